This is an optimization exercise on Yosys and OpenROAD, whose aim is small area, a short achievable clock period and few clock cycles per item, not a production implementation. At most, simulation tests tie the RTL to the original design; equivalence was not proved. Order is by start time. A run may have started before the one above it ended, and the first run may already hold edits. The series may have gaps, and a smaller design here may also do less where the tests do not look. Only the layout flow was run in run 23; the RTL was not checked for function there. No activity file was given, so power comes from the tool's default toggle rates.

<file path="design/flow/config.mk">
export PLATFORM = sky130hd
export DESIGN_NAME = hb_interp2
export DESIGN_NICKNAME = hb_interp2
export VERILOG_FILES = /design/flow/design.v
export SDC_FILE = /design/flow/constraint.sdc
export NUM_CORES = 4
export LEC_CHECK = 0
export CAP_MARGIN = 20
export CORE_MARGIN = 2
export CORE_UTILIZATION = 40
export PLACE_DENSITY = 0.6
export SLEW_MARGIN = 20
</file>
<file path="design/flow/constraint.sdc">
create_clock -name core_clock -period 6.0 [get_ports {clk}]
set_input_delay 1.2000 -clock core_clock [delete_from_list [all_inputs] [get_ports {clk}]]
set_output_delay 1.2000 -clock core_clock [all_outputs]
set_load 0.01 [all_outputs]
</file>
<file path="design/flow/design.v">
module hb_interp2 #(
    parameter int unsigned DW   = 16,
    parameter int unsigned ACCW = 36
) (
    input  logic                 clk,
    input  logic                 reset,
    input  logic signed [DW-1:0] x_in,
    input  logic                 x_in_valid,
    output logic                 x_in_ready,
    output logic signed [DW-1:0] y_out,
    output logic                 y_out_valid
);
    typedef enum logic [2:0] {StIdle, StPair, StMult, StAcc, StOutA, StOutB} state_e;
    localparam logic signed [ACCW-1:0] YMax = {{(ACCW-DW+1){1'b0}}, {(DW-1){1'b1}}};
    localparam logic signed [ACCW-1:0] YMin = {{(ACCW-DW+1){1'b1}}, {(DW-1){1'b0}}};
    state_e                 state_q, state_d;
    logic signed [DW-1:0]   d_q[14], d_d[14];
    logic signed [DW:0]     p_q[7], p_d[7];
    logic signed [DW-1:0]   ctr_q, ctr_d;
    logic signed [ACCW-1:0] prod_q[7], prod_d[7];
    logic signed [ACCW-1:0] acc_q, acc_d;
    logic signed [DW-1:0]   y_q, y_d;
    logic                   yv_q, yv_d;
    logic signed [ACCW-1:0] pe[7];
    logic signed [ACCW-1:0] m[7];
    logic signed [ACCW-1:0] acc_sum;
    logic signed [ACCW-1:0] sh;
    assign x_in_ready  = (state_q == StIdle);
    assign y_out       = y_q;
    assign y_out_valid = yv_q;
    always_comb begin
        for (int k = 0; k < 7; k++) begin
            pe[k] = $signed({{(ACCW-DW-1){p_q[k][DW]}}, p_q[k]});
        end
        m[0] = (pe[0] <<< 1) + pe[0];
        m[1] = -((pe[1] <<< 4) + (pe[1] <<< 3) + pe[1]);
        m[2] = (pe[2] <<< 6) + (pe[2] <<< 5) + (pe[2] <<< 4) + (pe[2] <<< 2) + pe[2];
        m[3] = -((pe[3] <<< 8) + (pe[3] <<< 7) + (pe[3] <<< 3) + (pe[3] <<< 1));
        m[4] = (pe[4] <<< 10) + (pe[4] <<< 5) + (pe[4] <<< 4) + (pe[4] <<< 2) + (pe[4] <<< 1);
        m[5] = -((pe[5] <<< 11) + (pe[5] <<< 9) + (pe[5] <<< 7) + (pe[5] <<< 6) + pe[5]);
        m[6] = (pe[6] <<< 13) + (pe[6] <<< 10) + (pe[6] <<< 9) + (pe[6] <<< 8)
             + (pe[6] <<< 7) + (pe[6] <<< 5) + (pe[6] <<< 4) + (pe[6] <<< 2) + pe[6];
        acc_sum = '0;
        for (int k = 0; k < 7; k++) begin
            acc_sum = acc_sum + prod_q[k];
        end
        sh = acc_q >>> 14;
    end
    always_comb begin
        state_d = state_q;
        for (int k = 0; k < 14; k++) begin
            d_d[k] = d_q[k];
        end
        for (int k = 0; k < 7; k++) begin
            p_d[k]    = p_q[k];
            prod_d[k] = prod_q[k];
        end
        ctr_d   = ctr_q;
        acc_d   = acc_q;
        y_d     = y_q;
        yv_d    = 1'b0;
        unique case (state_q)
            StIdle: begin
                if (x_in_valid) begin
                    d_d[0] = x_in;
                    for (int k = 1; k < 14; k++) begin
                        d_d[k] = d_q[k-1];
                    end
                    state_d = StPair;
                end
            end
            StPair: begin
                for (int k = 0; k < 7; k++) begin
                    p_d[k] = $signed({d_q[k][DW-1], d_q[k]}) + $signed({d_q[13-k][DW-1], d_q[13-k]});
                end
                ctr_d   = d_q[6];
                state_d = StMult;
            end
            StMult: begin
                for (int k = 0; k < 7; k++) begin
                    prod_d[k] = m[k];
                end
                state_d = StAcc;
            end
            StAcc: begin
                acc_d   = acc_sum;
                state_d = StOutA;
            end
            StOutA: begin
                if (sh > YMax) begin
                    y_d = YMax[DW-1:0];
                end else if (sh < YMin) begin
                    y_d = YMin[DW-1:0];
                end else begin
                    y_d = sh[DW-1:0];
                end
                yv_d    = 1'b1;
                state_d = StOutB;
            end
            StOutB: begin
                y_d     = ctr_q;
                yv_d    = 1'b1;
                state_d = StIdle;
            end
            default: state_d = StIdle;
        endcase
    end
    always_ff @(posedge clk or posedge reset) begin
        if (reset) begin
            state_q <= StIdle;
            for (int k = 0; k < 14; k++) begin
                d_q[k] <= '0;
            end
            for (int k = 0; k < 7; k++) begin
                p_q[k]    <= '0;
                prod_q[k] <= '0;
            end
            ctr_q <= '0;
            acc_q <= '0;
            y_q   <= '0;
            yv_q  <= 1'b0;
        end else begin
            state_q <= state_d;
            for (int k = 0; k < 14; k++) begin
                d_q[k] <= d_d[k];
            end
            for (int k = 0; k < 7; k++) begin
                p_q[k]    <= p_d[k];
                prod_q[k] <= prod_d[k];
            end
            ctr_q   <= ctr_d;
            acc_q   <= acc_d;
            y_q     <= y_d;
            yv_q    <= yv_d;
        end
    end
endmodule
</file>
<file path="design/flow/run.sh">
#!/bin/bash
# synth_recipe.tcl (not shown) runs the flow's synth.tcl, then flattens the netlist and writes it again
# the make line also repeats each setting of config.mk as NAME=value (left out here)
make -C /OpenROAD-flow-scripts/flow DESIGN_CONFIG=/design/flow/config.mk WORK_HOME=/design/flow/orfs CLKGATE_MAP_FILE= SYNTH_SCRIPT=/design/flow/synth_recipe.tcl finish
</file>
==> impl_metrics.toml, run 1 <==
[yosys]
synth_edf_count = 0
synthXorXnorAreaFrac = 0.0411
netlist_area_um2 = 48300
synth-compound-area-share = 0.122
seq_area_frac_synth = 0.321
ys_ff_latch = 620
synthMuxAreaShare = 0.0509
syn_nets = 5720
synth-simple-area-share = 0.0947
syn_inst = 4790
synthAdderAreaFrac = 0.305
yosysWarningCount = 9
yosysUniqueCellTypes = 78
synth_comb_area_leader = "adder cells"
syn_avg_cell_area_um2 = 10.1
yosys_most_used_dff = "dfrtp_1"
async_reset_ff_frac = 1.00

[critical_path]
reg2reg_depth = 19
regToRegEndpoint = "prod_q[6][31]"
cp.arrival_ps = 6050
crit_required_ps = 6510
path_class = "flop to flop"
rrSetupSlack_ps = 450
end_kind = "flop"
setup.worst_path.start = "p_q[6][7]"
critPathMaxFanout = 7
startpoint_type = "flop"
r2r-start = "p_q[6][7]"
worstSetupEndpoint = "prod_q[6][31]"

[sta]
max_freq_mhz = 180
period_minus_slack_ps = 5550
slew_headroom = 0.360
rsz0062_at_grt = "false"
fin_skew_ps = 28.2
worst_pin_slew_ps = 960
drv_slew = 0
fin_crit_sh = 0.924
holdWs_ps = 478
hold_violations = 0
setup_viol = 0

[cts]
clkTransAtPathRegs_ps = 60
clock_latency_ps = 660
cts.path.max_buffers = 3
clkSinkCount = 620
hold_buffers = 0
cts_tree = "built"
cts_root_buffer = "clkbuf_16"
h-tree-depth = 3
cts-buffers-inserted = 78

[detailed_routing]
ant_nets = 0
wl_met2_um = 54500
dr_total_vias = 33100
viasPerCell = 5.10
drc_errors = 0
routed-wl-met3_um = 4290
wl_per_cell_um = 18.9
dr.pass1.iters = 7
drt-met1-wl_um = 59500
top_layer = "met5"
drt_iter0_drc = 1865
wl_um = 122000

[global_route]
track_usage = 0.205
grt_pass1_wl_um = 195000
antenna_found_initial = 1
grt_pass1_vias = 33300
grt_max_degree = 169
grt-ovfl-total = 0

[finish]
fin_nets = 5744
design_area_um2 = 53200
area_delta_synth_final_pct = 10.1
diodes = 0
drive_gt1_frac = 0.0858

[place]
place_hpwl_um = 96500
io_buffers = 36
place.gp.congestion = 0.857
place_area_um2 = 50600

[worst_hold_path]
hp-class = "flop to flop"

[floorplanning]
die_y_um = 352
coreArea_um2 = 120000
io_pins = 37
die_w_um = 352
start_util = 0.403
die-area_um2 = 124000
row_count = 127

[run_status]
status = "timing/DRC/antenna clean"

[run]
maxCapViolations = 0
[what timing repair did]
action	4_1_cts	5_1_grt
endpoints found under the setup margin	0	3
setup buffers	0	0
gates resized for setup	0	1
[critical path, stage by stage (launching register included)]
cell and delay (ps):
dfrtp_1 610, inv_1 230, fa_1 530, inv_1 60, fa_1 450, fa_1 510
inv_1 50, fa_1 470, inv_1 50, ha_1 330, a21oi_1 220, o211ai_1 110
a21oi_1 180, nor2_1 110, a41oi_1 420, a211oi_1 160, a211o_1 350, a21oi_1 310
xor2_1 170, o21ai_0 80
[metal layers]
| metal | vias to the layer above | global-route usage |
|---|---|---|
| met1 | 16400 | 0.297 |
| met4 | 2 | 0.0687 |
| li1 | 16000 | - |
| met2 | 492 | 0.315 |
| met3 | 170 | 0.0268 |
| met5 | - | 0 |
[cells by family after synthesis]
logic type / count (synthesis)
buffers and inverters: 838
XOR/XNOR: 227
multiplexers: 219
adder cells (fa/ha/maj): 911
flip-flops: 620
AND/OR/NAND/NOR: 1032
AO/OA/AOI/OAI: 943
[final cells by class]
type / count / area, µm²
timing repair buffer: 64 / 683
multi-input combinational: 3332 / 29700
clock buffer: 111 / 2270
fill: 11500 / 66700
sequential: 620 / 15500
clock inverter: 28 / 334
inverter: 718 / 2700
tap: 1612 / 2020
[flip-flops by register name, summed over array words and instances (netlist names)]
signal,flops
ctr_q,16
yv_q,1
acc_q,22
d_q,224
p_q,119
prod_q,219
state_q,3
y_q,16
[how the worst min path moves through the flow]
stage | startpoint | endpoint | slack (ps) | cells past startpoint
after floorplan | prod_q[0][14] | prod_q[0][14] | 440 | 2
after global placement | prod_q[0][12] | prod_q[0][12] | 460 | 2
after detailed placement | ctr_q[0] | ctr_q[0] | 470 | 2
after CTS | ctr_q[0] | ctr_q[0] | 480 | 2
after global routing | prod_q[1][28] | prod_q[1][28] | 500 | 2
final | prod_q[1][6] | prod_q[1][6] | 480 | 2
[cells in the final DEF, fill, tap and decap left out, types with 26 or more instances in the layout]
cell / count
a211oi_1: 44
a21o_1: 102
a21oi_1: 163
and3_1: 26
clkbuf_16: 80
clkdlybuf4s50_1: 36
dfrtp_1: 619
fa_1: 447
ha_1: 464
inv_1: 717
mux2_2: 214
nand2_1: 557
nand2b_1: 34
nand3_1: 72
nor2_1: 149
nor3_1: 68
o21ai_0: 364
o31ai_1: 34
or3_1: 30
xnor2_1: 124
xor2_1: 103
[cells in the mapped netlist, types with 9 or more instances]
library cell,n,area share
o211ai_1,13,0.0020
a21boi_0,13,0.0020
nand4_1,12,0.0016
nand2b_1,35,0.0045
a211o_1,9,0.0016
xnor2_1,124,0.022
dfrtp_1,620,0.32
o221ai_1,17,0.0031
ha_1,464,0.12
mux2_2,214,0.050
xor2_1,103,0.019
a21o_1,102,0.016
nor2b_1,20,0.0026
nor3_1,68,0.0070
nor3b_1,12,0.0019
inv_1,718,0.056
o21bai_1,25,0.0039
or3_1,30,0.0039
a31o_2,15,0.0027
and3_1,26,0.0034
nand3b_1,10,0.0016
nand3_1,72,0.0075
o31ai_1,34,0.0053
o21a_1,24,0.0037
a21oi_1,164,0.017
o21ai_1,17,0.0018
nor2_1,149,0.012
a211oi_1,44,0.0068
nand2_1,558,0.043
o21ai_0,364,0.038
fa_1,447,0.19
clkbuf_1,113,0.0088
and2_1,15,0.0019
a31oi_1,23,0.0030
[stage by stage]
stage,std cells,util,setup TNS (ps),setup WS [ps]
floorplan,4790,-,-2271050,-3660
global placement,6346,0.422,0,450
detailed placement,6346,0.422,0,445
CTS,6485,0.444,0,419
global route,6485,0.444,0,39.3
finish,6485,0.444,0,454
Testbench counts, summed over its fixed seeds: cycles 12,288, samples 2,048.
Power of run 1 is not shown: default switching activity piles up to over one toggle a cycle in this logic, so the estimate is an artifact.
==> run 2: changes to the inputs <==
==> design/flow/design.v (replaced) <==
module hb_interp2 #(
    parameter int unsigned DW   = 16,
    parameter int unsigned ACCW = 36
) (
    input  logic                 clk,
    input  logic                 reset,
    input  logic signed [DW-1:0] x_in,
    input  logic                 x_in_valid,
    output logic                 x_in_ready,
    output logic signed [DW-1:0] y_out,
    output logic                 y_out_valid
);
    logic ph, rq, vq, v1, v2, v3, v4, v5, yv;
    logic [15:0] xr;
    logic [7:0] ra[14], rb[14];
    logic [8:0] q0, q1, q2, q3, q4, q5, q6;
    logic [23:0] ta, tb, z;
    logic [15:0] r2, u2, y;
    logic [15:0] bsel, asat;
    logic sa, sb;
    logic [7:0] pa[14];
    assign x_in_ready  = ph & ~rq;
    assign y_out       = y;
    assign y_out_valid = yv;
    always_ff @(posedge clk or posedge reset) begin
        if (reset) rq <= 1'b1;
        else       rq <= 1'b0;
    end
    always_ff @(posedge clk or posedge reset) begin
        if (reset) begin
            ph <= 1'b0; vq <= 1'b0; v1 <= 1'b0; v2 <= 1'b0; v3 <= 1'b0;
            v4 <= 1'b0; v5 <= 1'b0; yv <= 1'b0;
        end else begin
            ph <= ~ph;
            vq <= x_in_valid & x_in_ready;
            v1 <= vq; v2 <= v1; v3 <= v2; v4 <= v3; v5 <= v4;
            yv <= v4 | v5;
        end
    end
    assign sa = vq & ~rq;
    assign sb = ~vq & ~rq;
    always_ff @(posedge clk) begin
        xr <= x_in;
        ra[0] <= ({8{sa}} & xr[7:0]) | ({8{sb}} & rb[0]);
        rb[0] <= ({8{sa}} & xr[15:8]) | ({8{sb}} & ra[0]);
        for (int k = 1; k < 14; k++) begin
            ra[k] <= ({8{sa}} & rb[k-1]) | ({8{sb}} & rb[k]);
            rb[k] <= ({8{sa}} & ra[k-1]) | ({8{sb}} & ra[k]);
        end
    end
    always_comb begin
        for (int k = 0; k < 14; k++) pa[k] = {ra[k][7] ^ ~ph, ra[k][6:0]};
    end
    always_ff @(posedge clk) begin
        q0 <= {1'b0, pa[0]} + {1'b0, pa[13]};
        q1 <= {1'b0, pa[1]} + {1'b0, pa[12]};
        q2 <= {1'b0, pa[2]} + {1'b0, pa[11]};
        q3 <= {1'b0, pa[3]} + {1'b0, pa[10]};
        q4 <= {1'b0, pa[4]} + {1'b0, pa[9]};
        q5 <= {1'b0, pa[5]} + {1'b0, pa[8]};
        q6 <= {1'b0, pa[6]} + {1'b0, pa[7]};
    end
    wire s1, c2, s3, c4, s5, c6, s7, c8, s9, c10, s11, c12, s13, c14, s15, c16, s17, c18, s19, c20, s21, c22, s23, c24, s25, c26, s27, c28, s29, c30, s31, c32, s33, c34, s35, c36, s37, c38, s39, c40, s41, c42, s43, c44, s45, c46, s47, c48, s49, c50, s51, c52, s53, c54, s55, c56, s57, c58, s59, c60, s61, c62, s63, c64, s65, c66, s67, c68, s69, c70, s71, c72, s73, c74, s75, c76, s77, c78, s79, c80, s81, c82, s83, c84, s85, c86, s87, c88, s89, c90, s91, c92, s93, c94, s95, c96, s97, c98, s99, c100, s101, c102, s103, c104, s105, c106, s107, c108, s109, c110, s111, c112, s113, c114, s115, c116, s117, c118, s119, c120, s121, c122, s123, c124, s125, c126, s127, c128, s129, c130, s131, c132, s133, c134, s135, c136, s137, c138, s139, c140, s141, c142, s143, c144, s145, c146, s147, c148, s149, c150, s151, c152, s153, c154, s155, c156, s157, c158, s159, c160, s161, c162, s163, c164, s165, c166, s167, c168, s169, c170, s171, c172, s173, c174, s175, c176, s177, c178, s179, c180, s181, c182, s183, c184, s185, c186, s187, c188, s189, c190, s191, c192, s193, c194, s195, c196, s197, c198, s199, c200, s201, c202, s203, c204, s205, c206, s207, c208, s209, c210, s211, c212, s213, c214, s215, c216, s217, c218, s219, c220, s221, c222, s223, c224, s225, c226, s227, c228, s229, c230, s231, c232, s233, c234, s235, c236, s237, c238, s239, c240, s241, c242, s243, c244, s245, c246, s247, c248, s249, c250, s251, c252, s253, c254, s255, c256, s257, c258, s259, c260, s261, c262, s263, c264, s265, c266, s267, c268, s269, c270, s271, c272, s273, c274, s275, c276, s277, c278, s279, c280, s281, c282, s283, c284, s285, c286, s287, c288, s289, c290, s291, c292, s293, c294, s295, c296, s297, c298, s299, c300, s301, c302, s303, c304, s305, c306, s307, c308, s309, c310, s311, c312, s313, c314, s315, c316, s317, c318, s319, c320, s321, c322, s323, c324, s325, c326, s327, c328, s329, c330, s331, c332, s333, c334, s335, c336, s337, c338, s339, c340, s341, c342, s343, c344, s345, c346, s347, c348, s349, c350, s351, c352, s353, c354, s355, c356, s357, c358, s359, c360, s361, c362, s363, c364, s365, c366, s367, c368, s369, c370, s371, c372, s373, c374, s375, c376, s377, c378, s379, c380, s381, c382, s383, c384, s385, c386, s387, c388, s389, c390, s391, c392, s393, c394, s395, c396, s397, c398, s399, c400, s401, c402, s403, c404, s405, c406, s407, c408, s409, c410, s411, c412, s413, c414, s415, c416, s417, c418, s419, c420, s421, c422, s423, c424, s425, c426, s427, c428, s429, c430, s431, c432, s433, c434, s435, c436, s437, c438, s439, c440, s441, c442, s443, c444, s445, c446, s447, c448, s449, c450, s451, c452, s453, c454, s455, c456, s457, c458, s459, c460, s461, c462, s463, c464, s465, c466, s467, c468, s469, c470, s471, c472, s473, c474, s475, c476, s477, c478, s479, c480, s481, c482;
    assign s1 = q0[7] ^ q0[6] ^ ~q1[7];
    assign c2 = (q0[7] & q0[6]) | (q0[7] & ~q1[7]) | (q0[6] & ~q1[7]);
    assign s3 = q1[4] ^ ~q1[2];
    assign c4 = q1[4] & ~q1[2];
    assign s5 = q0[8] ^ q0[7] ^ ~q1[8];
    assign c6 = (q0[8] & q0[7]) | (q0[8] & ~q1[8]) | (q0[7] & ~q1[8]);
    assign s7 = q1[5] ^ ~q1[3] ^ q2[8];
    assign c8 = (q1[5] & ~q1[3]) | (q1[5] & q2[8]) | (~q1[3] & q2[8]);
    assign s9 = q2[6] ^ ~q2[4] ^ q2[1];
    assign c10 = (q2[6] & ~q2[4]) | (q2[6] & q2[1]) | (~q2[4] & q2[1]);
    assign s11 = q0[8] ^ q1[6] ^ ~q1[4];
    assign c12 = (q0[8] & q1[6]) | (q0[8] & ~q1[4]) | (q1[6] & ~q1[4]);
    assign s13 = q2[7] ^ ~q2[5];
    assign c14 = q2[7] & ~q2[5];
    assign s15 = q1[7] ^ ~q1[5];
    assign c16 = q1[7] & ~q1[5];
    assign s17 = q0[4] ^ q0[3] ^ ~q1[4];
    assign c18 = (q0[4] & q0[3]) | (q0[4] & ~q1[4]) | (q0[3] & ~q1[4]);
    assign s19 = q1[1] ^ q2[4];
    assign c20 = q1[1] & q2[4];
    assign s21 = q0[5] ^ q0[4] ^ ~q1[5];
    assign c22 = (q0[5] & q0[4]) | (q0[5] & ~q1[5]) | (q0[4] & ~q1[5]);
    assign s23 = q1[2] ^ ~q1[0] ^ q2[5];
    assign c24 = (q1[2] & ~q1[0]) | (q1[2] & q2[5]) | (~q1[0] & q2[5]);
    assign s25 = q2[3] ^ ~q2[1];
    assign c26 = q2[3] & ~q2[1];
    assign s27 = q0[6] ^ q0[5] ^ ~q1[6];
    assign c28 = (q0[6] & q0[5]) | (q0[6] & ~q1[6]) | (q0[5] & ~q1[6]);
    assign s29 = q1[3] ^ ~q1[1] ^ q2[6];
    assign c30 = (q1[3] & ~q1[1]) | (q1[3] & q2[6]) | (~q1[1] & q2[6]);
    assign s31 = q2[4] ^ ~q2[2] ^ ~q3[5];
    assign c32 = (q2[4] & ~q2[2]) | (q2[4] & ~q3[5]) | (~q2[2] & ~q3[5]);
    assign s33 = ~q3[3] ^ ~q4[5] ^ ~q4[3];
    assign c34 = (~q3[3] & ~q4[5]) | (~q3[3] & ~q4[3]) | (~q4[5] & ~q4[3]);
    assign s35 = q4[0] ^ ~q5[6];
    assign c36 = q4[0] & ~q5[6];
    assign s37 = s1 ^ s3 ^ q2[7];
    assign c38 = (s1 & s3) | (s1 & q2[7]) | (s3 & q2[7]);
    assign s39 = q2[5] ^ ~q2[3] ^ q2[0];
    assign c40 = (q2[5] & ~q2[3]) | (q2[5] & q2[0]) | (~q2[3] & q2[0]);
    assign s41 = ~q3[6] ^ ~q3[4] ^ q3[0];
    assign c42 = (~q3[6] & ~q3[4]) | (~q3[6] & q3[0]) | (~q3[4] & q3[0]);
    assign s43 = ~q4[6] ^ ~q4[4] ^ q4[1];
    assign c44 = (~q4[6] & ~q4[4]) | (~q4[6] & q4[1]) | (~q4[4] & q4[1]);
    assign s45 = ~q5[7] ^ q5[1] ^ q6[7];
    assign c46 = (~q5[7] & q5[1]) | (~q5[7] & q6[7]) | (q5[1] & q6[7]);
    assign s47 = q6[5] ^ ~q6[3];
    assign c48 = q6[5] & ~q6[3];
    assign s49 = s5 ^ s7 ^ s9;
    assign c50 = (s5 & s7) | (s5 & s9) | (s7 & s9);
    assign s51 = ~q3[7] ^ ~q3[5] ^ q3[1];
    assign c52 = (~q3[7] & ~q3[5]) | (~q3[7] & q3[1]) | (~q3[5] & q3[1]);
    assign s53 = ~q4[7] ^ ~q4[5] ^ q4[2];
    assign c54 = (~q4[7] & ~q4[5]) | (~q4[7] & q4[2]) | (~q4[5] & q4[2]);
    assign s55 = ~q5[8] ^ q5[2] ^ q5[0];
    assign c56 = (~q5[8] & q5[2]) | (~q5[8] & q5[0]) | (q5[2] & q5[0]);
    assign s57 = q6[8] ^ q6[6] ^ ~q6[4];
    assign c58 = (q6[8] & q6[6]) | (q6[8] & ~q6[4]) | (q6[6] & ~q6[4]);
    assign s59 = ~q6[2] ^ ph ^ c2;
    assign c60 = (~q6[2] & ph) | (~q6[2] & c2) | (ph & c2);
    assign s61 = s11 ^ s13 ^ q2[2];
    assign c62 = (s11 & s13) | (s11 & q2[2]) | (s13 & q2[2]);
    assign s63 = ~q3[8] ^ ~q3[6] ^ q3[2];
    assign c64 = (~q3[8] & ~q3[6]) | (~q3[8] & q3[2]) | (~q3[6] & q3[2]);
    assign s65 = ~q3[0] ^ ~q4[8] ^ ~q4[6];
    assign c66 = (~q3[0] & ~q4[8]) | (~q3[0] & ~q4[6]) | (~q4[8] & ~q4[6]);
    assign s67 = q4[3] ^ q5[3] ^ q5[1];
    assign c68 = (q4[3] & q5[3]) | (q4[3] & q5[1]) | (q5[3] & q5[1]);
    assign s69 = q6[7] ^ ~q6[5] ^ ~q6[3];
    assign c70 = (q6[7] & ~q6[5]) | (q6[7] & ~q6[3]) | (~q6[5] & ~q6[3]);
    assign s71 = 1'b1 ^ c6 ^ c8;
    assign c72 = (1'b1 & c6) | (1'b1 & c8) | (c6 & c8);
    assign s73 = s15 ^ q2[8] ^ ~q2[6];
    assign c74 = (s15 & q2[8]) | (s15 & ~q2[6]) | (q2[8] & ~q2[6]);
    assign s75 = q2[3] ^ ~q3[7] ^ q3[3];
    assign c76 = (q2[3] & ~q3[7]) | (q2[3] & q3[3]) | (~q3[7] & q3[3]);
    assign s77 = ~q3[1] ^ ~q4[7] ^ q4[4];
    assign c78 = (~q3[1] & ~q4[7]) | (~q3[1] & q4[4]) | (~q4[7] & q4[4]);
    assign s79 = q4[0] ^ q5[4] ^ q5[2];
    assign c80 = (q4[0] & q5[4]) | (q4[0] & q5[2]) | (q5[4] & q5[2]);
    assign s81 = q5[0] ^ q6[8] ^ ~q6[6];
    assign c82 = (q5[0] & q6[8]) | (q5[0] & ~q6[6]) | (q6[8] & ~q6[6]);
    assign s83 = ~q6[4] ^ 1'b1 ^ c12;
    assign c84 = (~q6[4] & 1'b1) | (~q6[4] & c12) | (1'b1 & c12);
    assign s85 = q1[8] ^ ~q1[6] ^ ~q2[7];
    assign c86 = (q1[8] & ~q1[6]) | (q1[8] & ~q2[7]) | (~q1[6] & ~q2[7]);
    assign s87 = q2[4] ^ ~q3[8] ^ q3[4];
    assign c88 = (q2[4] & ~q3[8]) | (q2[4] & q3[4]) | (~q3[8] & q3[4]);
    assign s89 = ~q3[2] ^ ~q4[8] ^ q4[5];
    assign c90 = (~q3[2] & ~q4[8]) | (~q3[2] & q4[5]) | (~q4[8] & q4[5]);
    assign s91 = q4[1] ^ q5[5] ^ q5[3];
    assign c92 = (q4[1] & q5[5]) | (q4[1] & q5[3]) | (q5[5] & q5[3]);
    assign s93 = q5[1] ^ ~q6[7] ^ ~q6[5];
    assign c94 = (q5[1] & ~q6[7]) | (q5[1] & ~q6[5]) | (~q6[7] & ~q6[5]);
    assign s95 = ~q1[7] ^ ~q2[8] ^ q2[5];
    assign c96 = (~q1[7] & ~q2[8]) | (~q1[7] & q2[5]) | (~q2[8] & q2[5]);
    assign s97 = q3[5] ^ ~q3[3] ^ q4[6];
    assign c98 = (q3[5] & ~q3[3]) | (q3[5] & q4[6]) | (~q3[3] & q4[6]);
    assign s99 = q4[2] ^ q5[6] ^ q5[4];
    assign c100 = (q4[2] & q5[6]) | (q4[2] & q5[4]) | (q5[6] & q5[4]);
    assign s101 = ~q1[8] ^ q2[6] ^ q3[6];
    assign c102 = (~q1[8] & q2[6]) | (~q1[8] & q3[6]) | (q2[6] & q3[6]);
    assign s103 = ~q3[4] ^ q4[7] ^ q4[3];
    assign c104 = (~q3[4] & q4[7]) | (~q3[4] & q4[3]) | (q4[7] & q4[3]);
    assign s105 = q2[7] ^ q3[7] ^ ~q3[5];
    assign c106 = (q2[7] & q3[7]) | (q2[7] & ~q3[5]) | (q3[7] & ~q3[5]);
    assign s107 = q0[2] ^ q0[1] ^ ~q1[2];
    assign c108 = (q0[2] & q0[1]) | (q0[2] & ~q1[2]) | (q0[1] & ~q1[2]);
    assign s109 = q0[3] ^ q0[2] ^ ~q1[3];
    assign c110 = (q0[3] & q0[2]) | (q0[3] & ~q1[3]) | (q0[2] & ~q1[3]);
    assign s111 = q1[0] ^ q2[3] ^ q2[1];
    assign c112 = (q1[0] & q2[3]) | (q1[0] & q2[1]) | (q2[3] & q2[1]);
    assign s113 = ~q3[2] ^ ~q3[0];
    assign c114 = ~q3[2] & ~q3[0];
    assign s115 = s17 ^ s19 ^ q2[2];
    assign c116 = (s17 & s19) | (s17 & q2[2]) | (s19 & q2[2]);
    assign s117 = ~q2[0] ^ ~q3[3] ^ ~q3[1];
    assign c118 = (~q2[0] & ~q3[3]) | (~q2[0] & ~q3[1]) | (~q3[3] & ~q3[1]);
    assign s119 = ~q4[3] ^ ~q4[1] ^ ~q5[4];
    assign c120 = (~q4[3] & ~q4[1]) | (~q4[3] & ~q5[4]) | (~q4[1] & ~q5[4]);
    assign s121 = q6[4] ^ q6[2];
    assign c122 = q6[4] & q6[2];
    assign s123 = s21 ^ s23 ^ s25;
    assign c124 = (s21 & s23) | (s21 & s25) | (s23 & s25);
    assign s125 = ~q3[4] ^ ~q3[2] ^ ~q4[4];
    assign c126 = (~q3[4] & ~q3[2]) | (~q3[4] & ~q4[4]) | (~q3[2] & ~q4[4]);
    assign s127 = ~q4[2] ^ ~q5[5] ^ q6[5];
    assign c128 = (~q4[2] & ~q5[5]) | (~q4[2] & q6[5]) | (~q5[5] & q6[5]);
    assign s129 = q6[3] ^ ~q6[1] ^ c18;
    assign c130 = (q6[3] & ~q6[1]) | (q6[3] & c18) | (~q6[1] & c18);
    assign s131 = s27 ^ s29 ^ s31;
    assign c132 = (s27 & s29) | (s27 & s31) | (s29 & s31);
    assign s133 = s33 ^ s35 ^ q5[0];
    assign c134 = (s33 & s35) | (s33 & q5[0]) | (s35 & q5[0]);
    assign s135 = q6[6] ^ q6[4] ^ ~q6[2];
    assign c136 = (q6[6] & q6[4]) | (q6[6] & ~q6[2]) | (q6[4] & ~q6[2]);
    assign s137 = ~q6[0] ^ c22 ^ c24;
    assign c138 = (~q6[0] & c22) | (~q6[0] & c24) | (c22 & c24);
    assign s139 = s37 ^ s39 ^ s41;
    assign c140 = (s37 & s39) | (s37 & s41) | (s39 & s41);
    assign s141 = s43 ^ s45 ^ s47;
    assign c142 = (s43 & s45) | (s43 & s47) | (s45 & s47);
    assign s143 = ~q6[1] ^ 1'b1 ^ c28;
    assign c144 = (~q6[1] & 1'b1) | (~q6[1] & c28) | (1'b1 & c28);
    assign s145 = c30 ^ c32 ^ c34;
    assign c146 = (c30 & c32) | (c30 & c34) | (c32 & c34);
    assign s147 = s49 ^ s51 ^ s53;
    assign c148 = (s49 & s51) | (s49 & s53) | (s51 & s53);
    assign s149 = s55 ^ s57 ^ s59;
    assign c150 = (s55 & s57) | (s55 & s59) | (s57 & s59);
    assign s151 = c4 ^ c38 ^ c40;
    assign c152 = (c4 & c38) | (c4 & c40) | (c38 & c40);
    assign s153 = c42 ^ c44 ^ c46;
    assign c154 = (c42 & c44) | (c42 & c46) | (c44 & c46);
    assign s155 = s61 ^ s63 ^ s65;
    assign c156 = (s61 & s63) | (s61 & s65) | (s63 & s65);
    assign s157 = s67 ^ s69 ^ s71;
    assign c158 = (s67 & s69) | (s67 & s71) | (s69 & s71);
    assign s159 = c10 ^ c50 ^ c52;
    assign c160 = (c10 & c50) | (c10 & c52) | (c50 & c52);
    assign s161 = c54 ^ c56 ^ c58;
    assign c162 = (c54 & c56) | (c54 & c58) | (c56 & c58);
    assign s163 = s73 ^ s75 ^ s77;
    assign c164 = (s73 & s75) | (s73 & s77) | (s75 & s77);
    assign s165 = s79 ^ s81 ^ s83;
    assign c166 = (s79 & s81) | (s79 & s83) | (s81 & s83);
    assign s167 = c14 ^ c62 ^ c64;
    assign c168 = (c14 & c62) | (c14 & c64) | (c62 & c64);
    assign s169 = c66 ^ c68 ^ c70;
    assign c170 = (c66 & c68) | (c66 & c70) | (c68 & c70);
    assign s171 = s85 ^ s87 ^ s89;
    assign c172 = (s85 & s87) | (s85 & s89) | (s87 & s89);
    assign s173 = s91 ^ s93 ^ q6[0];
    assign c174 = (s91 & s93) | (s91 & q6[0]) | (s93 & q6[0]);
    assign s175 = c16 ^ c74 ^ c76;
    assign c176 = (c16 & c74) | (c16 & c76) | (c74 & c76);
    assign s177 = c78 ^ c80 ^ c82;
    assign c178 = (c78 & c80) | (c78 & c82) | (c80 & c82);
    assign s179 = s95 ^ s97 ^ s99;
    assign c180 = (s95 & s97) | (s95 & s99) | (s97 & s99);
    assign s181 = q5[2] ^ ~q5[0] ^ ~q6[8];
    assign c182 = (q5[2] & ~q5[0]) | (q5[2] & ~q6[8]) | (~q5[0] & ~q6[8]);
    assign s183 = ~q6[6] ^ q6[1] ^ c86;
    assign c184 = (~q6[6] & q6[1]) | (~q6[6] & c86) | (q6[1] & c86);
    assign s185 = c88 ^ c90 ^ c92;
    assign c186 = (c88 & c90) | (c88 & c92) | (c90 & c92);
    assign s187 = s101 ^ s103 ^ q5[7];
    assign c188 = (s101 & s103) | (s101 & q5[7]) | (s103 & q5[7]);
    assign s189 = q5[5] ^ q5[3] ^ ~q5[1];
    assign c190 = (q5[5] & q5[3]) | (q5[5] & ~q5[1]) | (q5[3] & ~q5[1]);
    assign s191 = ~q6[7] ^ q6[2] ^ q6[0];
    assign c192 = (~q6[7] & q6[2]) | (~q6[7] & q6[0]) | (q6[2] & q6[0]);
    assign s193 = 1'b1 ^ c96 ^ c98;
    assign c194 = (1'b1 & c96) | (1'b1 & c98) | (c96 & c98);
    assign s195 = s105 ^ q4[8] ^ q4[4];
    assign c196 = (s105 & q4[8]) | (s105 & q4[4]) | (q4[8] & q4[4]);
    assign s197 = q5[8] ^ q5[6] ^ q5[4];
    assign c198 = (q5[8] & q5[6]) | (q5[8] & q5[4]) | (q5[6] & q5[4]);
    assign s199 = ~q5[2] ^ ~q6[8] ^ q6[3];
    assign c200 = (~q5[2] & ~q6[8]) | (~q5[2] & q6[3]) | (~q6[8] & q6[3]);
    assign s201 = q6[1] ^ 1'b1 ^ c102;
    assign c202 = (q6[1] & 1'b1) | (q6[1] & c102) | (1'b1 & c102);
    assign s203 = q2[8] ^ q3[8] ^ ~q3[6];
    assign c204 = (q2[8] & q3[8]) | (q2[8] & ~q3[6]) | (q3[8] & ~q3[6]);
    assign s205 = q4[5] ^ q5[7] ^ q5[5];
    assign c206 = (q4[5] & q5[7]) | (q4[5] & q5[5]) | (q5[7] & q5[5]);
    assign s207 = ~q5[3] ^ q6[4] ^ q6[2];
    assign c208 = (~q5[3] & q6[4]) | (~q5[3] & q6[2]) | (q6[4] & q6[2]);
    assign s209 = ~q3[7] ^ q4[6];
    assign c210 = ~q3[7] & q4[6];
    assign s211 = q0[1] ^ q0[0] ^ ~q1[1];
    assign c212 = (q0[1] & q0[0]) | (q0[1] & ~q1[1]) | (q0[0] & ~q1[1]);
    assign s213 = q2[1] ^ ~q3[0];
    assign c214 = q2[1] & ~q3[0];
    assign s215 = s107 ^ q2[2] ^ q2[0];
    assign c216 = (s107 & q2[2]) | (s107 & q2[0]) | (q2[2] & q2[0]);
    assign s217 = ~q3[1] ^ ~q4[1] ^ ~q5[2];
    assign c218 = (~q3[1] & ~q4[1]) | (~q3[1] & ~q5[2]) | (~q4[1] & ~q5[2]);
    assign s219 = q6[2] ^ q6[0];
    assign c220 = q6[2] & q6[0];
    assign s221 = s109 ^ s111 ^ s113;
    assign c222 = (s109 & s111) | (s109 & s113) | (s111 & s113);
    assign s223 = ~q4[2] ^ ~q4[0] ^ ~q5[3];
    assign c224 = (~q4[2] & ~q4[0]) | (~q4[2] & ~q5[3]) | (~q4[0] & ~q5[3]);
    assign s225 = q6[3] ^ q6[1] ^ c108;
    assign c226 = (q6[3] & q6[1]) | (q6[3] & c108) | (q6[1] & c108);
    assign s227 = s115 ^ s117 ^ s119;
    assign c228 = (s115 & s117) | (s115 & s119) | (s117 & s119);
    assign s229 = s121 ^ ~q6[0] ^ 1'b1;
    assign c230 = (s121 & ~q6[0]) | (s121 & 1'b1) | (~q6[0] & 1'b1);
    assign s231 = c110 ^ c112 ^ c114;
    assign c232 = (c110 & c112) | (c110 & c114) | (c112 & c114);
    assign s233 = s123 ^ s125 ^ s127;
    assign c234 = (s123 & s125) | (s123 & s127) | (s125 & s127);
    assign s235 = s129 ^ c20 ^ c116;
    assign c236 = (s129 & c20) | (s129 & c116) | (c20 & c116);
    assign s237 = c118 ^ c120 ^ c122;
    assign c238 = (c118 & c120) | (c118 & c122) | (c120 & c122);
    assign s239 = s131 ^ s133 ^ s135;
    assign c240 = (s131 & s133) | (s131 & s135) | (s133 & s135);
    assign s241 = s137 ^ c26 ^ c124;
    assign c242 = (s137 & c26) | (s137 & c124) | (c26 & c124);
    assign s243 = c126 ^ c128 ^ c130;
    assign c244 = (c126 & c128) | (c126 & c130) | (c128 & c130);
    assign s245 = s139 ^ s141 ^ s143;
    assign c246 = (s139 & s141) | (s139 & s143) | (s141 & s143);
    assign s247 = s145 ^ c36 ^ c132;
    assign c248 = (s145 & c36) | (s145 & c132) | (c36 & c132);
    assign s249 = c134 ^ c136 ^ c138;
    assign c250 = (c134 & c136) | (c134 & c138) | (c136 & c138);
    assign s251 = s147 ^ s149 ^ s151;
    assign c252 = (s147 & s149) | (s147 & s151) | (s149 & s151);
    assign s253 = s153 ^ c48 ^ c140;
    assign c254 = (s153 & c48) | (s153 & c140) | (c48 & c140);
    assign s255 = c142 ^ c144 ^ c146;
    assign c256 = (c142 & c144) | (c142 & c146) | (c144 & c146);
    assign s257 = s155 ^ s157 ^ s159;
    assign c258 = (s155 & s157) | (s155 & s159) | (s157 & s159);
    assign s259 = s161 ^ c60 ^ c148;
    assign c260 = (s161 & c60) | (s161 & c148) | (c60 & c148);
    assign s261 = c150 ^ c152 ^ c154;
    assign c262 = (c150 & c152) | (c150 & c154) | (c152 & c154);
    assign s263 = s163 ^ s165 ^ s167;
    assign c264 = (s163 & s165) | (s163 & s167) | (s165 & s167);
    assign s265 = s169 ^ c72 ^ c156;
    assign c266 = (s169 & c72) | (s169 & c156) | (c72 & c156);
    assign s267 = c158 ^ c160 ^ c162;
    assign c268 = (c158 & c160) | (c158 & c162) | (c160 & c162);
    assign s269 = s171 ^ s173 ^ s175;
    assign c270 = (s171 & s173) | (s171 & s175) | (s173 & s175);
    assign s271 = s177 ^ c84 ^ c164;
    assign c272 = (s177 & c84) | (s177 & c164) | (c84 & c164);
    assign s273 = c166 ^ c168 ^ c170;
    assign c274 = (c166 & c168) | (c166 & c170) | (c168 & c170);
    assign s275 = s179 ^ s181 ^ s183;
    assign c276 = (s179 & s181) | (s179 & s183) | (s181 & s183);
    assign s277 = s185 ^ c94 ^ c172;
    assign c278 = (s185 & c94) | (s185 & c172) | (c94 & c172);
    assign s279 = c174 ^ c176 ^ c178;
    assign c280 = (c174 & c176) | (c174 & c178) | (c176 & c178);
    assign s281 = s187 ^ s189 ^ s191;
    assign c282 = (s187 & s189) | (s187 & s191) | (s189 & s191);
    assign s283 = s193 ^ c100 ^ c180;
    assign c284 = (s193 & c100) | (s193 & c180) | (c100 & c180);
    assign s285 = c182 ^ c184 ^ c186;
    assign c286 = (c182 & c184) | (c182 & c186) | (c184 & c186);
    assign s287 = s195 ^ s197 ^ s199;
    assign c288 = (s195 & s197) | (s195 & s199) | (s197 & s199);
    assign s289 = s201 ^ c104 ^ c188;
    assign c290 = (s201 & c104) | (s201 & c188) | (c104 & c188);
    assign s291 = c190 ^ c192 ^ c194;
    assign c292 = (c190 & c192) | (c190 & c194) | (c192 & c194);
    assign s293 = s203 ^ s205 ^ s207;
    assign c294 = (s203 & s205) | (s203 & s207) | (s205 & s207);
    assign s295 = 1'b1 ^ c106 ^ c196;
    assign c296 = (1'b1 & c106) | (1'b1 & c196) | (c106 & c196);
    assign s297 = c198 ^ c200 ^ c202;
    assign c298 = (c198 & c200) | (c198 & c202) | (c200 & c202);
    assign s299 = s209 ^ q5[8] ^ q5[6];
    assign c300 = (s209 & q5[8]) | (s209 & q5[6]) | (q5[8] & q5[6]);
    assign s301 = ~q5[4] ^ q6[5] ^ q6[3];
    assign c302 = (~q5[4] & q6[5]) | (~q5[4] & q6[3]) | (q6[5] & q6[3]);
    assign s303 = c204 ^ c206 ^ c208;
    assign c304 = (c204 & c206) | (c204 & c208) | (c206 & c208);
    assign s305 = ~q3[8] ^ q4[7] ^ q5[7];
    assign c306 = (~q3[8] & q4[7]) | (~q3[8] & q5[7]) | (q4[7] & q5[7]);
    assign s307 = ~q5[5] ^ q6[6] ^ q6[4];
    assign c308 = (~q5[5] & q6[6]) | (~q5[5] & q6[4]) | (q6[6] & q6[4]);
    assign s309 = 1'b1 ^ c210;
    assign c310 = 1'b1 & c210;
    assign s311 = q4[8] ^ q5[8] ^ ~q5[6];
    assign c312 = (q4[8] & q5[8]) | (q4[8] & ~q5[6]) | (q5[8] & ~q5[6]);
    assign s313 = q0[0] ^ ~q1[0];
    assign c314 = q0[0] & ~q1[0];
    assign s315 = s211 ^ s213 ^ ~q4[0];
    assign c316 = (s211 & s213) | (s211 & ~q4[0]) | (s213 & ~q4[0]);
    assign s317 = ~q5[1] ^ q6[1];
    assign c318 = ~q5[1] & q6[1];
    assign s319 = s215 ^ s217 ^ s219;
    assign c320 = (s215 & s217) | (s215 & s219) | (s217 & s219);
    assign s321 = 1'b1 ^ c212 ^ c214;
    assign c322 = (1'b1 & c212) | (1'b1 & c214) | (c212 & c214);
    assign s323 = s221 ^ s223 ^ s225;
    assign c324 = (s221 & s223) | (s221 & s225) | (s223 & s225);
    assign s325 = c216 ^ c218 ^ c220;
    assign c326 = (c216 & c218) | (c216 & c220) | (c218 & c220);
    assign s327 = s227 ^ s229 ^ s231;
    assign c328 = (s227 & s229) | (s227 & s231) | (s229 & s231);
    assign s329 = c222 ^ c224 ^ c226;
    assign c330 = (c222 & c224) | (c222 & c226) | (c224 & c226);
    assign s331 = s233 ^ s235 ^ s237;
    assign c332 = (s233 & s235) | (s233 & s237) | (s235 & s237);
    assign s333 = c228 ^ c230 ^ c232;
    assign c334 = (c228 & c230) | (c228 & c232) | (c230 & c232);
    assign s335 = s239 ^ s241 ^ s243;
    assign c336 = (s239 & s241) | (s239 & s243) | (s241 & s243);
    assign s337 = c234 ^ c236 ^ c238;
    assign c338 = (c234 & c236) | (c234 & c238) | (c236 & c238);
    assign s339 = s245 ^ s247 ^ s249;
    assign c340 = (s245 & s247) | (s245 & s249) | (s247 & s249);
    assign s341 = c240 ^ c242 ^ c244;
    assign c342 = (c240 & c242) | (c240 & c244) | (c242 & c244);
    assign s343 = s251 ^ s253 ^ s255;
    assign c344 = (s251 & s253) | (s251 & s255) | (s253 & s255);
    assign s345 = c246 ^ c248 ^ c250;
    assign c346 = (c246 & c248) | (c246 & c250) | (c248 & c250);
    assign s347 = s257 ^ s259 ^ s261;
    assign c348 = (s257 & s259) | (s257 & s261) | (s259 & s261);
    assign s349 = c252 ^ c254 ^ c256;
    assign c350 = (c252 & c254) | (c252 & c256) | (c254 & c256);
    assign s351 = s263 ^ s265 ^ s267;
    assign c352 = (s263 & s265) | (s263 & s267) | (s265 & s267);
    assign s353 = c258 ^ c260 ^ c262;
    assign c354 = (c258 & c260) | (c258 & c262) | (c260 & c262);
    assign s355 = s269 ^ s271 ^ s273;
    assign c356 = (s269 & s271) | (s269 & s273) | (s271 & s273);
    assign s357 = c264 ^ c266 ^ c268;
    assign c358 = (c264 & c266) | (c264 & c268) | (c266 & c268);
    assign s359 = s275 ^ s277 ^ s279;
    assign c360 = (s275 & s277) | (s275 & s279) | (s277 & s279);
    assign s361 = c270 ^ c272 ^ c274;
    assign c362 = (c270 & c272) | (c270 & c274) | (c272 & c274);
    assign s363 = s281 ^ s283 ^ s285;
    assign c364 = (s281 & s283) | (s281 & s285) | (s283 & s285);
    assign s365 = c276 ^ c278 ^ c280;
    assign c366 = (c276 & c278) | (c276 & c280) | (c278 & c280);
    assign s367 = s287 ^ s289 ^ s291;
    assign c368 = (s287 & s289) | (s287 & s291) | (s289 & s291);
    assign s369 = c282 ^ c284 ^ c286;
    assign c370 = (c282 & c284) | (c282 & c286) | (c284 & c286);
    assign s371 = s293 ^ s295 ^ s297;
    assign c372 = (s293 & s295) | (s293 & s297) | (s295 & s297);
    assign s373 = c288 ^ c290 ^ c292;
    assign c374 = (c288 & c290) | (c288 & c292) | (c290 & c292);
    assign s375 = s299 ^ s301 ^ s303;
    assign c376 = (s299 & s301) | (s299 & s303) | (s301 & s303);
    assign s377 = c294 ^ c296 ^ c298;
    assign c378 = (c294 & c296) | (c294 & c298) | (c296 & c298);
    assign s379 = s305 ^ s307 ^ s309;
    assign c380 = (s305 & s307) | (s305 & s309) | (s307 & s309);
    assign s381 = c300 ^ c302 ^ c304;
    assign c382 = (c300 & c302) | (c300 & c304) | (c302 & c304);
    assign s383 = s311 ^ q6[7] ^ q6[5];
    assign c384 = (s311 & q6[7]) | (s311 & q6[5]) | (q6[7] & q6[5]);
    assign s385 = c306 ^ c308 ^ c310;
    assign c386 = (c306 & c308) | (c306 & c310) | (c308 & c310);
    assign s387 = ~q5[7] ^ q6[8] ^ q6[6];
    assign c388 = (~q5[7] & q6[8]) | (~q5[7] & q6[6]) | (q6[8] & q6[6]);
    assign s389 = 1'b1 ^ c312;
    assign c390 = 1'b1 & c312;
    assign s391 = ~q5[8] ^ q6[7];
    assign c392 = ~q5[8] & q6[7];
    assign s393 = s313 ^ q2[0];
    assign c394 = s313 & q2[0];
    assign s395 = s315 ^ s317 ^ 1'b1;
    assign c396 = (s315 & s317) | (s315 & 1'b1) | (s317 & 1'b1);
    assign s397 = s319 ^ s321 ^ c316;
    assign c398 = (s319 & s321) | (s319 & c316) | (s321 & c316);
    assign s399 = s323 ^ s325 ^ c320;
    assign c400 = (s323 & s325) | (s323 & c320) | (s325 & c320);
    assign s401 = s327 ^ s329 ^ c324;
    assign c402 = (s327 & s329) | (s327 & c324) | (s329 & c324);
    assign s403 = s331 ^ s333 ^ c328;
    assign c404 = (s331 & s333) | (s331 & c328) | (s333 & c328);
    assign s405 = s335 ^ s337 ^ c332;
    assign c406 = (s335 & s337) | (s335 & c332) | (s337 & c332);
    assign s407 = s339 ^ s341 ^ c336;
    assign c408 = (s339 & s341) | (s339 & c336) | (s341 & c336);
    assign s409 = s343 ^ s345 ^ c340;
    assign c410 = (s343 & s345) | (s343 & c340) | (s345 & c340);
    assign s411 = s347 ^ s349 ^ c344;
    assign c412 = (s347 & s349) | (s347 & c344) | (s349 & c344);
    assign s413 = s351 ^ s353 ^ c348;
    assign c414 = (s351 & s353) | (s351 & c348) | (s353 & c348);
    assign s415 = s355 ^ s357 ^ c352;
    assign c416 = (s355 & s357) | (s355 & c352) | (s357 & c352);
    assign s417 = s359 ^ s361 ^ c356;
    assign c418 = (s359 & s361) | (s359 & c356) | (s361 & c356);
    assign s419 = s363 ^ s365 ^ c360;
    assign c420 = (s363 & s365) | (s363 & c360) | (s365 & c360);
    assign s421 = s367 ^ s369 ^ c364;
    assign c422 = (s367 & s369) | (s367 & c364) | (s369 & c364);
    assign s423 = s371 ^ s373 ^ c368;
    assign c424 = (s371 & s373) | (s371 & c368) | (s373 & c368);
    assign s425 = s375 ^ s377 ^ c372;
    assign c426 = (s375 & s377) | (s375 & c372) | (s377 & c372);
    assign s427 = s379 ^ s381 ^ c376;
    assign c428 = (s379 & s381) | (s379 & c376) | (s381 & c376);
    assign s429 = s383 ^ s385 ^ c380;
    assign c430 = (s383 & s385) | (s383 & c380) | (s385 & c380);
    assign s431 = s387 ^ s389 ^ c384;
    assign c432 = (s387 & s389) | (s387 & c384) | (s389 & c384);
    assign s433 = s391 ^ 1'b1 ^ c388;
    assign c434 = (s391 & 1'b1) | (s391 & c388) | (1'b1 & c388);
    assign s435 = q6[8] ^ ph;
    assign c436 = q6[8] & ph;
    assign s437 = s393 ^ ~q5[0];
    assign c438 = s393 & ~q5[0];
    assign s439 = s395 ^ c314 ^ c394;
    assign c440 = (s395 & c314) | (s395 & c394) | (c314 & c394);
    assign s441 = s397 ^ c318 ^ c396;
    assign c442 = (s397 & c318) | (s397 & c396) | (c318 & c396);
    assign s443 = s399 ^ c322 ^ c398;
    assign c444 = (s399 & c322) | (s399 & c398) | (c322 & c398);
    assign s445 = s401 ^ c326 ^ c400;
    assign c446 = (s401 & c326) | (s401 & c400) | (c326 & c400);
    assign s447 = s403 ^ c330 ^ c402;
    assign c448 = (s403 & c330) | (s403 & c402) | (c330 & c402);
    assign s449 = s405 ^ c334 ^ c404;
    assign c450 = (s405 & c334) | (s405 & c404) | (c334 & c404);
    assign s451 = s407 ^ c338 ^ c406;
    assign c452 = (s407 & c338) | (s407 & c406) | (c338 & c406);
    assign s453 = s409 ^ c342 ^ c408;
    assign c454 = (s409 & c342) | (s409 & c408) | (c342 & c408);
    assign s455 = s411 ^ c346 ^ c410;
    assign c456 = (s411 & c346) | (s411 & c410) | (c346 & c410);
    assign s457 = s413 ^ c350 ^ c412;
    assign c458 = (s413 & c350) | (s413 & c412) | (c350 & c412);
    assign s459 = s415 ^ c354 ^ c414;
    assign c460 = (s415 & c354) | (s415 & c414) | (c354 & c414);
    assign s461 = s417 ^ c358 ^ c416;
    assign c462 = (s417 & c358) | (s417 & c416) | (c358 & c416);
    assign s463 = s419 ^ c362 ^ c418;
    assign c464 = (s419 & c362) | (s419 & c418) | (c362 & c418);
    assign s465 = s421 ^ c366 ^ c420;
    assign c466 = (s421 & c366) | (s421 & c420) | (c366 & c420);
    assign s467 = s423 ^ c370 ^ c422;
    assign c468 = (s423 & c370) | (s423 & c422) | (c370 & c422);
    assign s469 = s425 ^ c374 ^ c424;
    assign c470 = (s425 & c374) | (s425 & c424) | (c374 & c424);
    assign s471 = s427 ^ c378 ^ c426;
    assign c472 = (s427 & c378) | (s427 & c426) | (c378 & c426);
    assign s473 = s429 ^ c382 ^ c428;
    assign c474 = (s429 & c382) | (s429 & c428) | (c382 & c428);
    assign s475 = s431 ^ c386 ^ c430;
    assign c476 = (s431 & c386) | (s431 & c430) | (c386 & c430);
    assign s477 = s433 ^ c390 ^ c432;
    assign c478 = (s433 & c390) | (s433 & c432) | (c390 & c432);
    assign s479 = s435 ^ c392 ^ c434;
    assign c480 = (s435 & c392) | (s435 & c434) | (c392 & c434);
    assign s481 = ~ph ^ c436;
    assign c482 = ~ph & c436;
    always_ff @(posedge clk) begin
        ta <= {1'b1, s481, s479, s477, s475, s473, s471, s469, s467, s465, s463, s461, s459, s457, s455, s453, s451, s449, s447, s445, s443, s441, s439, s437};
        tb <= {c482, c480, c478, c476, c474, c472, c470, c468, c466, c464, c462, c460, c458, c456, c454, c452, c450, c448, c446, c444, c442, c440, c438, q6[0]};
    end
    assign z = ta + tb + ({24{~ph}} & {{8{r2[15]}}, r2});
    always_comb begin
        if (z[22] != z[21]) asat = z[22] ? 16'h8000 : 16'h7fff;
        else                asat = z[21:6];
        if (v1 & v3)      bsel = {rb[8], ra[8]};
        else if (v1 | v3) bsel = {rb[7], ra[7]};
        else              bsel = {rb[6], ra[6]};
    end
    always_ff @(posedge clk) begin
        r2 <= z[23:8];
        y  <= ph ? bsel : asat;
    end
endmodule
==> impl_metrics.toml, run 2 <==
[pwr]
total_leakage_power_uw = 0.0101
p_sw_frac = 0.299
p_int_uw = 4980
p_seq_frac = 0.405
net-switching-power_uw = 2120
powerDensity_nw_per_um2 = 299
worst_ir_drop_vdd_mv = 0.219
comb_power_share = 0.218
power.clock.fraction = 0.377

[critical_path]
startpoint_type = "flop"
end_kind = "flop"
path_buf_inv = 0
critPathMaxFanout = 26
critical_path.top_delay_family = "compound AO/OA/AOI/OAI gates"
path_cells = "nor2b_1 -> fa_1 -> ha_1 -> a21oi_1 -> o211ai_1 -> a21oi_1 -> a221oi_2 -> o21ai_1 -> a31oi_4 -> a22oi_1"
cp.arrival_ps = 4890
cp_common_cell = "a21oi_1"
max_stage_delay_ps = 850
critPathSlowestCell = "nor2b_1"
path_class = "flop to flop"
crit_required_ps = 6480

[yosys]
synth_top_cell_by_area = "dfxtp_1"
ys_ff_latch = 391
yosysUniqueCellTypes = 62
yosys_most_used_dff = "dfxtp_1"
netlist_area_um2 = 21300
yosysWarningCount = 4
synth_area_leaders = "dfxtp_1 36%, fa_1 22%, mux2i_1 11%, ha_1 6.3%, inv_1 6.0%"
synth_common_cells = "382 x dfxtp_1, 342 x inv_1, 239 x fa_1"
synth_most_common_cell = "dfxtp_1"
syn_nets = 2343
synth_edf_count = 0
synth_top_area_share = 0.359
syn_inst = 1977
async_reset_ff_frac = 0.0230
syn_avg_cell_area_um2 = 10.8
seq_area_frac_synth = 0.370

[cts]
cts_root_buffer = "clkbuf_16"
ctsResizeCount = 0
post_cts_buffers = 0
cts.path.max_buffers = 3
cts-buffers-inserted = 43
clock_latency_ps = 580
cts_tree = "built"
clkSinkCount = 391
clkTransAtPathRegs_ps = 60
h-tree-depth = 2
hold_buffers = 0

[finish]
n_fill_cell = 4883
drive_gt1_frac = 0.0479
area_delta_synth_final_pct = 11.5
final_common_cell = "dfxtp_1"
diodes = 0
fin_cells = 2714
multiInputGateArea_um2 = 11800
design_area_um2 = 23700
fin_nets = 2358
largestRegisters = "ra (112), rb (112), tb (24)"
seq_area_um2 = 7880
final_cell_mix = "382 x dfxtp_1, 342 x inv_1, 239 x fa_1"

[sta]
hold_violations = 0
max_freq_mhz = 226
slew_headroom = 0.315
drv_slew = 0
fin_crit_sh = 0.736
holdWs_ps = 357
finalSetupTns_ps = 0
setup_ws_ps = 1580
period_minus_slack_ps = 4420
fin_skew_ps = 18.7
worst_pin_slew_ps = 1020
rsz0062_at_grt = "false"
setup_viol = 0

[global_route]
grt-ovfl-total = 0
grt_pass1_wl_um = 82400
grt_max_degree = 135
grt_pass1_vias = 14300
antenna_found_initial = 2
track_usage = 0.195

[run]
maxCapViolations = 0

[detailed_routing]
drt_iter0_drc = 687
viasPerCell = 4.87
wl_um = 52500
ant_nets = 0
drc_errors = 0
wl_per_cell_um = 19.4
dr_total_vias = 13200
dr.pass1.iters = 4

[floorplanning]
die_w_um = 235
die_y_um = 235
start_util = 0.405
coreArea_um2 = 52600
io_pins = 37
die-area_um2 = 55100
row_count = 84

[place]
place.gp.congestion = 0.920
io_buffers = 36
place_hpwl_um = 42100
place_area_um2 = 22300
pre_cts_slack_ps = 1590
placed_cells = 2635

[worst_hold_path]
hp-class = "flop to flop"

[run_status]
status = "timing/DRC/antenna clean"
==> run 2: cell types whose count changed in the layout (fill, tap and decap cells not counted), sizes merged, moves of 214 or more <==
cell and delta:
mux2i +220, dfxtp +382, dfrtp -612, nand2 -539, mux2 -214, ha -356
inv -375, o21ai -346
==> run 2: through the flow <==
stage,total power [µW],utilization
6_report,7090,0.452
4_1_cts,7190,0.452
5_1_grt,7430,0.452
3_3_place_gp,4460,0.424
2_1_floorplan,3910,-
3_5_place_dp,4480,0.424
==> run 2: cells by family after synthesis <==
family,count (synthesis),share of synthesized area
buf+inv,414,0.0743
flops,391,0.370
fa+ha+maj,347,0.288
simple gates,319,0.0629
mux,225,0.106
compound gates,213,0.0711
xor+xnor,67,0.0276
other cells,1,0.000176
==> run 2: path summary, 6_finish.rpt <==
kind	depth (start not counted)	to	startpoint	slack, ps
max	10	y[13]	ph	1580
min	0	v3	v2	360
max reg2reg	10	y[13]	ph	1580
min reg2reg	0	v3	v2	360
max in group asynchronous	2	rq	reset	4770
min in group asynchronous	2	vq	reset	920
==> run 2: cell type report <==
cell class	count	area share
multi-input combinational	1172	0.499
sequential	391	0.332
inverter	343	0.0542
clock buffer	62	0.0535
tap	688	0.0363
timing repair buffer	41	0.0173
clock inverter	17	0.00775
==> run 2: power by group through the flow <==
stage	sequential, µW	combinational, µW	clock (µW)
after detailed placement	2940	1540	0
after floorplan	2920	987	0
after global routing	2890	1690	2850
after global placement	2940	1520	0
after CTS	2880	1550	2760
final	2870	1550	2670
==> run 2: routing by layer <==
layer,global-route usage,up-vias,wire [µm]
met1,0.251,6569,23200
li1,-,6305,-
met2,0.325,249,24800
met3,0.0385,83,2650
met4,0.0735,2,1850
met5,0,-,13
Testbench counts for the RTL of run 2, summed over its fixed seeds: cycles 4,136, samples 2,048.
==> run 3: changes to the inputs <==
==> design/flow/design.v (replaced) <==
module hb_interp2 #(
    parameter int unsigned DW   = 16,
    parameter int unsigned ACCW = 36
) (
    input  logic                 clk,
    input  logic                 reset,
    input  logic signed [DW-1:0] x_in,
    input  logic                 x_in_valid,
    output logic                 x_in_ready,
    output logic signed [DW-1:0] y_out,
    output logic                 y_out_valid
);
    logic ph, sa, sb, v1, v2, v3, v4, v5, yv;
    logic [15:0] xr;
    logic [7:0] ra[14], rb[14];
    logic [7:0] pa[14];
    logic [8:0] q0, q1, q2, q3, q4, q5, q6;
    logic [23:0] ta, tb, z;
    logic [15:0] r2, y;
    logic [15:0] bsel, asat;
    logic acc;
    assign x_in_ready  = ph;
    assign y_out       = y;
    assign y_out_valid = yv;
    assign acc         = x_in_valid & ph;
    always_ff @(posedge clk or posedge reset) begin
        if (reset) begin
            ph <= 1'b0; sa <= 1'b0; sb <= 1'b0; v1 <= 1'b0; v2 <= 1'b0; v3 <= 1'b0;
            v4 <= 1'b0; v5 <= 1'b0; yv <= 1'b0;
        end else begin
            ph <= ~ph;
            sa <= acc;
            sb <= ~acc;
            v1 <= sa; v2 <= v1; v3 <= v2; v4 <= v3; v5 <= v4;
            yv <= v4 | v5;
        end
    end
    always_ff @(posedge clk) begin
        xr <= x_in;
        ra[0] <= ({8{sa}} & xr[7:0]) | ({8{sb}} & rb[0]);
        rb[0] <= ({8{sa}} & xr[15:8]) | ({8{sb}} & ra[0]);
        for (int k = 1; k < 14; k++) begin
            ra[k] <= ({8{sa}} & rb[k-1]) | ({8{sb}} & rb[k]);
            rb[k] <= ({8{sa}} & ra[k-1]) | ({8{sb}} & ra[k]);
        end
    end
    always_comb begin
        for (int k = 0; k < 14; k++) pa[k] = {ra[k][7] ^ ~ph, ra[k][6:0]};
    end
    always_ff @(posedge clk) begin
        q0 <= {1'b0, pa[0]} + {1'b0, pa[13]};
        q1 <= {1'b0, pa[1]} + {1'b0, pa[12]};
        q2 <= {1'b0, pa[2]} + {1'b0, pa[11]};
        q3 <= {1'b0, pa[3]} + {1'b0, pa[10]};
        q4 <= {1'b0, pa[4]} + {1'b0, pa[9]};
        q5 <= {1'b0, pa[5]} + {1'b0, pa[8]};
        q6 <= {1'b0, pa[6]} + {1'b0, pa[7]};
    end
    wire s1, c2, s3, c4, s5, c6, s7, c8, s9, c10, s11, c12, s13, c14, s15, c16;
    wire s17, c18, s19, c20, s21, c22, s23, c24, s25, c26, s27, c28, s29, c30, s31, c32;
    wire s33, c34, s35, c36, s37, c38, s39, c40, s41, c42, s43, c44, s45, c46, s47, c48;
    wire s49, c50, s51, c52, s53, c54, s55, c56, s57, c58, n59, s60, c61, s62, c63, s64;
    wire c65, s66, c67, s68, c69, s70, c71, s72, c73, s74, c75, s76, c77, s78, c79, s80;
    wire c81, s82, c83, s84, c85, s86, c87, s88, c89, s90, c91, s92, c93, s94, c95, s96;
    wire c97, s98, c99, s100, c101, s102, c103, s104, c105, s106, c107, s108, c109, s110, c111, s112;
    wire c113, s114, c115, s116, c117, s118, c119, s120, c121, s122, c123, s124, c125, s126, c127, s128;
    wire c129, s130, c131, s132, c133, s134, c135, s136, c137, s138, c139, s140, c141, s142, c143, s144;
    wire c145, s146, c147, s148, c149, s150, c151, s152, c153, s154, c155, s156, c157, s158, c159, s160;
    wire c161, s162, c163, s164, c165, s166, c167, s168, c169, s170, c171, s172, c173, s174, c175, s176;
    wire c177, s178, c179, s180, c181, s182, c183, s184, c185, s186, c187, s188, c189, s190, c191, s192;
    wire c193, s194, c195, s196, c197, s198, c199, s200, c201, s202, c203, s204, c205, s206, c207, s208;
    wire c209, s210, c211, s212, c213, s214, c215, s216, c217, s218, c219, s220, c221, s222, c223, s224;
    wire c225, s226, c227, s228, c229, s230, c231, n232, s233, c234, s235, c236, s237, c238, n239, s240;
    wire c241, s242, c243, s244, c245, n246, s247, c248, s249, c250, s251, c252, n253, s254, c255, s256;
    wire c257, s258, c259, n260, s261, c262, s263, c264, s265, c266, s267, c268, s269, c270, s271, c272;
    wire n273, s274, c275, s276, c277, s278, c279, n280, s281, c282, s283, c284, s285, c286, n287, s288;
    wire c289, s290, c291, s292, c293, s294, c295, s296, c297, s298, c299, n300, s301, c302, s303, c304;
    wire s305, c306, s307, c308, s309, c310, s311, c312, s313, c314, s315, c316, s317, c318, s319, c320;
    wire s321, c322, s323, c324, s325, c326, s327, c328, s329, c330, s331, c332, s333, c334, n335, s336;
    wire c337, s338, c339, n340, s341, c342, s343, c344, n345, s346, c347, s348, c349, n350, s351, c352;
    wire s353, c354, s355, c356, s357, c358, s359, c360, s361, c362, n363, s364, c365, s366, c367, n368;
    wire s369, c370, s371, c372, n373, s374, c375, s376, c377, n378, s379, c380, s381, c382, n383, s384;
    wire c385, s386, c387, n388, s389, c390, s391, c392, n393, s394, c395, s396, c397, n398, s399, c400;
    wire s401, c402, n403, s404, c405, s406, c407, n408, s409, c410, s411, c412, s413, c414, s415, c416;
    wire s417, c418, n419, s420, c421, s422, c423, s424, c425, s426, c427, n428, s429, c430, n431, s432;
    wire c433, n434, s435, c436, n437, s438, c439, n440, s441, c442, n443, s444, c445, n446, s447, c448;
    wire n449, s450, c451, n452, s453, c454, n455, s456, c457, n458, s459, c460, n461, s462, c463, n464;
    wire s465, c466, n467, s468, c469, n470, s471, c472, s473, c474, s475, c476, s477, c478, n479, s480;
    wire c481, n482, s483, c484, n485, s486, c487, n488, s489, c490, n491, s492, c493, n494, s495, c496;
    wire n497, s498, c499, n500, s501, c502, n503, s504, c505, n506, s507, c508, n509, s510, c511, n512;
    wire s513, c514, n515, s516, c517, n518, s519, c520, n521, s522, c523, n524, s525, c526, n527, s528;
    wire c529, n530, s531, c532, n533, s534, c535, n536, s537, c538, s539, c540, s541, c542;
    assign s1 = q1[7] ^ q1[2] ^ q2[3];
    assign c2 = (q1[7] & q1[2]) | (q1[7] & q2[3]) | (q1[2] & q2[3]);
    assign s3 = q0[7] ^ q0[6];
    assign c4 = q0[7] & q0[6];
    assign s5 = q1[8] ^ q1[3] ^ q2[4];
    assign c6 = (q1[8] & q1[3]) | (q1[8] & q2[4]) | (q1[3] & q2[4]);
    assign s7 = q3[7] ^ q3[5] ^ q4[7];
    assign c8 = (q3[7] & q3[5]) | (q3[7] & q4[7]) | (q3[5] & q4[7]);
    assign s9 = q4[5] ^ q5[8] ^ q6[4];
    assign c10 = (q4[5] & q5[8]) | (q4[5] & q6[4]) | (q5[8] & q6[4]);
    assign s11 = q1[4] ^ q2[5] ^ q3[8];
    assign c12 = (q1[4] & q2[5]) | (q1[4] & q3[8]) | (q2[5] & q3[8]);
    assign s13 = q0[8] ^ q1[6];
    assign c14 = q0[8] & q1[6];
    assign s15 = q1[7] ^ q2[8];
    assign c16 = q1[7] & q2[8];
    assign s17 = q1[4] ^ q2[0] ^ q3[3];
    assign c18 = (q1[4] & q2[0]) | (q1[4] & q3[3]) | (q2[0] & q3[3]);
    assign s19 = q0[4] ^ q0[3];
    assign c20 = q0[4] & q0[3];
    assign s21 = q1[5] ^ q1[0] ^ q2[1];
    assign c22 = (q1[5] & q1[0]) | (q1[5] & q2[1]) | (q1[0] & q2[1]);
    assign s23 = q3[4] ^ q3[2] ^ q4[4];
    assign c24 = (q3[4] & q3[2]) | (q3[4] & q4[4]) | (q3[2] & q4[4]);
    assign s25 = q0[5] ^ q0[4];
    assign c26 = q0[5] & q0[4];
    assign s27 = q1[6] ^ q1[1] ^ q2[2];
    assign c28 = (q1[6] & q1[1]) | (q1[6] & q2[2]) | (q1[1] & q2[2]);
    assign s29 = q3[5] ^ q3[3] ^ q4[5];
    assign c30 = (q3[5] & q3[3]) | (q3[5] & q4[5]) | (q3[3] & q4[5]);
    assign s31 = q4[3] ^ q5[6] ^ q6[2];
    assign c32 = (q4[3] & q5[6]) | (q4[3] & q6[2]) | (q5[6] & q6[2]);
    assign s33 = q0[6] ^ q0[5] ^ q1[3];
    assign c34 = (q0[6] & q0[5]) | (q0[6] & q1[3]) | (q0[5] & q1[3]);
    assign s35 = q2[6] ^ q2[4];
    assign c36 = q2[6] & q2[4];
    assign s37 = s1 ^ q3[6] ^ q3[4];
    assign c38 = (s1 & q3[6]) | (s1 & q3[4]) | (q3[6] & q3[4]);
    assign s39 = q4[6] ^ q4[4] ^ q5[7];
    assign c40 = (q4[6] & q4[4]) | (q4[6] & q5[7]) | (q4[4] & q5[7]);
    assign s41 = s3 ^ q1[4] ^ q2[7];
    assign c42 = (s3 & q1[4]) | (s3 & q2[7]) | (q1[4] & q2[7]);
    assign s43 = q2[5] ^ q2[0] ^ q3[0];
    assign c44 = (q2[5] & q2[0]) | (q2[5] & q3[0]) | (q2[0] & q3[0]);
    assign s45 = q4[1] ^ q5[1] ^ q6[7];
    assign c46 = (q4[1] & q5[1]) | (q4[1] & q6[7]) | (q5[1] & q6[7]);
    assign s47 = q6[5] ^ 1;
    assign c48 = q6[5] & 1'b1;
    assign s49 = s5 ^ s7 ^ s9;
    assign c50 = (s5 & s7) | (s5 & s9) | (s7 & s9);
    assign s51 = q0[8] ^ q0[7] ^ q1[5];
    assign c52 = (q0[8] & q0[7]) | (q0[8] & q1[5]) | (q0[7] & q1[5]);
    assign s53 = q2[8] ^ q2[6] ^ q2[1];
    assign c54 = (q2[8] & q2[6]) | (q2[8] & q2[1]) | (q2[6] & q2[1]);
    assign s55 = q3[1] ^ q4[2] ^ q5[2];
    assign c56 = (q3[1] & q4[2]) | (q3[1] & q5[2]) | (q4[2] & q5[2]);
    assign s57 = q5[0] ^ q6[8] ^ q6[6];
    assign c58 = (q5[0] & q6[8]) | (q5[0] & q6[6]) | (q6[8] & q6[6]);
    assign n59 = ~ph;
    assign s60 = q6[2] ^ n59 ^ c2;
    assign c61 = (q6[2] & n59) | (q6[2] & c2) | (n59 & c2);
    assign s62 = s11 ^ q3[6] ^ q3[0];
    assign c63 = (s11 & q3[6]) | (s11 & q3[0]) | (q3[6] & q3[0]);
    assign s64 = q4[8] ^ q4[6] ^ q6[5];
    assign c65 = (q4[8] & q4[6]) | (q4[8] & q6[5]) | (q4[6] & q6[5]);
    assign s66 = q6[3] ^ c6 ^ c8;
    assign c67 = (q6[3] & c6) | (q6[3] & c8) | (c6 & c8);
    assign s68 = s13 ^ q2[7] ^ q2[2];
    assign c69 = (s13 & q2[7]) | (s13 & q2[2]) | (q2[7] & q2[2]);
    assign s70 = q3[2] ^ q4[3] ^ q5[3];
    assign c71 = (q3[2] & q4[3]) | (q3[2] & q5[3]) | (q4[3] & q5[3]);
    assign s72 = q5[1] ^ q6[7] ^ 1'b1;
    assign c73 = (q5[1] & q6[7]) | (q5[1] & 1'b1) | (q6[7] & 1'b1);
    assign s74 = q1[5] ^ q2[6] ^ q3[7];
    assign c75 = (q1[5] & q2[6]) | (q1[5] & q3[7]) | (q2[6] & q3[7]);
    assign s76 = q3[1] ^ q4[7] ^ q6[6];
    assign c77 = (q3[1] & q4[7]) | (q3[1] & q6[6]) | (q4[7] & q6[6]);
    assign s78 = s15 ^ q2[3] ^ q3[3];
    assign c79 = (s15 & q2[3]) | (s15 & q3[3]) | (q2[3] & q3[3]);
    assign s80 = q4[4] ^ q4[0] ^ q5[4];
    assign c81 = (q4[4] & q4[0]) | (q4[4] & q5[4]) | (q4[0] & q5[4]);
    assign s82 = q5[2] ^ q5[0] ^ q6[8];
    assign c83 = (q5[2] & q5[0]) | (q5[2] & q6[8]) | (q5[0] & q6[8]);
    assign s84 = q6[4] ^ c12 ^ 1'b0;
    assign c85 = (q6[4] & c12) | (q6[4] & 1'b0) | (c12 & 1'b0);
    assign s86 = q1[6] ^ q2[7] ^ q3[8];
    assign c87 = (q1[6] & q2[7]) | (q1[6] & q3[8]) | (q2[7] & q3[8]);
    assign s88 = q3[2] ^ q4[8] ^ q6[7];
    assign c89 = (q3[2] & q4[8]) | (q3[2] & q6[7]) | (q4[8] & q6[7]);
    assign s90 = q1[8] ^ q2[4] ^ q3[4];
    assign c91 = (q1[8] & q2[4]) | (q1[8] & q3[4]) | (q2[4] & q3[4]);
    assign s92 = q4[5] ^ q4[1] ^ q5[5];
    assign c93 = (q4[5] & q4[1]) | (q4[5] & q5[5]) | (q4[1] & q5[5]);
    assign s94 = q5[3] ^ q5[1] ^ q6[0];
    assign c95 = (q5[3] & q5[1]) | (q5[3] & q6[0]) | (q5[1] & q6[0]);
    assign s96 = q1[7] ^ q2[8] ^ q3[3];
    assign c97 = (q1[7] & q2[8]) | (q1[7] & q3[3]) | (q2[8] & q3[3]);
    assign s98 = q5[0] ^ q6[8] ^ q6[6];
    assign c99 = (q5[0] & q6[8]) | (q5[0] & q6[6]) | (q6[8] & q6[6]);
    assign s100 = q2[5] ^ q3[5] ^ q4[6];
    assign c101 = (q2[5] & q3[5]) | (q2[5] & q4[6]) | (q3[5] & q4[6]);
    assign s102 = q1[8] ^ q3[4] ^ q5[1];
    assign c103 = (q1[8] & q3[4]) | (q1[8] & q5[1]) | (q3[4] & q5[1]);
    assign s104 = q2[6] ^ q3[6] ^ q4[7];
    assign c105 = (q2[6] & q3[6]) | (q2[6] & q4[7]) | (q3[6] & q4[7]);
    assign s106 = q3[5] ^ q5[2] ^ q6[8];
    assign c107 = (q3[5] & q5[2]) | (q3[5] & q6[8]) | (q5[2] & q6[8]);
    assign s108 = q1[2] ^ q3[1] ^ q4[1];
    assign c109 = (q1[2] & q3[1]) | (q1[2] & q4[1]) | (q3[1] & q4[1]);
    assign s110 = q1[3] ^ q3[2] ^ q3[0];
    assign c111 = (q1[3] & q3[2]) | (q1[3] & q3[0]) | (q3[2] & q3[0]);
    assign s112 = q4[2] ^ q4[0] ^ q5[3];
    assign c113 = (q4[2] & q4[0]) | (q4[2] & q5[3]) | (q4[0] & q5[3]);
    assign s114 = q0[3] ^ q0[2];
    assign c115 = q0[3] & q0[2];
    assign s116 = s17 ^ q3[1] ^ q4[3];
    assign c117 = (s17 & q3[1]) | (s17 & q4[3]) | (q3[1] & q4[3]);
    assign s118 = q4[1] ^ q5[4] ^ q6[0];
    assign c119 = (q4[1] & q5[4]) | (q4[1] & q6[0]) | (q5[4] & q6[0]);
    assign s120 = s19 ^ q1[1] ^ q2[4];
    assign c121 = (s19 & q1[1]) | (s19 & q2[4]) | (q1[1] & q2[4]);
    assign s122 = q2[2] ^ q6[4];
    assign c123 = q2[2] & q6[4];
    assign s124 = s21 ^ s23 ^ q4[2];
    assign c125 = (s21 & s23) | (s21 & q4[2]) | (s23 & q4[2]);
    assign s126 = q5[5] ^ q6[1] ^ c18;
    assign c127 = (q5[5] & q6[1]) | (q5[5] & c18) | (q6[1] & c18);
    assign s128 = s25 ^ q1[2] ^ q2[5];
    assign c129 = (s25 & q1[2]) | (s25 & q2[5]) | (q1[2] & q2[5]);
    assign s130 = q2[3] ^ q6[5] ^ q6[3];
    assign c131 = (q2[3] & q6[5]) | (q2[3] & q6[3]) | (q6[5] & q6[3]);
    assign s132 = s27 ^ s29 ^ s31;
    assign c133 = (s27 & s29) | (s27 & s31) | (s29 & s31);
    assign s134 = q6[0] ^ c22 ^ c24;
    assign c135 = (q6[0] & c22) | (q6[0] & c24) | (c22 & c24);
    assign s136 = s33 ^ s35 ^ q4[0];
    assign c137 = (s33 & s35) | (s33 & q4[0]) | (s35 & q4[0]);
    assign s138 = q5[0] ^ q6[6] ^ q6[4];
    assign c139 = (q5[0] & q6[6]) | (q5[0] & q6[4]) | (q6[6] & q6[4]);
    assign s140 = s37 ^ s39 ^ q6[3];
    assign c141 = (s37 & s39) | (s37 & q6[3]) | (s39 & q6[3]);
    assign s142 = q6[1] ^ c28 ^ c30;
    assign c143 = (q6[1] & c28) | (q6[1] & c30) | (c28 & c30);
    assign s144 = s41 ^ s43 ^ s45;
    assign c145 = (s41 & s43) | (s41 & s45) | (s43 & s45);
    assign s146 = s47 ^ c34 ^ c36;
    assign c147 = (s47 & c34) | (s47 & c36) | (c34 & c36);
    assign s148 = s49 ^ s60 ^ c38;
    assign c149 = (s49 & s60) | (s49 & c38) | (s60 & c38);
    assign s150 = s51 ^ s53 ^ s55;
    assign c151 = (s51 & s53) | (s51 & s55) | (s53 & s55);
    assign s152 = s57 ^ c4 ^ c42;
    assign c153 = (s57 & c4) | (s57 & c42) | (c4 & c42);
    assign s154 = c44 ^ c46 ^ c48;
    assign c155 = (c44 & c46) | (c44 & c48) | (c46 & c48);
    assign s156 = s62 ^ s64 ^ s66;
    assign c157 = (s62 & s64) | (s62 & s66) | (s64 & s66);
    assign s158 = c10 ^ c50 ^ c61;
    assign c159 = (c10 & c50) | (c10 & c61) | (c50 & c61);
    assign s160 = s68 ^ s70 ^ s72;
    assign c161 = (s68 & s70) | (s68 & s72) | (s70 & s72);
    assign s162 = c52 ^ c54 ^ c56;
    assign c163 = (c52 & c54) | (c52 & c56) | (c54 & c56);
    assign s164 = s74 ^ s76 ^ s84;
    assign c165 = (s74 & s76) | (s74 & s84) | (s76 & s84);
    assign s166 = c63 ^ c65 ^ c67;
    assign c167 = (c63 & c65) | (c63 & c67) | (c65 & c67);
    assign s168 = s78 ^ s80 ^ s82;
    assign c169 = (s78 & s80) | (s78 & s82) | (s80 & s82);
    assign s170 = c14 ^ c69 ^ c71;
    assign c171 = (c14 & c69) | (c14 & c71) | (c69 & c71);
    assign s172 = s86 ^ s88 ^ q6[5];
    assign c173 = (s86 & s88) | (s86 & q6[5]) | (s88 & q6[5]);
    assign s174 = c75 ^ c77 ^ c85;
    assign c175 = (c75 & c77) | (c75 & c85) | (c77 & c85);
    assign s176 = s90 ^ s92 ^ s94;
    assign c177 = (s90 & s92) | (s90 & s94) | (s92 & s94);
    assign s178 = c16 ^ c79 ^ c81;
    assign c179 = (c16 & c79) | (c16 & c81) | (c79 & c81);
    assign s180 = s96 ^ s98 ^ c87;
    assign c181 = (s96 & s98) | (s96 & c87) | (s98 & c87);
    assign s182 = s100 ^ q4[2] ^ q5[6];
    assign c183 = (s100 & q4[2]) | (s100 & q5[6]) | (q4[2] & q5[6]);
    assign s184 = q5[4] ^ q5[2] ^ q6[1];
    assign c185 = (q5[4] & q5[2]) | (q5[4] & q6[1]) | (q5[2] & q6[1]);
    assign s186 = c91 ^ c93 ^ c95;
    assign c187 = (c91 & c93) | (c91 & c95) | (c93 & c95);
    assign s188 = s102 ^ q6[7] ^ c97;
    assign c189 = (s102 & q6[7]) | (s102 & c97) | (q6[7] & c97);
    assign s190 = s104 ^ q4[3] ^ q5[7];
    assign c191 = (s104 & q4[3]) | (s104 & q5[7]) | (q4[3] & q5[7]);
    assign s192 = q5[5] ^ q5[3] ^ q6[2];
    assign c193 = (q5[5] & q5[3]) | (q5[5] & q6[2]) | (q5[3] & q6[2]);
    assign s194 = q6[0] ^ c101 ^ 1'b1;
    assign c195 = (q6[0] & c101) | (q6[0] & 1'b1) | (c101 & 1'b1);
    assign s196 = q2[7] ^ q3[7] ^ q4[8];
    assign c197 = (q2[7] & q3[7]) | (q2[7] & q4[8]) | (q3[7] & q4[8]);
    assign s198 = q4[4] ^ q5[8] ^ q5[6];
    assign c199 = (q4[4] & q5[8]) | (q4[4] & q5[6]) | (q5[8] & q5[6]);
    assign s200 = q5[4] ^ q6[3] ^ q6[1];
    assign c201 = (q5[4] & q6[3]) | (q5[4] & q6[1]) | (q6[3] & q6[1]);
    assign s202 = s106 ^ c103 ^ 1'b0;
    assign c203 = (s106 & c103) | (s106 & 1'b0) | (c103 & 1'b0);
    assign s204 = q3[6] ^ q5[3] ^ c107;
    assign c205 = (q3[6] & q5[3]) | (q3[6] & c107) | (q5[3] & c107);
    assign s206 = q2[8] ^ q3[8] ^ q4[5];
    assign c207 = (q2[8] & q3[8]) | (q2[8] & q4[5]) | (q3[8] & q4[5]);
    assign s208 = q5[7] ^ q5[5] ^ q6[4];
    assign c209 = (q5[7] & q5[5]) | (q5[7] & q6[4]) | (q5[5] & q6[4]);
    assign s210 = q4[6] ^ q5[8];
    assign c211 = q4[6] & q5[8];
    assign s212 = q1[1] ^ q3[0] ^ q4[0];
    assign c213 = (q1[1] & q3[0]) | (q1[1] & q4[0]) | (q3[0] & q4[0]);
    assign s214 = q0[1] ^ q0[0];
    assign c215 = q0[1] & q0[0];
    assign s216 = q0[2] ^ q0[1] ^ q2[2];
    assign c217 = (q0[2] & q0[1]) | (q0[2] & q2[2]) | (q0[1] & q2[2]);
    assign s218 = q2[0] ^ q6[2] ^ q6[0];
    assign c219 = (q2[0] & q6[2]) | (q2[0] & q6[0]) | (q6[2] & q6[0]);
    assign s220 = 1 ^ s108;
    assign c221 = 1'b1 & ~s108;
    assign s222 = s110 ^ s112 ^ c109;
    assign c223 = (s110 & s112) | (s110 & c109) | (s112 & c109);
    assign s224 = s114 ^ q1[0] ^ q2[3];
    assign c225 = (s114 & q1[0]) | (s114 & q2[3]) | (q1[0] & q2[3]);
    assign s226 = q2[1] ^ q6[3] ^ q6[1];
    assign c227 = (q2[1] & q6[3]) | (q2[1] & q6[1]) | (q6[3] & q6[1]);
    assign s228 = s116 ^ s118 ^ c111;
    assign c229 = (s116 & s118) | (s116 & c111) | (s118 & c111);
    assign s230 = s120 ^ s122 ^ q6[2];
    assign c231 = (s120 & s122) | (s120 & q6[2]) | (s122 & q6[2]);
    assign n232 = ~c113;
    assign s233 = 1'b1 ^ n232 ^ c115;
    assign c234 = (1'b1 & n232) | (1'b1 & c115) | (n232 & c115);
    assign s235 = s124 ^ s126 ^ c117;
    assign c236 = (s124 & s126) | (s124 & c117) | (s126 & c117);
    assign s237 = s128 ^ s130 ^ c20;
    assign c238 = (s128 & s130) | (s128 & c20) | (s130 & c20);
    assign n239 = ~c119;
    assign s240 = n239 ^ c121 ^ c123;
    assign c241 = (n239 & c121) | (n239 & c123) | (c121 & c123);
    assign s242 = s132 ^ s134 ^ c125;
    assign c243 = (s132 & s134) | (s132 & c125) | (s134 & c125);
    assign s244 = s136 ^ s138 ^ c26;
    assign c245 = (s136 & s138) | (s136 & c26) | (s138 & c26);
    assign n246 = ~c127;
    assign s247 = n246 ^ c129 ^ c131;
    assign c248 = (n246 & c129) | (n246 & c131) | (c129 & c131);
    assign s249 = s140 ^ s142 ^ c32;
    assign c250 = (s140 & s142) | (s140 & c32) | (s142 & c32);
    assign s251 = s144 ^ s146 ^ c137;
    assign c252 = (s144 & s146) | (s144 & c137) | (s146 & c137);
    assign n253 = ~c139;
    assign s254 = c133 ^ c135 ^ n253;
    assign c255 = (c133 & c135) | (c133 & n253) | (c135 & n253);
    assign s256 = s148 ^ c40 ^ c141;
    assign c257 = (s148 & c40) | (s148 & c141) | (c40 & c141);
    assign s258 = s150 ^ s152 ^ s154;
    assign c259 = (s150 & s152) | (s150 & s154) | (s152 & s154);
    assign n260 = ~c143;
    assign s261 = n260 ^ c145 ^ c147;
    assign c262 = (n260 & c145) | (n260 & c147) | (c145 & c147);
    assign s263 = s156 ^ s158 ^ c149;
    assign c264 = (s156 & s158) | (s156 & c149) | (s158 & c149);
    assign s265 = s160 ^ s162 ^ c58;
    assign c266 = (s160 & s162) | (s160 & c58) | (s162 & c58);
    assign s267 = c151 ^ c153 ^ c155;
    assign c268 = (c151 & c153) | (c151 & c155) | (c153 & c155);
    assign s269 = s164 ^ s166 ^ c157;
    assign c270 = (s164 & s166) | (s164 & c157) | (s166 & c157);
    assign s271 = s168 ^ s170 ^ c73;
    assign c272 = (s168 & s170) | (s168 & c73) | (s170 & c73);
    assign n273 = ~c159;
    assign s274 = n273 ^ c161 ^ c163;
    assign c275 = (n273 & c161) | (n273 & c163) | (c161 & c163);
    assign s276 = s172 ^ s174 ^ c165;
    assign c277 = (s172 & s174) | (s172 & c165) | (s174 & c165);
    assign s278 = s176 ^ s178 ^ c83;
    assign c279 = (s176 & s178) | (s176 & c83) | (s178 & c83);
    assign n280 = ~c167;
    assign s281 = n280 ^ c169 ^ c171;
    assign c282 = (n280 & c169) | (n280 & c171) | (c169 & c171);
    assign s283 = s180 ^ c89 ^ c173;
    assign c284 = (s180 & c89) | (s180 & c173) | (c89 & c173);
    assign s285 = s182 ^ s184 ^ s186;
    assign c286 = (s182 & s184) | (s182 & s186) | (s184 & s186);
    assign n287 = ~c175;
    assign s288 = n287 ^ c177 ^ c179;
    assign c289 = (n287 & c177) | (n287 & c179) | (c177 & c179);
    assign s290 = s188 ^ c99 ^ c181;
    assign c291 = (s188 & c99) | (s188 & c181) | (c99 & c181);
    assign s292 = s190 ^ s192 ^ s194;
    assign c293 = (s190 & s192) | (s190 & s194) | (s192 & s194);
    assign s294 = c183 ^ c185 ^ c187;
    assign c295 = (c183 & c185) | (c183 & c187) | (c185 & c187);
    assign s296 = s196 ^ s198 ^ s200;
    assign c297 = (s196 & s198) | (s196 & s200) | (s198 & s200);
    assign s298 = c105 ^ c191 ^ c193;
    assign c299 = (c105 & c191) | (c105 & c193) | (c191 & c193);
    assign n300 = ~c195;
    assign s301 = s202 ^ c189 ^ n300;
    assign c302 = (s202 & c189) | (s202 & n300) | (c189 & n300);
    assign s303 = s206 ^ s208 ^ q6[2];
    assign c304 = (s206 & s208) | (s206 & q6[2]) | (s208 & q6[2]);
    assign s305 = c197 ^ c199 ^ c201;
    assign c306 = (c197 & c199) | (c197 & c201) | (c199 & c201);
    assign s307 = s204 ^ c203 ^ 1'b0;
    assign c308 = (s204 & c203) | (s204 & 1'b0) | (c203 & 1'b0);
    assign s309 = q3[7] ^ q5[4] ^ c205;
    assign c310 = (q3[7] & q5[4]) | (q3[7] & c205) | (q5[4] & c205);
    assign s311 = s210 ^ q5[6] ^ q6[5];
    assign c312 = (s210 & q5[6]) | (s210 & q6[5]) | (q5[6] & q6[5]);
    assign s313 = q6[3] ^ c207 ^ c209;
    assign c314 = (q6[3] & c207) | (q6[3] & c209) | (c207 & c209);
    assign s315 = q4[7] ^ q5[7] ^ q6[6];
    assign c316 = (q4[7] & q5[7]) | (q4[7] & q6[6]) | (q5[7] & q6[6]);
    assign s317 = q3[8] ^ q5[5] ^ 1'b0;
    assign c318 = (q3[8] & q5[5]) | (q3[8] & 1'b0) | (q5[5] & 1'b0);
    assign s319 = q6[4] ^ c211;
    assign c320 = q6[4] & c211;
    assign s321 = q4[8] ^ q5[8] ^ q6[7];
    assign c322 = (q4[8] & q5[8]) | (q4[8] & q6[7]) | (q5[8] & q6[7]);
    assign s323 = q0[0] ^ q2[0];
    assign c324 = q0[0] & q2[0];
    assign s325 = s214 ^ q2[1] ^ q6[1];
    assign c326 = (s214 & q2[1]) | (s214 & q6[1]) | (q2[1] & q6[1]);
    assign s327 = 1 ^ s212;
    assign c328 = 1'b1 & ~s212;
    assign s329 = s220 ^ q5[2] ^ c213;
    assign c330 = (s220 & q5[2]) | (s220 & c213) | (q5[2] & c213);
    assign s331 = s216 ^ s218 ^ c215;
    assign c332 = (s216 & s218) | (s216 & c215) | (s218 & c215);
    assign s333 = s224 ^ s226 ^ c217;
    assign c334 = (s224 & s226) | (s224 & c217) | (s226 & c217);
    assign n335 = ~s222;
    assign s336 = n335 ^ c219 ^ c221;
    assign c337 = (n335 & c219) | (n335 & c221) | (c219 & c221);
    assign s338 = s230 ^ s233 ^ c225;
    assign c339 = (s230 & s233) | (s230 & c225) | (s233 & c225);
    assign n340 = ~c227;
    assign s341 = s228 ^ c223 ^ n340;
    assign c342 = (s228 & c223) | (s228 & n340) | (c223 & n340);
    assign s343 = s237 ^ s240 ^ c231;
    assign c344 = (s237 & s240) | (s237 & c231) | (s240 & c231);
    assign n345 = ~c234;
    assign s346 = s235 ^ c229 ^ n345;
    assign c347 = (s235 & c229) | (s235 & n345) | (c229 & n345);
    assign s348 = s244 ^ s247 ^ c238;
    assign c349 = (s244 & s247) | (s244 & c238) | (s247 & c238);
    assign n350 = ~c241;
    assign s351 = s242 ^ c236 ^ n350;
    assign c352 = (s242 & c236) | (s242 & n350) | (c236 & n350);
    assign s353 = s249 ^ s254 ^ c243;
    assign c354 = (s249 & s254) | (s249 & c243) | (s254 & c243);
    assign s355 = s251 ^ c245 ^ c248;
    assign c356 = (s251 & c245) | (s251 & c248) | (c245 & c248);
    assign s357 = s256 ^ c250 ^ c255;
    assign c358 = (s256 & c250) | (s256 & c255) | (c250 & c255);
    assign s359 = s258 ^ s261 ^ c252;
    assign c360 = (s258 & s261) | (s258 & c252) | (s261 & c252);
    assign s361 = s265 ^ s267 ^ c259;
    assign c362 = (s265 & s267) | (s265 & c259) | (s267 & c259);
    assign n363 = ~c262;
    assign s364 = s263 ^ c257 ^ n363;
    assign c365 = (s263 & c257) | (s263 & n363) | (c257 & n363);
    assign s366 = s271 ^ s274 ^ c266;
    assign c367 = (s271 & s274) | (s271 & c266) | (s274 & c266);
    assign n368 = ~c268;
    assign s369 = s269 ^ c264 ^ n368;
    assign c370 = (s269 & c264) | (s269 & n368) | (c264 & n368);
    assign s371 = s278 ^ s281 ^ c272;
    assign c372 = (s278 & s281) | (s278 & c272) | (s281 & c272);
    assign n373 = ~c275;
    assign s374 = s276 ^ c270 ^ n373;
    assign c375 = (s276 & c270) | (s276 & n373) | (c270 & n373);
    assign s376 = s285 ^ s288 ^ c279;
    assign c377 = (s285 & s288) | (s285 & c279) | (s288 & c279);
    assign n378 = ~c282;
    assign s379 = s283 ^ c277 ^ n378;
    assign c380 = (s283 & c277) | (s283 & n378) | (c277 & n378);
    assign s381 = s292 ^ s294 ^ c286;
    assign c382 = (s292 & s294) | (s292 & c286) | (s294 & c286);
    assign n383 = ~c289;
    assign s384 = s290 ^ c284 ^ n383;
    assign c385 = (s290 & c284) | (s290 & n383) | (c284 & n383);
    assign s386 = s296 ^ s298 ^ c293;
    assign c387 = (s296 & s298) | (s296 & c293) | (s298 & c293);
    assign n388 = ~c295;
    assign s389 = s301 ^ c291 ^ n388;
    assign c390 = (s301 & c291) | (s301 & n388) | (c291 & n388);
    assign s391 = s303 ^ s305 ^ c297;
    assign c392 = (s303 & s305) | (s303 & c297) | (s305 & c297);
    assign n393 = ~c299;
    assign s394 = s307 ^ n393 ^ c302;
    assign c395 = (s307 & n393) | (s307 & c302) | (n393 & c302);
    assign s396 = s311 ^ s313 ^ c304;
    assign c397 = (s311 & s313) | (s311 & c304) | (s313 & c304);
    assign n398 = ~c306;
    assign s399 = s309 ^ n398 ^ c308;
    assign c400 = (s309 & n398) | (s309 & c308) | (n398 & c308);
    assign s401 = s315 ^ s319 ^ c312;
    assign c402 = (s315 & s319) | (s315 & c312) | (s319 & c312);
    assign n403 = ~c314;
    assign s404 = s317 ^ c310 ^ n403;
    assign c405 = (s317 & c310) | (s317 & n403) | (c310 & n403);
    assign s406 = s321 ^ q6[5] ^ c316;
    assign c407 = (s321 & q6[5]) | (s321 & c316) | (q6[5] & c316);
    assign n408 = ~c320;
    assign s409 = q5[6] ^ c318 ^ n408;
    assign c410 = (q5[6] & c318) | (q5[6] & n408) | (c318 & n408);
    assign s411 = q6[8] ^ q6[6] ^ c322;
    assign c412 = (q6[8] & q6[6]) | (q6[8] & c322) | (q6[6] & c322);
    assign s413 = 1 ^ q5[7];
    assign c414 = 1'b1 & ~q5[7];
    assign s415 = q6[7] ^ 1;
    assign c416 = q6[7] & 1'b1;
    assign s417 = s323 ^ q6[0];
    assign c418 = s323 & q6[0];
    assign n419 = ~s325;
    assign s420 = n419 ^ s327 ^ q5[1];
    assign c421 = (n419 & s327) | (n419 & q5[1]) | (s327 & q5[1]);
    assign s422 = s331 ^ c326 ^ c328;
    assign c423 = (s331 & c326) | (s331 & c328) | (c326 & c328);
    assign s424 = s333 ^ s336 ^ c332;
    assign c425 = (s333 & s336) | (s333 & c332) | (s336 & c332);
    assign s426 = s338 ^ c334 ^ c337;
    assign c427 = (s338 & c334) | (s338 & c337) | (c334 & c337);
    assign n428 = ~s346;
    assign s429 = s343 ^ n428 ^ c339;
    assign c430 = (s343 & n428) | (s343 & c339) | (n428 & c339);
    assign n431 = ~s351;
    assign s432 = s348 ^ n431 ^ c344;
    assign c433 = (s348 & n431) | (s348 & c344) | (n431 & c344);
    assign n434 = ~s353;
    assign s435 = n434 ^ s355 ^ c349;
    assign c436 = (n434 & s355) | (n434 & c349) | (s355 & c349);
    assign n437 = ~s359;
    assign s438 = s357 ^ n437 ^ c354;
    assign c439 = (s357 & n437) | (s357 & c354) | (n437 & c354);
    assign n440 = ~s361;
    assign s441 = n440 ^ s364 ^ c358;
    assign c442 = (n440 & s364) | (n440 & c358) | (s364 & c358);
    assign n443 = ~s369;
    assign s444 = s366 ^ n443 ^ c362;
    assign c445 = (s366 & n443) | (s366 & c362) | (n443 & c362);
    assign n446 = ~s374;
    assign s447 = s371 ^ n446 ^ c367;
    assign c448 = (s371 & n446) | (s371 & c367) | (n446 & c367);
    assign n449 = ~s379;
    assign s450 = s376 ^ n449 ^ c372;
    assign c451 = (s376 & n449) | (s376 & c372) | (n449 & c372);
    assign n452 = ~s384;
    assign s453 = s381 ^ n452 ^ c377;
    assign c454 = (s381 & n452) | (s381 & c377) | (n452 & c377);
    assign n455 = ~s389;
    assign s456 = s386 ^ n455 ^ c382;
    assign c457 = (s386 & n455) | (s386 & c382) | (n455 & c382);
    assign n458 = ~s394;
    assign s459 = s391 ^ n458 ^ c387;
    assign c460 = (s391 & n458) | (s391 & c387) | (n458 & c387);
    assign n461 = ~s399;
    assign s462 = s396 ^ n461 ^ c392;
    assign c463 = (s396 & n461) | (s396 & c392) | (n461 & c392);
    assign n464 = ~s404;
    assign s465 = s401 ^ n464 ^ c397;
    assign c466 = (s401 & n464) | (s401 & c397) | (n464 & c397);
    assign n467 = ~s409;
    assign s468 = s406 ^ n467 ^ c402;
    assign c469 = (s406 & n467) | (s406 & c402) | (n467 & c402);
    assign n470 = ~s413;
    assign s471 = s411 ^ n470 ^ c407;
    assign c472 = (s411 & n470) | (s411 & c407) | (n470 & c407);
    assign s473 = s415 ^ c412 ^ c414;
    assign c474 = (s415 & c412) | (s415 & c414) | (c412 & c414);
    assign s475 = q6[8] ^ ph;
    assign c476 = q6[8] & ph;
    assign s477 = s417 ^ q1[0];
    assign c478 = s417 & ~q1[0];
    assign n479 = ~s420;
    assign s480 = n479 ^ c324 ^ c418;
    assign c481 = (n479 & c324) | (n479 & c418) | (c324 & c418);
    assign n482 = ~s422;
    assign s483 = n482 ^ s329 ^ c421;
    assign c484 = (n482 & s329) | (n482 & c421) | (s329 & c421);
    assign n485 = ~c330;
    assign s486 = s424 ^ n485 ^ c423;
    assign c487 = (s424 & n485) | (s424 & c423) | (n485 & c423);
    assign n488 = ~s341;
    assign s489 = s426 ^ n488 ^ c425;
    assign c490 = (s426 & n488) | (s426 & c425) | (n488 & c425);
    assign n491 = ~c342;
    assign s492 = s429 ^ n491 ^ c427;
    assign c493 = (s429 & n491) | (s429 & c427) | (n491 & c427);
    assign n494 = ~c347;
    assign s495 = s432 ^ n494 ^ c430;
    assign c496 = (s432 & n494) | (s432 & c430) | (n494 & c430);
    assign n497 = ~c352;
    assign s498 = s435 ^ n497 ^ c433;
    assign c499 = (s435 & n497) | (s435 & c433) | (n497 & c433);
    assign n500 = ~s438;
    assign s501 = n500 ^ c356 ^ c436;
    assign c502 = (n500 & c356) | (n500 & c436) | (c356 & c436);
    assign n503 = ~c360;
    assign s504 = s441 ^ n503 ^ c439;
    assign c505 = (s441 & n503) | (s441 & c439) | (n503 & c439);
    assign n506 = ~s444;
    assign s507 = n506 ^ c365 ^ c442;
    assign c508 = (n506 & c365) | (n506 & c442) | (c365 & c442);
    assign n509 = ~c370;
    assign s510 = s447 ^ n509 ^ c445;
    assign c511 = (s447 & n509) | (s447 & c445) | (n509 & c445);
    assign n512 = ~c375;
    assign s513 = s450 ^ n512 ^ c448;
    assign c514 = (s450 & n512) | (s450 & c448) | (n512 & c448);
    assign n515 = ~c380;
    assign s516 = s453 ^ n515 ^ c451;
    assign c517 = (s453 & n515) | (s453 & c451) | (n515 & c451);
    assign n518 = ~c385;
    assign s519 = s456 ^ n518 ^ c454;
    assign c520 = (s456 & n518) | (s456 & c454) | (n518 & c454);
    assign n521 = ~c390;
    assign s522 = s459 ^ n521 ^ c457;
    assign c523 = (s459 & n521) | (s459 & c457) | (n521 & c457);
    assign n524 = ~c395;
    assign s525 = s462 ^ n524 ^ c460;
    assign c526 = (s462 & n524) | (s462 & c460) | (n524 & c460);
    assign n527 = ~c400;
    assign s528 = s465 ^ n527 ^ c463;
    assign c529 = (s465 & n527) | (s465 & c463) | (n527 & c463);
    assign n530 = ~c405;
    assign s531 = s468 ^ n530 ^ c466;
    assign c532 = (s468 & n530) | (s468 & c466) | (n530 & c466);
    assign n533 = ~c410;
    assign s534 = s471 ^ n533 ^ c469;
    assign c535 = (s471 & n533) | (s471 & c469) | (n533 & c469);
    assign n536 = ~q5[8];
    assign s537 = s473 ^ n536 ^ c472;
    assign c538 = (s473 & n536) | (s473 & c472) | (n536 & c472);
    assign s539 = s475 ^ c416 ^ c474;
    assign c540 = (s475 & c416) | (s475 & c474) | (c416 & c474);
    assign s541 = c476 ^ ph;
    assign c542 = c476 & ~ph;
    always_ff @(posedge clk) begin
        ta <= {1'b1, s541, s539, s537, s534, s531, s528, s525, s522, s519, s516, s513, s510, s507, s504, s501, s498, s495, s492, s489, s486, s483, s480, s477};
        tb <= {c542, c540, c538, c535, c532, c529, c526, c523, c520, c517, c514, c511, c508, c505, c502, c499, c496, c493, c490, c487, c484, c481, c478, q5[0]};
    end
    assign z = (ta ^ 24'h400605) + (tb ^ 24'h000c09) + ({24{~ph}} & {{8{r2[15]}}, r2});
    always_comb begin
        if (z[22] != z[21]) asat = z[22] ? 16'h8000 : 16'h7fff;
        else                asat = z[21:6];
        if (v1 & v3)      bsel = {rb[8], ra[8]};
        else if (v1 | v3) bsel = {rb[7], ra[7]};
        else              bsel = {rb[6], ra[6]};
    end
    always_ff @(posedge clk) begin
        r2 <= z[23:8];
        y  <= ph ? bsel : asat;
    end
endmodule
==> impl_metrics.toml, run 3 <==
[sta]
max_freq_mhz = 226
setup_viol = 0
worst_pin_slew_ps = 1220
hold_violations = 0
fin_skew_ps = 19.4
drv_slew = 0
finalSetupTns_ps = 0
fin_crit_sh = 0.736
slew_headroom = 0.185
rsz0062_at_grt = "false"
period_minus_slack_ps = 4420

[global_route]
track_usage = 0.200
grt_pass1_vias = 13000
grt_max_degree = 226
antenna_found_initial = 1
grt-ovfl-total = 0
grt_pass1_wl_um = 76500

[finish]
largestRegisters = "ra (112), rb (112), tb (24)"
diodes = 0
fin_nets = 2088
n_fill_cell = 4590
drive_gt1_frac = 0.0529
final_common_cell = "dfxtp_1"
final_cell_mix = "382 x dfxtp_1, 329 x inv_1, 241 x fa_1"
fin_util = 0.454
area_delta_synth_final_pct = 12.2

[cts]
clock_latency_ps = 560
clkTransAtPathRegs_ps = 60
cts-buffers-inserted = 43
ctsResizeCount = 0
hold_buffers = 0
post_cts_buffers = 0
h-tree-depth = 2
clkSinkCount = 391
cts_tree = "built"
cts_root_buffer = "clkbuf_16"
cts.path.max_buffers = 3

[detailed_routing]
wl_per_cell_um = 20.4
dr.pass1.iters = 5
dr_total_vias = 12200
drt_iter0_drc = 718
drc_errors = 0
wl_um = 49300
viasPerCell = 5.02
ant_nets = 0

[yosys]
synth_common_cells = "382 x dfxtp_1, 329 x inv_1, 241 x fa_1"
syn_avg_cell_area_um2 = 11.6
synth_edf_count = 0
netlist_area_um2 = 19800
syn_nets = 2064
yosysUniqueCellTypes = 55
ys_ff_latch = 391
synth_area_leaders = "dfxtp_1 39%, fa_1 24%, a22o_1 9.9%, ha_1 6.3%, inv_1 6.2%"
yosysWarningCount = 4
synth_most_common_cell = "dfxtp_1"
synth_top_area_share = 0.387
async_reset_ff_frac = 0.0230
syn_inst = 1704
seq_area_frac_synth = 0.398
yosys_most_used_dff = "dfxtp_1"
synth_top_cell_by_area = "dfxtp_1"

[run]
maxCapViolations = 0

[floorplanning]
coreArea_um2 = 48800
die_w_um = 226
die-area_um2 = 51200
die_y_um = 226
start_util = 0.405
io_pins = 37
row_count = 81

[critical_path]
critPathMaxFanout = 14
startpoint_type = "flop"
end_kind = "flop"
path_class = "flop to flop"
crit_required_ps = 6380
cp.arrival_ps = 4800

[place]
place_hpwl_um = 38400
place.gp.congestion = 0.915
io_buffers = 36

[run_status]
status = "timing/DRC/antenna clean"

[worst_hold_path]
hp-class = "flop to flop"
[run 3: path summary, 6_finish.rpt]
check / from / to / slack (ps) / depth (start not counted)
max in group asynchronous: reset / sb / 4830 / 2
hold / removal: v2 / v3 / 350 / 0
setup / recovery: ph / y[12] / 1580 / 13
hold reg to reg: v2 / v3 / 350 / 0
setup reg to reg: ph / y[12] / 1580 / 13
min in group asynchronous: reset / v4 / 900 / 2
[run 3: through the flow]
stage,area [µm²],hold WS [ps],worst slack (ps),std cells
after floorplan,19800,331,1910,1704
after detailed placement,20800,337,1590,2347
after global routing,22200,368,1180,2422
after global placement,20800,333,1700,2347
after CTS,22200,351,1550,2422
final,22200,351,1580,2422
[run 3: per-layer routing]
| layer | part of all wire | up-vias | track usage |
|---|---|---|---|
| met5 | 0 | - | 0 |
| met4 | 0.018 | 0 | 0.0429 |
| met3 | 0.042 | 52 | 0.0307 |
| met2 | 0.48 | 240 | 0.332 |
| met1 | 0.46 | 6211 | 0.276 |
| li1 | - | 5664 | - |
[run 3: cell families after synthesis]
kind of cell / Yosys count / synth area share
compound gates: 410 / 0.162
xor+xnor: 72 / 0.0319
fa+ha+maj: 342 / 0.308
buf+inv: 391 / 0.0747
flops: 391 / 0.398
mux: 1 / 0.000506
simple gates: 97 / 0.0249
[run 3: critical path, stage by stage, from the launching register on]
cell and delay (ps):
dfrtp_2 390, inv_1 470, nand2_1 180, inv_1 350, fa_1 490, ha_1 390, a21o_1 190, a21o_1 180
a21oi_1 260, nor3_1 80, a211oi_1 500, a21oi_2 150, nor2_2 420, a22oi_1 160
[run 3: area by class of cell]
cell class                 instances  area (µm²)  share of cell area
multi-input combinational        922       10400               0.470
inverter                         329        1230              0.0557
sequential                       391        7880               0.355
clock inverter                    16         169             0.00761
timing repair buffer              41         410              0.0185
tap                              664         831              0.0374
clock buffer                      59        1240              0.0557
Testbench counts for the RTL of run 3, summed over its fixed seeds: cycles 4,136, samples 2,048.
Power of run 3 is left out: the tool's default activity adds up to more than one toggle a clock period on the data nets, which glitch-free logic cannot reach.
==> run 4: changes to the inputs <==
==> design/flow/design.v (replaced) <==
module hb_interp2 #(
    parameter int unsigned DW   = 16,
    parameter int unsigned ACCW = 36
) (
    input  logic                 clk,
    input  logic                 reset,
    input  logic signed [DW-1:0] x_in,
    input  logic                 x_in_valid,
    output logic                 x_in_ready,
    output logic signed [DW-1:0] y_out,
    output logic                 y_out_valid
);
    logic ph, ph_a, ph_b, ph_c, sa, sb, v1, v2, v3, v4, v5, v6, yv;
    logic [15:0] xr;
    logic [7:0] ra[14], rb[14];
    logic [7:0] pa[14];
    logic [10:0] q0;
    logic [8:0] q1;
    logic [8:0] q2;
    logic [8:0] q3;
    logic [8:0] q4;
    logic [8:0] q5;
    logic [11:0] q6;
    logic [8:0] s0, s1, s2, s3, s4, s5, s6;
    logic [23:0] ta, tb, tc, za, zb, z;
    logic [17:0] zr;
    logic [15:0] o3, y, bsel, asat;
    logic acc;
    assign x_in_ready  = ph;
    assign y_out       = y;
    assign y_out_valid = yv;
    assign acc         = x_in_valid & ph;
    always_ff @(posedge clk or posedge reset) begin
        if (reset) begin
            ph <= 1'b0; ph_a <= 1'b0; ph_b <= 1'b0; ph_c <= 1'b0;
            sa <= 1'b0; sb <= 1'b0; v1 <= 1'b0; v2 <= 1'b0; v3 <= 1'b0;
            v4 <= 1'b0; v5 <= 1'b0; v6 <= 1'b0; yv <= 1'b0;
        end else begin
            ph <= ~ph; ph_a <= ~ph_a; ph_b <= ~ph_b; ph_c <= ~ph_c;
            sa <= acc;
            sb <= ~acc;
            v1 <= sa; v2 <= v1; v3 <= v2; v4 <= v3; v5 <= v4; v6 <= v5;
            yv <= v5 | v6;
        end
    end
    always_ff @(posedge clk) begin
        xr <= x_in;
        ra[0] <= ({8{sa}} & xr[7:0]) | ({8{sb}} & rb[0]);
        rb[0] <= ({8{sa}} & xr[15:8]) | ({8{sb}} & ra[0]);
        for (int k = 1; k < 14; k++) begin
            ra[k] <= ({8{sa}} & rb[k-1]) | ({8{sb}} & rb[k]);
            rb[k] <= ({8{sa}} & ra[k-1]) | ({8{sb}} & ra[k]);
        end
    end
    always_comb begin
        for (int k = 0; k < 14; k++) pa[k] = {ra[k][7] ^ ~ph_a, ra[k][6:0]};
        s0 = {1'b0, pa[0]} + {1'b0, pa[13]};
        s1 = {1'b0, pa[1]} + {1'b0, pa[12]};
        s2 = {1'b0, pa[2]} + {1'b0, pa[11]};
        s3 = {1'b0, pa[3]} + {1'b0, pa[10]};
        s4 = {1'b0, pa[4]} + {1'b0, pa[9]};
        s5 = {1'b0, pa[5]} + {1'b0, pa[8]};
        s6 = {1'b0, pa[6]} + {1'b0, pa[7]};
    end
    always_ff @(posedge clk) begin
        q0 <= {2'b0, s0} + {s0, 1'b0};
        q1 <= s1;
        q2 <= s2;
        q3 <= s3;
        q4 <= s4;
        q5 <= s5;
        q6 <= {3'b0, s6} + {s6, 2'b0};
    end
    wire ts1, tc2, ts3, tc4, ts5, tc6, ts7, tc8, ts9, tc10, ts11, tc12, tn13, ts14, tc15, tn16;
    wire ts17, tc18, ts19, tc20, ts21, tc22, ts23, tc24, ts25, tc26, ts27, tc28, ts29, tc30, ts31, tc32;
    wire ts33, tc34, ts35, tc36, tn37, ts38, tc39, ts40, tc41, tn42, ts43, tc44, tn45, ts46, tc47, tn48;
    wire ts49, tc50, ts51, tc52, ts53, tc54, ts55, tc56, ts57, tc58, ts59, tc60, ts61, tc62, tn63, ts64;
    wire tc65, tn66, ts67, tc68, tn69, ts70, tc71, ts72, tc73, ts74, tc75, ts76, tc77, ts78, tc79, ts80;
    wire tc81, ts82, tc83, ts84, tc85, ts86, tc87, ts88, tc89, tn90, ts91, tc92, tn93, ts94, tc95, tn96;
    wire ts97, tc98, ts99, tc100, ts101, tc102, ts103, tc104, ts105, tc106, ts107, tc108, ts109, tc110, ts111, tc112;
    wire ts113, tc114, ts115, tc116, ts117, tc118, tn119, ts120, tc121, tn122, ts123, tc124, ts125, tc126, tn127, ts128;
    wire tc129, ts130, tc131, ts132, tc133, ts134, tc135, ts136, tc137, ts138, tc139, ts140, tc141, ts142, tc143, ts144;
    wire tc145, ts146, tc147, ts148, tc149, ts150, tc151, ts152, tc153, ts154, tc155, tn156, ts157, tc158, tn159, ts160;
    wire tc161, tn162, ts163, tc164, ts165, tc166, ts167, tc168, ts169, tc170, ts171, tc172, ts173, tc174, ts175, tc176;
    wire ts177, tc178, ts179, tc180, ts181, tc182, tn183, ts184, tc185, tn186, ts187, tc188, tn189, ts190, tc191, tn192;
    wire ts193, tc194, tn195, ts196, tc197, ts198, tc199, ts200, tc201, ts202, tc203, ts204, tc205, ts206, tc207, ts208;
    wire tc209, ts210, tc211, tn212, ts213, tc214, ts215, tc216, ts217, tc218, ts219, tc220, ts221, tc222, tn223, ts224;
    wire tc225, tn226, ts227, tc228, tn229, ts230, tc231, ts232, tc233, ts234, tc235, ts236, tc237, ts238, tc239, ts240;
    wire tc241, ts242, tc243, ts244, tc245, tn246, ts247, tc248, ts249, tc250, tn251, ts252, tc253, ts254, tc255, tn256;
    wire ts257, tc258, tn259, ts260, tc261, tn262, ts263, tc264, tn265, ts266, tc267, ts268, tc269, ts270, tc271, ts272;
    wire tc273, tn274, ts275, tc276, ts277, tc278, ts279, tc280, tn281, ts282, tc283, ts284, tc285, tn286, ts287, tc288;
    wire tn289, ts290, tc291, tn292, ts293, tc294, tn295, ts296, tc297, ts298, tc299, ts300, tc301, ts302, tc303, tn304;
    wire ts305, tc306, tn307, ts308, tc309, ts310, tc311, tn312, ts313, tc314, ts315, tc316, tn317, ts318, tc319, tn320;
    wire ts321, tc322, ts323, tc324, ts325, tc326, ts327, tc328, ts329, tc330, ts331, tc332, ts333, tc334, tn335, ts336;
    wire tc337, ts338, tc339, tn340, ts341, tc342, ts343, tc344, ts345, tc346, ts347, tc348, ts349, tc350, ts351, tc352;
    wire tn353, ts354, tc355, tn356, ts357, tc358, ts359, tc360, tn361, ts362, tc363, ts364, tc365, ts366, tc367, tn368;
    wire ts369, tc370, tn371, ts372, tc373, tn374, ts375, tc376, ts377, tc378, ts379, tc380, ts381, tc382, tn383, ts384;
    wire tc385, tn386, ts387, tc388, tn389, ts390, tc391, ts392, tc393, tn394, ts395, tc396, ts397, tc398, tn399, ts400;
    wire tc401;
    assign ts1 = q0[0] ^ q2[0] ^ q6[0];
    assign tc2 = (q0[0] & q2[0]) | (q0[0] & q6[0]) | (q2[0] & q6[0]);
    assign ts3 = q1[1] ^ q3[0] ^ q4[0];
    assign tc4 = (q1[1] & q3[0]) | (q1[1] & q4[0]) | (q3[0] & q4[0]);
    assign ts5 = q0[1] ^ q2[1] ^ q6[1];
    assign tc6 = (q0[1] & q2[1]) | (q0[1] & q6[1]) | (q2[1] & q6[1]);
    assign ts7 = q5[1] ^ tc2;
    assign tc8 = ~q5[1] & tc2;
    assign ts9 = q1[2] ^ q3[1] ^ q4[1];
    assign tc10 = (q1[2] & q3[1]) | (q1[2] & q4[1]) | (q3[1] & q4[1]);
    assign ts11 = q0[2] ^ q2[2] ^ q2[0];
    assign tc12 = (q0[2] & q2[2]) | (q0[2] & q2[0]) | (q2[2] & q2[0]);
    assign tn13 = ~q5[2];
    assign ts14 = q6[2] ^ tn13 ^ tc6;
    assign tc15 = (q6[2] & tn13) | (q6[2] & tc6) | (tn13 & tc6);
    assign tn16 = ~ts11;
    assign ts17 = tc4 ^ tn16 ^ ts9;
    assign tc18 = (tc4 & tn16) | (tc4 & ts9) | (tn16 & ts9);
    assign ts19 = q1[3] ^ q3[2] ^ q3[0];
    assign tc20 = (q1[3] & q3[2]) | (q1[3] & q3[0]) | (q3[2] & q3[0]);
    assign ts21 = q4[2] ^ q4[0] ^ q5[3];
    assign tc22 = (q4[2] & q4[0]) | (q4[2] & q5[3]) | (q4[0] & q5[3]);
    assign ts23 = q0[3] ^ q1[0] ^ q2[3];
    assign tc24 = (q0[3] & q1[0]) | (q0[3] & q2[3]) | (q1[0] & q2[3]);
    assign ts25 = q2[1] ^ q6[3] ^ tc12;
    assign tc26 = (q2[1] & q6[3]) | (q2[1] & tc12) | (q6[3] & tc12);
    assign ts27 = tc10 ^ ts19 ^ ts21;
    assign tc28 = (tc10 & ts19) | (tc10 & ts21) | (ts19 & ts21);
    assign ts29 = ts23 ^ tc15 ^ ts25;
    assign tc30 = (ts23 & tc15) | (ts23 & ts25) | (tc15 & ts25);
    assign ts31 = q1[4] ^ q2[0] ^ q3[3];
    assign tc32 = (q1[4] & q2[0]) | (q1[4] & q3[3]) | (q2[0] & q3[3]);
    assign ts33 = q3[1] ^ q4[3] ^ q4[1];
    assign tc34 = (q3[1] & q4[3]) | (q3[1] & q4[1]) | (q4[3] & q4[1]);
    assign ts35 = q0[4] ^ q1[1] ^ q2[4];
    assign tc36 = (q0[4] & q1[1]) | (q0[4] & q2[4]) | (q1[1] & q2[4]);
    assign tn37 = ~q5[4];
    assign ts38 = q2[2] ^ q6[4] ^ tn37;
    assign tc39 = (q2[2] & q6[4]) | (q2[2] & tn37) | (q6[4] & tn37);
    assign ts40 = q6[0] ^ tc20 ^ tc22;
    assign tc41 = (q6[0] & tc20) | (q6[0] & tc22) | (tc20 & tc22);
    assign tn42 = ~ts31;
    assign ts43 = tc24 ^ ts35 ^ tn42;
    assign tc44 = (tc24 & ts35) | (tc24 & tn42) | (ts35 & tn42);
    assign tn45 = ~ts33;
    assign ts46 = tn45 ^ ts38 ^ tc26;
    assign tc47 = (tn45 & ts38) | (tn45 & tc26) | (ts38 & tc26);
    assign tn48 = ~ts43;
    assign ts49 = tc28 ^ ts40 ^ tn48;
    assign tc50 = (tc28 & ts40) | (tc28 & tn48) | (ts40 & tn48);
    assign ts51 = q1[5] ^ q1[0] ^ q2[1];
    assign tc52 = (q1[5] & q1[0]) | (q1[5] & q2[1]) | (q1[0] & q2[1]);
    assign ts53 = q3[4] ^ q3[2] ^ q4[4];
    assign tc54 = (q3[4] & q3[2]) | (q3[4] & q4[4]) | (q3[2] & q4[4]);
    assign ts55 = q4[2] ^ q5[5] ^ q6[1];
    assign tc56 = (q4[2] & q5[5]) | (q4[2] & q6[1]) | (q5[5] & q6[1]);
    assign ts57 = q0[5] ^ q1[2] ^ q2[5];
    assign tc58 = (q0[5] & q1[2]) | (q0[5] & q2[5]) | (q1[2] & q2[5]);
    assign ts59 = q2[3] ^ q6[5] ^ tc36;
    assign tc60 = (q2[3] & q6[5]) | (q2[3] & tc36) | (q6[5] & tc36);
    assign ts61 = tc32 ^ tc34 ^ ts51;
    assign tc62 = (tc32 & tc34) | (tc32 & ts51) | (tc34 & ts51);
    assign tn63 = ~ts53;
    assign ts64 = tc39 ^ ts57 ^ tn63;
    assign tc65 = (tc39 & ts57) | (tc39 & tn63) | (ts57 & tn63);
    assign tn66 = ~ts59;
    assign ts67 = ts55 ^ tc41 ^ tn66;
    assign tc68 = (ts55 & tc41) | (ts55 & tn66) | (tc41 & tn66);
    assign tn69 = ~ts61;
    assign ts70 = tc44 ^ tn69 ^ ts64;
    assign tc71 = (tc44 & tn69) | (tc44 & ts64) | (tn69 & ts64);
    assign ts72 = tc47 ^ ts67;
    assign tc73 = tc47 & ~ts67;
    assign ts74 = q1[6] ^ q1[1] ^ q2[2];
    assign tc75 = (q1[6] & q1[1]) | (q1[6] & q2[2]) | (q1[1] & q2[2]);
    assign ts76 = q3[5] ^ q3[3] ^ q4[5];
    assign tc77 = (q3[5] & q3[3]) | (q3[5] & q4[5]) | (q3[3] & q4[5]);
    assign ts78 = q4[3] ^ q5[6] ^ q6[2];
    assign tc79 = (q4[3] & q5[6]) | (q4[3] & q6[2]) | (q5[6] & q6[2]);
    assign ts80 = q0[6] ^ q1[3] ^ q2[6];
    assign tc81 = (q0[6] & q1[3]) | (q0[6] & q2[6]) | (q1[3] & q2[6]);
    assign ts82 = q2[4] ^ q4[0] ^ q5[0];
    assign tc83 = (q2[4] & q4[0]) | (q2[4] & q5[0]) | (q4[0] & q5[0]);
    assign ts84 = tc52 ^ tc54 ^ tc56;
    assign tc85 = (tc52 & tc54) | (tc52 & tc56) | (tc54 & tc56);
    assign ts86 = ts74 ^ ts76 ^ ts78;
    assign tc87 = (ts74 & ts76) | (ts74 & ts78) | (ts76 & ts78);
    assign ts88 = q6[6] ^ tc58 ^ ts80;
    assign tc89 = (q6[6] & tc58) | (q6[6] & ts80) | (tc58 & ts80);
    assign tn90 = ~tc62;
    assign ts91 = ts82 ^ tc60 ^ tn90;
    assign tc92 = (ts82 & tc60) | (ts82 & tn90) | (tc60 & tn90);
    assign tn93 = ~ts84;
    assign ts94 = tn93 ^ tc65 ^ ts88;
    assign tc95 = (tn93 & tc65) | (tn93 & ts88) | (tc65 & ts88);
    assign tn96 = ~ts91;
    assign ts97 = ts86 ^ tc68 ^ tn96;
    assign tc98 = (ts86 & tc68) | (ts86 & tn96) | (tc68 & tn96);
    assign ts99 = tc71 ^ ts94;
    assign tc100 = tc71 & ts94;
    assign ts101 = q1[7] ^ q1[2] ^ q2[3];
    assign tc102 = (q1[7] & q1[2]) | (q1[7] & q2[3]) | (q1[2] & q2[3]);
    assign ts103 = q3[6] ^ q3[4] ^ q4[6];
    assign tc104 = (q3[6] & q3[4]) | (q3[6] & q4[6]) | (q3[4] & q4[6]);
    assign ts105 = q4[4] ^ q5[7] ^ q6[3];
    assign tc106 = (q4[4] & q5[7]) | (q4[4] & q6[3]) | (q5[7] & q6[3]);
    assign ts107 = q0[7] ^ q1[4] ^ q2[7];
    assign tc108 = (q0[7] & q1[4]) | (q0[7] & q2[7]) | (q1[4] & q2[7]);
    assign ts109 = q2[5] ^ q2[0] ^ q3[0];
    assign tc110 = (q2[5] & q2[0]) | (q2[5] & q3[0]) | (q2[0] & q3[0]);
    assign ts111 = q4[1] ^ q5[1] ^ q6[7];
    assign tc112 = (q4[1] & q5[1]) | (q4[1] & q6[7]) | (q5[1] & q6[7]);
    assign ts113 = tc75 ^ tc77 ^ tc79;
    assign tc114 = (tc75 & tc77) | (tc75 & tc79) | (tc77 & tc79);
    assign ts115 = ts101 ^ ts103 ^ ts105;
    assign tc116 = (ts101 & ts103) | (ts101 & ts105) | (ts103 & ts105);
    assign ts117 = tc81 ^ tc83 ^ ts107;
    assign tc118 = (tc81 & tc83) | (tc81 & ts107) | (tc83 & ts107);
    assign tn119 = ~tc85;
    assign ts120 = ts109 ^ ts111 ^ tn119;
    assign tc121 = (ts109 & ts111) | (ts109 & tn119) | (ts111 & tn119);
    assign tn122 = ~tc89;
    assign ts123 = tn122 ^ tc87 ^ ts113;
    assign tc124 = (tn122 & tc87) | (tn122 & ts113) | (tc87 & ts113);
    assign ts125 = ts117 ^ tc92 ^ ts120;
    assign tc126 = (ts117 & tc92) | (ts117 & ts120) | (tc92 & ts120);
    assign tn127 = ~tc95;
    assign ts128 = ts115 ^ tn127 ^ ts123;
    assign tc129 = (ts115 & tn127) | (ts115 & ts123) | (tn127 & ts123);
    assign ts130 = tc100 ^ ts125;
    assign tc131 = tc100 & ts125;
    assign ts132 = q1[8] ^ q1[3] ^ q2[4];
    assign tc133 = (q1[8] & q1[3]) | (q1[8] & q2[4]) | (q1[3] & q2[4]);
    assign ts134 = q3[7] ^ q3[5] ^ q4[7];
    assign tc135 = (q3[7] & q3[5]) | (q3[7] & q4[7]) | (q3[5] & q4[7]);
    assign ts136 = q4[5] ^ q5[8] ^ q6[4];
    assign tc137 = (q4[5] & q5[8]) | (q4[5] & q6[4]) | (q5[8] & q6[4]);
    assign ts138 = q0[8] ^ q1[5] ^ q2[8];
    assign tc139 = (q0[8] & q1[5]) | (q0[8] & q2[8]) | (q1[5] & q2[8]);
    assign ts140 = q2[6] ^ q2[1] ^ q3[1];
    assign tc141 = (q2[6] & q2[1]) | (q2[6] & q3[1]) | (q2[1] & q3[1]);
    assign ts142 = q4[2] ^ q5[2] ^ q5[0];
    assign tc143 = (q4[2] & q5[2]) | (q4[2] & q5[0]) | (q5[2] & q5[0]);
    assign ts144 = tc102 ^ tc104 ^ tc106;
    assign tc145 = (tc102 & tc104) | (tc102 & tc106) | (tc104 & tc106);
    assign ts146 = q6[8] ^ tc108 ^ tc110;
    assign tc147 = (q6[8] & tc108) | (q6[8] & tc110) | (tc108 & tc110);
    assign ts148 = ts132 ^ ts134 ^ ts136;
    assign tc149 = (ts132 & ts134) | (ts132 & ts136) | (ts134 & ts136);
    assign ts150 = tc112 ^ ts138 ^ ts140;
    assign tc151 = (tc112 & ts138) | (tc112 & ts140) | (ts138 & ts140);
    assign ts152 = tc114 ^ tc116 ^ ts144;
    assign tc153 = (tc114 & tc116) | (tc114 & ts144) | (tc116 & ts144);
    assign ts154 = ts142 ^ tc118 ^ ts146;
    assign tc155 = (ts142 & tc118) | (ts142 & ts146) | (tc118 & ts146);
    assign tn156 = ~ts148;
    assign ts157 = ts150 ^ tn156 ^ tc121;
    assign tc158 = (ts150 & tn156) | (ts150 & tc121) | (tn156 & tc121);
    assign tn159 = ~ts154;
    assign ts160 = tc124 ^ tn159 ^ ts152;
    assign tc161 = (tc124 & tn159) | (tc124 & ts152) | (tn159 & ts152);
    assign tn162 = ~tc129;
    assign ts163 = tc126 ^ ts157 ^ tn162;
    assign tc164 = (tc126 & ts157) | (tc126 & tn162) | (ts157 & tn162);
    assign ts165 = q1[4] ^ q2[5] ^ q3[8];
    assign tc166 = (q1[4] & q2[5]) | (q1[4] & q3[8]) | (q2[5] & q3[8]);
    assign ts167 = q3[6] ^ q3[0] ^ q4[8];
    assign tc168 = (q3[6] & q3[0]) | (q3[6] & q4[8]) | (q3[0] & q4[8]);
    assign ts169 = q0[9] ^ q1[6] ^ q2[7];
    assign tc170 = (q0[9] & q1[6]) | (q0[9] & q2[7]) | (q1[6] & q2[7]);
    assign ts171 = q2[2] ^ q3[2] ^ q4[3];
    assign tc172 = (q2[2] & q3[2]) | (q2[2] & q4[3]) | (q3[2] & q4[3]);
    assign ts173 = q5[3] ^ q5[1] ^ q6[9];
    assign tc174 = (q5[3] & q5[1]) | (q5[3] & q6[9]) | (q5[1] & q6[9]);
    assign ts175 = q4[6] ^ q6[5] ^ tc133;
    assign tc176 = (q4[6] & q6[5]) | (q4[6] & tc133) | (q6[5] & tc133);
    assign ts177 = tc139 ^ tc141 ^ tc143;
    assign tc178 = (tc139 & tc141) | (tc139 & tc143) | (tc141 & tc143);
    assign ts179 = tc135 ^ tc137 ^ ts165;
    assign tc180 = (tc135 & tc137) | (tc135 & ts165) | (tc137 & ts165);
    assign ts181 = ts169 ^ ts171 ^ ts173;
    assign tc182 = (ts169 & ts171) | (ts169 & ts173) | (ts171 & ts173);
    assign tn183 = ~tc147;
    assign ts184 = ts167 ^ tn183 ^ tc145;
    assign tc185 = (ts167 & tn183) | (ts167 & tc145) | (tn183 & tc145);
    assign tn186 = ~tc149;
    assign ts187 = tc151 ^ ts177 ^ tn186;
    assign tc188 = (tc151 & ts177) | (tc151 & tn186) | (ts177 & tn186);
    assign tn189 = ~ts181;
    assign ts190 = ts175 ^ tn189 ^ ts179;
    assign tc191 = (ts175 & tn189) | (ts175 & ts179) | (tn189 & ts179);
    assign tn192 = ~tc155;
    assign ts193 = tn192 ^ tc153 ^ ts184;
    assign tc194 = (tn192 & tc153) | (tn192 & ts184) | (tc153 & ts184);
    assign tn195 = ~ts190;
    assign ts196 = ts187 ^ tn195 ^ tc158;
    assign tc197 = (ts187 & tn195) | (ts187 & tc158) | (tn195 & tc158);
    assign ts198 = tc161 ^ ts193;
    assign tc199 = tc161 | ts193;
    assign ts200 = q1[5] ^ q2[6] ^ q3[7];
    assign tc201 = (q1[5] & q2[6]) | (q1[5] & q3[7]) | (q2[6] & q3[7]);
    assign ts202 = q3[1] ^ q4[7] ^ q6[6];
    assign tc203 = (q3[1] & q4[7]) | (q3[1] & q6[6]) | (q4[7] & q6[6]);
    assign ts204 = q0[10] ^ q1[7] ^ q2[8];
    assign tc205 = (q0[10] & q1[7]) | (q0[10] & q2[8]) | (q1[7] & q2[8]);
    assign ts206 = q2[3] ^ q3[3] ^ q4[4];
    assign tc207 = (q2[3] & q3[3]) | (q2[3] & q4[4]) | (q3[3] & q4[4]);
    assign ts208 = q4[0] ^ q5[4] ^ q5[2];
    assign tc209 = (q4[0] & q5[4]) | (q4[0] & q5[2]) | (q5[4] & q5[2]);
    assign ts210 = q5[0] ^ q6[10] ^ tc170;
    assign tc211 = (q5[0] & q6[10]) | (q5[0] & tc170) | (q6[10] & tc170);
    assign tn212 = ~tc166;
    assign ts213 = tc172 ^ tc174 ^ tn212;
    assign tc214 = (tc172 & tc174) | (tc172 & tn212) | (tc174 & tn212);
    assign ts215 = tc168 ^ ts200 ^ ts202;
    assign tc216 = (tc168 & ts200) | (tc168 & ts202) | (ts200 & ts202);
    assign ts217 = ts204 ^ ts206 ^ ts208;
    assign tc218 = (ts204 & ts206) | (ts204 & ts208) | (ts206 & ts208);
    assign ts219 = tc178 ^ tc182 ^ ts210;
    assign tc220 = (tc178 & tc182) | (tc178 & ts210) | (tc182 & ts210);
    assign ts221 = tc176 ^ tc180 ^ ts215;
    assign tc222 = (tc176 & tc180) | (tc176 & ts215) | (tc180 & ts215);
    assign tn223 = ~tc185;
    assign ts224 = ts213 ^ ts217 ^ tn223;
    assign tc225 = (ts213 & ts217) | (ts213 & tn223) | (ts217 & tn223);
    assign tn226 = ~tc191;
    assign ts227 = tc188 ^ ts219 ^ tn226;
    assign tc228 = (tc188 & ts219) | (tc188 & tn226) | (ts219 & tn226);
    assign tn229 = ~ts224;
    assign ts230 = ts221 ^ tn229 ^ tc194;
    assign tc231 = (ts221 & tn229) | (ts221 & tc194) | (tn229 & tc194);
    assign ts232 = ts227 ^ tc199;
    assign tc233 = ts227 & ~tc199;
    assign ts234 = q1[6] ^ q2[7] ^ q3[8];
    assign tc235 = (q1[6] & q2[7]) | (q1[6] & q3[8]) | (q2[7] & q3[8]);
    assign ts236 = q3[2] ^ q4[8] ^ q6[7];
    assign tc237 = (q3[2] & q4[8]) | (q3[2] & q6[7]) | (q4[8] & q6[7]);
    assign ts238 = q1[8] ^ q2[4] ^ q3[4];
    assign tc239 = (q1[8] & q2[4]) | (q1[8] & q3[4]) | (q2[4] & q3[4]);
    assign ts240 = q4[5] ^ q4[1] ^ q5[5];
    assign tc241 = (q4[5] & q4[1]) | (q4[5] & q5[5]) | (q4[1] & q5[5]);
    assign ts242 = q5[3] ^ q5[1] ^ q6[11];
    assign tc243 = (q5[3] & q5[1]) | (q5[3] & q6[11]) | (q5[1] & q6[11]);
    assign ts244 = q6[0] ^ tc205 ^ tc207;
    assign tc245 = (q6[0] & tc205) | (q6[0] & tc207) | (tc205 & tc207);
    assign tn246 = ~tc209;
    assign ts247 = tn246 ^ tc201 ^ tc203;
    assign tc248 = (tn246 & tc201) | (tn246 & tc203) | (tc201 & tc203);
    assign ts249 = ts238 ^ ts240 ^ ts242;
    assign tc250 = (ts238 & ts240) | (ts238 & ts242) | (ts240 & ts242);
    assign tn251 = ~tc211;
    assign ts252 = ts234 ^ ts236 ^ tn251;
    assign tc253 = (ts234 & ts236) | (ts234 & tn251) | (ts236 & tn251);
    assign ts254 = tc214 ^ tc218 ^ ts244;
    assign tc255 = (tc214 & tc218) | (tc214 & ts244) | (tc218 & ts244);
    assign tn256 = ~ts249;
    assign ts257 = tc216 ^ ts247 ^ tn256;
    assign tc258 = (tc216 & ts247) | (tc216 & tn256) | (ts247 & tn256);
    assign tn259 = ~ts252;
    assign ts260 = tc220 ^ tn259 ^ ts254;
    assign tc261 = (tc220 & tn259) | (tc220 & ts254) | (tn259 & ts254);
    assign tn262 = ~tc225;
    assign ts263 = tc222 ^ ts257 ^ tn262;
    assign tc264 = (tc222 & ts257) | (tc222 & tn262) | (ts257 & tn262);
    assign tn265 = ~tc231;
    assign ts266 = tc228 ^ ts260 ^ tn265;
    assign tc267 = (tc228 & ts260) | (tc228 & tn265) | (ts260 & tn265);
    assign ts268 = q1[7] ^ q2[8] ^ q3[3];
    assign tc269 = (q1[7] & q2[8]) | (q1[7] & q3[3]) | (q2[8] & q3[3]);
    assign ts270 = q2[5] ^ q3[5] ^ q4[6];
    assign tc271 = (q2[5] & q3[5]) | (q2[5] & q4[6]) | (q3[5] & q4[6]);
    assign ts272 = q4[2] ^ q5[6] ^ q5[4];
    assign tc273 = (q4[2] & q5[6]) | (q4[2] & q5[4]) | (q5[6] & q5[4]);
    assign tn274 = ~q5[0];
    assign ts275 = q5[2] ^ q6[1] ^ tn274;
    assign tc276 = (q5[2] & q6[1]) | (q5[2] & tn274) | (q6[1] & tn274);
    assign ts277 = q6[8] ^ tc235 ^ tc237;
    assign tc278 = (q6[8] & tc235) | (q6[8] & tc237) | (tc235 & tc237);
    assign ts279 = tc239 ^ tc241 ^ tc243;
    assign tc280 = (tc239 & tc241) | (tc239 & tc243) | (tc241 & tc243);
    assign tn281 = ~ts268;
    assign ts282 = ts270 ^ ts272 ^ tn281;
    assign tc283 = (ts270 & ts272) | (ts270 & tn281) | (ts272 & tn281);
    assign ts284 = ts275 ^ tc245 ^ tc250;
    assign tc285 = (ts275 & tc245) | (ts275 & tc250) | (tc245 & tc250);
    assign tn286 = ~ts279;
    assign ts287 = tc248 ^ tn286 ^ ts277;
    assign tc288 = (tc248 & tn286) | (tc248 & ts277) | (tn286 & ts277);
    assign tn289 = ~tc253;
    assign ts290 = ts282 ^ tn289 ^ tc255;
    assign tc291 = (ts282 & tn289) | (ts282 & tc255) | (tn289 & tc255);
    assign tn292 = ~ts284;
    assign ts293 = tn292 ^ tc258 ^ ts287;
    assign tc294 = (tn292 & tc258) | (tn292 & ts287) | (tc258 & ts287);
    assign tn295 = ~ts293;
    assign ts296 = tc261 ^ ts290 ^ tn295;
    assign tc297 = (tc261 & ts290) | (tc261 & tn295) | (ts290 & tn295);
    assign ts298 = q1[8] ^ q3[4] ^ q5[1];
    assign tc299 = (q1[8] & q3[4]) | (q1[8] & q5[1]) | (q3[4] & q5[1]);
    assign ts300 = q2[6] ^ q3[6] ^ q4[7];
    assign tc301 = (q2[6] & q3[6]) | (q2[6] & q4[7]) | (q3[6] & q4[7]);
    assign ts302 = q4[3] ^ q5[7] ^ q5[5];
    assign tc303 = (q4[3] & q5[7]) | (q4[3] & q5[5]) | (q5[7] & q5[5]);
    assign tn304 = ~q6[9];
    assign ts305 = q5[3] ^ q6[2] ^ tn304;
    assign tc306 = (q5[3] & q6[2]) | (q5[3] & tn304) | (q6[2] & tn304);
    assign tn307 = ~tc269;
    assign ts308 = tc271 ^ tc273 ^ tn307;
    assign tc309 = (tc271 & tc273) | (tc271 & tn307) | (tc273 & tn307);
    assign ts310 = tc276 ^ ts300 ^ ts302;
    assign tc311 = (tc276 & ts300) | (tc276 & ts302) | (ts300 & ts302);
    assign tn312 = ~ts298;
    assign ts313 = tn312 ^ ts305 ^ tc280;
    assign tc314 = (tn312 & ts305) | (tn312 & tc280) | (ts305 & tc280);
    assign ts315 = tc283 ^ ts308 ^ ts310;
    assign tc316 = (tc283 & ts308) | (tc283 & ts310) | (ts308 & ts310);
    assign tn317 = ~tc278;
    assign ts318 = tn317 ^ tc285 ^ ts313;
    assign tc319 = (tn317 & tc285) | (tn317 & ts313) | (tc285 & ts313);
    assign tn320 = ~tc288;
    assign ts321 = tn320 ^ ts315 ^ tc291;
    assign tc322 = (tn320 & ts315) | (tn320 & tc291) | (ts315 & tc291);
    assign ts323 = ts318 ^ tc294;
    assign tc324 = ts318 & ~tc294;
    assign ts325 = q3[5] ^ q5[2] ^ q6[10];
    assign tc326 = (q3[5] & q5[2]) | (q3[5] & q6[10]) | (q5[2] & q6[10]);
    assign ts327 = q2[7] ^ q3[7] ^ q4[8];
    assign tc328 = (q2[7] & q3[7]) | (q2[7] & q4[8]) | (q3[7] & q4[8]);
    assign ts329 = q4[4] ^ q5[8] ^ q5[6];
    assign tc330 = (q4[4] & q5[8]) | (q4[4] & q5[6]) | (q5[8] & q5[6]);
    assign ts331 = q5[4] ^ q6[3] ^ tc301;
    assign tc332 = (q5[4] & q6[3]) | (q5[4] & tc301) | (q6[3] & tc301);
    assign ts333 = tc303 ^ tc306 ^ ts327;
    assign tc334 = (tc303 & tc306) | (tc303 & ts327) | (tc306 & ts327);
    assign tn335 = ~ts329;
    assign ts336 = tc299 ^ tn335 ^ ts325;
    assign tc337 = (tc299 & tn335) | (tc299 & ts325) | (tn335 & ts325);
    assign ts338 = tc309 ^ tc311 ^ ts331;
    assign tc339 = (tc309 & tc311) | (tc309 & ts331) | (tc311 & ts331);
    assign tn340 = ~ts336;
    assign ts341 = ts333 ^ tn340 ^ tc314;
    assign tc342 = (ts333 & tn340) | (ts333 & tc314) | (tn340 & tc314);
    assign ts343 = tc316 ^ ts338 ^ tc319;
    assign tc344 = (tc316 & ts338) | (tc316 & tc319) | (ts338 & tc319);
    assign ts345 = ts341 ^ tc324;
    assign tc346 = ts341 & tc324;
    assign ts347 = q3[6] ^ q5[3] ^ q6[11];
    assign tc348 = (q3[6] & q5[3]) | (q3[6] & q6[11]) | (q5[3] & q6[11]);
    assign ts349 = q2[8] ^ q3[8] ^ q4[5];
    assign tc350 = (q2[8] & q3[8]) | (q2[8] & q4[5]) | (q3[8] & q4[5]);
    assign ts351 = q5[7] ^ q5[5] ^ q6[4];
    assign tc352 = (q5[7] & q5[5]) | (q5[7] & q6[4]) | (q5[5] & q6[4]);
    assign tn353 = ~tc326;
    assign ts354 = tc328 ^ tc330 ^ tn353;
    assign tc355 = (tc328 & tc330) | (tc328 & tn353) | (tc330 & tn353);
    assign tn356 = ~ts347;
    assign ts357 = ts349 ^ ts351 ^ tn356;
    assign tc358 = (ts349 & ts351) | (ts349 & tn356) | (ts351 & tn356);
    assign ts359 = tc332 ^ tc334 ^ ts354;
    assign tc360 = (tc332 & tc334) | (tc332 & ts354) | (tc334 & ts354);
    assign tn361 = ~tc337;
    assign ts362 = tn361 ^ ts357 ^ tc339;
    assign tc363 = (tn361 & ts357) | (tn361 & tc339) | (ts357 & tc339);
    assign ts364 = ts359 ^ tc342 ^ ts362;
    assign tc365 = (ts359 & tc342) | (ts359 & ts362) | (tc342 & ts362);
    assign ts366 = q4[6] ^ q5[8] ^ q5[6];
    assign tc367 = (q4[6] & q5[8]) | (q4[6] & q5[6]) | (q5[8] & q5[6]);
    assign tn368 = ~q6[5];
    assign ts369 = tn368 ^ q3[7] ^ q5[4];
    assign tc370 = (tn368 & q3[7]) | (tn368 & q5[4]) | (q3[7] & q5[4]);
    assign tn371 = ~tc348;
    assign ts372 = tc350 ^ tc352 ^ tn371;
    assign tc373 = (tc350 & tc352) | (tc350 & tn371) | (tc352 & tn371);
    assign tn374 = ~ts369;
    assign ts375 = ts366 ^ tn374 ^ tc355;
    assign tc376 = (ts366 & tn374) | (ts366 & tc355) | (tn374 & tc355);
    assign ts377 = tc358 ^ ts372 ^ tc360;
    assign tc378 = (tc358 & ts372) | (tc358 & tc360) | (ts372 & tc360);
    assign ts379 = ts375 ^ tc363;
    assign tc380 = ts375 & tc363;
    assign ts381 = q4[7] ^ q5[7] ^ q6[6];
    assign tc382 = (q4[7] & q5[7]) | (q4[7] & q6[6]) | (q5[7] & q6[6]);
    assign tn383 = ~tc367;
    assign ts384 = q3[8] ^ q5[5] ^ tn383;
    assign tc385 = (q3[8] & q5[5]) | (q3[8] & tn383) | (q5[5] & tn383);
    assign tn386 = ~tc370;
    assign ts387 = tn386 ^ ts381 ^ tc373;
    assign tc388 = (tn386 & ts381) | (tn386 & tc373) | (ts381 & tc373);
    assign tn389 = ~ts384;
    assign ts390 = tn389 ^ tc376 ^ ts387;
    assign tc391 = (tn389 & tc376) | (tn389 & ts387) | (tc376 & ts387);
    assign ts392 = q4[8] ^ q5[8] ^ q6[7];
    assign tc393 = (q4[8] & q5[8]) | (q4[8] & q6[7]) | (q5[8] & q6[7]);
    assign tn394 = ~q5[6];
    assign ts395 = tn394 ^ tc382 ^ ts392;
    assign tc396 = (tn394 & tc382) | (tn394 & ts392) | (tc382 & ts392);
    assign ts397 = tc385 ^ ts395;
    assign tc398 = ~tc385 & ts395;
    assign tn399 = ~q5[7];
    assign ts400 = q6[8] ^ tn399 ^ tc393;
    assign tc401 = (q6[8] & tn399) | (q6[8] & tc393) | (tn399 & tc393);
    always_ff @(posedge clk) begin
        ta <= {1'b1, q6[11], q6[10], q5[8], tc396, tc388, tc378, ts377, tc344, tc322, ts321, tc264, ts263, tc197, ts196, ts160, tc98, tc73, tc50, tc30, tc18, tc8, ts5, q1[0]};
        tb <= {1'b1, 1'b1, 1'b1, q6[9], tc398, tc391, tc380, tc365, tc346, ts343, tc297, tc267, tc233, ts230, tc164, tc131, ts128, ts97, ts70, ts46, ts27, ts14, ts3, q5[0]};
        tc <= {1'b1, 1'b1, 1'b1, tc401, ts400, ts397, ts390, ts379, ts364, ts345, ts323, ts296, ts266, ts232, ts198, ts163, ts130, ts99, ts72, ts49, ts29, ts17, ts7, ts1};
    end
    assign o3 = ph_b ? 16'hdc56 : zr[17:2];
    wire un1, us2, uc3, un4, us5, uc6, us7, uc8, un9, us10, uc11, un12, us13, uc14, un15, us16;
    wire uc17, un18, us19, uc20, un21, us22, uc23, un24, us25, uc26, un27, us28, uc29, un30, us31, uc32;
    wire un33, us34, uc35, un36, us37, uc38, un39, us40, uc41, un42, us43, uc44, un45, us46, uc47, un48;
    wire us49, uc50, us51, uc52, us53, uc54, un55, us56, uc57, un58, us59, uc60, un61, us62, uc63, un64;
    wire us65, uc66, un67, us68, uc69, us70, uc71, un72, us73, uc74, us75, uc76, us77, uc78, us79, uc80;
    wire us81, uc82, us83, uc84, us85, uc86, us87, uc88, us89, uc90, un91, us92, uc93, un94, us95, uc96;
    wire us97, uc98, us99, uc100, us101, uc102, un103, us104, uc105, us106, uc107, us108, uc109, us110, uc111;
    assign un1 = ~tc[0];
    assign us2 = un1 ^ ta[0] ^ tb[0];
    assign uc3 = (un1 & ta[0]) | (un1 & tb[0]) | (ta[0] & tb[0]);
    assign un4 = ~ta[1];
    assign us5 = un4 ^ tb[1] ^ tc[1];
    assign uc6 = (un4 & tb[1]) | (un4 & tc[1]) | (tb[1] & tc[1]);
    assign us7 = o3[1] ^ uc3;
    assign uc8 = o3[1] & ~uc3;
    assign un9 = ~tc[2];
    assign us10 = ta[2] ^ tb[2] ^ un9;
    assign uc11 = (ta[2] & tb[2]) | (ta[2] & un9) | (tb[2] & un9);
    assign un12 = ~uc6;
    assign us13 = o3[2] ^ un12 ^ us10;
    assign uc14 = (o3[2] & un12) | (o3[2] & us10) | (un12 & us10);
    assign un15 = ~tc[3];
    assign us16 = un15 ^ ta[3] ^ tb[3];
    assign uc17 = (un15 & ta[3]) | (un15 & tb[3]) | (ta[3] & tb[3]);
    assign un18 = ~us16;
    assign us19 = o3[3] ^ uc11 ^ un18;
    assign uc20 = (o3[3] & uc11) | (o3[3] & un18) | (uc11 & un18);
    assign un21 = ~tc[4];
    assign us22 = ta[4] ^ tb[4] ^ un21;
    assign uc23 = (ta[4] & tb[4]) | (ta[4] & un21) | (tb[4] & un21);
    assign un24 = ~uc17;
    assign us25 = o3[4] ^ un24 ^ us22;
    assign uc26 = (o3[4] & un24) | (o3[4] & us22) | (un24 & us22);
    assign un27 = ~tb[5];
    assign us28 = un27 ^ ta[5] ^ tc[5];
    assign uc29 = (un27 & ta[5]) | (un27 & tc[5]) | (ta[5] & tc[5]);
    assign un30 = ~us28;
    assign us31 = o3[5] ^ uc23 ^ un30;
    assign uc32 = (o3[5] & uc23) | (o3[5] & un30) | (uc23 & un30);
    assign un33 = ~tb[6];
    assign us34 = ta[6] ^ tc[6] ^ un33;
    assign uc35 = (ta[6] & tc[6]) | (ta[6] & un33) | (tc[6] & un33);
    assign un36 = ~uc29;
    assign us37 = o3[6] ^ un36 ^ us34;
    assign uc38 = (o3[6] & un36) | (o3[6] & us34) | (un36 & us34);
    assign un39 = ~tc[7];
    assign us40 = un39 ^ ta[7] ^ tb[7];
    assign uc41 = (un39 & ta[7]) | (un39 & tb[7]) | (ta[7] & tb[7]);
    assign un42 = ~us40;
    assign us43 = o3[7] ^ uc35 ^ un42;
    assign uc44 = (o3[7] & uc35) | (o3[7] & un42) | (uc35 & un42);
    assign un45 = ~ta[8];
    assign us46 = tb[8] ^ tc[8] ^ un45;
    assign uc47 = (tb[8] & tc[8]) | (tb[8] & un45) | (tc[8] & un45);
    assign un48 = ~uc41;
    assign us49 = o3[8] ^ un48 ^ us46;
    assign uc50 = (o3[8] & un48) | (o3[8] & us46) | (un48 & us46);
    assign us51 = ta[9] ^ tb[9] ^ tc[9];
    assign uc52 = (ta[9] & tb[9]) | (ta[9] & tc[9]) | (tb[9] & tc[9]);
    assign us53 = o3[9] ^ uc47 ^ us51;
    assign uc54 = (o3[9] & uc47) | (o3[9] & us51) | (uc47 & us51);
    assign un55 = ~ta[10];
    assign us56 = un55 ^ tb[10] ^ tc[10];
    assign uc57 = (un55 & tb[10]) | (un55 & tc[10]) | (tb[10] & tc[10]);
    assign un58 = ~us56;
    assign us59 = uc52 ^ o3[10] ^ un58;
    assign uc60 = (uc52 & o3[10]) | (uc52 & un58) | (o3[10] & un58);
    assign un61 = ~ta[11];
    assign us62 = tb[11] ^ tc[11] ^ un61;
    assign uc63 = (tb[11] & tc[11]) | (tb[11] & un61) | (tc[11] & un61);
    assign un64 = ~uc57;
    assign us65 = o3[11] ^ un64 ^ us62;
    assign uc66 = (o3[11] & un64) | (o3[11] & us62) | (un64 & us62);
    assign un67 = ~ta[12];
    assign us68 = tb[12] ^ tc[12] ^ un67;
    assign uc69 = (tb[12] & tc[12]) | (tb[12] & un67) | (tc[12] & un67);
    assign us70 = o3[12] ^ uc63 ^ us68;
    assign uc71 = (o3[12] & uc63) | (o3[12] & us68) | (uc63 & us68);
    assign un72 = ~tc[13];
    assign us73 = ta[13] ^ tb[13] ^ un72;
    assign uc74 = (ta[13] & tb[13]) | (ta[13] & un72) | (tb[13] & un72);
    assign us75 = o3[13] ^ uc69 ^ us73;
    assign uc76 = (o3[13] & uc69) | (o3[13] & us73) | (uc69 & us73);
    assign us77 = ta[14] ^ tb[14] ^ tc[14];
    assign uc78 = (ta[14] & tb[14]) | (ta[14] & tc[14]) | (tb[14] & tc[14]);
    assign us79 = o3[14] ^ uc74 ^ us77;
    assign uc80 = (o3[14] & uc74) | (o3[14] & us77) | (uc74 & us77);
    assign us81 = ta[15] ^ tb[15] ^ tc[15];
    assign uc82 = (ta[15] & tb[15]) | (ta[15] & tc[15]) | (tb[15] & tc[15]);
    assign us83 = uc78 ^ o3[15] ^ us81;
    assign uc84 = (uc78 & o3[15]) | (uc78 & us81) | (o3[15] & us81);
    assign us85 = ta[16] ^ tb[16] ^ tc[16];
    assign uc86 = (ta[16] & tb[16]) | (ta[16] & tc[16]) | (tb[16] & tc[16]);
    assign us87 = uc82 ^ ph_b ^ us85;
    assign uc88 = (uc82 & ph_b) | (uc82 & us85) | (ph_b & us85);
    assign us89 = ta[17] ^ tb[17] ^ tc[17];
    assign uc90 = (ta[17] & tb[17]) | (ta[17] & tc[17]) | (tb[17] & tc[17]);
    assign un91 = ~ph_b;
    assign us92 = uc86 ^ un91 ^ us89;
    assign uc93 = (uc86 & un91) | (uc86 & us89) | (un91 & us89);
    assign un94 = ~tc[18];
    assign us95 = ta[18] ^ tb[18] ^ un94;
    assign uc96 = (ta[18] & tb[18]) | (ta[18] & un94) | (tb[18] & un94);
    assign us97 = uc90 ^ us95;
    assign uc98 = uc90 & us95;
    assign us99 = ta[19] ^ tb[19] ^ tc[19];
    assign uc100 = (ta[19] & tb[19]) | (ta[19] & tc[19]) | (tb[19] & tc[19]);
    assign us101 = un91 ^ uc96 ^ us99;
    assign uc102 = (un91 & uc96) | (un91 & us99) | (uc96 & us99);
    assign un103 = ~ta[20];
    assign us104 = tb[20] ^ tc[20] ^ un103;
    assign uc105 = (tb[20] & tc[20]) | (tb[20] & un103) | (tc[20] & un103);
    assign us106 = uc100 ^ un91 ^ us104;
    assign uc107 = (uc100 & un91) | (uc100 & us104) | (un91 & us104);
    assign us108 = 1'b1 ^ ta[21] ^ uc105;
    assign uc109 = (1'b1 & ta[21]) | (1'b1 & uc105) | (ta[21] & uc105);
    assign us110 = ta[22] ^ ph_b;
    assign uc111 = ta[22] & ph_b;
    assign za = {~ph_b, uc109, uc107, uc102, uc98, uc93, uc88, uc84, uc80, uc76, uc71, uc66, uc60, uc54, uc50, uc44, uc38, uc32, uc26, uc20, uc14, uc8, ~us5, o3[0]};
    assign zb = {uc111, us110, us108, us106, us101, us97, us92, us87, us83, us79, us75, us70, us65, us59, us53, us49, us43, us37, us31, us25, us19, us13, ~us7, ~us2};
    assign z = za + zb;
    always_ff @(posedge clk) begin
        zr <= z[23:6];
    end
    always_comb begin
        if (zr[16] != zr[15]) asat = zr[16] ? 16'h8000 : 16'h7fff;
        else                  asat = zr[15:0];
        if (v2 & v4)      bsel = {ra[8], rb[8]};
        else if (v2 | v4) bsel = {ra[7], rb[7]};
        else              bsel = {ra[6], rb[6]};
    end
    always_ff @(posedge clk) begin
        y <= ph_c ? asat : bsel;
    end
endmodule
--- a/design/flow/config.mk
+++ b/design/flow/config.mk
@@ -8,5 +8,8 @@
 export CAP_MARGIN = 20
 export CORE_MARGIN = 2
 export CORE_UTILIZATION = 40
+export CTS_BUF_LIST = sky130_fd_sc_hd__clkbuf_8
+export CTS_CLUSTER_SIZE = 30
 export PLACE_DENSITY = 0.6
+export SETUP_SLACK_MARGIN = 3.2
 export SLEW_MARGIN = 20
==> impl_metrics.toml, run 4 <==
[yosys]
synth_top_area_share = 0.399
netlist_area_um2 = 20400
async_reset_ff_frac = 0.0310
ys_ff_latch = 420
synth_edf_count = 0
synth_most_common_cell = "dfxtp_1"
seq_area_frac_synth = 0.415
syn_inst = 1807
syn_avg_cell_area_um2 = 11.3
syn_nets = 2138
yosysUniqueCellTypes = 51
yosysWarningCount = 4
synth_area_leaders = "dfxtp_1 40%, fa_1 21%, a22o_1 9.6%, ha_1 6.3%, inv_1 6.1%"
yosys_most_used_dff = "dfxtp_1"
synth_common_cells = "407 x dfxtp_1, 333 x inv_1, 224 x a22o_1"
synth_top_cell_by_area = "dfxtp_1"

[sta]
setup_viol = 0
period_minus_slack_ps = 3280
rsz0062_at_grt = "true"
max_freq_mhz = 305
drv_slew = 0
slew_headroom = 0.283
fin_crit_sh = 0.547
worst_pin_slew_ps = 1070
finalSetupTns_ps = 0
hold_violations = 0
fin_skew_ps = 43.0

[floorplanning]
start_util = 0.406
row_count = 82
die_y_um = 230
die-area_um2 = 52800
io_pins = 37
die_w_um = 230
coreArea_um2 = 50300

[critical_path]
path_class = "flop to flop"
cp.arrival_ps = 3820
regToRegEndpoint = "zr[10]"
rrSetupSlack_ps = 2720
r2r-start = "ta[2]"
startpoint_type = "flop"
end_kind = "flop"
reg2reg_depth = 13
path_cells = "fa_1 -> inv_2 -> fa_1 -> inv_1 -> ha_1 -> o211a_1 -> o311a_4 -> nor3_4 -> buf_12 -> a31oi_4 -> o311a_4 -> a41oi_2 -> xnor2_1"
crit_required_ps = 6540
critPathMaxFanout = 7
critPathSlowestCell = "fa_1"
max_stage_delay_ps = 540

[run_status]
status = "timing/DRC/antenna clean"

[finish]
largestRegisters = "ra (112), rb (112), ta (23)"
fin_nets = 2257
diodes = 0
area_delta_synth_final_pct = 19.7
n_fill_cell = 4590
drive_gt1_frac = 0.243
final_common_cell = "dfxtp_1"
final_cell_mix = "349 x dfxtp_1, 292 x inv_1, 224 x a22o_1"
fin_cells = 2652

[global_route]
antenna_found_initial = 2
track_usage = 0.198
grt_pass1_wl_um = 80200
grt_max_degree = 226
grt_pass1_vias = 14000
grt-ovfl-total = 0

[worst_hold_path]
hold_path_depth = 0
min_from = "v1"
hold_end = "v2"
hp-class = "flop to flop"

[detailed_routing]
wl_um = 51200
ant_nets = 0
drc_errors = 0
wl_per_cell_um = 19.3
viasPerCell = 4.92
dr.pass1.iters = 5
drt_iter0_drc = 697
dr_total_vias = 13000

[cts]
cts.path.max_buffers = 3
hold_buffers = 0
h-tree-depth = 3
clock_latency_ps = 680
clkTransAtPathRegs_ps = 60
cts-buffers-inserted = 72
clkSinkCount = 420
cts_root_buffer = "clkbuf_8"
cts_tree = "built"

[place]
placed_cells = 2449
place.gp.congestion = 0.908
place_hpwl_um = 38200
io_buffers = 36

[run]
maxCapViolations = 0
run 4: changes by cell type in the layout (fill, tap and decap cells not counted), moves of 37 or more:
cell,change
buf_4,+63
clkbuf_16,-43
clkbuf_8,+77
fa_1,-98
fa_2,+67
inv_1,-37
inv_2,+55
run 4: kinds of logic (layout without fill, tap and decap cells):
kind of cell / Yosys count / after routing / synth area share
flip-flops: 420 / 420 / 0.415
AO/OA/AOI/OAI: 411 / 411 / 0.154
buffers and inverters: 403 / 576 / 0.0742
adder cells (fa/ha/maj): 323 / 323 / 0.274
AND/OR/NAND/NOR: 149 / 149 / 0.0361
XOR/XNOR: 71 / 71 / 0.0305
multiplexers: 30 / 30 / 0.0156
run 4: timing repair:
item,in CTS,in global routing
setup buffers,50,25
resized for setup,184,110
setup endpoints to repair,49,42
pin swaps,71,79
run 4: per-stage QoR:
| step | hold slack (ps) | cell area, µm² | util | setup WS (ps) |
|---|---|---|---|---|
| 2_1_floorplan | 331 | 20600 | - | 2920 |
| 3_3_place_gp | 333 | 21500 | 0.428 | 2630 |
| 3_5_place_dp | 336 | 21500 | 0.428 | 2530 |
| 4_1_cts | 349 | 23800 | 0.474 | 2720 |
| 5_1_grt | 354 | 24400 | 0.486 | 2560 |
| 6_report | 348 | 24400 | 0.486 | 2720 |
run 4: how the worst max path moves through the flow:
stage,from,to,slack (ps),cells after the start
3_3_place_gp,ta[13],zr[16],2630,12
5_1_grt,ta[2],zr[10],2560,13
2_1_floorplan,tc[2],zr[11],2920,13
4_1_cts,tc[2],zr[11],2720,14
6_report,ta[2],zr[10],2720,13
3_5_place_dp,ta[13],zr[16],2530,12
run 4: layout make-up:
| cell class | count | area (µm²) | share of cell area |
|---|---|---|---|
| flip-flops and latches | 420 | 8640 | 0.354 |
| multi-input cells | 984 | 11200 | 0.458 |
| well taps | 672 | 841 | 0.0344 |
| clock inverters | 41 | 244 | 0.00999 |
| inverters | 333 | 1280 | 0.0526 |
| clock buffers | 87 | 1200 | 0.0490 |
| repair buffers | 115 | 1020 | 0.0419 |
run 4: worst max-delay path: cells and delay by family, from the launching register on:
family / cells / cell delay [ps]
AO/OA/AOI/OAI: 5 / 1090
XOR/XNOR: 1 / 90
adder cells (fa/ha/maj): 3 / 1300
buffers and inverters: 3 / 210
flip-flops: 1 / 320
AND/OR/NAND/NOR: 1 / 150
run 4: per-layer routing:
| layer | vias to the layer above | track usage | share of wire |
|---|---|---|---|
| met3 | 113 | 0.0355 | 0.034 |
| met1 | 6467 | 0.256 | 0.45 |
| met5 | - | 0 | 0 |
| met2 | 242 | 0.326 | 0.48 |
| li1 | 6226 | - | - |
| met4 | 0 | 0.0883 | 0.042 |
Testbench counts for the RTL of run 4, summed over its fixed seeds: cycles 4,144, samples 2,048.
Power of run 4 is left out for the same reason.
==> run 5: changes to the inputs <==
--- a/design/flow/config.mk
+++ b/design/flow/config.mk
@@ -8,8 +8,7 @@
 export CAP_MARGIN = 20
 export CORE_MARGIN = 2
 export CORE_UTILIZATION = 40
-export CTS_BUF_LIST = sky130_fd_sc_hd__clkbuf_8
-export CTS_CLUSTER_SIZE = 30
+export CTS_BUF_LIST = sky130_fd_sc_hd__clkbuf_4 sky130_fd_sc_hd__clkbuf_8
 export PLACE_DENSITY = 0.6
-export SETUP_SLACK_MARGIN = 3.2
+export SETUP_SLACK_MARGIN = 2.8
 export SLEW_MARGIN = 20
==> impl_metrics.toml, run 5 <==
[floorplanning]
die_w_um = 230
die-area_um2 = 52800
row_count = 82
die_y_um = 230
start_util = 0.406
coreArea_um2 = 50300
io_pins = 37

[global_route]
grt_pass1_wl_um = 77500
grt-ovfl-total = 0
track_usage = 0.193
antenna_found_initial = 0
grt_pass1_vias = 13600
grt_max_degree = 226

[yosys]
netlist_area_um2 = 20400
synth_area_leaders = "dfxtp_1 40%, fa_1 21%, a22o_1 9.6%, ha_1 6.3%, inv_1 6.1%"
async_reset_ff_frac = 0.0310
syn_nets = 2138
synth_top_cell_by_area = "dfxtp_1"
yosys_most_used_dff = "dfxtp_1"
synth_most_common_cell = "dfxtp_1"
syn_inst = 1807
synth_common_cells = "407 x dfxtp_1, 333 x inv_1, 224 x a22o_1"
synth_top_area_share = 0.399
ys_ff_latch = 420
yosysUniqueCellTypes = 51
synth_edf_count = 0
yosysWarningCount = 4
seq_area_frac_synth = 0.415
syn_avg_cell_area_um2 = 11.3

[cts]
clkTransAtPathRegs_ps = 60
hold_buffers = 0
cts_root_buffer = "clkbuf_8"
h-tree-depth = 3
clkSinkCount = 420
cts_tree = "built"
cts.path.max_buffers = 3
cts-buffers-inserted = 74
clock_latency_ps = 670

[finish]
final_common_cell = "dfxtp_1"
final_cell_mix = "375 x dfxtp_1, 323 x inv_1, 224 x a22o_1"
multiInputGateArea_um2 = 10700
seq_area_um2 = 8540
n_fill_cell = 4694
drive_gt1_frac = 0.132
largestRegisters = "ra (112), rb (112), ta (23)"
area_delta_synth_final_pct = 14.6
fin_nets = 2193

[detailed_routing]
ant_nets = 0
drt_iter0_drc = 866
wl_um = 49900
dr.pass1.iters = 8
drc_errors = 0
viasPerCell = 4.87
dr_total_vias = 12600
wl_per_cell_um = 19.3

[place]
place_hpwl_um = 38300
io_buffers = 36
place.gp.congestion = 0.913
pre_cts_slack_ps = 2330

[critical_path]
cp.arrival_ps = 3720
r2r-start = "ta[2]"
crit_required_ps = 6520
end_kind = "flop"
reg2reg_depth = 12
path_class = "flop to flop"
regToRegEndpoint = "zr[12]"
max_stage_delay_ps = 540
critPathSlowestCell = "fa_1"
critPathMaxFanout = 7
rrSetupSlack_ps = 2800
path_cells = "fa_1 -> inv_2 -> fa_1 -> inv_1 -> ha_1 -> o211a_1 -> o311a_4 -> nor3_4 -> a31oi_4 -> o311a_4 -> nor4_4 -> a211oi_1"
startpoint_type = "flop"

[worst_hold_path]
hold_path_depth = 0
min_from = "v1"
hold_end = "v2"
hp-class = "flop to flop"

[sta]
slew_headroom = 0.260
hold_violations = 0
fin_crit_sh = 0.534
max_freq_mhz = 312
period_minus_slack_ps = 3200
rsz0062_at_grt = "true"
worst_pin_slew_ps = 1110
finalSetupTns_ps = 0
drv_slew = 0
setup_ws_ps = 2800
fin_skew_ps = 48.3
setup_viol = 0

[run]
maxCapViolations = 0

[run_status]
status = "timing/DRC/antenna clean"
[run 5: cell counts after synthesis]
Identical to the previous run, type by type.
[run 5: cells by family (layout without fill, tap and decap cells)]
kind of cell / count (synthesis) / in the layout / share of synthesized area
xor gates and xnor gates: 71 / 71 / 0.0305
muxes: 30 / 30 / 0.0156
buffers and inverters: 403 / 514 / 0.0742
AOI/OAI and AO/OA: 411 / 411 / 0.154
adders and majority gates: 323 / 323 / 0.274
and+or+nand+nor: 149 / 149 / 0.0361
DFF: 420 / 420 / 0.415
other: 0 / 2 / 0
[run 5: layout make-up]
class / instances / area share
Clock inverter: 21 / 0.00744
Antenna cell: 2 / 0.000214
Multi-Input combinational cell: 984 / 0.456
Sequential cell: 420 / 0.365
Inverter: 333 / 0.0536
Timing Repair Buffer: 49 / 0.0203
Tap cell: 672 / 0.0360
Clock buffer: 111 / 0.0605
[run 5: layer usage]
layer  up-vias  track usage  wire length (µm)
li1       6103            -                 -
met1      6225        0.250             22900
met2       216        0.322             23800
met3        85       0.0334              1750
met4         0       0.0750              1430
met5         -            0                 0
[run 5: worst max path at each step]
stage           from      to  slack [ps]  cells after the start
2_1_floorplan  ta[2]  zr[12]        2820                     12
3_3_place_gp    ph_b  zr[12]        2450                     12
3_5_place_dp    ph_b  zr[12]        2330                     12
4_1_cts        ta[2]  zr[10]        2670                     12
5_1_grt        ta[2]  zr[10]        2640                     12
6_report       ta[2]  zr[12]        2800                     12
[run 5: timing repair]
action	CTS	global route
gates cloned	0	0
pin swaps	10	22
endpoints found under the hold margin	0	0
gates resized for setup	43	58
setup endpoints to repair	15	24
setup buffers	4	5
[run 5: worst max-delay path: cells and delay by family (launching register included)]
| family | cells | cell delay, ps |
|---|---|---|
| flip-flops | 1 | 320 |
| buffers and inverters | 2 | 80 |
| AO/OA/AOI/OAI | 5 | 960 |
| adder cells (fa/ha/maj) | 3 | 1320 |
| AND/OR/NAND/NOR | 2 | 380 |
[run 5: stage by stage]
step / utilization / hold WS [ps] / cells / cell area (µm²)
floorplan: - / 331 / 1807 / 20400
global placement: 0.425 / 331 / 2449 / 21400
detailed placement: 0.425 / 335 / 2449 / 21400
CTS: 0.461 / 340 / 2585 / 23200
global route: 0.465 / 344 / 2590 / 23400
finish: 0.465 / 338 / 2592 / 23400
Power of run 5 is left out for the same reason.
==> run 6: changes to the inputs <==
--- a/design/flow/config.mk
+++ b/design/flow/config.mk
@@ -8,7 +8,8 @@
 export CAP_MARGIN = 20
 export CORE_MARGIN = 2
 export CORE_UTILIZATION = 40
-export CTS_BUF_LIST = sky130_fd_sc_hd__clkbuf_4 sky130_fd_sc_hd__clkbuf_8
+export CTS_CLUSTER_DIAMETER = 100
+export CTS_CLUSTER_SIZE = 30
 export PLACE_DENSITY = 0.6
 export SETUP_SLACK_MARGIN = 2.8
 export SLEW_MARGIN = 20
==> impl_metrics.toml, run 6 <==
[sta]
rsz0062_at_grt = "true"
period_minus_slack_ps = 3230
max_freq_mhz = 310
setup_viol = 0
finalSetupTns_ps = 0
fin_skew_ps = 19.7
fin_crit_sh = 0.538
hold_violations = 0
slew_headroom = 0.294
worst_pin_slew_ps = 1060
drv_slew = 0

[yosys]
synth_most_common_cell = "dfxtp_1"
synth_comb_area_leader = "adder cells"
synthXorXnorAreaFrac = 0.0305
synth_top_cell_by_area = "dfxtp_1"
synth-compound-area-share = 0.154
ys_ff_latch = 420
async_reset_ff_frac = 0.0310
netlist_area_um2 = 20400
synth_top_area_share = 0.399
yosys_most_used_dff = "dfxtp_1"
syn_inst = 1807
synthMuxAreaShare = 0.0156
seq_area_frac_synth = 0.415
syn_nets = 2138
yosysWarningCount = 4
synth-simple-area-share = 0.0361
syn_avg_cell_area_um2 = 11.3
synth_area_leaders = "dfxtp_1 40%, fa_1 21%, a22o_1 9.6%, ha_1 6.3%, inv_1 6.1%"
synth_edf_count = 0
yosysUniqueCellTypes = 51
synthAdderAreaFrac = 0.274
synth_common_cells = "407 x dfxtp_1, 333 x inv_1, 224 x a22o_1"

[cts]
clkSinkCount = 420
cts_tree = "built"
clock_latency_ps = 560
clkTransAtPathRegs_ps = 110
cts_root_buffer = "clkbuf_16"
cts.path.max_buffers = 3
cts-buffers-inserted = 18
h-tree-depth = 1
hold_buffers = 0

[place]
io_buffers = 36
place.gp.congestion = 0.913
place_hpwl_um = 38300

[critical_path]
startpoint_type = "flop"
rrSetupSlack_ps = 2770
path_class = "flop to flop"
cp.arrival_ps = 3660
r2r-start = "ta[2]"
regToRegEndpoint = "zr[12]"
end_kind = "flop"
crit_required_ps = 6430
critPathMaxFanout = 7
reg2reg_depth = 12

[worst_hold_path]
hold_path_depth = 0
hold_end = "v4"
min_from = "v3"
hp-class = "flop to flop"

[floorplanning]
row_count = 82
io_pins = 37
coreArea_um2 = 50300
die-area_um2 = 52800
start_util = 0.406
die_w_um = 230
die_y_um = 230

[detailed_routing]
drc_errors = 0
dr.pass1.iters = 5
wl_per_cell_um = 19.5
dr_total_vias = 12300
drt_iter0_drc = 821
ant_nets = 0
viasPerCell = 4.94
wl_um = 48400

[finish]
diodes = 0
drive_gt1_frac = 0.0809
largestRegisters = "ra (112), rb (112), ta (23)"
area_delta_synth_final_pct = 9.46
final_common_cell = "dfxtp_1"
n_fill_cell = 4781
fin_nets = 2142
final_cell_mix = "371 x dfxtp_1, 325 x inv_1, 224 x a22o_1"

[global_route]
antenna_found_initial = 0
grt_max_degree = 226
grt_pass1_wl_um = 75200
track_usage = 0.185
grt_pass1_vias = 12900
grt-ovfl-total = 0

[run_status]
status = "timing/DRC/antenna clean"

[run]
maxCapViolations = 0
run 6: cell types whose count changed in the layout (fill, tap and decap cells not counted), sizes merged:
cell / before / now
buf: 13 / 18
clkbuf: 111 / 22
inv: 337 / 334
clkinv: 16 / 4
diode: 2 / 0
bufinv: 1 / 0
run 6: cell families (layout without fill, tap and decap cells):
group | count (synthesis) | in the layout
AO/OA/AOI/OAI | 411 | 411
XOR/XNOR | 71 | 71
adder cells (fa/ha/maj) | 323 | 323
buffers and inverters | 403 | 414
flip-flops | 420 | 420
multiplexers | 30 | 30
AND/OR/NAND/NOR | 149 | 149
run 6: stage by stage:
step / setup slack (ps) / std cells / util / instance area [µm²] / hold slack (ps)
5_1_grt: 2650 / 2490 / 0.444 / 22300 / 370
3_3_place_gp: 2450 / 2449 / 0.425 / 21400 / 331
4_1_cts: 2670 / 2481 / 0.440 / 22100 / 360
2_1_floorplan: 2820 / 1807 / - / 20400 / 331
3_5_place_dp: 2330 / 2449 / 0.425 / 21400 / 335
6_report: 2770 / 2490 / 0.444 / 22300 / 358
run 6: repair_timing:
action | CTS | global route
gates resized for setup | 49 | 47
setup endpoints to repair | 16 | 24
pin swaps | 11 | 20
setup buffers | 5 | 9
run 6: area by class of cell:
class                   instances  area, µm²  area share
well taps                     672        841      0.0377
repair buffers                 54        512      0.0229
inverters                     333       1250      0.0561
clock buffers                  22        508      0.0227
multi-input cells             984      10600       0.476
clock inverters                 5       35.0     0.00157
flip-flops and latches        420       8550       0.383
run 6: worst max-delay path by stage:
stage	start	to	slack, ps	depth (start not counted)
floorplan	ta[2]	zr[12]	2820	12
global placement	ph_b	zr[12]	2450	12
detailed placement	ph_b	zr[12]	2330	12
CTS	ta[2]	zr[10]	2670	12
global route	ta[2]	zr[11]	2650	12
finish	ta[2]	zr[12]	2770	12
run 6: critical path: stages (launching register included):
cell,delay [ps]
dfxtp_2,340
fa_1,540
inv_2,40
fa_1,520
inv_1,40
ha_1,260
o211a_1,220
o311a_1,150
nor3_4,220
a31oi_4,130
o311a_4,380
nor4_4,180
a211oi_1,90
run 6: per-layer routing:
layer  share of wire  vias to the layer above  track usage  routed length, µm
met4           0.033                        0       0.0581               1580
met3           0.031                       71       0.0197               1480
li1                -                     5951            -                  -
met1            0.46                     6096        0.249              22500
met2            0.47                      176        0.311              22900
met5               0                        -            0                  0
Power of run 6 is left out for the same reason.
==> run 7: changes to the inputs <==
--- a/design/flow/config.mk
+++ b/design/flow/config.mk
@@ -7,9 +7,9 @@
 export LEC_CHECK = 0
 export CAP_MARGIN = 20
 export CORE_MARGIN = 2
-export CORE_UTILIZATION = 40
+export CORE_UTILIZATION = 65
 export CTS_CLUSTER_DIAMETER = 100
 export CTS_CLUSTER_SIZE = 30
-export PLACE_DENSITY = 0.6
+export PLACE_DENSITY = 0.75
 export SETUP_SLACK_MARGIN = 2.8
 export SLEW_MARGIN = 20
==> impl_metrics.toml, run 7 <==
[run_status]
status = "timing/DRC/antenna clean"

[detailed_routing]
wl_per_cell_um = 20.6
drc_errors = 0
dr.pass1.iters = 5
viasPerCell = 5.69
ant_nets = 0
dr_total_vias = 12600
wl_um = 45800
drt_iter0_drc = 712

[critical_path]
end_kind = "flop"
max_stage_delay_ps = 520
cp.arrival_ps = 3650
path_cells = "fa_1 -> inv_1 -> fa_1 -> inv_2 -> ha_4 -> o211a_1 -> o311a_1 -> nor3_4 -> a31oi_4 -> o311a_4 -> a41oi_2 -> xnor2_1"
cp_common_cell = "fa_1"
critPathSlowestCell = "fa_1"
critical_path.top_delay_family = "adder cells"
crit_required_ps = 6470
regToRegEndpoint = "zr[10]"
rrSetupSlack_ps = 2820
reg2reg_depth = 12
path_class = "flop to flop"
r2r-start = "ta[2]"
startpoint_type = "flop"
path_buf_inv = 2
critPathMaxFanout = 7
path_depth = 12

[yosys]
seq_area_frac_synth = 0.415
yosysWarningCount = 4
ys_ff_latch = 420
syn_avg_cell_area_um2 = 11.3
synth_top_area_share = 0.399
yosysUniqueCellTypes = 51
syn_inst = 1807
synth_area_leaders = "dfxtp_1 40%, fa_1 21%, a22o_1 9.6%, ha_1 6.3%, inv_1 6.1%"
synth_common_cells = "407 x dfxtp_1, 333 x inv_1, 224 x a22o_1"
synth_top_cell_by_area = "dfxtp_1"
synth_edf_count = 0
async_reset_ff_frac = 0.0310
syn_nets = 2138
synth_most_common_cell = "dfxtp_1"
yosys_most_used_dff = "dfxtp_1"
netlist_area_um2 = 20400

[sta]
hold_violations = 0
drv_slew = 0
max_freq_mhz = 314
worst_pin_slew_ps = 1010
setup_viol = 0
fin_skew_ps = 30.9
holdWs_ps = 362
rsz0062_at_grt = "true"
finalSetupTns_ps = 0
period_minus_slack_ps = 3180
slew_headroom = 0.325
fin_crit_sh = 0.530

[cts]
cts-buffers-inserted = 18
h-tree-depth = 1
hold_buffers = 0
cts.path.max_buffers = 3
clock_latency_ps = 530
clkTransAtPathRegs_ps = 110
cts_tree = "built"
cts_root_buffer = "clkbuf_16"
clkSinkCount = 420

[floorplanning]
start_util = 0.663
die_w_um = 181
io_pins = 37
die-area_um2 = 32800
die_y_um = 181
row_count = 64
coreArea_um2 = 30700

[run]
maxCapViolations = 0

[global_route]
grt_pass1_wl_um = 72000
grt-ovfl-total = 0
grt_max_degree = 183
grt_pass1_vias = 13000
track_usage = 0.286
antenna_found_initial = 1

[worst_hold_path]
hold_path_depth = 0
hold_end = "v2"
min_from = "v1"
hp-class = "flop to flop"

[finish]
n_fill_cell = 2263
area_delta_synth_final_pct = 8.21
final_common_cell = "dfxtp_1"
fin_nets = 2148
largestRegisters = "ra (112), rb (112), ta (23)"
drive_gt1_frac = 0.0784
final_cell_mix = "380 x dfxtp_1, 328 x inv_1, 224 x a22o_1"

[place]
io_buffers = 36
place.gp.congestion = 0.962
place_hpwl_um = 36100
==> run 7: timing repair <==
item,in CTS,in global routing
pin swaps,17,23
resized for setup,32,56
setup buffers,9,10
setup endpoints to repair,17,24
==> run 7: cells by family after synthesis <==
kind of cell	Yosys count	synth area share
mux	30	0.0156
buf+inv	403	0.0742
xor+xnor	71	0.0305
fa+ha+maj	323	0.274
flops	420	0.415
simple gates	149	0.0361
compound gates	411	0.154
==> run 7: how the worst max path moves through the flow <==
stage	startpoint	to	slack, ps
finish	ta[2]	zr[10]	2820
global route	ta[2]	zr[10]	2670
CTS	ta[2]	zr[10]	2750
detailed placement	ph_b	zr[12]	2400
global placement	ph_b	zr[12]	2440
floorplan	ta[2]	zr[12]	2820
==> run 7: metrics by stage <==
| step | cells | util | setup WS, ps | area [µm²] |
|---|---|---|---|---|
| 6_report | 2221 | 0.718 | 2820 | 22100 |
| 5_1_grt | 2219 | 0.718 | 2670 | 22100 |
| 4_1_cts | 2208 | 0.708 | 2750 | 21800 |
| 3_5_place_dp | 2173 | 0.684 | 2400 | 21000 |
| 3_3_place_gp | 2173 | 0.684 | 2440 | 21000 |
| 2_1_floorplan | 1807 | - | 2820 | 20400 |
==> run 7: metal layers <==
metal / wire [µm] / up-vias / GRT usage / part of all wire
li1: - / 5960 / - / -
met5: 0 / - / 0 / 0
met1: 19800 / 6313 / 0.382 / 0.43
met2: 21700 / 258 / 0.477 / 0.47
met4: 2330 / 0 / 0.123 / 0.051
met3: 1890 / 96 / 0.0316 / 0.041
==> run 7: final cells by class <==
type                    count  area, µm²  share of cell area
diodes                      2       5.00            0.000227
multi-input cells         984      10700               0.484
repair buffers             60        573              0.0260
clock inverters             2       37.5             0.00170
clock buffers              24        504              0.0228
flip-flops and latches    420       8530               0.386
inverters                 333       1250              0.0567
well taps                 396        495              0.0224
Power of run 7 is left out for the same reason.
==> run 8: changes to the inputs <==
==> design/flow/flow/run.sh (new file) <==
#!/bin/bash
# Standard ORFS flow, with one netlist clean-up between synthesis and floorplan:
# flow/fapol.py removes inverters around full-adder cells (logic unchanged).
set -euo pipefail
R=orfs/results/sky130hd/hb_interp2/base
bash standard.sh synth > synth.log 2>&1
cp $R/1_2_yosys.v $R/1_2_yosys.std.v
python3 flow/fapol.py $R/1_2_yosys.std.v $R/1_2_yosys.v > fapol.log 2>&1
touch $R/1_2_yosys.v
bash standard.sh finish > finish.log 2>&1
==> design/flow/flow/fapol.py (new file) <==
#!/usr/bin/env python3
"""Inverter clean-up around full adders in a mapped sky130 netlist.

A full adder is self-dual: FA(~a, ~b, ~c) = (~sum, ~cout). Yosys' adder extraction often
leaves inverters on the inputs and outputs of fa cells. This script gives each fa cell a
flag 'flipped' (its pins then carry the complements of the original values), chooses the
flags greedily to need as few inverters as possible, and rewrites the netlist with the
inverters that are then needed. The logic function of the module is unchanged.
Usage: fapol.py IN.v OUT.v"""
import re, sys
from collections import defaultdict

src = open(sys.argv[1]).read()
inst_re = re.compile(r'^(\s*)(sky130_fd_sc_hd__\w+)\s+(\S+)\s*\((.*?)\);\n', re.S | re.M)
pin_re = re.compile(r'\.(\w+)\(\s*(.*?)\s*\)\s*(?:,|$)', re.S)

insts = []
for m in inst_re.finditer(src):
    pins = [(p, n.strip()) for p, n in pin_re.findall(m.group(4))]
    insts.append(dict(start=m.start(), end=m.end(), cell=m.group(2), name=m.group(3), pins=pins))

OUT_PINS = {"X", "Y", "Q", "Q_N", "SUM", "COUT", "HI", "LO"}
def is_inv(c): return re.match(r"sky130_fd_sc_hd__(clk)?inv_\d+$", c) is not None
def is_fa(c): return re.match(r"sky130_fd_sc_hd__fa_\d+$", c) is not None

driver = {}
loads = defaultdict(list)   # net -> [(inst index, pin)]
for i, it in enumerate(insts):
    for p, n in it["pins"]:
        if p in OUT_PINS: driver[n] = (i, p)
        else: loads[n].append((i, p))

# nets used outside cell pins (ports, assigns) are left as they are
port_nets = set()
hdr = src[:insts[0]["start"]] if insts else src
for m in re.finditer(r'^\s*(input|output)\s+(?:\[(\d+):(\d+)\]\s*)?(\S+?);', src, re.M):
    nm = m.group(4)
    if m.group(2):
        for b in range(int(m.group(3)), int(m.group(2)) + 1):
            port_nets.add(f"{nm}[{b}]")
    port_nets.add(nm)

inv_idx = [i for i, it in enumerate(insts) if it["cell"] == "sky130_fd_sc_hd__inv_1"]
fa_idx = [i for i, it in enumerate(insts) if is_fa(it["cell"])]

# managed inverters: inv_1 whose output is not a port net
managed = set()
for i in inv_idx:
    pins = dict(insts[i]["pins"])
    if pins["Y"] in port_nets or pins["A"] in port_nets and False:
        continue
    managed.add(i)

def base_of(net):
    """follow managed inverters back: returns (base net, parity)"""
    k = 0
    seen = 0
    while net in driver and driver[net][0] in managed and seen < 8:
        net = dict(insts[driver[net][0]]["pins"])["A"]
        k ^= 1; seen += 1
    return net, k

# consumers: every non-managed-inverter input pin; record its base and parity
cons = []   # (inst, pin, base, parity)
for i, it in enumerate(insts):
    if i in managed: continue
    for p, n in it["pins"]:
        if p in OUT_PINS: continue
        b, k = base_of(n)
        cons.append((i, p, b, k))
# port outputs driven through managed inverters also count as consumers
for n in port_nets:
    if n in driver and driver[n][0] in managed:
        pass  # excluded above (managed excludes inverters driving ports)

fa_set = set(fa_idx)
flip = defaultdict(int)
def drv_flip(b):
    d = driver.get(b)
    return flip[d[0]] if d and d[0] in fa_set else 0
by_base = defaultdict(list)
for c in cons: by_base[c[2]].append(c)
def need(c):
    i, p, b, k = c
    return k ^ drv_flip(b) ^ (flip[i] if i in fa_set else 0)
def base_cost(b):
    s = set(need(c) for c in by_base[b])
    return 1 if 1 in s else 0
# bases touched by an fa (as driver or consumer)
fa_bases = defaultdict(set)
for c in cons:
    if c[0] in fa_set: fa_bases[c[0]].add(c[2])
for i in fa_idx:
    for p, n in insts[i]["pins"]:
        if p in OUT_PINS: fa_bases[i].add(n)

before = sum(base_cost(b) for b in by_base)
for it_ in range(20):
    changed = 0
    for i in fa_idx:
        bs = fa_bases[i]
        c0 = sum(base_cost(b) for b in bs)
        flip[i] ^= 1
        c1 = sum(base_cost(b) for b in bs)
        if c1 < c0: changed += 1
        else: flip[i] ^= 1
    if not changed: break
after = sum(base_cost(b) for b in by_base)
sys.stderr.write(f"fapol: {len(managed)} inverters managed; needed before {before}, after {after}; "
                 f"{sum(flip.values())} of {len(fa_idx)} fa flipped\n")

# rewrite: drop managed inverters, reconnect consumers to base or to a new inverter
newinv = {}
new_wires = []
def inv_of(b):
    if b not in newinv:
        w = f"_fapol_{len(newinv)}_"
        newinv[b] = w
        new_wires.append(w)
    return newinv[b]
repl = {}   # (inst, pin) -> net
for c in cons:
    i, p, b, k = c
    repl[(i, p)] = inv_of(b) if need(c) else b

def esc(n):
    return n + " " if n.startswith("\\") else n
out = []
pos = 0
for i, it in enumerate(insts):
    out.append(src[pos:it["start"]])
    pos = it["end"]
    if i in managed:
        continue
    pins = []
    for p, n in it["pins"]:
        pins.append((p, repl.get((i, p), n)))
    body = ",\n".join(f"    .{p}({esc(n)})" for p, n in pins)
    out.append(f"  {it['cell']} {it['name']} (\n{body}\n  );\n")
rest = src[pos:]
# new inverters before endmodule
invs = "".join(f"  sky130_fd_sc_hd__inv_1 _fapol_inv_{j}_ (\n    .A({esc(b)}),\n    .Y({w})\n  );\n"
               for j, (b, w) in enumerate(newinv.items()))
rest = rest.replace("endmodule", invs + "endmodule", 1)
text = "".join(out) + rest
# declare new wires after the module header's first wire declaration
decl = "".join(f"  wire {w};\n" for w in new_wires)
text = re.sub(r'(\n\s*wire )', "\n" + decl.rstrip("\n") + r'\1', text, count=1)
open(sys.argv[2], "w").write(text)
==> design/flow/standard.sh (new file) <==
#!/bin/bash
# synth_recipe.tcl (not shown) runs the flow's synth.tcl, then flattens the netlist and writes it again
# the make line also repeats each setting of config.mk as NAME=value (left out here)
make -C /OpenROAD-flow-scripts/flow DESIGN_CONFIG=/design/flow/config.mk WORK_HOME=/design/flow/orfs CLKGATE_MAP_FILE= SYNTH_SCRIPT=/design/flow/synth_recipe.tcl "${@:-finish}"
removed: design/flow/run.sh
==> impl_metrics.toml, run 8 <==
[global_route]
grt_max_degree = 226
track_usage = 0.302
grt_pass1_vias = 12500
grt_pass1_wl_um = 71500
antenna_found_initial = 3
grt-ovfl-total = 0

[detailed_routing]
drc_errors = 0
wl_um = 46200
ant_nets = 0
wl_per_cell_um = 22.7
dr.pass1.iters = 5
dr_total_vias = 12100
viasPerCell = 5.95
drt_iter0_drc = 785

[sta]
setup_viol = 0
drv_slew = 0
hold_violations = 0
period_minus_slack_ps = 3250
finalSetupTns_ps = 0
fin_crit_sh = 0.541
slew_headroom = 0.288
rsz0062_at_grt = "true"
max_freq_mhz = 308
worst_pin_slew_ps = 1070
fin_skew_ps = 23.1
holdWs_ps = 361

[cts]
cts_root_buffer = "clkbuf_16"
clkTransAtPathRegs_ps = 110
h-tree-depth = 1
clock_latency_ps = 550
cts-buffers-inserted = 18
clkSinkCount = 420
cts_tree = "built"
cts.path.max_buffers = 3

[finish]
fin_nets = 1971
multiInputGateArea_um2 = 10700
seq_area_um2 = 8540
n_fill_cell = 2077
diodes = 0
largestRegisters = "ra (112), rb (112), ta (23)"
fin_util = 0.719
final_cell_mix = "374 x dfxtp_1, 224 x a22o_1, 200 x fa_1"
area_delta_synth_final_pct = 8.60
final_common_cell = "dfxtp_1"
drive_gt1_frac = 0.0959

[critical_path]
rrSetupSlack_ps = 2750
crit_required_ps = 6470
end_kind = "flop"
startpoint_type = "flop"
cp.arrival_ps = 3720
critPathMaxFanout = 5
path_class = "flop to flop"

[floorplanning]
die_y_um = 178
row_count = 63
die-area_um2 = 31800
coreArea_um2 = 29800
start_util = 0.662
io_pins = 37
die_w_um = 178

[yosys]
syn_inst = 1630
yosysWarningCount = 4
syn_nets = 1961
netlist_area_um2 = 19700
syn_avg_cell_area_um2 = 12.1

[run_status]
status = "timing/DRC/antenna clean"

[place]
io_buffers = 36
place.gp.congestion = 0.944
place_hpwl_um = 36100

[worst_hold_path]
hp-class = "flop to flop"

[run]
maxCapViolations = 0
-- run 8: repair_timing --
action,4_1_cts,5_1_grt
gates resized for setup,33,71
pin swaps,17,22
endpoints found under the setup margin,14,23
hold buffers,0,0
hold endpoints to repair,0,0
setup buffers,9,10
-- run 8: worst max-delay path, cell delays in order (launching register included) --
cell     delay, ps
dfxtp_2        340
fa_1           500
fa_1           600
ha_4           230
and4_1         200
nor2b_4        130
nor3_4         280
buf_4          170
buf_6           90
buf_6           90
o21ai_4         80
o41ai_2        260
xor2_1         200
-- run 8: cell type report --
class,instances,area share
Sequential cell,420,0.398
Timing Repair Buffer,60,0.0271
Clock inverter,4,0.00269
Tap cell,390,0.0228
Clock buffer,23,0.0219
Multi-Input combinational cell,984,0.500
Inverter,156,0.0276
-- run 8: final timing paths --
kind,depth (start not counted),from,endpoint
setup / recovery,12,tc[8],zr[17]
hold / removal,0,v3,v4
setup reg to reg,12,tc[8],zr[17]
hold reg to reg,0,v3,v4
max in group asynchronous,2,reset,sb
min in group asynchronous,2,reset,v1
-- run 8: metal layers --
metal / global-route usage / wire, µm / part of all wire
met4: 0.0932 / 1680 / 0.036
met1: 0.407 / 19500 / 0.42
met2: 0.522 / 23000 / 0.50
met3: 0.0273 / 2040 / 0.044
met5: 0 / 0 / 0
-- run 8: metrics by stage --
stage | cell area [µm²] | cells | worst slack, ps
finish | 21400 | 2037 | 2750
global route | 21400 | 2037 | 2670
CTS | 21100 | 2026 | 2730
detailed placement | 20400 | 1990 | 2440
global placement | 20400 | 1990 | 2500
floorplan | 19700 | 1630 | 2820
Power of run 8 is left out for the same reason.
==> run 9: changes to the inputs <==
==> design/flow/run.sh (new file) <==
#!/bin/bash
# synth_recipe.tcl (not shown) runs the flow's synth.tcl, then flattens the netlist and writes it again
# the make line also repeats each setting of config.mk as NAME=value (left out here)
make -C /OpenROAD-flow-scripts/flow DESIGN_CONFIG=/design/flow/config.mk WORK_HOME=/design/flow/orfs CLKGATE_MAP_FILE= SYNTH_SCRIPT=/design/flow/synth_recipe.tcl finish
--- a/design/flow/config.mk
+++ b/design/flow/config.mk
@@ -5,11 +5,11 @@
 export SDC_FILE = /design/flow/constraint.sdc
 export NUM_CORES = 4
 export LEC_CHECK = 0
-export CAP_MARGIN = 20
+export CAP_MARGIN = 5
 export CORE_MARGIN = 2
 export CORE_UTILIZATION = 65
 export CTS_CLUSTER_DIAMETER = 100
 export CTS_CLUSTER_SIZE = 30
 export PLACE_DENSITY = 0.75
 export SETUP_SLACK_MARGIN = 2.8
-export SLEW_MARGIN = 20
+export SLEW_MARGIN = 5
removed: design/flow/flow/run.sh
removed: design/flow/flow/fapol.py
removed: design/flow/standard.sh
==> impl_metrics.toml, run 9 <==
[critical_path]
max_stage_delay_ps = 520
critPathSlowestCell = "fa_1"
critPathMaxFanout = 7
worstSetupEndpoint = "zr[10]"
reg2reg_depth = 12
cp.arrival_ps = 3650
setup.worst_path.start = "ta[2]"
r2r-start = "ta[2]"
path_class = "flop to flop"
crit_required_ps = 6470
regToRegEndpoint = "zr[10]"
rrSetupSlack_ps = 2820
path_cells = "fa_1 -> inv_1 -> fa_1 -> inv_2 -> ha_4 -> o211a_1 -> o311a_1 -> nor3_4 -> a31oi_4 -> o311a_4 -> a41oi_2 -> xnor2_1"
cp_common_cell = "fa_1"
end_kind = "flop"
startpoint_type = "flop"

[detailed_routing]
dr.pass1.iters = 5
drt_iter0_drc = 682
wl_um = 45900
dr_total_vias = 12600
drc_errors = 0
viasPerCell = 5.68
wl_per_cell_um = 20.7
ant_nets = 0

[yosys]
synthXorXnorAreaFrac = 0.0305
yosysUniqueCellTypes = 51
netlist_area_um2 = 20400
synth-compound-area-share = 0.154
synth_top_cell_by_area = "dfxtp_1"
syn_avg_cell_area_um2 = 11.3
async_reset_ff_frac = 0.0310
seq_area_frac_synth = 0.415
ys_ff_latch = 420
synth_most_common_cell = "dfxtp_1"
synth_area_leaders = "dfxtp_1 40%, fa_1 21%, a22o_1 9.6%, ha_1 6.3%, inv_1 6.1%"
yosysWarningCount = 4
syn_inst = 1807
synth_comb_area_leader = "adder cells"
synthMuxAreaShare = 0.0156
synth_common_cells = "407 x dfxtp_1, 333 x inv_1, 224 x a22o_1"
synth-simple-area-share = 0.0361
syn_nets = 2138
synth_edf_count = 0
yosys_most_used_dff = "dfxtp_1"
synthAdderAreaFrac = 0.274
synth_top_area_share = 0.399

[cts]
cts-buffers-inserted = 18
cts_root_buffer = "clkbuf_16"
hold_buffers = 0
clkSinkCount = 420
cts_tree = "built"
clock_latency_ps = 530
clkTransAtPathRegs_ps = 110
cts.path.max_buffers = 3
h-tree-depth = 1

[worst_hold_path]
hp-class = "flop to flop"

[sta]
slew_headroom = 0.225
hold_violations = 0
finalSetupTns_ps = 0
period_minus_slack_ps = 3180
fin_skew_ps = 29.0
fin_crit_sh = 0.530
worst_pin_slew_ps = 1160
max_freq_mhz = 314
rsz0062_at_grt = "true"
setup_viol = 0
drv_slew = 0

[finish]
fin_nets = 2147
fin_util = 0.717
largestRegisters = "ra (112), rb (112), ta (23)"
fin_cells = 2220
drive_gt1_frac = 0.0779
area_delta_synth_final_pct = 8.11
final_common_cell = "dfxtp_1"
final_cell_mix = "380 x dfxtp_1, 328 x inv_1, 224 x a22o_1"

[global_route]
antenna_found_initial = 1
grt_pass1_vias = 13000
grt_max_degree = 183
track_usage = 0.286
grt_pass1_wl_um = 72000
grt-ovfl-total = 0

[run_status]
status = "timing/DRC/antenna clean"

[run]
maxCapViolations = 0

[floorplanning]
coreArea_um2 = 30700
row_count = 64
io_pins = 37
start_util = 0.663
die_w_um = 181
die-area_um2 = 32800
die_y_um = 181

[place]
place.gp.congestion = 0.962
placed_cells = 2173
io_buffers = 36
place_hpwl_um = 36100
run 9: area by class of cell:
type	count	area [µm²]
tap	396	495
clock inverter	2	37.5
clock buffer	24	504
sequential	420	8530
fill	2269	8690
timing repair buffer	59	553
antenna	2	5.00
inverter	333	1250
multi-input combinational	984	10700
run 9: worst min path at each step:
| stage | end | slack, ps | cells past startpoint | from |
|---|---|---|---|---|
| floorplan | ta[0] | 330 | 0 | q1[0] |
| global placement | v4 | 330 | 0 | v3 |
| detailed placement | v4 | 340 | 0 | v3 |
| CTS | v4 | 360 | 0 | v3 |
| global route | v2 | 370 | 0 | v1 |
| finish | v2 | 360 | 0 | v1 |
run 9: logic make-up (layout without fill, tap and decap cells):
logic type | after synthesis | count (layout)
AOI/OAI and AO/OA | 411 | 411
xor gates and xnor gates | 71 | 71
adders and majority gates | 323 | 323
buffers and inverters | 403 | 418
DFF | 420 | 420
muxes | 30 | 30
other | 0 | 2
and+or+nand+nor | 149 | 149
run 9: what timing repair did:
action	in CTS	in global routing
setup endpoints to repair	17	24
endpoints found under the hold margin	0	0
resized for setup	32	56
setup buffers	9	10
pin swaps	17	23
run 9: per-layer routing:
layer | track usage | up-vias | wire, µm
met2 | 0.477 | 245 | 21800
met1 | 0.382 | 6322 | 19900
met3 | 0.0316 | 91 | 1880
li1 | - | 5957 | -
met5 | 0 | - | 0
met4 | 0.123 | 0 | 2250
run 9: critical path: cells and delay by family, from the launching register on:
| kind | cells | cell delay [ps] |
|---|---|---|
| adder cells (fa/ha/maj) | 3 | 1240 |
| XOR/XNOR | 1 | 130 |
| AND/OR/NAND/NOR | 1 | 260 |
| flip-flops | 1 | 340 |
| buffers and inverters | 2 | 100 |
| AO/OA/AOI/OAI | 5 | 1060 |
run 9: through the flow:
stage / cell area (µm²) / hold WS (ps) / setup WS, ps
after floorplan: 20400 / 331 / 2820
after global placement: 21000 / 333 / 2440
after detailed placement: 21000 / 339 / 2400
after CTS: 21800 / 364 / 2750
after global routing: 22100 / 373 / 2670
final: 22100 / 363 / 2820
Power of run 9 is left out for the same reason.
==> run 10: changes to the inputs <==
==> design/flow/config.mk (replaced) <==
export PLATFORM = sky130hd
export DESIGN_NAME = hb_interp2
export DESIGN_NICKNAME = hb_interp2
export VERILOG_FILES = /design/flow/design.v
export SDC_FILE = /design/flow/constraint.sdc
export NUM_CORES = 4
export LEC_CHECK = 0
export CAP_MARGIN = 20
export CORE_MARGIN = 2
export CORE_UTILIZATION = 65
export CTS_CLUSTER_DIAMETER = 100
export CTS_CLUSTER_SIZE = 30
export PLACE_DENSITY = 0.75
export SETUP_SLACK_MARGIN = 3.4
export SLEW_MARGIN = 20
==> impl_metrics.toml, run 10 <==
[run_status]
status = "timing/DRC/antenna clean"

[yosys]
synth_top_area_share = 0.399
synthXorXnorAreaFrac = 0.0305
syn_avg_cell_area_um2 = 11.3
seq_area_frac_synth = 0.415
yosysWarningCount = 4
synth_area_leaders = "dfxtp_1 40%, fa_1 21%, a22o_1 9.6%, ha_1 6.3%, inv_1 6.1%"
synth_edf_count = 0
ys_ff_latch = 420
async_reset_ff_frac = 0.0310
synth_top_cell_by_area = "dfxtp_1"
yosysUniqueCellTypes = 51
syn_nets = 2138
netlist_area_um2 = 20400
synth-compound-area-share = 0.154
synthMuxAreaShare = 0.0156
synth_most_common_cell = "dfxtp_1"
synth_common_cells = "407 x dfxtp_1, 333 x inv_1, 224 x a22o_1"
yosys_most_used_dff = "dfxtp_1"
synth_comb_area_leader = "adder cells"
synthAdderAreaFrac = 0.274
syn_inst = 1807
synth-simple-area-share = 0.0361

[finish]
n_fill_cell = 2012
fin_nets = 2209
area_delta_synth_final_pct = 14.7
drive_gt1_frac = 0.223
diodes = 0
final_cell_mix = "352 x dfxtp_1, 268 x inv_1, 224 x a22o_1"
largestRegisters = "ra (112), rb (112), ta (23)"
design_area_um2 = 23400
final_common_cell = "dfxtp_1"

[sta]
slew_headroom = 0.359
fin_crit_sh = 0.534
fin_skew_ps = 34.1
max_freq_mhz = 312
setup_viol = 0
period_minus_slack_ps = 3200
rsz0062_at_grt = "true"
setup_ws_ps = 2800
finalSetupTns_ps = 0
hold_violations = 0
worst_pin_slew_ps = 962
drv_slew = 0

[critical_path]
cp.arrival_ps = 3660
crit_required_ps = 6460
path_class = "flop to flop"
reg2reg_depth = 13
critical_path.top_delay_family = "adder cells"
regToRegEndpoint = "zr[8]"
critPathMaxFanout = 7
max_stage_delay_ps = 540
critPathSlowestCell = "fa_1"
end_kind = "flop"
startpoint_type = "flop"
r2r-start = "tc[2]"
path_cells = "inv_2 -> fa_1 -> inv_2 -> fa_1 -> inv_1 -> ha_1 -> o211a_1 -> o311a_1 -> nor3_4 -> a31oi_4 -> o311a_4 -> a21oi_2 -> xnor2_1"
path_buf_inv = 3
rrSetupSlack_ps = 2800

[place]
pre_cts_slack_ps = 2600
place.gp.congestion = 0.962
io_buffers = 36
place_hpwl_um = 36400
place_area_um2 = 21300

[detailed_routing]
dr_total_vias = 13000
drc_errors = 0
drt_iter0_drc = 745
ant_nets = 0
wl_per_cell_um = 21.3
viasPerCell = 5.70
dr.pass1.iters = 5
wl_um = 48500

[global_route]
grt_max_degree = 182
antenna_found_initial = 2
grt-ovfl-total = 0
grt_pass1_wl_um = 74500
grt_pass1_vias = 13500
track_usage = 0.296

[floorplanning]
coreArea_um2 = 30700
die-area_um2 = 32800
die_y_um = 181
row_count = 64
io_pins = 37
die_w_um = 181
start_util = 0.663

[worst_hold_path]
hp-class = "flop to flop"
hold_path_depth = 0
min_from = "q1[0]"
hold_end = "ta[0]"

[cts]
cts-buffers-inserted = 18
cts_root_buffer = "clkbuf_16"
clkSinkCount = 420
h-tree-depth = 1
cts_tree = "built"
cts.path.max_buffers = 3
clock_latency_ps = 540
clkTransAtPathRegs_ps = 110

[run]
maxCapViolations = 0
==> run 10: cell families after synthesis <==
group | Yosys count
AO/OA/AOI/OAI | 411
XOR/XNOR | 71
adder cells (fa/ha/maj) | 323
buffers and inverters | 403
flip-flops | 420
multiplexers | 30
AND/OR/NAND/NOR | 149
==> run 10: through the flow <==
stage | hold WS [ps] | cells | util
after floorplan | 331 | 1807 | -
final | 364 | 2283 | 0.761
after detailed placement | 336 | 2173 | 0.693
after global placement | 334 | 2173 | 0.693
after CTS | 364 | 2256 | 0.744
after global routing | 373 | 2283 | 0.761
==> run 10: how the worst max path moves through the flow <==
| stage | start | cells past startpoint | end |
|---|---|---|---|
| final | tc[2] | 13 | zr[8] |
| after global routing | tc[2] | 13 | zr[8] |
| after CTS | tc[2] | 13 | zr[10] |
| after detailed placement | ta[13] | 12 | zr[16] |
| after global placement | ta[13] | 12 | zr[16] |
| after floorplan | tc[2] | 13 | zr[11] |
==> run 10: area by class of cell <==
cell class	instances	area, µm²	share of cell area
multi-input cells	984	11400	0.485
flip-flops and latches	420	8630	0.369
inverters	333	1260	0.0538
repair buffers	121	1130	0.0481
clock buffers	27	505	0.0216
well taps	396	495	0.0212
clock inverters	2	32.5	0.00139
==> run 10: repair_timing <==
action	in CTS	in global routing
hold buffers	0	0
endpoints found under the setup margin	73	61
setup buffers	54	26
pin swaps	52	66
resized for setup	185	87
==> run 10: layer usage <==
layer / track usage / part of all wire
met1: 0.381 / 0.42
met4: 0.135 / 0.052
met5: 0 / 0
met2: 0.503 / 0.49
met3: 0.0379 / 0.045
Power of run 10 is left out for the same reason.
==> run 11: changes to the inputs <==
==> design/flow/design.v (replaced) <==
module hb_interp2 #(
    parameter int unsigned DW   = 16,
    parameter int unsigned ACCW = 36
) (
    input  logic                 clk,
    input  logic                 reset,
    input  logic signed [DW-1:0] x_in,
    input  logic                 x_in_valid,
    output logic                 x_in_ready,
    output logic signed [DW-1:0] y_out,
    output logic                 y_out_valid
);
    logic ph, ph_a, ph_b, ph_c, sa, sb, nsa, nsb, v1, v2, v3, v4, v5, v6, yv;
    logic [7:0] xr, xrn;
    logic [7:0] ra[14], rb[14];
    logic [7:0] pa[14];
    logic [10:0] q0;
    logic [8:0] q1;
    logic [8:0] q2;
    logic [8:0] q3;
    logic [8:0] q4;
    logic [8:0] q5;
    logic [11:0] q6;
    logic [8:0] s0, s1, s2, s3, s4, s5, s6;
    logic [23:0] ta, tb, tc, za, zb, z;
    logic [17:0] zr;
    logic [15:0] o3, y, bsel, asat;
    logic acc;
    assign x_in_ready  = ph;
    assign y_out       = y;
    assign y_out_valid = yv;
    assign acc         = x_in_valid & ph;
    always_ff @(posedge clk or posedge reset) begin
        if (reset) begin
            ph <= 1'b0; ph_a <= 1'b0; ph_b <= 1'b0; ph_c <= 1'b0;
            sa <= 1'b0; sb <= 1'b0; nsa <= 1'b1; nsb <= 1'b1;
            v1 <= 1'b0; v2 <= 1'b0; v3 <= 1'b0;
            v4 <= 1'b0; v5 <= 1'b0; v6 <= 1'b0; yv <= 1'b0;
        end else begin
            ph <= ~ph; ph_a <= ~ph_a; ph_b <= ~ph_b; ph_c <= ~ph_c;
            sa <= acc;
            sb <= ~acc;
            nsa <= ~acc;
            nsb <= acc;
            v1 <= sa; v2 <= v1; v3 <= v2; v4 <= v3; v5 <= v4; v6 <= v5;
            yv <= v5 | v6;
        end
    end
    always_ff @(posedge clk) begin
        xr  <= x_in[7:0];
        xrn <= ~x_in[15:8];
        ra[0] <= ~(({8{sa}} & xr) | ({8{sb}} & rb[0]));
        rb[0] <= ~(({8{nsa}} | xrn) & ({8{nsb}} | ra[0]));
        for (int k = 1; k < 14; k++) begin
            ra[k] <= ~(({8{sa}} & rb[k-1]) | ({8{sb}} & rb[k]));
            rb[k] <= ~(({8{nsa}} | ra[k-1]) & ({8{nsb}} | ra[k]));
        end
    end
    always_comb begin
        for (int k = 0; k < 14; k++) pa[k] = {ra[k][7] ^ ~ph_a, ra[k][6:0]};
        s0 = {1'b0, pa[0]} + {1'b0, pa[13]};
        s1 = {1'b0, pa[1]} + {1'b0, pa[12]};
        s2 = {1'b0, pa[2]} + {1'b0, pa[11]};
        s3 = {1'b0, pa[3]} + {1'b0, pa[10]};
        s4 = {1'b0, pa[4]} + {1'b0, pa[9]};
        s5 = {1'b0, pa[5]} + {1'b0, pa[8]};
        s6 = {1'b0, pa[6]} + {1'b0, pa[7]};
    end
    always_ff @(posedge clk) begin
        q0 <= {2'b0, s0} + {s0, 1'b0};
        q1 <= s1;
        q2 <= s2;
        q3 <= s3;
        q4 <= s4;
        q5 <= s5;
        q6 <= {3'b0, s6} + {s6, 2'b0};
    end
    wire ts1, tc2, ts3, tc4, ts5, tc6, ts7, tc8, ts9, tc10, ts11, tc12, tn13, ts14, tc15, tn16;
    wire ts17, tc18, ts19, tc20, ts21, tc22, ts23, tc24, ts25, tc26, ts27, tc28, tn29, ts30, tc31, ts32;
    wire tc33, ts34, tc35, ts36, tc37, tn38, ts39, tc40, tn41, ts42, tc43, tn44, ts45, tc46, tn47, ts48;
    wire tc49, ts50, tc51, ts52, tc53, ts54, tc55, ts56, tc57, ts58, tc59, ts60, tc61, ts62, tc63, ts64;
    wire tc65, tn66, ts67, tc68, ts69, tc70, ts71, tc72, ts73, tc74, ts75, tc76, ts77, tc78, ts79, tc80;
    wire ts81, tc82, ts83, tc84, ts85, tc86, ts87, tc88, ts89, tc90, ts91, tc92, ts93, tc94, ts95, tc96;
    wire ts97, tc98, ts99, tc100, ts101, tc102, ts103, tc104, ts105, tc106, ts107, tc108, ts109, tc110, ts111, tc112;
    wire ts113, tc114, tn115, ts116, tc117, tn118, ts119, tc120, tn121, ts122, tc123, tn124, ts125, tc126, ts127, tc128;
    wire ts129, tc130, ts131, tc132, ts133, tc134, ts135, tc136, ts137, tc138, ts139, tc140, ts141, tc142, ts143, tc144;
    wire ts145, tc146, ts147, tc148, ts149, tc150, ts151, tc152, tn153, ts154, tc155, tn156, ts157, tc158, tn159, ts160;
    wire tc161, ts162, tc163, ts164, tc165, ts166, tc167, ts168, tc169, ts170, tc171, ts172, tc173, ts174, tc175, ts176;
    wire tc177, ts178, tc179, tn180, ts181, tc182, tn183, ts184, tc185, tn186, ts187, tc188, tn189, ts190, tc191, tn192;
    wire ts193, tc194, ts195, tc196, ts197, tc198, ts199, tc200, ts201, tc202, ts203, tc204, ts205, tc206, ts207, tc208;
    wire tn209, ts210, tc211, ts212, tc213, tn214, ts215, tc216, ts217, tc218, ts219, tc220, tn221, ts222, tc223, tn224;
    wire ts225, tc226, tn227, ts228, tc229, ts230, tc231, ts232, tc233, ts234, tc235, ts236, tc237, ts238, tc239, ts240;
    wire tc241, ts242, tc243, tn244, ts245, tc246, ts247, tc248, tn249, ts250, tc251, tn252, ts253, tc254, tn255, ts256;
    wire tc257, tn258, ts259, tc260, tn261, ts262, tc263, ts264, tc265, ts266, tc267, ts268, tc269, ts270, tc271, tn272;
    wire ts273, tc274, ts275, tc276, tn277, ts278, tc279, tn280, ts281, tc282, ts283, tc284, ts285, tc286, ts287, tc288;
    wire ts289, tc290, tn291, ts292, tc293, ts294, tc295, ts296, tc297, ts298, tc299, tn300, ts301, tc302, tn303, ts304;
    wire tc305, tn306, ts307, tc308, ts309, tc310, tn311, ts312, tc313, tn314, ts315, tc316, tn317, ts318, tc319, ts320;
    wire tc321, ts322, tc323, ts324, tc325, ts326, tc327, ts328, tc329, ts330, tc331, tn332, ts333, tc334, ts335, tc336;
    wire tn337, ts338, tc339, ts340, tc341, ts342, tc343, ts344, tc345, ts346, tc347, ts348, tc349, tn350, ts351, tc352;
    wire tn353, ts354, tc355, ts356, tc357, tn358, ts359, tc360, tn361, ts362, tc363, ts364, tc365, tn366, ts367, tc368;
    wire tn369, ts370, tc371, tn372, ts373, tc374, ts375, tc376, ts377, tc378, ts379, tc380, tn381, ts382, tc383, tn384;
    wire ts385, tc386, tn387, ts388, tc389, ts390, tc391, tn392, ts393, tc394, ts395, tc396, tn397, ts398, tc399;
    assign ts1 = q0[0] ^ q2[0] ^ q6[0];
    assign tc2 = (q0[0] & q2[0]) | (q0[0] & q6[0]) | (q2[0] & q6[0]);
    assign ts3 = q0[1] ^ q2[1] ^ q6[1];
    assign tc4 = (q0[1] & q2[1]) | (q0[1] & q6[1]) | (q2[1] & q6[1]);
    assign ts5 = q1[1] ^ q3[0] ^ q4[0];
    assign tc6 = (q1[1] & q3[0]) | (q1[1] & q4[0]) | (q3[0] & q4[0]);
    assign ts7 = q5[1] ^ tc2;
    assign tc8 = q5[1] & ~tc2;
    assign ts9 = q0[2] ^ q2[2] ^ q2[0];
    assign tc10 = (q0[2] & q2[2]) | (q0[2] & q2[0]) | (q2[2] & q2[0]);
    assign ts11 = q1[2] ^ q3[1] ^ q4[1];
    assign tc12 = (q1[2] & q3[1]) | (q1[2] & q4[1]) | (q3[1] & q4[1]);
    assign tn13 = ~q6[2];
    assign ts14 = q5[2] ^ tn13 ^ tc6;
    assign tc15 = (q5[2] & tn13) | (q5[2] & tc6) | (tn13 & tc6);
    assign tn16 = ~ts11;
    assign ts17 = tc4 ^ tn16 ^ ts9;
    assign tc18 = (tc4 & tn16) | (tc4 & ts9) | (tn16 & ts9);
    assign ts19 = q0[3] ^ q1[0] ^ q2[3];
    assign tc20 = (q0[3] & q1[0]) | (q0[3] & q2[3]) | (q1[0] & q2[3]);
    assign ts21 = q1[3] ^ q3[2] ^ q3[0];
    assign tc22 = (q1[3] & q3[2]) | (q1[3] & q3[0]) | (q3[2] & q3[0]);
    assign ts23 = q4[2] ^ q4[0] ^ q5[3];
    assign tc24 = (q4[2] & q4[0]) | (q4[2] & q5[3]) | (q4[0] & q5[3]);
    assign ts25 = q2[1] ^ q6[3] ^ tc10;
    assign tc26 = (q2[1] & q6[3]) | (q2[1] & tc10) | (q6[3] & tc10);
    assign ts27 = tc12 ^ ts21 ^ ts23;
    assign tc28 = (tc12 & ts21) | (tc12 & ts23) | (ts21 & ts23);
    assign tn29 = ~tc15;
    assign ts30 = ts19 ^ tn29 ^ ts25;
    assign tc31 = (ts19 & tn29) | (ts19 & ts25) | (tn29 & ts25);
    assign ts32 = q0[4] ^ q1[1] ^ q2[4];
    assign tc33 = (q0[4] & q1[1]) | (q0[4] & q2[4]) | (q1[1] & q2[4]);
    assign ts34 = q1[4] ^ q2[0] ^ q3[3];
    assign tc35 = (q1[4] & q2[0]) | (q1[4] & q3[3]) | (q2[0] & q3[3]);
    assign ts36 = q3[1] ^ q4[3] ^ q4[1];
    assign tc37 = (q3[1] & q4[3]) | (q3[1] & q4[1]) | (q4[3] & q4[1]);
    assign tn38 = ~q2[2];
    assign ts39 = q5[4] ^ q6[0] ^ tn38;
    assign tc40 = (q5[4] & q6[0]) | (q5[4] & tn38) | (q6[0] & tn38);
    assign tn41 = ~q6[4];
    assign ts42 = tn41 ^ tc22 ^ tc24;
    assign tc43 = (tn41 & tc22) | (tn41 & tc24) | (tc22 & tc24);
    assign tn44 = ~tc20;
    assign ts45 = tn44 ^ ts34 ^ ts36;
    assign tc46 = (tn44 & ts34) | (tn44 & ts36) | (ts34 & ts36);
    assign tn47 = ~ts39;
    assign ts48 = ts32 ^ tn47 ^ tc26;
    assign tc49 = (ts32 & tn47) | (ts32 & tc26) | (tn47 & tc26);
    assign ts50 = tc28 ^ ts42 ^ ts45;
    assign tc51 = (tc28 & ts42) | (tc28 & ts45) | (ts42 & ts45);
    assign ts52 = q0[5] ^ q1[2] ^ q2[5];
    assign tc53 = (q0[5] & q1[2]) | (q0[5] & q2[5]) | (q1[2] & q2[5]);
    assign ts54 = q1[5] ^ q1[0] ^ q2[1];
    assign tc55 = (q1[5] & q1[0]) | (q1[5] & q2[1]) | (q1[0] & q2[1]);
    assign ts56 = q3[4] ^ q3[2] ^ q4[4];
    assign tc57 = (q3[4] & q3[2]) | (q3[4] & q4[4]) | (q3[2] & q4[4]);
    assign ts58 = q4[2] ^ q5[5] ^ q6[1];
    assign tc59 = (q4[2] & q5[5]) | (q4[2] & q6[1]) | (q5[5] & q6[1]);
    assign ts60 = q2[3] ^ q6[5] ^ tc33;
    assign tc61 = (q2[3] & q6[5]) | (q2[3] & tc33) | (q6[5] & tc33);
    assign ts62 = tc35 ^ tc37 ^ tc40;
    assign tc63 = (tc35 & tc37) | (tc35 & tc40) | (tc37 & tc40);
    assign ts64 = ts54 ^ ts56 ^ ts58;
    assign tc65 = (ts54 & ts56) | (ts54 & ts58) | (ts56 & ts58);
    assign tn66 = ~tc43;
    assign ts67 = ts52 ^ tn66 ^ ts60;
    assign tc68 = (ts52 & tn66) | (ts52 & ts60) | (tn66 & ts60);
    assign ts69 = tc46 ^ ts62 ^ ts64;
    assign tc70 = (tc46 & ts62) | (tc46 & ts64) | (ts62 & ts64);
    assign ts71 = tc49 ^ tc51;
    assign tc72 = ~tc49 & tc51;
    assign ts73 = q0[6] ^ q1[3] ^ q2[6];
    assign tc74 = (q0[6] & q1[3]) | (q0[6] & q2[6]) | (q1[3] & q2[6]);
    assign ts75 = q2[4] ^ q4[0] ^ q5[0];
    assign tc76 = (q2[4] & q4[0]) | (q2[4] & q5[0]) | (q4[0] & q5[0]);
    assign ts77 = q1[6] ^ q1[1] ^ q2[2];
    assign tc78 = (q1[6] & q1[1]) | (q1[6] & q2[2]) | (q1[1] & q2[2]);
    assign ts79 = q3[5] ^ q3[3] ^ q4[5];
    assign tc80 = (q3[5] & q3[3]) | (q3[5] & q4[5]) | (q3[3] & q4[5]);
    assign ts81 = q4[3] ^ q5[6] ^ q6[2];
    assign tc82 = (q4[3] & q5[6]) | (q4[3] & q6[2]) | (q5[6] & q6[2]);
    assign ts83 = tc55 ^ tc57 ^ tc59;
    assign tc84 = (tc55 & tc57) | (tc55 & tc59) | (tc57 & tc59);
    assign ts85 = q6[6] ^ tc53 ^ ts73;
    assign tc86 = (q6[6] & tc53) | (q6[6] & ts73) | (tc53 & ts73);
    assign ts87 = ts77 ^ ts79 ^ ts81;
    assign tc88 = (ts77 & ts79) | (ts77 & ts81) | (ts79 & ts81);
    assign ts89 = tc63 ^ tc65 ^ ts83;
    assign tc90 = (tc63 & tc65) | (tc63 & ts83) | (tc65 & ts83);
    assign ts91 = ts75 ^ tc61 ^ ts85;
    assign tc92 = (ts75 & tc61) | (ts75 & ts85) | (tc61 & ts85);
    assign ts93 = ts87 ^ tc70 ^ ts89;
    assign tc94 = (ts87 & tc70) | (ts87 & ts89) | (tc70 & ts89);
    assign ts95 = tc68 ^ ts91;
    assign tc96 = tc68 | ts91;
    assign ts97 = q0[7] ^ q1[4] ^ q2[7];
    assign tc98 = (q0[7] & q1[4]) | (q0[7] & q2[7]) | (q1[4] & q2[7]);
    assign ts99 = q2[5] ^ q2[0] ^ q3[0];
    assign tc100 = (q2[5] & q2[0]) | (q2[5] & q3[0]) | (q2[0] & q3[0]);
    assign ts101 = q4[1] ^ q5[1] ^ q6[7];
    assign tc102 = (q4[1] & q5[1]) | (q4[1] & q6[7]) | (q5[1] & q6[7]);
    assign ts103 = q1[7] ^ q1[2] ^ q2[3];
    assign tc104 = (q1[7] & q1[2]) | (q1[7] & q2[3]) | (q1[2] & q2[3]);
    assign ts105 = q3[6] ^ q3[4] ^ q4[6];
    assign tc106 = (q3[6] & q3[4]) | (q3[6] & q4[6]) | (q3[4] & q4[6]);
    assign ts107 = q4[4] ^ q5[7] ^ q6[3];
    assign tc108 = (q4[4] & q5[7]) | (q4[4] & q6[3]) | (q5[7] & q6[3]);
    assign ts109 = tc78 ^ tc80 ^ tc82;
    assign tc110 = (tc78 & tc80) | (tc78 & tc82) | (tc80 & tc82);
    assign ts111 = tc74 ^ tc76 ^ ts97;
    assign tc112 = (tc74 & tc76) | (tc74 & ts97) | (tc76 & ts97);
    assign ts113 = ts103 ^ ts105 ^ ts107;
    assign tc114 = (ts103 & ts105) | (ts103 & ts107) | (ts105 & ts107);
    assign tn115 = ~tc84;
    assign ts116 = ts99 ^ ts101 ^ tn115;
    assign tc117 = (ts99 & ts101) | (ts99 & tn115) | (ts101 & tn115);
    assign tn118 = ~tc86;
    assign ts119 = tc88 ^ ts109 ^ tn118;
    assign tc120 = (tc88 & ts109) | (tc88 & tn118) | (ts109 & tn118);
    assign tn121 = ~ts111;
    assign ts122 = ts113 ^ tn121 ^ tc90;
    assign tc123 = (ts113 & tn121) | (ts113 & tc90) | (tn121 & tc90);
    assign tn124 = ~ts119;
    assign ts125 = ts116 ^ tc92 ^ tn124;
    assign tc126 = (ts116 & tc92) | (ts116 & tn124) | (tc92 & tn124);
    assign ts127 = tc96 ^ tc94;
    assign tc128 = ~tc96 & tc94;
    assign ts129 = q0[8] ^ q1[5] ^ q2[8];
    assign tc130 = (q0[8] & q1[5]) | (q0[8] & q2[8]) | (q1[5] & q2[8]);
    assign ts131 = q2[6] ^ q2[1] ^ q3[1];
    assign tc132 = (q2[6] & q2[1]) | (q2[6] & q3[1]) | (q2[1] & q3[1]);
    assign ts133 = q4[2] ^ q5[2] ^ q5[0];
    assign tc134 = (q4[2] & q5[2]) | (q4[2] & q5[0]) | (q5[2] & q5[0]);
    assign ts135 = q1[8] ^ q1[3] ^ q2[4];
    assign tc136 = (q1[8] & q1[3]) | (q1[8] & q2[4]) | (q1[3] & q2[4]);
    assign ts137 = q3[7] ^ q3[5] ^ q4[7];
    assign tc138 = (q3[7] & q3[5]) | (q3[7] & q4[7]) | (q3[5] & q4[7]);
    assign ts139 = q4[5] ^ q5[8] ^ q6[4];
    assign tc140 = (q4[5] & q5[8]) | (q4[5] & q6[4]) | (q5[8] & q6[4]);
    assign ts141 = q6[8] ^ tc98 ^ tc100;
    assign tc142 = (q6[8] & tc98) | (q6[8] & tc100) | (tc98 & tc100);
    assign ts143 = tc104 ^ tc106 ^ tc108;
    assign tc144 = (tc104 & tc106) | (tc104 & tc108) | (tc106 & tc108);
    assign ts145 = tc102 ^ ts129 ^ ts131;
    assign tc146 = (tc102 & ts129) | (tc102 & ts131) | (ts129 & ts131);
    assign ts147 = ts135 ^ ts137 ^ ts139;
    assign tc148 = (ts135 & ts137) | (ts135 & ts139) | (ts137 & ts139);
    assign ts149 = ts133 ^ tc112 ^ ts141;
    assign tc150 = (ts133 & tc112) | (ts133 & ts141) | (tc112 & ts141);
    assign ts151 = tc110 ^ tc114 ^ ts143;
    assign tc152 = (tc110 & tc114) | (tc110 & ts143) | (tc114 & ts143);
    assign tn153 = ~ts147;
    assign ts154 = tn153 ^ ts145 ^ tc117;
    assign tc155 = (tn153 & ts145) | (tn153 & tc117) | (ts145 & tc117);
    assign tn156 = ~ts149;
    assign ts157 = tc120 ^ ts151 ^ tn156;
    assign tc158 = (tc120 & ts151) | (tc120 & tn156) | (ts151 & tn156);
    assign tn159 = ~tc123;
    assign ts160 = tn159 ^ ts154 ^ tc126;
    assign tc161 = (tn159 & ts154) | (tn159 & tc126) | (ts154 & tc126);
    assign ts162 = q0[9] ^ q1[6] ^ q2[7];
    assign tc163 = (q0[9] & q1[6]) | (q0[9] & q2[7]) | (q1[6] & q2[7]);
    assign ts164 = q2[2] ^ q3[2] ^ q4[3];
    assign tc165 = (q2[2] & q3[2]) | (q2[2] & q4[3]) | (q3[2] & q4[3]);
    assign ts166 = q5[3] ^ q5[1] ^ q6[9];
    assign tc167 = (q5[3] & q5[1]) | (q5[3] & q6[9]) | (q5[1] & q6[9]);
    assign ts168 = q1[4] ^ q2[5] ^ q3[8];
    assign tc169 = (q1[4] & q2[5]) | (q1[4] & q3[8]) | (q2[5] & q3[8]);
    assign ts170 = q3[6] ^ q3[0] ^ q4[8];
    assign tc171 = (q3[6] & q3[0]) | (q3[6] & q4[8]) | (q3[0] & q4[8]);
    assign ts172 = tc130 ^ tc132 ^ tc134;
    assign tc173 = (tc130 & tc132) | (tc130 & tc134) | (tc132 & tc134);
    assign ts174 = q4[6] ^ q6[5] ^ tc136;
    assign tc175 = (q4[6] & q6[5]) | (q4[6] & tc136) | (q6[5] & tc136);
    assign ts176 = ts162 ^ ts164 ^ ts166;
    assign tc177 = (ts162 & ts164) | (ts162 & ts166) | (ts164 & ts166);
    assign ts178 = tc138 ^ tc140 ^ ts168;
    assign tc179 = (tc138 & tc140) | (tc138 & ts168) | (tc140 & ts168);
    assign tn180 = ~tc142;
    assign ts181 = ts170 ^ tc144 ^ tn180;
    assign tc182 = (ts170 & tc144) | (ts170 & tn180) | (tc144 & tn180);
    assign tn183 = ~tc146;
    assign ts184 = tc148 ^ ts174 ^ tn183;
    assign tc185 = (tc148 & ts174) | (tc148 & tn183) | (ts174 & tn183);
    assign tn186 = ~ts178;
    assign ts187 = ts172 ^ tn186 ^ ts176;
    assign tc188 = (ts172 & tn186) | (ts172 & ts176) | (tn186 & ts176);
    assign tn189 = ~tc150;
    assign ts190 = tc152 ^ tn189 ^ ts181;
    assign tc191 = (tc152 & tn189) | (tc152 & ts181) | (tn189 & ts181);
    assign tn192 = ~ts184;
    assign ts193 = tn192 ^ ts187 ^ tc155;
    assign tc194 = (tn192 & ts187) | (tn192 & tc155) | (ts187 & tc155);
    assign ts195 = tc158 ^ ts190;
    assign tc196 = tc158 & ts190;
    assign ts197 = q0[10] ^ q1[7] ^ q2[8];
    assign tc198 = (q0[10] & q1[7]) | (q0[10] & q2[8]) | (q1[7] & q2[8]);
    assign ts199 = q2[3] ^ q3[3] ^ q4[4];
    assign tc200 = (q2[3] & q3[3]) | (q2[3] & q4[4]) | (q3[3] & q4[4]);
    assign ts201 = q4[0] ^ q5[4] ^ q5[2];
    assign tc202 = (q4[0] & q5[4]) | (q4[0] & q5[2]) | (q5[4] & q5[2]);
    assign ts203 = q1[5] ^ q2[6] ^ q3[7];
    assign tc204 = (q1[5] & q2[6]) | (q1[5] & q3[7]) | (q2[6] & q3[7]);
    assign ts205 = q3[1] ^ q4[7] ^ q6[6];
    assign tc206 = (q3[1] & q4[7]) | (q3[1] & q6[6]) | (q4[7] & q6[6]);
    assign ts207 = q5[0] ^ q6[10] ^ tc163;
    assign tc208 = (q5[0] & q6[10]) | (q5[0] & tc163) | (q6[10] & tc163);
    assign tn209 = ~tc165;
    assign ts210 = tc169 ^ tc171 ^ tn209;
    assign tc211 = (tc169 & tc171) | (tc169 & tn209) | (tc171 & tn209);
    assign ts212 = tc167 ^ ts197 ^ ts199;
    assign tc213 = (tc167 & ts197) | (tc167 & ts199) | (ts197 & ts199);
    assign tn214 = ~ts201;
    assign ts215 = ts203 ^ ts205 ^ tn214;
    assign tc216 = (ts203 & ts205) | (ts203 & tn214) | (ts205 & tn214);
    assign ts217 = tc173 ^ tc177 ^ ts207;
    assign tc218 = (tc173 & tc177) | (tc173 & ts207) | (tc177 & ts207);
    assign ts219 = tc175 ^ tc179 ^ ts210;
    assign tc220 = (tc175 & tc179) | (tc175 & ts210) | (tc179 & ts210);
    assign tn221 = ~ts212;
    assign ts222 = tn221 ^ ts215 ^ tc182;
    assign tc223 = (tn221 & ts215) | (tn221 & tc182) | (ts215 & tc182);
    assign tn224 = ~ts217;
    assign ts225 = tc185 ^ tn224 ^ ts219;
    assign tc226 = (tc185 & tn224) | (tc185 & ts219) | (tn224 & ts219);
    assign tn227 = ~tc188;
    assign ts228 = tn227 ^ tc191 ^ ts222;
    assign tc229 = (tn227 & tc191) | (tn227 & ts222) | (tc191 & ts222);
    assign ts230 = ts225 ^ tc196;
    assign tc231 = ts225 & tc196;
    assign ts232 = q1[8] ^ q2[4] ^ q3[4];
    assign tc233 = (q1[8] & q2[4]) | (q1[8] & q3[4]) | (q2[4] & q3[4]);
    assign ts234 = q4[5] ^ q4[1] ^ q5[5];
    assign tc235 = (q4[5] & q4[1]) | (q4[5] & q5[5]) | (q4[1] & q5[5]);
    assign ts236 = q5[3] ^ q5[1] ^ q6[11];
    assign tc237 = (q5[3] & q5[1]) | (q5[3] & q6[11]) | (q5[1] & q6[11]);
    assign ts238 = q1[6] ^ q2[7] ^ q3[8];
    assign tc239 = (q1[6] & q2[7]) | (q1[6] & q3[8]) | (q2[7] & q3[8]);
    assign ts240 = q3[2] ^ q4[8] ^ q6[7];
    assign tc241 = (q3[2] & q4[8]) | (q3[2] & q6[7]) | (q4[8] & q6[7]);
    assign ts242 = q6[0] ^ tc198 ^ tc200;
    assign tc243 = (q6[0] & tc198) | (q6[0] & tc200) | (tc198 & tc200);
    assign tn244 = ~tc202;
    assign ts245 = tc204 ^ tc206 ^ tn244;
    assign tc246 = (tc204 & tc206) | (tc204 & tn244) | (tc206 & tn244);
    assign ts247 = ts232 ^ ts234 ^ ts236;
    assign tc248 = (ts232 & ts234) | (ts232 & ts236) | (ts234 & ts236);
    assign tn249 = ~tc208;
    assign ts250 = ts238 ^ ts240 ^ tn249;
    assign tc251 = (ts238 & ts240) | (ts238 & tn249) | (ts240 & tn249);
    assign tn252 = ~tc211;
    assign ts253 = tn252 ^ tc213 ^ ts242;
    assign tc254 = (tn252 & tc213) | (tn252 & ts242) | (tc213 & ts242);
    assign tn255 = ~ts247;
    assign ts256 = tc216 ^ ts245 ^ tn255;
    assign tc257 = (tc216 & ts245) | (tc216 & tn255) | (ts245 & tn255);
    assign tn258 = ~tc218;
    assign ts259 = tn258 ^ tc220 ^ ts250;
    assign tc260 = (tn258 & tc220) | (tn258 & ts250) | (tc220 & ts250);
    assign tn261 = ~ts253;
    assign ts262 = tn261 ^ ts256 ^ tc223;
    assign tc263 = (tn261 & ts256) | (tn261 & tc223) | (ts256 & tc223);
    assign ts264 = tc226 ^ ts259 ^ tc229;
    assign tc265 = (tc226 & ts259) | (tc226 & tc229) | (ts259 & tc229);
    assign ts266 = q2[5] ^ q3[5] ^ q4[6];
    assign tc267 = (q2[5] & q3[5]) | (q2[5] & q4[6]) | (q3[5] & q4[6]);
    assign ts268 = q4[2] ^ q5[6] ^ q5[4];
    assign tc269 = (q4[2] & q5[6]) | (q4[2] & q5[4]) | (q5[6] & q5[4]);
    assign ts270 = q1[7] ^ q2[8] ^ q3[3];
    assign tc271 = (q1[7] & q2[8]) | (q1[7] & q3[3]) | (q2[8] & q3[3]);
    assign tn272 = ~q5[2];
    assign ts273 = q5[0] ^ q6[8] ^ tn272;
    assign tc274 = (q5[0] & q6[8]) | (q5[0] & tn272) | (q6[8] & tn272);
    assign ts275 = q6[1] ^ tc233 ^ tc235;
    assign tc276 = (q6[1] & tc233) | (q6[1] & tc235) | (tc233 & tc235);
    assign tn277 = ~tc237;
    assign ts278 = tc239 ^ tc241 ^ tn277;
    assign tc279 = (tc239 & tc241) | (tc239 & tn277) | (tc241 & tn277);
    assign tn280 = ~ts270;
    assign ts281 = tn280 ^ ts266 ^ ts268;
    assign tc282 = (tn280 & ts266) | (tn280 & ts268) | (ts266 & ts268);
    assign ts283 = tc243 ^ tc248 ^ ts275;
    assign tc284 = (tc243 & tc248) | (tc243 & ts275) | (tc248 & ts275);
    assign ts285 = ts273 ^ tc246 ^ ts278;
    assign tc286 = (ts273 & tc246) | (ts273 & ts278) | (tc246 & ts278);
    assign ts287 = ts281 ^ tc254 ^ ts283;
    assign tc288 = (ts281 & tc254) | (ts281 & ts283) | (tc254 & ts283);
    assign ts289 = tc251 ^ tc257 ^ ts285;
    assign tc290 = (tc251 & tc257) | (tc251 & ts285) | (tc257 & ts285);
    assign tn291 = ~ts287;
    assign ts292 = tc260 ^ tn291 ^ ts289;
    assign tc293 = (tc260 & tn291) | (tc260 & ts289) | (tn291 & ts289);
    assign ts294 = q2[6] ^ q3[6] ^ q4[7];
    assign tc295 = (q2[6] & q3[6]) | (q2[6] & q4[7]) | (q3[6] & q4[7]);
    assign ts296 = q4[3] ^ q5[7] ^ q5[5];
    assign tc297 = (q4[3] & q5[7]) | (q4[3] & q5[5]) | (q5[7] & q5[5]);
    assign ts298 = q1[8] ^ q3[4] ^ q5[1];
    assign tc299 = (q1[8] & q3[4]) | (q1[8] & q5[1]) | (q3[4] & q5[1]);
    assign tn300 = ~q6[9];
    assign ts301 = tn300 ^ q5[3] ^ q6[2];
    assign tc302 = (tn300 & q5[3]) | (tn300 & q6[2]) | (q5[3] & q6[2]);
    assign tn303 = ~tc271;
    assign ts304 = tn303 ^ tc267 ^ tc269;
    assign tc305 = (tn303 & tc267) | (tn303 & tc269) | (tc267 & tc269);
    assign tn306 = ~ts294;
    assign ts307 = tc274 ^ ts298 ^ tn306;
    assign tc308 = (tc274 & ts298) | (tc274 & tn306) | (ts298 & tn306);
    assign ts309 = ts296 ^ ts301 ^ tc276;
    assign tc310 = (ts296 & ts301) | (ts296 & tc276) | (ts301 & tc276);
    assign tn311 = ~tc279;
    assign ts312 = tn311 ^ tc282 ^ ts304;
    assign tc313 = (tn311 & tc282) | (tn311 & ts304) | (tc282 & ts304);
    assign tn314 = ~ts307;
    assign ts315 = tn314 ^ tc284 ^ ts309;
    assign tc316 = (tn314 & tc284) | (tn314 & ts309) | (tc284 & ts309);
    assign tn317 = ~tc286;
    assign ts318 = tn317 ^ ts312 ^ tc288;
    assign tc319 = (tn317 & ts312) | (tn317 & tc288) | (ts312 & tc288);
    assign ts320 = tc290 ^ ts315;
    assign tc321 = tc290 & ~ts315;
    assign ts322 = q2[7] ^ q3[7] ^ q4[8];
    assign tc323 = (q2[7] & q3[7]) | (q2[7] & q4[8]) | (q3[7] & q4[8]);
    assign ts324 = q4[4] ^ q5[8] ^ q5[6];
    assign tc325 = (q4[4] & q5[8]) | (q4[4] & q5[6]) | (q5[8] & q5[6]);
    assign ts326 = q3[5] ^ q5[2] ^ q6[10];
    assign tc327 = (q3[5] & q5[2]) | (q3[5] & q6[10]) | (q5[2] & q6[10]);
    assign ts328 = q5[4] ^ q6[3] ^ tc295;
    assign tc329 = (q5[4] & q6[3]) | (q5[4] & tc295) | (q6[3] & tc295);
    assign ts330 = tc297 ^ tc302 ^ ts322;
    assign tc331 = (tc297 & tc302) | (tc297 & ts322) | (tc302 & ts322);
    assign tn332 = ~ts324;
    assign ts333 = tc299 ^ ts326 ^ tn332;
    assign tc334 = (tc299 & ts326) | (tc299 & tn332) | (ts326 & tn332);
    assign ts335 = tc305 ^ ts328 ^ ts330;
    assign tc336 = (tc305 & ts328) | (tc305 & ts330) | (ts328 & ts330);
    assign tn337 = ~tc310;
    assign ts338 = tc308 ^ ts333 ^ tn337;
    assign tc339 = (tc308 & ts333) | (tc308 & tn337) | (ts333 & tn337);
    assign ts340 = tc313 ^ ts335 ^ tc316;
    assign tc341 = (tc313 & ts335) | (tc313 & tc316) | (ts335 & tc316);
    assign ts342 = ts338 ^ tc321;
    assign tc343 = ts338 & tc321;
    assign ts344 = q2[8] ^ q3[8] ^ q4[5];
    assign tc345 = (q2[8] & q3[8]) | (q2[8] & q4[5]) | (q3[8] & q4[5]);
    assign ts346 = q5[7] ^ q5[5] ^ q6[4];
    assign tc347 = (q5[7] & q5[5]) | (q5[7] & q6[4]) | (q5[5] & q6[4]);
    assign ts348 = q3[6] ^ q5[3] ^ q6[11];
    assign tc349 = (q3[6] & q5[3]) | (q3[6] & q6[11]) | (q5[3] & q6[11]);
    assign tn350 = ~tc327;
    assign ts351 = tn350 ^ tc323 ^ tc325;
    assign tc352 = (tn350 & tc323) | (tn350 & tc325) | (tc323 & tc325);
    assign tn353 = ~ts348;
    assign ts354 = tn353 ^ ts344 ^ ts346;
    assign tc355 = (tn353 & ts344) | (tn353 & ts346) | (ts344 & ts346);
    assign ts356 = tc329 ^ tc331 ^ ts351;
    assign tc357 = (tc329 & tc331) | (tc329 & ts351) | (tc331 & ts351);
    assign tn358 = ~tc334;
    assign ts359 = tn358 ^ ts354 ^ tc336;
    assign tc360 = (tn358 & ts354) | (tn358 & tc336) | (ts354 & tc336);
    assign tn361 = ~tc339;
    assign ts362 = ts356 ^ tn361 ^ ts359;
    assign tc363 = (ts356 & tn361) | (ts356 & ts359) | (tn361 & ts359);
    assign ts364 = q4[6] ^ q5[8] ^ q5[6];
    assign tc365 = (q4[6] & q5[8]) | (q4[6] & q5[6]) | (q5[8] & q5[6]);
    assign tn366 = ~q6[5];
    assign ts367 = q3[7] ^ q5[4] ^ tn366;
    assign tc368 = (q3[7] & q5[4]) | (q3[7] & tn366) | (q5[4] & tn366);
    assign tn369 = ~tc349;
    assign ts370 = tn369 ^ tc345 ^ tc347;
    assign tc371 = (tn369 & tc345) | (tn369 & tc347) | (tc345 & tc347);
    assign tn372 = ~ts367;
    assign ts373 = ts364 ^ tn372 ^ tc352;
    assign tc374 = (ts364 & tn372) | (ts364 & tc352) | (tn372 & tc352);
    assign ts375 = tc355 ^ ts370 ^ tc357;
    assign tc376 = (tc355 & ts370) | (tc355 & tc357) | (ts370 & tc357);
    assign ts377 = ts373 ^ tc360;
    assign tc378 = ts373 | tc360;
    assign ts379 = q4[7] ^ q5[7] ^ q6[6];
    assign tc380 = (q4[7] & q5[7]) | (q4[7] & q6[6]) | (q5[7] & q6[6]);
    assign tn381 = ~tc365;
    assign ts382 = q3[8] ^ q5[5] ^ tn381;
    assign tc383 = (q3[8] & q5[5]) | (q3[8] & tn381) | (q5[5] & tn381);
    assign tn384 = ~tc368;
    assign ts385 = tn384 ^ ts379 ^ tc371;
    assign tc386 = (tn384 & ts379) | (tn384 & tc371) | (ts379 & tc371);
    assign tn387 = ~ts382;
    assign ts388 = tn387 ^ tc374 ^ ts385;
    assign tc389 = (tn387 & tc374) | (tn387 & ts385) | (tc374 & ts385);
    assign ts390 = q4[8] ^ q5[8] ^ q6[7];
    assign tc391 = (q4[8] & q5[8]) | (q4[8] & q6[7]) | (q5[8] & q6[7]);
    assign tn392 = ~q5[6];
    assign ts393 = tn392 ^ tc380 ^ ts390;
    assign tc394 = (tn392 & tc380) | (tn392 & ts390) | (tc380 & ts390);
    assign ts395 = tc383 ^ ts393;
    assign tc396 = tc383 & ~ts393;
    assign tn397 = ~q5[7];
    assign ts398 = tn397 ^ q6[8] ^ tc391;
    assign tc399 = (tn397 & q6[8]) | (tn397 & tc391) | (q6[8] & tc391);
    always_ff @(posedge clk) begin
        ta <= {1'b1, q6[11], q6[10], q5[8], tc394, tc386, tc376, ts375, tc341, tc319, ts318, tc263, ts262, tc194, ts193, ts157, ts122, tc72, ts67, tc31, tc18, tc8, ts5, q1[0]};
        tb <= {1'b1, 1'b1, 1'b1, q6[9], tc396, tc389, tc378, tc363, tc343, ts340, tc293, tc265, tc231, ts228, tc161, tc128, ts125, ts93, ts69, ts48, ts27, ts14, ts3, q5[0]};
        tc <= {1'b1, 1'b1, 1'b1, tc399, ts398, ts395, ts388, ts377, ts362, ts342, ts320, ts292, ts264, ts230, ts195, ts160, ts127, ts95, ts71, ts50, ts30, ts17, ts7, ts1};
    end
    assign o3 = ph_b ? 16'h2f91 : zr[17:2];
    wire un1, us2, uc3, un4, us5, uc6, us7, uc8, un9, us10, uc11, un12, us13, uc14, un15, us16;
    wire uc17, un18, us19, uc20, un21, us22, uc23, un24, us25, uc26, un27, us28, uc29, un30, us31, uc32;
    wire us33, uc34, un35, us36, uc37, un38, us39, uc40, un41, us42, uc43, un44, us45, uc46, un47, us48;
    wire uc49, un50, us51, uc52, un53, us54, uc55, un56, us57, uc58, un59, us60, uc61, us62, uc63, us64;
    wire uc65, us66, uc67, us68, uc69, un70, us71, uc72, un73, us74, uc75, un76, us77, uc78, un79, us80;
    wire uc81, un82, us83, uc84, un85, us86, uc87, un88, us89, uc90, us91, uc92, us93, uc94, us95, uc96;
    wire us97, uc98, us99, uc100, us101, uc102, un103, us104, uc105, un106, us107, uc108, us109, uc110, us111, uc112;
    wire us113, uc114;
    assign un1 = ~tc[0];
    assign us2 = ta[0] ^ tb[0] ^ un1;
    assign uc3 = (ta[0] & tb[0]) | (ta[0] & un1) | (tb[0] & un1);
    assign un4 = ~ta[1];
    assign us5 = un4 ^ tb[1] ^ tc[1];
    assign uc6 = (un4 & tb[1]) | (un4 & tc[1]) | (tb[1] & tc[1]);
    assign us7 = o3[1] ^ uc3;
    assign uc8 = o3[1] & uc3;
    assign un9 = ~tc[2];
    assign us10 = ta[2] ^ tb[2] ^ un9;
    assign uc11 = (ta[2] & tb[2]) | (ta[2] & un9) | (tb[2] & un9);
    assign un12 = ~uc6;
    assign us13 = o3[2] ^ un12 ^ us10;
    assign uc14 = (o3[2] & un12) | (o3[2] & us10) | (un12 & us10);
    assign un15 = ~tb[3];
    assign us16 = un15 ^ ta[3] ^ tc[3];
    assign uc17 = (un15 & ta[3]) | (un15 & tc[3]) | (ta[3] & tc[3]);
    assign un18 = ~us16;
    assign us19 = o3[3] ^ uc11 ^ un18;
    assign uc20 = (o3[3] & uc11) | (o3[3] & un18) | (uc11 & un18);
    assign un21 = ~tc[4];
    assign us22 = un21 ^ ta[4] ^ tb[4];
    assign uc23 = (un21 & ta[4]) | (un21 & tb[4]) | (ta[4] & tb[4]);
    assign un24 = ~o3[4];
    assign us25 = un24 ^ uc17 ^ us22;
    assign uc26 = (un24 & uc17) | (un24 & us22) | (uc17 & us22);
    assign un27 = ~tb[5];
    assign us28 = un27 ^ ta[5] ^ tc[5];
    assign uc29 = (un27 & ta[5]) | (un27 & tc[5]) | (ta[5] & tc[5]);
    assign un30 = ~o3[5];
    assign us31 = un30 ^ uc23 ^ us28;
    assign uc32 = (un30 & uc23) | (un30 & us28) | (uc23 & us28);
    assign us33 = ta[6] ^ tb[6] ^ tc[6];
    assign uc34 = (ta[6] & tb[6]) | (ta[6] & tc[6]) | (tb[6] & tc[6]);
    assign un35 = ~uc29;
    assign us36 = o3[6] ^ un35 ^ us33;
    assign uc37 = (o3[6] & un35) | (o3[6] & us33) | (un35 & us33);
    assign un38 = ~ta[7];
    assign us39 = un38 ^ tb[7] ^ tc[7];
    assign uc40 = (un38 & tb[7]) | (un38 & tc[7]) | (tb[7] & tc[7]);
    assign un41 = ~us39;
    assign us42 = uc34 ^ o3[7] ^ un41;
    assign uc43 = (uc34 & o3[7]) | (uc34 & un41) | (o3[7] & un41);
    assign un44 = ~tc[8];
    assign us45 = ta[8] ^ tb[8] ^ un44;
    assign uc46 = (ta[8] & tb[8]) | (ta[8] & un44) | (tb[8] & un44);
    assign un47 = ~uc40;
    assign us48 = o3[8] ^ un47 ^ us45;
    assign uc49 = (o3[8] & un47) | (o3[8] & us45) | (un47 & us45);
    assign un50 = ~tc[9];
    assign us51 = un50 ^ ta[9] ^ tb[9];
    assign uc52 = (un50 & ta[9]) | (un50 & tb[9]) | (ta[9] & tb[9]);
    assign un53 = ~us51;
    assign us54 = o3[9] ^ uc46 ^ un53;
    assign uc55 = (o3[9] & uc46) | (o3[9] & un53) | (uc46 & un53);
    assign un56 = ~ta[10];
    assign us57 = tb[10] ^ tc[10] ^ un56;
    assign uc58 = (tb[10] & tc[10]) | (tb[10] & un56) | (tc[10] & un56);
    assign un59 = ~uc52;
    assign us60 = o3[10] ^ un59 ^ us57;
    assign uc61 = (o3[10] & un59) | (o3[10] & us57) | (un59 & us57);
    assign us62 = ta[11] ^ tb[11] ^ tc[11];
    assign uc63 = (ta[11] & tb[11]) | (ta[11] & tc[11]) | (tb[11] & tc[11]);
    assign us64 = o3[11] ^ uc58 ^ us62;
    assign uc65 = (o3[11] & uc58) | (o3[11] & us62) | (uc58 & us62);
    assign us66 = ta[12] ^ tb[12] ^ tc[12];
    assign uc67 = (ta[12] & tb[12]) | (ta[12] & tc[12]) | (tb[12] & tc[12]);
    assign us68 = uc63 ^ o3[12] ^ us66;
    assign uc69 = (uc63 & o3[12]) | (uc63 & us66) | (o3[12] & us66);
    assign un70 = ~tb[13];
    assign us71 = un70 ^ ta[13] ^ tc[13];
    assign uc72 = (un70 & ta[13]) | (un70 & tc[13]) | (ta[13] & tc[13]);
    assign un73 = ~us71;
    assign us74 = uc67 ^ o3[13] ^ un73;
    assign uc75 = (uc67 & o3[13]) | (uc67 & un73) | (o3[13] & un73);
    assign un76 = ~tc[14];
    assign us77 = un76 ^ ta[14] ^ tb[14];
    assign uc78 = (un76 & ta[14]) | (un76 & tb[14]) | (ta[14] & tb[14]);
    assign un79 = ~o3[14];
    assign us80 = un79 ^ uc72 ^ us77;
    assign uc81 = (un79 & uc72) | (un79 & us77) | (uc72 & us77);
    assign un82 = ~tb[15];
    assign us83 = un82 ^ ta[15] ^ tc[15];
    assign uc84 = (un82 & ta[15]) | (un82 & tc[15]) | (ta[15] & tc[15]);
    assign un85 = ~o3[15];
    assign us86 = un85 ^ uc78 ^ us83;
    assign uc87 = (un85 & uc78) | (un85 & us83) | (uc78 & us83);
    assign un88 = ~tc[16];
    assign us89 = un88 ^ ta[16] ^ tb[16];
    assign uc90 = (un88 & ta[16]) | (un88 & tb[16]) | (ta[16] & tb[16]);
    assign us91 = uc84 ^ us89;
    assign uc92 = uc84 | us89;
    assign us93 = 1'b0 ^ ta[17] ^ tb[17];
    assign uc94 = (1'b0 & ta[17]) | (1'b0 & tb[17]) | (ta[17] & tb[17]);
    assign us95 = tc[17] ^ uc90 ^ us93;
    assign uc96 = (tc[17] & uc90) | (tc[17] & us93) | (uc90 & us93);
    assign us97 = ta[18] ^ tb[18] ^ tc[18];
    assign uc98 = (ta[18] & tb[18]) | (ta[18] & tc[18]) | (tb[18] & tc[18]);
    assign us99 = uc94 ^ us97;
    assign uc100 = uc94 | us97;
    assign us101 = 1'b0 ^ ta[19] ^ tc[19];
    assign uc102 = (1'b0 & ta[19]) | (1'b0 & tc[19]) | (ta[19] & tc[19]);
    assign un103 = ~tb[19];
    assign us104 = un103 ^ uc98 ^ us101;
    assign uc105 = (un103 & uc98) | (un103 & us101) | (uc98 & us101);
    assign un106 = ~ta[20];
    assign us107 = un106 ^ tb[20] ^ tc[20];
    assign uc108 = (un106 & tb[20]) | (un106 & tc[20]) | (tb[20] & tc[20]);
    assign us109 = uc102 ^ us107;
    assign uc110 = uc102 | us107;
    assign us111 = ta[21] ^ uc108;
    assign uc112 = ta[21] | uc108;
    assign us113 = ta[22] ^ ph_b;
    assign uc114 = ~ta[22] & ph_b;
    assign za = {~ph_b, ~uc112, ~uc110, ~uc105, ~uc100, ~uc96, ~uc92, ~uc87, ~uc81, uc75, uc69, uc65, uc61, uc55, uc49, uc43, uc37, ~uc32, ~uc26, uc20, uc14, uc8, ~us5, o3[0]};
    assign zb = {uc114, ~us113, us111, us109, ~us104, us99, ~us95, us91, ~us86, ~us80, us74, us68, us64, us60, us54, us48, us42, us36, ~us31, ~us25, us19, us13, us7, us2};
    assign z = za + zb;
    always_ff @(posedge clk) begin
        zr <= z[23:6];
    end
    always_comb begin
        if (zr[16] != zr[15]) asat = zr[16] ? 16'h8000 : 16'h7fff;
        else                  asat = zr[15:0];
        if (v2 & v4)      bsel = {~ra[8], rb[8]};
        else if (v2 | v4) bsel = {~ra[7], rb[7]};
        else              bsel = {~ra[6], rb[6]};
    end
    always_ff @(posedge clk) begin
        y <= ph_c ? asat : bsel;
    end
endmodule
--- a/design/flow/config.mk
+++ b/design/flow/config.mk
@@ -11,5 +11,5 @@
 export CTS_CLUSTER_DIAMETER = 100
 export CTS_CLUSTER_SIZE = 30
 export PLACE_DENSITY = 0.75
-export SETUP_SLACK_MARGIN = 3.4
+export SETUP_SLACK_MARGIN = 2.8
 export SLEW_MARGIN = 20
==> impl_metrics.toml, run 11 <==
[cts]
cts-buffers-inserted = 18
clock_latency_ps = 560
cts.path.max_buffers = 3
cts_tree = "built"
clkSinkCount = 422
clkTransAtPathRegs_ps = 120
hold_buffers = 0
cts_root_buffer = "clkbuf_16"
h-tree-depth = 1

[global_route]
grt_max_degree = 113
grt_pass1_vias = 13600
grt-ovfl-total = 0
grt_pass1_wl_um = 77300
antenna_found_initial = 1
track_usage = 0.308

[critical_path]
rrSetupSlack_ps = 2780
r2r-start = "tc[6]"
worstSetupEndpoint = "zr[16]"
setup.worst_path.start = "tc[6]"
startpoint_type = "flop"
end_kind = "flop"
reg2reg_depth = 12
cp.arrival_ps = 3670
crit_required_ps = 6450
regToRegEndpoint = "zr[16]"
critPathMaxFanout = 4
path_class = "flop to flop"

[yosys]
syn_avg_cell_area_um2 = 10.9
seq_area_frac_synth = 0.422
yosysWarningCount = 4
ys_ff_latch = 422
synth_top_area_share = 0.403
synth_most_common_cell = "dfxtp_1"
yosys_most_used_dff = "dfxtp_1"
synth_edf_count = 0
synth_top_cell_by_area = "dfxtp_1"
syn_inst = 1858
syn_nets = 2196
async_reset_ff_frac = 0.0355
synth_area_leaders = "dfxtp_1 40%, fa_1 20%, ha_1 7.0%, inv_1 6.3%, a22oi_1 4.2%"
yosysUniqueCellTypes = 51
synth_common_cells = "407 x dfxtp_1, 342 x inv_1, 206 x fa_1"
netlist_area_um2 = 20200

[finish]
final_cell_mix = "365 x dfxtp_1, 328 x inv_1, 195 x fa_1"
fin_util = 0.720
drive_gt1_frac = 0.0975
area_delta_synth_final_pct = 8.96
largestRegisters = "ra (112), rb (112), ta (23)"
final_common_cell = "dfxtp_1"
design_area_um2 = 22000
diodes = 0
fin_nets = 2209

[sta]
slew_headroom = 0.248
finalSetupTns_ps = 0
max_freq_mhz = 310
fin_crit_sh = 0.537
fin_skew_ps = 28.4
period_minus_slack_ps = 3220
setup_viol = 0
setup_ws_ps = 2780
worst_pin_slew_ps = 1130
drv_slew = 0
hold_violations = 0
rsz0062_at_grt = "true"

[floorplanning]
io_pins = 37
start_util = 0.661
row_count = 64
coreArea_um2 = 30600
die_w_um = 180
die-area_um2 = 32500
die_y_um = 180

[detailed_routing]
wl_um = 49800
drt-met1-wl_um = 20900
routed-wl-met3_um = 2520
drc_errors = 0
ant_nets = 0
viasPerCell = 5.81
dr_total_vias = 13200
drt_iter0_drc = 916
wl_met2_um = 25300
dr.pass1.iters = 6
top_layer = "met4"
wl_per_cell_um = 21.9

[worst_hold_path]
hold_path_depth = 0
min_from = "v3"
hp-class = "flop to flop"

[place]
place_area_um2 = 20900
pre_cts_slack_ps = 2570
place_hpwl_um = 38600
io_buffers = 36
place.gp.congestion = 0.949

[run]
maxCapViolations = 0

[run_status]
status = "timing/DRC/antenna clean"
run 11: cell type report:
class	count	area [µm²]
inverter	342	1290
sequential	422	8630
multi-input combinational	1023	10500
clock inverter	3	58.8
tap	396	495
clock buffer	23	479
fill	2267	8560
timing repair buffer	64	593
run 11: repair_timing:
| item | in CTS | in global routing |
|---|---|---|
| resized for setup | 44 | 101 |
| setup buffers | 11 | 13 |
| pin swaps | 13 | 37 |
| endpoints found under the setup margin | 22 | 23 |
run 11: critical path: stages, from the launching register on:
cell      delay [ps]
dfxtp_2          330
inv_1             50
fa_1             570
inv_2             50
fa_1             500
ha_4             300
nand2_2           50
or3_4            360
o21ba_4          240
o21ai_2          190
and3b_2          260
a211oi_2          90
xnor2_1          150
run 11: worst min path at each step:
stage / slack [ps] / endpoint
3_5_place_dp: 340 / v4
2_1_floorplan: 330 / v2
6_report: 360 / v4
5_1_grt: 380 / v4
3_3_place_gp: 330 / v4
4_1_cts: 370 / v4
run 11: metrics by stage:
| step | hold WS, ps | std cells |
|---|---|---|
| 2_1_floorplan | 331 | 1858 |
| 3_3_place_gp | 334 | 2223 |
| 3_5_place_dp | 341 | 2223 |
| 4_1_cts | 366 | 2260 |
| 5_1_grt | 378 | 2273 |
| 6_report | 365 | 2273 |
run 11: cell families (layout without fill, tap and decap cells):
family	after synthesis	after routing	share of synthesized area
AOI/OAI and AO/OA	394	394	0.128
xor gates and xnor gates	84	84	0.0364
adders and majority gates	327	327	0.278
buffers and inverters	413	432	0.0767
DFF	422	422	0.422
muxes	22	22	0.0114
and+or+nand+nor	196	196	0.0478
run 11: per-layer routing:
metal | track usage | up-vias
met5 | 0 | -
met4 | 0.0632 | 0
met3 | 0.0392 | 58
met2 | 0.542 | 322
met1 | 0.412 | 6703
li1 | - | 6114
Testbench counts for the RTL of run 11, summed over its fixed seeds: cycles 4,144, samples 2,048.
Power of run 11 is left out for the same reason.
==> run 12: changes to the inputs <==
==> design/flow/flow/run.sh (new file) <==
#!/bin/bash
# Standard ORFS flow, with one netlist clean-up between synthesis and floorplan:
# flow/fapol.py removes inverters around full-adder cells (logic unchanged).
set -euo pipefail
R=orfs/results/sky130hd/hb_interp2/base
bash standard.sh synth > synth.log 2>&1
cp $R/1_2_yosys.v $R/1_2_yosys.std.v
python3 flow/fapol.py $R/1_2_yosys.std.v $R/1_2_yosys.v > fapol.log 2>&1
touch $R/1_2_yosys.v
bash standard.sh finish > finish.log 2>&1
==> design/flow/flow/fapol.py (new file) <==
#!/usr/bin/env python3
"""Inverter clean-up around full adders in a mapped sky130 netlist.

A full adder is self-dual: FA(~a, ~b, ~c) = (~sum, ~cout). Yosys' adder extraction often
leaves inverters on the inputs and outputs of fa cells. This script gives each fa cell a
flag 'flipped' (its pins then carry the complements of the original values), chooses the
flags greedily to need as few inverters as possible, and rewrites the netlist with the
inverters that are then needed. The logic function of the module is unchanged.
Usage: fapol.py IN.v OUT.v"""
import re, sys
from collections import defaultdict

src = open(sys.argv[1]).read()
inst_re = re.compile(r'^(\s*)(sky130_fd_sc_hd__\w+)\s+(\S+)\s*\((.*?)\);\n', re.S | re.M)
pin_re = re.compile(r'\.(\w+)\(\s*(.*?)\s*\)\s*(?:,|$)', re.S)

insts = []
for m in inst_re.finditer(src):
    pins = [(p, n.strip()) for p, n in pin_re.findall(m.group(4))]
    insts.append(dict(start=m.start(), end=m.end(), cell=m.group(2), name=m.group(3), pins=pins))

OUT_PINS = {"X", "Y", "Q", "Q_N", "SUM", "COUT", "HI", "LO"}
def is_inv(c): return re.match(r"sky130_fd_sc_hd__(clk)?inv_\d+$", c) is not None
def is_fa(c): return re.match(r"sky130_fd_sc_hd__fa_\d+$", c) is not None

driver = {}
loads = defaultdict(list)   # net -> [(inst index, pin)]
for i, it in enumerate(insts):
    for p, n in it["pins"]:
        if p in OUT_PINS: driver[n] = (i, p)
        else: loads[n].append((i, p))

# nets used outside cell pins (ports, assigns) are left as they are
port_nets = set()
hdr = src[:insts[0]["start"]] if insts else src
for m in re.finditer(r'^\s*(input|output)\s+(?:\[(\d+):(\d+)\]\s*)?(\S+?);', src, re.M):
    nm = m.group(4)
    if m.group(2):
        for b in range(int(m.group(3)), int(m.group(2)) + 1):
            port_nets.add(f"{nm}[{b}]")
    port_nets.add(nm)

inv_idx = [i for i, it in enumerate(insts) if it["cell"] == "sky130_fd_sc_hd__inv_1"]
fa_idx = [i for i, it in enumerate(insts) if is_fa(it["cell"])]

# managed inverters: inv_1 whose output is not a port net
managed = set()
for i in inv_idx:
    pins = dict(insts[i]["pins"])
    if pins["Y"] in port_nets or pins["A"] in port_nets and False:
        continue
    managed.add(i)

def base_of(net):
    """follow managed inverters back: returns (base net, parity)"""
    k = 0
    seen = 0
    while net in driver and driver[net][0] in managed and seen < 8:
        net = dict(insts[driver[net][0]]["pins"])["A"]
        k ^= 1; seen += 1
    return net, k

# consumers: every non-managed-inverter input pin; record its base and parity
cons = []   # (inst, pin, base, parity)
for i, it in enumerate(insts):
    if i in managed: continue
    for p, n in it["pins"]:
        if p in OUT_PINS: continue
        b, k = base_of(n)
        cons.append((i, p, b, k))
# port outputs driven through managed inverters also count as consumers
for n in port_nets:
    if n in driver and driver[n][0] in managed:
        pass  # excluded above (managed excludes inverters driving ports)

fa_set = set(fa_idx)
flip = defaultdict(int)
def drv_flip(b):
    d = driver.get(b)
    return flip[d[0]] if d and d[0] in fa_set else 0
by_base = defaultdict(list)
for c in cons: by_base[c[2]].append(c)
def need(c):
    i, p, b, k = c
    return k ^ drv_flip(b) ^ (flip[i] if i in fa_set else 0)
def base_cost(b):
    s = set(need(c) for c in by_base[b])
    return 1 if 1 in s else 0
# bases touched by an fa (as driver or consumer)
fa_bases = defaultdict(set)
for c in cons:
    if c[0] in fa_set: fa_bases[c[0]].add(c[2])
for i in fa_idx:
    for p, n in insts[i]["pins"]:
        if p in OUT_PINS: fa_bases[i].add(n)

before = sum(base_cost(b) for b in by_base)
import random
def total(): return sum(base_cost(b) for b in by_base)
best = (before, {i: 0 for i in fa_idx})
for seed in range(40):
    rnd = random.Random(seed)
    for i in fa_idx: flip[i] = rnd.randint(0, 1) if seed else 0
    for it_ in range(40):
        changed = 0
        order = fa_idx[:]; rnd.shuffle(order)
        for i in order:
            bs = fa_bases[i]
            c0 = sum(base_cost(b) for b in bs)
            flip[i] ^= 1
            c1 = sum(base_cost(b) for b in bs)
            if c1 < c0: changed += 1
            elif c1 == c0 and rnd.random() < 0.3: pass
            else: flip[i] ^= 1
        if not changed and it_ > 5: break
    t = total()
    if t < best[0]: best = (t, {i: flip[i] for i in fa_idx})
for i in fa_idx: flip[i] = best[1][i]
after = sum(base_cost(b) for b in by_base)
sys.stderr.write(f"fapol: {len(managed)} inverters managed; needed before {before}, after {after}; "
                 f"{sum(flip.values())} of {len(fa_idx)} fa flipped\n")

# rewrite: drop managed inverters, reconnect consumers to base or to a new inverter
newinv = {}
new_wires = []
def inv_of(b):
    if b not in newinv:
        w = f"_fapol_{len(newinv)}_"
        newinv[b] = w
        new_wires.append(w)
    return newinv[b]
repl = {}   # (inst, pin) -> net
for c in cons:
    i, p, b, k = c
    repl[(i, p)] = inv_of(b) if need(c) else b

def esc(n):
    return n + " " if n.startswith("\\") else n
out = []
pos = 0
for i, it in enumerate(insts):
    out.append(src[pos:it["start"]])
    pos = it["end"]
    if i in managed:
        continue
    pins = []
    for p, n in it["pins"]:
        pins.append((p, repl.get((i, p), n)))
    body = ",\n".join(f"    .{p}({esc(n)})" for p, n in pins)
    out.append(f"  {it['cell']} {it['name']} (\n{body}\n  );\n")
rest = src[pos:]
# new inverters before endmodule
invs = "".join(f"  sky130_fd_sc_hd__inv_1 _fapol_inv_{j}_ (\n    .A({esc(b)}),\n    .Y({w})\n  );\n"
               for j, (b, w) in enumerate(newinv.items()))
rest = rest.replace("endmodule", invs + "endmodule", 1)
text = "".join(out) + rest
# declare new wires after the module header's first wire declaration
decl = "".join(f"  wire {w};\n" for w in new_wires)
text = re.sub(r'(\n\s*wire )', "\n" + decl.rstrip("\n") + r'\1', text, count=1)
open(sys.argv[2], "w").write(text)
==> design/flow/standard.sh (new file) <==
#!/bin/bash
# synth_recipe.tcl (not shown) runs the flow's synth.tcl, then flattens the netlist and writes it again
# the make line also repeats each setting of config.mk as NAME=value (left out here)
make -C /OpenROAD-flow-scripts/flow DESIGN_CONFIG=/design/flow/config.mk WORK_HOME=/design/flow/orfs CLKGATE_MAP_FILE= SYNTH_SCRIPT=/design/flow/synth_recipe.tcl "${@:-finish}"
removed: design/flow/run.sh
==> impl_metrics.toml, run 12 <==
[cts]
h-tree-depth = 1
cts_tree = "built"
hold_buffers = 0
cts_root_buffer = "clkbuf_16"
clock_latency_ps = 540
cts-buffers-inserted = 18
clkSinkCount = 422
clkTransAtPathRegs_ps = 110
cts.path.max_buffers = 3

[yosys]
netlist_area_um2 = 19500
syn_avg_cell_area_um2 = 11.7
yosysWarningCount = 4
syn_inst = 1658
syn_nets = 1996

[finish]
final_cell_mix = "362 x dfxtp_1, 194 x fa_1, 138 x inv_1"
n_fill_cell = 2099
final_common_cell = "dfxtp_1"
diodes = 0
drive_gt1_frac = 0.0939
area_delta_synth_final_pct = 7.80
design_area_um2 = 21000
fin_nets = 1994
largestRegisters = "ra (112), rb (112), ta (23)"

[sta]
setup_viol = 0
setup_ws_ps = 2780
worst_pin_slew_ps = 1120
period_minus_slack_ps = 3220
max_freq_mhz = 311
drv_slew = 0
hold_violations = 0
fin_skew_ps = 23.8
slew_headroom = 0.250
rsz0062_at_grt = "true"
finalSetupTns_ps = 0
fin_crit_sh = 0.536

[floorplanning]
die_y_um = 177
die_w_um = 177
io_pins = 37
die-area_um2 = 31400
coreArea_um2 = 29600
start_util = 0.659
row_count = 63

[detailed_routing]
wl_per_cell_um = 23.8
ant_nets = 0
wl_um = 48800
drc_errors = 0
viasPerCell = 6.05
dr.pass1.iters = 5
dr_total_vias = 12400
drt_iter0_drc = 1057

[worst_hold_path]
hold_end = "v4"
min_from = "v3"
hold_path_depth = 0
hp-class = "flop to flop"

[critical_path]
r2r-start = "tb[3]"
end_kind = "flop"
cp.arrival_ps = 3660
crit_required_ps = 6440
regToRegEndpoint = "zr[17]"
path_class = "flop to flop"
rrSetupSlack_ps = 2780
startpoint_type = "flop"
reg2reg_depth = 12
critPathMaxFanout = 5

[global_route]
grt-ovfl-total = 0
antenna_found_initial = 0
grt_pass1_wl_um = 75100
track_usage = 0.320
grt_max_degree = 113
grt_pass1_vias = 12900

[place]
io_buffers = 36
place_area_um2 = 20100
place.gp.congestion = 0.934
place_hpwl_um = 37000
pre_cts_slack_ps = 2570

[run]
maxCapViolations = 0

[run_status]
status = "timing/DRC/antenna clean"
==> run 12: changes by cell type in the layout (fill, tap and decap cells not counted), sizes merged <==
cell      change
buf          -15
clkinv        +2
inv         -201
clkinvlp      -1
==> run 12: area by class of cell <==
class,count,area [µm²],area share
repair buffers,49,458,0.0218
multi-input cells,1023,10400,0.493
clock inverters,3,37.5,0.00179
inverters,142,533,0.0254
clock buffers,23,490,0.0234
well taps,390,488,0.0233
flip-flops and latches,422,8620,0.411
==> run 12: worst max-delay path by stage <==
stage | end | slack, ps | cells past startpoint | start
floorplan | tc[11] | 2850 | 6 | q4[4]
global placement | tc[11] | 2640 | 6 | q5[7]
detailed placement | tc[11] | 2570 | 6 | q5[7]
CTS | tc[11] | 2750 | 6 | q3[4]
global route | zr[17] | 2690 | 12 | tb[3]
finish | zr[17] | 2780 | 12 | tb[3]
==> run 12: per-stage QoR <==
stage	instances	utilization	hold WS, ps
global placement	2016	0.679	333
CTS	2046	0.703	375
floorplan	1658	-	331
finish	2052	0.710	369
global route	2052	0.710	388
detailed placement	2016	0.679	343
==> run 12: metal layers <==
| metal | track usage | part of all wire |
|---|---|---|
| met1 | 0.426 | 0.41 |
| met2 | 0.547 | 0.51 |
| met3 | 0.0380 | 0.045 |
| met4 | 0.103 | 0.034 |
| met5 | 0 | 0 |
==> run 12: repair_timing <==
action / 4_1_cts / 5_1_grt
setup endpoints to repair: 12 / 21
gates resized for setup: 41 / 69
setup buffers: 4 / 6
pin swaps: 13 / 16
==> run 12: critical path: stages (launching register included) <==
cell and delay (ps):
dfxtp_2 350, inv_2 50, fa_1 590, inv_2 70, fa_2 490, ha_4 280, o21ai_2 50, or3_4 330
o21ba_4 230, o21ai_4 140, a32oi_2 80, o21a_1 220, a311oi_1 250
Power of run 12 is left out for the same reason.
==> run 13: changes to the inputs <==
--- a/design/flow/config.mk
+++ b/design/flow/config.mk
@@ -5,6 +5,7 @@
 export SDC_FILE = /design/flow/constraint.sdc
 export NUM_CORES = 4
 export LEC_CHECK = 0
+export ABC_AREA = 1
 export CAP_MARGIN = 20
 export CORE_MARGIN = 2
 export CORE_UTILIZATION = 65
==> impl_metrics.toml, run 13 <==
[run_status]
status = "timing/DRC/antenna clean"

[critical_path]
critPathMaxFanout = 4
regToRegEndpoint = "tc[11]"
end_kind = "flop"
startpoint_type = "flop"
r2r-start = "q4[3]"
cp.arrival_ps = 3610
rrSetupSlack_ps = 2810
crit_required_ps = 6430
reg2reg_depth = 6
path_class = "flop to flop"

[cts]
clock_latency_ps = 560
post_cts_buffers = 0
cts-buffers-inserted = 18
cts_tree = "built"
h-tree-depth = 1
clkTransAtPathRegs_ps = 120
cts_root_buffer = "clkbuf_16"
clkSinkCount = 422
cts.path.max_buffers = 3

[floorplanning]
coreArea_um2 = 31400
io_pins = 37
start_util = 0.657
die-area_um2 = 33100
die_y_um = 182
row_count = 65
die_w_um = 182

[finish]
fin_cells = 2506
largestRegisters = "ra (112), rb (112), ta (23)"
area_delta_synth_final_pct = 6.22
final_cell_mix = "439 x inv_1, 389 x dfxtp_1, 208 x o22ai_1"
fin_nets = 2435
final_common_cell = "inv_1"
drive_gt1_frac = 0.0390

[run]
maxCapViolations = 0

[sta]
finalSetupTns_ps = 0
setup_viol = 0
hold_violations = 0
worst_pin_slew_ps = 794
fin_skew_ps = 26.4
fin_crit_sh = 0.531
drv_slew = 0
rsz0062_at_grt = "true"
slew_headroom = 0.470
max_freq_mhz = 314
period_minus_slack_ps = 3190

[global_route]
track_usage = 0.333
grt_pass1_wl_um = 84500
antenna_found_initial = 0
grt_pass1_vias = 15100
grt-ovfl-total = 0
grt_max_degree = 113

[worst_hold_path]
hold_path_depth = 0
min_from = "v1"
hold_end = "v2"
hp-class = "flop to flop"

[detailed_routing]
wl_per_cell_um = 21.3
drc_errors = 0
dr.pass1.iters = 6
ant_nets = 0
viasPerCell = 5.81
drt_iter0_drc = 1303
wl_um = 53400
dr_total_vias = 14600

[place]
io_buffers = 36
place.gp.congestion = 0.975
placed_cells = 2476
place_hpwl_um = 42300

[yosys]
syn_avg_cell_area_um2 = 9.85
yosysWarningCount = 4
netlist_area_um2 = 20600
syn_inst = 2092
syn_nets = 2430
[run 13: how the worst max path moves through the flow]
stage / startpoint / endpoint / slack (ps) / cells past startpoint
4_1_cts: q2[0] / tc[11] / 2770 / 7
5_1_grt: q5[6] / tc[11] / 2780 / 6
3_5_place_dp: q5[7] / tc[11] / 2630 / 6
6_report: q4[3] / tc[11] / 2810 / 6
3_3_place_gp: q5[7] / tc[11] / 2690 / 6
2_1_floorplan: q4[4] / tc[11] / 2850 / 6
[run 13: through the flow]
stage	util	hold WS, ps	area, µm²	worst slack [ps]
after floorplan	-	331	20600	2850
after global placement	0.677	333	21300	2690
after detailed placement	0.677	342	21300	2630
after CTS	0.694	369	21800	2770
after global routing	0.697	374	21900	2780
final	0.697	366	21900	2810
[run 13: layout make-up]
cell class / instances / area [µm²]
tap: 402 / 503
fill: 2400 / 9500
timing repair buffer: 42 / 449
clock inverter: 3 / 45.0
multi-input combinational: 1166 / 10200
antenna: 1 / 2.50
inverter: 447 / 1680
sequential: 422 / 8570
clock buffer: 23 / 469
[run 13: critical path, stage by stage (launching register included)]
cell and delay [ps]:
dfxtp_2 410, fa_1 490, fa_1 510, fa_1 410
fa_2 380, fa_1 430, fa_1 430
[run 13: what timing repair did]
action                                  in CTS  in global routing
resized for setup                           10                 21
hold endpoints to repair                     0                  0
endpoints found under the setup margin       3                  5
pin swaps                                    1                  0
hold buffers                                 0                  0
[run 13: metal layers]
| metal | track usage | wire [µm] | vias up |
|---|---|---|---|
| li1 | - | - | 6729 |
| met1 | 0.438 | 21800 | 7254 |
| met2 | 0.584 | 26500 | 504 |
| met3 | 0.0385 | 3260 | 84 |
| met4 | 0.0984 | 1880 | 0 |
| met5 | 0 | 0 | - |
Power of run 13 is left out for the same reason.
==> run 14: changes to the inputs <==
==> design/flow/config.mk (replaced) <==
export PLATFORM = sky130hd
export DESIGN_NAME = hb_interp2
export DESIGN_NICKNAME = hb_interp2
export VERILOG_FILES = /design/flow/design.v
export SDC_FILE = /design/flow/constraint.sdc
export NUM_CORES = 4
export LEC_CHECK = 0
export CAP_MARGIN = 20
export CORE_MARGIN = 2
export CORE_UTILIZATION = 75
export CTS_CLUSTER_DIAMETER = 100
export CTS_CLUSTER_SIZE = 30
export PLACE_DENSITY = 0.85
export SETUP_SLACK_MARGIN = 2.8
export SLEW_MARGIN = 20
==> impl_metrics.toml, run 14 <==
[cts]
cts_root_buffer = "clkbuf_16"
h-tree-depth = 1
cts.path.max_buffers = 3
cts_tree = "built"
cts-buffers-inserted = 18
clkSinkCount = 422
hold_buffers = 0
clkTransAtPathRegs_ps = 120
clock_latency_ps = 540

[finish]
area_delta_synth_final_pct = 7.04
diodes = 0
drive_gt1_frac = 0.0755
largestRegisters = "ra (112), rb (112), ta (23)"
fin_nets = 1989
final_cell_mix = "376 x dfxtp_1, 202 x fa_1, 139 x inv_1"
final_common_cell = "dfxtp_1"

[floorplanning]
io_pins = 37
die-area_um2 = 27300
start_util = 0.769
die_y_um = 165
row_count = 58
coreArea_um2 = 25300
die_w_um = 165

[yosys]
yosysWarningCount = 4
netlist_area_um2 = 19500
syn_avg_cell_area_um2 = 11.7
syn_nets = 1996
syn_inst = 1658

[sta]
finalSetupTns_ps = 0
rsz0062_at_grt = "true"
slew_headroom = 0.254
period_minus_slack_ps = 3230
worst_pin_slew_ps = 1120
setup_viol = 0
drv_slew = 0
hold_violations = 0
max_freq_mhz = 309
fin_crit_sh = 0.539
fin_skew_ps = 22.1

[global_route]
grt_pass1_vias = 13400
grt-ovfl-total = 0
antenna_found_initial = 0
grt_pass1_wl_um = 74800
track_usage = 0.369
grt_max_degree = 113

[detailed_routing]
dr.pass1.iters = 5
drc_errors = 0
wl_um = 50000
dr_total_vias = 13100
ant_nets = 0
wl_per_cell_um = 25.2
viasPerCell = 6.58
drt_iter0_drc = 1497

[run]
maxCapViolations = 0

[worst_hold_path]
hp-class = "flop to flop"
min_from = "v3"
hold_end = "v4"
hold_path_depth = 0

[place]
place_hpwl_um = 36800
place.gp.congestion = 0.943
io_buffers = 36

[critical_path]
critPathMaxFanout = 7
path_class = "flop to flop"
reg2reg_depth = 11
startpoint_type = "flop"
cp.arrival_ps = 3680
r2r-start = "ta[3]"
rrSetupSlack_ps = 2770
end_kind = "flop"
crit_required_ps = 6450
regToRegEndpoint = "zr[17]"

[run_status]
status = "timing/DRC/antenna clean"
run 14: area by class of cell:
cell class              count  area (µm²)
multi-input cells        1023       10400
flip-flops and latches    422        8590
fillers                  1368        4490
inverters                 142         533
clock buffers              23         490
repair buffers             44         420
well taps                 330         413
clock inverters             2        31.3
run 14: per-layer routing:
metal	vias up	GRT usage	wire (µm)
li1	5675	-	-
met1	6571	0.466	19000
met2	647	0.637	24700
met3	184	0.0552	3390
met4	0	0.160	2890
met5	-	0	0
run 14: how the worst max path moves through the flow:
stage	from	to	cells past startpoint
2_1_floorplan	q4[4]	tc[11]	6
5_1_grt	tc[4]	zr[17]	12
4_1_cts	tc[4]	zr[17]	12
3_5_place_dp	q5[7]	tc[11]	6
3_3_place_gp	q5[7]	tc[11]	6
6_report	ta[3]	zr[17]	11
run 14: critical path: stages, from the launching register on:
cell	delay, ps
dfxtp_2	340
fa_1	540
inv_2	40
fa_1	470
ha_4	290
o21ai_2	60
or3_4	400
o21ba_4	250
o21ai_4	180
a32oi_4	90
o21a_1	230
a311oi_1	250
run 14: metrics by stage:
stage	cells	hold WS, ps	util	setup slack [ps]	instance area, µm²
after CTS	1981	368	0.813	2720	20600
after global routing	1986	371	0.823	2580	20800
after detailed placement	1956	346	0.790	2650	20000
final	1986	367	0.823	2770	20800
after floorplan	1658	331	-	2850	19500
after global placement	1956	333	0.790	2700	20000
run 14: what timing repair did:
item	4_1_cts	5_1_grt
pin swaps	1	18
gates resized for setup	21	59
setup buffers	0	5
setup endpoints to repair	13	24
Power of run 14 is left out for the same reason.
==> run 15: changes to the inputs <==
--- a/design/flow/flow/run.sh
+++ b/design/flow/flow/run.sh
@@ -7,4 +7,4 @@
 cp $R/1_2_yosys.v $R/1_2_yosys.std.v
 python3 flow/fapol.py $R/1_2_yosys.std.v $R/1_2_yosys.v > fapol.log 2>&1
 touch $R/1_2_yosys.v
-bash standard.sh finish > finish.log 2>&1
+bash standard.sh "BUFFER_PORTS_ARGS=-buffer_cell sky130_fd_sc_hd__buf_2" finish > finish.log 2>&1
--- a/design/flow/config.mk
+++ b/design/flow/config.mk
@@ -7,9 +7,9 @@
 export LEC_CHECK = 0
 export CAP_MARGIN = 20
 export CORE_MARGIN = 2
-export CORE_UTILIZATION = 75
+export CORE_UTILIZATION = 65
 export CTS_CLUSTER_DIAMETER = 100
 export CTS_CLUSTER_SIZE = 30
-export PLACE_DENSITY = 0.85
+export PLACE_DENSITY = 0.75
 export SETUP_SLACK_MARGIN = 2.8
 export SLEW_MARGIN = 20
==> impl_metrics.toml, run 15 <==
[run_status]
status = "timing/DRC/antenna clean"

[sta]
fin_skew_ps = 13.9
finalSetupTns_ps = 0
worst_pin_slew_ps = 1040
slew_headroom = 0.310
max_freq_mhz = 306
drv_slew = 0
fin_crit_sh = 0.545
setup_viol = 0
rsz0062_at_grt = "true"
hold_violations = 0
period_minus_slack_ps = 3270

[finish]
final_common_cell = "dfxtp_1"
drive_gt1_frac = 0.109
final_cell_mix = "377 x dfxtp_1, 199 x fa_1, 139 x inv_1"
area_delta_synth_final_pct = 7.33
fin_nets = 1999
seq_area_um2 = 8590
multiInputGateArea_um2 = 10400
n_fill_cell = 2141
largestRegisters = "ra (112), rb (112), ta (23)"
diodes = 0

[global_route]
grt_pass1_vias = 12600
grt_pass1_wl_um = 71700
antenna_found_initial = 0
grt_max_degree = 96
track_usage = 0.303
grt-ovfl-total = 0

[critical_path]
end_kind = "flop"
critPathMaxFanout = 5
startpoint_type = "flop"
path_cells = "inv_1 -> fa_1 -> fa_1 -> ha_4 -> nand2_2 -> or3_1 -> o21ba_4 -> o21ai_4 -> a32oi_2 -> o21a_1 -> a311oi_2"
crit_required_ps = 6420
rrSetupSlack_ps = 2730
cp_common_cell = "fa_1"
path_class = "flop to flop"
critical_path.top_delay_family = "adder cells"
setup.worst_path.start = "ta[5]"
r2r-start = "ta[5]"
path_buf_inv = 1
max_stage_delay_ps = 580
critPathSlowestCell = "fa_1"
cp.arrival_ps = 3690

[detailed_routing]
dr_total_vias = 12200
viasPerCell = 5.96
drt_iter0_drc = 855
wl_per_cell_um = 22.7
ant_nets = 0
drc_errors = 0
wl_um = 46600
dr.pass1.iters = 5

[yosys]
netlist_area_um2 = 19500
syn_nets = 1996
syn_avg_cell_area_um2 = 11.7
syn_inst = 1658
yosysWarningCount = 4

[cts]
cts-buffers-inserted = 18
cts_tree = "built"
clkTransAtPathRegs_ps = 110
clkSinkCount = 422
h-tree-depth = 1
cts.path.max_buffers = 3
clock_latency_ps = 530
cts_root_buffer = "clkbuf_16"

[place]
io_buffers = 36
place_hpwl_um = 35600
place.gp.congestion = 0.934

[run]
maxCapViolations = 0

[floorplanning]
die_y_um = 177
row_count = 63
io_pins = 37
start_util = 0.659
die-area_um2 = 31400
die_w_um = 177
coreArea_um2 = 29600

[worst_hold_path]
min_from = "v1"
hp-class = "flop to flop"
-- run 15: timing repair --
| action | in CTS | in global routing |
|---|---|---|
| resized for setup | 21 | 69 |
| hold buffers | 0 | 0 |
| endpoints found under the setup margin | 11 | 20 |
| pin swaps | 13 | 20 |
| setup buffers | 4 | 8 |
-- run 15: final cells by class --
cell class / count / share of cell area
well taps: 390 / 0.0234
clock inverters: 3 / 0.00275
multi-input cells: 1023 / 0.498
repair buffers: 54 / 0.0156
clock buffers: 22 / 0.0233
inverters: 142 / 0.0255
flip-flops and latches: 422 / 0.411
-- run 15: metal layers --
| layer | vias up | share of wire | GRT usage |
|---|---|---|---|
| met2 | 306 | 0.50 | 0.521 |
| met4 | 0 | 0.031 | 0.0916 |
| li1 | 5694 | - | - |
| met3 | 75 | 0.043 | 0.0294 |
| met1 | 6169 | 0.43 | 0.410 |
| met5 | - | 0 | 0 |
-- run 15: worst paths after layout --
path	endpoint	cells after the start
max in group asynchronous	sa	2
hold / removal	v2	0
min in group asynchronous	v3	2
hold reg to reg	v2	0
setup / recovery	zr[17]	11
setup reg to reg	zr[17]	11
-- run 15: through the flow --
step	std cells	instance area [µm²]	hold WS [ps]	util	setup WS (ps)
after global routing	2056	20900	373	0.707	2650
after detailed placement	2018	19900	339	0.674	2660
final	2056	20900	365	0.707	2730
after floorplan	1658	19500	331	-	2850
after CTS	2047	20600	369	0.696	2780
after global placement	2018	19900	335	0.674	2700
Power of run 15 is left out for the same reason.
==> run 16: changes to the inputs <==
--- a/design/flow/flow/run.sh
+++ b/design/flow/flow/run.sh
@@ -7,4 +7,4 @@
 cp $R/1_2_yosys.v $R/1_2_yosys.std.v
 python3 flow/fapol.py $R/1_2_yosys.std.v $R/1_2_yosys.v > fapol.log 2>&1
 touch $R/1_2_yosys.v
-bash standard.sh "BUFFER_PORTS_ARGS=-buffer_cell sky130_fd_sc_hd__buf_2" finish > finish.log 2>&1
+bash standard.sh finish > finish.log 2>&1
--- a/design/flow/config.mk
+++ b/design/flow/config.mk
@@ -11,5 +11,5 @@
 export CTS_CLUSTER_DIAMETER = 100
 export CTS_CLUSTER_SIZE = 30
 export PLACE_DENSITY = 0.75
-export SETUP_SLACK_MARGIN = 2.8
+export SETUP_SLACK_MARGIN = 2.6
 export SLEW_MARGIN = 20
==> impl_metrics.toml, run 16 <==
[finish]
largestRegisters = "ra (112), rb (112), ta (23)"
fin_nets = 1986
area_delta_synth_final_pct = 6.61
diodes = 0
final_common_cell = "dfxtp_1"
drive_gt1_frac = 0.0478
final_cell_mix = "399 x dfxtp_1, 204 x fa_1, 141 x inv_1"

[floorplanning]
die_y_um = 177
io_pins = 37
die_w_um = 177
start_util = 0.659
row_count = 63
coreArea_um2 = 29600
die-area_um2 = 31400

[sta]
hold_violations = 0
fin_skew_ps = 24.8
period_minus_slack_ps = 3330
setup_viol = 0
fin_crit_sh = 0.555
drv_slew = 0
finalSetupTns_ps = 0
rsz0062_at_grt = "true"
worst_pin_slew_ps = 1140
slew_headroom = 0.237
max_freq_mhz = 300

[detailed_routing]
viasPerCell = 6.06
wl_um = 48300
dr_total_vias = 12400
ant_nets = 0
dr.pass1.iters = 5
wl_per_cell_um = 23.6
drc_errors = 0
drt_iter0_drc = 1052

[global_route]
track_usage = 0.317
grt_max_degree = 113
met3_usage = 0.0357
grt-ovfl-total = 0
grt_pass1_vias = 12800
grt-busiest-layer = "met2"
use_met1 = 0.426
met2_usage = 0.546
grt_pass1_wl_um = 74600
antenna_found_initial = 0

[cts]
h-tree-depth = 1
cts-buffers-inserted = 18
clkTransAtPathRegs_ps = 110
clock_latency_ps = 540
cts_tree = "built"
cts_root_buffer = "clkbuf_16"
cts.path.max_buffers = 3
clkSinkCount = 422

[critical_path]
max_stage_delay_ps = 530
crit_required_ps = 6440
path_class = "flop to flop"
path_buf_inv = 2
cp.arrival_ps = 3770
regToRegEndpoint = "zr[17]"
end_kind = "flop"
critical_path.top_delay_family = "adder cells"
reg2reg_depth = 12
cp_common_cell = "fa_1"
critPathSlowestCell = "fa_1"
path_cells = "inv_1 -> fa_1 -> inv_2 -> fa_1 -> ha_1 -> o21ai_2 -> or3_1 -> o21ba_4 -> o21ai_4 -> a32oi_4 -> o21a_1 -> a311oi_1"
rrSetupSlack_ps = 2670
r2r-start = "tb[3]"
critPathMaxFanout = 6
startpoint_type = "flop"

[yosys]
syn_avg_cell_area_um2 = 11.7
netlist_area_um2 = 19500
syn_inst = 1658
syn_nets = 1996
yosysWarningCount = 4

[place]
place_hpwl_um = 37000
io_buffers = 36
place.gp.congestion = 0.934

[worst_hold_path]
hold_path_depth = 0
hp-class = "flop to flop"
hold_end = "v4"
min_from = "v3"

[run]
maxCapViolations = 0

[run_status]
status = "timing/DRC/antenna clean"
run 16: area by class of cell:
| type | count | area, µm² |
|---|---|---|
| tap | 390 | 488 |
| clock buffer | 23 | 490 |
| clock inverter | 3 | 37.5 |
| sequential | 422 | 8550 |
| inverter | 142 | 533 |
| timing repair buffer | 41 | 398 |
| fill | 2140 | 8810 |
| multi-input combinational | 1023 | 10300 |
run 16: through the flow:
stage	cell area [µm²]	utilization	setup slack (ps)	hold WS, ps	cells
2_1_floorplan	19500	-	2850	331	1658
3_3_place_gp	20100	0.679	2640	333	2016
3_5_place_dp	20100	0.679	2570	343	2016
4_1_cts	20600	0.698	2600	375	2042
5_1_grt	20800	0.702	2560	388	2044
6_report	20800	0.702	2670	369	2044
run 16: metal layers:
metal | routed length [µm] | up-vias
met1 | 20200 | 6333
li1 | - | 5654
met2 | 24500 | 322
met5 | 0 | -
met4 | 1540 | 0
met3 | 2010 | 80
run 16: worst max-delay path by stage:
stage	from	endpoint	slack, ps	depth (start not counted)
after floorplan	q4[4]	tc[11]	2850	6
after global placement	q5[7]	tc[11]	2640	6
after detailed placement	q5[7]	tc[11]	2570	6
after CTS	tb[3]	zr[12]	2600	12
after global routing	ta[8]	zr[14]	2560	10
final	tb[3]	zr[17]	2670	12
run 16: what timing repair did:
item / in CTS / in global routing
setup buffers: 0 / 2
setup endpoints to repair: 2 / 10
hold buffers: 0 / 0
pin swaps: 0 / 10
gates resized for setup: 3 / 28
Power of run 16 is left out for the same reason.
==> run 17: changes to the inputs <==
--- a/design/flow/config.mk
+++ b/design/flow/config.mk
@@ -11,5 +11,5 @@
 export CTS_CLUSTER_DIAMETER = 100
 export CTS_CLUSTER_SIZE = 30
 export PLACE_DENSITY = 0.75
-export SETUP_SLACK_MARGIN = 2.6
+export SETUP_SLACK_MARGIN = 3.0
 export SLEW_MARGIN = 20
==> impl_metrics.toml, run 17 <==
[run_status]
status = "timing/DRC/antenna clean"

[cts]
clkTransAtPathRegs_ps = 110
cts_tree = "built"
clkSinkCount = 422
clock_latency_ps = 570
cts_root_buffer = "clkbuf_16"
cts-buffers-inserted = 18
cts.path.max_buffers = 3
h-tree-depth = 1

[run]
maxCapViolations = 0

[floorplanning]
die_w_um = 177
die_y_um = 177
row_count = 63
start_util = 0.659
io_pins = 37
coreArea_um2 = 29600
die-area_um2 = 31400

[yosys]
syn_nets = 1996
syn_inst = 1658
netlist_area_um2 = 19500
yosysWarningCount = 4
syn_avg_cell_area_um2 = 11.7

[finish]
multiInputGateArea_um2 = 10700
n_fill_cell = 2105
design_area_um2 = 21600
final_common_cell = "dfxtp_1"
area_delta_synth_final_pct = 11.1
fin_cells = 2084
fin_nets = 2026
final_cell_mix = "352 x dfxtp_1, 174 x fa_1, 136 x inv_1"
largestRegisters = "ra (112), rb (112), ta (23)"
drive_gt1_frac = 0.146
fin_util = 0.732
diodes = 0
seq_area_um2 = 8670

[critical_path]
path_cells = "fa_1 -> fa_1 -> ha_4 -> nand2_2 -> or3_4 -> o21ba_4 -> o21ai_4 -> a32oi_2 -> buf_4 -> o211ai_1 -> and3_1"
startpoint_type = "flop"
crit_required_ps = 6490
end_kind = "flop"
critPathSlowestCell = "fa_1"
cp.arrival_ps = 3700
critPathMaxFanout = 4
cp_common_cell = "fa_1"
path_class = "flop to flop"
max_stage_delay_ps = 520

[global_route]
grt-ovfl-total = 0
antenna_found_initial = 0
grt_max_degree = 113
grt_pass1_vias = 12900
track_usage = 0.311
grt_pass1_wl_um = 73500

[sta]
max_freq_mhz = 312
finalSetupTns_ps = 0
worst_pin_slew_ps = 1160
hold_violations = 0
fin_crit_sh = 0.534
fin_skew_ps = 42.2
period_minus_slack_ps = 3210
drv_slew = 0
setup_viol = 0
slew_headroom = 0.228
rsz0062_at_grt = "true"

[place]
place_area_um2 = 20100
place.gp.congestion = 0.942
place_hpwl_um = 36100
placed_cells = 2017
io_buffers = 36

[detailed_routing]
drt_iter0_drc = 990
drc_errors = 0
ant_nets = 0
wl_per_cell_um = 23.2
viasPerCell = 6.03
wl_um = 48400
dr.pass1.iters = 5
dr_total_vias = 12600

[worst_hold_path]
hp-class = "flop to flop"
-- run 17: layout make-up --
type                    count  share of cell area
flip-flops and latches    422               0.401
well taps                 390              0.0226
clock buffers              22              0.0220
clock inverters             4             0.00283
inverters                 142              0.0246
multi-input cells        1023               0.493
repair buffers             81              0.0338
-- run 17: per-layer routing --
metal / global-route usage / wire length (µm) / share of wire / vias to the layer above
met3: 0.0357 / 2080 / 0.043 / 79
li1: - / - / - / 5749
met4: 0.0875 / 1590 / 0.033 / 0
met1: 0.411 / 20300 / 0.42 / 6392
met2: 0.544 / 24500 / 0.50 / 345
met5: 0 / 0 / 0 / -
-- run 17: path summary, 6_finish.rpt --
path	start	endpoint	slack, ps	cells after the start
min in group asynchronous	reset	v6	1080	2
setup / recovery	tb[6]	zr[15]	2790	11
hold / removal	v1	v2	360	0
hold reg to reg	v1	v2	360	0
max in group asynchronous	reset	ph_b	4320	2
setup reg to reg	tb[6]	zr[15]	2790	11
-- run 17: what timing repair did --
item | CTS | global route
setup buffers | 21 | 20
endpoints found under the setup margin | 35 | 29
hold buffers | 0 | 0
resized for setup | 108 | 80
pin swaps | 39 | 53
-- run 17: worst max-delay path, delay by kind of cell, from the launching register on --
kind | cells | cell delay [ps]
adder cells (fa/ha/maj) | 3 | 1320
AND/OR/NAND/NOR | 3 | 600
AO/OA/AOI/OAI | 4 | 640
buffers and inverters | 1 | 170
flip-flops | 1 | 430
-- run 17: through the flow --
step / hold slack (ps) / setup WS [ps]
5_1_grt: 370 / 2680
3_3_place_gp: 333 / 2710
3_5_place_dp: 340 / 2610
6_report: 364 / 2790
2_1_floorplan: 331 / 2970
4_1_cts: 366 / 2780
Power of run 17 is left out for the same reason.
==> run 18: changes to the inputs <==
--- a/design/flow/config.mk
+++ b/design/flow/config.mk
@@ -11,5 +11,6 @@
 export CTS_CLUSTER_DIAMETER = 100
 export CTS_CLUSTER_SIZE = 30
 export PLACE_DENSITY = 0.75
-export SETUP_SLACK_MARGIN = 3.0
+export SETUP_SLACK_MARGIN = 2.8
 export SLEW_MARGIN = 20
+export TNS_END_PERCENT = 10
==> impl_metrics.toml, run 18 <==
[cts]
clkTransAtPathRegs_ps = 110
cts_tree = "built"
clkSinkCount = 422
cts.path.max_buffers = 3
cts_root_buffer = "clkbuf_16"
cts-buffers-inserted = 18
h-tree-depth = 1
clock_latency_ps = 540

[critical_path]
crit_required_ps = 6420
r2r-start = "tb[3]"
critPathMaxFanout = 5
cp.arrival_ps = 3660
path_class = "flop to flop"
end_kind = "flop"
startpoint_type = "flop"
setup.worst_path.start = "tb[3]"

[floorplanning]
die_w_um = 177
coreArea_um2 = 29600
row_count = 63
die-area_um2 = 31400
io_pins = 37
start_util = 0.659
die_y_um = 177

[sta]
drv_slew = 0
rsz0062_at_grt = "true"
finalSetupTns_ps = 0
worst_pin_slew_ps = 1130
slew_headroom = 0.244
hold_violations = 0
max_freq_mhz = 309
fin_skew_ps = 28.3
setup_viol = 0
setup_ws_ps = 2760
fin_crit_sh = 0.540
period_minus_slack_ps = 3240

[worst_hold_path]
min_from = "v3"
hp-class = "flop to flop"

[place]
pre_cts_slack_ps = 2570
place.gp.congestion = 0.934
io_buffers = 36
place_hpwl_um = 37000

[run]
maxCapViolations = 0

[global_route]
grt_pass1_wl_um = 75100
grt-ovfl-total = 0
antenna_found_initial = 0
grt_pass1_vias = 12900
grt_max_degree = 113
track_usage = 0.320

[finish]
drive_gt1_frac = 0.0752
n_fill_cell = 2098
fin_nets = 1994
area_delta_synth_final_pct = 7.46
diodes = 0
largestRegisters = "ra (112), rb (112), ta (23)"
final_cell_mix = "384 x dfxtp_1, 195 x fa_1, 139 x inv_1"
final_common_cell = "dfxtp_1"

[yosys]
yosysWarningCount = 4
syn_inst = 1658
netlist_area_um2 = 19500
syn_nets = 1996
syn_avg_cell_area_um2 = 11.7

[detailed_routing]
ant_nets = 0
drt_iter0_drc = 1045
dr_total_vias = 12400
wl_um = 48800
wl_met2_um = 24600
drc_errors = 0
dr.pass1.iters = 5
viasPerCell = 6.05
drt-met1-wl_um = 20400
top_layer = "met4"
routed-wl-met3_um = 2100
wl_per_cell_um = 23.8

[run_status]
status = "timing/DRC/antenna clean"
## run 18: cell count changes in the layout (fill, tap and decap cells not counted), sizes merged
cell      delta
clkinvlp     -2
clkbuf       +1
inv          -1
clkinv       +2
buf         -32
## run 18: per-layer routing
metal / vias to the layer above / track usage
met2: 314 / 0.548
met3: 83 / 0.0359
met5: - / 0
met1: 6344 / 0.428
li1: 5673 / -
met4: 0 / 0.0992
## run 18: timing repair
action                                  in CTS  in global routing
setup buffers                                4                  6
pin swaps                                   13                 18
gates cloned                                 0                  0
hold buffers                                 0                  0
gates resized for setup                     33                 39
endpoints found under the setup margin      12                 23
## run 18: area by class of cell
type	count	area, µm²	area share
clock buffers	23	490	0.0234
clock inverters	3	37.5	0.00179
flip-flops and latches	422	8580	0.410
well taps	390	488	0.0233
inverters	142	533	0.0255
repair buffers	49	455	0.0218
multi-input cells	1023	10300	0.494
## run 18: path summary, 6_finish.rpt
check	to	slack, ps	cells past startpoint
setup / recovery	zr[12]	2760	12
hold / removal	v4	370	0
setup reg to reg	zr[12]	2760	12
hold reg to reg	v4	370	0
max in group asynchronous	sb	4290	2
min in group asynchronous	v2	1110	2
## run 18: critical path, cell delays in order, from the launching register on
cell and delay (ps):
dfxtp_2 360, inv_2 50, fa_2 590, inv_2 50, fa_2 480, ha_4 280
o21ai_2 60, or3_4 330, o21ba_4 230, o21ai_2 180, and3b_2 270, a21oi_1 90
xnor2_1 130
## run 18: metrics by stage
stage / instances / util / cell area (µm²) / hold WS (ps)
2_1_floorplan: 1658 / - / 19500 / 331
3_5_place_dp: 2016 / 0.679 / 20100 / 343
6_report: 2052 / 0.708 / 20900 / 368
4_1_cts: 2046 / 0.702 / 20700 / 375
5_1_grt: 2052 / 0.708 / 20900 / 388
3_3_place_gp: 2016 / 0.679 / 20100 / 333
Power of run 18 is left out for the same reason.
==> run 19: changes to the inputs <==
--- a/design/flow/flow/run.sh
+++ b/design/flow/flow/run.sh
@@ -7,4 +7,4 @@
 cp $R/1_2_yosys.v $R/1_2_yosys.std.v
 python3 flow/fapol.py $R/1_2_yosys.std.v $R/1_2_yosys.v > fapol.log 2>&1
 touch $R/1_2_yosys.v
-bash standard.sh finish > finish.log 2>&1
+bash standard.sh "BUFFER_PORTS_ARGS=-buffer_cell sky130_fd_sc_hd__buf_2" finish > finish.log 2>&1
--- a/design/flow/config.mk
+++ b/design/flow/config.mk
@@ -7,10 +7,9 @@
 export LEC_CHECK = 0
 export CAP_MARGIN = 20
 export CORE_MARGIN = 2
-export CORE_UTILIZATION = 65
+export CORE_UTILIZATION = 75
 export CTS_CLUSTER_DIAMETER = 100
 export CTS_CLUSTER_SIZE = 30
-export PLACE_DENSITY = 0.75
+export PLACE_DENSITY = 0.85
 export SETUP_SLACK_MARGIN = 2.8
 export SLEW_MARGIN = 20
-export TNS_END_PERCENT = 10
==> impl_metrics.toml, run 19 <==
[detailed_routing]
dr_total_vias = 12600
viasPerCell = 6.35
drc_errors = 0
wl_um = 47900
ant_nets = 0
drt_iter0_drc = 1276
dr.pass1.iters = 5
wl_per_cell_um = 24.1

[critical_path]
rrSetupSlack_ps = 2810
startpoint_type = "flop"
path_class = "flop to flop"
cp.arrival_ps = 3620
critPathMaxFanout = 4
cp_common_cell = "fa_1"
max_stage_delay_ps = 530
path_buf_inv = 0
critical_path.top_delay_family = "adder cells"
end_kind = "flop"
path_cells = "fa_1 -> fa_1 -> ha_4 -> nand2_4 -> or3_4 -> o21ba_4 -> o21ai_2 -> a32oi_2 -> o21a_1 -> a311oi_2"
critPathSlowestCell = "fa_1"
crit_required_ps = 6440

[cts]
clock_latency_ps = 520
h-tree-depth = 1
hold_buffers = 0
clkSinkCount = 422
cts_tree = "built"
cts_root_buffer = "clkbuf_16"
cts-buffers-inserted = 18
clkTransAtPathRegs_ps = 110
cts.path.max_buffers = 3

[global_route]
grt_max_degree = 113
grt_pass1_wl_um = 73300
grt-busiest-layer = "met2"
track_usage = 0.363
use_met1 = 0.462
grt-ovfl-total = 0
antenna_found_initial = 1
met2_usage = 0.631
grt_pass1_vias = 13100
met3_usage = 0.0567

[finish]
area_delta_synth_final_pct = 6.29
n_fill_cell = 1420
final_cell_mix = "378 x dfxtp_1, 201 x fa_1, 140 x inv_1"
largestRegisters = "ra (112), rb (112), ta (23)"
fin_cells = 1988
fin_nets = 1991
diodes = 0
design_area_um2 = 20700
drive_gt1_frac = 0.102
final_common_cell = "dfxtp_1"

[sta]
holdWs_ps = 361
fin_crit_sh = 0.531
fin_skew_ps = 21.7
setup_viol = 0
max_freq_mhz = 314
worst_pin_slew_ps = 1100
rsz0062_at_grt = "true"
finalSetupTns_ps = 0
slew_headroom = 0.267
hold_violations = 0
period_minus_slack_ps = 3190
drv_slew = 0

[floorplanning]
die-area_um2 = 27300
start_util = 0.769
die_w_um = 165
row_count = 58
io_pins = 37
coreArea_um2 = 25300
die_y_um = 165

[yosys]
netlist_area_um2 = 19500
yosysWarningCount = 4
syn_nets = 1996
syn_inst = 1658
syn_avg_cell_area_um2 = 11.7

[place]
io_buffers = 36
place.gp.congestion = 0.978
place_area_um2 = 19800
placed_cells = 1957
place_hpwl_um = 36300

[worst_hold_path]
hp-class = "flop to flop"

[run_status]
status = "timing/DRC/antenna clean"

[run]
maxCapViolations = 0
[run 19: metrics by stage]
stage,util,worst slack (ps)
after CTS,0.808,2770
final,0.817,2810
after floorplan,-,2850
after detailed placement,0.783,2590
after global routing,0.817,2710
after global placement,0.783,2680
[run 19: path summary, 6_finish.rpt]
check,from,end,cells past startpoint
max,ta[6],zr[17],10
min,v3,v4,0
max reg2reg,ta[6],zr[17],10
min reg2reg,v3,v4,0
max in group asynchronous,reset,sb,2
min in group asynchronous,reset,v3,2
[run 19: timing repair]
item / CTS / global route
pin swaps: 10 / 17
gates resized for setup: 24 / 63
setup buffers: 4 / 2
setup endpoints to repair: 11 / 22
[run 19: cell type report]
type,instances,area (µm²),share of cell area
Clock buffer,22,487,0.0235
Inverter,142,533,0.0258
Sequential cell,422,8580,0.415
Timing Repair Buffer,46,259,0.0125
Tap cell,330,413,0.0200
Multi-Input combinational cell,1023,10400,0.502
Clock inverter,3,33.8,0.00163
[run 19: metal layers]
metal | wire length [µm] | up-vias
met3 | 3150 | 119
met5 | 13 | -
met1 | 18600 | 6296
li1 | - | 5685
met4 | 2080 | 2
met2 | 24000 | 527
Power of run 19 is left out for the same reason.
==> run 20: changes to the inputs <==
==> design/flow/flow/run.sh (replaced) <==
#!/bin/bash
# Standard ORFS flow, with a netlist clean-up between synthesis and floorplan (logic unchanged):
#  flow/fapol.py removes inverters around full-adder cells,
#  flow/fapin.py puts each adder's latest input on its fastest pin.
# Ports are buffered with buf_2 cells instead of the default delay buffers.
set -euo pipefail
R=orfs/results/sky130hd/hb_interp2/base
bash standard.sh synth > synth.log 2>&1
cp $R/1_2_yosys.v $R/1_2_yosys.std.v
python3 flow/fapol.py $R/1_2_yosys.std.v $R/1_2_yosys.pol.v > fapol.log 2>&1
python3 flow/fapin.py $R/1_2_yosys.pol.v $R/1_2_yosys.v > fapin.log 2>&1
touch $R/1_2_yosys.v
bash standard.sh "BUFFER_PORTS_ARGS=-buffer_cell sky130_fd_sc_hd__buf_2" finish > finish.log 2>&1
==> design/flow/flow/fapin.py (new file) <==
#!/usr/bin/env python3
"""Input pin assignment for full/half adder cells in a mapped sky130 netlist.

The three inputs of a full adder (and the two of a half adder) are interchangeable.
A simple arrival-time estimate is propagated through the netlist, and each adder's
latest-arriving input is put on its fastest pin (CIN, then B). Logic is unchanged.
Usage: fapin.py IN.v OUT.v"""
import re, sys
from collections import defaultdict

src = open(sys.argv[1]).read()
inst_re = re.compile(r'^(\s*)(sky130_fd_sc_hd__\w+)\s+(\S+)\s*\((.*?)\);\n', re.S | re.M)
pin_re = re.compile(r'\.(\w+)\(\s*(.*?)\s*\)\s*(?:,|$)', re.S)
insts = []
for m in inst_re.finditer(src):
    pins = [(p, n.strip()) for p, n in pin_re.findall(m.group(4))]
    insts.append(dict(start=m.start(), end=m.end(), cell=m.group(2), name=m.group(3), pins=pins))

OUT_PINS = {"X", "Y", "Q", "Q_N", "SUM", "COUT", "HI", "LO"}
def kind(c):
    c = c.replace("sky130_fd_sc_hd__", "")
    if re.match(r"fa_\d+$", c): return "fa"
    if re.match(r"ha_\d+$", c): return "ha"
    if re.match(r"(df|edf|sdf)\w*$", c): return "ff"
    if re.match(r"(clk)?inv\w*$", c): return "inv"
    return "gate"

FA_D = {"A": {"SUM": 0.55, "COUT": 0.44}, "B": {"SUM": 0.53, "COUT": 0.41}, "CIN": {"SUM": 0.50, "COUT": 0.39}}
HA_D = {"A": {"SUM": 0.32, "COUT": 0.23}, "B": {"SUM": 0.31, "COUT": 0.21}}

driver = {}
loads = defaultdict(list)
for i, it in enumerate(insts):
    for p, n in it["pins"]:
        if p in OUT_PINS: driver[n] = i
        else: loads[n].append(i)

arr = {}
# sources: flop outputs and nets without a driver (ports, constants)
indeg = {}
for i, it in enumerate(insts):
    k = kind(it["cell"])
    if k == "ff":
        indeg[i] = 0
    else:
        indeg[i] = sum(1 for p, n in it["pins"] if p not in OUT_PINS and n in driver
                       and kind(insts[driver[n]]["cell"]) != "ff")
ready = [i for i in indeg if indeg[i] == 0]
def a(n):
    if n in arr: return arr[n]
    if n in driver and kind(insts[driver[n]]["cell"]) == "ff": return 0.35
    return 0.0
swaps = 0
order = []
while ready:
    i = ready.pop()
    order.append(i)
    it = insts[i]
    k = kind(it["cell"])
    ins = [(p, n) for p, n in it["pins"] if p not in OUT_PINS]
    outs = [(p, n) for p, n in it["pins"] if p in OUT_PINS]
    if k in ("fa", "ha"):
        pinorder = ["A", "B", "CIN"] if k == "fa" else ["A", "B"]
        nets = sorted([n for p, n in ins], key=a)
        newpins = dict(zip(pinorder, nets))
        if any(dict(ins)[p] != newpins[p] for p in pinorder): swaps += 1
        it["pins"] = [(p, newpins[p]) if p in newpins else (p, n) for p, n in it["pins"]]
        D = FA_D if k == "fa" else HA_D
        for p, n in outs:
            arr[n] = max(a(newpins[q]) + D[q][p] for q in pinorder)
    elif k == "ff":
        for p, n in outs: arr[n] = 0.35
    else:
        t = max([a(n) for p, n in ins] or [0.0]) + (0.06 if k == "inv" else 0.2)
        for p, n in outs: arr[n] = t
    if k != "ff":
        for p, n in outs:
            for j in loads[n]:
                if kind(insts[j]["cell"]) == "ff": continue
                indeg[j] -= 1
                if indeg[j] == 0: ready.append(j)
left = [i for i in indeg if indeg[i] > 0]
sys.stderr.write(f"fapin: {swaps} adders re-pinned; worst estimated arrival {max(arr.values()):.2f}; "
                 f"{len(left)} cells not reached\n")

def esc(n):
    return n + " " if n.startswith("\\") else n
out = []
pos = 0
for it in insts:
    out.append(src[pos:it["start"]])
    pos = it["end"]
    body = ",\n".join(f"    .{p}({esc(n)})" for p, n in it["pins"])
    out.append(f"  {it['cell']} {it['name']} (\n{body}\n  );\n")
out.append(src[pos:])
open(sys.argv[2], "w").write("".join(out))
==> impl_metrics.toml, run 20 <==
[run_status]
status = "timing/DRC/antenna clean"

[floorplanning]
die_w_um = 165
die_y_um = 165
row_count = 58
io_pins = 37
start_util = 0.769
coreArea_um2 = 25300
die-area_um2 = 27300

[global_route]
grt_max_degree = 113
grt_pass1_vias = 13400
track_usage = 0.378
grt_pass1_wl_um = 76400
grt-ovfl-total = 0
antenna_found_initial = 1

[sta]
fin_skew_ps = 15.4
hold_violations = 0
period_minus_slack_ps = 3270
slew_headroom = 0.237
worst_pin_slew_ps = 1140
fin_crit_sh = 0.544
rsz0062_at_grt = "true"
max_freq_mhz = 306
finalSetupTns_ps = 0
drv_slew = 0
setup_viol = 0

[cts]
cts.path.max_buffers = 3
clock_latency_ps = 530
clkSinkCount = 422
cts_tree = "built"
hold_buffers = 0
cts_root_buffer = "clkbuf_16"
clkTransAtPathRegs_ps = 120
h-tree-depth = 1
cts-buffers-inserted = 18

[yosys]
syn_inst = 1658
syn_nets = 1996
yosysWarningCount = 4
netlist_area_um2 = 19500
syn_avg_cell_area_um2 = 11.7

[critical_path]
end_kind = "flop"
crit_required_ps = 6450
startpoint_type = "flop"
critPathMaxFanout = 7
cp.arrival_ps = 3720
path_class = "flop to flop"

[finish]
largestRegisters = "ra (112), rb (112), ta (23)"
area_delta_synth_final_pct = 6.52
n_fill_cell = 1347
final_common_cell = "dfxtp_1"
fin_nets = 1994
drive_gt1_frac = 0.106
final_cell_mix = "373 x dfxtp_1, 201 x fa_1, 136 x inv_1"
diodes = 0

[place]
place.gp.congestion = 0.957
io_buffers = 36
place_hpwl_um = 37300

[detailed_routing]
wl_um = 51000
dr_total_vias = 13200
drc_errors = 0
drt_iter0_drc = 1464
dr.pass1.iters = 6
wl_per_cell_um = 25.6
viasPerCell = 6.62
ant_nets = 0

[run]
maxCapViolations = 0

[worst_hold_path]
hp-class = "flop to flop"
[run 20: path summary, 6_finish.rpt]
| kind | startpoint | endpoint | slack [ps] | depth (start not counted) |
|---|---|---|---|---|
| max | tc[4] | zr[17] | 2730 | 12 |
| min | v1 | v2 | 380 | 0 |
| max reg2reg | tc[4] | zr[17] | 2730 | 12 |
| min reg2reg | v1 | v2 | 380 | 0 |
| max in group asynchronous | reset | sb | 4580 | 2 |
| min in group asynchronous | reset | v1 | 820 | 2 |
[run 20: critical path, cell delays in order, from the launching register on]
cell and delay [ps]:
dfxtp_2 340, inv_2 30, fa_1 520, fa_1 540, inv_2 50, ha_4 270, inv_2 30, or3_4 350
o21ba_4 240, o21ai_4 210, a32oi_4 90, o21a_1 240, a311oi_1 260
[run 20: layout make-up]
cell class	count	area (µm²)	share of cell area
Multi-Input combinational cell	1023	10400	0.500
Clock buffer	22	487	0.0235
Clock inverter	3	62.6	0.00302
Timing Repair Buffer	49	278	0.0134
Tap cell	330	413	0.0199
Sequential cell	422	8590	0.414
Inverter	142	533	0.0257
[run 20: timing repair]
action | 4_1_cts | 5_1_grt
gates resized for setup | 28 | 59
pin swaps | 1 | 21
endpoints found under the setup margin | 13 | 18
setup buffers | 0 | 9
[run 20: metal layers]
layer | vias up | GRT usage | share of wire
met5 | - | 0 | 0.00022
met4 | 2 | 0.157 | 0.055
met3 | 175 | 0.0587 | 0.071
met2 | 709 | 0.652 | 0.50
met1 | 6623 | 0.480 | 0.38
li1 | 5675 | - | -
[run 20: stage by stage]
| stage | cell area (µm²) | instances | setup WS (ps) | hold slack, ps | util |
|---|---|---|---|---|---|
| final | 20700 | 1991 | 2730 | 378 | 0.819 |
| after global routing | 20700 | 1991 | 2660 | 383 | 0.819 |
| after CTS | 20500 | 1982 | 2700 | 375 | 0.808 |
| after detailed placement | 19800 | 1957 | 2630 | 342 | 0.783 |
| after global placement | 19800 | 1957 | 2680 | 335 | 0.783 |
| after floorplan | 19500 | 1658 | 2890 | 331 | - |
Power of run 20 is left out for the same reason.
==> run 21: changes to the inputs <==
==> design/flow/flow/run.sh (replaced) <==
#!/bin/bash
# Standard ORFS flow, with one netlist clean-up between synthesis and floorplan:
# flow/fapol.py removes inverters around full-adder cells (logic unchanged).
set -euo pipefail
R=orfs/results/sky130hd/hb_interp2/base
bash standard.sh synth > synth.log 2>&1
cp $R/1_2_yosys.v $R/1_2_yosys.std.v
python3 flow/fapol.py $R/1_2_yosys.std.v $R/1_2_yosys.v > fapol.log 2>&1
touch $R/1_2_yosys.v
bash standard.sh "BUFFER_PORTS_ARGS=-buffer_cell sky130_fd_sc_hd__buf_2" finish > finish.log 2>&1
--- a/design/flow/config.mk
+++ b/design/flow/config.mk
@@ -10,6 +10,7 @@
 export CORE_UTILIZATION = 75
 export CTS_CLUSTER_DIAMETER = 100
 export CTS_CLUSTER_SIZE = 30
-export PLACE_DENSITY = 0.85
+export GPL_ROUTABILITY_DRIVEN = 0
+export PLACE_DENSITY = 0.9
 export SETUP_SLACK_MARGIN = 2.8
 export SLEW_MARGIN = 20
removed: design/flow/flow/fapin.py
==> impl_metrics.toml, run 21 <==
[run_status]
status = "timing/DRC/antenna clean"

[global_route]
grt_pass1_wl_um = 77400
antenna_found_initial = 0
grt-ovfl-total = 0
grt_max_degree = 113
grt_pass1_vias = 13800
track_usage = 0.381

[run]
maxCapViolations = 0

[floorplanning]
die_y_um = 165
die_w_um = 165
io_pins = 37
coreArea_um2 = 25300
start_util = 0.769
row_count = 58
die-area_um2 = 27300

[yosys]
yosysWarningCount = 4
syn_nets = 1996
syn_avg_cell_area_um2 = 11.7
syn_inst = 1658
netlist_area_um2 = 19500

[place]
io_buffers = 36
place_hpwl_um = 35900
place_area_um2 = 19800
placed_cells = 1957

[worst_hold_path]
hold_path_depth = 0
min_from = "v1"
hp-class = "flop to flop"

[finish]
fin_cells = 1991
design_area_um2 = 20700
final_common_cell = "dfxtp_1"
largestRegisters = "ra (112), rb (112), ta (23)"
fin_nets = 1992
drive_gt1_frac = 0.115
area_delta_synth_final_pct = 6.57
fin_util = 0.819
n_fill_cell = 1325
diodes = 0
final_cell_mix = "366 x dfxtp_1, 199 x fa_1, 138 x inv_1"

[sta]
hold_violations = 0
fin_skew_ps = 20.3
rsz0062_at_grt = "true"
slew_headroom = 0.252
drv_slew = 0
max_freq_mhz = 308
setup_viol = 0
period_minus_slack_ps = 3240
worst_pin_slew_ps = 1120
finalSetupTns_ps = 0
fin_crit_sh = 0.541

[critical_path]
end_kind = "flop"
path_class = "flop to flop"
rrSetupSlack_ps = 2760
regToRegEndpoint = "q0[9]"
startpoint_type = "flop"
worstSetupEndpoint = "q0[9]"
critPathMaxFanout = 15
cp.arrival_ps = 3710
reg2reg_depth = 9
setup.worst_path.start = "ph_a"
r2r-start = "ph_a"
crit_required_ps = 6460

[cts]
cts_tree = "built"
hold_buffers = 0
clkSinkCount = 422
clkTransAtPathRegs_ps = 110
cts-buffers-inserted = 18
clock_latency_ps = 550
h-tree-depth = 1
cts.path.max_buffers = 3
cts_root_buffer = "clkbuf_16"

[detailed_routing]
viasPerCell = 6.61
drc_errors = 0
wl_per_cell_um = 25.6
ant_nets = 0
dr.pass1.iters = 5
dr_total_vias = 13200
drt_iter0_drc = 1621
wl_um = 51000
[run 21: worst max-delay path: stages, from the launching register on]
cell and delay (ps):
dfrtp_1 840, xnor2_1 230, ha_1 410, nor2_1 90, nor3_2 460, ha_1 340
or3_1 160, o21ai_0 90, a21oi_1 270, xor2_1 260
[run 21: worst min-delay path by stage]
stage | endpoint | slack [ps]
5_1_grt | v4 | 370
2_1_floorplan | v2 | 330
3_3_place_gp | v2 | 330
6_report | v2 | 360
3_5_place_dp | v2 | 340
4_1_cts | v2 | 360
[run 21: cell type report]
class / count / area [µm²] / area share
flip-flops and latches: 422 / 8610 / 0.415
clock inverters: 3 / 33.8 / 0.00163
well taps: 330 / 413 / 0.0199
repair buffers: 47 / 263 / 0.0127
inverters: 142 / 533 / 0.0257
multi-input cells: 1023 / 10400 / 0.502
clock buffers: 24 / 494 / 0.0238
[run 21: through the flow]
step	hold WS (ps)	setup slack, ps
after floorplan	331	2850
after global placement	333	2760
after detailed placement	336	2600
after CTS	362	2730
after global routing	373	2690
final	360	2760
[run 21: repair_timing]
action,4_1_cts,5_1_grt
setup endpoints to repair,14,21
setup buffers,2,5
pin swaps,5,18
gates resized for setup,27,81
[run 21: layer usage]
metal | wire (µm) | vias up | track usage
met2 | 24300 | 715 | 0.634
met4 | 4030 | 0 | 0.242
met3 | 4310 | 258 | 0.0884
li1 | - | 5683 | -
met5 | 0 | - | 0
met1 | 18300 | 6497 | 0.448
Power of run 21 is left out for the same reason.
==> run 22: changes to the inputs <==
--- a/design/flow/design.v
+++ b/design/flow/design.v
@@ -21,9 +21,9 @@
     logic [8:0] q4;
     logic [8:0] q5;
     logic [11:0] q6;
-    logic [8:0] s0, s1, s2, s3, s4, s5, s6;
     logic [23:0] ta, tb, tc, za, zb, z;
     logic [17:0] zr;
+    logic [8:0] s0, s1, s2, s3, s4, s5, s6;
     logic [15:0] o3, y, bsel, asat;
     logic acc;
     assign x_in_ready  = ph;
@@ -629,7 +629,115 @@
     assign uc114 = ~ta[22] & ph_b;
     assign za = {~ph_b, ~uc112, ~uc110, ~uc105, ~uc100, ~uc96, ~uc92, ~uc87, ~uc81, uc75, uc69, uc65, uc61, uc55, uc49, uc43, uc37, ~uc32, ~uc26, uc20, uc14, uc8, ~us5, o3[0]};
     assign zb = {uc114, ~us113, us111, us109, ~us104, us99, ~us95, us91, ~us86, ~us80, us74, us68, us64, us60, us54, us48, us42, us36, ~us31, ~us25, us19, us13, us7, us2};
-    assign z = za + zb;
+    wire [23:0] cpa_p, cpa_g0, cpa_s;
+    assign cpa_p = za ^ zb;
+    assign cpa_g0 = za & zb;
+    wire cpa_g1_1 = cpa_g0[1] | (cpa_p[1] & cpa_g0[0]);
+    wire cpa_q1_1 = cpa_p[1] & cpa_p[0];
+    wire cpa_g1_3 = cpa_g0[3] | (cpa_p[3] & cpa_g0[2]);
+    wire cpa_q1_3 = cpa_p[3] & cpa_p[2];
+    wire cpa_g1_5 = cpa_g0[5] | (cpa_p[5] & cpa_g0[4]);
+    wire cpa_q1_5 = cpa_p[5] & cpa_p[4];
+    wire cpa_g1_7 = cpa_g0[7] | (cpa_p[7] & cpa_g0[6]);
+    wire cpa_q1_7 = cpa_p[7] & cpa_p[6];
+    wire cpa_g1_9 = cpa_g0[9] | (cpa_p[9] & cpa_g0[8]);
+    wire cpa_q1_9 = cpa_p[9] & cpa_p[8];
+    wire cpa_g1_11 = cpa_g0[11] | (cpa_p[11] & cpa_g0[10]);
+    wire cpa_q1_11 = cpa_p[11] & cpa_p[10];
+    wire cpa_g1_13 = cpa_g0[13] | (cpa_p[13] & cpa_g0[12]);
+    wire cpa_q1_13 = cpa_p[13] & cpa_p[12];
+    wire cpa_g1_15 = cpa_g0[15] | (cpa_p[15] & cpa_g0[14]);
+    wire cpa_q1_15 = cpa_p[15] & cpa_p[14];
+    wire cpa_g1_17 = cpa_g0[17] | (cpa_p[17] & cpa_g0[16]);
+    wire cpa_q1_17 = cpa_p[17] & cpa_p[16];
+    wire cpa_g1_19 = cpa_g0[19] | (cpa_p[19] & cpa_g0[18]);
+    wire cpa_q1_19 = cpa_p[19] & cpa_p[18];
+    wire cpa_g1_21 = cpa_g0[21] | (cpa_p[21] & cpa_g0[20]);
+    wire cpa_q1_21 = cpa_p[21] & cpa_p[20];
+    wire cpa_g1_23 = cpa_g0[23] | (cpa_p[23] & cpa_g0[22]);
+    wire cpa_q1_23 = cpa_p[23] & cpa_p[22];
+    wire cpa_g2_2 = cpa_g0[2] | (cpa_p[2] & cpa_g1_1);
+    wire cpa_q2_2 = cpa_p[2] & cpa_q1_1;
+    wire cpa_g2_3 = cpa_g1_3 | (cpa_q1_3 & cpa_g1_1);
+    wire cpa_q2_3 = cpa_q1_3 & cpa_q1_1;
+    wire cpa_g2_6 = cpa_g0[6] | (cpa_p[6] & cpa_g1_5);
+    wire cpa_q2_6 = cpa_p[6] & cpa_q1_5;
+    wire cpa_g2_7 = cpa_g1_7 | (cpa_q1_7 & cpa_g1_5);
+    wire cpa_q2_7 = cpa_q1_7 & cpa_q1_5;
+    wire cpa_g2_10 = cpa_g0[10] | (cpa_p[10] & cpa_g1_9);
+    wire cpa_q2_10 = cpa_p[10] & cpa_q1_9;
+    wire cpa_g2_11 = cpa_g1_11 | (cpa_q1_11 & cpa_g1_9);
+    wire cpa_q2_11 = cpa_q1_11 & cpa_q1_9;
+    wire cpa_g2_14 = cpa_g0[14] | (cpa_p[14] & cpa_g1_13);
+    wire cpa_q2_14 = cpa_p[14] & cpa_q1_13;
+    wire cpa_g2_15 = cpa_g1_15 | (cpa_q1_15 & cpa_g1_13);
+    wire cpa_q2_15 = cpa_q1_15 & cpa_q1_13;
+    wire cpa_g2_18 = cpa_g0[18] | (cpa_p[18] & cpa_g1_17);
+    wire cpa_q2_18 = cpa_p[18] & cpa_q1_17;
+    wire cpa_g2_19 = cpa_g1_19 | (cpa_q1_19 & cpa_g1_17);
+    wire cpa_q2_19 = cpa_q1_19 & cpa_q1_17;
+    wire cpa_g2_22 = cpa_g0[22] | (cpa_p[22] & cpa_g1_21);
+    wire cpa_q2_22 = cpa_p[22] & cpa_q1_21;
+    wire cpa_g2_23 = cpa_g1_23 | (cpa_q1_23 & cpa_g1_21);
+    wire cpa_q2_23 = cpa_q1_23 & cpa_q1_21;
+    wire cpa_g3_4 = cpa_g0[4] | (cpa_p[4] & cpa_g2_3);
+    wire cpa_q3_4 = cpa_p[4] & cpa_q2_3;
+    wire cpa_g3_5 = cpa_g1_5 | (cpa_q1_5 & cpa_g2_3);
+    wire cpa_q3_5 = cpa_q1_5 & cpa_q2_3;
+    wire cpa_g3_6 = cpa_g2_6 | (cpa_q2_6 & cpa_g2_3);
+    wire cpa_q3_6 = cpa_q2_6 & cpa_q2_3;
+    wire cpa_g3_7 = cpa_g2_7 | (cpa_q2_7 & cpa_g2_3);
+    wire cpa_q3_7 = cpa_q2_7 & cpa_q2_3;
+    wire cpa_g3_12 = cpa_g0[12] | (cpa_p[12] & cpa_g2_11);
+    wire cpa_q3_12 = cpa_p[12] & cpa_q2_11;
+    wire cpa_g3_13 = cpa_g1_13 | (cpa_q1_13 & cpa_g2_11);
+    wire cpa_q3_13 = cpa_q1_13 & cpa_q2_11;
+    wire cpa_g3_14 = cpa_g2_14 | (cpa_q2_14 & cpa_g2_11);
+    wire cpa_q3_14 = cpa_q2_14 & cpa_q2_11;
+    wire cpa_g3_15 = cpa_g2_15 | (cpa_q2_15 & cpa_g2_11);
+    wire cpa_q3_15 = cpa_q2_15 & cpa_q2_11;
+    wire cpa_g3_20 = cpa_g0[20] | (cpa_p[20] & cpa_g2_19);
+    wire cpa_q3_20 = cpa_p[20] & cpa_q2_19;
+    wire cpa_g3_21 = cpa_g1_21 | (cpa_q1_21 & cpa_g2_19);
+    wire cpa_q3_21 = cpa_q1_21 & cpa_q2_19;
+    wire cpa_g3_22 = cpa_g2_22 | (cpa_q2_22 & cpa_g2_19);
+    wire cpa_q3_22 = cpa_q2_22 & cpa_q2_19;
+    wire cpa_g3_23 = cpa_g2_23 | (cpa_q2_23 & cpa_g2_19);
+    wire cpa_q3_23 = cpa_q2_23 & cpa_q2_19;
+    wire cpa_g4_8 = cpa_g0[8] | (cpa_p[8] & cpa_g3_7);
+    wire cpa_q4_8 = cpa_p[8] & cpa_q3_7;
+    wire cpa_g4_9 = cpa_g1_9 | (cpa_q1_9 & cpa_g3_7);
+    wire cpa_q4_9 = cpa_q1_9 & cpa_q3_7;
+    wire cpa_g4_10 = cpa_g2_10 | (cpa_q2_10 & cpa_g3_7);
+    wire cpa_q4_10 = cpa_q2_10 & cpa_q3_7;
+    wire cpa_g4_11 = cpa_g2_11 | (cpa_q2_11 & cpa_g3_7);
+    wire cpa_q4_11 = cpa_q2_11 & cpa_q3_7;
+    wire cpa_g4_12 = cpa_g3_12 | (cpa_q3_12 & cpa_g3_7);
+    wire cpa_q4_12 = cpa_q3_12 & cpa_q3_7;
+    wire cpa_g4_13 = cpa_g3_13 | (cpa_q3_13 & cpa_g3_7);
+    wire cpa_q4_13 = cpa_q3_13 & cpa_q3_7;
+    wire cpa_g4_14 = cpa_g3_14 | (cpa_q3_14 & cpa_g3_7);
+    wire cpa_q4_14 = cpa_q3_14 & cpa_q3_7;
+    wire cpa_g4_15 = cpa_g3_15 | (cpa_q3_15 & cpa_g3_7);
+    wire cpa_q4_15 = cpa_q3_15 & cpa_q3_7;
+    wire cpa_g5_16 = cpa_g0[16] | (cpa_p[16] & cpa_g4_15);
+    wire cpa_q5_16 = cpa_p[16] & cpa_q4_15;
+    wire cpa_g5_17 = cpa_g1_17 | (cpa_q1_17 & cpa_g4_15);
+    wire cpa_q5_17 = cpa_q1_17 & cpa_q4_15;
+    wire cpa_g5_18 = cpa_g2_18 | (cpa_q2_18 & cpa_g4_15);
+    wire cpa_q5_18 = cpa_q2_18 & cpa_q4_15;
+    wire cpa_g5_19 = cpa_g2_19 | (cpa_q2_19 & cpa_g4_15);
+    wire cpa_q5_19 = cpa_q2_19 & cpa_q4_15;
+    wire cpa_g5_20 = cpa_g3_20 | (cpa_q3_20 & cpa_g4_15);
+    wire cpa_q5_20 = cpa_q3_20 & cpa_q4_15;
+    wire cpa_g5_21 = cpa_g3_21 | (cpa_q3_21 & cpa_g4_15);
+    wire cpa_q5_21 = cpa_q3_21 & cpa_q4_15;
+    wire cpa_g5_22 = cpa_g3_22 | (cpa_q3_22 & cpa_g4_15);
+    wire cpa_q5_22 = cpa_q3_22 & cpa_q4_15;
+    wire cpa_g5_23 = cpa_g3_23 | (cpa_q3_23 & cpa_g4_15);
+    wire cpa_q5_23 = cpa_q3_23 & cpa_q4_15;
+    assign cpa_s = cpa_p ^ {cpa_g5_22, cpa_g5_21, cpa_g5_20, cpa_g5_19, cpa_g5_18, cpa_g5_17, cpa_g5_16, cpa_g4_15, cpa_g4_14, cpa_g4_13, cpa_g4_12, cpa_g4_11, cpa_g4_10, cpa_g4_9, cpa_g4_8, cpa_g3_7, cpa_g3_6, cpa_g3_5, cpa_g3_4, cpa_g2_3, cpa_g2_2, cpa_g1_1, cpa_g0[0], 1'b0};
+    assign z = cpa_s;
     always_ff @(posedge clk) begin
         zr <= z[23:6];
     end
--- a/design/flow/config.mk
+++ b/design/flow/config.mk
@@ -10,7 +10,6 @@
 export CORE_UTILIZATION = 75
 export CTS_CLUSTER_DIAMETER = 100
 export CTS_CLUSTER_SIZE = 30
-export GPL_ROUTABILITY_DRIVEN = 0
-export PLACE_DENSITY = 0.9
+export PLACE_DENSITY = 0.85
 export SETUP_SLACK_MARGIN = 2.8
 export SLEW_MARGIN = 20
==> impl_metrics.toml, run 22 <==
[run_status]
status = "timing/DRC/antenna clean"

[global_route]
met3_usage = 0.0481
use_met1 = 0.458
grt_max_degree = 113
grt-ovfl-total = 0
grt-busiest-layer = "met2"
track_usage = 0.362
grt_pass1_wl_um = 71500
grt_pass1_vias = 12500
antenna_found_initial = 1
met2_usage = 0.628

[sta]
setup_viol = 0
hold_violations = 0
worst_pin_slew_ps = 1140
max_freq_mhz = 309
period_minus_slack_ps = 3230
slew_headroom = 0.241
fin_skew_ps = 17.3
fin_crit_sh = 0.539
finalSetupTns_ps = 0
drv_slew = 0
rsz0062_at_grt = "true"

[yosys]
syn_nets = 1909
yosysWarningCount = 4
netlist_area_um2 = 18900
syn_avg_cell_area_um2 = 12.1
syn_inst = 1569

[finish]
area_delta_synth_final_pct = 7.16
seq_area_um2 = 8610
final_cell_mix = "369 x dfxtp_1, 198 x fa_1, 158 x inv_1"
n_fill_cell = 1449
final_common_cell = "dfxtp_1"
drive_gt1_frac = 0.112
fin_nets = 1917
multiInputGateArea_um2 = 9810
largestRegisters = "ra (112), rb (112), ta (23)"

[floorplanning]
start_util = 0.757
die-area_um2 = 26500
row_count = 58
die_w_um = 163
io_pins = 37
coreArea_um2 = 25000
die_y_um = 163

[cts]
cts-buffers-inserted = 18
clock_latency_ps = 530
cts.path.max_buffers = 3
h-tree-depth = 1
clkTransAtPathRegs_ps = 110
clkSinkCount = 422
hold_buffers = 0
cts_root_buffer = "clkbuf_16"
cts_tree = "built"

[place]
place.gp.congestion = 0.998
io_buffers = 36
place_hpwl_um = 35100

[detailed_routing]
drt_iter0_drc = 1130
wl_um = 46800
dr.pass1.iters = 6
ant_nets = 0
dr_total_vias = 12100
viasPerCell = 6.34
drc_errors = 0
wl_per_cell_um = 24.5

[critical_path]
worstSetupEndpoint = "zr[10]"
rrSetupSlack_ps = 2770
r2r-start = "ta[10]"
end_kind = "flop"
cp.arrival_ps = 3640
reg2reg_depth = 10
critPathMaxFanout = 5
startpoint_type = "flop"
path_class = "flop to flop"
crit_required_ps = 6410
regToRegEndpoint = "zr[10]"
setup.worst_path.start = "ta[10]"

[run]
maxCapViolations = 0

[worst_hold_path]
hp-class = "flop to flop"
hold_path_depth = 0
## run 22: final cells by class
class | count | share of cell area
Multi-Input combinational cell | 925 | 0.484
Sequential cell | 422 | 0.425
Inverter | 161 | 0.0298
Clock buffer | 23 | 0.0242
Tap cell | 330 | 0.0204
Timing Repair Buffer | 49 | 0.0137
Clock inverter | 3 | 0.00290
Antenna cell | 1 | 0.000124
## run 22: stage by stage
step | hold WS [ps] | area (µm²) | worst slack (ps) | instances | util
after global routing | 369 | 20300 | 2680 | 1913 | 0.812
after floorplan | 331 | 18900 | 2840 | 1569 | -
after CTS | 367 | 20000 | 2800 | 1905 | 0.801
after global placement | 333 | 19300 | 2680 | 1877 | 0.774
final | 366 | 20300 | 2770 | 1914 | 0.812
after detailed placement | 344 | 19300 | 2630 | 1877 | 0.774
## run 22: worst max-delay path, cell delays in order, from the launching register on
cell	delay (ps)
dfxtp_2	340
inv_1	50
fa_1	500
fa_1	530
ha_4	330
nand4_1	150
nor2_2	200
nand3_4	150
a21oi_4	270
nand2b_4	180
fa_2	420
## run 22: worst min-delay path by stage
stage / from / end / slack [ps]
floorplan: v1 / v2 / 330
global placement: v3 / v4 / 330
detailed placement: v3 / v4 / 340
CTS: v3 / v4 / 370
global route: v3 / v4 / 370
finish: v3 / v4 / 370
## run 22: layer usage
metal  wire [µm]  vias up  share of wire
met5          11        -        0.00023
met4        2350        2          0.050
met3        2800      129          0.060
met2       23300      518           0.50
met1       18400     6140           0.39
li1            -     5350              -
## run 22: repair_timing
action,CTS,global route
pin swaps,10,27
setup buffers,2,8
setup endpoints to repair,15,25
resized for setup,37,59
Testbench counts for the RTL of run 22, summed over its fixed seeds: cycles 4,144, samples 2,048.
Power of run 22 is left out for the same reason.
==> run 23: changes to the inputs <==
--- a/design/flow/design.v
+++ b/design/flow/design.v
@@ -23,7 +23,7 @@
     logic [11:0] q6;
     logic [23:0] ta, tb, tc, za, zb, z;
     logic [17:0] zr;
-    logic [8:0] s0, s1, s2, s3, s4, s5, s6;
+    logic [8:0] s0, s6;
     logic [15:0] o3, y, bsel, asat;
     logic acc;
     assign x_in_ready  = ph;
@@ -59,20 +59,75 @@
     always_comb begin
         for (int k = 0; k < 14; k++) pa[k] = {ra[k][7] ^ ~ph_a, ra[k][6:0]};
         s0 = {1'b0, pa[0]} + {1'b0, pa[13]};
-        s1 = {1'b0, pa[1]} + {1'b0, pa[12]};
-        s2 = {1'b0, pa[2]} + {1'b0, pa[11]};
-        s3 = {1'b0, pa[3]} + {1'b0, pa[10]};
-        s4 = {1'b0, pa[4]} + {1'b0, pa[9]};
-        s5 = {1'b0, pa[5]} + {1'b0, pa[8]};
         s6 = {1'b0, pa[6]} + {1'b0, pa[7]};
     end
+    wire [8:0] pre1_s;
+    wire [4:0] pre1_c;
+    assign pre1_c[0] = 1'b0;
+    assign pre1_s[0] = pa[1][0] ^ pa[12][0] ^ pre1_c[0];
+    assign pre1_c[1] = (pa[1][0] & pa[12][0]) | (pa[1][0] & pre1_c[0]) | (pa[12][0] & pre1_c[0]);
+    assign pre1_s[1] = pa[1][1] ^ pa[12][1] ^ pre1_c[1];
+    assign pre1_c[2] = (pa[1][1] & pa[12][1]) | (pa[1][1] & pre1_c[1]) | (pa[12][1] & pre1_c[1]);
+    assign pre1_s[2] = pa[1][2] ^ pa[12][2] ^ pre1_c[2];
+    assign pre1_c[3] = (pa[1][2] & pa[12][2]) | (pa[1][2] & pre1_c[2]) | (pa[12][2] & pre1_c[2]);
+    assign pre1_s[3] = pa[1][3] ^ pa[12][3] ^ pre1_c[3];
+    assign pre1_c[4] = (pa[1][3] & pa[12][3]) | (pa[1][3] & pre1_c[3]) | (pa[12][3] & pre1_c[3]);
+    assign pre1_s[8:4] = {1'b0, pa[1][7:4]} + {1'b0, pa[12][7:4]} + {4'b0, pre1_c[4]};
+    wire [8:0] pre2_s;
+    wire [4:0] pre2_c;
+    assign pre2_c[0] = 1'b0;
+    assign pre2_s[0] = pa[2][0] ^ pa[11][0] ^ pre2_c[0];
+    assign pre2_c[1] = (pa[2][0] & pa[11][0]) | (pa[2][0] & pre2_c[0]) | (pa[11][0] & pre2_c[0]);
+    assign pre2_s[1] = pa[2][1] ^ pa[11][1] ^ pre2_c[1];
+    assign pre2_c[2] = (pa[2][1] & pa[11][1]) | (pa[2][1] & pre2_c[1]) | (pa[11][1] & pre2_c[1]);
+    assign pre2_s[2] = pa[2][2] ^ pa[11][2] ^ pre2_c[2];
+    assign pre2_c[3] = (pa[2][2] & pa[11][2]) | (pa[2][2] & pre2_c[2]) | (pa[11][2] & pre2_c[2]);
+    assign pre2_s[3] = pa[2][3] ^ pa[11][3] ^ pre2_c[3];
+    assign pre2_c[4] = (pa[2][3] & pa[11][3]) | (pa[2][3] & pre2_c[3]) | (pa[11][3] & pre2_c[3]);
+    assign pre2_s[8:4] = {1'b0, pa[2][7:4]} + {1'b0, pa[11][7:4]} + {4'b0, pre2_c[4]};
+    wire [8:0] pre3_s;
+    wire [4:0] pre3_c;
+    assign pre3_c[0] = 1'b0;
+    assign pre3_s[0] = pa[3][0] ^ pa[10][0] ^ pre3_c[0];
+    assign pre3_c[1] = (pa[3][0] & pa[10][0]) | (pa[3][0] & pre3_c[0]) | (pa[10][0] & pre3_c[0]);
+    assign pre3_s[1] = pa[3][1] ^ pa[10][1] ^ pre3_c[1];
+    assign pre3_c[2] = (pa[3][1] & pa[10][1]) | (pa[3][1] & pre3_c[1]) | (pa[10][1] & pre3_c[1]);
+    assign pre3_s[2] = pa[3][2] ^ pa[10][2] ^ pre3_c[2];
+    assign pre3_c[3] = (pa[3][2] & pa[10][2]) | (pa[3][2] & pre3_c[2]) | (pa[10][2] & pre3_c[2]);
+    assign pre3_s[3] = pa[3][3] ^ pa[10][3] ^ pre3_c[3];
+    assign pre3_c[4] = (pa[3][3] & pa[10][3]) | (pa[3][3] & pre3_c[3]) | (pa[10][3] & pre3_c[3]);
+    assign pre3_s[8:4] = {1'b0, pa[3][7:4]} + {1'b0, pa[10][7:4]} + {4'b0, pre3_c[4]};
+    wire [8:0] pre4_s;
+    wire [4:0] pre4_c;
+    assign pre4_c[0] = 1'b0;
+    assign pre4_s[0] = pa[4][0] ^ pa[9][0] ^ pre4_c[0];
+    assign pre4_c[1] = (pa[4][0] & pa[9][0]) | (pa[4][0] & pre4_c[0]) | (pa[9][0] & pre4_c[0]);
+    assign pre4_s[1] = pa[4][1] ^ pa[9][1] ^ pre4_c[1];
+    assign pre4_c[2] = (pa[4][1] & pa[9][1]) | (pa[4][1] & pre4_c[1]) | (pa[9][1] & pre4_c[1]);
+    assign pre4_s[2] = pa[4][2] ^ pa[9][2] ^ pre4_c[2];
+    assign pre4_c[3] = (pa[4][2] & pa[9][2]) | (pa[4][2] & pre4_c[2]) | (pa[9][2] & pre4_c[2]);
+    assign pre4_s[3] = pa[4][3] ^ pa[9][3] ^ pre4_c[3];
+    assign pre4_c[4] = (pa[4][3] & pa[9][3]) | (pa[4][3] & pre4_c[3]) | (pa[9][3] & pre4_c[3]);
+    assign pre4_s[8:4] = {1'b0, pa[4][7:4]} + {1'b0, pa[9][7:4]} + {4'b0, pre4_c[4]};
+    wire [8:0] pre5_s;
+    wire [4:0] pre5_c;
+    assign pre5_c[0] = 1'b0;
+    assign pre5_s[0] = pa[5][0] ^ pa[8][0] ^ pre5_c[0];
+    assign pre5_c[1] = (pa[5][0] & pa[8][0]) | (pa[5][0] & pre5_c[0]) | (pa[8][0] & pre5_c[0]);
+    assign pre5_s[1] = pa[5][1] ^ pa[8][1] ^ pre5_c[1];
+    assign pre5_c[2] = (pa[5][1] & pa[8][1]) | (pa[5][1] & pre5_c[1]) | (pa[8][1] & pre5_c[1]);
+    assign pre5_s[2] = pa[5][2] ^ pa[8][2] ^ pre5_c[2];
+    assign pre5_c[3] = (pa[5][2] & pa[8][2]) | (pa[5][2] & pre5_c[2]) | (pa[8][2] & pre5_c[2]);
+    assign pre5_s[3] = pa[5][3] ^ pa[8][3] ^ pre5_c[3];
+    assign pre5_c[4] = (pa[5][3] & pa[8][3]) | (pa[5][3] & pre5_c[3]) | (pa[8][3] & pre5_c[3]);
+    assign pre5_s[8:4] = {1'b0, pa[5][7:4]} + {1'b0, pa[8][7:4]} + {4'b0, pre5_c[4]};
     always_ff @(posedge clk) begin
         q0 <= {2'b0, s0} + {s0, 1'b0};
-        q1 <= s1;
-        q2 <= s2;
-        q3 <= s3;
-        q4 <= s4;
-        q5 <= s5;
+        q1 <= pre1_s;
+        q2 <= pre2_s;
+        q3 <= pre3_s;
+        q4 <= pre4_s;
+        q5 <= pre5_s;
         q6 <= {3'b0, s6} + {s6, 2'b0};
     end
     wire ts1, tc2, ts3, tc4, ts5, tc6, ts7, tc8, ts9, tc10, ts11, tc12, tn13, ts14, tc15, tn16;
==> impl_metrics.toml, run 23 <==
[run_status]
status = "timing/DRC/antenna clean"

[sta]
rsz0062_at_grt = "true"
fin_crit_sh = 0.573
setup_viol = 0
finalSetupTns_ps = 0
period_minus_slack_ps = 3440
fin_skew_ps = 28.0
hold_violations = 0
worst_pin_slew_ps = 1120
max_freq_mhz = 291
drv_slew = 0
slew_headroom = 0.250

[critical_path]
max_stage_delay_ps = 500
critPathSlowestCell = "or4b_1"
critical_path.top_delay_family = "simple AND/OR/NAND/NOR gates"
path_buf_inv = 4
path_class = "flop to flop"
rrSetupSlack_ps = 2560
end_kind = "flop"
path_cells = "buf_4 -> inv_1 -> nand2_1 -> inv_1 -> fa_1 -> ha_1 -> o2111ai_2 -> inv_2 -> a211oi_4 -> nor4_4 -> nor4_4 -> or4b_1 -> and3_1"
startpoint_type = "flop"
crit_required_ps = 6430
cp.arrival_ps = 3870
critPathMaxFanout = 4

[place]
io_buffers = 36
place.gp.congestion = 1.01
place_hpwl_um = 33200
placed_cells = 1800

[finish]
largestRegisters = "ra (112), rb (112), ta (23)"
diodes = 0
n_fill_cell = 1295
fin_nets = 1861
final_cell_mix = "366 x dfxtp_1, 217 x fa_1, 135 x inv_1"
final_common_cell = "dfxtp_1"
area_delta_synth_final_pct = 8.18
fin_cells = 1850
drive_gt1_frac = 0.133

[yosys]
yosysWarningCount = 4
syn_avg_cell_area_um2 = 12.5
syn_nets = 1838
syn_inst = 1498
netlist_area_um2 = 18700

[cts]
clkSinkCount = 422
hold_buffers = 0
clock_latency_ps = 530
h-tree-depth = 1
clkTransAtPathRegs_ps = 120
cts-buffers-inserted = 18
cts_tree = "built"
cts_root_buffer = "clkbuf_16"
cts.path.max_buffers = 3

[global_route]
grt_max_degree = 113
antenna_found_initial = 0
grt_pass1_vias = 12200
grt_pass1_wl_um = 69500
grt-ovfl-total = 0
track_usage = 0.355

[detailed_routing]
ant_nets = 0
drt_iter0_drc = 1151
dr_total_vias = 11900
wl_um = 46600
wl_per_cell_um = 25.2
dr.pass1.iters = 6
drc_errors = 0
viasPerCell = 6.41

[floorplanning]
die-area_um2 = 26200
die_y_um = 162
start_util = 0.766
row_count = 57
io_pins = 37
coreArea_um2 = 24400
die_w_um = 162

[run]
maxCapViolations = 0

[worst_hold_path]
hp-class = "flop to flop"
-- run 23: cell count changes in the layout (fill, tap and decap cells not counted), moves of 5 or more --
cell and change:
maj3_1 +5, a21oi_1 -13, o31ai_1 +5, o21bai_1 -9, nor2_2 -5, xnor2_1 -14
o21ai_0 -12, buf_4 +14, ha_1 -21, inv_1 -23, fa_1 +19, dfxtp_4 +6
or3_1 -5
-- run 23: worst register-to-register path, stage by stage, from the launching register on --
cell and delay, ps:
dfrtp_2 450, buf_4 150, inv_1 140, nand2_1 150, inv_1 120, fa_1 420
ha_1 320, o2111ai_2 190, inv_2 150, a211oi_4 100, nor4_4 360, nor4_4 100
or4b_1 500, and3_1 170
-- run 23: path summary, 6_finish.rpt --
| path | startpoint | endpoint | cells past startpoint |
|---|---|---|---|
| worst max-delay path | ph_b | zr[17] | 13 |
| worst min-delay path | v1 | v2 | 0 |
| worst max register to register | ph_b | zr[17] | 13 |
| worst min register to register | v1 | v2 | 0 |
| max in group asynchronous | reset | sb | 2 |
| min in group asynchronous | reset | ph_b | 2 |
-- run 23: final cells by class --
cell class / instances / area, µm² / share of cell area
Timing Repair Buffer: 66 / 425 / 0.0210
Clock inverter: 2 / 35.0 / 0.00173
Inverter: 140 / 526 / 0.0260
Multi-Input combinational cell: 873 / 9710 / 0.480
Clock buffer: 23 / 490 / 0.0243
Sequential cell: 422 / 8630 / 0.427
Tap cell: 324 / 405 / 0.0201
-- run 23: metrics by stage --
| stage | worst slack, ps | cell area, µm² | utilization | hold slack, ps |
|---|---|---|---|---|
| final | 2560 | 20200 | 0.829 | 360 |
| after global routing | 2520 | 20200 | 0.829 | 376 |
| after CTS | 2750 | 19900 | 0.814 | 360 |
| after detailed placement | 2380 | 19100 | 0.783 | 336 |
| after global placement | 2600 | 19100 | 0.783 | 333 |
| after floorplan | 2820 | 18700 | - | 331 |
-- run 23: per-layer routing --
| metal | share of wire | vias up | GRT usage |
|---|---|---|---|
| li1 | - | 5126 | - |
| met4 | 0.048 | 0 | 0.140 |
| met2 | 0.50 | 553 | 0.607 |
| met3 | 0.074 | 130 | 0.0544 |
| met5 | 0 | - | 0 |
| met1 | 0.38 | 6054 | 0.460 |
-- run 23: what timing repair did --
action | 4_1_cts | 5_1_grt
gates resized for setup | 60 | 61
endpoints found under the hold margin | 0 | 0
pin swaps | 24 | 22
setup buffers | 7 | 18
cloned | 0 | 0
endpoints found under the setup margin | 24 | 26
Power of run 23 is left out for the same reason.

## re-timing with driven ports
No port has a modelled driver above. Below, the same layouts with a new extraction and two added sets of constraints.
Step 1 sets driving cells, clkbuf_16 on the clock port and buf_2 on the other inputs (assumed; they add their load-dependent delay and slew).
Step 2 moves the port delays by t, midway between the first and last clock arrival at a register: inputs arrive t later, outputs are due t later. That takes back most of the time a late clock gives input paths.
Three values: ideal ports, drivers, drivers and shift; two values: the first two.
run	t (ns)	setup WS [ns]	worst data-port slew with drivers (ns)
run 1	0.720	0.454 / 0.454 / 0.454	0.05
run 2	0.621	1.585 / 1.585 / 1.585	0.04
run 3	0.608	1.582 / 1.582 / 1.582	0.04
run 4	0.710	2.718 / 2.718 / 2.718	0.03
run 5	0.696	2.798 / 2.798 / 2.798	0.03
run 6	0.602	2.769 / 2.769 / 2.769	0.03
run 7	0.572	2.819 / 2.819 / 2.819	0.04
run 8	0.588	2.752 / 2.752 / 2.752	0.04
run 9	0.572	2.819 / 2.819 / 2.819	0.04
run 10	0.580	2.798 / 2.798 / 2.798	0.04
run 11	0.603	2.778 / 2.778 / 2.778	0.04
run 12	0.585	2.782 / 2.782 / 2.782	0.05
run 13	0.595	2.814 / 2.814 / 2.814	0.04
run 14	0.583	2.765 / 2.765 / 2.765	0.04
run 15	0.577	2.732 / 2.732 / 2.732	0.03
run 16	0.585	2.672 / 2.672 / 2.672	0.05
run 17	0.603	2.794 / 2.794 / 2.794	0.04
run 18	0.583	2.760 / 2.760 / 2.760	0.05
run 19	0.566	2.815 / 2.815 / 2.815	0.03
run 20	0.581	2.735 / 2.735 / 2.735	0.04
run 21	0.594	2.755 / 2.755 / 2.755	0.03
run 22	0.575	2.765 / 2.765 / 2.765	0.04
run 23	0.570	2.561 / 2.561 / 2.561	0.04
After both steps every run listed still meets setup and hold.
